What follows belongs to an exercise in optimizing a design on an open flow for small area, a short achievable clock period and few clock cycles per item; a production flow would make more cautious choices. The RTL was checked by simulation tests, not by an equivalence proof against the original design. Order is by start time. A run may have started before the one above it ended, and the first run may already hold edits. The series may have gaps, and a smaller design here may also do less where the tests do not look.

==> design.v <==
`timescale 1ns / 1ps
package esc_pkg;
  localparam int EPOCH_W = 32;
  localparam int TZ_W    = 5;
  localparam int STEP_W  = 2;
  localparam logic [STEP_W-1:0] DIV_STEP_FIRST = 2'd2;
  typedef enum logic [2:0] {
    DP_NOP,
    DP_LOAD,
    DP_MUL,
    DP_QUO,
    DP_REM,
    DP_YEAR,
    DP_MONTH,
    DP_PUBLISH
  } dp_op_t;
  typedef enum logic [1:0] {
    DIV_DAY,
    DIV_HOUR,
    DIV_MIN
  } div_sel_t;
  typedef struct packed {
    dp_op_t   op;
    div_sel_t sel;
    logic     first;
  } esc_cmd_t;
  typedef struct packed {
    logic neg;
    logic year_done;
    logic month_done;
  } esc_sts_t;
endpackage
`timescale 1ns / 1ps
module esc_ctrl (
  input  logic              clk,
  input  logic              rst_n,
  input  logic              in_valid,
  output logic              in_ready,
  output logic              out_valid,
  input  logic              out_ready,
  input  esc_pkg::esc_sts_t sts,
  output esc_pkg::esc_cmd_t cmd
);
  typedef enum logic [2:0] {
    S_IDLE,
    S_DAY,
    S_HOUR,
    S_MIN,
    S_YEAR,
    S_MONTH,
    S_FINISH
  } state_t;
  state_t            state_r;
  logic [esc_pkg::STEP_W-1:0] step_r;
  logic              first_r;
  logic              out_valid_r;
  logic              publish;
  esc_pkg::dp_op_t            div_op;
  assign in_ready  = (state_r == S_IDLE);
  assign out_valid = out_valid_r;
  assign publish   = (state_r == S_FINISH) && (!out_valid_r || out_ready);
  assign div_op = (step_r == esc_pkg::DIV_STEP_FIRST) ? esc_pkg::DP_MUL :
                  (step_r == '0)             ? esc_pkg::DP_REM : esc_pkg::DP_QUO;
  always_comb begin
    cmd.op    = esc_pkg::DP_NOP;
    cmd.sel   = esc_pkg::DIV_DAY;
    cmd.first = 1'b0;
    unique case (state_r)
      S_IDLE: begin
        if (in_valid) cmd.op = esc_pkg::DP_LOAD;
      end
      S_DAY: begin
        if (!sts.neg) cmd.op = div_op;
      end
      S_HOUR: begin
        cmd.op  = div_op;
        cmd.sel = esc_pkg::DIV_HOUR;
      end
      S_MIN: begin
        cmd.op  = div_op;
        cmd.sel = esc_pkg::DIV_MIN;
      end
      S_YEAR: begin
        cmd.op    = esc_pkg::DP_YEAR;
        cmd.first = first_r;
      end
      S_MONTH: begin
        cmd.op = esc_pkg::DP_MONTH;
      end
      S_FINISH: begin
        if (publish) cmd.op = esc_pkg::DP_PUBLISH;
      end
      default: begin
      end
    endcase
  end
  always_ff @(posedge clk) begin
    if (!rst_n) begin
      state_r     <= S_IDLE;
      step_r      <= '0;
      first_r     <= 1'b0;
      out_valid_r <= 1'b0;
    end else begin
      if (publish) begin
        out_valid_r <= 1'b1;
      end else if (out_ready) begin
        out_valid_r <= 1'b0;
      end
      unique case (state_r)
        S_IDLE: begin
          if (in_valid) begin
            state_r <= S_DAY;
            step_r  <= esc_pkg::DIV_STEP_FIRST;
          end
        end
        S_DAY: begin
          if (sts.neg) begin
            state_r <= S_FINISH;
          end else if (step_r == '0) begin
            state_r <= S_HOUR;
            step_r  <= esc_pkg::DIV_STEP_FIRST;
          end else begin
            step_r <= step_r - 1'b1;
          end
        end
        S_HOUR: begin
          if (step_r == '0) begin
            state_r <= S_MIN;
            step_r  <= esc_pkg::DIV_STEP_FIRST;
          end else begin
            step_r <= step_r - 1'b1;
          end
        end
        S_MIN: begin
          if (step_r == '0) begin
            state_r <= S_YEAR;
            first_r <= 1'b1;
          end else begin
            step_r <= step_r - 1'b1;
          end
        end
        S_YEAR: begin
          first_r <= 1'b0;
          if (sts.year_done) state_r <= S_MONTH;
        end
        S_MONTH: begin
          if (sts.month_done) state_r <= S_FINISH;
        end
        S_FINISH: begin
          if (publish) state_r <= S_IDLE;
        end
        default: begin
          state_r <= S_IDLE;
        end
      endcase
    end
  end
endmodule
`timescale 1ns / 1ps
module esc_datapath (
  input  logic                            clk,
  input  logic                            rst_n,
  input  logic                            cfg_wr_en,
  input  logic signed [esc_pkg::TZ_W-1:0] cfg_wr_data,
  input  logic [esc_pkg::EPOCH_W-1:0]     in_epoch_seconds,
  input  esc_pkg::esc_cmd_t               cmd,
  output esc_pkg::esc_sts_t               sts,
  output logic                            out_valid_res,
  output logic [5:0]                      out_second,
  output logic [5:0]                      out_minute,
  output logic [4:0]                      out_hour,
  output logic [4:0]                      out_day_of_month,
  output logic [3:0]                      out_month,
  output logic [11:0]                     out_year,
  output logic [2:0]                      out_weekday,
  output logic [8:0]                      out_day_of_year
);
  localparam logic signed [esc_pkg::TZ_W-1:0] TZ_RESET     = 5'sd3;
  localparam logic [11:0]            EPOCH_YEAR   = 12'd1970;
  localparam logic [2:0]             EPOCH_WDAY   = 3'd4;    
  localparam logic [3:0]             LAST_MONTH   = 4'd11;
  localparam logic [3:0]             FEBRUARY     = 4'd1;
  localparam logic [4:0]             DAYS_FEB     = 5'd28;
  localparam logic [16:0]            SECS_DAY     = 17'd86400;
  localparam logic [16:0]            SECS_HOUR    = 17'd3600;
  localparam logic [16:0]            SECS_MIN     = 17'd60;
  localparam logic [26:0]            RECIP_DAY    = 27'd101806633;
  localparam logic [26:0]            RECIP_HOUR   = 27'd9321;
  localparam logic [26:0]            RECIP_MIN    = 27'd1093;
  function automatic logic [4:0] month_len(input logic [3:0] m);
    case (m)
      4'd1:                    month_len = 5'd28;
      4'd3, 4'd5, 4'd8, 4'd10: month_len = 5'd30;
      default:                 month_len = 5'd31;
    endcase
  endfunction
  function automatic logic is_leap(input logic [11:0] y);
    is_leap = (y[1:0] == 2'b00) && (y != 12'd2100);
  endfunction
  function automatic logic [2:0] mod7_5b(input logic [4:0] v);
    logic [4:0] r;
    if (v >= 5'd28) r = v - 5'd28;
    else if (v >= 5'd21)     r = v - 5'd21;
    else if (v >= 5'd14)     r = v - 5'd14;
    else if (v >= 5'd7)      r = v - 5'd7;
    else                     r = v;
    mod7_5b = r[2:0];
  endfunction
  function automatic logic [2:0] wd_add(input logic [2:0] wd, input logic [2:0] inc);
    logic [3:0] s;
    s = {1'b0, wd} + {1'b0, inc};
    if (s >= 4'd7) s = s - 4'd7;
    wd_add = s[2:0];
  endfunction
  logic signed [esc_pkg::TZ_W-1:0] tz_r;
  logic                   neg_r;
  logic [32:0]            num_r;
  logic [52:0]            prod_r;
  logic [15:0]            quo_r;
  logic [15:0]            days_r;
  logic [11:0]            year_r;
  logic [3:0]             mon_r;
  logic [2:0]             wd_r;
  logic [8:0]             doy_r;
  logic [4:0]             hour_r;
  logic [5:0]             min_r;
  logic [5:0]             sec_r;
  logic signed [17:0] tz_secs;
  logic signed [33:0] local_secs;
  logic [25:0]        mul_a;
  logic [26:0]        mul_b;
  logic [16:0]        divisor;
  logic [15:0]        quo_sel;
  logic [52:0]        prod;
  logic [32:0]        qmul;
  logic               leap;
  logic [8:0]         ylen;
  logic [4:0]         mlen;
  logic [2:0]         wd_final;
  assign tz_secs    = 18'(tz_r) * 18'sd3600;
  assign local_secs = 34'(signed'({1'b0, in_epoch_seconds})) + 34'(tz_secs);
  always_comb begin
    unique case (cmd.sel)
      esc_pkg::DIV_DAY: begin
        mul_a   = num_r[32:7];
        mul_b   = RECIP_DAY;
        divisor = SECS_DAY;
        quo_sel = prod_r[51:36];
      end
      esc_pkg::DIV_HOUR: begin
        mul_a   = 26'(num_r[16:4]);
        mul_b   = RECIP_HOUR;
        divisor = SECS_HOUR;
        quo_sel = {11'd0, prod_r[25:21]};
      end
      esc_pkg::DIV_MIN: begin
        mul_a   = 26'(num_r[11:2]);
        mul_b   = RECIP_MIN;
        divisor = SECS_MIN;
        quo_sel = {10'd0, prod_r[19:14]};
      end
      default: begin
        mul_a   = 26'(num_r[11:2]);
        mul_b   = RECIP_MIN;
        divisor = SECS_MIN;
        quo_sel = {10'd0, prod_r[19:14]};
      end
    endcase
  end
  assign prod = 53'(mul_a) * 53'(mul_b);
  assign qmul = 33'(quo_r) * 33'(divisor);
  assign leap = is_leap(year_r);
  assign ylen = leap ? 9'd366 : 9'd365;
  assign mlen = (mon_r == FEBRUARY && leap) ? 5'd29 : month_len(mon_r);
  assign sts.neg        = neg_r;
  assign sts.year_done  = (days_r < 16'(ylen));
  assign sts.month_done = (mon_r == LAST_MONTH) || (days_r < 16'(mlen));
  assign wd_final = wd_add(wd_r, mod7_5b(days_r[4:0]));
  always_ff @(posedge clk) begin
    if (!rst_n) begin
      tz_r <= TZ_RESET;
    end else if (cfg_wr_en) begin
      tz_r <= cfg_wr_data;
    end
  end
  always_ff @(posedge clk) begin
    unique case (cmd.op)
      esc_pkg::DP_LOAD: begin
        neg_r  <= local_secs[33];
        num_r  <= local_secs[32:0];
        year_r <= EPOCH_YEAR;
        mon_r  <= 4'd0;
        wd_r   <= EPOCH_WDAY;
      end
      esc_pkg::DP_MUL: begin
        prod_r <= prod;
      end
      esc_pkg::DP_QUO: begin
        quo_r <= quo_sel;
      end
      esc_pkg::DP_REM: begin
        num_r <= num_r - qmul;
        if (cmd.sel == esc_pkg::DIV_DAY) begin
          days_r <= quo_r;
        end
        if (cmd.sel == esc_pkg::DIV_HOUR) begin
          hour_r <= quo_r[4:0];
        end
      end
      esc_pkg::DP_YEAR: begin
        if (cmd.first) begin
          min_r <= quo_r[5:0];
          sec_r <= num_r[5:0];
        end
        if (sts.year_done) begin
          doy_r <= days_r[8:0];
        end else begin
          days_r <= days_r - 16'(ylen);
          year_r <= year_r + 12'd1;
          wd_r   <= wd_add(wd_r, leap ? 3'd2 : 3'd1);
        end
      end
      esc_pkg::DP_MONTH: begin
        if (!sts.month_done) begin
          days_r <= days_r - 16'(mlen);
          mon_r  <= mon_r + 4'd1;
          wd_r   <= wd_add(wd_r, 3'(mlen - DAYS_FEB));
        end
      end
      esc_pkg::DP_NOP, esc_pkg::DP_PUBLISH: begin
      end
      default: begin
      end
    endcase
  end
  always_ff @(posedge clk) begin
    if (cmd.op == esc_pkg::DP_PUBLISH) begin
      if (neg_r) begin
        out_valid_res    <= 1'b0;
        out_second       <= '0;
        out_minute       <= '0;
        out_hour         <= '0;
        out_day_of_month <= '0;
        out_month        <= '0;
        out_year         <= '0;
        out_weekday      <= '0;
        out_day_of_year  <= '0;
      end else begin
        out_valid_res    <= 1'b1;
        out_second       <= sec_r;
        out_minute       <= min_r;
        out_hour         <= hour_r;
        out_day_of_month <= days_r[4:0] + 5'd1;
        out_month        <= mon_r;
        out_year         <= year_r;
        out_weekday      <= wd_final;
        out_day_of_year  <= doy_r;
      end
    end
  end
endmodule
`timescale 1ns / 1ps
module epoch_seconds_to_calendar_unit (
  input  logic                            clk,
  input  logic                            rst_n,
  input  logic                            cfg_wr_en,
  input  logic signed [esc_pkg::TZ_W-1:0] cfg_wr_data,
  input  logic                            in_valid,
  output logic                            in_ready,
  input  logic [esc_pkg::EPOCH_W-1:0]     in_epoch_seconds,
  output logic                            out_valid,
  input  logic                            out_ready,
  output logic                            out_valid_res,
  output logic [5:0]                      out_second,
  output logic [5:0]                      out_minute,
  output logic [4:0]                      out_hour,
  output logic [4:0]                      out_day_of_month,
  output logic [3:0]                      out_month,
  output logic [11:0]                     out_year,
  output logic [2:0]                      out_weekday,
  output logic [8:0]                      out_day_of_year
);
  esc_pkg::esc_cmd_t cmd;
  esc_pkg::esc_sts_t sts;
  esc_ctrl u_ctrl (
    .clk       (clk),
    .rst_n     (rst_n),
    .in_valid  (in_valid),
    .in_ready  (in_ready),
    .out_valid (out_valid),
    .out_ready (out_ready),
    .sts       (sts),
    .cmd       (cmd)
  );
  esc_datapath u_datapath (
    .clk              (clk),
    .rst_n            (rst_n),
    .cfg_wr_en        (cfg_wr_en),
    .cfg_wr_data      (cfg_wr_data),
    .in_epoch_seconds (in_epoch_seconds),
    .cmd              (cmd),
    .sts              (sts),
    .out_valid_res    (out_valid_res),
    .out_second       (out_second),
    .out_minute       (out_minute),
    .out_hour         (out_hour),
    .out_day_of_month (out_day_of_month),
    .out_month        (out_month),
    .out_year         (out_year),
    .out_weekday      (out_weekday),
    .out_day_of_year  (out_day_of_year)
  );
endmodule
==> run.sh <==
#!/bin/bash
# synth_recipe.tcl (not shown) runs the flow's synth.tcl, then flattens the netlist and writes it again
# the make line also repeats each setting of config.mk as NAME=value (left out here)
make -C /OpenROAD-flow-scripts/flow DESIGN_CONFIG=/design/flow/config.mk WORK_HOME=/design/flow/orfs CLKGATE_MAP_FILE= SYNTH_SCRIPT=/design/flow/synth_recipe.tcl finish
==> config.mk <==
export PLATFORM = sky130hd
export DESIGN_NAME = epoch_seconds_to_calendar_unit
export DESIGN_NICKNAME = epoch_seconds_to_calendar_unit
export VERILOG_FILES = /design/flow/design.v
export SDC_FILE = /design/flow/constraint.sdc
export NUM_CORES = 4
export LEC_CHECK = 0
export CAP_MARGIN = 20
export CORE_MARGIN = 2
export CORE_UTILIZATION = 40
export SLEW_MARGIN = 20
==> constraint.sdc <==
create_clock -name core_clock -period 10.0 [get_ports {clk}]
set_input_delay 2.0000 -clock core_clock [delete_from_list [all_inputs] [get_ports {clk}]]
set_output_delay 2.0000 -clock core_clock [all_outputs]
set_load 0.01 [all_outputs]
==> results of run 1 <==
## registers in the layout, indices dropped and copies added, names as in the netlist, 9 cells and up
register                    flops
u_datapath.prod_r              27
u_datapath.days_r              16
u_datapath.out_day_of_year      9
u_datapath.num_r               33
u_datapath.out_year            12
u_datapath.doy_r                9
u_datapath.year_r              12
u_datapath.quo_r               16
## synth_stat cells (all sizes together) (47+ instances only)
cell type	instances	area, sq um
nand2	208	781
inv	827	3100
xnor2	67	587
a21oi	140	701
fa	433	8670
clkbuf	57	214
ha	531	6640
xor2	47	412
nor2b	62	388
a21o	62	465
edfxtp	189	5680
o21ai	115	576
nor2	147	552
## cell type report
type | count | area, sq um | area share [%]
tap | 1040 | 1300 | 3.75
timing repair buffer | 119 | 1130 | 3.25
clock buffer | 27 | 654 | 1.89
multi-input combinational | 2189 | 22400 | 64.5
sequential | 201 | 5920 | 17.0
clock inverter | 21 | 199 | 0.573
inverter | 828 | 3110 | 8.95
## kinds of logic after synthesis
| group | count (synthesis) |
|---|---|
| AND/OR/NAND/NOR | 594 |
| buffers and inverters | 890 |
| XOR/XNOR | 114 |
| adder cells (fa/ha/maj) | 964 |
| AO/OA/AOI/OAI | 456 |
| other | 2 |
| flip-flops | 201 |
| multiplexers | 18 |
## worst max-delay path, delay by kind of cell, from the launching register on
kind | cells | cell delay, ns
adders and majority gates | 8 | 3.81
and+or+nand+nor | 4 | 1.60
DFF | 1 | 0.76
AOI/OAI and AO/OA | 6 | 1.53
xor gates and xnor gates | 1 | 0.09
buffers and inverters | 4 | 0.46
## placed cells by master (no fill, tap or decap), types with 17 or more instances in the layout
| cell type | synthesis | final |
|---|---|---|
| mux2i_1 | 17 | 17 |
| clkbuf_16 | 0 | 26 |
| xnor2_1 | 67 | 67 |
| ha_1 | 531 | 531 |
| a21o_1 | 62 | 62 |
| xor2_1 | 47 | 47 |
| nor2_1 | 147 | 145 |
| o21a_1 | 17 | 17 |
| and3_1 | 20 | 20 |
| conb_1 | 2 | 43 |
| nand3_1 | 26 | 26 |
| and2_1 | 34 | 34 |
| nand2_1 | 208 | 208 |
| a21oi_1 | 140 | 139 |
| buf_4 | 0 | 25 |
| edfxtp_1 | 189 | 189 |
| nor2b_1 | 62 | 61 |
| fa_1 | 433 | 433 |
| nor3_1 | 17 | 17 |
| o21ai_0 | 109 | 109 |
| clkdlybuf4s50_1 | 0 | 94 |
| inv_1 | 827 | 827 |
## worst paths after layout
kind	start	endpoint	slack [ns]
setup / recovery	u_ctrl.state_r[1]$_SDFFE_PN0P_	u_datapath.prod_r[49]$_DFFE_PN_	1.45
hold / removal	u_datapath.doy_r[5]$_DFFE_PP_	u_datapath.out_day_of_year[5]$_SDFFCE_PP0N_	0.53
setup reg to reg	u_ctrl.state_r[1]$_SDFFE_PN0P_	u_datapath.prod_r[49]$_DFFE_PN_	1.45
hold reg to reg	u_datapath.doy_r[5]$_DFFE_PP_	u_datapath.out_day_of_year[5]$_SDFFCE_PP0N_	0.53
## per-layer routing
layer  up-vias  part of all wire [%]  track usage, %
li1      10580                     -               -
met1     10440                    46            26.7
met2       449                    46            32.1
met3       106                   4.9            2.74
met4         2                   3.3            5.64
met5         -                 0.013               0
## per-stage QoR
stage                     cells  cell area [sq um]  worst slack (ns)  utilization, %
after floorplan            3280              31600              2.63               -
after global placement     4377              33900              1.58            43.6
after detailed placement   4377              33900              1.53            43.6
after CTS                  4425              34700              1.50            44.7
after global routing       4425              34700             0.829            44.7
final                      4425              34700              1.45            44.7
==> metrics.md, run 1 <==
| Metric | Value |
|---|---|
| # port buffers | 94 |
| Outcome | complete, no violations |
| Hold Crit Class | flop to flop |
| Fin crit period | 8.55 ns |
| Pins Over Slew Limit | 0 |
| Syn Area/Cell | 9.71 sq um |
| Simple-gate share of the synthesized area | 8.98% |
| Antenna violations before repair | 1 |
| Nature of the critical path endpoint | flop |
| Adder-cell area share of the yosys netlist | 48.7% |
| CP Data Required Time | 10.31 ns |
| Fin crit share | 85.5% |
| Via Count | 21.6k |
| CTS tree | built |
| Relative slew slack | 36.7% |
| H-tree Lvls | 1 |
| WL per Instance | 17.3 um |
| Worst EP arrival | 8.86 ns |
| GRT overflow | 0 |
| Worst-path clk slew | 0.06 ns |
| Unique masters post-synth | 77 |
| Max Clock Freq | 117 MHz |
| Longest Clk Path Bufs | 3 |
| Clock Sinks | 201 |
| Crit Path Max Fanout | 34 |
| RSZ-0062 raised after global routing | false |
| Global-route wire length before repair | 124,000 um |
| Reg2reg path depth | 23 |
| Main combinational cell family by area after synthesis | adder cells |
| Initial drt markers | 1,223 |
| Netlist area before placement | 31,500 sq um |
| CTS resizes | 0 |
| # diodes | 0 |
| Post-synth top flop | edfxtp_1 |
| Largest net degree at the start of global routing | 52 |
| Root Buffer | clkbuf_16 |
| Total track usage | 19.5% |
| Antenna Nets Post-Route | 0 |
| Initial DRT Pass Iterations | 5 |
| Gpl congestion | 0.887 |
| Max-cap violations | 0 |
| Die X | 284 um |
| Layout cell share with drive strength beyond 1 | 3.10% |
| Drt total wl | 76,700 um |
| Critical Path Max Stage Delay | 0.76 ns |
| Final Hold Fails | 0 |
| Fraction of the mapped netlist area in compound gates | 9.14% |
| HPWL Detailed | 65,800 um |
| Vias per Instance | 4.88 |
| Fill count | 7,592 |
| DRC | 0 |
| Post-Syn Instances | 3,239 |
| Startpoint Class | flop |
| CTS Hold Bufs | 0 |
| Total CTS buffers | 26 |
| Initial Util | 40.5% |
| EDFF count, synth | 189 |
| Vias in the first global route | 22.2k |
| Skew-Pair Late Insertion Delay | 0.59 ns |
| Ports | 95 |
| Number of core rows | 102 |
| Setup TNS Final | 0 ns |
| Sequential fraction of the synthesis area | 18.8% |
| Setup CP Type | flop to flop |
| Async set-reset flop share out of synthesis | 0% |
| Cell mode on critical path | fa_1 |
| Final setup vio count | 0 |
| Clock Skew | 0.0347 ns |
| Hold path depth | 1 |
| Cell Chain, Critical Path | nand2b_2 -> nand2_1 -> inv_1 -> a21oi_1 -> fa_1 -> fa_1 -> fa_1 -> fa_1 -> inv_1 -> fa_1 -> fa_1 -> inv_1 -> fa_1 -> inv_1 -> ha_1 -> a21oi_1 -> o21ai_0 -> or4_4 -> nand4_2 -> a31oi_2 -> a21o_1 -> a221oi_2 -> xnor2_1 |
| Layout overhead on the synthesized area | 10.3% |
| Die footprint | 80,900 sq um |
| Worst path slowest cell | dfxtp_1 |
| Die Ht | 284 um |
| Synth Register Bits | 201 |
| Yosys Warn Count | 2 |
| Core area | 77,700 sq um |
| Xor/xnor share of the synthesized area | 3.17% |
| Multiplexer area fraction after synthesis | 0.577% |
| Worst Tran Pin Value | 0.943 ns |
| Final nets | 4,371 |
| Hold Slack | 0.529 ns |
| Setup bufs post-CTS | 0 |
Testbench counts, summed over its fixed seeds: cycles 195,857, items 2,560.
Power of run 1 is left out: the tool's default activity adds up to more than one toggle a clock period on the data nets, which glitch-free logic cannot reach.
==> run 2: changes to the inputs <==
==> design.v (replaced) <==
`timescale 1ns / 1ps
package esc_pkg;
  localparam int EPOCH_W = 32;
  localparam int TZ_W    = 5;
endpackage
`timescale 1ns / 1ps
module esc_ctrl #(
  parameter int STAGES = 6
) (
  input  logic              clk,
  input  logic              rst_n,
  input  logic              in_valid,
  output logic              in_ready,
  output logic              out_valid,
  input  logic              out_ready,
  output logic              adv,         
  output logic              take_skid,   
  output logic              park         
);
  logic              skid_full_r;
  logic [STAGES-1:0] v_r;
  logic              accept;
  assign in_ready  = !skid_full_r;
  assign out_valid = v_r[STAGES-1];
  assign accept    = in_valid && !skid_full_r;
  assign adv       = !(v_r[STAGES-1] && !out_ready);
  assign take_skid = skid_full_r;
  assign park      = accept && !adv;
  always_ff @(posedge clk) begin
    if (!rst_n) begin
      skid_full_r <= 1'b0;
      v_r         <= '0;
    end else begin
      skid_full_r <= !adv && (skid_full_r || accept);
      if (adv) v_r <= {v_r[STAGES-2:0], skid_full_r || accept};
    end
  end
endmodule
`timescale 1ns / 1ps
module esc_div15 (
  input  logic [27:0] a,
  output logic [27:0] q,
  output logic [3:0]  r
);
  function automatic logic [3:0] add15(input logic [3:0] x, input logic [3:0] y);
    logic [4:0] t;
    t = {1'b0, x} + {1'b0, y};
    add15 = t[3:0] + {3'b000, t[4]};
  endfunction
  function automatic logic [3:0] norm15(input logic [3:0] x);
    norm15 = (x == 4'd15) ? 4'd0 : x;
  endfunction
  logic [3:0] e [0:6];    
  logic [3:0] p [0:6];    
  always_comb begin
    for (int k = 0; k < 7; k++) e[k] = a[27 - 4*k -: 4];
    for (int k = 0; k < 7; k++) p[k] = e[k];
    for (int l = 0; l < 3; l++) begin
      for (int k = 6; k >= 0; k--) begin
        if (((k >> l) & 1) == 1) p[k] = add15(p[((k >> l) << l) - 1], p[k]);
      end
    end
    for (int k = 0; k < 7; k++) begin
      logic [3:0] rr;
      logic [4:0] t;
      rr = (k == 0) ? 4'd0 : norm15(p[k == 0 ? 0 : k - 1]);
      t  = {1'b0, rr} + {1'b0, e[k]};
      q[27 - 4*k -: 4] = rr + {3'b000, (t >= 5'd15)};
    end
    r = norm15(p[6]);
  end
endmodule
module esc_div3 (
  input  logic [17:0] a,
  output logic [17:0] q,
  output logic [1:0]  r
);
  function automatic logic [1:0] add3(input logic [1:0] x, input logic [1:0] y);
    logic [2:0] t;
    t = {1'b0, x} + {1'b0, y};
    add3 = t[1:0] + {1'b0, t[2]};
  endfunction
  function automatic logic [1:0] norm3(input logic [1:0] x);
    norm3 = (x == 2'd3) ? 2'd0 : x;
  endfunction
  logic [1:0] e [0:8];
  logic [1:0] p [0:8];
  always_comb begin
    for (int k = 0; k < 9; k++) e[k] = a[17 - 2*k -: 2];
    for (int k = 0; k < 9; k++) p[k] = e[k];
    for (int l = 0; l < 4; l++) begin
      for (int k = 8; k >= 0; k--) begin
        if (((k >> l) & 1) == 1) p[k] = add3(p[((k >> l) << l) - 1], p[k]);
      end
    end
    for (int k = 0; k < 9; k++) begin
      logic [1:0] rr;
      logic [2:0] t;
      rr = (k == 0) ? 2'd0 : norm3(p[k == 0 ? 0 : k - 1]);
      t  = {1'b0, rr} + {1'b0, e[k]};
      q[17 - 2*k -: 2] = rr + {1'b0, (t >= 3'd3)};
    end
    r = norm3(p[8]);
  end
endmodule
module esc_datapath (
  input  logic                            clk,
  input  logic                            rst_n,
  input  logic                            cfg_wr_en,
  input  logic signed [esc_pkg::TZ_W-1:0] cfg_wr_data,
  input  logic [esc_pkg::EPOCH_W-1:0]     in_epoch_seconds,
  input  logic                            adv,
  input  logic                            take_skid,
  input  logic                            park,
  output logic                            out_valid_res,
  output logic [5:0]                      out_second,
  output logic [5:0]                      out_minute,
  output logic [4:0]                      out_hour,
  output logic [4:0]                      out_day_of_month,
  output logic [3:0]                      out_month,
  output logic [11:0]                     out_year,
  output logic [2:0]                      out_weekday,
  output logic [8:0]                      out_day_of_year
);
  localparam logic signed [esc_pkg::TZ_W-1:0] TZ_RESET = 5'sd3;
  localparam logic [15:0] DAY_2100_MAR = 16'd47541;
  function automatic logic [8:0] mstart(input logic [3:0] m);
    case (m)
      4'd0:    mstart = 9'd0;
      4'd1:    mstart = 9'd31;
      4'd2:    mstart = 9'd61;
      4'd3:    mstart = 9'd92;
      4'd4:    mstart = 9'd122;
      4'd5:    mstart = 9'd153;
      4'd6:    mstart = 9'd184;
      4'd7:    mstart = 9'd214;
      4'd8:    mstart = 9'd245;
      4'd9:    mstart = 9'd275;
      4'd10:   mstart = 9'd306;
      default: mstart = 9'd337;
    endcase
  endfunction
  logic signed [esc_pkg::TZ_W-1:0] tz_r;
  always_ff @(posedge clk) begin
    if (!rst_n) begin
      tz_r <= TZ_RESET;
    end else if (cfg_wr_en) begin
      tz_r <= cfg_wr_data;
    end
  end
  logic [31:0] sk_s;
  logic [4:0]  sk_tz;
  logic [31:0] s0_s;
  logic [4:0]  s0_tz;
  always_ff @(posedge clk) begin
    if (park) begin
      sk_s  <= in_epoch_seconds;
      sk_tz <= tz_r;
    end
    if (adv) begin
      s0_s  <= take_skid ? sk_s  : in_epoch_seconds;
      s0_tz <= take_skid ? sk_tz : tz_r;
    end
  end
  logic [27:0] q1_w;
  logic [3:0]  r1_w;
  esc_div15 u_div_a (.a(s0_s[31:4]), .q(q1_w), .r(r1_w));
  logic [24:0] s1_q;
  logic [3:0]  s1_r1;
  logic [3:0]  s1_lo;
  logic [4:0]  s1_tz;
  always_ff @(posedge clk) begin
    if (adv) begin
      s1_q  <= q1_w[24:0];
      s1_r1 <= r1_w;
      s1_lo <= s0_s[3:0];
      s1_tz <= s0_tz;
    end
  end
  logic [27:0] q2_w;
  logic [3:0]  r2_w;
  logic [5:0]  x_w;
  logic [1:0]  mlo_w;
  logic [3:0]  xr_w;
  esc_div15 u_div_b (.a({3'b000, s1_q}), .q(q2_w), .r(r2_w));
  assign x_w   = {s1_r1, s1_lo[3:2]};
  assign mlo_w = 2'(x_w / 6'd15);
  assign xr_w  = 4'(x_w % 6'd15);
  logic [20:0] s2_h;
  logic [5:0]  s2_min;
  logic [5:0]  s2_sec;
  logic [4:0]  s2_tz;
  always_ff @(posedge clk) begin
    if (adv) begin
      s2_h   <= q2_w[20:0];
      s2_min <= {r2_w, mlo_w};
      s2_sec <= {xr_w, s1_lo[1:0]};
      s2_tz  <= s1_tz;
    end
  end
  logic [21:0] h_w;
  logic [17:0] d_w;
  logic [1:0]  r3_w;
  assign h_w = {1'b0, s2_h} + {{17{s2_tz[4]}}, s2_tz};
  esc_div3 u_div_c (.a(h_w[20:3]), .q(d_w), .r(r3_w));
  logic [15:0] s3_d;
  logic [4:0]  s3_hour;
  logic        s3_neg;
  logic [5:0]  s3_min;
  logic [5:0]  s3_sec;
  always_ff @(posedge clk) begin
    if (adv) begin
      s3_d    <= d_w[15:0];
      s3_hour <= {r3_w, h_w[2:0]};
      s3_neg  <= h_w[21];
      s3_min  <= s2_min;
      s3_sec  <= s2_sec;
    end
  end
  logic        c_w;
  logic [32:0] p_w;
  logic [5:0]  ws_w;
  logic [3:0]  ws2_w;
  logic [2:0]  wd_w;
  assign c_w   = (s3_d >= DAY_2100_MAR);
  assign p_w   = 33'(s3_d) * 33'd91867 + (c_w ? 33'd61816832 : 33'd61718528);
  assign ws_w  = 6'(s3_d[2:0]) + 6'(s3_d[5:3]) + 6'(s3_d[8:6]) + 6'(s3_d[11:9])
               + 6'(s3_d[14:12]) + 6'(s3_d[15]) + 6'd4;
  assign ws2_w = 4'(ws_w[2:0]) + 4'(ws_w[5:3]);
  assign wd_w  = (ws2_w >= 4'd7) ? 3'(ws2_w - 4'd7) : ws2_w[2:0];
  logic [7:0]  s4_y;
  logic [8:0]  s4_dlo;
  logic        s4_c;
  logic [2:0]  s4_wd;
  logic [4:0]  s4_hour;
  logic        s4_neg;
  logic [5:0]  s4_min;
  logic [5:0]  s4_sec;
  always_ff @(posedge clk) begin
    if (adv) begin
      s4_y    <= p_w[32:25];
      s4_dlo  <= s3_d[8:0];
      s4_c    <= c_w;
      s4_wd   <= wd_w;
      s4_hour <= s3_hour;
      s4_neg  <= s3_neg;
      s4_min  <= s3_min;
      s4_sec  <= s3_sec;
    end
  end
  logic [8:0]  dm_w;
  logic [3:0]  mp_w;
  logic        j_w;
  logic        leap_w;
  logic [4:0]  mday_w;
  logic [3:0]  mon_w;
  logic [11:0] year_w;
  logic [8:0]  doy_w;
  assign dm_w = s4_dlo + 9'd159 + 9'(s4_c) + 9'({s4_y, 7'd0}) + 9'({s4_y, 4'd0})
              + 9'({s4_y, 1'b0}) + 9'(s4_y) - 9'(s4_y[7:2]);
  always_comb begin
    mp_w = 4'd0;
    for (int m = 1; m < 12; m++) begin
      if (dm_w >= mstart(4'(m))) mp_w = 4'(m);
    end
  end
  assign j_w    = (mp_w >= 4'd10);
  assign leap_w = (s4_y[1:0] == 2'b00) && (s4_y[7:2] != 6'd33);
  assign mday_w = 5'(dm_w - mstart(mp_w)) + 5'd1;
  assign mon_w  = j_w ? mp_w - 4'd10 : mp_w + 4'd2;
  assign year_w = 12'd1968 + 12'(s4_y) + 12'(j_w);
  assign doy_w  = j_w ? dm_w - 9'd306 : dm_w + 9'd59 + 9'(leap_w);
  always_ff @(posedge clk) begin
    if (adv) begin
      if (s4_neg) begin
        out_valid_res    <= 1'b0;
        out_second       <= '0;
        out_minute       <= '0;
        out_hour         <= '0;
        out_day_of_month <= '0;
        out_month        <= '0;
        out_year         <= '0;
        out_weekday      <= '0;
        out_day_of_year  <= '0;
      end else begin
        out_valid_res    <= 1'b1;
        out_second       <= s4_sec;
        out_minute       <= s4_min;
        out_hour         <= s4_hour;
        out_day_of_month <= mday_w;
        out_month        <= mon_w;
        out_year         <= year_w;
        out_weekday      <= s4_wd;
        out_day_of_year  <= doy_w;
      end
    end
  end
endmodule
`timescale 1ns / 1ps
module epoch_seconds_to_calendar_unit (
  input  logic                            clk,
  input  logic                            rst_n,
  input  logic                            cfg_wr_en,
  input  logic signed [esc_pkg::TZ_W-1:0] cfg_wr_data,
  input  logic                            in_valid,
  output logic                            in_ready,
  input  logic [esc_pkg::EPOCH_W-1:0]     in_epoch_seconds,
  output logic                            out_valid,
  input  logic                            out_ready,
  output logic                            out_valid_res,
  output logic [5:0]                      out_second,
  output logic [5:0]                      out_minute,
  output logic [4:0]                      out_hour,
  output logic [4:0]                      out_day_of_month,
  output logic [3:0]                      out_month,
  output logic [11:0]                     out_year,
  output logic [2:0]                      out_weekday,
  output logic [8:0]                      out_day_of_year
);
  logic adv;
  logic take_skid;
  logic park;
  esc_ctrl #(.STAGES(6)) u_ctrl (
    .clk       (clk),
    .rst_n     (rst_n),
    .in_valid  (in_valid),
    .in_ready  (in_ready),
    .out_valid (out_valid),
    .out_ready (out_ready),
    .adv       (adv),
    .take_skid (take_skid),
    .park      (park)
  );
  esc_datapath u_datapath (
    .clk              (clk),
    .rst_n            (rst_n),
    .cfg_wr_en        (cfg_wr_en),
    .cfg_wr_data      (cfg_wr_data),
    .in_epoch_seconds (in_epoch_seconds),
    .adv              (adv),
    .take_skid        (take_skid),
    .park             (park),
    .out_valid_res    (out_valid_res),
    .out_second       (out_second),
    .out_minute       (out_minute),
    .out_hour         (out_hour),
    .out_day_of_month (out_day_of_month),
    .out_month        (out_month),
    .out_year         (out_year),
    .out_weekday      (out_weekday),
    .out_day_of_year  (out_day_of_year)
  );
endmodule
==> run 2 against run 1 <==
Compared with the run above: still clean; non-clock buffer count shrank 21; clock skew decreased by 0.011 ns; sequential share of layout area up 13 points.
==> metrics.md, run 2 <==
| Metric | Value |
|---|---|
| Outcome | complete, no violations (unchanged) |
| Drt total wl | 49,700 um (was 76,700 um) |
| CTS tree | built (unchanged) |
| Largest net degree at the start of global routing | 97 (was 52) |
| Initial DRT Pass Iterations | 4 (was 5) |
| Most common cell after layout, fill and taps aside | ha_1 (was inv_1) |
| Final Hold Fails | 0 (unchanged) |
| Initial Util | 40.3% (was 40.5%) |
| Register area | 8470 sq um (was 5920 sq um) |
| Total track usage | 15.7% (was 19.5%) |
| CTS resizes | 0 (unchanged) |
| Worst Tran Pin Value | 0.977 ns (was 0.943 ns) |
| Clock Sinks | 286 (was 201) |
| Antenna violations before repair | 0 (was 1) |
| Worst EP arrival | 8.08 ns (was 8.86 ns) |
| Vias per Instance | 4.97 (was 4.88) |
| Initial drt markers | 530 (was 1,223) |
| Worst Hold Path EP | u_datapath.s3_min[3]$_DFFE_PN_ (was u_datapath.out_day_of_year[5]$_SDFFCE_PP0N_) |
| WL per Instance | 15.7 um (was 17.3 um) |
| CTS Hold Bufs | 0 (unchanged) |
| Top Registers | u_datapath.s0_s (32), u_datapath.sk_s (32), u_datapath.s1_q (25) (was u_datapath.num_r (33), u_datapath.prod_r (27)) |
| Gpl congestion | 0.878 (was 0.887) |
| Number of core rows | 92 (was 102) |
| Synth area leader | edfxtp_1 (was fa_1) |
| Fin crit period | 7.79 ns (was 8.55 ns) |
| Via Count | 15.8k (was 21.6k) |
| Max-cap violations | 0 (unchanged) |
| Layout cell share with drive strength beyond 1 | 4.99% (was 3.10%) |
| Unique masters post-synth | 66 (was 77) |
| Global-route wire length before repair | 83,900 um (was 124,000 um) |
| Root Buffer | clkbuf_16 (unchanged) |
| Startpoint Class | flop (unchanged) |
| Final nets | 2,967 (was 4,371) |
| H-tree Lvls | 2 (was 1) |
| Worst r2r src | u_datapath.s2_tz[4]$_DFFE_PN_ (was u_ctrl.state_r[1]$_SDFFE_PN0P_) |
| Hold Crit Class | flop to flop (unchanged) |
| Post-synth top flop | edfxtp_1 (unchanged) |
| Yosys Warn Count | 8 (was 2) |
| Die Ht | 255 um (was 284 um) |
| Setup TNS Final | 0 ns (unchanged) |
| Skew-Pair Late Insertion Delay | 0.55 ns (was 0.59 ns) |
| Max Clock Freq | 128 MHz (was 117 MHz) |
| # diodes | 0 (unchanged) |
| Most frequent cell after synthesis | ha_1 (was inv_1) |
| CP Data Required Time | 10.29 ns (was 10.31 ns) |
| Top cells by area, synth | edfxtp_1, ha_1, fa_1, inv_1, xor2_1 (was fa_1, ha_1, edfxtp_1, inv_1, nand2_1) |
| Relative slew slack | 34.9% (was 36.7%) |
| Longest Clk Path Bufs | 3 (unchanged) |
| RSZ-0062 raised after global routing | false (unchanged) |
| EDFF count, synth | 274 (was 189) |
| Reg2Reg Capture Point | u_datapath.s3_d[1]$_DFFE_PN_ (was u_datapath.prod_r[49]$_DFFE_PN_) |
| Setup bufs post-CTS | 0 (unchanged) |
| Synth cell count leaders | ha_1, inv_1, edfxtp_1 (was inv_1, ha_1, fa_1) |
| Pins Over Slew Limit | 0 (unchanged) |
| GRT overflow | 0 (unchanged) |
| Post-Syn Instances | 2,188 (was 3,239) |
| Multi-input gate area | 15,500 sq um (was 22,400 sq um) |
| Hold path depth | 0 (was 1) |
| Vias in the first global route | 16.9k (was 22.2k) |
| DRC | 0 (unchanged) |
| R2r setup slk | 2.21 ns (was 1.45 ns) |
| Syn Area/Cell | 11.6 sq um (was 9.71 sq um) |
| Synth Register Bits | 286 (was 201) |
| Core area | 62,700 sq um (was 77,700 sq um) |
| Worst hold path startpoint | u_datapath.s2_min[3]$_SDFFCE_PN0N_ (was u_datapath.doy_r[5]$_DFFE_PP_) |
| Most frequent cells in the layout | ha_1, inv_1, edfxtp_1 (was inv_1, ha_1, fa_1) |
| Top cell type's share of synthesized area | 32.6% (was 27.6%) |
| Clock Skew | 0.0241 ns (was 0.0347 ns) |
| Final setup vio count | 0 (unchanged) |
| Nature of the critical path endpoint | flop (unchanged) |
| Layout overhead on the synthesized area | 12.1% (was 10.3%) |
| Fill count | 5,779 (was 7,592) |
| Reg2reg path depth | 26 (was 23) |
| Fin crit share | 77.9% (was 85.5%) |
| Die X | 255 um (was 284 um) |
| Sequential fraction of the synthesis area | 33.5% (was 18.8%) |
| Async set-reset flop share out of synthesis | 0% (unchanged) |
| Total CTS buffers | 34 (was 26) |
| Ports | 95 (unchanged) |
| Crit Path Max Fanout | 18 (was 34) |
| Die footprint | 65,200 sq um (was 80,900 sq um) |
| Worst-path clk slew | 0.06 ns (about the same) |
| Setup CP Type | flop to flop (unchanged) |
| Antenna Nets Post-Route | 0 (unchanged) |
| # port buffers | 94 (unchanged) |
| HPWL Detailed | 40,500 um (was 65,800 um) |
| Netlist area before placement | 25,300 sq um (was 31,500 sq um) |
==> run 2: cell types whose count changed in the layout (fill, tap and decap cells not counted), moves of 19 or more <==
cell,previous run,this run
a21o_1,62,81
a21oi_1,139,78
buf_4,25,4
conb_1,43,0
edfxtp_1,189,274
fa_1,433,186
ha_1,531,438
inv_1,827,320
mux2_2,1,42
nand2_1,208,86
nor2_1,145,65
o21ai_0,109,76
xor2_1,47,104
==> run 2: layer usage <==
metal	global-route usage [%]	part of all wire (%)
met4	5.59	3.4
met2	28.3	51
met5	0	0
met3	2.27	3.2
met1	19.0	43
==> run 2: how the worst max path moves through the flow <==
stage	start	slack, ns	depth (start not counted)	end
2_1_floorplan	out_ready	2.56	3	u_datapath.out_day_of_month[0]$_SDFFCE_PP0N_
4_1_cts	u_datapath.s2_tz[4]$_DFFE_PN_	2.13	26	u_datapath.s3_d[1]$_DFFE_PN_
3_5_place_dp	u_datapath.s2_tz[4]$_DFFE_PN_	2.14	26	u_datapath.s3_d[1]$_DFFE_PN_
6_report	u_datapath.s2_tz[4]$_DFFE_PN_	2.21	26	u_datapath.s3_d[1]$_DFFE_PN_
3_3_place_gp	u_datapath.s2_tz[4]$_DFFE_PN_	2.30	26	u_datapath.s3_d[1]$_DFFE_PN_
5_1_grt	u_datapath.s2_tz[4]$_DFFE_PN_	1.49	26	u_datapath.s3_d[1]$_DFFE_PN_
==> run 2: final cells by class <==
type                            instances  share of cell area [%]
Multi-Input combinational cell       1560                    54.7
Sequential cell                       286                    29.9
Inverter                              321                    4.28
Tap cell                              846                    3.74
Timing Repair Buffer                   98                    3.43
Clock buffer                           40                    3.31
Clock inverter                         19                   0.623
==> run 2: per-stage QoR <==
stage | util, % | instance area, sq um | std cells | setup slack (ns) | hold WS, ns
after detailed placement | 43.4 | 27200 | 3111 | 2.14 | 0.405
after CTS | 45.1 | 28300 | 3170 | 2.13 | 0.407
after global routing | 45.1 | 28300 | 3170 | 1.49 | 0.408
after global placement | 43.4 | 27200 | 3111 | 2.30 | 0.401
final | 45.1 | 28300 | 3170 | 2.21 | 0.412
after floorplan | - | 25300 | 2188 | 2.56 | 0.400
==> run 2: critical path, cell delays in order (launching register included) <==
cell	delay, ns
edfxtp_1	0.69
ha_1	0.56
a21oi_1	0.11
o21ai_0	0.26
nor2_1	0.08
a221oi_1	0.43
o21ai_0	0.17
a21boi_0	0.25
o21ai_0	0.12
a221oi_1	0.46
ha_1	0.24
fa_1	0.42
xnor2_1	0.43
fa_1	0.26
inv_1	0.04
ha_1	0.20
xor2_1	0.67
fa_1	0.30
inv_1	0.04
ha_1	0.19
xor2_1	0.29
and2_1	0.20
ha_1	0.16
fa_1	0.41
a21o_1	0.19
ha_1	0.18
xor2_1	0.15
==> run 2: cells by family after synthesis <==
kind of cell / share of synthesized area [%]
adders and majority gates: 36.4
muxes: 2.55
buffers and inverters: 5.17
xor gates and xnor gates: 6.61
and+or+nand+nor: 7.52
DFF: 33.5
AOI/OAI and AO/OA: 8.22
Testbench counts for the RTL of run 2, summed over its fixed seeds: cycles 2,632, items 2,560.
Power of run 2 is left out for the same reason.
==> run 3: changes to the inputs <==
==> design.v (replaced) <==
`timescale 1ns / 1ps
package esc_pkg;
  localparam int EPOCH_W = 32;
  localparam int TZ_W    = 5;
endpackage
`timescale 1ns / 1ps
module esc_ctrl #(
  parameter int STAGES = 4
) (
  input  logic              clk,
  input  logic              rst_n,
  input  logic              in_valid,
  output logic              in_ready,
  output logic              out_valid,
  input  logic              out_ready,
  output logic              adv          
);
  logic [STAGES-1:0] v_r;
  assign out_valid = v_r[STAGES-1];
  assign adv       = !v_r[STAGES-1] || out_ready;
  assign in_ready  = adv;
  always_ff @(posedge clk) begin
    if (!rst_n) begin
      v_r <= '0;
    end else if (adv) begin
      v_r <= {v_r[STAGES-2:0], in_valid};
    end
  end
endmodule
`timescale 1ns / 1ps
module esc_datapath (
  input  logic                            clk,
  input  logic                            rst_n,
  input  logic                            cfg_wr_en,
  input  logic signed [esc_pkg::TZ_W-1:0] cfg_wr_data,
  input  logic [esc_pkg::EPOCH_W-1:0]     in_epoch_seconds,
  input  logic                            adv,
  output logic                            out_valid_res,
  output logic [5:0]                      out_second,
  output logic [5:0]                      out_minute,
  output logic [4:0]                      out_hour,
  output logic [4:0]                      out_day_of_month,
  output logic [3:0]                      out_month,
  output logic [11:0]                     out_year,
  output logic [2:0]                      out_weekday,
  output logic [8:0]                      out_day_of_year
);
  localparam logic signed [esc_pkg::TZ_W-1:0] TZ_RESET = 5'sd3;
  localparam logic [31:0] SEC_DAY1     = 32'd86400;         
  localparam logic [31:0] SEC_2100_FEB = 32'd4107456000;    
  localparam logic [31:0] SEC_2100_MAR = 32'd4107542400;    
  localparam logic [31:0] SEC_2100_MR2 = 32'd4107628800;    
  function automatic logic [7:0] cell15(input logic [3:0] r, input logic [3:0] e);
    logic [4:0] t;
    logic       w;
    t = {1'b0, r} + {1'b0, e};
    w = t[4] | (&t[3:0]);
    cell15 = {t[3:0] + {3'b000, w}, r + {3'b000, w}};
  endfunction
  function automatic logic [3:0] cell3(input logic [1:0] r, input logic [1:0] e);
    logic [3:0] v;
    v = {r, e};
    cell3[3] = (v[3] & !v[1] & !v[0]) |
        (v[2] & !v[1] & v[0]) |
        (v[3] & v[1] & v[0]) |
        (!v[3] & !v[2] & v[1] & !v[0]);
    cell3[2] = (v[2] & !v[1] & !v[0]) |
        (v[3] & v[1] & !v[0]) |
        (v[2] & v[1] & v[0]) |
        (!v[3] & !v[2] & !v[1] & v[0]);
    cell3[1] = (v[3]) |
        (v[2] & v[1]);
    cell3[0] = (v[3] & v[1]) |
        (v[2] & !v[1]) |
        (v[3] & v[0]) |
        (!v[2] & v[1] & v[0]);
  endfunction
  function automatic logic [8:0] mstart(input logic [3:0] m);
    case (m)
      4'd0:    mstart = 9'd0;
      4'd1:    mstart = 9'd31;
      4'd2:    mstart = 9'd61;
      4'd3:    mstart = 9'd92;
      4'd4:    mstart = 9'd122;
      4'd5:    mstart = 9'd153;
      4'd6:    mstart = 9'd184;
      4'd7:    mstart = 9'd214;
      4'd8:    mstart = 9'd245;
      4'd9:    mstart = 9'd275;
      4'd10:   mstart = 9'd306;
      default: mstart = 9'd337;
    endcase
  endfunction
  logic signed [esc_pkg::TZ_W-1:0] tz_r;
  always_ff @(posedge clk) begin
    if (!rst_n) begin
      tz_r <= TZ_RESET;
    end else if (cfg_wr_en) begin
      tz_r <= cfg_wr_data;
    end
  end
  logic [7:0] c0_w;
  logic [1:0] cz_w;
  assign c0_w = cell15(4'd0, in_epoch_seconds[31:28]);
  assign cz_w = (in_epoch_seconds >= SEC_2100_MR2) ? 2'd3 :
                (in_epoch_seconds >= SEC_2100_MAR) ? 2'd2 :
                (in_epoch_seconds >= SEC_2100_FEB) ? 2'd1 : 2'd0;
  logic [23:0] s0_a;      
  logic [3:0]  s0_r1;     
  logic        s0_r2;     
  logic [3:0]  s0_lo;
  logic [4:0]  s0_tz;
  logic        s0_z;      
  logic [1:0]  s0_cz;     
  always_ff @(posedge clk) begin
    if (adv) begin
      s0_a  <= in_epoch_seconds[27:4];
      s0_r1 <= c0_w[7:4];
      s0_r2 <= c0_w[0];
      s0_lo <= in_epoch_seconds[3:0];
      s0_tz <= tz_r;
      s0_z  <= (in_epoch_seconds < SEC_DAY1);
      s0_cz <= cz_w;
    end
  end
  logic [7:0] c15_w, c14_w, c13_w, c25_w, c24_w;
  assign c15_w = cell15(s0_r1, s0_a[23:20]);
  assign c14_w = cell15(c15_w[7:4], s0_a[19:16]);
  assign c13_w = cell15(c14_w[7:4], s0_a[15:12]);
  assign c25_w = cell15({3'b000, s0_r2}, c15_w[3:0]);
  assign c24_w = cell15(c25_w[7:4], c14_w[3:0]);
  logic [11:0] s1_a;      
  logic [3:0]  s1_r1;
  logic [3:0]  s1_q1;     
  logic [3:0]  s1_r2;
  logic [4:0]  s1_q2;     
  logic [3:0]  s1_lo;
  logic [4:0]  s1_tz;
  logic        s1_z;
  logic [1:0]  s1_cz;
  always_ff @(posedge clk) begin
    if (adv) begin
      s1_a  <= s0_a[11:0];
      s1_r1 <= c13_w[7:4];
      s1_q1 <= c13_w[3:0];
      s1_r2 <= c24_w[7:4];
      s1_q2 <= {c25_w[0], c24_w[3:0]};
      s1_lo <= s0_lo;
      s1_tz <= s0_tz;
      s1_z  <= s0_z;
      s1_cz <= s0_cz;
    end
  end
  logic [7:0]  c12_w, c11_w, c10_w, c23_w, c22_w, c21_w;
  logic [21:8] h0hi_w;
  logic [1:0]  r3a [4:11];
  logic [21:8] q3hi_w;
  assign c12_w = cell15(s1_r1, s1_a[11:8]);
  assign c11_w = cell15(c12_w[7:4], s1_a[7:4]);
  assign c10_w = cell15(c11_w[7:4], s1_a[3:0]);
  assign c23_w = cell15(s1_r2, s1_q1);
  assign c22_w = cell15(c23_w[7:4], c12_w[3:0]);
  assign c21_w = cell15(c22_w[7:4], c11_w[3:0]);
  assign h0hi_w = {1'b0, s1_q2, c23_w[3:0], c22_w[3:0]};
  always_comb begin
    r3a[11] = 2'd0;
    for (int k = 10; k >= 4; k--) {r3a[k], q3hi_w[2*k +: 2]} = cell3(r3a[k+1], h0hi_w[2*k +: 2]);
  end
  logic [3:0]  s2_q1;     
  logic [3:0]  s2_r2;
  logic [3:0]  s2_q2;     
  logic [1:0]  s2_r3;
  logic [10:0] s2_q3;     
  logic [3:0]  s2_r1;
  logic [3:0]  s2_lo;
  logic [4:0]  s2_tz;
  logic        s2_z;
  logic [1:0]  s2_cz;
  always_ff @(posedge clk) begin
    if (adv) begin
      s2_q1 <= c10_w[3:0];
      s2_r2 <= c21_w[7:4];
      s2_q2 <= c21_w[3:0];
      s2_r3 <= r3a[4];
      s2_q3 <= q3hi_w[18:8];
      s2_r1 <= c10_w[7:4];
      s2_lo <= s1_lo;
      s2_tz <= s1_tz;
      s2_z  <= s1_z;
      s2_cz <= s1_cz;
    end
  end
  logic [7:0]  c20_w;
  logic [7:0]  h0lo_w;
  logic [1:0]  r3b [0:4];
  logic [7:0]  q3lo_w;
  logic [4:0]  hod_w;
  logic signed [6:0] h_w;
  logic        up_w;
  logic        dn_w;
  logic [4:0]  hour_w;
  logic [5:0]  x_w;
  logic [1:0]  mlo_w;
  logic [3:0]  xr_w;
  logic        c_w;
  assign c20_w  = cell15(s2_r2, s2_q1);
  assign h0lo_w = {s2_q2, c20_w[3:0]};
  always_comb begin
    r3b[4] = s2_r3;
    for (int k = 3; k >= 0; k--) {r3b[k], q3lo_w[2*k +: 2]} = cell3(r3b[k+1], h0lo_w[2*k +: 2]);
  end
  assign hod_w  = 5'(q3lo_w[2:0]) * 5'd3 + 5'(r3b[0]);
  assign h_w    = 7'(hod_w) + 7'(signed'(s2_tz));
  assign up_w   = (h_w >= 7'sd24);
  assign dn_w   = h_w[6];
  assign hour_w = up_w ? 5'(h_w - 7'sd24) : dn_w ? 5'(h_w + 7'sd24) : 5'(h_w);
  assign x_w   = {s2_r1, s2_lo[3:2]};
  assign mlo_w = 2'(x_w / 6'd15);
  assign xr_w  = 4'(x_w % 6'd15);
  assign c_w = (s2_cz == 2'd3) || (s2_cz == 2'd2 && !dn_w) || (s2_cz == 2'd1 && up_w);
  logic [15:0] s3_d0;
  logic        s3_up;
  logic        s3_dn;
  logic        s3_c;
  logic [4:0]  s3_hour;
  logic        s3_neg;
  logic [5:0]  s3_min;
  logic [5:0]  s3_sec;
  always_ff @(posedge clk) begin
    if (adv) begin
      s3_d0   <= {s2_q3, q3lo_w[7:3]};
      s3_up   <= up_w;
      s3_dn   <= dn_w;
      s3_c    <= c_w;
      s3_hour <= hour_w;
      s3_neg  <= dn_w && s2_z;
      s3_min  <= {c20_w[7:4], mlo_w};
      s3_sec  <= {xr_w, s2_lo[1:0]};
    end
  end
  logic [20:0] ybias_w;
  logic [20:0] p_w;
  logic [5:0]  ws_w;
  logic [3:0]  ws2_w;
  logic [2:0]  wd_w;
  always_comb begin
    case ({s3_c, s3_up, s3_dn})
      3'b001:  ybias_w = 21'd15045;
      3'b010:  ybias_w = 21'd15089;
      3'b101:  ybias_w = 21'd15066;
      3'b100:  ybias_w = 21'd15089;
      3'b110:  ybias_w = 21'd15111;
      default: ybias_w = 21'd15067;
    endcase
  end
  assign p_w = 21'({s3_d0, 5'd0}) - 21'({s3_d0, 3'd0}) - 21'({s3_d0, 1'b0})
             + 21'(s3_d0[15:1]) - 21'(s3_d0[15:4]) - 21'(s3_d0[15:7])
             - 21'(s3_d0[15:10]) - 21'(s3_d0[15:12]) + ybias_w;
  assign ws_w  = 6'(s3_d0[2:0]) + 6'(s3_d0[5:3]) + 6'(s3_d0[8:6]) + 6'(s3_d0[11:9])
               + 6'(s3_d0[14:12]) + 6'(s3_d0[15]) + 6'd4 + 6'(s3_up) - 6'(s3_dn);
  assign ws2_w = 4'(ws_w[2:0]) + 4'(ws_w[5:3]);
  assign wd_w  = (ws2_w >= 4'd7) ? 3'(ws2_w - 4'd7) : ws2_w[2:0];
  logic [7:0]  s4_y;
  logic [8:0]  s4_d;      
  logic [2:0]  s4_wd;
  logic [4:0]  s4_hour;
  logic        s4_neg;
  logic [5:0]  s4_min;
  logic [5:0]  s4_sec;
  always_ff @(posedge clk) begin
    if (adv) begin
      s4_y    <= p_w[20:13];
      s4_d    <= s3_d0[8:0] + 9'(s3_up) - 9'(s3_dn) + 9'(s3_c);
      s4_wd   <= wd_w;
      s4_hour <= s3_hour;
      s4_neg  <= s3_neg;
      s4_min  <= s3_min;
      s4_sec  <= s3_sec;
    end
  end
  logic [8:0]  dm_w;
  logic [3:0]  mp_w;
  assign dm_w = s4_d + 9'd159 + 9'({s4_y, 7'd0}) + 9'({s4_y, 4'd0}) + 9'({s4_y, 1'b0})
              + 9'(s4_y) - 9'(s4_y[7:2]);
  always_comb begin
    mp_w = 4'd0;
    for (int m = 1; m < 12; m++) begin
      if (dm_w >= mstart(4'(m))) mp_w = 4'(m);
    end
  end
  logic [7:0]  s5_y;
  logic [8:0]  s5_dm;
  logic [3:0]  s5_mp;
  logic [2:0]  s5_wd;
  logic [4:0]  s5_hour;
  logic        s5_neg;
  logic [5:0]  s5_min;
  logic [5:0]  s5_sec;
  always_ff @(posedge clk) begin
    if (adv) begin
      s5_y    <= s4_y;
      s5_dm   <= dm_w;
      s5_mp   <= mp_w;
      s5_wd   <= s4_wd;
      s5_hour <= s4_hour;
      s5_neg  <= s4_neg;
      s5_min  <= s4_min;
      s5_sec  <= s4_sec;
    end
  end
  logic        j_w;
  logic        leap_w;
  assign j_w    = (s5_mp >= 4'd10);
  assign leap_w = (s5_y[1:0] == 2'b00) && (s5_y[7:2] != 6'd33);
  assign out_valid_res    = !s5_neg;
  assign out_second       = s5_neg ? 6'd0  : s5_sec;
  assign out_minute       = s5_neg ? 6'd0  : s5_min;
  assign out_hour         = s5_neg ? 5'd0  : s5_hour;
  assign out_day_of_month = s5_neg ? 5'd0  : 5'(s5_dm - mstart(s5_mp)) + 5'd1;
  assign out_month        = s5_neg ? 4'd0  : j_w ? s5_mp - 4'd10 : s5_mp + 4'd2;
  assign out_year         = s5_neg ? 12'd0 : 12'd1968 + 12'(s5_y) + 12'(j_w);
  assign out_weekday      = s5_neg ? 3'd0  : s5_wd;
  assign out_day_of_year  = s5_neg ? 9'd0  : j_w ? s5_dm - 9'd306 : s5_dm + 9'd59 + 9'(leap_w);
endmodule
`timescale 1ns / 1ps
module epoch_seconds_to_calendar_unit (
  input  logic                            clk,
  input  logic                            rst_n,
  input  logic                            cfg_wr_en,
  input  logic signed [esc_pkg::TZ_W-1:0] cfg_wr_data,
  input  logic                            in_valid,
  output logic                            in_ready,
  input  logic [esc_pkg::EPOCH_W-1:0]     in_epoch_seconds,
  output logic                            out_valid,
  input  logic                            out_ready,
  output logic                            out_valid_res,
  output logic [5:0]                      out_second,
  output logic [5:0]                      out_minute,
  output logic [4:0]                      out_hour,
  output logic [4:0]                      out_day_of_month,
  output logic [3:0]                      out_month,
  output logic [11:0]                     out_year,
  output logic [2:0]                      out_weekday,
  output logic [8:0]                      out_day_of_year
);
  logic adv;
  esc_ctrl #(.STAGES(6)) u_ctrl (
    .clk       (clk),
    .rst_n     (rst_n),
    .in_valid  (in_valid),
    .in_ready  (in_ready),
    .out_valid (out_valid),
    .out_ready (out_ready),
    .adv       (adv)
  );
  esc_datapath u_datapath (
    .clk              (clk),
    .rst_n            (rst_n),
    .cfg_wr_en        (cfg_wr_en),
    .cfg_wr_data      (cfg_wr_data),
    .in_epoch_seconds (in_epoch_seconds),
    .adv              (adv),
    .out_valid_res    (out_valid_res),
    .out_second       (out_second),
    .out_minute       (out_minute),
    .out_hour         (out_hour),
    .out_day_of_month (out_day_of_month),
    .out_month        (out_month),
    .out_year         (out_year),
    .out_weekday      (out_weekday),
    .out_day_of_year  (out_day_of_year)
  );
endmodule
==> run 3 against run 2 <==
Compared with the run above: still clean on timing, DRC and antenna; clock-buffer cell count fell by 10; area after synthesis fell by 26%; synthesized cell count fell by 26%; cell count decreased by 26%; flip-flop and latch count decreased by 35; critical path depth rose by 2; sequential share of layout area is 4.9 points higher; critical path type unchanged.
==> metrics.md, run 3 <==
| Metric | Value |
|---|---|
| Fin crit share | 68.5% (was 77.9%) |
| Core area | 46,400 sq um (was 62,700 sq um) |
| CP Data Required Time | 10.30 ns (was 10.29 ns) |
| Worst Tran Pin Value | 0.907 ns (was 0.977 ns) |
| Synth Register Bits | 251 (was 286) |
| Number of core rows | 79 (was 92) |
| Outcome | complete, no violations (unchanged) |
| Layout overhead on the synthesized area | 14.0% (was 12.1%) |
| Critical Path Max Stage Delay | 0.51 ns (was 0.69 ns) |
| Max Clock Freq | 146 MHz (was 128 MHz) |
| Reg2Reg Capture Point | u_datapath.s3_c$_DFFE_PP_ (was u_datapath.s3_d[1]$_DFFE_PN_) |
| Via Count | 11.8k (was 15.8k) |
| Initial Util | 40.4% (was 40.3%) |
| Syn Area/Cell | 11.5 sq um (was 11.6 sq um) |
| Ports | 95 (unchanged) |
| Final setup vio count | 0 (unchanged) |
| Final nets | 2,100 (was 2,967) |
| Nature of the critical path endpoint | flop (unchanged) |
| Setup CP Type | flop to flop (unchanged) |
| Layout cell share with drive strength beyond 1 | 5.05% (was 4.99%) |
| Most frequent cells in the layout | edfxtp_1, ha_1, inv_1 (was ha_1, inv_1, edfxtp_1) |
| Crit Path Max Fanout | 6 (was 18) |
| Longest Clk Path Bufs | 3 (unchanged) |
| Post-synth top flop | edfxtp_1 (unchanged) |
| Clock Sinks | 251 (was 286) |
| CTS tree | built (unchanged) |
| Initial drt markers | 478 (was 530) |
| Worst-path clk slew | 0.06 ns (about the same) |
| Top cell type's share of synthesized area | 38.5% (was 32.6%) |
| Reg2reg path depth | 28 (was 26) |
| Netlist area before placement | 18,700 sq um (was 25,300 sq um) |
| Cell mode on critical path | ha_1 (unchanged) |
| Pins Over Slew Limit | 0 (unchanged) |
| Hold path depth | 0 (unchanged) |
| Clock Skew | 0.00977 ns (was 0.0241 ns) |
| GRT overflow | 0 (unchanged) |
| Largest net degree at the start of global routing | 109 (was 97) |
| WL per Instance | 13.9 um (was 15.7 um) |
| Largest reg by FF count | u_datapath.s0_a |
| Relative slew slack | 39.4% (was 34.9%) |
| Total CTS buffers | 29 (was 34) |
| Post-Syn Instances | 1,624 (was 2,188) |
| Vias in the first global route | 12.0k (was 16.9k) |
| Global-route wire length before repair | 55,900 um (was 83,900 um) |
| Unique masters post-synth | 87 (was 66) |
| Gpl congestion | 0.866 (was 0.878) |
| Synth area leader | edfxtp_1 (unchanged) |
| Die X | 220 um (was 255 um) |
| Initial DRT Pass Iterations | 5 (was 4) |
| Setup TNS Final | 0 ns (unchanged) |
| EDFF count, synth | 240 (was 274) |
| Drt total wl | 32,600 um (was 49,700 um) |
| Yosys Warn Count | 4 (was 8) |
| CTS Hold Bufs | 0 (unchanged) |
| Setup bufs post-CTS | 0 (unchanged) |
| Synth cell count leaders | edfxtp_1, ha_1, inv_1 (was ha_1, inv_1, edfxtp_1) |
| Total track usage | 13.8% (was 15.7%) |
| Hold Crit Class | flop to flop (unchanged) |
| HPWL Detailed | 25,200 um (was 40,500 um) |
| Worst r2r src | u_datapath.s2_r2[0]$_DFFE_PP_ (was u_datapath.s2_tz[4]$_DFFE_PN_) |
| CTS resizes | 0 (unchanged) |
| Async set-reset flop share out of synthesis | 0% (unchanged) |
| Worst EP arrival | 7.15 ns (was 8.08 ns) |
| Startpoint Class | flop (unchanged) |
| Worst hold path startpoint | u_datapath.s0_a[3]$_DFFE_PP_ (was u_datapath.s2_min[3]$_SDFFCE_PN0N_) |
| Max-cap violations | 0 (unchanged) |
| R2r setup slk | 3.15 ns (was 2.21 ns) |
| Vias per Instance | 5.03 (was 4.97) |
| Fin crit period | 6.85 ns (was 7.79 ns) |
| # port buffers | 94 (unchanged) |
| Die footprint | 48,600 sq um (was 65,200 sq um) |
| # diodes | 0 (unchanged) |
| Final Hold Fails | 0 (unchanged) |
| Non-filler cells, final | 2,348 (was 3,170) |
| Worst path slowest cell | fa_1 (was edfxtp_1) |
| DP Cell Count | 2,295 (was 3,111) |
| RSZ-0062 raised after global routing | false (unchanged) |
| Die Ht | 220 um (was 255 um) |
| Most frequent cell after synthesis | edfxtp_1 (was ha_1) |
| Skew-Pair Late Insertion Delay | 0.56 ns (was 0.55 ns) |
| Top cells by area, synth | edfxtp_1, ha_1, fa_1, xnor2_1, inv_1 (was edfxtp_1, ha_1, fa_1, inv_1, xor2_1) |
| Root Buffer | clkbuf_16 (unchanged) |
| H-tree Lvls | 1 (was 2) |
| Top Registers | u_datapath.s0_a (24), u_datapath.s3_d0 (16), u_datapath.s1_a (12) (was u_datapath.s0_s (32), u_datapath.sk_s (32), u_datapath.s1_q (25)) |
| DRC | 0 (unchanged) |
| Max reg flops | 24 |
| Antenna Nets Post-Route | 0 (unchanged) |
| Sequential fraction of the synthesis area | 39.6% (was 33.5%) |
| Most common cell after layout, fill and taps aside | edfxtp_1 (was ha_1) |
| Antenna violations before repair | 0 (unchanged) |
| Worst Hold Path EP | u_datapath.s1_a[3]$_DFFE_PP_ (was u_datapath.s3_min[3]$_DFFE_PN_) |
==> run 3: cell count changes after synthesis, sizes merged, moves of 21 or more <==
cell    previous run  this run
ha               438       227
inv              321       204
fa               186       112
xor2             104        51
mux2              44         6
a21o              81        45
edfxtp           274       240
and2              38         6
nand2             86        56
nor2              65        86
o21ai             77        56
==> run 3: logic make-up (layout without fill, tap and decap cells) <==
family | after synthesis | count (layout) | synth area share, %
compound gates | 270 | 270 | 9.79
xor+xnor | 146 | 146 | 6.95
fa+ha+maj | 340 | 340 | 27.2
buf+inv | 241 | 358 | 5.02
flops | 251 | 251 | 39.6
mux | 31 | 31 | 1.72
simple gates | 345 | 345 | 9.70
==> run 3: layer usage <==
layer  vias up  part of all wire, %  global-route usage [%]
met5         -                    0                       0
met4         0                  2.1                    3.04
met3        42                  3.2                    1.97
met2       170                   51                    25.8
met1      5652                   44                    16.9
li1       5949                    -                       -
==> run 3: cell type report <==
type / instances / area [sq um]
Clock inverter: 23 / 309
Tap cell: 607 / 759
Clock buffer: 30 / 729
Fill cell: 4227 / 25000
Inverter: 206 / 781
Multi-Input combinational cell: 1132 / 10400
Sequential cell: 251 / 7430
Timing Repair Buffer: 99 / 978
==> run 3: worst max-delay path: cells and delay by family, from the launching register on <==
family / cells / cell delay, ns
muxes: 2 / 0.81
DFF: 1 / 0.40
buffers and inverters: 2 / 0.14
adders and majority gates: 8 / 2.53
xor gates and xnor gates: 3 / 0.85
and+or+nand+nor: 7 / 0.78
AOI/OAI and AO/OA: 6 / 1.09
==> run 3: per-stage QoR <==
step / area [sq um] / util (%) / setup slack [ns] / hold WS, ns
5_1_grt: 21400 / 46.1 / 2.68 / 0.424
3_3_place_gp: 20300 / 43.8 / 3.54 / 0.401
3_5_place_dp: 20300 / 43.8 / 3.20 / 0.405
2_1_floorplan: 18700 / - / 1.06 / 0.400
6_report: 21400 / 46.1 / 3.15 / 0.415
4_1_cts: 21400 / 46.1 / 3.18 / 0.415
==> run 3: how the worst max path moves through the flow <==
stage,slack [ns],to,start,cells after the start
after floorplan,1.06,in_ready,out_ready,3
after global placement,3.54,u_datapath.s3_c$_DFFE_PP_,u_datapath.s2_r2[0]$_DFFE_PP_,28
after detailed placement,3.20,u_datapath.s3_c$_DFFE_PP_,u_datapath.s2_r2[0]$_DFFE_PP_,28
after CTS,3.18,u_datapath.s3_c$_DFFE_PP_,u_datapath.s2_r2[0]$_DFFE_PP_,28
after global routing,2.68,u_datapath.s3_c$_DFFE_PP_,u_datapath.s2_r2[0]$_DFFE_PP_,28
final,3.15,u_datapath.s3_c$_DFFE_PP_,u_datapath.s2_r2[0]$_DFFE_PP_,28
Testbench counts for the RTL of run 3, summed over its fixed seeds: cycles 2,632, items 2,560.
Power of run 3 is left out for the same reason.
==> run 4: changes to the inputs <==
--- a/design.v
+++ b/design.v
@@ -211,3 +211,7 @@
   end
-  assign hod_w  = 5'(q3lo_w[2:0]) * 5'd3 + 5'(r3b[0]);
+  logic [3:0] lm3a_w, lm3b_w, k_w;
+  assign lm3a_w = cell3(2'd0, {1'b0, c20_w[2]});
+  assign lm3b_w = cell3(lm3a_w[3:2], c20_w[1:0]);              
+  assign k_w    = cell3({r3b[0][0], r3b[0][1]}, lm3b_w[3:2]);   
+  assign hod_w  = {k_w[3:2], c20_w[2:0]};
   assign h_w    = 7'(hod_w) + 7'(signed'(s2_tz));
==> run 4 against run 3 <==
Compared with the run above: critical path depth is 24 lower; non-clock buffer count is 3 lower; register-to-register slack better by 1.2 ns; synthesized cell count is 0.99% lower; cell count is 1.1% lower; design area is 1.0% lower; global-route usage is 0.063 points higher; area after synthesis is 1.2% lower; critical path type is now input port to output pin; largest cell class unchanged.
==> metrics.md, run 4 <==
| Metric | Value |
|---|---|
| Sequential fraction of the synthesis area | 40.1% (was 39.6%) |
| Setup CP Type | input port to output pin (was flop to flop) |
| Final Hold Fails | 0 (unchanged) |
| Max reg flops | 24 (unchanged) |
| Hold path depth | 0 (unchanged) |
| Dpl ws | 3.67 ns (was 3.20 ns) |
| Netlist area before placement | 18,500 sq um (was 18,700 sq um) |
| RSZ-0062 raised after global routing | false (unchanged) |
| Post-Syn Instances | 1,608 (was 1,624) |
| CP Launch Point | out_ready (was u_datapath.s2_r2[0]$_DFFE_PP_) |
| Finished Cell Area | 21,100 sq um (was 21,400 sq um) |
| CTS tree | built (unchanged) |
| GRT overflow | 0 (unchanged) |
| Area after DPL | 20,100 sq um (was 20,300 sq um) |
| Via Count | 11.7k (was 11.8k) |
| H-tree Lvls | 1 (unchanged) |
| Longest Clk Path Bufs | 3 (unchanged) |
| Outcome | complete, no violations (unchanged) |
| Setup TNS Final | 0 ns (unchanged) |
| Global-route wire length before repair | 55,800 um (was 55,900 um) |
| Ports | 95 (unchanged) |
| Fin crit period | 6.27 ns (was 6.85 ns) |
| Reg2Reg Capture Point | u_datapath.s4_y[7]$_DFFE_PP_ (was u_datapath.s3_c$_DFFE_PP_) |
| Top cells by area, synth | edfxtp_1, ha_1, fa_1, xnor2_1, inv_1 (unchanged) |
| Vias in the first global route | 11.9k (was 12.0k) |
| Worst r2r src | u_datapath.s3_dn$_DFFE_PP_ (was u_datapath.s2_r2[0]$_DFFE_PP_) |
| Number of core rows | 78 (was 79) |
| Syn Area/Cell | 11.5 sq um (about the same) |
| Worst hold path startpoint | u_datapath.s3_neg$_DFFE_PP_ (was u_datapath.s0_a[3]$_DFFE_PP_) |
| Layout cell share with drive strength beyond 1 | 4.36% (was 5.05%) |
| Reg2reg path depth | 18 (was 28) |
| HPWL Detailed | 25,100 um (was 25,200 um) |
| Worst-path clk slew | 0.06 ns (about the same) |
| Relative slew slack | 34.3% (was 39.4%) |
| Initial DRT Pass Iterations | 5 (unchanged) |
| Startpoint Class | input port (was flop) |
| Largest reg by FF count | u_datapath.s0_a (unchanged) |
| Antenna Nets Post-Route | 0 (unchanged) |
| Post-route setup slack | 3.73 ns (was 3.15 ns) |
| Max Clock Freq | 160 MHz (was 146 MHz) |
| Post-synth top flop | edfxtp_1 (unchanged) |
| Vias per Instance | 5.03 (about the same) |
| Worst EP arrival | 4.27 ns (was 7.15 ns) |
| Die X | 219 um (was 220 um) |
| CTS resizes | 0 (unchanged) |
| Max-cap violations | 0 (unchanged) |
| DRC | 0 (unchanged) |
| EDFF count, synth | 240 (unchanged) |
| Pins Over Slew Limit | 0 (unchanged) |
| Nature of the critical path endpoint | output pin (was flop) |
| Synth area leader | edfxtp_1 (unchanged) |
| Crit Path Max Fanout | 148 (was 6) |
| Top Registers | u_datapath.s0_a (24), u_datapath.s3_d0 (16), u_datapath.s1_a (12) (unchanged) |
| Fin crit share | 62.7% (was 68.5%) |
| Most frequent cell after synthesis | edfxtp_1 (unchanged) |
| Async set-reset flop share out of synthesis | 0% (unchanged) |
| Largest net degree at the start of global routing | 149 (was 109) |
| Top cell type's share of synthesized area | 38.9% (was 38.5%) |
| CP Capture Point | in_ready (was u_datapath.s3_c$_DFFE_PP_) |
| Worst Tran Pin Value | 0.986 ns (was 0.907 ns) |
| # diodes | 0 (unchanged) |
| Synth Register Bits | 251 (unchanged) |
| Initial Util | 40.7% (was 40.4%) |
| Clock Sinks | 251 (unchanged) |
| Drt total wl | 32,200 um (was 32,600 um) |
| CP Data Required Time | 8.00 ns (was 10.30 ns) |
| CTS Hold Bufs | 0 (unchanged) |
| Final core area utilization | 46.5% (was 46.1%) |
| Layout overhead on the synthesized area | 14.1% (was 14.0%) |
| Initial drt markers | 327 (was 478) |
| Antenna violations before repair | 0 (unchanged) |
| Total CTS buffers | 29 (unchanged) |
| Die footprint | 48,000 sq um (was 48,600 sq um) |
| R2r setup slk | 4.37 ns (was 3.15 ns) |
| Gpl congestion | 0.825 (was 0.866) |
| Skew-Pair Late Insertion Delay | 0.57 ns (was 0.56 ns) |
| WL per Instance | 13.9 um (about the same) |
| Setup bufs post-CTS | 0 (unchanged) |
| # port buffers | 94 (unchanged) |
| Yosys Warn Count | 4 (unchanged) |
| Die Ht | 219 um (was 220 um) |
| Total track usage | 13.9% (was 13.8%) |
| Unique masters post-synth | 84 (was 87) |
| Core area | 45,500 sq um (was 46,400 sq um) |
| Root Buffer | clkbuf_16 (unchanged) |
| Hold Crit Class | flop to flop (unchanged) |
| Final nets | 2,071 (was 2,100) |
| Final setup vio count | 0 (unchanged) |
| Most common cell after layout, fill and taps aside | edfxtp_1 (unchanged) |
| Clock Skew | 0.0110 ns (was 0.00977 ns) |
| Synth cell count leaders | edfxtp_1, ha_1, inv_1 (unchanged) |
| Most frequent cells in the layout | edfxtp_1, ha_1, inv_1 (unchanged) |
-- run 4: per-stage QoR --
step                hold slack (ns)  instances
floorplan                     0.400       1608
global placement              0.400       2268
detailed placement            0.405       2268
CTS                           0.412       2322
global route                  0.414       2322
finish                        0.411       2322
-- run 4: how the worst min path moves through the flow --
| stage | end | slack (ns) |
|---|---|---|
| 3_3_place_gp | u_datapath.s3_d0[10]$_DFFE_PP_ | 0.40 |
| 6_report | u_datapath.s4_neg$_DFFE_PP_ | 0.41 |
| 4_1_cts | u_datapath.s4_neg$_DFFE_PP_ | 0.41 |
| 2_1_floorplan | u_datapath.s1_a[0]$_DFFE_PP_ | 0.40 |
| 5_1_grt | u_datapath.s4_min[4]$_DFFE_PP_ | 0.41 |
| 3_5_place_dp | u_datapath.s1_tz[3]$_DFFE_PP_ | 0.40 |
-- run 4: layout make-up --
cell class,count,area (sq um)
clock buffer,30,729
fill,4200,24400
timing repair buffer,96,960
tap,600,751
inverter,197,747
multi-input combinational,1124,10200
clock inverter,24,340
sequential,251,7430
-- run 4: per-layer routing --
metal	vias up	global-route usage [%]	wire length, um
li1	5865	-	-
met1	5631	17.1	14000
met2	159	25.7	16500
met3	35	2.12	1130
met4	0	2.91	527
met5	-	0	0
-- run 4: logic make-up after synthesis --
kind of cell	after synthesis	synth area share [%]
AND/OR/NAND/NOR	350	9.44
adder cells (fa/ha/maj)	333	27.0
AO/OA/AOI/OAI	275	10.3
flip-flops	251	40.1
buffers and inverters	233	4.91
XOR/XNOR	144	6.97
multiplexers	22	1.29
-- run 4: critical path, stage by stage --
cell	delay (ns)
clkdlybuf4s50_1	0.40
nor2b_1	0.70
inv_8	0.50
clkdlybuf4s50_1	0.64
Testbench counts for the RTL of run 4, summed over its fixed seeds: cycles 2,632, items 2,560.
Power of run 4 is left out for the same reason.
==> run 5: changes to the inputs <==
--- a/config.mk
+++ b/config.mk
@@ -10,2 +10,3 @@
 export CORE_UTILIZATION = 40
+export SETUP_SLACK_MARGIN = 4.5
 export SLEW_MARGIN = 20
==> run 5 against run 4 <==
Compared with the run above: clock-buffer cell count grew 3; via count grew 0.88%; first-iteration DRC count grew 9.5%; utilization grew 1.0 points; flip-flop and latch count is the same; largest cell class unchanged; still clean on timing, DRC and antenna; hold slack gained 0.0039 ns; wire length grew 2.7%; non-clock buffer count grew 31; cell count grew 1.4%; design area grew 2.2%; global-route usage grew 0.098 points; clock skew shrank 0.0022 ns.
==> metrics.md, run 5 <==
| Metric | Value |
|---|---|
| Setup TNS Final | 0 ns (unchanged) |
| Total track usage | 14.0% (was 13.9%) |
| Max-cap violations | 0 (unchanged) |
| Ports | 95 (unchanged) |
| Synth cell count leaders | edfxtp_1, ha_1, inv_1 (unchanged) |
| Initial Util | 40.7% (unchanged) |
| WL per Instance | 14.0 um (was 13.9 um) |
| EDFF count, synth | 240 (unchanged) |
| Area after DPL | 20,100 sq um (about the same) |
| Antenna violations before repair | 0 (unchanged) |
| GRT overflow | 0 (unchanged) |
| Global-route wire length before repair | 55,900 um (was 55,800 um) |
| Largest reg by FF count | u_datapath.s0_a (unchanged) |
| Antenna Nets Post-Route | 0 (unchanged) |
| Total CTS buffers | 29 (unchanged) |
| Worst EP arrival | 3.44 ns (was 4.27 ns) |
| Relative slew slack | 41.9% (was 34.3%) |
| Initial DRT Pass Iterations | 4 (was 5) |
| Worst path slowest cell | clkdlybuf4s50_1 (was nor2b_1) |
| Unique masters post-synth | 84 (unchanged) |
| Fin crit share | 54.4% (was 62.7%) |
| Yosys Warn Count | 4 (unchanged) |
| Worst path bufs/invs | 3 (unchanged) |
| CTS tree | built (unchanged) |
| Async set-reset flop share out of synthesis | 0% (unchanged) |
| Synth area leader | edfxtp_1 (unchanged) |
| Layout cell share with drive strength beyond 1 | 9.69% (was 4.36%) |
| Adder-cell area share of the yosys netlist | 27.0% (unchanged) |
| Post-Syn Instances | 1,608 (unchanged) |
| M2 GR Usage | 25.4% (was 25.7%) |
| Fin crit period | 5.44 ns (was 6.27 ns) |
| # port buffers | 94 (unchanged) |
| HPWL Detailed | 25,200 um (was 25,100 um) |
| Most frequent cell after synthesis | edfxtp_1 (unchanged) |
| H-tree Lvls | 1 (unchanged) |
| Number of core rows | 78 (unchanged) |
| Gpl congestion | 0.841 (was 0.825) |
| CP Data Required Time | 8.00 ns (about the same) |
| Root Buffer | clkbuf_16 (unchanged) |
| Multiplexer area fraction after synthesis | 1.29% (unchanged) |
| Vias per Instance | 5.01 (was 5.03) |
| Most frequent cells in the layout | edfxtp_1, ha_1, inv_1 (unchanged) |
| Cell Chain, Critical Path | clkdlybuf4s50_1 -> nor2b_4 -> clkinvlp_4 -> clkdlybuf4s50_1 (was clkdlybuf4s50_1 -> nor2b_1 -> inv_8 -> clkdlybuf4s50_1) |
| Finished Cell Area | 21,600 sq um (was 21,100 sq um) |
| Fraction of the mapped netlist area in compound gates | 10.3% (unchanged) |
| Simple-gate share of the synthesized area | 9.44% (unchanged) |
| Sequential fraction of the synthesis area | 40.1% (unchanged) |
| CTS Hold Bufs | 0 (unchanged) |
| Worst-path clk slew | 0.06 ns (about the same) |
| Longest Clk Path Bufs | 3 (unchanged) |
| Post-synth top flop | edfxtp_1 (unchanged) |
| Layout overhead on the synthesized area | 16.7% (was 14.1%) |
| Critical Path Max Stage Delay | 0.49 ns (was 0.70 ns) |
| Die X | 219 um (unchanged) |
| Top cell type's share of synthesized area | 38.9% (unchanged) |
| Final setup vio count | 0 (unchanged) |
| GR Util met1 | 17.4% (was 17.1%) |
| Largest net degree at the start of global routing | 72 (was 149) |
| Final Hold Fails | 0 (unchanged) |
| Final nets | 2,103 (was 2,071) |
| RSZ-0062 raised after global routing | false (unchanged) |
| Vias in the first global route | 11.9k (about the same) |
| Fill count | 4,185 (was 4,200) |
| Hold Crit Class | flop to flop (unchanged) |
| Top Registers | u_datapath.s0_a (24), u_datapath.s3_d0 (16), u_datapath.s1_a (12) (unchanged) |
| Die footprint | 48,000 sq um (unchanged) |
| Max reg flops | 24 (unchanged) |
| Max Clock Freq | 184 MHz (was 160 MHz) |
| Startpoint Class | input port (unchanged) |
| # diodes | 0 (unchanged) |
| Busiest grt layer | met2 (unchanged) |
| CP delay by family, top | buffers and inverters (unchanged) |
| Clock Skew | 0.00875 ns (was 0.0110 ns) |
| Setup CP Type | input port to output pin (unchanged) |
| Via Count | 11.8k (was 11.7k) |
| Top cells by area, synth | edfxtp_1, ha_1, fa_1, xnor2_1, inv_1 (unchanged) |
| Xor/xnor share of the synthesized area | 6.97% (unchanged) |
| Crit Path Max Fanout | 8 (was 148) |
| Die Ht | 219 um (unchanged) |
| Nature of the critical path endpoint | output pin (unchanged) |
| Pins Over Slew Limit | 0 (unchanged) |
| Clock Sinks | 251 (unchanged) |
| Core area | 45,500 sq um (unchanged) |
| Syn Area/Cell | 11.5 sq um (unchanged) |
| Most common cell after layout, fill and taps aside | edfxtp_1 (unchanged) |
| Skew-Pair Late Insertion Delay | 0.56 ns (was 0.57 ns) |
| M3 GR Usage | 1.93% (was 2.12%) |
| Main combinational cell family by area after synthesis | adder cells (unchanged) |
| DRC | 0 (unchanged) |
| Worst Tran Pin Value | 0.872 ns (was 0.986 ns) |
| Initial drt markers | 358 (was 327) |
| Netlist area before placement | 18,500 sq um (unchanged) |
| Cell mode on critical path | clkdlybuf4s50_1 (unchanged) |
| Outcome | complete, no violations (unchanged) |
| Synth Register Bits | 251 (unchanged) |
| Drt total wl | 33,000 um (was 32,200 um) |
## run 5: cell counts after synthesis
Identical to the previous run, type by type.
## run 5: timing repair
item | 4_1_cts | 5_1_grt
setup buffers | 5 | 24
setup endpoints to repair | 20 | 43
resized for setup | 16 | 63
cloned | 1 | 0
pin swaps | 3 | 17
## run 5: final cells by class
| class | count | area [sq um] | area share (%) |
|---|---|---|---|
| multi-input combinational | 1124 | 10600 | 49.0 |
| sequential | 251 | 7430 | 34.4 |
| timing repair buffer | 127 | 1190 | 5.53 |
| tap | 600 | 751 | 3.48 |
| inverter | 197 | 747 | 3.46 |
| clock buffer | 33 | 741 | 3.43 |
| clock inverter | 21 | 154 | 0.713 |
| timing repair inverter | 1 | 5.00 | 0.0232 |
## run 5: final timing paths
check	startpoint	endpoint	slack [ns]	cells after the start
worst max register to register	u_datapath.s1_r1[0]$_DFFE_PP_	u_datapath.s2_r2[2]$_DFFE_PP_	4.74	24
worst min-delay path	u_datapath.s4_min[5]$_DFFE_PP_	u_datapath.s5_min[5]$_DFFE_PP_	0.41	0
worst min register to register	u_datapath.s4_min[5]$_DFFE_PP_	u_datapath.s5_min[5]$_DFFE_PP_	0.41	0
worst max-delay path	out_ready	in_ready	4.56	4
## run 5: metal layers
| metal | vias to the layer above | share of wire, % |
|---|---|---|
| met3 | 56 | 3.2 |
| met5 | - | 0 |
| met2 | 190 | 51 |
| met4 | 0 | 2.4 |
| met1 | 5625 | 44 |
| li1 | 5922 | - |
## run 5: kinds of logic after synthesis
group | after synthesis
fa+ha+maj | 333
buf+inv | 233
mux | 22
simple gates | 350
flops | 251
compound gates | 275
xor+xnor | 144
## run 5: worst register-to-register path: cells and delay by family (launching register included)
kind / cells / cell delay (ns)
compound gates: 6 / 1.03
xor+xnor: 3 / 0.45
fa+ha+maj: 10 / 2.59
flops: 1 / 0.40
simple gates: 5 / 0.53
## run 5: per-stage QoR
stage                     setup WS [ns]  std cells  utilization, %  hold slack, ns
after global routing               4.43       2354            47.5           0.421
after detailed placement           3.88       2270            44.1           0.405
after global placement             3.90       2270            44.1           0.401
final                              4.56       2354            47.5           0.415
after floorplan                    3.09       1608               -           0.400
after CTS                          4.49       2330            46.4           0.418
Power of run 5 is left out for the same reason.
==> run 6: changes to the inputs <==
--- a/config.mk
+++ b/config.mk
@@ -10,3 +10,3 @@
 export CORE_UTILIZATION = 40
-export SETUP_SLACK_MARGIN = 4.5
+export SETUP_SLACK_MARGIN = 5
 export SLEW_MARGIN = 20
==> run 6 against run 5 <==
Compared with the run above: still clean; flip-flop and latch count stayed put; non-clock buffer count is 96 higher; clock-buffer cell count is 6 higher; register-to-register slack better by 0.19 ns; sequential share of layout area is 3.0 points lower; via count is 4.7% higher; clock skew is 0.0061 ns higher.
==> metrics.md, run 6 <==
| Metric | Value |
|---|---|
| DRC | 0 (unchanged) |
| Wl on met1 | 15,700 um (was 14,400 um) |
| Final Hold Fails | 0 (unchanged) |
| Setup CP Type | flop to flop (was input port to output pin) |
| Vias in the first global route | 12.5k (was 11.9k) |
| Root Buffer | clkbuf_16 (unchanged) |
| CP Data Required Time | 10.30 ns (was 8.00 ns) |
| Netlist area before placement | 18,500 sq um (unchanged) |
| Clock Sinks | 251 (unchanged) |
| H-tree Lvls | 1 (unchanged) |
| Die Ht | 219 um (unchanged) |
| Xor/xnor share of the synthesized area | 6.97% (unchanged) |
| Pins Over Slew Limit | 0 (unchanged) |
| CTS tree | built (unchanged) |
| Total CTS buffers | 30 (was 29) |
| Post-synth top flop | edfxtp_1 (unchanged) |
| Met2 WL | 19,200 um (was 16,800 um) |
| Relative slew slack | 23.7% (was 41.9%) |
| Via Count | 12.3k (was 11.8k) |
| Drt total wl | 36,900 um (was 33,000 um) |
| Fin crit share | 50.7% (was 54.4%) |
| HPWL Detailed | 25,000 um (was 25,200 um) |
| # diodes | 0 (unchanged) |
| Setup TNS Final | 0 ns (unchanged) |
| Synth cell count leaders | edfxtp_1, ha_1, inv_1 (unchanged) |
| Dpl ws | 4.48 ns (was 3.88 ns) |
| Initial DRT Pass Iterations | 6 (was 4) |
| Simple-gate share of the synthesized area | 9.44% (unchanged) |
| Most frequent cells in the layout | edfxtp_1, inv_1, ha_1 (was edfxtp_1, ha_1, inv_1) |
| Largest net degree at the start of global routing | 178 (was 72) |
| Critical Path Max Stage Delay | 0.40 ns (was 0.49 ns) |
| Worst Tran Pin Value | 1.15 ns (was 0.872 ns) |
| Number of core rows | 78 (unchanged) |
| Final core area utilization | 52.1% (was 47.5%) |
| Register area | 7430 sq um (unchanged) |
| Nature of the critical path endpoint | flop (was output pin) |
| Adder-cell area share of the yosys netlist | 27.0% (unchanged) |
| Fin crit period | 5.07 ns (was 5.44 ns) |
| Die footprint | 48,000 sq um (unchanged) |
| Top Layer Used | met4 (unchanged) |
| CP delay by family, top | adder cells (was buffers and inverters) |
| Die X | 219 um (unchanged) |
| Worst path slowest cell | edfxtp_1 (was clkdlybuf4s50_1) |
| Synth area leader | edfxtp_1 (unchanged) |
| Final setup vio count | 0 (unchanged) |
| Multiplexer area fraction after synthesis | 1.29% (unchanged) |
| Final nets | 2,199 (was 2,103) |
| Antenna violations before repair | 0 (unchanged) |
| RSZ-0062 raised after global routing | true (was false) |
| Layout cell share with drive strength beyond 1 | 23.0% (was 9.69%) |
| Max-cap violations | 0 (unchanged) |
| Sequential fraction of the synthesis area | 40.1% (unchanged) |
| Worst-path clk slew | 0.06 ns (about the same) |
| Top cell type's share of synthesized area | 38.9% (unchanged) |
| Skew-Pair Late Insertion Delay | 0.57 ns (was 0.56 ns) |
| Fraction of the mapped netlist area in compound gates | 10.3% (unchanged) |
| Max Clock Freq | 197 MHz (was 184 MHz) |
| Multi-input gate area | 11,800 sq um (was 10,600 sq um) |
| Top Registers | u_datapath.s0_a (24), u_datapath.s3_d0 (16), u_datapath.s1_a (12) (unchanged) |
| Hold Crit Class | flop to flop (unchanged) |
| Finished Cell Area | 23,700 sq um (was 21,600 sq um) |
| Outcome | complete, no violations (unchanged) |
| Gpl congestion | 0.850 (was 0.841) |
| Global-route wire length before repair | 59,600 um (was 55,900 um) |
| Fill count | 3,882 (was 4,185) |
| Most frequent cell after synthesis | edfxtp_1 (unchanged) |
| Top cells by area, synth | edfxtp_1, ha_1, fa_1, xnor2_1, inv_1 (unchanged) |
| Crit Path Max Fanout | 3 (was 8) |
| Most common cell after layout, fill and taps aside | edfxtp_1 (unchanged) |
| EDFF count, synth | 240 (unchanged) |
| Worst path bufs/invs | 3 (unchanged) |
| Max reg flops | 24 (unchanged) |
| Syn Area/Cell | 11.5 sq um (unchanged) |
| Cell mode on critical path | ha_4 (was clkdlybuf4s50_1) |
| GRT overflow | 0 (unchanged) |
| Startpoint Class | flop (was input port) |
| Worst EP arrival | 5.37 ns (was 3.44 ns) |
| CTS Hold Bufs | 0 (unchanged) |
| # port buffers | 94 (unchanged) |
| Clock Skew | 0.0149 ns (was 0.00875 ns) |
| Antenna Nets Post-Route | 0 (unchanged) |
| Async set-reset flop share out of synthesis | 0% (unchanged) |
| Area after DPL | 20,100 sq um (about the same) |
| Initial drt markers | 480 (was 358) |
| Longest Clk Path Bufs | 3 (unchanged) |
| Initial Util | 40.7% (unchanged) |
| Unique masters post-synth | 84 (unchanged) |
| WL per Instance | 15.1 um (was 14.0 um) |
| Layout overhead on the synthesized area | 28.0% (was 16.7%) |
| Total track usage | 15.0% (was 14.0%) |
| Post-route setup slack | 4.93 ns (was 4.56 ns) |
| Vias per Instance | 5.04 (was 5.01) |
| Largest reg by FF count | u_datapath.s0_a (unchanged) |
| WL met3 | 1100 um (was 1070 um) |
| Ports | 95 (unchanged) |
| Core area | 45,500 sq um (unchanged) |
| Yosys Warn Count | 4 (unchanged) |
| Post-Syn Instances | 1,608 (unchanged) |
| Synth Register Bits | 251 (unchanged) |
| Main combinational cell family by area after synthesis | adder cells (unchanged) |
[run 6: cell count changes in the layout (fill, tap and decap cells not counted), sizes merged, moves of 4 or more]
cell           change
buf               +98
clkbuf             +9
clkdlybuf4s50     -16
clkinv             -4
dlymetal6s2s       +8
[run 6: through the flow]
step                hold slack [ns]  std cells
finish                        0.405       2451
global route                  0.414       2451
detailed placement            0.405       2269
floorplan                     0.400       1608
CTS                           0.419       2397
global placement              0.401       2269
[run 6: path summary, 6_finish.rpt]
kind	from	to	slack, ns	depth (start not counted)
setup / recovery	u_datapath.s1_r1[0]$_DFFE_PP_	u_datapath.s2_q1[2]$_DFFE_PP_	4.93	25
hold / removal	u_datapath.s3_min[2]$_DFFE_PP_	u_datapath.s4_min[2]$_DFFE_PP_	0.41	0
setup reg to reg	u_datapath.s1_r1[0]$_DFFE_PP_	u_datapath.s2_q1[2]$_DFFE_PP_	4.93	25
hold reg to reg	u_datapath.s3_min[2]$_DFFE_PP_	u_datapath.s4_min[2]$_DFFE_PP_	0.41	0
[run 6: kinds of logic (layout without fill, tap and decap cells)]
group,count (synthesis),in the layout
adders and majority gates,333,333
DFF,251,251
buffers and inverters,233,476
and+or+nand+nor,350,350
AOI/OAI and AO/OA,275,275
xor gates and xnor gates,144,144
muxes,22,22
[run 6: cell type report]
| cell class | instances | area share (%) |
|---|---|---|
| Timing Repair Buffer | 223 | 8.28 |
| Inverter | 197 | 3.23 |
| Sequential cell | 251 | 31.4 |
| Tap cell | 600 | 3.17 |
| Clock inverter | 17 | 0.724 |
| Multi-Input combinational cell | 1124 | 49.8 |
| Clock buffer | 39 | 3.40 |
[run 6: metal layers]
layer	global-route usage, %	up-vias
met5	0	-
met4	4.68	0
met3	1.98	58
met2	27.4	193
met1	18.4	5985
li1	-	6107
[run 6: timing repair]
action | in CTS | in global routing
gates resized for setup | 172 | 155
pin swaps | 88 | 149
setup buffers | 72 | 54
endpoints found under the setup margin | 65 | 59
Power of run 6 is left out for the same reason.
==> run 7: changes to the inputs <==
--- a/design.v
+++ b/design.v
@@ -48,6 +48,3 @@
   localparam logic signed [esc_pkg::TZ_W-1:0] TZ_RESET = 5'sd3;
-  localparam logic [31:0] SEC_DAY1     = 32'd86400;         
-  localparam logic [31:0] SEC_2100_FEB = 32'd4107456000;    
-  localparam logic [31:0] SEC_2100_MAR = 32'd4107542400;    
-  localparam logic [31:0] SEC_2100_MR2 = 32'd4107628800;    
+  localparam logic [15:0] DAY_2100_MAR = 16'd47541;
   function automatic logic [7:0] cell15(input logic [3:0] r, input logic [3:0] e);
@@ -102,7 +99,3 @@
   logic [7:0] c0_w;
-  logic [1:0] cz_w;
   assign c0_w = cell15(4'd0, in_epoch_seconds[31:28]);
-  assign cz_w = (in_epoch_seconds >= SEC_2100_MR2) ? 2'd3 :
-                (in_epoch_seconds >= SEC_2100_MAR) ? 2'd2 :
-                (in_epoch_seconds >= SEC_2100_FEB) ? 2'd1 : 2'd0;
   logic [23:0] s0_a;      
@@ -112,4 +105,2 @@
   logic [4:0]  s0_tz;
-  logic        s0_z;      
-  logic [1:0]  s0_cz;     
   always_ff @(posedge clk) begin
@@ -121,4 +112,2 @@
       s0_tz <= tz_r;
-      s0_z  <= (in_epoch_seconds < SEC_DAY1);
-      s0_cz <= cz_w;
     end
@@ -138,4 +127,2 @@
   logic [4:0]  s1_tz;
-  logic        s1_z;
-  logic [1:0]  s1_cz;
   always_ff @(posedge clk) begin
@@ -149,4 +136,2 @@
       s1_tz <= s0_tz;
-      s1_z  <= s0_z;
-      s1_cz <= s0_cz;
     end
@@ -176,4 +161,2 @@
   logic [4:0]  s2_tz;
-  logic        s2_z;
-  logic [1:0]  s2_cz;
   always_ff @(posedge clk) begin
@@ -188,4 +171,2 @@
       s2_tz <= s1_tz;
-      s2_z  <= s1_z;
-      s2_cz <= s1_cz;
     end
@@ -223,3 +204,6 @@
   assign xr_w  = 4'(x_w % 6'd15);
-  assign c_w = (s2_cz == 2'd3) || (s2_cz == 2'd2 && !dn_w) || (s2_cz == 2'd1 && up_w);
+  logic [15:0] d0_w;
+  assign d0_w = {s2_q3, q3lo_w[7:3]};
+  assign c_w  = (d0_w >= DAY_2100_MAR + 16'd1) || (d0_w == DAY_2100_MAR && !dn_w) ||
+                (d0_w == DAY_2100_MAR - 16'd1 && up_w);
   logic [15:0] s3_d0;
@@ -234,3 +218,3 @@
     if (adv) begin
-      s3_d0   <= {s2_q3, q3lo_w[7:3]};
+      s3_d0   <= d0_w;
       s3_up   <= up_w;
@@ -239,3 +223,3 @@
       s3_hour <= hour_w;
-      s3_neg  <= dn_w && s2_z;
+      s3_neg  <= dn_w && (d0_w == 16'd0);
       s3_min  <= {c20_w[7:4], mlo_w};
--- a/config.mk
+++ b/config.mk
@@ -10,3 +10,3 @@
 export CORE_UTILIZATION = 40
-export SETUP_SLACK_MARGIN = 5
+export SETUP_SLACK_MARGIN = 4.5
 export SLEW_MARGIN = 20
==> run 7 against run 6 <==
Compared with the run above: register-to-register slack got worse by 0.20 ns; utilization is 4.5 points lower; highest routed layer unchanged; design area decreased by 11%; via count down 7.8%; area after synthesis fell by 3.8%; critical endpoint is now out_day_of_month[4].
==> metrics.md, run 7 <==
| Metric | Value |
|---|---|
| Worst EP arrival | 3.32 ns (was 5.37 ns) |
| Startpoint Class | flop (unchanged) |
| Ports | 95 (unchanged) |
| Post-Syn Instances | 1,539 (was 1,608) |
| Die X | 215 um (was 219 um) |
| Gpl congestion | 0.875 (was 0.850) |
| Via Count | 11.4k (was 12.3k) |
| Yosys Warn Count | 4 (unchanged) |
| Most frequent cell after synthesis | edfxtp_1 (unchanged) |
| Setup CP Type | flop to output pin (was flop to flop) |
| Async set-reset flop share out of synthesis | 0% (unchanged) |
| Core area | 44,100 sq um (was 45,500 sq um) |
| Reg2reg path depth | 24 (was 25) |
| Initial Util | 40.4% (was 40.7%) |
| Number of core rows | 77 (was 78) |
| Vias in the first global route | 11.3k (was 12.5k) |
| Die Ht | 215 um (was 219 um) |
| H-tree Lvls | 1 (unchanged) |
| Antenna Nets Post-Route | 0 (unchanged) |
| Vias per Instance | 4.98 (was 5.04) |
| Top Registers | u_datapath.s0_a (24), u_datapath.s3_d0 (16), u_datapath.s1_a (12) (unchanged) |
| Synth cell count leaders | edfxtp_1, ha_1, inv_1 (unchanged) |
| Initial DRT Pass Iterations | 5 (was 6) |
| Relative slew slack | 33.1% (was 23.7%) |
| Worst Tran Pin Value | 1.00 ns (was 1.15 ns) |
| # port buffers | 94 (unchanged) |
| Fin crit period | 5.32 ns (was 5.07 ns) |
| Unique masters post-synth | 79 (was 84) |
| Netlist area before placement | 17,800 sq um (was 18,500 sq um) |
| Pins Over Slew Limit | 0 (unchanged) |
| Syn Area/Cell | 11.6 sq um (was 11.5 sq um) |
| Non-filler cells, final | 2,283 (was 2,451) |
| Hold Crit Class | flop to flop (unchanged) |
| DP Cell Count | 2,198 (was 2,269) |
| R2r setup slk | 4.73 ns (was 4.93 ns) |
| Total CTS buffers | 29 (was 30) |
| CTS tree | built (unchanged) |
| Top cell type's share of synthesized area | 38.9% (about the same) |
| Longest Clk Path Bufs | 3 (unchanged) |
| Setup TNS Final | 0 ns (unchanged) |
| Layout overhead on the synthesized area | 17.7% (was 28.0%) |
| Synth area leader | edfxtp_1 (unchanged) |
| Nature of the critical path endpoint | output pin (was flop) |
| Largest net degree at the start of global routing | 85 (was 178) |
| Largest reg by FF count | u_datapath.s0_a (unchanged) |
| Most frequent cells in the layout | edfxtp_1, ha_1, inv_1 (was edfxtp_1, inv_1, ha_1) |
| Max Clock Freq | 188 MHz (was 197 MHz) |
| Drt total wl | 31,400 um (was 36,900 um) |
| Final core area utilization | 47.5% (was 52.1%) |
| Max reg flops | 24 (unchanged) |
| DRC | 0 (unchanged) |
| Hold path depth | 0 (unchanged) |
| Worst-path clk slew | 0.06 ns (about the same) |
| RSZ-0062 raised after global routing | false (was true) |
| CP Data Required Time | 8.00 ns (was 10.30 ns) |
| Root Buffer | clkbuf_16 (unchanged) |
| Global-route wire length before repair | 53,500 um (was 59,600 um) |
| Post-synth top flop | edfxtp_1 (unchanged) |
| Sequential fraction of the synthesis area | 40.2% (was 40.1%) |
| Antenna violations before repair | 0 (unchanged) |
| Clock Sinks | 242 (was 251) |
| HPWL Detailed | 23,700 um (was 25,000 um) |
| Final Hold Fails | 0 (unchanged) |
| # diodes | 0 (unchanged) |
| Clock Skew | 0.0156 ns (was 0.0149 ns) |
| Worst Hold Path EP | u_datapath.s5_min[5]$_DFFE_PP_ (was u_datapath.s4_min[2]$_DFFE_PP_) |
| Fin crit share | 53.2% (was 50.7%) |
| GRT overflow | 0 (unchanged) |
| Die footprint | 46,200 sq um (was 48,000 sq um) |
| Final nets | 2,040 (was 2,199) |
| Max-cap violations | 0 (unchanged) |
| Hold Slack | 0.414 ns (was 0.405 ns) |
| Final setup vio count | 0 (unchanged) |
| WL per Instance | 13.8 um (was 15.1 um) |
| Synth Register Bits | 242 (was 251) |
| Crit Path Max Fanout | 4 (was 3) |
| Worst hold path startpoint | u_datapath.s4_min[5]$_DFFE_PP_ (was u_datapath.s3_min[2]$_DFFE_PP_) |
| Total track usage | 13.7% (was 15.0%) |
| Layout cell share with drive strength beyond 1 | 9.64% (was 23.0%) |
| Outcome | complete, no violations (unchanged) |
| Most common cell after layout, fill and taps aside | edfxtp_1 (unchanged) |
| Skew-Pair Late Insertion Delay | 0.56 ns (was 0.57 ns) |
| EDFF count, synth | 231 (was 240) |
| Worst r2r src | u_datapath.s0_r1[0]$_DFFE_PP_ (was u_datapath.s1_r1[0]$_DFFE_PP_) |
| Reg2Reg Capture Point | u_datapath.s1_q1[2]$_DFFE_PP_ (was u_datapath.s2_q1[2]$_DFFE_PP_) |
| Initial drt markers | 499 (was 480) |
| Top cells by area, synth | edfxtp_1, ha_1, fa_1, xnor2_1, inv_1 (unchanged) |
## run 7: cell types whose count changed after synthesis, sizes merged, moves of 5 or more
cell,change
nor2b,-9
a21o,-12
o21ai,-5
nand2,-10
edfxtp,-9
nor2,-12
inv,-5
nand3,+7
## run 7: cell families after synthesis
| kind of cell | Yosys count | synth area share, % |
|---|---|---|
| muxes | 24 | 1.39 |
| buffers and inverters | 225 | 4.86 |
| DFF | 242 | 40.2 |
| adders and majority gates | 330 | 27.8 |
| AOI/OAI and AO/OA | 258 | 9.81 |
| and+or+nand+nor | 317 | 8.79 |
| xor gates and xnor gates | 143 | 7.14 |
## run 7: critical path, cell delays in order, from the launching register on
cell             delay (ns)
edfxtp_1               0.43
inv_1                  0.16
ha_1                   0.28
mux2i_1                0.16
o31a_1                 0.16
ha_1                   0.19
inv_1                  0.05
ha_1                   0.27
a21o_1                 0.18
a21oi_1                0.17
xnor2_1                0.09
nor2_1                 0.09
clkdlybuf4s50_1        0.55
## run 7: layout make-up
type	count	area, sq um
timing repair inverter	2	12.5
multi-input combinational	1072	10200
clock inverter	23	233
timing repair buffer	130	1210
sequential	242	7160
clock buffer	30	729
inverter	192	727
fill	4034	23100
tap	592	741
## run 7: worst max path at each step
stage / endpoint / startpoint / slack (ns) / cells after the start
final: out_day_of_month[4] / u_datapath.s5_mp[1]$_SDFFCE_PP1P_ / 4.68 / 12
after global routing: u_datapath.s2_q2[2]$_DFFE_PP_ / u_datapath.s1_r2[0]$_DFFE_PP_ / 4.45 / 23
after CTS: in_ready / out_ready / 4.44 / 4
after detailed placement: in_ready / out_ready / 3.56 / 4
after global placement: in_ready / out_ready / 3.61 / 4
after floorplan: in_ready / out_ready / 3.18 / 3
## run 7: metal layers
metal	GRT usage [%]	vias to the layer above	part of all wire, %
met3	2.01	45	3.8
met5	0	-	0
li1	-	5695	-
met2	25.1	188	52
met1	16.9	5448	42
met4	3.38	0	2.2
## run 7: stage by stage
step           area (sq um)  setup WS, ns
5_1_grt               21000          4.45
3_3_place_gp          19400          3.61
6_report              21000          4.68
2_1_floorplan         17800          3.18
3_5_place_dp          19400          3.56
4_1_cts               20500          4.44
## run 7: timing repair
item | 4_1_cts | 5_1_grt
pin swaps | 3 | 17
setup buffers | 4 | 26
cloned | 2 | 0
endpoints found under the setup margin | 29 | 46
hold buffers | 0 | 0
gates resized for setup | 16 | 49
Testbench counts for the RTL of run 7, summed over its fixed seeds: cycles 2,632, items 2,560.
Power of run 7 is left out for the same reason.
==> run 8: changes to the inputs <==
--- a/config.mk
+++ b/config.mk
@@ -10,2 +10,4 @@
 export CORE_UTILIZATION = 40
+export CTS_BUF_LIST = sky130_fd_sc_hd__clkbuf_4 sky130_fd_sc_hd__clkbuf_8
+export CTS_CLUSTER_SIZE = 24
 export SETUP_SLACK_MARGIN = 4.5
==> run 8 against run 7 <==
Compared with the run above: clock skew is 0.0060 ns higher; area after synthesis unchanged; flip-flop and latch count stayed put; still clean; synthesized cell count stayed put; largest cell class unchanged; via count rose by 0.86%.
==> metrics.md, run 8 <==
| Metric | Value |
|---|---|
| DP Cell Count | 2,198 (unchanged) |
| Dpl ws | 3.56 ns (unchanged) |
| Top Registers | u_datapath.s0_a (24), u_datapath.s3_d0 (16), u_datapath.s1_a (12) (unchanged) |
| Final nets | 2,058 (was 2,040) |
| Setup TNS Final | 0 ns (unchanged) |
| Top cell type's share of synthesized area | 38.9% (unchanged) |
| Initial drt markers | 517 (was 499) |
| Synth cell count leaders | edfxtp_1, ha_1, inv_1 (unchanged) |
| CP Data Required Time | 8.00 ns (about the same) |
| Final setup vio count | 0 (unchanged) |
| Longest Clk Path Bufs | 3 (unchanged) |
| CTS Hold Bufs | 0 (unchanged) |
| Relative slew slack | 32.6% (was 33.1%) |
| Syn Area/Cell | 11.6 sq um (unchanged) |
| Fin crit period | 5.31 ns (was 5.32 ns) |
| HPWL Detailed | 23,700 um (unchanged) |
| Unique masters post-synth | 79 (unchanged) |
| H-tree Lvls | 2 (was 1) |
| DRC | 0 (unchanged) |
| Hold Crit Class | flop to flop (unchanged) |
| # diodes | 0 (unchanged) |
| Nature of the critical path endpoint | output pin (unchanged) |
| Setup CP Type | flop to output pin (unchanged) |
| Die footprint | 46,200 sq um (unchanged) |
| Number of core rows | 77 (unchanged) |
| Total track usage | 14.0% (was 13.7%) |
| Most frequent cell after synthesis | edfxtp_1 (unchanged) |
| Register area | 7160 sq um (unchanged) |
| Clock Skew | 0.0215 ns (was 0.0156 ns) |
| Via Count | 11.5k (was 11.4k) |
| Initial Util | 40.4% (unchanged) |
| Async set-reset flop share out of synthesis | 0% (unchanged) |
| Worst EP arrival | 3.31 ns (was 3.32 ns) |
| Yosys Warn Count | 4 (unchanged) |
| Layout overhead on the synthesized area | 18.0% (was 17.7%) |
| Vias per Instance | 4.96 (was 4.98) |
| Global-route wire length before repair | 54,100 um (was 53,500 um) |
| Non-filler cells, final | 2,311 (was 2,283) |
| Clock Sinks | 242 (unchanged) |
| Skew-Pair Late Insertion Delay | 0.59 ns (was 0.56 ns) |
| Post-route setup slack | 4.69 ns (was 4.68 ns) |
| Initial DRT Pass Iterations | 5 (unchanged) |
| Top cells by area, synth | edfxtp_1, ha_1, fa_1, xnor2_1, inv_1 (unchanged) |
| GRT overflow | 0 (unchanged) |
| Synth area leader | edfxtp_1 (unchanged) |
| EDFF count, synth | 231 (unchanged) |
| Final Hold Fails | 0 (unchanged) |
| Post-synth top flop | edfxtp_1 (unchanged) |
| Fin crit share | 53.1% (was 53.2%) |
| WL per Instance | 13.7 um (was 13.8 um) |
| Worst Tran Pin Value | 1.01 ns (was 1.00 ns) |
| Startpoint Class | flop (unchanged) |
| Largest reg by FF count | u_datapath.s0_a (unchanged) |
| # port buffers | 94 (unchanged) |
| Most frequent cells in the layout | edfxtp_1, ha_1, inv_1 (unchanged) |
| Ports | 95 (unchanged) |
| Pins Over Slew Limit | 0 (unchanged) |
| Netlist area before placement | 17,800 sq um (unchanged) |
| Largest net degree at the start of global routing | 85 (unchanged) |
| Drt total wl | 31,800 um (was 31,400 um) |
| Most common cell after layout, fill and taps aside | edfxtp_1 (unchanged) |
| Max reg flops | 24 (unchanged) |
| Max-cap violations | 0 (unchanged) |
| RSZ-0062 raised after global routing | true (was false) |
| Die Ht | 215 um (unchanged) |
| CTS tree | built (unchanged) |
| Vias in the first global route | 11.5k (was 11.3k) |
| Crit Path Max Fanout | 8 (was 4) |
| Worst-path clk slew | 0.06 ns (about the same) |
| Max Clock Freq | 188 MHz (about the same) |
| Die X | 215 um (unchanged) |
| Gpl congestion | 0.875 (unchanged) |
| Total CTS buffers | 45 (was 29) |
| Root Buffer | clkbuf_8 (was clkbuf_16) |
| Antenna Nets Post-Route | 0 (unchanged) |
| Post-Syn Instances | 1,539 (unchanged) |
| Outcome | complete, no violations (unchanged) |
| Sequential fraction of the synthesis area | 40.2% (unchanged) |
| Final core area utilization | 47.6% (was 47.5%) |
| Antenna violations before repair | 0 (unchanged) |
| Fill count | 4,072 (was 4,034) |
| Core area | 44,100 sq um (unchanged) |
| Synth Register Bits | 242 (unchanged) |
| Multi-input gate area | 10,200 sq um (about the same) |
| Layout cell share with drive strength beyond 1 | 11.1% (was 9.64%) |
run 8: cell count changes in the layout (fill, tap and decap cells not counted), moves of 2 or more:
cell       previous run  this run
ha_1                204       202
clkbuf_8              0        50
clkinv_1              3         7
clkbuf_4              0        15
clkinv_4              2         0
buf_4                36        38
clkbuf_16            29         0
inv_6                 5         0
clkinv_2              5         1
inv_8                 2         0
run 8: final cells by class:
cell class	count	share of cell area, %
Sequential cell	242	34.1
Timing Repair inverter	2	0.0595
Clock buffer	65	3.81
Clock inverter	14	0.792
Timing Repair Buffer	132	5.86
Multi-Input combinational cell	1072	48.4
Tap cell	592	3.53
Inverter	192	3.46
run 8: critical path, cell delays in order (launching register included):
cell and delay, ns:
edfxtp_1 0.53, inv_1 0.18, nor2_1 0.06, a211oi_1 0.20, a31oi_1 0.07, ha_1 0.32
ha_1 0.30, a21o_1 0.18, a21oi_1 0.17, xnor2_1 0.09, nor2_1 0.09, clkdlybuf4s50_1 0.55
run 8: worst paths after layout:
check / start / endpoint / slack, ns / cells past startpoint
hold reg to reg: u_datapath.s4_neg$_DFFE_PP_ / u_datapath.s5_neg$_DFFE_PP_ / 0.40 / 0
setup reg to reg: u_datapath.s0_r1[0]$_DFFE_PP_ / u_datapath.s1_q2[2]$_DFFE_PP_ / 4.75 / 24
hold / removal: u_datapath.s4_neg$_DFFE_PP_ / u_datapath.s5_neg$_DFFE_PP_ / 0.40 / 0
setup / recovery: u_datapath.s5_mp[3]$_SDFFCE_PP1P_ / out_day_of_month[4] / 4.69 / 11
run 8: logic make-up after synthesis:
family	Yosys count	share of synthesized area (%)
compound gates	258	9.81
xor+xnor	143	7.14
flops	242	40.2
buf+inv	225	4.86
fa+ha+maj	330	27.8
mux	24	1.39
simple gates	317	8.79
run 8: stage by stage:
stage / area (sq um) / hold slack (ns)
after CTS: 20500 / 0.406
after floorplan: 17800 / 0.400
after global placement: 19400 / 0.401
after global routing: 21000 / 0.420
final: 21000 / 0.401
after detailed placement: 19400 / 0.405
run 8: repair_timing:
action / CTS / global route
pin swaps: 3 / 18
setup buffers: 4 / 28
setup endpoints to repair: 30 / 44
gates resized for setup: 20 / 49
cloned: 2 / 0
run 8: layer usage:
metal	part of all wire (%)	track usage (%)	vias to the layer above	wire length (um)
met2	51	25.3	207	16400
li1	-	-	5725	-
met3	4.2	2.46	49	1340
met5	0	0	-	0
met1	42	16.8	5493	13400
met4	2.2	4.76	0	685
Power of run 8 is left out for the same reason.
==> run 9: changes to the inputs <==
==> flow/run.sh (new file) <==
#!/bin/bash
set -e
bash standard.sh SETUP_SLACK_MARGIN=5.5 finish > standard.log 2>&1
==> standard.sh (new file) <==
#!/bin/bash
# synth_recipe.tcl (not shown) runs the flow's synth.tcl, then flattens the netlist and writes it again
# the make line also repeats each setting of config.mk as NAME=value (left out here)
make -C /OpenROAD-flow-scripts/flow DESIGN_CONFIG=/design/flow/config.mk WORK_HOME=/design/flow/orfs CLKGATE_MAP_FILE= SYNTH_SCRIPT=/design/flow/synth_recipe.tcl "${@:-finish}"
--- a/config.mk
+++ b/config.mk
@@ -10,4 +10,2 @@
 export CORE_UTILIZATION = 40
-export CTS_BUF_LIST = sky130_fd_sc_hd__clkbuf_4 sky130_fd_sc_hd__clkbuf_8
-export CTS_CLUSTER_SIZE = 24
 export SETUP_SLACK_MARGIN = 4.5
removed: run.sh
==> run 9 against run 8 <==
Compared with the run above: utilization up 6.6 points; still clean; die area unchanged; hold slack better by 0.014 ns; first-iteration DRC count down 3.5%; cell count up 4.9%; critical path depth up 10; area after synthesis unchanged; largest cell class unchanged; global-route usage up 1.1 points; design area up 14%; via count up 5.1%; synthesized cell count unchanged.
==> metrics.md, run 9 <==
| Metric | Value |
|---|---|
| Outcome | complete, no violations (unchanged) |
| CTS Hold Bufs | 0 (unchanged) |
| DP Cell Count | 2,199 (was 2,198) |
| Antenna Nets Post-Route | 0 (unchanged) |
| Synth area leader | edfxtp_1 (unchanged) |
| Skew-Pair Late Insertion Delay | 0.56 ns (was 0.59 ns) |
| Setup CP Type | flop to flop (was flop to output pin) |
| Async set-reset flop share out of synthesis | 0% (unchanged) |
| DRC | 0 (unchanged) |
| EDFF count, synth | 231 (unchanged) |
| Cell mode on critical path | fa_1 |
| # port buffers | 94 (unchanged) |
| Initial Util | 40.4% (unchanged) |
| H-tree Lvls | 1 (was 2) |
| Fin crit period | 5.11 ns (was 5.31 ns) |
| Initial DRT Pass Iterations | 4 (was 5) |
| Via Count | 12.1k (was 11.5k) |
| Unique masters post-synth | 79 (unchanged) |
| Post-synth top flop | edfxtp_1 (unchanged) |
| HPWL Detailed | 24,700 um (was 23,700 um) |
| CP Data Required Time | 10.29 ns (was 8.00 ns) |
| Initial drt markers | 499 (was 517) |
| Total CTS buffers | 28 (was 45) |
| Nature of the critical path endpoint | flop (was output pin) |
| Drt total wl | 35,300 um (was 31,800 um) |
| Top cell type's share of synthesized area | 38.9% (unchanged) |
| Final setup vio count | 0 (unchanged) |
| WL per Instance | 14.6 um (was 13.7 um) |
| Max Clock Freq | 196 MHz (was 188 MHz) |
| Non-filler cells, final | 2,425 (was 2,311) |
| Gpl congestion | 0.878 (was 0.875) |
| Worst-path clk slew | 0.07 ns (was 0.06 ns) |
| Dpl ws | 4.12 ns (was 3.56 ns) |
| Netlist area before placement | 17,800 sq um (unchanged) |
| Startpoint Class | flop (unchanged) |
| Die Ht | 215 um (unchanged) |
| Syn Area/Cell | 11.6 sq um (unchanged) |
| Die footprint | 46,200 sq um (unchanged) |
| Max-cap violations | 0 (unchanged) |
| Fin crit share | 51.1% (was 53.1%) |
| Most common cell after layout, fill and taps aside | edfxtp_1 (unchanged) |
| Most frequent cells in the layout | edfxtp_1, inv_1, buf_4 (was edfxtp_1, ha_1, inv_1) |
| GRT overflow | 0 (unchanged) |
| Number of core rows | 77 (unchanged) |
| Setup TNS Final | 0 ns (unchanged) |
| Die X | 215 um (unchanged) |
| Crit Path Max Fanout | 4 (was 8) |
| Sequential fraction of the synthesis area | 40.2% (unchanged) |
| Synth Register Bits | 242 (unchanged) |
| Xor/xnor share of the synthesized area | 7.14% (unchanged) |
| Fill count | 3,714 (was 4,072) |
| Synth cell count leaders | edfxtp_1, ha_1, inv_1 (unchanged) |
| Register area | 7160 sq um (unchanged) |
| Main combinational cell family by area after synthesis | adder cells (unchanged) |
| Final nets | 2,185 (was 2,058) |
| Largest reg by FF count | u_datapath.s0_a (unchanged) |
| Vias per Instance | 4.97 (was 4.96) |
| # diodes | 0 (unchanged) |
| Max reg flops | 24 (unchanged) |
| Post-route setup slack | 4.89 ns (was 4.69 ns) |
| Ports | 95 (unchanged) |
| Layout overhead on the synthesized area | 34.3% (was 18.0%) |
| Most frequent cell after synthesis | edfxtp_1 (unchanged) |
| Top Registers | u_datapath.s0_a (24), u_datapath.s3_d0 (16), u_datapath.s1_a (12) (unchanged) |
| Cell Chain, Critical Path | inv_2 -> ha_4 -> nand2_4 -> nor3_4 -> fa_1 -> inv_2 -> fa_1 -> inv_1 -> fa_1 -> inv_2 -> fa_1 -> ha_1 -> and3_1 -> a221o_1 -> a21oi_4 -> o211a_4 -> o31ai_4 -> o21a_1 -> o21a_1 -> nor2_1 -> xnor2_1 (was inv_1 -> nor2_1 -> a211oi_1 -> a31oi_1 -> ha_1 -> ha_1 -> a21o_1 -> a21oi_1 -> xnor2_1 -> nor2_1 -> clkdlybuf4s50_1) |
| Longest Clk Path Bufs | 3 (unchanged) |
| Simple-gate share of the synthesized area | 8.79% (unchanged) |
| Multi-input gate area | 12,100 sq um (was 10,200 sq um) |
| RSZ-0062 raised after global routing | true (unchanged) |
| Antenna violations before repair | 0 (unchanged) |
| Multiplexer area fraction after synthesis | 1.39% (unchanged) |
| Top cells by area, synth | edfxtp_1, ha_1, fa_1, xnor2_1, inv_1 (unchanged) |
| Relative slew slack | 34.8% (was 32.6%) |
| Final Hold Fails | 0 (unchanged) |
| Final core area utilization | 54.2% (was 47.6%) |
| Global-route wire length before repair | 58,700 um (was 54,100 um) |
| Root Buffer | clkbuf_16 (was clkbuf_8) |
| Clock Skew | 0.0287 ns (was 0.0215 ns) |
| Clock Sinks | 242 (unchanged) |
| Fraction of the mapped netlist area in compound gates | 9.81% (unchanged) |
| CTS tree | built (unchanged) |
| Yosys Warn Count | 4 (unchanged) |
| Total track usage | 15.1% (was 14.0%) |
| Pins Over Slew Limit | 0 (unchanged) |
| Post-Syn Instances | 1,539 (unchanged) |
| Worst path slowest cell | fa_1 (was clkdlybuf4s50_1) |
| Critical Path Max Stage Delay | 0.46 ns (was 0.55 ns) |
| Largest net degree at the start of global routing | 81 (was 85) |
| Vias in the first global route | 12.3k (was 11.5k) |
| Hold Crit Class | flop to flop (unchanged) |
| Adder-cell area share of the yosys netlist | 27.8% (unchanged) |
| Layout cell share with drive strength beyond 1 | 30.6% (was 11.1%) |
| Worst EP arrival | 5.40 ns (was 3.31 ns) |
| Core area | 44,100 sq um (unchanged) |
| Worst Tran Pin Value | 0.979 ns (was 1.01 ns) |
==> run 9: cell counts after synthesis <==
No cell type changed its count.
==> run 9: final cells by class <==
type / instances / share of cell area (%)
clock buffer: 33 / 3.01
clock inverter: 16 / 0.711
inverter: 192 / 3.13
multi-input combinational: 1072 / 50.4
sequential: 242 / 29.9
tap: 592 / 3.10
timing repair buffer: 278 / 9.75
==> run 9: final timing paths <==
| path | start | endpoint | slack, ns | cells past startpoint |
|---|---|---|---|---|
| setup / recovery | u_datapath.s3_dn$_DFFE_PP_ | u_datapath.s4_y[7]$_DFFE_PP_ | 4.89 | 21 |
| hold / removal | u_datapath.s4_wd[2]$_DFFE_PP_ | u_datapath.s5_wd[2]$_DFFE_PP_ | 0.41 | 0 |
| setup reg to reg | u_datapath.s3_dn$_DFFE_PP_ | u_datapath.s4_y[7]$_DFFE_PP_ | 4.89 | 21 |
| hold reg to reg | u_datapath.s4_wd[2]$_DFFE_PP_ | u_datapath.s5_wd[2]$_DFFE_PP_ | 0.41 | 0 |
==> run 9: critical path, delay by kind of cell (launching register included) <==
kind,cells,cell delay [ns]
adder cells (fa/ha/maj),6,2.19
flip-flops,1,0.45
buffers and inverters,4,0.36
AO/OA/AOI/OAI,6,1.24
XOR/XNOR,1,0.08
AND/OR/NAND/NOR,4,0.53
==> run 9: kinds of logic after synthesis <==
group                    count (synthesis)
adder cells (fa/ha/maj)                330
XOR/XNOR                               143
AND/OR/NAND/NOR                        317
multiplexers                            24
flip-flops                             242
AO/OA/AOI/OAI                          258
buffers and inverters                  225
==> run 9: through the flow <==
step / hold slack, ns / instance area [sq um]
final: 0.415 / 23900
after global routing: 0.420 / 23900
after CTS: 0.416 / 22800
after detailed placement: 0.405 / 20200
after global placement: 0.400 / 20200
after floorplan: 0.400 / 18700
==> run 9: timing repair <==
action,in CTS,in global routing
setup buffers,117,60
pin swaps,133,112
gates resized for setup,235,150
setup endpoints to repair,79,77
==> run 9: metal layers <==
metal / share of wire (%) / track usage (%)
met4: 2.6 / 3.89
met1: 42 / 18.3
met3: 3.2 / 2.11
met5: 0 / 0
met2: 52 / 28.1
Power of run 9 is left out for the same reason.
==> run 10: changes to the inputs <==
==> run.sh (new file) <==
#!/bin/bash
# synth_recipe.tcl (not shown) runs the flow's synth.tcl, then flattens the netlist and writes it again
# the make line also repeats each setting of config.mk as NAME=value (left out here)
make -C /OpenROAD-flow-scripts/flow DESIGN_CONFIG=/design/flow/config.mk WORK_HOME=/design/flow/orfs CLKGATE_MAP_FILE= SYNTH_SCRIPT=/design/flow/synth_recipe.tcl finish
--- a/config.mk
+++ b/config.mk
@@ -10,3 +10,3 @@
 export CORE_UTILIZATION = 40
-export SETUP_SLACK_MARGIN = 4.5
+export SETUP_SLACK_MARGIN = 4.3
 export SLEW_MARGIN = 20
removed: flow/run.sh
removed: standard.sh
==> run 10 against run 9 <==
Compared with the run above: via count fell by 6.6%; cell count decreased by 6.6%; global-route usage fell by 1.4 points; utilization down 7.4 points; clock skew down 0.012 ns; die area did not move; hold slack got worse by 0.0014 ns; synthesized cell count unchanged; clock-buffer cell count shrank 3; worst setup slack worse by 0.46 ns; critical endpoint is now in_ready.
==> metrics.md, run 10 <==
| Metric | Value |
|---|---|
| Outcome | complete, no violations (unchanged) |
| Largest reg by FF count | u_datapath.s0_a (unchanged) |
| Worst path slowest cell | clkdlybuf4s50_1 (was fa_1) |
| Synth cell count leaders | edfxtp_1, ha_1, inv_1 (unchanged) |
| Clock Sinks | 242 (unchanged) |
| Most frequent cell after synthesis | edfxtp_1 (unchanged) |
| Cell Chain, Critical Path | clkdlybuf4s50_1 -> nor2b_4 -> clkinvlp_4 -> clkdlybuf4s50_1 (was inv_2 -> ha_4 -> nand2_4 -> nor3_4 -> fa_1 -> inv_2 -> fa_1 -> inv_1 -> fa_1 -> inv_2 -> fa_1 -> ha_1 -> and3_1 -> a221o_1 -> a21oi_4 -> o211a_4 -> o31ai_4 -> o21a_1 -> o21a_1 -> nor2_1 -> xnor2_1) |
| Max-cap violations | 0 (unchanged) |
| Total track usage | 13.7% (was 15.1%) |
| Top cell type's share of synthesized area | 38.9% (unchanged) |
| CP Data Required Time | 8.00 ns (was 10.29 ns) |
| Initial DRT Pass Iterations | 5 (was 4) |
| Startpoint Class | input port (was flop) |
| Unique masters post-synth | 79 (unchanged) |
| Ports | 95 (unchanged) |
| Netlist area before placement | 17,800 sq um (unchanged) |
| Total CTS buffers | 29 (was 28) |
| Layout overhead on the synthesized area | 16.0% (was 34.3%) |
| Cell mode on critical path | clkdlybuf4s50_1 (was fa_1) |
| Initial Util | 40.4% (unchanged) |
| Post-synth top flop | edfxtp_1 (unchanged) |
| Die X | 215 um (unchanged) |
| Post-route setup slack | 4.44 ns (was 4.89 ns) |
| DRC | 0 (unchanged) |
| DP Cell Count | 2,198 (was 2,199) |
| Die footprint | 46,200 sq um (unchanged) |
| Global-route wire length before repair | 53,400 um (was 58,700 um) |
| Synth area leader | edfxtp_1 (unchanged) |
| Max reg flops | 24 (unchanged) |
| Longest Clk Path Bufs | 3 (unchanged) |
| Worst EP arrival | 3.56 ns (was 5.40 ns) |
| EDFF count, synth | 231 (unchanged) |
| Worst hold path startpoint | u_datapath.s4_hour[4]$_DFFE_PP_ (was u_datapath.s4_wd[2]$_DFFE_PP_) |
| Pins Over Slew Limit | 0 (unchanged) |
| Antenna violations before repair | 0 (unchanged) |
| Drt total wl | 31,200 um (was 35,300 um) |
| Post-Syn Instances | 1,539 (unchanged) |
| Vias per Instance | 4.97 (about the same) |
| Clock Skew | 0.0163 ns (was 0.0287 ns) |
| Synth Register Bits | 242 (unchanged) |
| H-tree Lvls | 1 (unchanged) |
| CTS Hold Bufs | 0 (unchanged) |
| Layout cell share with drive strength beyond 1 | 7.12% (was 30.6%) |
| Nature of the critical path endpoint | output pin (was flop) |
| RSZ-0062 raised after global routing | false (was true) |
| Crit Path Max Fanout | 9 (was 4) |
| Core area | 44,100 sq um (unchanged) |
| Vias in the first global route | 11.3k (was 12.3k) |
| Gpl congestion | 0.875 (was 0.878) |
| Worst Hold Path EP | u_datapath.s5_hour[4]$_DFFE_PP_ (was u_datapath.s5_wd[2]$_DFFE_PP_) |
| Max Clock Freq | 180 MHz (was 196 MHz) |
| Critical Path Max Stage Delay | 0.50 ns (was 0.46 ns) |
| Final core area utilization | 46.8% (was 54.2%) |
| HPWL Detailed | 23,700 um (was 24,700 um) |
| Non-filler cells, final | 2,264 (was 2,425) |
| Yosys Warn Count | 4 (unchanged) |
| Reg2reg path depth | 24 (was 21) |
| # port buffers | 94 (unchanged) |
| R2r setup slk | 4.54 ns (was 4.89 ns) |
| Die Ht | 215 um (unchanged) |
| Antenna Nets Post-Route | 0 (unchanged) |
| WL per Instance | 13.8 um (was 14.6 um) |
| Reg2Reg Capture Point | u_datapath.s1_q1[2]$_DFFE_PP_ (was u_datapath.s4_y[7]$_DFFE_PP_) |
| # diodes | 0 (unchanged) |
| Root Buffer | clkbuf_16 (unchanged) |
| Setup CP Type | input port to output pin (was flop to flop) |
| Top cells by area, synth | edfxtp_1, ha_1, fa_1, xnor2_1, inv_1 (unchanged) |
| CTS tree | built (unchanged) |
| Relative slew slack | 32.6% (was 34.8%) |
| Most frequent cells in the layout | edfxtp_1, ha_1, inv_1 (was edfxtp_1, inv_1, buf_4) |
| Skew-Pair Late Insertion Delay | 0.56 ns (about the same) |
| Worst-path clk slew | 0.06 ns (was 0.07 ns) |
| Syn Area/Cell | 11.6 sq um (unchanged) |
| Fin crit share | 55.6% (was 51.1%) |
| Most common cell after layout, fill and taps aside | edfxtp_1 (unchanged) |
| Top Registers | u_datapath.s0_a (24), u_datapath.s3_d0 (16), u_datapath.s1_a (12) (unchanged) |
| Hold Crit Class | flop to flop (unchanged) |
| Async set-reset flop share out of synthesis | 0% (unchanged) |
| Via Count | 11.3k (was 12.1k) |
| Initial drt markers | 543 (was 499) |
| Worst Tran Pin Value | 1.01 ns (was 0.979 ns) |
| Number of core rows | 77 (unchanged) |
| Fin crit period | 5.56 ns (was 5.11 ns) |
| Setup TNS Final | 0 ns (unchanged) |
| Dpl ws | 3.56 ns (was 4.12 ns) |
| Worst r2r src | u_datapath.s0_r1[0]$_DFFE_PP_ (was u_datapath.s3_dn$_DFFE_PP_) |
| Sequential fraction of the synthesis area | 40.2% (unchanged) |
| Final setup vio count | 0 (unchanged) |
| Final Hold Fails | 0 (unchanged) |
| Final nets | 2,021 (was 2,185) |
| GRT overflow | 0 (unchanged) |
| Hold path depth | 0 (unchanged) |
| Largest net degree at the start of global routing | 85 (was 81) |
[run 10: changes by cell type in the layout (fill, tap and decap cells not counted), sizes merged, moves of 2 or more]
cell and change:
clkinvlp +2, clkdlybuf4s50 +30, inv +7, buf -187
clkbuf -7, dlygate4sd2 -5
[run 10: final cells by class]
cell class                 instances  area [sq um]
clock buffer                      30           729
clock inverter                    23           233
fill                            4067         23500
inverter                         192           724
multi-input combinational       1072         10000
sequential                       242          7160
tap                              592           741
timing repair buffer             111          1070
timing repair inverter             2          12.5
[run 10: logic make-up after synthesis]
family	synth area share, %
xor+xnor	7.14
compound gates	9.81
fa+ha+maj	27.8
simple gates	8.79
flops	40.2
buf+inv	4.86
mux	1.39
[run 10: worst max path at each step]
stage / slack (ns) / depth (start not counted) / endpoint / start
6_report: 4.44 / 4 / in_ready / out_ready
5_1_grt: 4.24 / 24 / u_datapath.s1_q1[2]$_DFFE_PP_ / u_datapath.s0_r1[0]$_DFFE_PP_
4_1_cts: 4.32 / 24 / u_datapath.s2_q2[2]$_DFFE_PP_ / u_datapath.s1_r2[0]$_DFFE_PP_
3_5_place_dp: 3.56 / 4 / in_ready / out_ready
3_3_place_gp: 3.61 / 4 / in_ready / out_ready
2_1_floorplan: 3.18 / 3 / in_ready / out_ready
[run 10: worst max-delay path: cells and delay by family]
family                 cells  cell delay (ns)
buffers and inverters      3             1.13
and+or+nand+nor            1             0.42
[run 10: routing by layer]
layer | share of wire [%] | GRT usage [%]
met5 | 0 | 0
met1 | 43 | 16.8
met3 | 3.7 | 2.01
met4 | 2.2 | 3.38
met2 | 51 | 25.0
[run 10: metrics by stage]
stage	hold slack, ns	cell area (sq um)
6_report	0.414	20700
5_1_grt	0.418	20700
4_1_cts	0.417	20400
3_3_place_gp	0.401	19400
3_5_place_dp	0.405	19400
2_1_floorplan	0.400	17800
[run 10: repair_timing]
action / CTS / global route
gates resized for setup: 1 / 31
pin swaps: 0 / 5
setup endpoints to repair: 2 / 38
setup buffers: 1 / 10
cloned: 2 / 0
Power of run 10 is left out for the same reason.
==> run 11: changes to the inputs <==
--- a/config.mk
+++ b/config.mk
@@ -10,3 +10,3 @@
 export CORE_UTILIZATION = 40
-export SETUP_SLACK_MARGIN = 4.3
+export SETUP_SLACK_MARGIN = 4.0
 export SLEW_MARGIN = 20
==> run 11 against run 10 <==
Compared with the run above: global-route usage did not move; utilization decreased by 0.56 points; die area unchanged; maximum frequency fell by 1.9%; critical endpoint is now u_datapath.s2_q2[2]$_DFFE_PP_; largest cell class unchanged.
==> metrics.md, run 11 <==
| Metric | Value |
|---|---|
| Outcome | complete, no violations (unchanged) |
| DRC | 0 (unchanged) |
| Crit Path Max Fanout | 4 (was 9) |
| Vias per Instance | 4.97 (about the same) |
| Cell mode on critical path | ha_1 (was clkdlybuf4s50_1) |
| Yosys Warn Count | 4 (unchanged) |
| Die Ht | 215 um (unchanged) |
| Clock Skew | 0.0162 ns (was 0.0163 ns) |
| Largest net degree at the start of global routing | 85 (unchanged) |
| Ports | 95 (unchanged) |
| Vias in the first global route | 11.3k (unchanged) |
| Total track usage | 13.7% (unchanged) |
| # port buffers | 94 (unchanged) |
| Final setup vio count | 0 (unchanged) |
| Longest Clk Path Bufs | 3 (unchanged) |
| Global-route wire length before repair | 53,400 um (unchanged) |
| Top cell type's share of synthesized area | 38.9% (unchanged) |
| Worst path slowest cell | edfxtp_1 (was clkdlybuf4s50_1) |
| Pins Over Slew Limit | 0 (unchanged) |
| H-tree Lvls | 1 (unchanged) |
| Multi-input gate area | 9830 sq um (was 10000 sq um) |
| Initial Util | 40.4% (unchanged) |
| Most common cell after layout, fill and taps aside | edfxtp_1 (unchanged) |
| Setup CP Type | flop to flop (was input port to output pin) |
| Most frequent cell after synthesis | edfxtp_1 (unchanged) |
| Fill count | 4,076 (was 4,067) |
| Core area | 44,100 sq um (unchanged) |
| EDFF count, synth | 231 (unchanged) |
| Final Hold Fails | 0 (unchanged) |
| Total CTS buffers | 29 (unchanged) |
| Fin crit share | 56.7% (was 55.6%) |
| Synth Register Bits | 242 (unchanged) |
| Max-cap violations | 0 (unchanged) |
| Most frequent cells in the layout | edfxtp_1, ha_1, inv_1 (unchanged) |
| # diodes | 0 (unchanged) |
| Root Buffer | clkbuf_16 (unchanged) |
| Worst EP arrival | 5.96 ns (was 3.56 ns) |
| Max Clock Freq | 176 MHz (was 180 MHz) |
| Startpoint Class | flop (was input port) |
| Antenna violations before repair | 0 (unchanged) |
| Netlist area before placement | 17,800 sq um (unchanged) |
| Largest reg by FF count | u_datapath.s0_a (unchanged) |
| Synth cell count leaders | edfxtp_1, ha_1, inv_1 (unchanged) |
| Worst-path clk slew | 0.06 ns (about the same) |
| Gpl congestion | 0.875 (unchanged) |
| Top Registers | u_datapath.s0_a (24), u_datapath.s3_d0 (16), u_datapath.s1_a (12) (unchanged) |
| Number of core rows | 77 (unchanged) |
| Via Count | 11.2k (was 11.3k) |
| Post-Syn Instances | 1,539 (unchanged) |
| Layout cell share with drive strength beyond 1 | 5.11% (was 7.12%) |
| Worst Tran Pin Value | 1.00 ns (was 1.01 ns) |
| Setup TNS Final | 0 ns (unchanged) |
| Worst path bufs/invs | 0 (was 3) |
| Register area | 7160 sq um (unchanged) |
| Syn Area/Cell | 11.6 sq um (unchanged) |
| Nature of the critical path endpoint | flop (was output pin) |
| Unique masters post-synth | 79 (unchanged) |
| Die footprint | 46,200 sq um (unchanged) |
| Antenna Nets Post-Route | 0 (unchanged) |
| Post-synth top flop | edfxtp_1 (unchanged) |
| Fin crit period | 5.67 ns (was 5.56 ns) |
| RSZ-0062 raised after global routing | false (unchanged) |
| Final nets | 2,011 (was 2,021) |
| Drt total wl | 30,900 um (was 31,200 um) |
| WL per Instance | 13.7 um (was 13.8 um) |
| Die X | 215 um (unchanged) |
| Layout overhead on the synthesized area | 14.6% (was 16.0%) |
| GRT overflow | 0 (unchanged) |
| Max reg flops | 24 (unchanged) |
| Initial DRT Pass Iterations | 5 (unchanged) |
| Sequential fraction of the synthesis area | 40.2% (unchanged) |
| Hold Crit Class | flop to flop (unchanged) |
| HPWL Detailed | 23,700 um (unchanged) |
| CP Data Required Time | 10.29 ns (was 8.00 ns) |
| Top cells by area, synth | edfxtp_1, ha_1, fa_1, xnor2_1, inv_1 (unchanged) |
| Cell Chain, Critical Path | ha_1 -> fa_1 -> xor2_1 -> nand3_1 -> o21ai_0 -> ha_1 -> ha_1 -> xor2_2 -> ha_1 -> a21oi_1 -> xnor2_1 -> nand4_1 -> nand2_1 -> ha_1 -> ha_1 -> ha_1 -> a21o_1 -> a21oi_1 -> xnor2_1 -> nand4_1 -> nand2_1 -> ha_1 -> ha_1 -> xor2_1 (was clkdlybuf4s50_1 -> nor2b_4 -> clkinvlp_4 -> clkdlybuf4s50_1) |
| Synth area leader | edfxtp_1 (unchanged) |
| Skew-Pair Late Insertion Delay | 0.56 ns (about the same) |
| Relative slew slack | 33.2% (was 32.6%) |
| CP delay by family, top | adder cells (was buffers and inverters) |
| CTS tree | built (unchanged) |
| Clock Sinks | 242 (unchanged) |
| Initial drt markers | 512 (was 543) |
| Critical Path Max Stage Delay | 0.41 ns (was 0.50 ns) |
| Async set-reset flop share out of synthesis | 0% (unchanged) |
## run 11: cell counts after synthesis
No cell type changed its count.
## run 11: final cells by class
type / instances / area share [%]
repair buffers: 101 / 4.87
clock buffers: 30 / 3.57
well taps: 592 / 3.63
inverters: 192 / 3.55
multi-input cells: 1072 / 48.1
flip-flops and latches: 242 / 35.1
repair inverters: 2 / 0.0613
clock inverters: 23 / 1.14
## run 11: cell families (layout without fill, tap and decap cells)
kind of cell	count (synthesis)	count (layout)	share of synthesized area (%)
multiplexers	24	24	1.39
AND/OR/NAND/NOR	317	317	8.79
flip-flops	242	242	40.2
buffers and inverters	225	348	4.86
adder cells (fa/ha/maj)	330	330	27.8
AO/OA/AOI/OAI	258	258	9.81
XOR/XNOR	143	143	7.14
## run 11: stage by stage
step	util, %	setup WS, ns	area (sq um)	cells	hold slack (ns)
floorplan	-	3.18	17800	1539	0.400
global placement	44.0	3.61	19400	2198	0.401
detailed placement	44.0	3.56	19400	2198	0.405
CTS	46.2	4.27	20400	2254	0.417
global route	46.3	4.01	20400	2254	0.418
finish	46.3	4.33	20400	2254	0.414
## run 11: worst paths after layout
check             cells after the start  slack (ns)                            from                              to
hold reg to reg                       0        0.41  u_datapath.s4_min[5]$_DFFE_PP_  u_datapath.s5_min[5]$_DFFE_PP_
setup / recovery                     24        4.33   u_datapath.s1_r2[0]$_DFFE_PP_   u_datapath.s2_q2[2]$_DFFE_PP_
setup reg to reg                     24        4.33   u_datapath.s1_r2[0]$_DFFE_PP_   u_datapath.s2_q2[2]$_DFFE_PP_
hold / removal                        0        0.41  u_datapath.s4_min[5]$_DFFE_PP_  u_datapath.s5_min[5]$_DFFE_PP_
## run 11: worst register-to-register path, delay by kind of cell (launching register included)
kind,cells,cell delay (ns)
flip-flops,1,0.41
AND/OR/NAND/NOR,5,0.54
AO/OA/AOI/OAI,4,0.77
adder cells (fa/ha/maj),10,2.64
XOR/XNOR,5,1.05
## run 11: timing repair
action | CTS | global route
setup endpoints to repair | 1 | 5
gates cloned | 2 | 0
setup buffers | 1 | 0
hold buffers | 0 | 0
gates resized for setup | 0 | 5
## run 11: layer usage
layer  global-route usage [%]  wire [um]  part of all wire [%]  up-vias
met1                     16.8      13300                    43     5330
li1                         -          -                     -     5639
met4                     3.38        687                   2.2        0
met5                        0          0                     0        -
met2                     25.0      15700                    51      188
met3                     2.01       1170                   3.8       41
Power of run 11 is left out for the same reason.
==> run 12: changes to the inputs <==
--- a/config.mk
+++ b/config.mk
@@ -10,3 +10,3 @@
 export CORE_UTILIZATION = 40
-export SETUP_SLACK_MARGIN = 4.0
+export SETUP_SLACK_MARGIN = 4.7
 export SLEW_MARGIN = 20
==> run 12 against run 11 <==
Compared with the run above: largest cell class unchanged; design area grew 6.2%; critical endpoint is now in_ready; highest routed layer unchanged; critical path depth shrank 20; hold slack is essentially flat; still clean on timing, DRC and antenna; critical path type is now input port to output pin.
==> metrics.md, run 12 <==
| Metric | Value |
|---|---|
| Outcome | complete, no violations (unchanged) |
| Netlist area before placement | 17,800 sq um (unchanged) |
| Sequential fraction of the synthesis area | 40.2% (unchanged) |
| Total track usage | 13.8% (was 13.7%) |
| Post-synth top flop | edfxtp_1 (unchanged) |
| R2r setup slk | 4.82 ns (was 4.33 ns) |
| Pins Over Slew Limit | 0 (unchanged) |
| Clock Skew | 0.0169 ns (was 0.0162 ns) |
| Drt total wl | 32,700 um (was 30,900 um) |
| DRC | 0 (unchanged) |
| HPWL Detailed | 23,700 um (unchanged) |
| Layout overhead on the synthesized area | 21.7% (was 14.6%) |
| Setup TNS Final | 0 ns (unchanged) |
| Worst EP arrival | 3.18 ns (was 5.96 ns) |
| Max-cap violations | 0 (unchanged) |
| CTS tree | built (unchanged) |
| Final setup vio count | 0 (unchanged) |
| Relative slew slack | 33.2% (about the same) |
| H-tree Lvls | 1 (unchanged) |
| Unique masters post-synth | 79 (unchanged) |
| Core area | 44,100 sq um (unchanged) |
| Largest reg by FF count | u_datapath.s0_a (unchanged) |
| EDFF count, synth | 231 (unchanged) |
| Die X | 215 um (unchanged) |
| Die footprint | 46,200 sq um (unchanged) |
| Synth area leader | edfxtp_1 (unchanged) |
| Worst-path clk slew | 0.06 ns (about the same) |
| Multi-input gate area | 10,700 sq um (was 9830 sq um) |
| Max Clock Freq | 193 MHz (was 176 MHz) |
| Hold path depth | 0 (unchanged) |
| Most frequent cells in the layout | edfxtp_1, inv_1, ha_1 (was edfxtp_1, ha_1, inv_1) |
| CP Data Required Time | 8.00 ns (was 10.29 ns) |
| Antenna violations before repair | 0 (unchanged) |
| Non-filler cells, final | 2,311 (was 2,254) |
| Max reg flops | 24 (unchanged) |
| Gpl congestion | 0.875 (unchanged) |
| Synth cell count leaders | edfxtp_1, ha_1, inv_1 (unchanged) |
| Antenna Nets Post-Route | 0 (unchanged) |
| Setup CP Type | input port to output pin (was flop to flop) |
| Final nets | 2,068 (was 2,011) |
| Synth Register Bits | 242 (unchanged) |
| Worst r2r src | u_datapath.s3_up$_DFFE_PP_ (was u_datapath.s1_r2[0]$_DFFE_PP_) |
| Skew-Pair Late Insertion Delay | 0.56 ns (about the same) |
| Yosys Warn Count | 4 (unchanged) |
| Largest net degree at the start of global routing | 85 (unchanged) |
| Async set-reset flop share out of synthesis | 0% (unchanged) |
| Top cell type's share of synthesized area | 38.9% (unchanged) |
| Number of core rows | 77 (unchanged) |
| Global-route wire length before repair | 54,100 um (was 53,400 um) |
| Worst hold path startpoint | u_datapath.s4_min[5]$_DFFE_PP_ (unchanged) |
| Hold Slack | 0.414 ns (about the same) |
| Register area | 7160 sq um (unchanged) |
| Total CTS buffers | 29 (unchanged) |
| Vias in the first global route | 11.5k (was 11.3k) |
| Die Ht | 215 um (unchanged) |
| Reg2Reg Capture Point | u_datapath.s4_y[7]$_DFFE_PP_ (was u_datapath.s2_q2[2]$_DFFE_PP_) |
| Initial DRT Pass Iterations | 5 (unchanged) |
| Most common cell after layout, fill and taps aside | edfxtp_1 (unchanged) |
| Post-Syn Instances | 1,539 (unchanged) |
| Initial drt markers | 497 (was 512) |
| Crit Path Max Fanout | 2 (was 4) |
| Reg2reg path depth | 21 (was 24) |
| Worst Hold Path EP | u_datapath.s5_min[5]$_DFFE_PP_ (unchanged) |
| Top cells by area, synth | edfxtp_1, ha_1, fa_1, xnor2_1, inv_1 (unchanged) |
| Final Hold Fails | 0 (unchanged) |
| Clock Sinks | 242 (unchanged) |
| Longest Clk Path Bufs | 3 (unchanged) |
| Via Count | 11.5k (was 11.2k) |
| Worst Tran Pin Value | 1.00 ns (about the same) |
| Root Buffer | clkbuf_16 (unchanged) |
| Most frequent cell after synthesis | edfxtp_1 (unchanged) |
| Fin crit share | 51.8% (was 56.7%) |
| Vias per Instance | 4.97 (about the same) |
| Fin crit period | 5.18 ns (was 5.67 ns) |
| RSZ-0062 raised after global routing | true (was false) |
| Ports | 95 (unchanged) |
| DP Cell Count | 2,198 (unchanged) |
| Startpoint Class | input port (was flop) |
| Fill count | 3,948 (was 4,076) |
| # diodes | 0 (unchanged) |
| Syn Area/Cell | 11.6 sq um (unchanged) |
| # port buffers | 94 (unchanged) |
| WL per Instance | 14.2 um (was 13.7 um) |
| Top Registers | u_datapath.s0_a (24), u_datapath.s3_d0 (16), u_datapath.s1_a (12) (unchanged) |
| Hold Crit Class | flop to flop (unchanged) |
| Layout cell share with drive strength beyond 1 | 14.9% (was 5.11%) |
| Initial Util | 40.4% (unchanged) |
| CTS Hold Bufs | 0 (unchanged) |
| Nature of the critical path endpoint | output pin (was flop) |
| GRT overflow | 0 (unchanged) |
==> run 12: cell count changes in the layout (fill, tap and decap cells not counted), moves of 8 or more <==
cell     change
xor2_2       +9
fa_1        -11
xor2_1      -14
ha_2        +12
a21oi_1     -12
fa_2        +11
ha_1        -43
inv_1        -8
buf_4       +56
a21oi_2     +11
ha_4        +31
==> run 12: layout make-up <==
type	count	share of cell area, %
Multi-Input combinational cell	1072	49.2
Sequential cell	242	33.0
Inverter	192	3.35
Clock buffer	30	3.36
Clock inverter	23	1.07
Tap cell	592	3.42
Timing Repair inverter	2	0.0577
Timing Repair Buffer	158	6.58
==> run 12: timing repair <==
action / CTS / global route
setup endpoints to repair: 54 / 46
resized for setup: 49 / 108
gates cloned: 2 / 0
pin swaps: 9 / 70
setup buffers: 19 / 39
==> run 12: critical path: stages <==
cell and delay, ns:
clkdlybuf4s50_1 0.44, nor2b_4 0.16, clkinvlp_4 0.10, clkdlybuf4s50_1 0.48
==> run 12: per-layer routing <==
layer / vias up / global-route usage (%) / part of all wire, %
met5: - / 0 / 0
met4: 0 / 3.43 / 2.4
met3: 52 / 2.02 / 3.5
met2: 189 / 25.5 / 52
met1: 5518 / 17.0 / 42
li1: 5735 / - / -
==> run 12: metrics by stage <==
stage	instance area [sq um]	util [%]	setup WS, ns
after CTS	20800	47.1	4.70
after global placement	19400	44.0	3.61
after detailed placement	19400	44.0	3.56
after floorplan	17800	-	3.18
final	21700	49.1	4.82
after global routing	21700	49.1	4.60
==> run 12: logic make-up (layout without fill, tap and decap cells) <==
| kind of cell | after synthesis | after routing | synth area share (%) |
|---|---|---|---|
| fa+ha+maj | 330 | 330 | 27.8 |
| simple gates | 317 | 317 | 8.79 |
| compound gates | 258 | 258 | 9.81 |
| flops | 242 | 242 | 40.2 |
| buf+inv | 225 | 405 | 4.86 |
| xor+xnor | 143 | 143 | 7.14 |
| mux | 24 | 24 | 1.39 |
==> run 12: how the worst max path moves through the flow <==
| stage | start | to | slack [ns] | depth (start not counted) |
|---|---|---|---|---|
| 6_report | out_ready | in_ready | 4.82 | 4 |
| 5_1_grt | u_datapath.s1_r2[0]$_DFFE_PP_ | u_datapath.s2_q2[2]$_DFFE_PP_ | 4.60 | 23 |
| 4_1_cts | u_datapath.s3_dn$_DFFE_PP_ | u_datapath.s4_y[7]$_DFFE_PP_ | 4.70 | 21 |
| 3_5_place_dp | out_ready | in_ready | 3.56 | 4 |
| 3_3_place_gp | out_ready | in_ready | 3.61 | 4 |
| 2_1_floorplan | out_ready | in_ready | 3.18 | 3 |
Power of run 12 is left out for the same reason.
==> run 13: changes to the inputs <==
--- a/config.mk
+++ b/config.mk
@@ -9,4 +9,5 @@
 export CORE_MARGIN = 2
-export CORE_UTILIZATION = 40
-export SETUP_SLACK_MARGIN = 4.7
+export CORE_UTILIZATION = 60
+export PLACE_DENSITY = 0.75
+export SETUP_SLACK_MARGIN = 4.5
 export SLEW_MARGIN = 20
==> run 13 against run 12 <==
Compared with the run above: still clean on timing, DRC and antenna; wire length decreased by 2.8%; first-iteration DRC count increased by 10%; hold slack better by 0.00058 ns; maximum frequency fell by 3.5%; sequential share of layout area rose by 1.9 points; global-route usage grew 6.6 points; clock-buffer cell count is 1 higher; critical path type is now flop to flop.
==> metrics.md, run 13 <==
| Metric | Value |
|---|---|
| Skew-Pair Late Insertion Delay | 0.55 ns (was 0.56 ns) |
| CP Data Required Time | 10.28 ns (was 8.00 ns) |
| Final Hold Fails | 0 (unchanged) |
| Root Buffer | clkbuf_16 (unchanged) |
| Netlist area before placement | 17,800 sq um (unchanged) |
| Top cell type's share of synthesized area | 38.9% (unchanged) |
| CTS tree | built (unchanged) |
| Pins Over Slew Limit | 0 (unchanged) |
| Hold path depth | 0 (unchanged) |
| Fin crit share | 53.7% (was 51.8%) |
| Setup TNS Final | 0 ns (unchanged) |
| Max Clock Freq | 186 MHz (was 193 MHz) |
| Post-synth top flop | edfxtp_1 (unchanged) |
| WL per Instance | 15.4 um (was 14.2 um) |
| # diodes | 0 (unchanged) |
| Outcome | complete, no violations (unchanged) |
| Global-route wire length before repair | 52,600 um (was 54,100 um) |
| Via Count | 11.5k (about the same) |
| Layout overhead on the synthesized area | 15.2% (was 21.7%) |
| Crit Path Max Fanout | 4 (was 2) |
| Xor/xnor share of the synthesized area | 7.14% (unchanged) |
| Total CTS buffers | 27 (was 29) |
| Initial Util | 60.6% (was 40.4%) |
| # port buffers | 94 (unchanged) |
| Relative slew slack | 35.6% (was 33.2%) |
| H-tree Lvls | 1 (unchanged) |
| Longest Clk Path Bufs | 3 (unchanged) |
| Final setup vio count | 0 (unchanged) |
| Die Ht | 176 um (was 215 um) |
| Total track usage | 20.5% (was 13.8%) |
| Drt total wl | 31,800 um (was 32,700 um) |
| Hold Crit Class | flop to flop (unchanged) |
| Synth cell count leaders | edfxtp_1, ha_1, inv_1 (unchanged) |
| Multiplexer area fraction after synthesis | 1.39% (unchanged) |
| Post-Syn Instances | 1,539 (unchanged) |
| Worst Hold Path EP | u_datapath.s5_sec[5]$_DFFE_PP_ (was u_datapath.s5_min[5]$_DFFE_PP_) |
| RSZ-0062 raised after global routing | false (was true) |
| Die footprint | 31,100 sq um (was 46,200 sq um) |
| Fill count | 2,067 (was 3,948) |
| Main combinational cell family by area after synthesis | adder cells (unchanged) |
| Adder-cell area share of the yosys netlist | 27.8% (unchanged) |
| Max-cap violations | 0 (unchanged) |
| Fin crit period | 5.37 ns (was 5.18 ns) |
| Final nets | 2,023 (was 2,068) |
| GRT overflow | 0 (unchanged) |
| HPWL Detailed | 23,700 um (about the same) |
| Unique masters post-synth | 79 (unchanged) |
| Number of core rows | 63 (was 77) |
| Async set-reset flop share out of synthesis | 0% (unchanged) |
| Register area | 7160 sq um (unchanged) |
| Vias per Instance | 5.58 (was 4.97) |
| Reg2reg path depth | 25 (was 21) |
| Top cells by area, synth | edfxtp_1, ha_1, fa_1, xnor2_1, inv_1 (unchanged) |
| R2r setup slk | 4.63 ns (was 4.82 ns) |
| Simple-gate share of the synthesized area | 8.79% (unchanged) |
| Worst Tran Pin Value | 0.966 ns (was 1.00 ns) |
| Reg2Reg Capture Point | u_datapath.s2_q2[2]$_DFFE_PP_ (was u_datapath.s4_y[7]$_DFFE_PP_) |
| Antenna Nets Post-Route | 0 (unchanged) |
| Yosys Warn Count | 4 (unchanged) |
| Sequential fraction of the synthesis area | 40.2% (unchanged) |
| Setup CP Type | flop to flop (was input port to output pin) |
| Worst hold path startpoint | u_datapath.s4_sec[5]$_DFFE_PP_ (was u_datapath.s4_min[5]$_DFFE_PP_) |
| Max reg flops | 24 (unchanged) |
| Most common cell after layout, fill and taps aside | edfxtp_1 (unchanged) |
| Clock Skew | 0.0197 ns (was 0.0169 ns) |
| Most frequent cell after synthesis | edfxtp_1 (unchanged) |
| Startpoint Class | flop (was input port) |
| Worst-path clk slew | 0.06 ns (about the same) |
| Syn Area/Cell | 11.6 sq um (unchanged) |
| Core area | 29,400 sq um (was 44,100 sq um) |
| Ports | 95 (unchanged) |
| Fraction of the mapped netlist area in compound gates | 9.81% (unchanged) |
| Gpl congestion | 0.910 (was 0.875) |
| Multi-input gate area | 10,100 sq um (was 10,700 sq um) |
| Initial drt markers | 548 (was 497) |
| Most frequent cells in the layout | edfxtp_1, ha_1, inv_1 (was edfxtp_1, inv_1, ha_1) |
| Largest net degree at the start of global routing | 97 (was 85) |
| EDFF count, synth | 231 (unchanged) |
| Antenna violations before repair | 0 (unchanged) |
| Clock Sinks | 242 (unchanged) |
| Nature of the critical path endpoint | flop (was output pin) |
| Synth area leader | edfxtp_1 (unchanged) |
| Worst EP arrival | 5.65 ns (was 3.18 ns) |
| Largest reg by FF count | u_datapath.s0_a (unchanged) |
| Vias in the first global route | 11.5k (about the same) |
| Synth Register Bits | 242 (unchanged) |
| Top Registers | u_datapath.s0_a (24), u_datapath.s3_d0 (16), u_datapath.s1_a (12) (unchanged) |
| DRC | 0 (unchanged) |
| Worst r2r src | u_datapath.s1_r1[1]$_DFFE_PP_ (was u_datapath.s3_up$_DFFE_PP_) |
| Die X | 176 um (was 215 um) |
| Initial DRT Pass Iterations | 5 (unchanged) |
| Layout cell share with drive strength beyond 1 | 8.19% (was 14.9%) |
run 13: cell count changes in the layout (fill, tap and decap cells not counted), moves of 5 or more:
cell | before | now
a21oi_1 | 61 | 69
ha_2 | 12 | 4
a21oi_2 | 11 | 4
ha_1 | 175 | 208
inv_2 | 7 | 2
fa_2 | 11 | 5
ha_4 | 31 | 6
inv_1 | 183 | 189
fa_1 | 100 | 106
buf_4 | 63 | 22
run 13: cell type report:
type	count	area share, %
repair buffers	117	5.47
multi-input cells	1072	49.3
well taps	390	2.38
inverters	192	3.53
clock buffers	31	3.36
clock inverters	19	1.09
flip-flops and latches	242	34.9
run 13: critical path, cell delays in order (launching register included):
cell and delay [ns]:
edfxtp_1 0.43, ha_1 0.34, a21o_1 0.20, a21oi_2 0.20
xnor2_2 0.17, nand4_1 0.14, nand2_1 0.13, ha_1 0.18
ha_1 0.27, ha_1 0.29, a21o_1 0.17, a21oi_2 0.16
xnor2_1 0.17, nand4_1 0.12, nand2_1 0.12, ha_1 0.19
ha_2 0.31, ha_1 0.30, a21o_1 0.16, a21oi_1 0.17
xnor2_1 0.12, nand4_1 0.12, nand2_1 0.09, ha_1 0.20
ha_1 0.19, xor2_1 0.15
run 13: timing repair:
item,CTS,global route
hold buffers,0,0
endpoints found under the setup margin,22,47
pin swaps,3,6
setup buffers,5,12
resized for setup,19,38
run 13: stage by stage:
stage / utilization, % / instances / worst slack [ns] / hold slack, ns / area [sq um]
finish: 69.8 / 2063 / 4.63 / 0.415 / 20500
detailed placement: 65.1 / 1996 / 4.34 / 0.405 / 19200
CTS: 68.8 / 2051 / 4.48 / 0.404 / 20200
global placement: 65.1 / 1996 / 4.52 / 0.401 / 19200
floorplan: - / 1539 / 3.18 / 0.400 / 17800
global route: 69.8 / 2063 / 4.39 / 0.420 / 20500
run 13: cells by family (layout without fill, tap and decap cells):
kind of cell,Yosys count,after routing
AOI/OAI and AO/OA,258,258
xor gates and xnor gates,143,143
adders and majority gates,330,330
buffers and inverters,225,359
DFF,242,242
muxes,24,24
and+or+nand+nor,317,317
run 13: worst max path at each step:
stage                                 startpoint                       endpoint  slack, ns  cells past startpoint
5_1_grt            u_datapath.s1_r1[1]$_DFFE_PP_  u_datapath.s2_q1[2]$_DFFE_PP_       4.39                     25
3_3_place_gp       u_datapath.s0_r1[0]$_DFFE_PP_  u_datapath.s1_q1[2]$_DFFE_PP_       4.52                     24
4_1_cts        u_datapath.s5_mp[0]$_SDFFCE_PP1P_                    out_year[7]       4.48                     11
2_1_floorplan                          out_ready                       in_ready       3.18                      3
6_report           u_datapath.s1_r1[1]$_DFFE_PP_  u_datapath.s2_q2[2]$_DFFE_PP_       4.63                     25
3_5_place_dp       u_datapath.s1_r2[0]$_DFFE_PP_  u_datapath.s2_q2[2]$_DFFE_PP_       4.34                     24
run 13: layer usage:
layer	track usage (%)	wire length (um)	vias to the layer above
met2	37.7	16500	256
met1	25.1	13200	5528
met4	5.65	812	0
li1	-	-	5660
met5	0	0	-
met3	2.86	1320	67
Power of run 13 is left out for the same reason.
==> run 14: changes to the inputs <==
==> flow/run.sh (new file) <==
#!/bin/bash
set -e
bash standard.sh "BUFFER_PORTS_ARGS=-buffer_cell sky130_fd_sc_hd__buf_1" finish > standard.log 2>&1
==> standard.sh (new file) <==
#!/bin/bash
# synth_recipe.tcl (not shown) runs the flow's synth.tcl, then flattens the netlist and writes it again
# the make line also repeats each setting of config.mk as NAME=value (left out here)
make -C /OpenROAD-flow-scripts/flow DESIGN_CONFIG=/design/flow/config.mk WORK_HOME=/design/flow/orfs CLKGATE_MAP_FILE= SYNTH_SCRIPT=/design/flow/synth_recipe.tcl "${@:-finish}"
--- a/config.mk
+++ b/config.mk
@@ -9,4 +9,3 @@
 export CORE_MARGIN = 2
-export CORE_UTILIZATION = 60
-export PLACE_DENSITY = 0.75
+export CORE_UTILIZATION = 40
 export SETUP_SLACK_MARGIN = 4.5
removed: run.sh
==> run 14 against run 13 <==
Compared with the run above: clock skew grew 0.012 ns; flip-flop and latch count is the same; area after synthesis is the same; critical path type unchanged; global-route usage shrank 6.6 points; design area shrank 1.1%; via count shrank 2.4%; still clean.
==> metrics.md, run 14 <==
| Metric | Value |
|---|---|
| Async set-reset flop share out of synthesis | 0% (unchanged) |
| Post-synth top flop | edfxtp_1 (unchanged) |
| Antenna violations before repair | 0 (unchanged) |
| Netlist area before placement | 17,800 sq um (unchanged) |
| Nature of the critical path endpoint | flop (unchanged) |
| Cell Chain, Critical Path | ha_2 -> fa_2 -> a21o_1 -> a21oi_1 -> nand2_1 -> ha_1 -> ha_4 -> inv_1 -> fa_2 -> xor2_2 -> nor2_2 -> nand3_1 -> nand3b_1 -> ha_1 -> ha_1 -> ha_1 -> a21o_1 -> a21oi_1 -> xnor2_1 -> nand4_1 -> nand2_1 -> ha_1 -> ha_1 -> xor2_1 |
| Final Hold Fails | 0 (unchanged) |
| Sequential fraction of the synthesis area | 40.2% (unchanged) |
| Initial DRT Pass Iterations | 4 (was 5) |
| Max reg flops | 24 (unchanged) |
| Cell mode on critical path | ha_1 (unchanged) |
| Worst path slowest cell | fa_2 (was edfxtp_1) |
| Root Buffer | clkbuf_16 (unchanged) |
| Vias in the first global route | 11.6k (was 11.5k) |
| DRC | 0 (unchanged) |
| Worst-path clk slew | 0.06 ns (about the same) |
| Largest reg by FF count | u_datapath.s0_a (unchanged) |
| WL per Instance | 14.0 um (was 15.4 um) |
| GRT overflow | 0 (unchanged) |
| Unique masters post-synth | 79 (unchanged) |
| DP Cell Count | 2,198 (was 1,996) |
| Largest net degree at the start of global routing | 87 (was 97) |
| Top Layer Used | met4 (unchanged) |
| Pins Over Slew Limit | 0 (unchanged) |
| CP Data Required Time | 10.30 ns (was 10.28 ns) |
| Gpl congestion | 0.869 (was 0.910) |
| Total track usage | 13.9% (was 20.5%) |
| Layout overhead on the synthesized area | 14.0% (was 15.2%) |
| WL met3 | 906 um (was 1320 um) |
| Skew-Pair Late Insertion Delay | 0.55 ns (about the same) |
| Initial drt markers | 407 (was 548) |
| Worst hold path startpoint | u_datapath.s3_sec[5]$_DFFE_PP_ (was u_datapath.s4_sec[5]$_DFFE_PP_) |
| H-tree Lvls | 1 (unchanged) |
| Total CTS buffers | 28 (was 27) |
| Die footprint | 46,200 sq um (was 31,100 sq um) |
| CTS tree | built (unchanged) |
| Synth cell count leaders | edfxtp_1, ha_1, inv_1 (unchanged) |
| Hold Slack | 0.416 ns (was 0.415 ns) |
| Fin crit period | 5.36 ns (was 5.37 ns) |
| # port buffers | 94 (unchanged) |
| Drt total wl | 31,800 um (about the same) |
| Synth Register Bits | 242 (unchanged) |
| Startpoint Class | flop (unchanged) |
| Number of core rows | 77 (was 63) |
| Relative slew slack | 30.5% (was 35.6%) |
| Most frequent cell after synthesis | edfxtp_1 (unchanged) |
| Most frequent cells in the layout | edfxtp_1, ha_1, inv_1 (unchanged) |
| Core area | 44,100 sq um (was 29,400 sq um) |
| Final nets | 2,028 (was 2,023) |
| Vias per Instance | 4.95 (was 5.58) |
| Post-route setup slack | 4.64 ns (was 4.63 ns) |
| Most common cell after layout, fill and taps aside | edfxtp_1 (unchanged) |
| Worst EP arrival | 5.66 ns (was 5.65 ns) |
| Top cell type's share of synthesized area | 38.9% (unchanged) |
| Post-Syn Instances | 1,539 (unchanged) |
| Outcome | complete, no violations (unchanged) |
| Reg2Reg Capture Point | u_datapath.s1_q2[2]$_DFFE_PP_ (was u_datapath.s2_q2[2]$_DFFE_PP_) |
| Synth area leader | edfxtp_1 (unchanged) |
| HPWL Detailed | 24,500 um (was 23,700 um) |
| Global-route wire length before repair | 54,400 um (was 52,600 um) |
| Reg2reg path depth | 24 (was 25) |
| Max-cap violations | 0 (unchanged) |
| Wl on met1 | 14,000 um (was 13,200 um) |
| Via Count | 11.2k (was 11.5k) |
| Die X | 215 um (was 176 um) |
| Crit Path Max Fanout | 4 (unchanged) |
| Final setup vio count | 0 (unchanged) |
| Syn Area/Cell | 11.6 sq um (unchanged) |
| Clock Skew | 0.0317 ns (was 0.0197 ns) |
| Clock Sinks | 242 (unchanged) |
| Setup TNS Final | 0 ns (unchanged) |
| Worst r2r src | u_datapath.s0_r1[0]$_DFFE_PP_ (was u_datapath.s1_r1[1]$_DFFE_PP_) |
| EDFF count, synth | 231 (unchanged) |
| Initial Util | 40.4% (was 60.6%) |
| Antenna Nets Post-Route | 0 (unchanged) |
| Top Registers | u_datapath.s0_a (24), u_datapath.s3_d0 (16), u_datapath.s1_a (12) (unchanged) |
| Non-filler cells, final | 2,269 (was 2,063) |
| Longest Clk Path Bufs | 3 (unchanged) |
| Max Clock Freq | 187 MHz (was 186 MHz) |
| Dpl ws | 4.39 ns (was 4.34 ns) |
| Met2 WL | 16,200 um (was 16,500 um) |
| Worst Hold Path EP | u_datapath.s4_sec[5]$_DFFE_PP_ (was u_datapath.s5_sec[5]$_DFFE_PP_) |
| Critical Path Max Stage Delay | 0.44 ns (was 0.43 ns) |
| # diodes | 0 (unchanged) |
| Fin crit share | 53.6% (was 53.7%) |
| Hold path depth | 0 (unchanged) |
| Top cells by area, synth | edfxtp_1, ha_1, fa_1, xnor2_1, inv_1 (unchanged) |
| R2r setup slk | 4.64 ns (was 4.63 ns) |
| CTS Hold Bufs | 0 (unchanged) |
| Worst Tran Pin Value | 1.04 ns (was 0.966 ns) |
| RSZ-0062 raised after global routing | true (was false) |
| Layout cell share with drive strength beyond 1 | 8.83% (was 8.19%) |
| Ports | 95 (unchanged) |
| Setup CP Type | flop to flop (unchanged) |
| Die Ht | 215 um (was 176 um) |
| Hold Crit Class | flop to flop (unchanged) |
| Yosys Warn Count | 4 (unchanged) |
## run 14: worst max-delay path by stage
stage	from	slack, ns	end
after floorplan	out_ready	3.18	in_ready
after global placement	out_ready	4.44	in_ready
after detailed placement	u_datapath.s1_r2[0]$_DFFE_PP_	4.39	u_datapath.s2_q2[2]$_DFFE_PP_
after CTS	u_datapath.s1_r1[1]$_DFFE_PP_	4.50	u_datapath.s2_q1[2]$_DFFE_PP_
after global routing	u_datapath.s0_r1[2]$_DFFE_PP_	4.37	u_datapath.s1_q2[2]$_DFFE_PP_
final	u_datapath.s0_r1[0]$_DFFE_PP_	4.64	u_datapath.s1_q2[2]$_DFFE_PP_
## run 14: critical path, delay by kind of cell (launching register included)
| kind | cells | cell delay (ns) |
|---|---|---|
| buffers and inverters | 1 | 0.06 |
| AND/OR/NAND/NOR | 6 | 0.61 |
| AO/OA/AOI/OAI | 4 | 0.66 |
| flip-flops | 1 | 0.40 |
| XOR/XNOR | 3 | 0.49 |
| adder cells (fa/ha/maj) | 10 | 2.88 |
## run 14: area by class of cell
type / count / area, sq um
fillers: 4103 / 23800
multi-input cells: 1072 / 10200
flip-flops and latches: 242 / 7160
well taps: 592 / 741
inverters: 192 / 731
clock buffers: 34 / 723
repair buffers: 120 / 548
clock inverters: 16 / 231
repair inverters: 1 / 7.51
## run 14: logic make-up after synthesis
group | Yosys count | share of synthesized area [%]
adders and majority gates | 330 | 27.8
and+or+nand+nor | 317 | 8.79
AOI/OAI and AO/OA | 258 | 9.81
DFF | 242 | 40.2
buffers and inverters | 225 | 4.86
xor gates and xnor gates | 143 | 7.14
muxes | 24 | 1.39
## run 14: stage by stage
| step | util, % | instance area (sq um) |
|---|---|---|
| 6_report | 46.0 | 20300 |
| 5_1_grt | 46.0 | 20300 |
| 4_1_cts | 45.1 | 19900 |
| 3_5_place_dp | 42.7 | 18800 |
| 3_3_place_gp | 42.7 | 18800 |
| 2_1_floorplan | - | 17800 |
## run 14: per-layer routing
metal / track usage (%) / vias to the layer above
li1: - / 5663
met1: 17.6 / 5370
met5: 0 / -
met4: 3.31 / 0
met3: 1.92 / 50
met2: 25.2 / 151
## run 14: what timing repair did
| action | in CTS | in global routing |
|---|---|---|
| setup buffers | 2 | 18 |
| pin swaps | 4 | 15 |
| resized for setup | 16 | 50 |
| cloned | 1 | 0 |
| setup endpoints to repair | 17 | 44 |
| endpoints found under the hold margin | 0 | 0 |
Power of run 14 is left out for the same reason.
==> run 15: changes to the inputs <==
--- a/design.v
+++ b/design.v
@@ -208,3 +208,7 @@
                 (d0_w == DAY_2100_MAR - 16'd1 && up_w);
+  logic [9:0]  ys_w;
+  assign ys_w = 10'(s2_q3[10:1]) - 10'(s2_q3[10:3]) - 10'(s2_q3[10:5])
+              + 10'(s2_q3[10:7]) + 10'd8;
   logic [15:0] s3_d0;
+  logic [7:0]  s3_ye;
   logic        s3_up;
@@ -219,2 +223,3 @@
       s3_d0   <= d0_w;
+      s3_ye   <= ys_w[9:2];
       s3_up   <= up_w;
@@ -228,4 +233,3 @@
   end
-  logic [20:0] ybias_w;
-  logic [20:0] p_w;
+  logic [9:0]  dme_w;
   logic [5:0]  ws_w;
@@ -233,15 +237,5 @@
   logic [2:0]  wd_w;
-  always_comb begin
-    case ({s3_c, s3_up, s3_dn})
-      3'b001:  ybias_w = 21'd15045;
-      3'b010:  ybias_w = 21'd15089;
-      3'b101:  ybias_w = 21'd15066;
-      3'b100:  ybias_w = 21'd15089;
-      3'b110:  ybias_w = 21'd15111;
-      default: ybias_w = 21'd15067;
-    endcase
-  end
-  assign p_w = 21'({s3_d0, 5'd0}) - 21'({s3_d0, 3'd0}) - 21'({s3_d0, 1'b0})
-             + 21'(s3_d0[15:1]) - 21'(s3_d0[15:4]) - 21'(s3_d0[15:7])
-             - 21'(s3_d0[15:10]) - 21'(s3_d0[15:12]) + ybias_w;
+  assign dme_w = s3_d0[9:0] + 10'd671 + 10'(s3_up) - 10'(s3_dn) + 10'(s3_c)
+               - {s3_ye, 8'd0} - {1'b0, s3_ye, 7'd0} + {2'b00, s3_ye, 4'd0}
+               + {1'b0, s3_ye, 1'b0} + 10'(s3_ye) - 10'(s3_ye[7:2]);
   assign ws_w  = 6'(s3_d0[2:0]) + 6'(s3_d0[5:3]) + 6'(s3_d0[8:6]) + 6'(s3_d0[11:9])
@@ -250,4 +244,4 @@
   assign wd_w  = (ws2_w >= 4'd7) ? 3'(ws2_w - 4'd7) : ws2_w[2:0];
-  logic [7:0]  s4_y;
-  logic [8:0]  s4_d;      
+  logic [7:0]  s4_y;      
+  logic [9:0]  s4_dm;     
   logic [2:0]  s4_wd;
@@ -259,4 +253,4 @@
     if (adv) begin
-      s4_y    <= p_w[20:13];
-      s4_d    <= s3_d0[8:0] + 9'(s3_up) - 9'(s3_dn) + 9'(s3_c);
+      s4_y    <= s3_ye;
+      s4_dm   <= dme_w;
       s4_wd   <= wd_w;
@@ -268,6 +262,9 @@
   end
+  logic        back_w;
+  logic [7:0]  y_w;
   logic [8:0]  dm_w;
   logic [3:0]  mp_w;
-  assign dm_w = s4_d + 9'd159 + 9'({s4_y, 7'd0}) + 9'({s4_y, 4'd0}) + 9'({s4_y, 1'b0})
-              + 9'(s4_y) - 9'(s4_y[7:2]);
+  assign back_w = s4_dm[9];
+  assign y_w    = s4_y - 8'(back_w);
+  assign dm_w   = back_w ? s4_dm[8:0] + 9'd365 + 9'(s4_y[1:0] == 2'b00) : s4_dm[8:0];
   always_comb begin
@@ -288,3 +285,3 @@
     if (adv) begin
-      s5_y    <= s4_y;
+      s5_y    <= y_w;
       s5_dm   <= dm_w;
--- a/config.mk
+++ b/config.mk
@@ -10,2 +10,4 @@
 export CORE_UTILIZATION = 40
+export CTS_CLUSTER_DIAMETER = 80
+export CTS_CLUSTER_SIZE = 28
 export SETUP_SLACK_MARGIN = 4.5
==> run 15 against run 14 <==
Compared with the run above: still clean; die area down 6.3%; cell count down 7.8%; register-to-register slack better by 0.05 ns; worst setup slack better by 0.053 ns; area after synthesis down 6.4%; design area down 7.7%; clock skew down 0.013 ns; synthesized cell count down 5.8%; maximum frequency up 1.0%.
==> metrics.md, run 15 <==
| Metric | Value |
|---|---|
| Outcome | complete, no violations (unchanged) |
| CTS Hold Bufs | 0 (unchanged) |
| Most frequent cells in the layout | edfxtp_1, ha_1, inv_1 (unchanged) |
| Cell mode on critical path | ha_1 (unchanged) |
| Fin crit share | 53.0% (was 53.6%) |
| Nature of the critical path endpoint | flop (unchanged) |
| Global-route wire length before repair | 47,900 um (was 54,400 um) |
| Total track usage | 12.9% (was 13.9%) |
| Worst EP arrival | 5.56 ns (was 5.66 ns) |
| Synth area leader | edfxtp_1 (unchanged) |
| Gpl congestion | 0.847 (was 0.869) |
| Vias per Instance | 5.07 (was 4.95) |
| Top Registers | u_datapath.s0_a (24), u_datapath.s3_d0 (16), u_datapath.s1_a (12) (unchanged) |
| Sequential fraction of the synthesis area | 44.6% (was 40.2%) |
| Max reg flops | 24 (unchanged) |
| Top cell type's share of synthesized area | 43.2% (was 38.9%) |
| RSZ-0062 raised after global routing | true (unchanged) |
| Clock Sinks | 251 (was 242) |
| Syn Area/Cell | 11.5 sq um (was 11.6 sq um) |
| Most frequent cell after synthesis | edfxtp_1 (unchanged) |
| GRT overflow | 0 (unchanged) |
| Final nets | 1,843 (was 2,028) |
| Critical Path Max Stage Delay | 0.43 ns (was 0.44 ns) |
| Worst path slowest cell | edfxtp_1 (was fa_2) |
| CP Data Required Time | 10.26 ns (was 10.30 ns) |
| Max Clock Freq | 189 MHz (was 187 MHz) |
| Top cells by area, synth | edfxtp_1, ha_1, fa_1, xnor2_1, xor2_1 (was edfxtp_1, ha_1, fa_1, xnor2_1, inv_1) |
| Pins Over Slew Limit | 0 (unchanged) |
| Largest net degree at the start of global routing | 180 (was 87) |
| Crit Path Max Fanout | 3 (was 4) |
| Skew-Pair Late Insertion Delay | 0.51 ns (was 0.55 ns) |
| EDFF count, synth | 240 (was 231) |
| Non-filler cells, final | 2,092 (was 2,269) |
| R2r setup slk | 4.70 ns (was 4.64 ns) |
| Antenna Nets Post-Route | 0 (unchanged) |
| DP Cell Count | 2,041 (was 2,198) |
| Root Buffer | clkbuf_16 (unchanged) |
| CTS tree | built (unchanged) |
| Drt total wl | 28,800 um (was 31,800 um) |
| Vias in the first global route | 10.4k (was 11.6k) |
| Worst path bufs/invs | 1 (unchanged) |
| Die Ht | 208 um (was 215 um) |
| Yosys Warn Count | 4 (unchanged) |
| Setup TNS Final | 0 ns (unchanged) |
| Hold Crit Class | flop to flop (unchanged) |
| DRC | 0 (unchanged) |
| Async set-reset flop share out of synthesis | 0% (unchanged) |
| Post-Syn Instances | 1,449 (was 1,539) |
| Clock Skew | 0.0188 ns (was 0.0317 ns) |
| Fin crit period | 5.30 ns (was 5.36 ns) |
| Synth Register Bits | 251 (was 242) |
| Number of core rows | 74 (was 77) |
| Initial DRT Pass Iterations | 5 (was 4) |
| Die X | 208 um (was 215 um) |
| Final Hold Fails | 0 (unchanged) |
| Initial Util | 40.6% (was 40.4%) |
| Synth cell count leaders | edfxtp_1, ha_1, inv_1 (unchanged) |
| Most common cell after layout, fill and taps aside | edfxtp_1 (unchanged) |
| Die footprint | 43,300 sq um (was 46,200 sq um) |
| Ports | 95 (unchanged) |
| Post-synth top flop | edfxtp_1 (unchanged) |
| Layout overhead on the synthesized area | 12.5% (was 14.0%) |
| H-tree Lvls | 1 (unchanged) |
| Worst Tran Pin Value | 0.995 ns (was 1.04 ns) |
| Fill count | 3,747 (was 4,103) |
| Layout cell share with drive strength beyond 1 | 8.78% (was 8.83%) |
| Max-cap violations | 0 (unchanged) |
| Startpoint Class | flop (unchanged) |
| Final setup vio count | 0 (unchanged) |
| Relative slew slack | 33.7% (was 30.5%) |
| # diodes | 0 (unchanged) |
| Via Count | 10.6k (was 11.2k) |
| Netlist area before placement | 16,700 sq um (was 17,800 sq um) |
| Cell Chain, Critical Path | ha_1 -> a211o_1 -> a21o_1 -> o21ai_2 -> o31ai_4 -> ha_2 -> nand2_1 -> o22a_1 -> a221oi_4 -> inv_2 -> ha_4 -> xnor2_2 -> nand4_1 -> nand2_1 -> ha_2 -> ha_1 -> fa_2 -> a21o_1 -> a21oi_1 -> nand2_1 -> ha_1 -> ha_1 -> xor2_1 (was ha_2 -> fa_2 -> a21o_1 -> a21oi_1 -> nand2_1 -> ha_1 -> ha_4 -> inv_1 -> fa_2 -> xor2_2 -> nor2_2 -> nand3_1 -> nand3b_1 -> ha_1 -> ha_1 -> ha_1 -> a21o_1 -> a21oi_1 -> xnor2_1 -> nand4_1 -> nand2_1 -> ha_1 -> ha_1 -> xor2_1) |
| CP delay by family, top | adder cells (unchanged) |
| Worst-path clk slew | 0.10 ns (was 0.06 ns) |
| WL per Instance | 13.8 um (was 14.0 um) |
| Setup CP Type | flop to flop (unchanged) |
| HPWL Detailed | 21,100 um (was 24,500 um) |
| Multi-input gate area | 8970 sq um (was 10,200 sq um) |
| Register area | 7430 sq um (was 7160 sq um) |
| # port buffers | 94 (unchanged) |
| Initial drt markers | 572 (was 407) |
| Antenna violations before repair | 0 (unchanged) |
| Longest Clk Path Bufs | 3 (unchanged) |
| Core area | 41,000 sq um (was 44,100 sq um) |
| Largest reg by FF count | u_datapath.s0_a (unchanged) |
| Unique masters post-synth | 82 (was 79) |
| Total CTS buffers | 17 (was 28) |
==> run 15: changes by cell type in the layout (fill, tap and decap cells not counted), moves of 7 or more <==
cell,change
a21oi_1,-12
clkbuf_16,-11
nor2b_1,+7
inv_1,-49
xnor2_1,-10
fa_1,-59
edfxtp_1,+9
xor2_1,+14
ha_1,-25
nor2_1,+10
nand2_1,+12
==> run 15: kinds of logic after synthesis <==
logic type      after synthesis  synth area share, %
compound gates              253                 10.4
flops                       251                 44.6
xor+xnor                    147                 7.86
fa+ha+maj                   253                 21.4
buf+inv                     180                 4.27
simple gates                348                 10.5
mux                          17                 1.05
==> run 15: area by class of cell <==
type | count | share of cell area [%]
Multi-Input combinational cell | 1018 | 47.8
Tap cell | 532 | 3.55
Clock inverter | 13 | 0.901
Clock buffer | 17 | 2.27
Inverter | 142 | 2.86
Sequential cell | 251 | 39.6
Timing Repair Buffer | 119 | 2.95
==> run 15: per-stage QoR <==
| stage | area (sq um) | hold WS (ns) | setup slack (ns) | utilization [%] |
|---|---|---|---|---|
| detailed placement | 17600 | 0.405 | 4.30 | 42.8 |
| global placement | 17600 | 0.401 | 4.45 | 42.8 |
| CTS | 18300 | 0.421 | 4.49 | 44.5 |
| global route | 18700 | 0.422 | 4.40 | 45.7 |
| finish | 18700 | 0.423 | 4.70 | 45.7 |
| floorplan | 16700 | 0.400 | 3.09 | - |
==> run 15: path summary, 6_finish.rpt <==
kind	start	end	cells after the start
max	u_datapath.s1_q1[1]$_DFFE_PP_	u_datapath.s2_q2[2]$_DFFE_PP_	23
min reg2reg	u_datapath.s4_hour[2]$_DFFE_PP_	u_datapath.s5_hour[2]$_DFFE_PP_	0
max reg2reg	u_datapath.s1_q1[1]$_DFFE_PP_	u_datapath.s2_q2[2]$_DFFE_PP_	23
min	u_datapath.s4_hour[2]$_DFFE_PP_	u_datapath.s5_hour[2]$_DFFE_PP_	0
==> run 15: timing repair <==
item	in CTS	in global routing
setup buffers	2	19
endpoints found under the setup margin	11	36
gates resized for setup	13	54
pin swaps	3	21
==> run 15: worst register-to-register path: stages, from the launching register on <==
cell	delay [ns]
edfxtp_1	0.43
ha_1	0.35
a211o_1	0.21
a21o_1	0.18
o21ai_2	0.08
o31ai_4	0.28
ha_2	0.22
nand2_1	0.10
o22a_1	0.22
a221oi_4	0.29
inv_2	0.10
ha_4	0.26
xnor2_2	0.19
nand4_1	0.12
nand2_1	0.10
ha_2	0.29
ha_1	0.24
fa_2	0.37
a21o_1	0.20
a21oi_1	0.16
nand2_1	0.10
ha_1	0.22
ha_1	0.21
xor2_1	0.17
==> run 15: metal layers <==
metal / GRT usage [%] / vias up / share of wire, %
li1: - / 5373 / -
met1: 16.3 / 4997 / 45
met2: 23.7 / 200 / 50
met3: 1.52 / 38 / 2.9
met4: 3.13 / 0 / 2.0
met5: 0 / - / 0
Testbench counts for the RTL of run 15, summed over its fixed seeds: cycles 2,632, items 2,560.
Power of run 15 is left out for the same reason.
==> run 16: changes to the inputs <==
--- a/config.mk
+++ b/config.mk
@@ -10,4 +10,2 @@
 export CORE_UTILIZATION = 40
-export CTS_CLUSTER_DIAMETER = 80
-export CTS_CLUSTER_SIZE = 28
 export SETUP_SLACK_MARGIN = 4.5
==> run 16 against run 15 <==
Compared with the run above: critical endpoint is now u_datapath.s1_r2[2]$_DFFE_PP_; non-clock buffer count decreased by 3; first-iteration DRC count increased by 11%; die area unchanged; global-route usage increased by 0.22 points; wire length increased by 1.4%; sequential share of layout area decreased by 0.98 points; largest cell class unchanged; design area increased by 2.5%; flip-flop and latch count unchanged; via count increased by 0.61%.
==> metrics.md, run 16 <==
| Metric | Value |
|---|---|
| Outcome | complete, no violations (unchanged) |
| Fin crit share | 54.0% (was 53.0%) |
| Clock Sinks | 251 (unchanged) |
| Die footprint | 43,300 sq um (unchanged) |
| Unique masters post-synth | 82 (unchanged) |
| Setup CP Type | flop to flop (unchanged) |
| Gpl congestion | 0.847 (unchanged) |
| Synth cell count leaders | edfxtp_1, ha_1, inv_1 (unchanged) |
| Most frequent cells in the layout | edfxtp_1, ha_1, inv_1 (unchanged) |
| Top cells by area, synth | edfxtp_1, ha_1, fa_1, xnor2_1, xor2_1 (unchanged) |
| Most common cell after layout, fill and taps aside | edfxtp_1 (unchanged) |
| Top Registers | u_datapath.s0_a (24), u_datapath.s3_d0 (16), u_datapath.s1_a (12) (unchanged) |
| Syn Area/Cell | 11.5 sq um (unchanged) |
| Longest Clk Path Bufs | 3 (unchanged) |
| Hold Slack | 0.414 ns (was 0.423 ns) |
| Post-synth top flop | edfxtp_1 (unchanged) |
| Cell Chain, Critical Path | ha_2 -> fa_2 -> a21o_1 -> a21oi_1 -> nand2_1 -> ha_1 -> ha_1 -> ha_4 -> and2_1 -> o21ai_0 -> a21oi_1 -> a41o_1 -> ha_2 -> ha_4 -> xnor2_2 -> xnor2_2 -> ha_4 -> a21oi_2 -> xnor2_1 -> nand4_1 -> nand2_1 -> ha_1 -> ha_1 -> xor2_1 (was ha_1 -> a211o_1 -> a21o_1 -> o21ai_2 -> o31ai_4 -> ha_2 -> nand2_1 -> o22a_1 -> a221oi_4 -> inv_2 -> ha_4 -> xnor2_2 -> nand4_1 -> nand2_1 -> ha_2 -> ha_1 -> fa_2 -> a21o_1 -> a21oi_1 -> nand2_1 -> ha_1 -> ha_1 -> xor2_1) |
| Initial DRT Pass Iterations | 5 (unchanged) |
| Largest net degree at the start of global routing | 180 (unchanged) |
| Layout overhead on the synthesized area | 15.3% (was 12.5%) |
| Total CTS buffers | 30 (was 17) |
| Hold Crit Class | flop to flop (unchanged) |
| Worst r2r src | u_datapath.s0_r1[0]$_DFFE_PP_ (was u_datapath.s1_q1[1]$_DFFE_PP_) |
| Yosys Warn Count | 4 (unchanged) |
| Final Hold Fails | 0 (unchanged) |
| Number of core rows | 74 (unchanged) |
| Synth Register Bits | 251 (unchanged) |
| Core area | 41,000 sq um (unchanged) |
| Initial Util | 40.6% (unchanged) |
| Fill count | 3,709 (was 3,747) |
| Largest reg by FF count | u_datapath.s0_a (unchanged) |
| EDFF count, synth | 240 (unchanged) |
| Relative slew slack | 31.9% (was 33.7%) |
| Clock Skew | 0.00841 ns (was 0.0188 ns) |
| HPWL Detailed | 21,100 um (unchanged) |
| GRT overflow | 0 (unchanged) |
| Layout cell share with drive strength beyond 1 | 9.75% (was 8.78%) |
| Synth area leader | edfxtp_1 (unchanged) |
| Setup TNS Final | 0 ns (unchanged) |
| Global-route wire length before repair | 48,500 um (was 47,900 um) |
| Worst-path clk slew | 0.06 ns (was 0.10 ns) |
| Initial drt markers | 636 (was 572) |
| Netlist area before placement | 16,700 sq um (unchanged) |
| Cell mode on critical path | ha_1 (unchanged) |
| Skew-Pair Late Insertion Delay | 0.56 ns (was 0.51 ns) |
| RSZ-0062 raised after global routing | true (unchanged) |
| Total track usage | 13.2% (was 12.9%) |
| Crit Path Max Fanout | 4 (was 3) |
| Vias per Instance | 5.05 (was 5.07) |
| Antenna violations before repair | 0 (unchanged) |
| Worst Tran Pin Value | 1.02 ns (was 0.995 ns) |
| Vias in the first global route | 10.5k (was 10.4k) |
| Antenna Nets Post-Route | 0 (unchanged) |
| Async set-reset flop share out of synthesis | 0% (unchanged) |
| Critical Path Max Stage Delay | 0.44 ns (was 0.43 ns) |
| Root Buffer | clkbuf_16 (unchanged) |
| Pins Over Slew Limit | 0 (unchanged) |
| Drt total wl | 29,200 um (was 28,800 um) |
| Worst path bufs/invs | 0 (was 1) |
| Multi-input gate area | 9010 sq um (was 8970 sq um) |
| Via Count | 10.7k (was 10.6k) |
| Max-cap violations | 0 (unchanged) |
| Die X | 208 um (unchanged) |
| Worst hold path startpoint | u_datapath.s4_hour[2]$_DFFE_PP_ (unchanged) |
| Max reg flops | 24 (unchanged) |
| Worst path slowest cell | fa_2 (was edfxtp_1) |
| DRC | 0 (unchanged) |
| Max Clock Freq | 185 MHz (was 189 MHz) |
| # diodes | 0 (unchanged) |
| Worst EP arrival | 5.69 ns (was 5.56 ns) |
| Nature of the critical path endpoint | flop (unchanged) |
| Final nets | 1,853 (was 1,843) |
| Most frequent cell after synthesis | edfxtp_1 (unchanged) |
| CTS tree | built (unchanged) |
| Die Ht | 208 um (unchanged) |
| CP delay by family, top | adder cells (unchanged) |
| H-tree Lvls | 1 (unchanged) |
| Final setup vio count | 0 (unchanged) |
| Register area | 7430 sq um (unchanged) |
| WL per Instance | 13.8 um (about the same) |
| # port buffers | 94 (unchanged) |
| Sequential fraction of the synthesis area | 44.6% (unchanged) |
| Fin crit period | 5.40 ns (was 5.30 ns) |
| CP Launch Point | u_datapath.s0_r1[0]$_DFFE_PP_ (was u_datapath.s1_q1[1]$_DFFE_PP_) |
| Startpoint Class | flop (unchanged) |
| CP Data Required Time | 10.29 ns (was 10.26 ns) |
| Post-Syn Instances | 1,449 (unchanged) |
| Ports | 95 (unchanged) |
| Top cell type's share of synthesized area | 43.2% (unchanged) |
-- run 16: cell counts after synthesis --
Identical to the previous run, type by type.
-- run 16: final timing paths --
check | slack [ns] | end | depth (start not counted)
worst max-delay path | 4.60 | u_datapath.s1_r2[2]$_DFFE_PP_ | 24
worst min-delay path | 0.41 | u_datapath.s5_hour[2]$_DFFE_PP_ | 0
worst max register to register | 4.60 | u_datapath.s1_r2[2]$_DFFE_PP_ | 24
worst min register to register | 0.41 | u_datapath.s5_hour[2]$_DFFE_PP_ | 0
-- run 16: per-layer routing --
metal / vias up / global-route usage (%) / routed length, um
met1: 5042 / 16.2 / 12900
met5: - / 0 / 0
li1: 5403 / - / -
met3: 44 / 2.08 / 936
met2: 184 / 23.7 / 14700
met4: 0 / 3.80 / 670
-- run 16: layout make-up --
class | instances | area share (%)
repair buffers | 116 | 2.76
multi-input cells | 1018 | 46.9
flip-flops and latches | 251 | 38.6
clock inverters | 11 | 0.697
inverters | 142 | 2.79
clock buffers | 42 | 4.74
well taps | 532 | 3.46
-- run 16: logic make-up (layout without fill, tap and decap cells) --
| family | count (synthesis) | in the layout | synth area share, % |
|---|---|---|---|
| AND/OR/NAND/NOR | 348 | 348 | 10.5 |
| adder cells (fa/ha/maj) | 253 | 253 | 21.4 |
| AO/OA/AOI/OAI | 253 | 253 | 10.4 |
| flip-flops | 251 | 251 | 44.6 |
| buffers and inverters | 180 | 311 | 4.27 |
| XOR/XNOR | 147 | 147 | 7.86 |
| multiplexers | 17 | 17 | 1.05 |
-- run 16: repair_timing --
action | in CTS | in global routing
pin swaps | 3 | 20
hold buffers | 0 | 0
setup endpoints to repair | 12 | 36
resized for setup | 17 | 56
setup buffers | 2 | 16
-- run 16: stage by stage --
step / util [%] / worst slack (ns) / cell area (sq um) / std cells
3_5_place_dp: 42.8 / 4.30 / 17600 / 2041
4_1_cts: 45.7 / 4.51 / 18700 / 2096
5_1_grt: 46.9 / 4.36 / 19200 / 2112
3_3_place_gp: 42.8 / 4.45 / 17600 / 2041
6_report: 46.9 / 4.60 / 19200 / 2112
2_1_floorplan: - / 3.09 / 16700 / 1449
Power of run 16 is left out for the same reason.
==> run 17: changes to the inputs <==
--- a/config.mk
+++ b/config.mk
@@ -10,2 +10,4 @@
 export CORE_UTILIZATION = 40
+export CTS_CLUSTER_DIAMETER = 80
+export CTS_CLUSTER_SIZE = 32
 export SETUP_SLACK_MARGIN = 4.5
==> run 17 against run 16 <==
Compared with the run above: worst setup slack improved by 0.093 ns; maximum frequency grew 1.8%; non-clock buffer count is 3 higher; still clean on timing, DRC and antenna; die area did not move; first-iteration DRC count decreased by 15%; critical endpoint is now u_datapath.s2_q2[2]$_DFFE_PP_; utilization is 1.0 points lower; clock-buffer cell count decreased by 25; sequential share of layout area is 0.88 points higher; synthesized cell count stayed put; register-to-register slack improved by 0.09 ns; critical path depth decreased by 1; via count down 0.46%.
==> metrics.md, run 17 <==
| Metric | Value |
|---|---|
| CP Data Required Time | 10.26 ns (was 10.29 ns) |
| Layout overhead on the synthesized area | 12.7% (was 15.3%) |
| Finished Cell Area | 18,800 sq um (was 19,200 sq um) |
| Register area | 7430 sq um (unchanged) |
| Post-Syn Instances | 1,449 (unchanged) |
| CP delay by family, top | adder cells (unchanged) |
| Sequential fraction of the synthesis area | 44.6% (unchanged) |
| Main combinational cell family by area after synthesis | adder cells (unchanged) |
| Final Hold Fails | 0 (unchanged) |
| Startpoint Class | flop (unchanged) |
| Setup TNS Final | 0 ns (unchanged) |
| Skew-Pair Late Insertion Delay | 0.52 ns (was 0.56 ns) |
| Yosys Warn Count | 4 (unchanged) |
| Gpl congestion | 0.847 (unchanged) |
| Critical Path Max Stage Delay | 0.43 ns (was 0.44 ns) |
| Worst EP arrival | 5.56 ns (was 5.69 ns) |
| Final setup vio count | 0 (unchanged) |
| H-tree Lvls | 1 (unchanged) |
| Die X | 208 um (unchanged) |
| Worst-path clk slew | 0.10 ns (was 0.06 ns) |
| Most common cell after layout, fill and taps aside | edfxtp_1 (unchanged) |
| Antenna Nets Post-Route | 0 (unchanged) |
| Max reg flops | 24 (unchanged) |
| Layout cell share with drive strength beyond 1 | 8.78% (was 9.75%) |
| Synth area leader | edfxtp_1 (unchanged) |
| Root Buffer | clkbuf_16 (unchanged) |
| Final core area utilization | 45.8% (was 46.9%) |
| Final nets | 1,843 (was 1,853) |
| Xor/xnor share of the synthesized area | 7.86% (unchanged) |
| Adder-cell area share of the yosys netlist | 21.4% (unchanged) |
| WL per Instance | 13.7 um (was 13.8 um) |
| Nature of the critical path endpoint | flop (unchanged) |
| Setup CP Type | flop to flop (unchanged) |
| Post-synth top flop | edfxtp_1 (unchanged) |
| EDFF count, synth | 240 (unchanged) |
| DRC | 0 (unchanged) |
| Top Registers | u_datapath.s0_a (24), u_datapath.s3_d0 (16), u_datapath.s1_a (12) (unchanged) |
| Number of core rows | 74 (unchanged) |
| Clock Sinks | 251 (unchanged) |
| Pins Over Slew Limit | 0 (unchanged) |
| GRT overflow | 0 (unchanged) |
| Async set-reset flop share out of synthesis | 0% (unchanged) |
| Fill count | 3,743 (was 3,709) |
| Vias in the first global route | 10.4k (was 10.5k) |
| Max Clock Freq | 189 MHz (was 185 MHz) |
| Outcome | complete, no violations (unchanged) |
| Cell mode on critical path | ha_1 (unchanged) |
| Clock Skew | 0.0255 ns (was 0.00841 ns) |
| Via Count | 10.6k (was 10.7k) |
| Max-cap violations | 0 (unchanged) |
| Total CTS buffers | 17 (was 30) |
| Multi-input gate area | 8970 sq um (was 9010 sq um) |
| Most frequent cell after synthesis | edfxtp_1 (unchanged) |
| RSZ-0062 raised after global routing | true (unchanged) |
| Relative slew slack | 33.7% (was 31.9%) |
| Fin crit share | 53.0% (was 54.0%) |
| Die footprint | 43,300 sq um (unchanged) |
| Simple-gate share of the synthesized area | 10.5% (unchanged) |
| Syn Area/Cell | 11.5 sq um (unchanged) |
| Cell Chain, Critical Path | ha_1 -> a211o_1 -> a21o_1 -> o21ai_2 -> o31ai_4 -> ha_2 -> nand2_1 -> o22a_1 -> a221oi_4 -> inv_2 -> ha_4 -> xnor2_2 -> nand4_1 -> nand2_1 -> ha_2 -> ha_1 -> fa_2 -> a21o_1 -> a21oi_1 -> nand2_1 -> ha_1 -> ha_1 -> xor2_1 (was ha_2 -> fa_2 -> a21o_1 -> a21oi_1 -> nand2_1 -> ha_1 -> ha_1 -> ha_4 -> and2_1 -> o21ai_0 -> a21oi_1 -> a41o_1 -> ha_2 -> ha_4 -> xnor2_2 -> xnor2_2 -> ha_4 -> a21oi_2 -> xnor2_1 -> nand4_1 -> nand2_1 -> ha_1 -> ha_1 -> xor2_1) |
| Crit Path Max Fanout | 3 (was 4) |
| Initial Util | 40.6% (unchanged) |
| Largest reg by FF count | u_datapath.s0_a (unchanged) |
| Netlist area before placement | 16,700 sq um (unchanged) |
| Total track usage | 13.0% (was 13.2%) |
| Fin crit period | 5.30 ns (was 5.40 ns) |
| Hold Crit Class | flop to flop (unchanged) |
| Initial drt markers | 539 (was 636) |
| Core area | 41,000 sq um (unchanged) |
| HPWL Detailed | 21,100 um (unchanged) |
| Largest net degree at the start of global routing | 180 (unchanged) |
| Most frequent cells in the layout | edfxtp_1, ha_1, inv_1 (unchanged) |
| Fraction of the mapped netlist area in compound gates | 10.4% (unchanged) |
| Drt total wl | 28,800 um (was 29,200 um) |
| Synth cell count leaders | edfxtp_1, ha_1, inv_1 (unchanged) |
| Initial DRT Pass Iterations | 5 (unchanged) |
| Area after DPL | 17,600 sq um (unchanged) |
| Global-route wire length before repair | 48,000 um (was 48,500 um) |
| Die Ht | 208 um (unchanged) |
| # port buffers | 94 (unchanged) |
| Top cell type's share of synthesized area | 43.2% (unchanged) |
| Longest Clk Path Bufs | 3 (unchanged) |
| Synth Register Bits | 251 (unchanged) |
| CTS Hold Bufs | 0 (unchanged) |
| Unique masters post-synth | 82 (unchanged) |
| # diodes | 0 (unchanged) |
| Worst Tran Pin Value | 0.995 ns (was 1.02 ns) |
| Multiplexer area fraction after synthesis | 1.05% (unchanged) |
| Ports | 95 (unchanged) |
| Vias per Instance | 5.08 (was 5.05) |
| Worst path slowest cell | edfxtp_1 (was fa_2) |
| Top cells by area, synth | edfxtp_1, ha_1, fa_1, xnor2_1, xor2_1 (unchanged) |
| CTS tree | built (unchanged) |
| Antenna violations before repair | 0 (unchanged) |
| Worst path bufs/invs | 1 (was 0) |
==> run 17: area by class of cell <==
type,count,area share (%)
clock buffers,17,2.26
well taps,532,3.54
multi-input cells,1018,47.7
clock inverters,13,1.16
inverters,142,2.86
repair buffers,119,2.94
flip-flops and latches,251,39.5
==> run 17: layer usage <==
metal	global-route usage (%)	share of wire [%]
met2	23.7	51
met5	0	0
met4	2.98	1.9
met3	1.60	2.8
met1	16.3	45
==> run 17: timing repair <==
item,CTS,global route
endpoints found under the hold margin,0,0
pin swaps,3,21
gates resized for setup,13,54
setup endpoints to repair,11,36
setup buffers,2,19
==> run 17: cells by family (layout without fill, tap and decap cells) <==
group,after synthesis,after routing
compound gates,253,253
fa+ha+maj,253,253
simple gates,348,348
buf+inv,180,291
flops,251,251
mux,17,17
xor+xnor,147,147
==> run 17: metrics by stage <==
step | hold WS (ns) | setup WS (ns) | instances
after floorplan | 0.400 | 3.09 | 1449
after global placement | 0.401 | 4.45 | 2041
after detailed placement | 0.405 | 4.30 | 2041
after CTS | 0.408 | 4.49 | 2073
after global routing | 0.411 | 4.40 | 2092
final | 0.417 | 4.70 | 2092
==> run 17: final timing paths <==
check	from	end	cells past startpoint	slack, ns
worst max-delay path	u_datapath.s1_q1[1]$_DFFE_PP_	u_datapath.s2_q2[2]$_DFFE_PP_	23	4.70
worst min-delay path	u_datapath.s0_lo[2]$_DFFE_PP_	u_datapath.s1_lo[2]$_DFFE_PP_	0	0.42
worst max register to register	u_datapath.s1_q1[1]$_DFFE_PP_	u_datapath.s2_q2[2]$_DFFE_PP_	23	4.70
worst min register to register	u_datapath.s0_lo[2]$_DFFE_PP_	u_datapath.s1_lo[2]$_DFFE_PP_	0	0.42
Power of run 17 is left out for the same reason.
==> run 18: changes to the inputs <==
--- a/design.v
+++ b/design.v
@@ -114,9 +114,7 @@
   end
-  logic [7:0] c15_w, c14_w, c13_w, c25_w, c24_w;
+  logic [7:0] c15_w, c14_w, c25_w;
   assign c15_w = cell15(s0_r1, s0_a[23:20]);
   assign c14_w = cell15(c15_w[7:4], s0_a[19:16]);
-  assign c13_w = cell15(c14_w[7:4], s0_a[15:12]);
   assign c25_w = cell15({3'b000, s0_r2}, c15_w[3:0]);
-  assign c24_w = cell15(c25_w[7:4], c14_w[3:0]);
-  logic [11:0] s1_a;      
+  logic [15:0] s1_a;      
   logic [3:0]  s1_r1;
@@ -124,3 +122,3 @@
   logic [3:0]  s1_r2;
-  logic [4:0]  s1_q2;     
+  logic        s1_q2;     
   logic [3:0]  s1_lo;
@@ -129,7 +127,7 @@
     if (adv) begin
-      s1_a  <= s0_a[11:0];
-      s1_r1 <= c13_w[7:4];
-      s1_q1 <= c13_w[3:0];
-      s1_r2 <= c24_w[7:4];
-      s1_q2 <= {c25_w[0], c24_w[3:0]};
+      s1_a  <= s0_a[15:0];
+      s1_r1 <= c14_w[7:4];
+      s1_q1 <= c14_w[3:0];
+      s1_r2 <= c25_w[7:4];
+      s1_q2 <= c25_w[0];
       s1_lo <= s0_lo;
@@ -138,16 +136,49 @@
   end
-  logic [7:0]  c12_w, c11_w, c10_w, c23_w, c22_w, c21_w;
-  logic [21:8] h0hi_w;
-  logic [1:0]  r3a [4:11];
-  logic [21:8] q3hi_w;
-  assign c12_w = cell15(s1_r1, s1_a[11:8]);
-  assign c11_w = cell15(c12_w[7:4], s1_a[7:4]);
-  assign c10_w = cell15(c11_w[7:4], s1_a[3:0]);
-  assign c23_w = cell15(s1_r2, s1_q1);
-  assign c22_w = cell15(c23_w[7:4], c12_w[3:0]);
+  logic [7:0]  c13_w, c12_w, c24_w, c23_w;
+  logic [21:16] h0t_w;
+  logic [1:0]  r3t [8:11];
+  logic [21:16] q3t_w;
+  assign c13_w = cell15(s1_r1, s1_a[15:12]);
+  assign c12_w = cell15(c13_w[7:4], s1_a[11:8]);
+  assign c24_w = cell15(s1_r2, s1_q1);
+  assign c23_w = cell15(c24_w[7:4], c13_w[3:0]);
+  assign h0t_w = {1'b0, s1_q2, c24_w[3:0]};
+  always_comb begin
+    r3t[11] = 2'd0;
+    for (int k = 10; k >= 8; k--) {r3t[k], q3t_w[2*k +: 2]} = cell3(r3t[k+1], h0t_w[2*k +: 2]);
+  end
+  logic [7:0]  sb_a;      
+  logic [3:0]  sb_r1;
+  logic [3:0]  sb_q1;     
+  logic [3:0]  sb_r2;
+  logic [3:0]  sb_q2;     
+  logic [1:0]  sb_r3;
+  logic [2:0]  sb_q3;     
+  logic [3:0]  sb_lo;
+  logic [4:0]  sb_tz;
+  always_ff @(posedge clk) begin
+    if (adv) begin
+      sb_a  <= s1_a[7:0];
+      sb_r1 <= c12_w[7:4];
+      sb_q1 <= c12_w[3:0];
+      sb_r2 <= c23_w[7:4];
+      sb_q2 <= c23_w[3:0];
+      sb_r3 <= r3t[8];
+      sb_q3 <= q3t_w[18:16];
+      sb_lo <= s1_lo;
+      sb_tz <= s1_tz;
+    end
+  end
+  logic [7:0]  c11_w, c10_w, c22_w, c21_w;
+  logic [15:8] h0hi_w;
+  logic [1:0]  r3a [4:8];
+  logic [15:8] q3hi_w;
+  assign c11_w = cell15(sb_r1, sb_a[7:4]);
+  assign c10_w = cell15(c11_w[7:4], sb_a[3:0]);
+  assign c22_w = cell15(sb_r2, sb_q1);
   assign c21_w = cell15(c22_w[7:4], c11_w[3:0]);
-  assign h0hi_w = {1'b0, s1_q2, c23_w[3:0], c22_w[3:0]};
+  assign h0hi_w = {sb_q2, c22_w[3:0]};
   always_comb begin
-    r3a[11] = 2'd0;
-    for (int k = 10; k >= 4; k--) {r3a[k], q3hi_w[2*k +: 2]} = cell3(r3a[k+1], h0hi_w[2*k +: 2]);
+    r3a[8] = sb_r3;
+    for (int k = 7; k >= 4; k--) {r3a[k], q3hi_w[2*k +: 2]} = cell3(r3a[k+1], h0hi_w[2*k +: 2]);
   end
@@ -167,6 +198,6 @@
       s2_r3 <= r3a[4];
-      s2_q3 <= q3hi_w[18:8];
+      s2_q3 <= {sb_q3, q3hi_w[15:8]};
       s2_r1 <= c10_w[7:4];
-      s2_lo <= s1_lo;
-      s2_tz <= s1_tz;
+      s2_lo <= sb_lo;
+      s2_tz <= sb_tz;
     end
@@ -211,4 +242,9 @@
               + 10'(s2_q3[10:7]) + 10'd8;
+  logic [4:0]  wp_w;
+  logic [3:0]  wp2_w;
+  assign wp_w  = 5'(s2_q3[10]) + 5'(s2_q3[9:7]) + 5'(s2_q3[6:4]) + 5'(s2_q3[3:1]);
+  assign wp2_w = 4'(wp_w[2:0]) + 4'(wp_w[4:3]);
   logic [15:0] s3_d0;
   logic [7:0]  s3_ye;
+  logic [3:0]  s3_wp;     
   logic        s3_up;
@@ -224,2 +260,3 @@
       s3_ye   <= ys_w[9:2];
+      s3_wp   <= wp2_w;
       s3_up   <= up_w;
@@ -240,4 +277,3 @@
                + {1'b0, s3_ye, 1'b0} + 10'(s3_ye) - 10'(s3_ye[7:2]);
-  assign ws_w  = 6'(s3_d0[2:0]) + 6'(s3_d0[5:3]) + 6'(s3_d0[8:6]) + 6'(s3_d0[11:9])
-               + 6'(s3_d0[14:12]) + 6'(s3_d0[15]) + 6'd4 + 6'(s3_up) - 6'(s3_dn);
+  assign ws_w  = 6'(s3_d0[2:0]) + 6'(s3_d0[5:3]) + 6'(s3_wp) + 6'd4 + 6'(s3_up) - 6'(s3_dn);
   assign ws2_w = 4'(ws_w[2:0]) + 4'(ws_w[5:3]);
@@ -331,3 +367,3 @@
   logic adv;
-  esc_ctrl #(.STAGES(6)) u_ctrl (
+  esc_ctrl #(.STAGES(7)) u_ctrl (
     .clk       (clk),
==> flow/run.sh (replaced) <==
#!/bin/bash
set -e
bash standard.sh "BUFFER_PORTS_ARGS=-buffer_cell sky130_fd_sc_hd__buf_1" SETUP_SLACK_MARGIN=5.5 finish > standard.log 2>&1
--- a/config.mk
+++ b/config.mk
@@ -11,3 +11,3 @@
 export CTS_CLUSTER_DIAMETER = 80
-export CTS_CLUSTER_SIZE = 32
+export CTS_CLUSTER_SIZE = 28
 export SETUP_SLACK_MARGIN = 4.5
==> run 18 against run 17 <==
Compared with the run above: sequential share of layout area increased by 2.4 points; register-to-register slack improved by 1.1 ns; cell count increased by 6.6%; via count increased by 5.6%; first-iteration DRC count increased by 5.8%; utilization increased by 0.19 points; synthesized cell count increased by 4.3%.
==> metrics.md, run 18 <==
| Metric | Value |
|---|---|
| Top Registers | u_datapath.s0_a (24), u_datapath.s1_a (16), u_datapath.s2_q3 (11) (was u_datapath.s0_a (24), u_datapath.s3_d0 (16), u_datapath.s1_a (12)) |
| Global-route wire length before repair | 50,700 um (was 48,000 um) |
| Crit Path Max Fanout | 4 (was 3) |
| CP delay by family, top | adder cells (unchanged) |
| CP Data Required Time | 8.00 ns (was 10.26 ns) |
| Synth area leader | edfxtp_1 (unchanged) |
| Die footprint | 46,600 sq um (was 43,300 sq um) |
| Clock Skew | 0.0214 ns (was 0.0255 ns) |
| Max-cap violations | 0 (unchanged) |
| # port buffers | 94 (unchanged) |
| Nature of the critical path endpoint | output pin (was flop) |
| Antenna Nets Post-Route | 0 (unchanged) |
| Most frequent cells in the layout | edfxtp_1, ha_1, inv_1 (unchanged) |
| H-tree Lvls | 1 (unchanged) |
| Reg2Reg Capture Point | u_datapath.s4_wd[1]$_DFFE_PP_ (was u_datapath.s2_q2[2]$_DFFE_PP_) |
| Startpoint Class | flop (unchanged) |
| Total track usage | 12.8% (was 13.0%) |
| Layout cell share with drive strength beyond 1 | 9.70% (was 8.78%) |
| Die X | 216 um (was 208 um) |
| R2r setup slk | 5.77 ns (was 4.70 ns) |
| Initial Util | 40.6% (about the same) |
| Vias in the first global route | 10.9k (was 10.4k) |
| Setup TNS Final | 0 ns (unchanged) |
| Max reg flops | 24 (unchanged) |
| Worst Tran Pin Value | 1.04 ns (was 0.995 ns) |
| GRT overflow | 0 (unchanged) |
| DRC | 0 (unchanged) |
| Outcome | complete, no violations (unchanged) |
| Top cells by area, synth | edfxtp_1, ha_1, fa_1, xnor2_1, inv_1 (was edfxtp_1, ha_1, fa_1, xnor2_1, xor2_1) |
| Fin crit period | 4.81 ns (was 5.30 ns) |
| Core area | 44,200 sq um (was 41,000 sq um) |
| Total CTS buffers | 19 (was 17) |
| Relative slew slack | 30.6% (was 33.7%) |
| Synth cell count leaders | edfxtp_1, ha_1, inv_1 (unchanged) |
| EDFF count, synth | 276 (was 240) |
| Max Clock Freq | 208 MHz (was 189 MHz) |
| Layout overhead on the synthesized area | 13.3% (was 12.7%) |
| Die Ht | 216 um (was 208 um) |
| Reg2reg path depth | 15 (was 23) |
| Cell mode on critical path | nor2_1 (was ha_1) |
| Critical Path Max Stage Delay | 0.43 ns (about the same) |
| Post-synth top flop | edfxtp_1 (unchanged) |
| Yosys Warn Count | 5 (was 4) |
| Final nets | 1,928 (was 1,843) |
| Worst path bufs/invs | 2 (was 1) |
| Root Buffer | clkbuf_16 (unchanged) |
| WL per Instance | 13.6 um (was 13.7 um) |
| Netlist area before placement | 17,900 sq um (was 16,700 sq um) |
| Largest net degree at the start of global routing | 100 (was 180) |
| Worst EP arrival | 2.81 ns (was 5.56 ns) |
| Unique masters post-synth | 73 (was 82) |
| CP Launch Point | u_datapath.s5_mp[1]$_SDFFCE_PP1P_ (was u_datapath.s1_q1[1]$_DFFE_PP_) |
| Most frequent cell after synthesis | edfxtp_1 (unchanged) |
| Setup CP Type | flop to output pin (was flop to flop) |
| Antenna violations before repair | 0 (unchanged) |
| CP Capture Point | out_day_of_month[4] (was u_datapath.s2_q2[2]$_DFFE_PP_) |
| Drt total wl | 30,400 um (was 28,800 um) |
| Skew-Pair Late Insertion Delay | 0.52 ns (about the same) |
| Worst path slowest cell | edfxtp_1 (unchanged) |
| Async set-reset flop share out of synthesis | 0% (unchanged) |
| Largest reg by FF count | u_datapath.s0_a (unchanged) |
| Via Count | 11.2k (was 10.6k) |
| Initial DRT Pass Iterations | 5 (unchanged) |
| Top cell type's share of synthesized area | 46.2% (was 43.2%) |
| Final setup vio count | 0 (unchanged) |
| Worst path depth | 13 (was 23) |
| Hold Slack | 0.412 ns (was 0.417 ns) |
| RSZ-0062 raised after global routing | true (unchanged) |
| Synth Register Bits | 288 (was 251) |
| CTS Hold Bufs | 0 (unchanged) |
| Most common cell after layout, fill and taps aside | edfxtp_1 (unchanged) |
| CTS tree | built (unchanged) |
| Gpl congestion | 0.815 (was 0.847) |
| Hold Crit Class | flop to flop (unchanged) |
| Post-Syn Instances | 1,511 (was 1,449) |
| Clock Sinks | 288 (was 251) |
| Fin crit share | 48.1% (was 53.0%) |
| Worst-path clk slew | 0.10 ns (about the same) |
| Pins Over Slew Limit | 0 (unchanged) |
| Vias per Instance | 5.03 (was 5.08) |
| Syn Area/Cell | 11.9 sq um (was 11.5 sq um) |
| Number of core rows | 77 (was 74) |
| Sequential fraction of the synthesis area | 47.5% (was 44.6%) |
| Cell Chain, Critical Path | inv_2 -> ha_4 -> nor2_1 -> a21oi_2 -> nor2_1 -> a21oi_1 -> ha_1 -> ha_1 -> a21o_1 -> a21oi_2 -> xnor2_1 -> nor2_1 -> buf_2 (was ha_1 -> a211o_1 -> a21o_1 -> o21ai_2 -> o31ai_4 -> ha_2 -> nand2_1 -> o22a_1 -> a221oi_4 -> inv_2 -> ha_4 -> xnor2_2 -> nand4_1 -> nand2_1 -> ha_2 -> ha_1 -> fa_2 -> a21o_1 -> a21oi_1 -> nand2_1 -> ha_1 -> ha_1 -> xor2_1) |
| HPWL Detailed | 21,200 um (was 21,100 um) |
| Ports | 95 (unchanged) |
| Initial drt markers | 570 (was 539) |
| Longest Clk Path Bufs | 3 (unchanged) |
| Worst r2r src | u_datapath.s3_d0[0]$_DFFE_PP_ (was u_datapath.s1_q1[1]$_DFFE_PP_) |
| # diodes | 0 (unchanged) |
| Final Hold Fails | 0 (unchanged) |
-- run 18: cell count changes in the layout (fill, tap and decap cells not counted), sizes merged, moves of 6 or more --
cell    change
nand4       -6
a21oi       +6
edfxtp     +36
a21o        +8
ha          +7
nor2       -10
clkbuf     +16
a21boi      +6
o21ai       -6
-- run 18: cell families after synthesis --
family / after synthesis / synth area share (%)
flops: 288 / 47.5
buf+inv: 178 / 3.84
fa+ha+maj: 258 / 20.2
mux: 21 / 1.23
xor+xnor: 147 / 7.17
simple gates: 343 / 9.58
compound gates: 276 / 10.5
-- run 18: worst min path at each step --
stage / startpoint / end / slack (ns) / cells after the start
2_1_floorplan: u_datapath.s0_a[0]$_DFFE_PP_ / u_datapath.s1_a[0]$_DFFE_PP_ / 0.40 / 0
3_3_place_gp: u_datapath.sb_lo[0]$_DFFE_PP_ / u_datapath.s2_lo[0]$_DFFE_PP_ / 0.40 / 0
3_5_place_dp: u_datapath.s0_a[12]$_DFFE_PP_ / u_datapath.s1_a[12]$_DFFE_PP_ / 0.40 / 0
4_1_cts: u_datapath.s1_a[3]$_DFFE_PP_ / u_datapath.sb_a[3]$_DFFE_PP_ / 0.42 / 0
5_1_grt: u_datapath.s1_a[3]$_DFFE_PP_ / u_datapath.sb_a[3]$_DFFE_PP_ / 0.42 / 0
6_report: u_datapath.s1_a[3]$_DFFE_PP_ / u_datapath.sb_a[3]$_DFFE_PP_ / 0.41 / 0
-- run 18: worst register-to-register path, stage by stage (launching register included) --
cell and delay (ns):
edfxtp_1 0.45, ha_1 0.26, fa_1 0.48, inv_1 0.04, ha_1 0.26, inv_1 0.04
ha_1 0.27, ha_1 0.16, inv_1 0.05, fa_1 0.39, xnor2_1 0.18, ha_1 0.21
fa_1 0.44, ha_1 0.25, a21oi_2 0.17, mux2_2 0.35
-- run 18: per-layer routing --
metal / global-route usage [%] / up-vias / part of all wire, %
met3: 1.51 / 35 / 3.2
li1: - / 5690 / -
met1: 15.5 / 5299 / 43
met4: 2.92 / 0 / 2.0
met5: 0 / - / 0
met2: 24.0 / 195 / 52
-- run 18: final cells by class --
type | count | area (sq um)
multi-input combinational | 1045 | 9030
fill | 3970 | 23900
clock inverter | 13 | 175
sequential | 288 | 8530
timing repair buffer | 137 | 868
clock buffer | 19 | 475
inverter | 137 | 520
tap | 592 | 741
-- run 18: timing repair --
| action | in CTS | in global routing |
|---|---|---|
| gates cloned | 3 | 3 |
| setup buffers | 21 | 12 |
| hold endpoints to repair | 0 | 0 |
| pin swaps | 10 | 10 |
| endpoints found under the setup margin | 20 | 31 |
| gates resized for setup | 54 | 51 |
-- run 18: per-stage QoR --
stage               area (sq um)  setup slack [ns]  util [%]  std cells
floorplan                  18000              2.64         -       1511
global placement           18900              4.56      42.8       2160
detailed placement         18900              4.52      42.8       2160
CTS                        20000              5.17      45.3       2216
global route               20300              5.00      46.0       2231
finish                     20300              5.19      46.0       2231
Testbench counts for the RTL of run 18, summed over its fixed seeds: cycles 2,640, items 2,560.
Power of run 18 is left out for the same reason.
==> run 19: changes to the inputs <==
==> flow/run.sh (replaced) <==
#!/bin/bash
set -e
bash standard.sh "BUFFER_PORTS_ARGS=-buffer_cell sky130_fd_sc_hd__buf_1" SETUP_SLACK_MARGIN=5.2 finish > standard.log 2>&1
==> run 19 against run 18 <==
Compared with the run above: clock-buffer cell count did not move; critical path depth fell by 1; via count fell by 0.76%.
==> metrics.md, run 19 <==
| Metric | Value |
|---|---|
| CP Data Required Time | 8.00 ns (about the same) |
| Longest Clk Path Bufs | 3 (unchanged) |
| Worst EP arrival | 2.85 ns (was 2.81 ns) |
| Synth area leader | edfxtp_1 (unchanged) |
| Layout cell share with drive strength beyond 1 | 6.55% (was 9.70%) |
| Layout overhead on the synthesized area | 11.1% (was 13.3%) |
| Final nets | 1,907 (was 1,928) |
| Syn Area/Cell | 11.9 sq um (unchanged) |
| # port buffers | 94 (unchanged) |
| Main combinational cell family by area after synthesis | adder cells (unchanged) |
| Post-synth top flop | edfxtp_1 (unchanged) |
| Final setup vio count | 0 (unchanged) |
| Initial drt markers | 522 (was 570) |
| HPWL Detailed | 21,200 um (unchanged) |
| Initial DRT Pass Iterations | 5 (unchanged) |
| Largest reg by FF count | u_datapath.s0_a (unchanged) |
| EDFF count, synth | 276 (unchanged) |
| Reg2reg path depth | 17 (was 15) |
| Most frequent cells in the layout | edfxtp_1, ha_1, inv_1 (unchanged) |
| Hold Slack | 0.411 ns (was 0.412 ns) |
| Nature of the critical path endpoint | output pin (unchanged) |
| Worst hold path startpoint | u_datapath.s1_a[3]$_DFFE_PP_ (unchanged) |
| Core area | 44,200 sq um (unchanged) |
| GRT overflow | 0 (unchanged) |
| Sequential fraction of the synthesis area | 47.5% (unchanged) |
| Crit Path Max Fanout | 4 (unchanged) |
| Die Ht | 216 um (unchanged) |
| Async set-reset flop share out of synthesis | 0% (unchanged) |
| Synth cell count leaders | edfxtp_1, ha_1, inv_1 (unchanged) |
| Gpl congestion | 0.815 (unchanged) |
| Ports | 95 (unchanged) |
| CTS tree | built (unchanged) |
| Fin crit share | 48.5% (was 48.1%) |
| CP Launch Point | u_datapath.s5_mp[1]$_SDFFCE_PP1P_ (unchanged) |
| Skew-Pair Late Insertion Delay | 0.52 ns (about the same) |
| Worst Tran Pin Value | 1.04 ns (about the same) |
| Post-Syn Instances | 1,511 (unchanged) |
| Worst-path clk slew | 0.10 ns (about the same) |
| Max-cap violations | 0 (unchanged) |
| Pins Over Slew Limit | 0 (unchanged) |
| Multiplexer area fraction after synthesis | 1.23% (unchanged) |
| Simple-gate share of the synthesized area | 9.58% (unchanged) |
| Die footprint | 46,600 sq um (unchanged) |
| Hold Crit Class | flop to flop (unchanged) |
| Startpoint Class | flop (unchanged) |
| DRC | 0 (unchanged) |
| Max reg flops | 24 (unchanged) |
| Top cell type's share of synthesized area | 46.2% (unchanged) |
| Antenna violations before repair | 0 (unchanged) |
| Initial Util | 40.6% (unchanged) |
| Total CTS buffers | 19 (unchanged) |
| Global-route wire length before repair | 50,100 um (was 50,700 um) |
| Synth Register Bits | 288 (unchanged) |
| # diodes | 0 (unchanged) |
| RSZ-0062 raised after global routing | true (unchanged) |
| Outcome | complete, no violations (unchanged) |
| Most common cell after layout, fill and taps aside | edfxtp_1 (unchanged) |
| Yosys Warn Count | 5 (unchanged) |
| Drt total wl | 29,700 um (was 30,400 um) |
| Top cells by area, synth | edfxtp_1, ha_1, fa_1, xnor2_1, inv_1 (unchanged) |
| Fin crit period | 4.85 ns (was 4.81 ns) |
| Hold path depth | 0 (unchanged) |
| Die X | 216 um (unchanged) |
| Clock Skew | 0.0224 ns (was 0.0214 ns) |
| Top Registers | u_datapath.s0_a (24), u_datapath.s1_a (16), u_datapath.s2_q3 (11) (unchanged) |
| Root Buffer | clkbuf_16 (unchanged) |
| Setup CP Type | flop to output pin (unchanged) |
| CTS Hold Bufs | 0 (unchanged) |
| Largest net degree at the start of global routing | 100 (unchanged) |
| Setup TNS Final | 0 ns (unchanged) |
| Netlist area before placement | 17,900 sq um (unchanged) |
| H-tree Lvls | 1 (unchanged) |
| Vias in the first global route | 10.8k (was 10.9k) |
| Relative slew slack | 30.9% (was 30.6%) |
| Adder-cell area share of the yosys netlist | 20.2% (unchanged) |
| Worst r2r src | u_datapath.s2_r2[0]$_DFFE_PP_ (was u_datapath.s3_d0[0]$_DFFE_PP_) |
| Fraction of the mapped netlist area in compound gates | 10.5% (unchanged) |
| Total track usage | 12.6% (was 12.8%) |
| Unique masters post-synth | 73 (unchanged) |
| Most frequent cell after synthesis | edfxtp_1 (unchanged) |
| Antenna Nets Post-Route | 0 (unchanged) |
| Max Clock Freq | 206 MHz (was 208 MHz) |
| Xor/xnor share of the synthesized area | 7.17% (unchanged) |
| Clock Sinks | 288 (unchanged) |
| Number of core rows | 77 (unchanged) |
| Via Count | 11.1k (was 11.2k) |
| WL per Instance | 13.4 um (was 13.6 um) |
| Final Hold Fails | 0 (unchanged) |
| Vias per Instance | 5.04 (was 5.03) |
-- run 19: cell types whose count changed in the layout (fill, tap and decap cells not counted), moves of 5 or more --
cell,before,now
buf_1,70,88
buf_2,12,5
buf_4,30,15
buf_6,8,2
clkbuf_2,10,2
ha_4,9,4
-- run 19: path summary, 6_finish.rpt --
kind	to	slack (ns)
worst max register to register	u_datapath.s3_c$_DFFE_PP_	5.52
worst min-delay path	u_datapath.sb_a[3]$_DFFE_PP_	0.41
worst max-delay path	out_day_of_month[3]	5.15
worst min register to register	u_datapath.sb_a[3]$_DFFE_PP_	0.41
-- run 19: area by class of cell --
cell class | instances | area [sq um]
clock buffer | 19 | 475
fill | 4022 | 24300
clock inverter | 13 | 175
timing repair buffer | 116 | 618
multi-input combinational | 1045 | 8890
sequential | 288 | 8530
tap | 592 | 741
inverter | 137 | 518
-- run 19: logic make-up (layout without fill, tap and decap cells) --
family / after synthesis / count (layout)
simple gates: 343 / 343
mux: 21 / 21
flops: 288 / 288
buf+inv: 178 / 285
fa+ha+maj: 258 / 258
xor+xnor: 147 / 147
compound gates: 276 / 276
-- run 19: timing repair --
action,4_1_cts,5_1_grt
gates resized for setup,18,30
setup buffers,8,6
setup endpoints to repair,10,14
cloned,2,2
pin swaps,3,5
-- run 19: critical path: stages (launching register included) --
cell and delay, ns:
edfxtp_1 0.45, inv_2 0.15, buf_6 0.12, ha_4 0.19, mux2_4 0.27, o21ai_2 0.11
ha_2 0.21, ha_4 0.13, inv_2 0.03, fa_2 0.32, xor2_1 0.14, nor2_1 0.08
buf_2 0.13
-- run 19: through the flow --
| stage | area [sq um] | utilization, % | std cells | setup WS [ns] |
|---|---|---|---|---|
| after global routing | 19900 | 45.1 | 2210 | 4.98 |
| after CTS | 19800 | 44.7 | 2202 | 5.12 |
| after detailed placement | 18900 | 42.8 | 2160 | 4.52 |
| after floorplan | 18000 | - | 1511 | 2.64 |
| final | 19900 | 45.1 | 2210 | 5.15 |
| after global placement | 18900 | 42.8 | 2160 | 4.56 |
-- run 19: per-layer routing --
layer	GRT usage (%)	wire length (um)	part of all wire (%)
met4	3.01	620	2.1
met2	23.5	15300	52
met3	1.55	975	3.3
met1	15.4	12800	43
met5	0	0	0
Power of run 19 is left out for the same reason.
==> run 20: changes to the inputs <==
==> flow/run.sh (replaced) <==
#!/bin/bash
set -e
bash standard.sh "BUFFER_PORTS_ARGS=-buffer_cell sky130_fd_sc_hd__buf_1" SETUP_SLACK_MARGIN=5.1 finish > standard.log 2>&1
==> run 20 against run 19 <==
Compared with the run above: still clean on timing, DRC and antenna; clock skew fell by 0.0019 ns; design area fell by 0.43%; maximum frequency rose by 0.16%; highest routed layer unchanged.
==> metrics.md, run 20 <==
| Metric | Value |
|---|---|
| Most common cell after layout, fill and taps aside | edfxtp_1 (unchanged) |
| Unique masters post-synth | 73 (unchanged) |
| Core area | 44,200 sq um (unchanged) |
| Worst hold path startpoint | u_datapath.s1_a[3]$_DFFE_PP_ (unchanged) |
| Ports | 95 (unchanged) |
| Top cells by area, synth | edfxtp_1, ha_1, fa_1, xnor2_1, inv_1 (unchanged) |
| Synth cell count leaders | edfxtp_1, ha_1, inv_1 (unchanged) |
| Skew-Pair Late Insertion Delay | 0.52 ns (about the same) |
| Total track usage | 12.6% (about the same) |
| Worst EP arrival | 2.84 ns (was 2.85 ns) |
| Setup CP Type | flop to output pin (unchanged) |
| Top cell type's share of synthesized area | 46.2% (unchanged) |
| Register area | 8530 sq um (unchanged) |
| CTS tree | built (unchanged) |
| Drt total wl | 29,500 um (was 29,700 um) |
| Number of core rows | 77 (unchanged) |
| Synth area leader | edfxtp_1 (unchanged) |
| Initial DRT Pass Iterations | 6 (was 5) |
| Vias per Instance | 5.02 (was 5.04) |
| Global-route wire length before repair | 50,000 um (was 50,100 um) |
| CTS Hold Bufs | 0 (unchanged) |
| Layout overhead on the synthesized area | 10.6% (was 11.1%) |
| HPWL Detailed | 21,200 um (unchanged) |
| CP Data Required Time | 8.00 ns (about the same) |
| Gpl congestion | 0.815 (unchanged) |
| Netlist area before placement | 17,900 sq um (unchanged) |
| Initial Util | 40.6% (unchanged) |
| Max reg flops | 24 (unchanged) |
| Largest reg by FF count | u_datapath.s0_a (unchanged) |
| Reg2Reg Capture Point | u_datapath.s3_c$_DFFE_PP_ (unchanged) |
| Multi-input gate area | 8860 sq um (was 8890 sq um) |
| Max Clock Freq | 207 MHz (was 206 MHz) |
| Startpoint Class | flop (unchanged) |
| Worst-path clk slew | 0.10 ns (about the same) |
| Worst path bufs/invs | 4 (unchanged) |
| Vias in the first global route | 10.8k (about the same) |
| Post-synth top flop | edfxtp_1 (unchanged) |
| Total CTS buffers | 19 (unchanged) |
| Outcome | complete, no violations (unchanged) |
| Setup TNS Final | 0 ns (unchanged) |
| Worst path slowest cell | fa_2 (was edfxtp_1) |
| Initial drt markers | 554 (was 522) |
| Syn Area/Cell | 11.9 sq um (unchanged) |
| Nature of the critical path endpoint | output pin (unchanged) |
| Pins Over Slew Limit | 0 (unchanged) |
| DRC | 0 (unchanged) |
| Fill count | 4,029 (was 4,022) |
| Crit Path Max Fanout | 3 (was 4) |
| Relative slew slack | 30.9% (about the same) |
| Via Count | 11.1k (about the same) |
| Root Buffer | clkbuf_16 (unchanged) |
| Final nets | 1,902 (was 1,907) |
| CP delay by family, top | adder cells (unchanged) |
| RSZ-0062 raised after global routing | true (unchanged) |
| Async set-reset flop share out of synthesis | 0% (unchanged) |
| Hold Crit Class | flop to flop (unchanged) |
| Die X | 216 um (unchanged) |
| Antenna violations before repair | 0 (unchanged) |
| Antenna Nets Post-Route | 0 (unchanged) |
| Final Hold Fails | 0 (unchanged) |
| Most frequent cells in the layout | edfxtp_1, ha_1, inv_1 (unchanged) |
| Clock Sinks | 288 (unchanged) |
| WL per Instance | 13.4 um (about the same) |
| Most frequent cell after synthesis | edfxtp_1 (unchanged) |
| Top Registers | u_datapath.s0_a (24), u_datapath.s1_a (16), u_datapath.s2_q3 (11) (unchanged) |
| Final setup vio count | 0 (unchanged) |
| Max-cap violations | 0 (unchanged) |
| R2r setup slk | 5.50 ns (was 5.52 ns) |
| Longest Clk Path Bufs | 3 (unchanged) |
| Yosys Warn Count | 5 (unchanged) |
| Worst Tran Pin Value | 1.04 ns (about the same) |
| H-tree Lvls | 1 (unchanged) |
| Largest net degree at the start of global routing | 100 (unchanged) |
| Hold path depth | 0 (unchanged) |
| Reg2reg path depth | 17 (unchanged) |
| Cell Chain, Critical Path | buf_4 -> ha_4 -> o211ai_1 -> o31ai_4 -> ha_1 -> inv_1 -> ha_1 -> inv_1 -> fa_2 -> nor2_1 -> buf_2 (was inv_2 -> buf_6 -> ha_4 -> mux2_4 -> o21ai_2 -> ha_2 -> ha_4 -> inv_2 -> fa_2 -> xor2_1 -> nor2_1 -> buf_2) |
| Worst r2r src | u_datapath.s2_r2[0]$_DFFE_PP_ (unchanged) |
| Post-Syn Instances | 1,511 (unchanged) |
| Fin crit period | 4.84 ns (was 4.85 ns) |
| Worst Hold Path EP | u_datapath.sb_a[3]$_DFFE_PP_ (unchanged) |
| Layout cell share with drive strength beyond 1 | 5.64% (was 6.55%) |
| Critical Path Max Stage Delay | 0.51 ns (was 0.45 ns) |
| Clock Skew | 0.0205 ns (was 0.0224 ns) |
| Sequential fraction of the synthesis area | 47.5% (unchanged) |
| Die Ht | 216 um (unchanged) |
| Fin crit share | 48.4% (was 48.5%) |
| Die footprint | 46,600 sq um (unchanged) |
| Synth Register Bits | 288 (unchanged) |
| # diodes | 0 (unchanged) |
| # port buffers | 94 (unchanged) |
| EDFF count, synth | 276 (unchanged) |
| GRT overflow | 0 (unchanged) |
## run 20: worst max path at each step
stage	start	end	slack, ns	cells past startpoint
3_5_place_dp	out_ready	in_ready	4.52	5
5_1_grt	u_datapath.s5_mp[1]$_SDFFCE_PP1P_	out_day_of_month[4]	4.98	13
2_1_floorplan	out_ready	in_ready	2.64	3
4_1_cts	out_ready	in_ready	5.10	5
3_3_place_gp	out_ready	in_ready	4.56	5
6_report	u_datapath.s5_mp[0]$_SDFFCE_PP1P_	out_day_of_month[2]	5.16	11
## run 20: cells by family after synthesis
logic type / after synthesis / synth area share, %
AOI/OAI and AO/OA: 276 / 10.5
xor gates and xnor gates: 147 / 7.17
adders and majority gates: 258 / 20.2
buffers and inverters: 178 / 3.84
DFF: 288 / 47.5
muxes: 21 / 1.23
and+or+nand+nor: 343 / 9.58
## run 20: layout make-up
| cell class | count | share of cell area [%] |
|---|---|---|
| clock buffers | 19 | 2.39 |
| clock inverters | 13 | 0.882 |
| inverters | 137 | 2.62 |
| multi-input cells | 1045 | 44.6 |
| flip-flops and latches | 288 | 42.9 |
| well taps | 592 | 3.73 |
| repair buffers | 111 | 2.83 |
## run 20: timing repair
action                                  in CTS  in global routing
pin swaps                                    1                  6
resized for setup                           12                 24
cloned                                       2                  1
endpoints found under the setup margin      10                 11
setup buffers                                6                  4
endpoints found under the hold margin        0                  0
## run 20: worst reg2reg max path, stage by stage (launching register included)
cell,delay (ns)
edfxtp_1,0.41
ha_1,0.25
fa_1,0.41
a21o_1,0.19
a21oi_1,0.14
nand2_1,0.09
ha_1,0.21
ha_1,0.34
nand2b_1,0.19
o311ai_0,0.47
nand2_1,0.12
ha_1,0.35
a21oi_1,0.14
o21ai_0,0.11
xor2_1,0.18
a311oi_2,0.38
nand2_1,0.09
o21ba_2,0.20
## run 20: layer usage
layer  wire length [um]  global-route usage, %  part of all wire (%)  vias up
li1                   -                      -                     -     5641
met2              15300                   23.5                    52      181
met3                998                   1.54                   3.4       35
met5                  0                      0                     0        -
met4                601                   2.97                   2.0        0
met1              12600                   15.4                    43     5221
## run 20: stage by stage
| stage | worst slack, ns | utilization (%) | hold slack, ns | std cells | instance area (sq um) |
|---|---|---|---|---|---|
| floorplan | 2.64 | - | 0.400 | 1511 | 18000 |
| global placement | 4.56 | 42.8 | 0.400 | 2160 | 18900 |
| detailed placement | 4.52 | 42.8 | 0.405 | 2160 | 18900 |
| CTS | 5.10 | 44.6 | 0.416 | 2200 | 19700 |
| global route | 4.98 | 44.9 | 0.418 | 2205 | 19900 |
| finish | 5.16 | 44.9 | 0.412 | 2205 | 19900 |
Power of run 20 is left out for the same reason.
==> run 21: changes to the inputs <==
--- a/design.v
+++ b/design.v
@@ -98,6 +98,8 @@
   end
-  logic [7:0] c0_w;
-  assign c0_w = cell15(4'd0, in_epoch_seconds[31:28]);
-  logic [23:0] s0_a;      
+  logic [7:0] c16_w, c15_w;
+  assign c16_w = cell15(4'd0, in_epoch_seconds[31:28]);
+  assign c15_w = cell15(c16_w[7:4], in_epoch_seconds[27:24]);
+  logic [19:0] s0_a;      
   logic [3:0]  s0_r1;     
+  logic [3:0]  s0_q1;     
   logic        s0_r2;     
@@ -107,5 +109,6 @@
     if (adv) begin
-      s0_a  <= in_epoch_seconds[27:4];
-      s0_r1 <= c0_w[7:4];
-      s0_r2 <= c0_w[0];
+      s0_a  <= in_epoch_seconds[23:4];
+      s0_r1 <= c15_w[7:4];
+      s0_q1 <= c15_w[3:0];
+      s0_r2 <= c16_w[0];
       s0_lo <= in_epoch_seconds[3:0];
@@ -114,7 +117,8 @@
   end
-  logic [7:0] c15_w, c14_w, c25_w;
-  assign c15_w = cell15(s0_r1, s0_a[23:20]);
-  assign c14_w = cell15(c15_w[7:4], s0_a[19:16]);
-  assign c25_w = cell15({3'b000, s0_r2}, c15_w[3:0]);
-  logic [15:0] s1_a;      
+  logic [7:0] c14_w, c13_w, c25_w, c24_w;
+  assign c14_w = cell15(s0_r1, s0_a[19:16]);
+  assign c13_w = cell15(c14_w[7:4], s0_a[15:12]);
+  assign c25_w = cell15({3'b000, s0_r2}, s0_q1);
+  assign c24_w = cell15(c25_w[7:4], c14_w[3:0]);
+  logic [11:0] s1_a;      
   logic [3:0]  s1_r1;
@@ -122,3 +126,3 @@
   logic [3:0]  s1_r2;
-  logic        s1_q2;     
+  logic [4:0]  s1_q2;     
   logic [3:0]  s1_lo;
@@ -127,7 +131,7 @@
     if (adv) begin
-      s1_a  <= s0_a[15:0];
-      s1_r1 <= c14_w[7:4];
-      s1_q1 <= c14_w[3:0];
-      s1_r2 <= c25_w[7:4];
-      s1_q2 <= c25_w[0];
+      s1_a  <= s0_a[11:0];
+      s1_r1 <= c13_w[7:4];
+      s1_q1 <= c13_w[3:0];
+      s1_r2 <= c24_w[7:4];
+      s1_q2 <= {c25_w[0], c24_w[3:0]};
       s1_lo <= s0_lo;
@@ -136,16 +140,16 @@
   end
-  logic [7:0]  c13_w, c12_w, c24_w, c23_w;
-  logic [21:16] h0t_w;
-  logic [1:0]  r3t [8:11];
-  logic [21:16] q3t_w;
-  assign c13_w = cell15(s1_r1, s1_a[15:12]);
-  assign c12_w = cell15(c13_w[7:4], s1_a[11:8]);
-  assign c24_w = cell15(s1_r2, s1_q1);
-  assign c23_w = cell15(c24_w[7:4], c13_w[3:0]);
-  assign h0t_w = {1'b0, s1_q2, c24_w[3:0]};
+  logic [7:0]  c12_w, c11_w, c23_w, c22_w;
+  logic [21:12] h0t_w;
+  logic [1:0]  r3t [6:11];
+  logic [21:12] q3t_w;
+  assign c12_w = cell15(s1_r1, s1_a[11:8]);
+  assign c11_w = cell15(c12_w[7:4], s1_a[7:4]);
+  assign c23_w = cell15(s1_r2, s1_q1);
+  assign c22_w = cell15(c23_w[7:4], c12_w[3:0]);
+  assign h0t_w = {1'b0, s1_q2, c23_w[3:0]};
   always_comb begin
     r3t[11] = 2'd0;
-    for (int k = 10; k >= 8; k--) {r3t[k], q3t_w[2*k +: 2]} = cell3(r3t[k+1], h0t_w[2*k +: 2]);
+    for (int k = 10; k >= 6; k--) {r3t[k], q3t_w[2*k +: 2]} = cell3(r3t[k+1], h0t_w[2*k +: 2]);
   end
-  logic [7:0]  sb_a;      
+  logic [3:0]  sb_a;      
   logic [3:0]  sb_r1;
@@ -155,3 +159,3 @@
   logic [1:0]  sb_r3;
-  logic [2:0]  sb_q3;     
+  logic [6:0]  sb_q3;     
   logic [3:0]  sb_lo;
@@ -160,9 +164,9 @@
     if (adv) begin
-      sb_a  <= s1_a[7:0];
-      sb_r1 <= c12_w[7:4];
-      sb_q1 <= c12_w[3:0];
-      sb_r2 <= c23_w[7:4];
-      sb_q2 <= c23_w[3:0];
-      sb_r3 <= r3t[8];
-      sb_q3 <= q3t_w[18:16];
+      sb_a  <= s1_a[3:0];
+      sb_r1 <= c11_w[7:4];
+      sb_q1 <= c11_w[3:0];
+      sb_r2 <= c22_w[7:4];
+      sb_q2 <= c22_w[3:0];
+      sb_r3 <= r3t[6];
+      sb_q3 <= q3t_w[18:12];
       sb_lo <= s1_lo;
@@ -171,22 +175,34 @@
   end
-  logic [7:0]  c11_w, c10_w, c22_w, c21_w;
-  logic [15:8] h0hi_w;
-  logic [1:0]  r3a [4:8];
-  logic [15:8] q3hi_w;
-  assign c11_w = cell15(sb_r1, sb_a[7:4]);
-  assign c10_w = cell15(c11_w[7:4], sb_a[3:0]);
-  assign c22_w = cell15(sb_r2, sb_q1);
-  assign c21_w = cell15(c22_w[7:4], c11_w[3:0]);
-  assign h0hi_w = {sb_q2, c22_w[3:0]};
+  logic [7:0]  c10_w, c21_w, c20_w;
+  logic [11:4] h0m_w;
+  logic [1:0]  r3a [2:6];
+  logic [11:4] q3m_w;
+  logic [5:0]  x_w;
+  logic [1:0]  mlo_w;
+  logic [3:0]  xr_w;
+  assign c10_w = cell15(sb_r1, sb_a);
+  assign c21_w = cell15(sb_r2, sb_q1);
+  assign c20_w = cell15(c21_w[7:4], c10_w[3:0]);
+  assign h0m_w = {sb_q2, c21_w[3:0]};
   always_comb begin
-    r3a[8] = sb_r3;
-    for (int k = 7; k >= 4; k--) {r3a[k], q3hi_w[2*k +: 2]} = cell3(r3a[k+1], h0hi_w[2*k +: 2]);
+    r3a[6] = sb_r3;
+    for (int k = 5; k >= 2; k--) {r3a[k], q3m_w[2*k +: 2]} = cell3(r3a[k+1], h0m_w[2*k +: 2]);
   end
-  logic [3:0]  s2_q1;     
-  logic [3:0]  s2_r2;
+  assign x_w   = {c10_w[7:4], sb_lo[3:2]};
+  assign mlo_w = 2'(x_w / 6'd15);
+  assign xr_w  = 4'(x_w % 6'd15);
+  logic [9:0]  ys_w;
+  logic [9:0]  d0hi_w;
+  assign d0hi_w = {sb_q3, q3m_w[11:9]};
+  assign ys_w   = 10'(d0hi_w) - 10'(d0hi_w[9:2]) - 10'(d0hi_w[9:4])
+                + 10'(d0hi_w[9:6]) + 10'd8;
+  logic [4:0]  whs_w;
+  assign whs_w = 5'(sb_q3[6]) + 5'(sb_q3[5:3]) + 5'(sb_q3[2:0]) + 5'd4;
   logic [3:0]  s2_q2;     
+  logic [7:0]  s2_ye;
+  logic [4:0]  s2_wh;
   logic [1:0]  s2_r3;
-  logic [10:0] s2_q3;     
-  logic [3:0]  s2_r1;
-  logic [3:0]  s2_lo;
+  logic [14:0] s2_q3;     
+  logic [5:0]  s2_min;
+  logic [5:0]  s2_sec;
   logic [4:0]  s2_tz;
@@ -194,16 +210,14 @@
     if (adv) begin
-      s2_q1 <= c10_w[3:0];
-      s2_r2 <= c21_w[7:4];
-      s2_q2 <= c21_w[3:0];
-      s2_r3 <= r3a[4];
-      s2_q3 <= {sb_q3, q3hi_w[15:8]};
-      s2_r1 <= c10_w[7:4];
-      s2_lo <= sb_lo;
-      s2_tz <= sb_tz;
+      s2_q2  <= c20_w[3:0];
+      s2_ye  <= ys_w[9:2];
+      s2_wh  <= whs_w;
+      s2_r3  <= r3a[2];
+      s2_q3  <= {sb_q3, q3m_w[11:4]};
+      s2_min <= {c20_w[7:4], mlo_w};
+      s2_sec <= {xr_w, sb_lo[1:0]};
+      s2_tz  <= sb_tz;
     end
   end
-  logic [7:0]  c20_w;
-  logic [7:0]  h0lo_w;
-  logic [1:0]  r3b [0:4];
-  logic [7:0]  q3lo_w;
+  logic [1:0]  r3b [0:2];
+  logic [3:0]  q3lo_w;
   logic [4:0]  hod_w;
@@ -213,17 +227,12 @@
   logic [4:0]  hour_w;
-  logic [5:0]  x_w;
-  logic [1:0]  mlo_w;
-  logic [3:0]  xr_w;
   logic        c_w;
-  assign c20_w  = cell15(s2_r2, s2_q1);
-  assign h0lo_w = {s2_q2, c20_w[3:0]};
   always_comb begin
-    r3b[4] = s2_r3;
-    for (int k = 3; k >= 0; k--) {r3b[k], q3lo_w[2*k +: 2]} = cell3(r3b[k+1], h0lo_w[2*k +: 2]);
+    r3b[2] = s2_r3;
+    for (int k = 1; k >= 0; k--) {r3b[k], q3lo_w[2*k +: 2]} = cell3(r3b[k+1], s2_q2[2*k +: 2]);
   end
   logic [3:0] lm3a_w, lm3b_w, k_w;
-  assign lm3a_w = cell3(2'd0, {1'b0, c20_w[2]});
-  assign lm3b_w = cell3(lm3a_w[3:2], c20_w[1:0]);              
+  assign lm3a_w = cell3(2'd0, {1'b0, s2_q2[2]});
+  assign lm3b_w = cell3(lm3a_w[3:2], s2_q2[1:0]);              
   assign k_w    = cell3({r3b[0][0], r3b[0][1]}, lm3b_w[3:2]);   
-  assign hod_w  = {k_w[3:2], c20_w[2:0]};
+  assign hod_w  = {k_w[3:2], s2_q2[2:0]};
   assign h_w    = 7'(hod_w) + 7'(signed'(s2_tz));
@@ -232,19 +241,26 @@
   assign hour_w = up_w ? 5'(h_w - 7'sd24) : dn_w ? 5'(h_w + 7'sd24) : 5'(h_w);
-  assign x_w   = {s2_r1, s2_lo[3:2]};
-  assign mlo_w = 2'(x_w / 6'd15);
-  assign xr_w  = 4'(x_w % 6'd15);
   logic [15:0] d0_w;
-  assign d0_w = {s2_q3, q3lo_w[7:3]};
+  assign d0_w = {s2_q3, q3lo_w[3]};
   assign c_w  = (d0_w >= DAY_2100_MAR + 16'd1) || (d0_w == DAY_2100_MAR && !dn_w) ||
                 (d0_w == DAY_2100_MAR - 16'd1 && up_w);
-  logic [9:0]  ys_w;
-  assign ys_w = 10'(s2_q3[10:1]) - 10'(s2_q3[10:3]) - 10'(s2_q3[10:5])
-              + 10'(s2_q3[10:7]) + 10'd8;
-  logic [4:0]  wp_w;
-  logic [3:0]  wp2_w;
-  assign wp_w  = 5'(s2_q3[10]) + 5'(s2_q3[9:7]) + 5'(s2_q3[6:4]) + 5'(s2_q3[3:1]);
-  assign wp2_w = 4'(wp_w[2:0]) + 4'(wp_w[4:3]);
-  logic [15:0] s3_d0;
-  logic [7:0]  s3_ye;
-  logic [3:0]  s3_wp;     
+  logic [7:0]  ye_w;
+  logic [9:0]  k_ye_w;
+  logic [9:0]  base_w;
+  assign ye_w   = s2_ye;
+  assign k_ye_w = 10'd671 - {ye_w, 8'd0} - {1'b0, ye_w, 7'd0} + {2'b00, ye_w, 4'd0}
+                + {1'b0, ye_w, 1'b0} + 10'(ye_w) - 10'(ye_w[7:2]);
+  assign base_w = d0_w[9:0] + k_ye_w;
+  logic [15:0] dev_w;
+  logic [5:0]  ws_w;
+  logic [3:0]  ws2_w;
+  logic [2:0]  we_w;
+  logic [2:0]  wb_w;
+  assign dev_w = {s2_q3, 1'b0};
+  assign ws_w  = 6'(dev_w[8:6]) + 6'(dev_w[5:3]) + 6'(dev_w[2:0]) + 6'(s2_wh);
+  assign ws2_w = 4'(ws_w[2:0]) + 4'(ws_w[5:3]);
+  assign we_w  = (ws2_w >= 4'd7) ? 3'(ws2_w - 4'd7) : ws2_w[2:0];
+  assign wb_w  = !q3lo_w[3] ? we_w : (we_w == 3'd6) ? 3'd0 : we_w + 3'd1;   
+  logic [7:0]  s3_y;      
+  logic [9:0]  s3_base;   
+  logic [2:0]  s3_wb;     
   logic        s3_up;
@@ -258,5 +274,5 @@
     if (adv) begin
-      s3_d0   <= d0_w;
-      s3_ye   <= ys_w[9:2];
-      s3_wp   <= wp2_w;
+      s3_y    <= ye_w;
+      s3_base <= base_w;
+      s3_wb   <= wb_w;
       s3_up   <= up_w;
@@ -266,4 +282,4 @@
       s3_neg  <= dn_w && (d0_w == 16'd0);
-      s3_min  <= {c20_w[7:4], mlo_w};
-      s3_sec  <= {xr_w, s2_lo[1:0]};
+      s3_min  <= s2_min;
+      s3_sec  <= s2_sec;
     end
@@ -271,29 +287,2 @@
   logic [9:0]  dme_w;
-  logic [5:0]  ws_w;
-  logic [3:0]  ws2_w;
-  logic [2:0]  wd_w;
-  assign dme_w = s3_d0[9:0] + 10'd671 + 10'(s3_up) - 10'(s3_dn) + 10'(s3_c)
-               - {s3_ye, 8'd0} - {1'b0, s3_ye, 7'd0} + {2'b00, s3_ye, 4'd0}
-               + {1'b0, s3_ye, 1'b0} + 10'(s3_ye) - 10'(s3_ye[7:2]);
-  assign ws_w  = 6'(s3_d0[2:0]) + 6'(s3_d0[5:3]) + 6'(s3_wp) + 6'd4 + 6'(s3_up) - 6'(s3_dn);
-  assign ws2_w = 4'(ws_w[2:0]) + 4'(ws_w[5:3]);
-  assign wd_w  = (ws2_w >= 4'd7) ? 3'(ws2_w - 4'd7) : ws2_w[2:0];
-  logic [7:0]  s4_y;      
-  logic [9:0]  s4_dm;     
-  logic [2:0]  s4_wd;
-  logic [4:0]  s4_hour;
-  logic        s4_neg;
-  logic [5:0]  s4_min;
-  logic [5:0]  s4_sec;
-  always_ff @(posedge clk) begin
-    if (adv) begin
-      s4_y    <= s3_ye;
-      s4_dm   <= dme_w;
-      s4_wd   <= wd_w;
-      s4_hour <= s3_hour;
-      s4_neg  <= s3_neg;
-      s4_min  <= s3_min;
-      s4_sec  <= s3_sec;
-    end
-  end
   logic        back_w;
@@ -302,5 +291,10 @@
   logic [3:0]  mp_w;
-  assign back_w = s4_dm[9];
-  assign y_w    = s4_y - 8'(back_w);
-  assign dm_w   = back_w ? s4_dm[8:0] + 9'd365 + 9'(s4_y[1:0] == 2'b00) : s4_dm[8:0];
+  logic [2:0]  wd_w;
+  assign dme_w  = s3_base + (s3_up ? (s3_c ? 10'd2 : 10'd1) :
+                             s3_dn ? (s3_c ? 10'd0 : 10'h3ff) : (s3_c ? 10'd1 : 10'd0));
+  assign back_w = dme_w[9];
+  assign y_w    = s3_y - 8'(back_w);
+  assign dm_w   = back_w ? dme_w[8:0] + 9'd365 + 9'(s3_y[1:0] == 2'b00) : dme_w[8:0];
+  assign wd_w   = s3_up ? ((s3_wb == 3'd6) ? 3'd0 : s3_wb + 3'd1) :
+                  s3_dn ? ((s3_wb == 3'd0) ? 3'd6 : s3_wb - 3'd1) : s3_wb;
   always_comb begin
@@ -324,7 +318,7 @@
       s5_mp   <= mp_w;
-      s5_wd   <= s4_wd;
-      s5_hour <= s4_hour;
-      s5_neg  <= s4_neg;
-      s5_min  <= s4_min;
-      s5_sec  <= s4_sec;
+      s5_wd   <= wd_w;
+      s5_hour <= s3_hour;
+      s5_neg  <= s3_neg;
+      s5_min  <= s3_min;
+      s5_sec  <= s3_sec;
     end
@@ -367,3 +361,3 @@
   logic adv;
-  esc_ctrl #(.STAGES(7)) u_ctrl (
+  esc_ctrl #(.STAGES(6)) u_ctrl (
     .clk       (clk),
==> flow/run.sh (replaced) <==
#!/bin/bash
set -e
bash standard.sh "BUFFER_PORTS_ARGS=-buffer_cell sky130_fd_sc_hd__buf_1" SETUP_SLACK_MARGIN=5.2 finish > standard.log 2>&1
==> run 21 against run 20 <==
Compared with the run above: register-to-register slack lost 0.03 ns; maximum frequency grew 0.85%; die area shrank 4.9%; highest routed layer unchanged.
==> metrics.md, run 21 <==
| Metric | Value |
|---|---|
| Outcome | complete, no violations (unchanged) |
| Top Registers | u_datapath.s0_a (20), u_datapath.s2_q3 (15), u_datapath.s1_a (12) (was u_datapath.s0_a (24), u_datapath.s1_a (16), u_datapath.s2_q3 (11)) |
| Skew-Pair Late Insertion Delay | 0.52 ns (about the same) |
| Max reg flops | 20 (was 24) |
| Antenna Nets Post-Route | 0 (unchanged) |
| Hold Crit Class | flop to flop (unchanged) |
| Cell mode on critical path | inv_2 |
| Clock Skew | 0.0317 ns (was 0.0205 ns) |
| Cell Chain, Critical Path | inv_2 -> ha_4 -> mux2i_1 -> o31a_1 -> ha_1 -> inv_1 -> ha_2 -> inv_2 -> fa_2 -> nor2_1 -> buf_2 (was buf_4 -> ha_4 -> o211ai_1 -> o31ai_4 -> ha_1 -> inv_1 -> ha_1 -> inv_1 -> fa_2 -> nor2_1 -> buf_2) |
| Most frequent cell after synthesis | edfxtp_1 (unchanged) |
| RSZ-0062 raised after global routing | true (unchanged) |
| Worst path bufs/invs | 4 (unchanged) |
| Critical Path Max Stage Delay | 0.51 ns (about the same) |
| Die Ht | 210 um (was 216 um) |
| Die X | 210 um (was 216 um) |
| H-tree Lvls | 1 (unchanged) |
| Setup TNS Final | 0 ns (unchanged) |
| Worst path depth | 11 (unchanged) |
| Fin crit share | 48.0% (was 48.4%) |
| Longest Clk Path Bufs | 3 (unchanged) |
| Synth cell count leaders | edfxtp_1, ha_1, inv_1 (unchanged) |
| Post-route setup slack | 5.20 ns (was 5.16 ns) |
| Nature of the critical path endpoint | output pin (unchanged) |
| Worst EP arrival | 2.80 ns (was 2.84 ns) |
| Hold path depth | 0 (unchanged) |
| CP delay by family, top | adder cells (unchanged) |
| Core area | 42,000 sq um (was 44,200 sq um) |
| Area after DPL | 18,000 sq um (was 18,900 sq um) |
| Die footprint | 44,300 sq um (was 46,600 sq um) |
| Fin crit period | 4.80 ns (was 4.84 ns) |
| EDFF count, synth | 249 (was 276) |
| Worst-path clk slew | 0.10 ns (about the same) |
| Hold Slack | 0.424 ns (was 0.412 ns) |
| DRC | 0 (unchanged) |
| Drt total wl | 28,900 um (was 29,500 um) |
| Post-synth top flop | edfxtp_1 (unchanged) |
| Global-route wire length before repair | 48,200 um (was 50,000 um) |
| Startpoint Class | flop (unchanged) |
| Ports | 95 (unchanged) |
| Total track usage | 12.9% (was 12.6%) |
| Top cells by area, synth | edfxtp_1, ha_1, fa_1, xnor2_1, inv_1 (unchanged) |
| Root Buffer | clkbuf_16 (unchanged) |
| Synth Register Bits | 260 (was 288) |
| Yosys Warn Count | 5 (unchanged) |
| Worst Tran Pin Value | 0.965 ns (was 1.04 ns) |
| Vias in the first global route | 10.3k (was 10.8k) |
| Most frequent cells in the layout | edfxtp_1, ha_1, inv_1 (unchanged) |
| Via Count | 10.7k (was 11.1k) |
| Setup CP Type | flop to output pin (unchanged) |
| Sequential fraction of the synthesis area | 45.2% (was 47.5%) |
| Clock Sinks | 260 (was 288) |
| Gpl congestion | 0.825 (was 0.815) |
| Relative slew slack | 35.7% (was 30.9%) |
| Antenna violations before repair | 0 (unchanged) |
| # port buffers | 94 (unchanged) |
| Vias per Instance | 5.00 (was 5.02) |
| Dpl ws | 4.83 ns (was 4.52 ns) |
| Unique masters post-synth | 74 (was 73) |
| Initial Util | 40.5% (was 40.6%) |
| Most common cell after layout, fill and taps aside | edfxtp_1 (unchanged) |
| Finished Cell Area | 18,800 sq um (was 19,900 sq um) |
| Reg2reg path depth | 16 (was 17) |
| Layout overhead on the synthesized area | 10.3% (was 10.6%) |
| Final setup vio count | 0 (unchanged) |
| Final Hold Fails | 0 (unchanged) |
| Worst path slowest cell | fa_2 (unchanged) |
| Largest net degree at the start of global routing | 79 (was 100) |
| Initial drt markers | 443 (was 554) |
| CP Data Required Time | 8.00 ns (about the same) |
| Post-Syn Instances | 1,482 (was 1,511) |
| CTS tree | built (unchanged) |
| Pins Over Slew Limit | 0 (unchanged) |
| Async set-reset flop share out of synthesis | 0% (unchanged) |
| Layout cell share with drive strength beyond 1 | 6.88% (was 5.64%) |
| WL per Instance | 13.5 um (was 13.4 um) |
| # diodes | 0 (unchanged) |
| GRT overflow | 0 (unchanged) |
| Initial DRT Pass Iterations | 6 (unchanged) |
| CTS Hold Bufs | 0 (unchanged) |
| Synth area leader | edfxtp_1 (unchanged) |
| Final nets | 1,888 (was 1,902) |
| Max-cap violations | 0 (unchanged) |
| Total CTS buffers | 17 (was 19) |
| Max Clock Freq | 208 MHz (was 207 MHz) |
| Number of core rows | 75 (was 77) |
| Top cell type's share of synthesized area | 43.9% (was 46.2%) |
| Syn Area/Cell | 11.5 sq um (was 11.9 sq um) |
| Crit Path Max Fanout | 4 (was 3) |
| Netlist area before placement | 17,000 sq um (was 17,900 sq um) |
| HPWL Detailed | 21,500 um (was 21,200 um) |
| Largest reg by FF count | u_datapath.s0_a (unchanged) |
## run 21: cell types whose count changed in the layout (fill, tap and decap cells not counted), moves of 6 or more
cell / change
inv_1: +9
o211ai_1: +7
mux2i_1: +7
a21boi_0: -7
nor2_1: +7
nand2b_1: +9
inv_2: +6
edfxtp_1: -27
o21ai_0: +10
a21o_1: -7
buf_4: +11
a211oi_1: -6
nor2b_1: -7
## run 21: cell families after synthesis
kind of cell,Yosys count,share of synthesized area (%)
compound gates,254,9.63
xor+xnor,155,8.29
fa+ha+maj,256,20.9
buf+inv,179,4.04
flops,260,45.2
mux,28,1.69
simple gates,350,10.3
## run 21: layout make-up
cell class              instances  area, sq um
fillers                      3901        23200
inverters                     151          571
multi-input cells            1043         8780
flip-flops and latches        260         7700
repair inverters                1         5.00
clock buffers                  17          425
well taps                     539          674
clock inverters                10          108
repair buffers                117          538
## run 21: repair_timing
action                     CTS  global route
setup buffers                7            12
hold endpoints to repair     0             0
gates resized for setup      7            34
cloned                       1             0
pin swaps                    0             8
setup endpoints to repair   17            21
## run 21: through the flow
stage | utilization, % | std cells
final | 44.7 | 2138
after global routing | 44.7 | 2138
after CTS | 44.2 | 2126
after detailed placement | 42.8 | 2091
after global placement | 42.8 | 2091
after floorplan | - | 1482
## run 21: routing by layer
layer / GRT usage (%) / vias up / share of wire (%)
li1: - / 5498 / -
met1: 16.1 / 5029 / 45
met5: 0 / - / 0
met3: 1.62 / 33 / 3.2
met4: 3.01 / 0 / 1.7
met2: 23.8 / 138 / 50
## run 21: worst reg2reg max path: cells and delay by family (launching register included)
family          cells  cell delay, ns
flops               1            0.50
buf+inv             2            0.12
compound gates      2            0.31
fa+ha+maj           8            2.74
xor+xnor            1            0.16
mux                 1            0.33
simple gates        2            0.17
## run 21: final timing paths
path                                                         from                             to  slack (ns)
worst max-delay path            u_datapath.s5_mp[1]$_SDFFCE_PP1P_            out_day_of_month[2]        5.20
worst min-delay path                 u_datapath.s1_a[3]$_DFFE_PP_   u_datapath.sb_a[3]$_DFFE_PP_        0.42
worst max register to register      u_datapath.s2_q3[5]$_DFFE_PP_  u_datapath.s3_wb[2]$_DFFE_PP_        5.47
worst min register to register       u_datapath.s1_a[3]$_DFFE_PP_   u_datapath.sb_a[3]$_DFFE_PP_        0.42
Testbench counts for the RTL of run 21, summed over its fixed seeds: cycles 2,632, items 2,560.
Power of run 21 is left out for the same reason.
==> run 22: changes to the inputs <==
==> flow/run.sh (replaced) <==
#!/bin/bash
set -e
bash standard.sh "BUFFER_PORTS_ARGS=-buffer_cell sky130_fd_sc_hd__buf_1" SETUP_SLACK_MARGIN=5.4 finish > standard.log 2>&1
==> run 22 against run 21 <==
Compared with the run above: via count is 1.1% higher; critical path depth stayed put; wire length is 1.4% higher; global-route usage is 0.13 points higher; flip-flop and latch count stayed put; critical endpoint unchanged; clock skew is 0.00066 ns lower; cell count is 0.84% higher; synthesized cell count stayed put.
==> metrics.md, run 22 <==
| Metric | Value |
|---|---|
| Outcome | complete, no violations (unchanged) |
| WL per Instance | 13.6 um (was 13.5 um) |
| Unique masters post-synth | 74 (unchanged) |
| Via Count | 10.8k (was 10.7k) |
| # diodes | 0 (unchanged) |
| Most frequent cells in the layout | edfxtp_1, ha_1, inv_1 (unchanged) |
| Netlist area before placement | 17,000 sq um (unchanged) |
| Setup CP Type | flop to output pin (unchanged) |
| Multi-input gate area | 8970 sq um (was 8780 sq um) |
| Initial DRT Pass Iterations | 5 (was 6) |
| Initial drt markers | 418 (was 443) |
| Sequential fraction of the synthesis area | 45.2% (unchanged) |
| Global-route wire length before repair | 48,700 um (was 48,200 um) |
| Fin crit period | 4.79 ns (was 4.80 ns) |
| Finished Cell Area | 19,100 sq um (was 18,800 sq um) |
| Drt total wl | 29,300 um (was 28,900 um) |
| Number of core rows | 75 (unchanged) |
| Pins Over Slew Limit | 0 (unchanged) |
| Antenna Nets Post-Route | 0 (unchanged) |
| RSZ-0062 raised after global routing | true (unchanged) |
| Layout overhead on the synthesized area | 12.3% (was 10.3%) |
| CTS tree | built (unchanged) |
| CP Data Required Time | 8.00 ns (about the same) |
| Top cell type's share of synthesized area | 43.9% (unchanged) |
| Max Clock Freq | 209 MHz (was 208 MHz) |
| Post-Syn Instances | 1,482 (unchanged) |
| Relative slew slack | 35.6% (was 35.7%) |
| Syn Area/Cell | 11.5 sq um (unchanged) |
| Longest Clk Path Bufs | 3 (unchanged) |
| Startpoint Class | flop (unchanged) |
| Die footprint | 44,300 sq um (unchanged) |
| Synth area leader | edfxtp_1 (unchanged) |
| Synth cell count leaders | edfxtp_1, ha_1, inv_1 (unchanged) |
| Total track usage | 13.0% (was 12.9%) |
| Vias per Instance | 5.02 (was 5.00) |
| Vias in the first global route | 10.5k (was 10.3k) |
| Most frequent cell after synthesis | edfxtp_1 (unchanged) |
| Synth Register Bits | 260 (unchanged) |
| Gpl congestion | 0.825 (unchanged) |
| Clock Sinks | 260 (unchanged) |
| Skew-Pair Late Insertion Delay | 0.51 ns (was 0.52 ns) |
| Ports | 95 (unchanged) |
| Initial Util | 40.5% (unchanged) |
| Post-synth top flop | edfxtp_1 (unchanged) |
| Final nets | 1,906 (was 1,888) |
| Largest reg by FF count | u_datapath.s0_a (unchanged) |
| HPWL Detailed | 21,500 um (unchanged) |
| Top cells by area, synth | edfxtp_1, ha_1, fa_1, xnor2_1, inv_1 (unchanged) |
| Crit Path Max Fanout | 4 (unchanged) |
| Largest net degree at the start of global routing | 79 (unchanged) |
| Area after DPL | 18,000 sq um (unchanged) |
| CTS Hold Bufs | 0 (unchanged) |
| Worst-path clk slew | 0.10 ns (about the same) |
| Max-cap violations | 0 (unchanged) |
| Worst Tran Pin Value | 0.966 ns (was 0.965 ns) |
| Top Registers | u_datapath.s0_a (20), u_datapath.s2_q3 (15), u_datapath.s1_a (12) (unchanged) |
| Fin crit share | 47.9% (was 48.0%) |
| Async set-reset flop share out of synthesis | 0% (unchanged) |
| Yosys Warn Count | 5 (unchanged) |
| Nature of the critical path endpoint | output pin (unchanged) |
| H-tree Lvls | 1 (unchanged) |
| GRT overflow | 0 (unchanged) |
| Register area | 7700 sq um (unchanged) |
| # port buffers | 94 (unchanged) |
| Fill count | 3,870 (was 3,901) |
| Worst EP arrival | 2.79 ns (was 2.80 ns) |
| Antenna violations before repair | 0 (unchanged) |
| Hold Slack | 0.426 ns (was 0.424 ns) |
| Die Ht | 210 um (unchanged) |
| DRC | 0 (unchanged) |
| Most common cell after layout, fill and taps aside | edfxtp_1 (unchanged) |
| Setup TNS Final | 0 ns (unchanged) |
| Final setup vio count | 0 (unchanged) |
| EDFF count, synth | 249 (unchanged) |
| Layout cell share with drive strength beyond 1 | 9.77% (was 6.88%) |
| Clock Skew | 0.0310 ns (was 0.0317 ns) |
| Hold Crit Class | flop to flop (unchanged) |
| Final Hold Fails | 0 (unchanged) |
| Total CTS buffers | 17 (unchanged) |
| Root Buffer | clkbuf_16 (unchanged) |
| Die X | 210 um (unchanged) |
| Max reg flops | 20 (unchanged) |
| Core area | 42,000 sq um (unchanged) |
==> run 22: worst paths after layout <==
kind	startpoint	end	slack (ns)	cells past startpoint
max reg2reg	u_datapath.sb_r1[1]$_DFFE_PP_	u_datapath.s2_sec[3]$_DFFE_PP_	5.61	20
min	u_datapath.s1_a[2]$_DFFE_PP_	u_datapath.sb_a[2]$_DFFE_PP_	0.43	0
max	u_datapath.s5_mp[1]$_SDFFCE_PP1P_	out_day_of_month[2]	5.21	11
min reg2reg	u_datapath.s1_a[2]$_DFFE_PP_	u_datapath.sb_a[2]$_DFFE_PP_	0.43	0
==> run 22: cell type report <==
type	instances	share of cell area (%)
clock inverter	10	0.562
clock buffer	17	2.22
tap	539	3.52
timing repair inverter	1	0.0262
sequential	260	40.2
inverter	151	3.01
timing repair buffer	135	3.56
multi-input combinational	1043	46.9
==> run 22: per-stage QoR <==
stage	instances	util (%)	worst slack [ns]
after floorplan	1482	-	2.99
after global placement	2091	42.8	4.84
after detailed placement	2091	42.8	4.83
after CTS	2137	44.7	5.19
after global routing	2156	45.5	5.09
final	2156	45.5	5.21
==> run 22: cell families (layout without fill, tap and decap cells) <==
family          count (synthesis)  count (layout)  synth area share, %
simple gates                  350             350                 10.3
buf+inv                       179             314                 4.04
compound gates                254             254                 9.63
fa+ha+maj                     256             256                 20.9
xor+xnor                      155             155                 8.29
flops                         260             260                 45.2
mux                            28              28                 1.69
==> run 22: worst max-delay path, cell delays in order (launching register included) <==
cell	delay, ns
edfxtp_1	0.42
inv_2	0.08
ha_4	0.27
mux2i_1	0.18
o31a_1	0.20
ha_4	0.22
inv_4	0.05
ha_4	0.12
inv_2	0.03
fa_2	0.51
nor2_1	0.04
buf_2	0.16
==> run 22: layer usage <==
layer  GRT usage [%]  part of all wire, %
met4            3.16                  1.7
met3            1.64                  3.3
met2            24.1                   51
met1            16.1                   44
met5               0                    0
==> run 22: timing repair <==
item | 4_1_cts | 5_1_grt
setup buffers | 18 | 19
gates resized for setup | 36 | 49
pin swaps | 6 | 17
gates cloned | 1 | 0
endpoints found under the setup margin | 24 | 25
Power of run 22 is left out for the same reason.
==> run 23: changes to the inputs <==
==> flow/run.sh (replaced) <==
#!/bin/bash
set -e
bash standard.sh "BUFFER_PORTS_ARGS=-buffer_cell sky130_fd_sc_hd__buf_1" SETUP_SLACK_MARGIN=5.2 finish > standard.log 2>&1
--- a/config.mk
+++ b/config.mk
@@ -9,5 +9,6 @@
 export CORE_MARGIN = 2
-export CORE_UTILIZATION = 40
+export CORE_UTILIZATION = 55
 export CTS_CLUSTER_DIAMETER = 80
 export CTS_CLUSTER_SIZE = 28
+export PLACE_DENSITY = 0.7
 export SETUP_SLACK_MARGIN = 4.5
==> run 23 against run 22 <==
Compared with the run above: sequential share of layout area increased by 1.2 points; design area down 2.8%; largest cell class unchanged; synthesized cell count unchanged; register-to-register slack got worse by 0.19 ns; global-route usage increased by 4.5 points; wire length fell by 5.4%; critical path depth unchanged; die area shrank 27%; maximum frequency rose by 0.85%; via count about the same.
==> metrics.md, run 23 <==
| Metric | Value |
|---|---|
| GRT overflow | 0 (unchanged) |
| Clock Sinks | 260 (unchanged) |
| Worst-path clk slew | 0.10 ns (about the same) |
| M3 GR Usage | 1.98% (was 1.64%) |
| Netlist area before placement | 17,000 sq um (unchanged) |
| Number of core rows | 64 (was 75) |
| Sequential fraction of the synthesis area | 45.2% (unchanged) |
| CTS tree | built (unchanged) |
| Worst r2r src | u_datapath.sb_r1[1]$_DFFE_PP_ (unchanged) |
| Busiest grt layer | met2 (unchanged) |
| Antenna Nets Post-Route | 0 (unchanged) |
| Cell Chain, Critical Path | buf_4 -> ha_1 -> nor3_1 -> nand2b_4 -> inv_1 -> ha_2 -> ha_1 -> nand3_1 -> nand2_1 -> a211oi_1 -> clkbuf_2 (was inv_2 -> ha_4 -> mux2i_1 -> o31a_1 -> ha_4 -> inv_4 -> ha_4 -> inv_2 -> fa_2 -> nor2_1 -> buf_2) |
| Nature of the critical path endpoint | output pin (unchanged) |
| Total track usage | 17.5% (was 13.0%) |
| Top cells by area, synth | edfxtp_1, ha_1, fa_1, xnor2_1, inv_1 (unchanged) |
| Async set-reset flop share out of synthesis | 0% (unchanged) |
| Critical Path Max Stage Delay | 0.43 ns (was 0.51 ns) |
| Setup CP Type | flop to output pin (unchanged) |
| Yosys Warn Count | 5 (unchanged) |
| Reg2Reg Capture Point | u_datapath.s2_sec[3]$_DFFE_PP_ (unchanged) |
| Setup TNS Final | 0 ns (unchanged) |
| Global-route wire length before repair | 48,600 um (was 48,700 um) |
| H-tree Lvls | 1 (unchanged) |
| Largest net degree at the start of global routing | 204 (was 79) |
| Post-Syn Instances | 1,482 (unchanged) |
| Max reg flops | 20 (unchanged) |
| CP Data Required Time | 8.00 ns (about the same) |
| CTS Hold Bufs | 0 (unchanged) |
| Antenna violations before repair | 0 (unchanged) |
| Largest reg by FF count | u_datapath.s0_a (unchanged) |
| DRC | 0 (unchanged) |
| Final setup vio count | 0 (unchanged) |
| Core area | 30,600 sq um (was 42,000 sq um) |
| Worst Hold Path EP | u_datapath.s3_min[5]$_DFFE_PP_ (was u_datapath.sb_a[2]$_DFFE_PP_) |
| Die Ht | 180 um (was 210 um) |
| Max Clock Freq | 210 MHz (was 209 MHz) |
| Worst hold path startpoint | u_datapath.s2_min[5]$_DFFE_PP_ (was u_datapath.s1_a[2]$_DFFE_PP_) |
| GR Util met1 | 20.8% (was 16.1%) |
| Ports | 95 (unchanged) |
| Clock Skew | 0.0252 ns (was 0.0310 ns) |
| HPWL Detailed | 20,600 um (was 21,500 um) |
| Outcome | complete, no violations (unchanged) |
| Initial Util | 55.7% (was 40.5%) |
| Initial DRT Pass Iterations | 5 (unchanged) |
| Most frequent cell after synthesis | edfxtp_1 (unchanged) |
| Worst Tran Pin Value | 1.07 ns (was 0.966 ns) |
| RSZ-0062 raised after global routing | true (unchanged) |
| Top cell type's share of synthesized area | 43.9% (unchanged) |
| Relative slew slack | 28.4% (was 35.6%) |
| Crit Path Max Fanout | 5 (was 4) |
| Startpoint Class | flop (unchanged) |
| Drt total wl | 27,700 um (was 29,300 um) |
| Root Buffer | clkbuf_16 (unchanged) |
| EDFF count, synth | 249 (unchanged) |
| Syn Area/Cell | 11.5 sq um (unchanged) |
| # diodes | 0 (unchanged) |
| Most common cell after layout, fill and taps aside | edfxtp_1 (unchanged) |
| Fin crit period | 4.75 ns (was 4.79 ns) |
| Unique masters post-synth | 74 (unchanged) |
| Fin crit share | 47.5% (was 47.9%) |
| Synth cell count leaders | edfxtp_1, ha_1, inv_1 (unchanged) |
| Pins Over Slew Limit | 0 (unchanged) |
| Synth area leader | edfxtp_1 (unchanged) |
| R2r setup slk | 5.42 ns (was 5.61 ns) |
| Hold path depth | 0 (unchanged) |
| Vias in the first global route | 10.9k (was 10.5k) |
| Initial drt markers | 434 (was 418) |
| Post-synth top flop | edfxtp_1 (unchanged) |
| WL per Instance | 13.9 um (was 13.6 um) |
| Via Count | 10.8k (about the same) |
| Die X | 180 um (was 210 um) |
| Reg2reg path depth | 19 (was 20) |
| Die footprint | 32,400 sq um (was 44,300 sq um) |
| Longest Clk Path Bufs | 3 (unchanged) |
| Layout cell share with drive strength beyond 1 | 6.27% (was 9.77%) |
| Synth Register Bits | 260 (unchanged) |
| Worst EP arrival | 2.75 ns (was 2.79 ns) |
| M2 GR Usage | 33.5% (was 24.1%) |
| # port buffers | 94 (unchanged) |
| Total CTS buffers | 16 (was 17) |
| Worst path slowest cell | edfxtp_1 (was fa_2) |
| Gpl congestion | 0.815 (was 0.825) |
| Final nets | 1,883 (was 1,906) |
| Skew-Pair Late Insertion Delay | 0.50 ns (was 0.51 ns) |
| Top Registers | u_datapath.s0_a (20), u_datapath.s2_q3 (15), u_datapath.s1_a (12) (unchanged) |
| Max-cap violations | 0 (unchanged) |
| Most frequent cells in the layout | edfxtp_1, ha_1, inv_1 (unchanged) |
| Hold Crit Class | flop to flop (unchanged) |
| Layout overhead on the synthesized area | 9.09% (was 12.3%) |
| Vias per Instance | 5.43 (was 5.02) |
| Final Hold Fails | 0 (unchanged) |
| Cell mode on critical path | ha_1 (was ha_4) |
-- run 23: cell counts after synthesis --
No cell type changed its count.
-- run 23: how the worst max path moves through the flow --
stage / from / to
after CTS: out_ready / in_ready
after global routing: u_datapath.s5_mp[1]$_SDFFCE_PP1P_ / out_year[8]
after detailed placement: out_ready / in_ready
after floorplan: out_ready / in_ready
after global placement: out_ready / in_ready
final: u_datapath.s5_mp[1]$_SDFFCE_PP1P_ / out_year[10]
-- run 23: worst max-delay path, delay by kind of cell (launching register included) --
family                     cells  cell delay [ns]
AOI/OAI and AO/OA              1             0.26
adders and majority gates      3             0.60
buffers and inverters          3             0.43
DFF                            1             0.43
and+or+nand+nor                4             0.54
-- run 23: what timing repair did --
item                       CTS  global route
gates resized for setup     17            19
setup endpoints to repair   17            19
gates cloned                 2             0
pin swaps                    5             8
setup buffers                8             7
-- run 23: per-layer routing --
layer  vias up  share of wire (%)
met3        46                3.3
met5         -                  0
met2       178                 53
met4         0                2.5
li1       5502                  -
met1      5092                 41
-- run 23: final cells by class --
type / count / area [sq um]
Sequential cell: 260 / 7700
Timing Repair Buffer: 112 / 515
Multi-Input combinational cell: 1043 / 8790
Tap cell: 396 / 495
Clock inverter: 7 / 71.3
Clock buffer: 21 / 440
Fill cell: 2463 / 12000
Timing Repair inverter: 2 / 10.0
Inverter: 151 / 571
-- run 23: through the flow --
stage	area, sq um	std cells	hold slack, ns	setup WS (ns)	utilization, %
5_1_grt	18600	1992	0.430	5.10	60.8
4_1_cts	18400	1984	0.425	5.19	60.3
2_1_floorplan	17100	1482	0.400	2.99	-
3_5_place_dp	17800	1946	0.405	4.38	58.2
6_report	18600	1992	0.419	5.25	60.8
3_3_place_gp	17800	1946	0.400	4.42	58.2
-- run 23: cells by family after synthesis --
group                      after synthesis  share of synthesized area [%]
adders and majority gates              256                           20.9
DFF                                    260                           45.2
xor gates and xnor gates               155                           8.29
muxes                                   28                           1.69
buffers and inverters                  179                           4.04
AOI/OAI and AO/OA                      254                           9.63
and+or+nand+nor                        350                           10.3
Power of run 23 is left out for the same reason.
==> run 24: changes to the inputs <==
==> flow/run.sh (replaced) <==
#!/bin/bash
set -e
bash standard.sh "BUFFER_PORTS_ARGS=-buffer_cell sky130_fd_sc_hd__buf_1" SETUP_SLACK_MARGIN=5.0 finish > standard.log 2>&1
--- a/config.mk
+++ b/config.mk
@@ -9,6 +9,5 @@
 export CORE_MARGIN = 2
-export CORE_UTILIZATION = 55
+export CORE_UTILIZATION = 40
 export CTS_CLUSTER_DIAMETER = 80
 export CTS_CLUSTER_SIZE = 28
-export PLACE_DENSITY = 0.7
 export SETUP_SLACK_MARGIN = 4.5
==> run 24 against run 23 <==
Compared with the run above: still clean; hold slack improved by 0.0053 ns; non-clock buffer count unchanged; flip-flop and latch count unchanged; clock-buffer cell count shrank 4; maximum frequency decreased by 1.9%; area after synthesis is the same; via count decreased by 1.2%; worst setup slack got worse by 0.091 ns; critical path type unchanged; critical endpoint is now out_day_of_month[2]; highest routed layer unchanged.
==> metrics.md, run 24 <==
| Metric | Value |
|---|---|
| HPWL Detailed | 21,500 um (was 20,600 um) |
| Fin crit share | 48.4% (was 47.5%) |
| Synth Register Bits | 260 (unchanged) |
| Total CTS buffers | 17 (was 16) |
| Most frequent cells in the layout | edfxtp_1, ha_1, inv_1 (unchanged) |
| Layout overhead on the synthesized area | 9.58% (was 9.09%) |
| Largest net degree at the start of global routing | 79 (was 204) |
| DRC | 0 (unchanged) |
| Relative slew slack | 35.7% (was 28.4%) |
| CP Data Required Time | 8.00 ns (about the same) |
| Max Clock Freq | 207 MHz (was 210 MHz) |
| Vias in the first global route | 10.3k (was 10.9k) |
| Initial drt markers | 438 (was 434) |
| Crit Path Max Fanout | 4 (was 5) |
| DP Cell Count | 2,091 (was 1,946) |
| Vias per Instance | 5.01 (was 5.43) |
| Clock Sinks | 260 (unchanged) |
| Die Ht | 210 um (was 180 um) |
| Hold Crit Class | flop to flop (unchanged) |
| Pins Over Slew Limit | 0 (unchanged) |
| Sequential fraction of the synthesis area | 45.2% (unchanged) |
| Fill count | 3,914 (was 2,463) |
| Worst path slowest cell | edfxtp_1 (unchanged) |
| RSZ-0062 raised after global routing | false (was true) |
| Initial DRT Pass Iterations | 5 (unchanged) |
| CTS tree | built (unchanged) |
| Outcome | complete, no violations (unchanged) |
| Via Count | 10.7k (was 10.8k) |
| H-tree Lvls | 1 (unchanged) |
| EDFF count, synth | 249 (unchanged) |
| Final nets | 1,883 (unchanged) |
| Gpl congestion | 0.825 (was 0.815) |
| Antenna Nets Post-Route | 0 (unchanged) |
| Most frequent cell after synthesis | edfxtp_1 (unchanged) |
| Unique masters post-synth | 74 (unchanged) |
| Area after DPL | 18,000 sq um (was 17,800 sq um) |
| Layout cell share with drive strength beyond 1 | 5.14% (was 6.27%) |
| Global-route wire length before repair | 48,100 um (was 48,600 um) |
| Root Buffer | clkbuf_16 (unchanged) |
| Critical Path Max Stage Delay | 0.45 ns (was 0.43 ns) |
| Antenna violations before repair | 0 (unchanged) |
| Syn Area/Cell | 11.5 sq um (unchanged) |
| Netlist area before placement | 17,000 sq um (unchanged) |
| Top cell type's share of synthesized area | 43.9% (unchanged) |
| Nature of the critical path endpoint | output pin (unchanged) |
| # port buffers | 94 (unchanged) |
| Top cells by area, synth | edfxtp_1, ha_1, fa_1, xnor2_1, inv_1 (unchanged) |
| Multi-input gate area | 8710 sq um (was 8790 sq um) |
| # diodes | 0 (unchanged) |
| Non-filler cells, final | 2,133 (was 1,992) |
| Async set-reset flop share out of synthesis | 0% (unchanged) |
| Worst-path clk slew | 0.10 ns (about the same) |
| Skew-Pair Late Insertion Delay | 0.51 ns (was 0.50 ns) |
| Synth cell count leaders | edfxtp_1, ha_1, inv_1 (unchanged) |
| Total track usage | 12.9% (was 17.5%) |
| Number of core rows | 75 (was 64) |
| Drt total wl | 28,600 um (was 27,700 um) |
| Synth area leader | edfxtp_1 (unchanged) |
| Startpoint Class | flop (unchanged) |
| Core area | 42,000 sq um (was 30,600 sq um) |
| Cell Chain, Critical Path | buf_4 -> buf_4 -> ha_1 -> o211ai_1 -> o31ai_1 -> ha_1 -> ha_2 -> inv_1 -> fa_2 -> nor2_1 -> clkbuf_2 (was buf_4 -> ha_1 -> nor3_1 -> nand2b_4 -> inv_1 -> ha_2 -> ha_1 -> nand3_1 -> nand2_1 -> a211oi_1 -> clkbuf_2) |
| Setup CP Type | flop to output pin (unchanged) |
| Final Hold Fails | 0 (unchanged) |
| Max reg flops | 20 (unchanged) |
| Ports | 95 (unchanged) |
| GRT overflow | 0 (unchanged) |
| Worst EP arrival | 2.84 ns (was 2.75 ns) |
| Most common cell after layout, fill and taps aside | edfxtp_1 (unchanged) |
| Worst Tran Pin Value | 0.965 ns (was 1.07 ns) |
| Largest reg by FF count | u_datapath.s0_a (unchanged) |
| Post-synth top flop | edfxtp_1 (unchanged) |
| Max-cap violations | 0 (unchanged) |
| WL per Instance | 13.4 um (was 13.9 um) |
| Fin crit period | 4.84 ns (was 4.75 ns) |
| Die footprint | 44,300 sq um (was 32,400 sq um) |
| Finished Cell Area | 18,700 sq um (was 18,600 sq um) |
| Clock Skew | 0.0300 ns (was 0.0252 ns) |
| Die X | 210 um (was 180 um) |
| Initial Util | 40.5% (was 55.7%) |
| Yosys Warn Count | 5 (unchanged) |
| Register area | 7700 sq um (unchanged) |
| Top Registers | u_datapath.s0_a (20), u_datapath.s2_q3 (15), u_datapath.s1_a (12) (unchanged) |
| Longest Clk Path Bufs | 3 (unchanged) |
| Post-Syn Instances | 1,482 (unchanged) |
| Final setup vio count | 0 (unchanged) |
| Setup TNS Final | 0 ns (unchanged) |
## run 24: kinds of logic after synthesis
family | count (synthesis) | synth area share (%)
simple gates | 350 | 10.3
xor+xnor | 155 | 8.29
compound gates | 254 | 9.63
mux | 28 | 1.69
buf+inv | 179 | 4.04
fa+ha+maj | 256 | 20.9
flops | 260 | 45.2
## run 24: stage by stage
step | setup WS [ns] | hold WS (ns) | utilization (%)
floorplan | 2.99 | 0.400 | -
global placement | 4.84 | 0.401 | 42.8
detailed placement | 4.83 | 0.405 | 42.8
CTS | 5.02 | 0.428 | 44.2
global route | 4.99 | 0.431 | 44.4
finish | 5.16 | 0.424 | 44.4
## run 24: cell type report
| type | instances | area share (%) |
|---|---|---|
| Multi-Input combinational cell | 1043 | 46.6 |
| Inverter | 151 | 3.05 |
| Clock buffer | 17 | 2.28 |
| Tap cell | 539 | 3.61 |
| Clock inverter | 10 | 0.576 |
| Timing Repair Buffer | 112 | 2.63 |
| Sequential cell | 260 | 41.2 |
| Timing Repair inverter | 1 | 0.0268 |
## run 24: worst max-delay path: cells and delay by family, from the launching register on
family	cells	cell delay, ns
adder cells (fa/ha/maj)	4	0.96
AND/OR/NAND/NOR	1	0.10
flip-flops	1	0.45
buffers and inverters	4	0.49
AO/OA/AOI/OAI	2	0.32
## run 24: per-layer routing
metal | up-vias | global-route usage [%] | share of wire (%)
met5 | - | 0 | 0
met4 | 0 | 3.01 | 1.8
met3 | 33 | 1.62 | 3.7
met2 | 148 | 23.7 | 50
met1 | 5016 | 16.1 | 44
li1 | 5490 | - | -
## run 24: timing repair
item / 4_1_cts / 5_1_grt
cloned: 1 / 0
setup buffers: 4 / 10
resized for setup: 4 / 9
setup endpoints to repair: 11 / 10
hold buffers: 0 / 0
## run 24: worst paths after layout
check                                                       start                                 to  slack (ns)  cells past startpoint
worst max-delay path            u_datapath.s5_mp[1]$_SDFFCE_PP1P_                out_day_of_month[2]        5.16                     11
worst min register to register       u_datapath.s1_a[3]$_DFFE_PP_       u_datapath.sb_a[3]$_DFFE_PP_        0.42                      0
worst min-delay path                 u_datapath.s1_a[3]$_DFFE_PP_       u_datapath.sb_a[3]$_DFFE_PP_        0.42                      0
worst max register to register         u_datapath.s3_dn$_DFFE_PP_  u_datapath.s5_mp[1]$_SDFFCE_PP1P_        5.35                     12
Power of run 24 is left out for the same reason.
==> run 25: changes to the inputs <==
==> run.sh (new file) <==
#!/bin/bash
# synth_recipe.tcl (not shown) runs the flow's synth.tcl, then flattens the netlist and writes it again
# the make line also repeats each setting of config.mk as NAME=value (left out here)
make -C /OpenROAD-flow-scripts/flow DESIGN_CONFIG=/design/flow/config.mk WORK_HOME=/design/flow/orfs CLKGATE_MAP_FILE= SYNTH_SCRIPT=/design/flow/synth_recipe.tcl finish
--- a/config.mk
+++ b/config.mk
@@ -12,3 +12,3 @@
 export CTS_CLUSTER_SIZE = 28
-export SETUP_SLACK_MARGIN = 4.5
+export SETUP_SLACK_MARGIN = 5
 export SLEW_MARGIN = 20
removed: flow/run.sh
removed: standard.sh
==> run 25 against run 24 <==
Compared with the run above: still clean on timing, DRC and antenna; critical path depth is 2 lower; worst setup slack worse by 0.10 ns; sequential share of layout area down 1.4 points; cell count barely moved; utilization grew 1.6 points; register-to-register slack lost 0.09 ns; critical endpoint is now out_day_of_month[1]; highest routed layer unchanged.
==> metrics.md, run 25 <==
| Metric | Value |
|---|---|
| Max Clock Freq | 202 MHz (was 207 MHz) |
| Syn Area/Cell | 11.5 sq um (unchanged) |
| Synth cell count leaders | edfxtp_1, ha_1, inv_1 (unchanged) |
| Initial Util | 40.5% (unchanged) |
| RSZ-0062 raised after global routing | true (was false) |
| Die X | 210 um (unchanged) |
| Final nets | 1,884 (was 1,883) |
| Die Ht | 210 um (unchanged) |
| Number of core rows | 75 (unchanged) |
| Worst Hold Path EP | u_datapath.s5_hour[1]$_DFFE_PP_ (was u_datapath.sb_a[3]$_DFFE_PP_) |
| H-tree Lvls | 1 (unchanged) |
| Fraction of the mapped netlist area in compound gates | 9.63% (unchanged) |
| CP Data Required Time | 8.00 ns (about the same) |
| Initial DRT Pass Iterations | 4 (was 5) |
| Most frequent cells in the layout | edfxtp_1, ha_1, inv_1 (unchanged) |
| DRC | 0 (unchanged) |
| Layout cell share with drive strength beyond 1 | 5.83% (was 5.14%) |
| Vias per Instance | 5.03 (was 5.01) |
| CTS Hold Bufs | 0 (unchanged) |
| R2r setup slk | 5.26 ns (was 5.35 ns) |
| Layout overhead on the synthesized area | 13.5% (was 9.58%) |
| WL met3 | 794 um (was 1070 um) |
| Total CTS buffers | 17 (unchanged) |
| Yosys Warn Count | 5 (unchanged) |
| Multiplexer area fraction after synthesis | 1.69% (unchanged) |
| Fin crit period | 4.94 ns (was 4.84 ns) |
| Max-cap violations | 0 (unchanged) |
| Top Layer Used | met4 (unchanged) |
| Xor/xnor share of the synthesized area | 8.29% (unchanged) |
| Most common cell after layout, fill and taps aside | edfxtp_1 (unchanged) |
| Via Count | 10.7k (about the same) |
| Largest reg by FF count | u_datapath.s0_a (unchanged) |
| Antenna Nets Post-Route | 0 (unchanged) |
| Worst r2r src | u_datapath.s3_dn$_DFFE_PP_ (unchanged) |
| Longest Clk Path Bufs | 3 (unchanged) |
| # port buffers | 94 (unchanged) |
| Global-route wire length before repair | 50,100 um (was 48,100 um) |
| Simple-gate share of the synthesized area | 10.3% (unchanged) |
| Unique masters post-synth | 74 (unchanged) |
| Setup CP Type | flop to output pin (unchanged) |
| Sequential fraction of the synthesis area | 45.2% (unchanged) |
| Most frequent cell after synthesis | edfxtp_1 (unchanged) |
| Clock Sinks | 260 (unchanged) |
| WL per Instance | 13.6 um (was 13.4 um) |
| Gpl congestion | 0.837 (was 0.825) |
| Main combinational cell family by area after synthesis | adder cells (unchanged) |
| Pins Over Slew Limit | 0 (unchanged) |
| Worst Tran Pin Value | 1.03 ns (was 0.965 ns) |
| Hold path depth | 0 (unchanged) |
| Top cell type's share of synthesized area | 43.9% (unchanged) |
| Worst EP arrival | 2.94 ns (was 2.84 ns) |
| Synth Register Bits | 260 (unchanged) |
| Vias in the first global route | 10.9k (was 10.3k) |
| Outcome | complete, no violations (unchanged) |
| Met2 WL | 14,600 um (was 14,300 um) |
| Die footprint | 44,300 sq um (unchanged) |
| HPWL Detailed | 22,200 um (was 21,500 um) |
| Top cells by area, synth | edfxtp_1, ha_1, fa_1, xnor2_1, inv_1 (unchanged) |
| Total track usage | 13.4% (was 12.9%) |
| Max reg flops | 20 (unchanged) |
| Adder-cell area share of the yosys netlist | 20.9% (unchanged) |
| Reg2Reg Capture Point | u_datapath.s5_mp[1]$_SDFFCE_PP1P_ (unchanged) |
| Skew-Pair Late Insertion Delay | 0.51 ns (about the same) |
| Initial drt markers | 515 (was 438) |
| Drt total wl | 29,100 um (was 28,600 um) |
| Crit Path Max Fanout | 2 (was 4) |
| Reg2reg path depth | 12 (unchanged) |
| Worst-path clk slew | 0.10 ns (about the same) |
| Core area | 42,000 sq um (unchanged) |
| CTS tree | built (unchanged) |
| Relative slew slack | 31.1% (was 35.7%) |
| Worst hold path startpoint | u_datapath.s3_hour[1]$_DFFE_PP_ (was u_datapath.s1_a[3]$_DFFE_PP_) |
| Final setup vio count | 0 (unchanged) |
| Startpoint Class | flop (unchanged) |
| Clock Skew | 0.0147 ns (was 0.0300 ns) |
| # diodes | 0 (unchanged) |
| Fin crit share | 49.4% (was 48.4%) |
| Antenna violations before repair | 0 (unchanged) |
| Nature of the critical path endpoint | output pin (unchanged) |
| Post-synth top flop | edfxtp_1 (unchanged) |
| Synth area leader | edfxtp_1 (unchanged) |
| Final Hold Fails | 0 (unchanged) |
| Wl on met1 | 12,900 um (was 12,700 um) |
| Largest net degree at the start of global routing | 85 (was 79) |
| Root Buffer | clkbuf_16 (unchanged) |
| Async set-reset flop share out of synthesis | 0% (unchanged) |
| Top Registers | u_datapath.s0_a (20), u_datapath.s2_q3 (15), u_datapath.s1_a (12) (unchanged) |
| Netlist area before placement | 17,000 sq um (unchanged) |
| EDFF count, synth | 249 (unchanged) |
| Hold Crit Class | flop to flop (unchanged) |
| Ports | 95 (unchanged) |
| Setup TNS Final | 0 ns (unchanged) |
| Post-Syn Instances | 1,482 (unchanged) |
| GRT overflow | 0 (unchanged) |
## run 25: area by class of cell
type                            count  area [sq um]
Sequential cell                   260          7700
Fill cell                        3893         22700
Inverter                          151           574
Multi-Input combinational cell   1043          8740
Clock buffer                       17           425
Timing Repair Buffer              113          1080
Tap cell                          539           674
Timing Repair inverter              1          5.00
Clock inverter                     11           158
## run 25: per-stage QoR
stage | hold slack [ns] | cell area, sq um | worst slack [ns] | std cells | util [%]
after floorplan | 0.400 | 17100 | 2.99 | 1482 | -
after global placement | 0.401 | 18600 | 3.93 | 2091 | 44.2
after detailed placement | 0.405 | 18600 | 3.89 | 2091 | 44.2
after CTS | 0.417 | 19300 | 4.99 | 2131 | 45.9
after global routing | 0.426 | 19400 | 4.94 | 2135 | 46.0
final | 0.414 | 19400 | 5.06 | 2135 | 46.0
## run 25: how the worst max path moves through the flow
stage / from / end / slack [ns] / depth (start not counted)
after detailed placement: out_ready / in_ready / 3.89 / 4
final: u_datapath.s5_mp[0]$_SDFFCE_PP1P_ / out_day_of_month[1] / 5.06 / 9
after CTS: u_datapath.s5_mp[0]$_SDFFCE_PP1P_ / out_year[7] / 4.99 / 11
after global routing: u_datapath.s5_mp[0]$_SDFFCE_PP1P_ / out_day_of_month[1] / 4.94 / 9
after global placement: out_ready / in_ready / 3.93 / 4
after floorplan: out_ready / in_ready / 2.99 / 3
## run 25: cells by family after synthesis
| family | Yosys count |
|---|---|
| AOI/OAI and AO/OA | 254 |
| xor gates and xnor gates | 155 |
| adders and majority gates | 256 |
| buffers and inverters | 179 |
| DFF | 260 |
| muxes | 28 |
| and+or+nand+nor | 350 |
## run 25: worst max-delay path: stages (launching register included)
cell and delay, ns:
edfxtp_1 0.42, buf_4 0.15, buf_4 0.12, ha_1 0.21, o31a_1 0.26, ha_1 0.28
inv_1 0.04, ha_2 0.29, nor2b_1 0.12, clkdlybuf4s50_1 0.55
## run 25: routing by layer
layer  track usage [%]  up-vias
met5                 0        -
met4              3.59        0
met3              1.45       45
met2              24.9      143
met1              16.4     5056
li1                  -     5503
## run 25: repair_timing
action                     4_1_cts  5_1_grt
hold endpoints to repair         0        0
pin swaps                        0        3
gates cloned                     1        0
gates resized for setup         19       21
setup endpoints to repair       20       19
setup buffers                   11        4
Power of run 25 is left out for the same reason.

## what the ideal ports hide
Ports are ideal in the flow. The routed layouts listed here were re-timed in OpenROAD. Step 1: set_driving_cell puts a clkbuf_16 on clk and a buf_2 on each other input, an assumption about the parent block. Step 2 adds t to the input delays and takes it off the output delays; t is the mean of the earliest and latest rising clock arrival at the registers after step 1. Input paths then give back, and output paths get back, about the clock's delay inside the block. a / b / c = no drivers / after step 1 / after step 2; a / b = the first two.
run | shift t [ns] | setup WS [ns] | worst setup path after step 2
run 1 | 0.635 | 1.450 / 1.450 / 1.450 | register to register
run 2 | 0.587 | 2.210 / 2.210 / 2.210 | register to register
run 3 | 0.610 | 3.146 / 3.146 / 3.146 | register to register
run 4 | 0.619 | 3.734 / 3.713 / 3.713 | input to output
run 5 | 0.613 | 4.557 / 4.533 / 4.533 | input to output
run 6 | 0.615 | 4.932 / 4.932 / 4.932 | register to register
run 7 | 0.601 | 4.684 / 4.632 / 4.732 | register to register
run 8 | 0.625 | 4.690 / 4.644 / 4.714 | input to output
run 9 | 0.595 | 4.894 / 4.894 / 4.894 | register to register
run 10 | 0.603 | 4.438 / 4.417 / 4.417 | input to output
run 11 | 0.601 | 4.328 / 4.280 / 4.328 | register to register
run 12 | 0.602 | 4.816 / 4.794 / 4.794 | input to output
run 13 | 0.585 | 4.630 / 4.622 / 4.623 | input to output
run 14 | 0.593 | 4.642 / 4.642 / 4.642 | register to register
run 15 | 0.556 | 4.696 / 4.696 / 4.696 | register to register
run 16 | 0.607 | 4.602 / 4.602 / 4.602 | register to register
run 17 | 0.559 | 4.696 / 4.696 / 4.696 | register to register
run 18 | 0.567 | 5.187 / 5.133 / 5.328 | input to output
run 19 | 0.567 | 5.155 / 5.101 / 5.260 | input to output
run 20 | 0.567 | 5.162 / 5.108 / 5.191 | input to output
run 21 | 0.554 | 5.203 / 5.148 / 5.274 | input to register
run 22 | 0.554 | 5.208 / 5.153 / 5.274 | input to register
run 23 | 0.540 | 5.249 / 5.200 / 5.277 | input to register
run 24 | 0.553 | 5.158 / 5.103 / 5.275 | input to register
run 25 | 0.557 | 5.055 / 5.002 / 4.864 | input to register
After both steps every run listed still meets setup and hold. For run 25, which loses most, drivers alone change the setup slack by -0.053 ns; drivers and shift together by -0.191 ns.
